Background: an optimization exercise with open tools, aiming at small area, a short achievable clock period and few clock cycles per item. Do not read the settings as production practice.
At most, simulation tests tie the RTL to the original design; equivalence was not proved.
Runs are listed by start time; runs that overlapped did not see each other's results, and the first one shown may already differ from the original design.
The series may have gaps, and a smaller design here may also do less where the tests do not look.
For runs 3 to 9, 11 to 15, 17, 18 and 20 to 24, only the layout was checked, not whether the RTL still works.

==> flow/design.v <==
package ttavg_pkg;
    localparam int SUM_W         = 32;      
    localparam int MS_PER_MINUTE = 60000;
    localparam int FRAC_ITERS    = 5;       
    localparam int DIV_CNT_W     = 6;       
    localparam int STEP_W        = 4;
    localparam logic [7:0] CEILING_RESET = 8'd220;
    localparam logic [STEP_W-1:0] ST_DISPATCH    = 4'd0;
    localparam logic [STEP_W-1:0] ST_CHECK_FIRST = 4'd1;
    localparam logic [STEP_W-1:0] ST_DIV_TEMPO   = 4'd2;
    localparam logic [STEP_W-1:0] ST_WAIT_TEMPO  = 4'd3;
    localparam logic [STEP_W-1:0] ST_TEMPO       = 4'd4;
    localparam logic [STEP_W-1:0] ST_ACCUM       = 4'd5;
    localparam logic [STEP_W-1:0] ST_DIV_SUM     = 4'd6;
    localparam logic [STEP_W-1:0] ST_WAIT_SUM    = 4'd7;
    localparam logic [STEP_W-1:0] ST_DIV_FRAC    = 4'd8;
    localparam logic [STEP_W-1:0] ST_WAIT_FRAC   = 4'd9;
    localparam logic [STEP_W-1:0] ST_COMPARE     = 4'd10;
    localparam logic [STEP_W-1:0] ST_REPORT      = 4'd11;
    localparam logic [STEP_W-1:0] ST_FIRST       = 4'd12;
    localparam logic [STEP_W-1:0] ST_CLEAR       = 4'd13;
    typedef enum logic [3:0] {
        OP_NOP        = 4'd0,
        OP_LOAD_TEMPO = 4'd1,
        OP_TEMPO      = 4'd2,
        OP_ACCUM      = 4'd3,
        OP_LOAD_SUM   = 4'd4,
        OP_LOAD_FRAC  = 4'd5,
        OP_COMPARE    = 4'd6,
        OP_REPORT     = 4'd7,
        OP_FIRST      = 4'd8,
        OP_CLEAR      = 4'd9
    } op_t;
    typedef enum logic [1:0] {
        COND_NEVER      = 2'd0,
        COND_FUNC       = 2'd1,
        COND_COUNT_ZERO = 2'd2,
        COND_DIV_BUSY   = 2'd3
    } cond_t;
    typedef enum logic [2:0] {
        STATUS_FIRST    = 3'd0,
        STATUS_ACCEPTED = 3'd1,
        STATUS_WARN     = 3'd2,
        STATUS_RESTART  = 3'd3,
        STATUS_CLEARED  = 3'd4
    } status_t;
    typedef struct packed {
        op_t               op;
        cond_t             cond;
        logic [STEP_W-1:0] target;
        logic              last;    
        logic              emit;    
    } uword_t;
    typedef struct packed {
        logic                 start;
        logic [DIV_CNT_W-1:0] iters;
    } div_ctl_t;
endpackage
import ttavg_pkg::*;
module ttavg_div #(
    parameter int DEN_W = 32
) (
    input  logic                       aclk,
    input  logic                       aresetn,
    input  ttavg_pkg::div_ctl_t        ctl,
    input  logic [ttavg_pkg::SUM_W-1:0] num,       
    input  logic [DEN_W-1:0]           rem_init,   
    input  logic [DEN_W-1:0]           den,
    output logic                       busy,
    output logic [ttavg_pkg::SUM_W-1:0] quot,
    output logic [DEN_W-1:0]           rem
);
    logic [DIV_CNT_W-1:0] cnt_reg, cnt_next;
    logic [SUM_W-1:0]     num_reg, quot_reg;
    logic [DEN_W-1:0]     rem_reg, den_reg;
    logic [DEN_W:0]       trial, diff;
    logic                 fits;
    always_comb begin
        trial = {rem_reg, num_reg[SUM_W-1]};
        diff  = trial - {1'b0, den_reg};
        fits  = (trial >= {1'b0, den_reg});
        cnt_next = cnt_reg;
        if (ctl.start) begin
            cnt_next = ctl.iters;
        end else if (cnt_reg != '0) begin
            cnt_next = cnt_reg - DIV_CNT_W'(1);
        end
    end
    always_ff @(posedge aclk) begin
        if (!aresetn) begin
            cnt_reg <= '0;
        end else begin
            cnt_reg <= cnt_next;
        end
    end
    always_ff @(posedge aclk) begin
        if (ctl.start) begin
            num_reg  <= num;
            rem_reg  <= rem_init;
            den_reg  <= den;
            quot_reg <= '0;
        end else if (cnt_reg != '0) begin
            num_reg  <= {num_reg[SUM_W-2:0], 1'b0};
            rem_reg  <= fits ? diff[DEN_W-1:0] : trial[DEN_W-1:0];
            quot_reg <= {quot_reg[SUM_W-2:0], fits};
        end
    end
    assign busy = (cnt_reg != '0);
    assign quot = quot_reg;
    assign rem  = rem_reg;
endmodule
import ttavg_pkg::*;
module tap_tempo_averager_core #(
    parameter int COUNT_WIDTH = 16,
    parameter int TIME_WIDTH  = 32,
    parameter int FRAC_BITS   = 8
) (
    input  logic                               aclk,
    input  logic                               aresetn,
    input  logic                               s_tvalid,
    output logic                               s_tready,
    input  logic [((TIME_WIDTH+7)/8)*8-1:0]    s_tdata,    
    input  logic                               s_tuser,    
    output logic                               m_tvalid,
    input  logic                               m_tready,
    output logic [47:0]                        m_tdata,    
    output logic [2:0]                         m_tuser,    
    input  logic                               cfg_we,
    input  logic [7:0]                         cfg_wdata   
);
    localparam int TQ_W        = FRAC_BITS + 8;    
    localparam int DEN_W       = (TIME_WIDTH > COUNT_WIDTH) ? TIME_WIDTH : COUNT_WIDTH;
    localparam int TEMPO_ITERS = 16 + FRAC_BITS;
    localparam int PROD_W      = TQ_W + COUNT_WIDTH;
    localparam int CMP_W       = ((PROD_W > SUM_W) ? PROD_W : SUM_W) + 2;
    localparam int RND_W       = SUM_W + 6;
    localparam int LRND_W      = TQ_W + 6;
    localparam int FRAC20_W    = COUNT_WIDTH + 5;
    localparam logic [SUM_W-1:0]       MS_Q      = SUM_W'(MS_PER_MINUTE) << FRAC_BITS;
    localparam logic [COUNT_WIDTH-1:0] COUNT_MAX = '1;
    logic              busy_reg, busy_next;
    logic [STEP_W-1:0] step_reg, step_next;
    ttavg_pkg::uword_t uw;
    logic              cond_true, hold, exec;
    logic [7:0]             ceiling_reg;
    logic [TIME_WIDTH-1:0]  prev_time_reg;
    logic [COUNT_WIDTH-1:0] count_reg;
    logic [SUM_W-1:0]       sum_reg;
    logic                   func_reg;
    logic [TIME_WIDTH-1:0]  time_reg;
    logic [TQ_W-1:0]        tempo_reg;     
    logic [PROD_W-1:0]      prod_reg;
    logic [SUM_W-1:0]       qsum_reg;
    logic [COUNT_WIDTH-1:0] rsum_reg;
    logic                   restart_reg, warn_reg;
    logic        m_tvalid_reg;
    ttavg_pkg::status_t status_out_reg;
    logic [11:0] last_out_reg, avgt_out_reg;
    logic [7:0]  avgw_out_reg;
    logic [15:0] total_out_reg;
    ttavg_pkg::div_ctl_t div_ctl;
    logic [SUM_W-1:0]  div_num, div_quot;
    logic [DEN_W-1:0]  div_rem_init, div_den, div_rem;
    logic              div_busy;
    logic [COUNT_WIDTH-1:0] n_cnt;
    logic [TIME_WIDTH-1:0]  interval;
    logic [TQ_W-1:0]        ceil_q;
    logic [FRAC20_W-1:0]    frac20;
    logic [SUM_W:0]         sum_ext;
    logic [CMP_W-1:0]       cmp_p, cmp_s;
    logic                   dev_restart, dev_warn;
    logic [RND_W-1:0]       tenths_acc, whole_acc;
    logic [LRND_W-1:0]      last_acc;
    logic                   half_up;
    assign n_cnt    = count_reg - COUNT_WIDTH'(1);
    assign interval = time_reg - prev_time_reg;           
    assign ceil_q   = {ceiling_reg, {FRAC_BITS{1'b0}}};
    assign sum_ext  = {1'b0, sum_reg} + (SUM_W + 1)'(tempo_reg);
    assign frac20 = (FRAC20_W'(div_rem[COUNT_WIDTH-1:0]) << 4)
                  + (FRAC20_W'(div_rem[COUNT_WIDTH-1:0]) << 2);
    always_comb begin
        uw.op     = OP_NOP;
        uw.cond   = COND_NEVER;
        uw.target = ST_DISPATCH;
        uw.last   = 1'b0;
        uw.emit   = 1'b0;
        unique case (step_reg)
            ST_DISPATCH: begin
                uw.cond   = COND_FUNC;
                uw.target = ST_CLEAR;
            end
            ST_CHECK_FIRST: begin
                uw.cond   = COND_COUNT_ZERO;
                uw.target = ST_FIRST;
            end
            ST_DIV_TEMPO:  uw.op = OP_LOAD_TEMPO;
            ST_WAIT_TEMPO: begin
                uw.cond   = COND_DIV_BUSY;
                uw.target = ST_WAIT_TEMPO;
            end
            ST_TEMPO:      uw.op = OP_TEMPO;
            ST_ACCUM:      uw.op = OP_ACCUM;
            ST_DIV_SUM:    uw.op = OP_LOAD_SUM;
            ST_WAIT_SUM: begin
                uw.cond   = COND_DIV_BUSY;
                uw.target = ST_WAIT_SUM;
            end
            ST_DIV_FRAC:   uw.op = OP_LOAD_FRAC;
            ST_WAIT_FRAC: begin
                uw.cond   = COND_DIV_BUSY;
                uw.target = ST_WAIT_FRAC;
            end
            ST_COMPARE:    uw.op = OP_COMPARE;
            ST_REPORT: begin
                uw.op   = OP_REPORT;
                uw.last = 1'b1;
                uw.emit = 1'b1;
            end
            ST_FIRST: begin
                uw.op   = OP_FIRST;
                uw.last = 1'b1;
                uw.emit = 1'b1;
            end
            ST_CLEAR: begin
                uw.op   = OP_CLEAR;
                uw.last = 1'b1;
                uw.emit = 1'b1;
            end
            default: uw.last = 1'b1;    
        endcase
    end
    always_comb begin
        unique case (uw.cond)
            COND_NEVER:      cond_true = 1'b0;
            COND_FUNC:       cond_true = func_reg;
            COND_COUNT_ZERO: cond_true = (count_reg == '0);
            COND_DIV_BUSY:   cond_true = div_busy;
            default:         cond_true = 1'b0;
        endcase
    end
    assign hold = uw.emit && m_tvalid_reg && !m_tready;
    assign exec = busy_reg && !hold;
    always_comb begin
        busy_next = busy_reg;
        step_next = step_reg;
        if (!busy_reg) begin
            if (s_tvalid) begin
                busy_next = 1'b1;
                step_next = ST_DISPATCH;
            end
        end else if (exec) begin
            if (uw.last) begin
                busy_next = 1'b0;
                step_next = ST_DISPATCH;
            end else if (cond_true) begin
                step_next = uw.target;
            end else begin
                step_next = step_reg + STEP_W'(1);
            end
        end
    end
    always_ff @(posedge aclk) begin
        if (!aresetn) begin
            busy_reg <= 1'b0;
            step_reg <= ST_DISPATCH;
        end else begin
            busy_reg <= busy_next;
            step_reg <= step_next;
        end
    end
    always_comb begin
        div_ctl.start = 1'b0;
        div_ctl.iters = '0;
        div_num      = '0;
        div_rem_init = '0;
        div_den      = DEN_W'(n_cnt);
        if (exec) begin
            unique case (uw.op)
                OP_LOAD_TEMPO: begin
                    div_ctl.start = 1'b1;
                    div_ctl.iters = DIV_CNT_W'(TEMPO_ITERS);
                    div_num       = MS_Q << (SUM_W - TEMPO_ITERS);
                    div_den       = DEN_W'(interval);
                end
                OP_LOAD_SUM: begin
                    div_ctl.start = 1'b1;
                    div_ctl.iters = DIV_CNT_W'(SUM_W);
                    div_num       = sum_reg;
                end
                OP_LOAD_FRAC: begin
                    div_ctl.start = 1'b1;
                    div_ctl.iters = DIV_CNT_W'(FRAC_ITERS);
                    div_num       = SUM_W'(frac20[FRAC_ITERS-1:0]) << (SUM_W - FRAC_ITERS);
                    div_rem_init  = DEN_W'(frac20 >> FRAC_ITERS);
                end
                default: ;
            endcase
        end
    end
    ttavg_div #(
        .DEN_W (DEN_W)
    ) u_div (
        .aclk     (aclk),
        .aresetn  (aresetn),
        .ctl      (div_ctl),
        .num      (div_num),
        .rem_init (div_rem_init),
        .den      (div_den),
        .busy     (div_busy),
        .quot     (div_quot),
        .rem      (div_rem)
    );
    always_comb begin
        cmp_p       = CMP_W'(prod_reg);
        cmp_s       = CMP_W'(sum_reg);
        dev_restart = (cmp_p > (cmp_s << 1)) || (cmp_s > (cmp_p << 1));
        dev_warn    = ((cmp_p << 1) > ((cmp_s << 1) + cmp_s))
                   || ((cmp_s << 1) > ((cmp_p << 1) + cmp_p));
    end
    always_comb begin
        half_up    = ({rsum_reg, 1'b0} >= {1'b0, n_cnt});
        tenths_acc = (RND_W'(qsum_reg) << 4) + (RND_W'(qsum_reg) << 2)
                   + RND_W'(div_quot[FRAC_ITERS-1:0]) + (RND_W'(1) << FRAC_BITS);
        whole_acc  = (RND_W'(qsum_reg) << 1) + RND_W'(half_up)
                   + (RND_W'(1) << FRAC_BITS);
        last_acc   = (LRND_W'(tempo_reg) << 4) + (LRND_W'(tempo_reg) << 2)
                   + (LRND_W'(1) << FRAC_BITS);
    end
    always_ff @(posedge aclk) begin
        if (!aresetn) begin
            ceiling_reg   <= CEILING_RESET;
            prev_time_reg <= '0;
            count_reg     <= '0;
            sum_reg       <= '0;
        end else begin
            if (cfg_we) begin
                ceiling_reg <= cfg_wdata;
            end
            if (exec) begin
                unique case (uw.op)
                    OP_ACCUM: begin
                        prev_time_reg <= time_reg;
                        if (count_reg != COUNT_MAX) begin
                            count_reg <= count_reg + COUNT_WIDTH'(1);
                            sum_reg   <= sum_ext[SUM_W] ? '1 : sum_ext[SUM_W-1:0];
                        end
                    end
                    OP_REPORT: begin
                        if (restart_reg) begin
                            prev_time_reg <= '0;
                            count_reg     <= '0;
                            sum_reg       <= '0;
                        end
                    end
                    OP_FIRST: begin
                        prev_time_reg <= time_reg;
                        count_reg     <= COUNT_WIDTH'(1);
                    end
                    OP_CLEAR: begin
                        prev_time_reg <= '0;
                        count_reg     <= '0;
                        sum_reg       <= '0;
                    end
                    default: ;
                endcase
            end
        end
    end
    always_ff @(posedge aclk) begin
        if (!busy_reg && s_tvalid) begin
            func_reg <= s_tuser;
            time_reg <= s_tdata[TIME_WIDTH-1:0];
        end
        if (exec) begin
            unique case (uw.op)
                OP_TEMPO: begin
                    tempo_reg <= (div_quot > SUM_W'(ceil_q)) ? ceil_q : div_quot[TQ_W-1:0];
                end
                OP_LOAD_SUM: begin
                    prod_reg <= PROD_W'(tempo_reg) * PROD_W'(n_cnt);
                end
                OP_LOAD_FRAC: begin
                    qsum_reg <= div_quot;
                    rsum_reg <= div_rem[COUNT_WIDTH-1:0];
                end
                OP_COMPARE: begin
                    restart_reg <= dev_restart;
                    warn_reg    <= dev_warn;
                end
                default: ;
            endcase
        end
    end
    always_ff @(posedge aclk) begin
        if (!aresetn) begin
            m_tvalid_reg <= 1'b0;
        end else if (exec && uw.emit) begin
            m_tvalid_reg <= 1'b1;
        end else if (m_tready) begin
            m_tvalid_reg <= 1'b0;
        end
    end
    always_ff @(posedge aclk) begin
        if (exec) begin
            unique case (uw.op)
                OP_REPORT: begin
                    status_out_reg <= restart_reg ? STATUS_RESTART
                                    : (warn_reg ? STATUS_WARN : STATUS_ACCEPTED);
                    last_out_reg   <= last_acc[FRAC_BITS+12:FRAC_BITS+1];
                    avgt_out_reg   <= tenths_acc[FRAC_BITS+12:FRAC_BITS+1];
                    avgw_out_reg   <= whole_acc[FRAC_BITS+8:FRAC_BITS+1];
                    total_out_reg  <= restart_reg ? 16'd0 : 16'(count_reg);
                end
                OP_FIRST: begin
                    status_out_reg <= STATUS_FIRST;
                    last_out_reg   <= '0;
                    avgt_out_reg   <= '0;
                    avgw_out_reg   <= '0;
                    total_out_reg  <= 16'd1;
                end
                OP_CLEAR: begin
                    status_out_reg <= STATUS_CLEARED;
                    last_out_reg   <= '0;
                    avgt_out_reg   <= '0;
                    avgw_out_reg   <= '0;
                    total_out_reg  <= '0;
                end
                default: ;
            endcase
        end
    end
    assign s_tready = !busy_reg;
    assign m_tvalid = m_tvalid_reg;
    assign m_tdata  = {total_out_reg, avgw_out_reg, avgt_out_reg, last_out_reg};
    assign m_tuser  = status_out_reg;
endmodule
==> flow/run.sh <==
#!/bin/bash
# synth_recipe.tcl (not shown) runs the flow's synth.tcl, then flattens the netlist and writes it again
# the make line also repeats each setting of config.mk as NAME=value (left out here)
make -C /OpenROAD-flow-scripts/flow DESIGN_CONFIG=/design/flow/config.mk WORK_HOME=/design/flow/orfs CLKGATE_MAP_FILE= SYNTH_SCRIPT=/design/flow/synth_recipe.tcl finish
==> flow/config.mk <==
export PLATFORM = sky130hd
export DESIGN_NAME = tap_tempo_averager_core
export DESIGN_NICKNAME = tap_tempo_averager_core
export VERILOG_FILES = /design/flow/design.v
export SDC_FILE = /design/flow/constraint.sdc
export NUM_CORES = 4
export LEC_CHECK = 0
export CAP_MARGIN = 20
export CORE_MARGIN = 2
export CORE_UTILIZATION = 40
export SLEW_MARGIN = 20
==> flow/constraint.sdc <==
create_clock -name core_clock -period 10.0 [get_ports {aclk}]
set_input_delay 2.0000 -clock core_clock [delete_from_list [all_inputs] [get_ports {aclk}]]
set_output_delay 2.0000 -clock core_clock [all_outputs]
set_load 0.01 [all_outputs]
==> impl_metrics.csv, run 1 <==
group,metric,value,unit
outcome,status,"timing/DRC/antenna clean",
die,core_area,0.0885,mm²
yosys,synth_cell_types,87,
clock_tree,cts_hold_buffers,0,
timing,rsz0062_at_grt,"no",
timing,hold_slack,0.449,ns
job,drv_cap,0,
global_route,grt_pass1_wl,153,mm
yosys,yosys.area.top_type_share,0.209,
yosys,synthArstFlopShare,0,
clock_tree,clockBufferDepth,3,
timing,post-route-period-util,0.837,
timing,max_slew_margin,0.290,
clock_tree,cts_tree,"done",
timing,finalCriticalPeriod,8.37,ns
final_layout,finish.utilization,0.450,
timing,hold_viol,0,
yosys,synth_fp_nets,4575,
routing,ant_nets,0,
die,dieArea,0.0919,mm²
timing,drv_slew,0,
yosys,synth-main-ff-cell,"edfxtp_1",
global_route,antenna_found_initial,1,
die,die_y,303,µm
placement,gp_congestion,0.865,
routing,vias,27900,
critical_path,cp-end-kind,"flip-flop",
min_path,min_path_type,"flip-flop to flip-flop",
timing,fmax,0.119,GHz
critical_path,path_class,"flip-flop to flip-flop",
routing,remaining_drc_errors,0,
yosys,synth_area,0.0358,mm²
timing,finClkSkew,0.0302,ns
final_layout,n_antenna_cell,0,
routing,viasPerCell,5.43,
global_route,track_usage,0.210,
placement,port_buffers,98,
placement,place_ws,1.61,ns
critical_path,critPathLaunchType,"flip-flop",
clock_tree,numCtsBuffers,45,
final_layout,final_nets,4638,
timing,worst_slack,1.63,ns
critical_path,critPathMaxStageDelay,0.78,ns
routing,finalWirelength,95.5,mm
critical_path,cp.arrival,8.72,ns
clock_tree,worst_skew_pair.late_latency,0.61,ns
clock_tree,ctsResizeCount,0,
yosys,yosysSeqAreaShare,0.289,
clock_tree,clkSlewWorstSetupHoldPaths,0.06,ns
yosys,synth_edf_count,249,
critical_path,path_common_cell,"fa_1",
clock_tree,h-tree-depth,2,
timing,worstMarginPinSlew,1.06,ns
yosys,synth_top_area_cell,"edfxtp_1",
placement,hpwlAfterDp,72.2,mm
critical_path,cp_data_required_time,10.35,ns
clock_tree,post-cts-setup-buffers,0,
critical_path,critPathMaxFanout,17,
yosys,synthCells,3868,
die,initial_utilization,0.404,
final_layout,area_growth,11.3,%
final_layout,layout-drive-gt1-share,0.0436,
routing,drt_iter0_drc,1745,
yosys,yosysWarnings,2,
clock_tree,clock-sinks,392,
timing,finalSetupTns,0,ns
timing,setup_viol,0,
yosys,avgSynthCellArea,9.25,µm²
global_route,grt_max_degree,75,
yosys,ys_ff_latch,392,
routing,routedWlPerCell,18.6,µm
die,rows,109,
routing,firstDrtPassIters,8,
die,die_w,303,µm
critical_path,slowest_stage,"a2111oi_1",
die,io-pin-count,99,
clock_tree,root_buffer,"clkbuf_16",
global_route,gr-total-overflow,0,
yosys,yosys-top-cells-area,"edfxtp_1 (21%), ha_1 (16%), fa_1 (11%), dfxtp_1 (8.0%), inv_1 (4.6%)",
global_route,grt_pass1_vias,27400,
==> final timing paths <==
kind                           from                 to  slack (ns)  cells past startpoint
hold / removal    prev_time_reg[23]  prev_time_reg[23]        0.45                      2
setup reg to reg       count_reg[0]       prod_reg[30]        1.63                     29
hold reg to reg   prev_time_reg[23]  prev_time_reg[23]        0.45                      2
setup / recovery       count_reg[0]       prod_reg[30]        1.63                     29
==> through the flow <==
step	instances	instance area [µm²]
2_1_floorplan	3868	35800
3_3_place_gp	5047	38100
3_5_place_dp	5048	38200
4_1_cts	5132	39800
5_1_grt	5133	39800
6_report	5133	39800
==> synth_stat cells (all sizes together) (8+ instances only) <==
library cell,number
a2111oi,8
a211o,8
a211oi,18
a21boi,42
a21o,125
a21oi,246
a22o,63
a311oi,8
a31o,10
a31oi,30
a41oi,8
and2,139
and3,55
buf,12
clkbuf,116
dfxtp,143
edfxtp,249
fa,201
ha,460
inv,441
mux2i,24
nand2,336
nand2b,43
nand3,94
nand4,39
nand4b,8
nor2,210
nor2b,60
nor3,53
nor4,18
o211ai,23
o21a,43
o21ai,153
o21bai,29
o22ai,19
o31ai,11
or2,15
or3,14
xnor2,108
xor2,100
==> cell usage in the layout (no fill, tap or decap), drive strengths merged, types with 108 or more instances in the layout <==
| cell | instances |
|---|---|
| nand2 | 336 |
| and2 | 139 |
| a21oi | 246 |
| o21ai | 153 |
| fa | 201 |
| ha | 460 |
| inv | 446 |
| dfxtp | 143 |
| edfxtp | 249 |
| a21o | 125 |
| xnor2 | 108 |
| nor2 | 210 |
==> cell type report <==
| type | count | area (µm²) |
|---|---|---|
| flip-flops and latches | 392 | 10300 |
| clock buffers | 58 | 1290 |
| well taps | 1165 | 1460 |
| multi-input cells | 2905 | 23400 |
| repair buffers | 144 | 1350 |
| inverters | 443 | 1660 |
| clock inverters | 26 | 352 |
| fillers | 8482 | 48700 |
==> metal layers <==
metal / global-route usage / part of all wire / routed length (µm)
met5: 0 / 0.00014 / 13
met4: 0.0651 / 0.029 / 2760
met3: 0.0411 / 0.064 / 6080
met2: 0.319 / 0.43 / 40800
met1: 0.301 / 0.48 / 45900
==> critical path, delay by kind of cell, from the launching register on <==
kind,cells,cell delay (ns)
AO/OA/AOI/OAI,5,1.46
XOR/XNOR,1,0.14
adder cells (fa/ha/maj),8,3.64
buffers and inverters,7,0.87
flip-flops,1,0.30
AND/OR/NAND/NOR,8,1.72
==> cells by family after synthesis <==
group | after synthesis | synth area share
simple gates | 1113 | 0.154
compound gates | 896 | 0.165
fa+ha+maj | 661 | 0.273
buf+inv | 571 | 0.0603
flops | 392 | 0.289
xor+xnor | 208 | 0.0509
mux | 27 | 0.00766
Testbench counts, summed over its fixed seeds: cycles 220,705, items 3,200.
Power of run 1 is not shown: the default activity estimate is doubtful for this run.
==> run 2, diff against run 1 <==
==> flow/design.v (replaced) <==
package ttavg_pkg;
    localparam logic [7:0] CEILING_RESET = 8'd220;
endpackage
module tap_tempo_averager_core #(
    parameter int COUNT_WIDTH = 16,
    parameter int TIME_WIDTH  = 32,
    parameter int FRAC_BITS   = 8
) (
    input  logic                               aclk,
    input  logic                               aresetn,
    input  logic                               s_tvalid,
    output logic                               s_tready,
    input  logic [((TIME_WIDTH+7)/8)*8-1:0]    s_tdata,
    input  logic                               s_tuser,
    output logic                               m_tvalid,
    input  logic                               m_tready,
    output logic [47:0]                        m_tdata,
    output logic [2:0]                         m_tuser,
    input  logic                               cfg_we,
    input  logic [7:0]                         cfg_wdata
);
    localparam int K      = 2;                        
    localparam int TSTEPS = ((16 + K - 1) / K) * K;   
    localparam int ASTEPS = ((22 + K - 1) / K) * K;   
    localparam int TCYC   = TSTEPS / K;
    localparam int ACYC   = ASTEPS / K;
    localparam logic [31:0] TNUM = 32'd15360000;      
    localparam logic [2:0] S_IDLE  = 3'd0;
    localparam logic [2:0] S_SHORT = 3'd1;
    localparam logic [2:0] S_GAP   = 3'd2;
    localparam logic [2:0] S_TDIV  = 3'd3;
    localparam logic [2:0] S_CLAMP = 3'd4;
    localparam logic [2:0] S_ACC   = 3'd5;
    localparam logic [2:0] S_ADIV  = 3'd6;
    localparam logic [2:0] S_FIN   = 3'd7;
    logic [2:0]  st;
    logic [3:0]  cyc;
    logic [7:0]  ceil_r;
    logic [31:0] prev;
    logic [15:0] count;
    logic [35:0] s15;
    logic [23:0] rem;
    logic [31:0] dreg;
    logic        mv;
    logic [2:0]  status;
    logic [11:0] lt, at;
    logic [7:0]  aw;
    logic [15:0] nsel;
    logic [23:0] dsor;
    logic [K-1:0] dbits, qbits;
    logic [23:0] rem_nx;
    assign nsel = (count == 16'hFFFF) ? 16'hFFFE : count;
    assign dsor = (st == S_TDIV) ? dreg[23:0] : {8'd0, nsel};
    logic [TSTEPS-1:0] tnum_bits;
    logic [ASTEPS-1:0] anum_bits;
    logic [K-1:0]      tsel, asel;
    assign tnum_bits = TNUM[TSTEPS-1:0];
    assign anum_bits = {s15[ASTEPS-3:0], 2'b00};
    always_comb begin
        tsel = '0;
        asel = '0;
        for (int k = 0; k < TCYC; k++)
            if (cyc == 4'(k)) tsel = tnum_bits[TSTEPS-1-k*K -: K];
        for (int k = 0; k < ACYC; k++)
            if (cyc == 4'(k)) asel = anum_bits[ASTEPS-1-k*K -: K];
        dbits = (st == S_TDIV) ? tsel : asel;
    end
    always_comb begin
        logic [24:0] tr;
        logic [25:0] df;
        rem_nx = rem;
        for (int j = 0; j < K; j++) begin
            tr = {rem_nx, dbits[K-1-j]};
            df = {1'b0, tr} - {2'b0, dsor};
            qbits[K-1-j] = !df[25];
            rem_nx = df[25] ? tr[23:0] : df[23:0];
        end
    end
    logic [15:0] ceilq, tq, tempo;
    logic        ovf, big;
    assign ceilq = {ceil_r, 8'd0};
    assign tq    = prev[15:0];
    assign big   = |dreg[31:24];
    assign ovf   = (dreg[31:8] == 24'd0) && (dreg[7:0] <= 8'd234);
    logic [35:0] s15_acc;
    logic [19:0] t15;
    assign t15     = {tq, 4'd0} - {4'd0, tq};
    assign s15_acc = (count == 16'hFFFF) ? s15 : s15 + {16'd0, t15};
    logic [21:0] u;
    logic        c;
    logic        rlo, rhi, wlo, whi, restart;
    logic [2:0]  st_res;
    logic [18:0] t5;
    logic [11:0] lt_res, at_res;
    logic [7:0]  aw_res;
    logic [12:0] y3, y30;
    logic [25:0] m3;
    logic [26:0] m30;
    assign u    = dreg[21:0];
    assign c    = (rem != 24'd0);
    logic [21:0] t45;
    logic [20:0] u2;
    logic [18:0] u8;
    assign t45 = {t15, 1'b0} + {2'b0, t15};
    assign u2  = u[21:1];
    assign u8  = u[21:3];
    assign rlo = u2 < {1'b0, t15};
    assign wlo = u8 < t5;
    assign rhi = ({1'b0, u8} > t15) || (({1'b0, u8} == t15) && ((u[2:0] != 3'd0) || c));
    assign whi = ({1'b0, u2} > t45) || (({1'b0, u2} == t45) && (u[0] || c));
    assign restart = rlo | rhi;
    assign st_res  = restart ? 3'd3 : ((wlo | whi) ? 3'd2 : 3'd1);
    assign t5     = {1'b0, tq, 2'b0} + {3'b0, tq};
    assign lt_res = 12'((t5 + 19'd64) >> 7);
    assign y3     = 13'(({1'b0, u} + 23'd768) >> 9);
    assign y30    = 13'(({1'b0, u} + 23'd7680) >> 9);
    assign m3     = (26'(y3) << 11) + (26'(y3) << 9) + (26'(y3) << 7) + (26'(y3) << 5)
                  + (26'(y3) << 3) + (26'(y3) << 1) + 26'(y3);
    assign m30    = (27'(y30) << 13) + (27'(y30) << 9) + (27'(y30) << 5)
                  + (27'(y30) << 1) + 27'(y30);
    assign at_res = 12'(m3 >> 13);
    assign aw_res = 8'(m30 >> 18);
    logic acc_now, short_now;
    assign short_now = s_tvalid && s_tready && (st != S_FIN);
    assign acc_now   = s_tvalid && s_tready && (st == S_FIN);
    assign s_tready = !mv && ((st == S_FIN) || (st == S_SHORT)
                              || ((st == S_IDLE) && (count == 16'd0)));
    always_ff @(posedge aclk) begin
        if (!aresetn) begin
            st  <= S_IDLE;
            cyc <= '0;
        end else begin
            case (st)
                S_IDLE: begin
                    cyc <= '0;
                    if (s_tvalid && !s_tready)
                        st <= (s_tuser || count == 16'd0) ? S_SHORT : S_GAP;
                end
                S_SHORT: if (short_now) st <= S_IDLE;
                S_GAP:   st <= S_TDIV;
                S_TDIV: begin
                    cyc <= cyc + 4'd1;
                    if (cyc == 4'(TCYC - 1)) begin
                        st  <= S_CLAMP;
                        cyc <= '0;
                    end
                end
                S_CLAMP: st <= S_ACC;
                S_ACC:   st <= S_ADIV;
                S_ADIV: begin
                    cyc <= cyc + 4'd1;
                    if (cyc == 4'(ACYC - 1)) begin
                        st  <= S_FIN;
                        cyc <= '0;
                    end
                end
                S_FIN:   if (acc_now) st <= S_IDLE;
                default: st <= S_IDLE;
            endcase
        end
    end
    always_ff @(posedge aclk) begin
        case (st)
            S_IDLE:  dreg <= s_tdata[31:0];
            S_GAP:   dreg <= dreg - prev;
            S_ADIV:  dreg <= {dreg[31-K:0], qbits};
            default: ;
        endcase
        case (st)
            S_GAP:  rem <= 24'(TNUM >> TSTEPS);
            S_TDIV: rem <= rem_nx;
            S_ACC:  rem <= 24'(s15_acc >> (ASTEPS - 2));
            S_ADIV: rem <= rem_nx;
            default: ;
        endcase
    end
    always_ff @(posedge aclk) begin
        if (!aresetn) begin
            ceil_r <= 8'd220;
            prev   <= '0;
            count  <= '0;
            s15    <= '0;
        end else begin
            if (cfg_we) ceil_r <= cfg_wdata;
            if (short_now) begin
                if (s_tuser) begin
                    prev  <= '0;
                    count <= '0;
                    s15   <= '0;
                end else begin
                    prev  <= s_tdata[31:0];
                    count <= 16'd1;
                end
            end else begin
                case (st)
                    S_TDIV:  prev <= {prev[31-K:0], qbits};
                    S_CLAMP: prev[15:0] <= big ? 16'd0
                                         : ((ovf || tq > ceilq) ? ceilq : tq);
                    S_ACC:   s15 <= s15_acc;
                    S_FIN: if (acc_now) begin
                        if (restart) begin
                            prev  <= '0;
                            count <= '0;
                            s15   <= '0;
                        end else begin
                            prev <= s_tdata[31:0];
                            if (count != 16'hFFFF) count <= count + 16'd1;
                        end
                    end
                    default: ;
                endcase
            end
        end
    end
    always_ff @(posedge aclk) begin
        if (!aresetn) begin
            mv <= 1'b0;
        end else if (short_now || acc_now) begin
            mv <= 1'b1;
        end else if (m_tready) begin
            mv <= 1'b0;
        end
    end
    always_ff @(posedge aclk) begin
        if (short_now) begin
            status <= s_tuser ? 3'd4 : 3'd0;
            lt     <= '0;
            at     <= '0;
            aw     <= '0;
        end else if (acc_now) begin
            status <= st_res;
            lt     <= lt_res;
            at     <= at_res;
            aw     <= aw_res;
        end
    end
    assign m_tvalid = mv;
    assign m_tdata  = {count, aw, at, lt};
    assign m_tuser  = status;
endmodule
==> run 2 against run 1 <==
  * Clock skew decreased by 0.017 ns
  * Fmax shrank 3.4%
  * Count of clock-buffer cells in the layout shrank 39
  * Via count decreased by 24%
  * Critical path depth is 2 lower
  * Design area is 37% lower
  * Synthesized area shrank 37%
  * Synthesized cell count is 29% lower
  * Cell count fell by 31%
==> impl_metrics.csv, run 2 <==
group,metric,value,unit
outcome,status,"timing/DRC/antenna clean",
yosys,synth_most_common_cell,"ha_1",
die,dieArea,0.0580,mm²
die,io-pin-count,99,
global_route,grt_max_degree,75,
timing,drv_slew,0,
yosys,avgSynthCellArea,8.19,µm²
timing,rsz0062_at_grt,"no",
yosys,synth_area,0.0224,mm²
timing,worstMarginPinSlew,1.08,ns
global_route,grt_pass1_vias,20700,
clock_tree,cts_tree,"done",
yosys,yosys.area.top_type_share,0.191,
timing,setup_viol,0,
clock_tree,cts_hold_buffers,0,
die,rows,86,
critical_path,critPathMaxStageDelay,0.88,ns
min_path,min_path_type,"flip-flop to flip-flop",
yosys,synth_top_area_cell,"ha_1",
clock_tree,numCtsBuffers,17,
die,core_area,0.0553,mm²
global_route,grt_busiest_layer,"met2",
timing,post-route-period-util,0.866,
die,die_y,241,µm
final_layout,n_antenna_cell,0,
yosys,yosys-top-cells-area,"ha_1 (19%), dfxtp_1 (12%), edfxtp_1 (7.9%), a21oi_1 (5.2%), fa_1 (5.2%)",
routing,remaining_drc_errors,0,
yosys,ys_ff_latch,191,
final_layout,nFillCells,5442,
yosys,yosysWarnings,1,
final_layout,layout_commonest_cell,"ha_1",
clock_tree,post-cts-setup-buffers,0,
clock_tree,clkSlewWorstSetupHoldPaths,0.08,ns
clock_tree,worst_skew_pair.late_latency,0.51,ns
placement,port_buffers,98,
timing,fmax,0.115,GHz
placement,place_ws,1.51,ns
global_route,track_usage,0.260,
clock_tree,root_buffer,"clkbuf_16",
global_route,grt_pass1_wl,117,mm
critical_path,critPathLaunchType,"flip-flop",
yosys,synthArstFlopShare,0,
yosys,synth_commonest_cells,"ha_1 (342), a21oi_1 (235), inv_1 (222), nand2_1 (208), nor2_1 (190)",
yosys,synth_edf_count,59,
critical_path,cp.arrival,9.01,ns
routing,routedWlPerCell,21.1,µm
final_layout,top_regs,"s15 x36, dreg x32, prev x32",
global_route,use_met1,0.352,
global_route,grtUsageMet3,0.0411,
critical_path,cp_data_required_time,10.34,ns
final_layout,final_nets,3246,
critical_path,slowest_stage,"a221oi_4",
clock_tree,ctsResizeCount,0,
final_layout,top_register,"s15",
placement,gp_congestion,0.955,
final_layout,layout-drive-gt1-share,0.0480,
global_route,gr-total-overflow,0,
routing,finalWirelength,75.1,mm
job,drv_cap,0,
timing,hold_viol,0,
final_layout,finish.utilization,0.450,
clock_tree,h-tree-depth,4,
timing,finalCriticalPeriod,8.66,ns
timing,max_slew_margin,0.264,
placement,hpwlAfterDp,58.6,mm
die,initial_utilization,0.406,
global_route,antenna_found_initial,2,
final_layout,area_growth,11.0,%
yosys,yosysSeqAreaShare,0.197,
critical_path,cp-end-kind,"flip-flop",
yosys,synth_cell_types,89,
routing,drt_iter0_drc,1705,
die,die_w,241,µm
clock_tree,clock-sinks,191,
routing,firstDrtPassIters,5,
critical_path,critPathMaxFanout,17,
final_layout,largest_reg_flops,36,
final_layout,final_cell_mix,"ha_1 (342), a21oi_1 (235), inv_1 (222)",
routing,ant_nets,0,
routing,viasPerCell,5.93,
timing,finalSetupTns,0,ns
yosys,synth_fp_nets,3186,
timing,worst_slack,1.34,ns
global_route,gr-usage-met2,0.417,
clock_tree,clockBufferDepth,2,
routing,vias,21100,
yosys,synthCells,2740,
timing,finClkSkew,0.0131,ns
critical_path,path_class,"flip-flop to flip-flop",
yosys,synth-main-ff-cell,"dfxtp_1",
## run 2: cell families (layout without fill, tap and decap cells)
kind of cell	after synthesis	after routing	share of synthesized area
AND/OR/NAND/NOR	752	752	0.164
XOR/XNOR	189	189	0.0738
adder cells (fa/ha/maj)	400	400	0.242
buffers and inverters	321	394	0.0551
flip-flops	191	191	0.197
multiplexers	67	67	0.0311
AO/OA/AOI/OAI	820	820	0.236
## run 2: per-layer routing
metal | vias to the layer above | wire length, µm
met5 | - | 13
met4 | 2 | 2690
met3 | 140 | 4540
met2 | 683 | 33700
met1 | 10200 | 34100
li1 | 10100 | -
## run 2: metrics by stage
stage	instances	area (µm²)	hold WS, ns
final	3561	24900	0.461
after global routing	3561	24900	0.482
after CTS	3561	24900	0.467
after detailed placement	3529	24300	0.448
after global placement	3529	24300	0.443
after floorplan	2740	22400	0.452
## run 2: final cells by class
cell class	count	area, µm²	share of cell area
multi-input combinational	2228	16800	0.676
clock buffer	19	475	0.0191
tap	748	936	0.0376
sequential	191	4420	0.177
inverter	224	841	0.0338
timing repair buffer	138	1290	0.0518
clock inverter	13	109	0.00437
## run 2: final timing paths
kind | startpoint | endpoint | slack [ns] | depth (start not counted)
worst max-delay path | count[0] | rem[0] | 1.34 | 27
worst min-delay path | aw[7] | aw[7] | 0.46 | 2
worst max register to register | count[0] | rem[0] | 1.34 | 27
worst min register to register | aw[7] | aw[7] | 0.46 | 2
## run 2: critical path: cells and delay by family, from the launching register on
kind | cells | cell delay (ns)
AO/OA/AOI/OAI | 14 | 4.49
AND/OR/NAND/NOR | 6 | 1.54
adder cells (fa/ha/maj) | 3 | 0.82
multiplexers | 2 | 0.79
flip-flops | 1 | 0.43
buffers and inverters | 2 | 0.40
Testbench counts for the RTL of run 2, summed over its fixed seeds: cycles 71,762, items 3,200.
Power of run 2 is left out: the tool's default activity adds up to more than one toggle a clock period on the data nets, which glitch-free logic cannot reach.
==> run 3, diff against run 2 <==
--- a/flow/design.v
+++ b/flow/design.v
@@ -94,7 +94,6 @@
     logic [11:0] lt_res, at_res;
     logic [7:0]  aw_res;
-    logic [12:0] y3, y30;
-    logic [25:0] m3;
-    logic [26:0] m30;
+    logic [1:0]  r3;
+    logic [3:0]  r15;
     assign u    = dreg[21:0];
     assign c    = (rem != 24'd0);
@@ -113,12 +112,34 @@
     assign t5     = {1'b0, tq, 2'b0} + {3'b0, tq};
     assign lt_res = 12'((t5 + 19'd64) >> 7);
-    assign y3     = 13'(({1'b0, u} + 23'd768) >> 9);
-    assign y30    = 13'(({1'b0, u} + 23'd7680) >> 9);
-    assign m3     = (26'(y3) << 11) + (26'(y3) << 9) + (26'(y3) << 7) + (26'(y3) << 5)
-                  + (26'(y3) << 3) + (26'(y3) << 1) + 26'(y3);
-    assign m30    = (27'(y30) << 13) + (27'(y30) << 9) + (27'(y30) << 5)
-                  + (27'(y30) << 1) + 27'(y30);
-    assign at_res = 12'(m3 >> 13);
-    assign aw_res = 8'(m30 >> 18);
+    assign at_res = at + 12'(({1'b0, r3} + 3'd1 + {2'b0, u[8]}) >= 3'd3);
+    assign aw_res = aw + 8'(({1'b0, r15} + 5'd7 + {4'b0, u[9]}) >= 5'd15);
+    logic [1:0]  r3_nx;
+    logic [3:0]  r15_nx;
+    logic [11:0] at_nx;
+    logic [7:0]  aw_nx;
+    always_comb begin
+        logic [2:0] t3;
+        logic [4:0] t15s;
+        int p;
+        t3   = 3'd0;
+        t15s = 5'd0;
+        r3_nx  = r3;
+        r15_nx = r15;
+        at_nx  = at;
+        aw_nx  = aw;
+        for (int j = 0; j < K; j++) begin
+            p = ASTEPS - 1 - (int'(cyc) - 1) * K - j;
+            if (p >= 9) begin
+                t3    = {r3_nx, dreg[K-1-j]};
+                at_nx = {at_nx[10:0], (t3 >= 3'd3)};
+                r3_nx = (t3 >= 3'd3) ? 2'(t3 - 3'd3) : t3[1:0];
+            end
+            if (p >= 10) begin
+                t15s   = {r15_nx, dreg[K-1-j]};
+                aw_nx  = {aw_nx[6:0], (t15s >= 5'd15)};
+                r15_nx = (t15s >= 5'd15) ? 4'(t15s - 5'd15) : t15s[3:0];
+            end
+        end
+    end
     logic acc_now, short_now;
     assign short_now = s_tvalid && s_tready && (st != S_FIN);
@@ -147,5 +168,5 @@
                 end
                 S_CLAMP: st <= S_ACC;
-                S_ACC:   st <= S_ADIV;
+                S_ACC:   if (!mv) st <= S_ADIV;
                 S_ADIV: begin
                     cyc <= cyc + 4'd1;
@@ -197,5 +218,5 @@
                     S_CLAMP: prev[15:0] <= big ? 16'd0
                                          : ((ovf || tq > ceilq) ? ceilq : tq);
-                    S_ACC:   s15 <= s15_acc;
+                    S_ACC:   if (!mv) s15 <= s15_acc;
                     S_FIN: if (acc_now) begin
                         if (restart) begin
@@ -223,14 +244,30 @@
     end
     always_ff @(posedge aclk) begin
+        if (st == S_ACC) begin
+            r3  <= '0;
+            r15 <= '0;
+        end else if (st == S_ADIV && cyc != 4'd0) begin
+            r3  <= r3_nx;
+            r15 <= r15_nx;
+        end
+        if (st == S_ACC && !mv) begin
+            at <= '0;
+            aw <= '0;
+        end else if (st == S_ADIV && cyc != 4'd0) begin
+            at <= at_nx;
+            aw <= aw_nx;
+        end else if (short_now) begin
+            at     <= '0;
+            aw     <= '0;
+        end else if (acc_now) begin
+            at     <= at_res;
+            aw     <= aw_res;
+        end
         if (short_now) begin
             status <= s_tuser ? 3'd4 : 3'd0;
             lt     <= '0;
-            at     <= '0;
-            aw     <= '0;
         end else if (acc_now) begin
             status <= st_res;
             lt     <= lt_res;
-            at     <= at_res;
-            aw     <= aw_res;
         end
     end
--- a/flow/config.mk
+++ b/flow/config.mk
@@ -6,6 +6,8 @@
 export NUM_CORES = 4
 export LEC_CHECK = 0
+export ABC_CLOCK_PERIOD_IN_PS = 5000
 export CAP_MARGIN = 20
 export CORE_MARGIN = 2
 export CORE_UTILIZATION = 40
+export SETUP_SLACK_MARGIN = 5
 export SLEW_MARGIN = 20
==> run 3 against run 2 <==
  * Worst hold slack worse by 0.018 ns
  * Design area increased by 0.69%
  * Synthesized cell count fell by 6.2%
  * Still clean on timing, DRC and antenna
  * Critical path depth up 6
  * Critical endpoint is now rem[5]
==> impl_metrics.csv, run 3 <==
group,metric,value,unit
critical_path,r2r_end,"rem[5]",
global_route,grtUsageMet3,0.0401,
placement,hpwlAfterDp,54.0,mm
die,die_w,227,µm
critical_path,rr_startpoint,"cyc[0]",
routing,vias,20700,
yosys,synth_top_area_cell,"ha_1",
yosys,synth_comb_area_leader,"compound AO/OA/AOI/OAI gates",
timing,finalCriticalPeriod,6.48,ns
routing,remaining_drc_errors,0,
final_layout,area_growth,25.5,%
routing,ant_nets,0,
die,initial_utilization,0.406,
timing,finClkSkew,0.0184,ns
final_layout,layout-drive-gt1-share,0.167,
final_layout,largest_reg_flops,36,
yosys,yosysWarnings,1,
routing,finalWirelength,74.7,mm
critical_path,cp-end-kind,"flip-flop",
clock_tree,h-tree-depth,4,
clock_tree,clkSlewWorstSetupHoldPaths,0.08,ns
yosys,synthCells,2570,
yosys,synth_compound_area_frac,0.257,
clock_tree,cts_tree,"done",
critical_path,cp.arrival,6.68,ns
routing,firstDrtPassIters,6,
yosys,synth-main-ff-cell,"dfxtp_1",
min_path,hold_depth,2,
die,dieArea,0.0518,mm²
timing,hold_viol,0,
die,core_area,0.0492,mm²
global_route,grt_pass1_wl,112,mm
clock_tree,root_buffer,"clkbuf_16",
yosys,ys_ff_latch,197,
timing,rsz0062_at_grt,"yes",
final_layout,top_regs,"s15 x36, dreg x32, prev x32",
clock_tree,cts_hold_buffers,0,
critical_path,critPathMaxFanout,7,
yosys,synth_edf_count,59,
clock_tree,clock-sinks,197,
die,rows,81,
placement,gp_congestion,0.960,
critical_path,path_common_cell,"a21oi_1",
critical_path,r2r_slack,3.52,ns
die,die_y,227,µm
clock_tree,worst_skew_pair.late_latency,0.52,ns
critical_path,reg2reg_depth,33,
timing,fmax,0.154,GHz
global_route,use_met1,0.366,
clock_tree,clockBufferDepth,2,
yosys,synth_cell_types,92,
global_route,gr-total-overflow,0,
yosys,synthArstFlopShare,0,
final_layout,nFillCells,4696,
yosys,synth_most_common_cell,"ha_1",
global_route,gr-usage-met2,0.474,
timing,finalSetupTns,0,ns
yosys,yosys-top-cells-area,"ha_1 (16%), dfxtp_1 (14%), edfxtp_1 (8.9%), a21oi_1 (6.2%), xnor2_1 (4.9%)",
critical_path,slowest_stage,"dfxtp_4",
clock_tree,numCtsBuffers,17,
global_route,grt_pass1_vias,19200,
yosys,yosysSeqAreaShare,0.227,
yosys,synth_fa_ha_area_frac,0.163,
yosys,synth_area,0.0200,mm²
timing,post-route-period-util,0.648,
routing,routedWlPerCell,21.9,µm
final_layout,top_register,"s15",
final_layout,final_cell_mix,"ha_1 (224), nor2_1 (215), nand2_1 (214)",
final_layout,layout_commonest_cell,"ha_1",
routing,drt_iter0_drc,1741,
critical_path,critPathMaxStageDelay,0.41,ns
critical_path,path_class,"flip-flop to flip-flop",
global_route,grt_max_degree,68,
min_path,min_path_type,"flip-flop to flip-flop",
timing,worstMarginPinSlew,1.07,ns
job,drv_cap,0,
placement,port_buffers,98,
global_route,antenna_found_initial,3,
timing,max_slew_margin,0.285,
yosys,synthMuxAreaShare,0.0374,
final_layout,final_nets,3029,
min_path,hold_end,"lt[0]",
yosys,yosys.area.top_type_share,0.158,
critical_path,critPathLaunchType,"flip-flop",
min_path,min-delay-start,"lt[0]",
timing,setup_viol,0,
timing,drv_slew,0,
yosys,synth_commonest_cells,"ha_1 (252), a21oi_1 (247), nand2_1 (235), nor2_1 (226), o21ai_0 (179)",
yosys,avgSynthCellArea,7.77,µm²
critical_path,cp_data_required_time,10.20,ns
yosys,synth_xor_area_frac,0.0732,
routing,viasPerCell,6.07,
outcome,status,"timing/DRC/antenna clean",
yosys,synth-simple-area-share,0.198,
die,io-pin-count,99,
global_route,track_usage,0.283,
global_route,grt_busiest_layer,"met2",
yosys,synth_fp_nets,2873,
## run 3: changes by cell type in the layout (fill, tap and decap cells not counted), sizes merged, moves of 26 or more
cell | before | now
o21ai | 178 | 214
fa | 58 | 5
nand2 | 208 | 239
nor2 | 191 | 227
buf | 41 | 137
o21a | 49 | 23
inv | 233 | 125
nand3 | 60 | 91
ha | 342 | 252
## run 3: layer usage
metal	wire [µm]	vias up
li1	-	9808
met1	31700	9949
met2	35300	744
met3	4790	166
met4	2940	0
met5	0	-
## run 3: logic make-up (layout without fill, tap and decap cells)
family	after synthesis	in the layout
adders and majority gates	257	257
buffers and inverters	228	391
xor gates and xnor gates	167	167
DFF	197	197
and+or+nand+nor	829	834
muxes	72	72
other	0	1
AOI/OAI and AO/OA	820	821
## run 3: what timing repair did
item	in CTS	in global routing
pin swaps	72	158
setup buffers	76	31
endpoints found under the hold margin	0	0
setup endpoints to repair	112	112
gates cloned	7	2
gates resized for setup	144	173
## run 3: critical path: cells and delay by family, from the launching register on
family | cells | cell delay [ns]
AOI/OAI and AO/OA | 19 | 3.34
adders and majority gates | 3 | 0.69
buffers and inverters | 3 | 0.33
DFF | 1 | 0.41
muxes | 2 | 0.51
and+or+nand+nor | 6 | 0.86
## run 3: how the worst max path moves through the flow
stage / start / endpoint / slack, ns / depth (start not counted)
after detailed placement: st[1] / rem[5] / 2.56 / 26
final: cyc[0] / rem[5] / 3.52 / 33
after global placement: cyc[0] / rem[5] / 2.72 / 30
after floorplan: cyc[0] / rem[22] / 4.27 / 32
after global routing: cyc[1] / rem[5] / 3.19 / 31
after CTS: cyc[0] / rem[5] / 3.47 / 33
## run 3: cell type report
cell class                 instances  area [µm²]  area share
multi-input combinational       2151       16300       0.649
tap                              664         831      0.0331
inverter                         121         473      0.0189
clock buffer                      20         489      0.0195
clock inverter                    12         109     0.00434
antenna                            1        2.50   0.0000998
timing repair buffer             238        2300      0.0918
sequential                       197        4590       0.183
## run 3: per-stage QoR
| stage | instance area [µm²] | hold slack [ns] | cells | util | setup WS, ns |
|---|---|---|---|---|---|
| 3_3_place_gp | 21800 | 0.433 | 3255 | 0.445 | 2.72 |
| 6_report | 25100 | 0.443 | 3404 | 0.510 | 3.52 |
| 3_5_place_dp | 21900 | 0.439 | 3255 | 0.445 | 2.56 |
| 2_1_floorplan | 20300 | 0.444 | 2570 | - | 4.27 |
| 4_1_cts | 23900 | 0.450 | 3370 | 0.486 | 3.47 |
| 5_1_grt | 25100 | 0.475 | 3403 | 0.510 | 3.19 |
Power of run 3 is left out for the same reason.
==> run 4, diff against run 3 <==
--- a/flow/design.v
+++ b/flow/design.v
@@ -20,5 +20,5 @@
     input  logic [7:0]                         cfg_wdata
 );
-    localparam int K      = 2;                        
+    localparam int K      = 1;                        
     localparam int TSTEPS = ((16 + K - 1) / K) * K;   
     localparam int ASTEPS = ((22 + K - 1) / K) * K;   
@@ -35,5 +35,5 @@
     localparam logic [2:0] S_FIN   = 3'd7;
     logic [2:0]  st;
-    logic [3:0]  cyc;
+    logic [4:0]  cyc;
     logic [7:0]  ceil_r;
     logic [31:0] prev;
@@ -61,7 +61,7 @@
         asel = '0;
         for (int k = 0; k < TCYC; k++)
-            if (cyc == 4'(k)) tsel = tnum_bits[TSTEPS-1-k*K -: K];
+            if (cyc == 5'(k)) tsel = tnum_bits[TSTEPS-1-k*K -: K];
         for (int k = 0; k < ACYC; k++)
-            if (cyc == 4'(k)) asel = anum_bits[ASTEPS-1-k*K -: K];
+            if (cyc == 5'(k)) asel = anum_bits[ASTEPS-1-k*K -: K];
         dbits = (st == S_TDIV) ? tsel : asel;
     end
@@ -161,6 +161,6 @@
                 S_GAP:   st <= S_TDIV;
                 S_TDIV: begin
-                    cyc <= cyc + 4'd1;
-                    if (cyc == 4'(TCYC - 1)) begin
+                    cyc <= cyc + 5'd1;
+                    if (cyc == 5'(TCYC - 1)) begin
                         st  <= S_CLAMP;
                         cyc <= '0;
@@ -170,6 +170,6 @@
                 S_ACC:   if (!mv) st <= S_ADIV;
                 S_ADIV: begin
-                    cyc <= cyc + 4'd1;
-                    if (cyc == 4'(ACYC - 1)) begin
+                    cyc <= cyc + 5'd1;
+                    if (cyc == 5'(ACYC - 1)) begin
                         st  <= S_FIN;
                         cyc <= '0;
@@ -247,5 +247,5 @@
             r3  <= '0;
             r15 <= '0;
-        end else if (st == S_ADIV && cyc != 4'd0) begin
+        end else if (st == S_ADIV && cyc != 5'd0) begin
             r3  <= r3_nx;
             r15 <= r15_nx;
@@ -254,5 +254,5 @@
             at <= '0;
             aw <= '0;
-        end else if (st == S_ADIV && cyc != 4'd0) begin
+        end else if (st == S_ADIV && cyc != 5'd0) begin
             at <= at_nx;
             aw <= aw_nx;
--- a/flow/config.mk
+++ b/flow/config.mk
@@ -6,5 +6,5 @@
 export NUM_CORES = 4
 export LEC_CHECK = 0
-export ABC_CLOCK_PERIOD_IN_PS = 5000
+export ABC_CLOCK_PERIOD_IN_PS = 3000
 export CAP_MARGIN = 20
 export CORE_MARGIN = 2
==> run 4 against run 3 <==
  * Still clean on timing, DRC and antenna
  * Via count is 9.0% lower
  * Worst setup slack better by 0.87 ns
  * Sequential share of layout area is 1.9 points higher
  * Cell count is 9.5% lower
  * Wire length is 12% lower
  * Count of clock-buffer cells in the layout is 2 lower
  * Fmax is 16% higher
  * Utilization is 1.8 points lower
  * Register-to-register slack better by 0.87 ns
  * Worst hold slack better by 0.026 ns
==> impl_metrics.csv, run 4 <==
group,metric,value,unit
outcome,status,"timing/DRC/antenna clean",
timing,post-route-period-util,0.561,
final_layout,layout-drive-gt1-share,0.151,
yosys,avgSynthCellArea,7.98,µm²
timing,finClkSkew,0.0156,ns
final_layout,layout_commonest_cell,"ha_1",
routing,viasPerCell,6.11,
die,rows,79,
placement,hpwlAfterDp,47.1,mm
yosys,yosysWarnings,1,
critical_path,critPathMaxFanout,4,
die,core_area,0.0463,mm²
routing,drt_iter0_drc,1727,
timing,rsz0062_at_grt,"yes",
yosys,synthCells,2333,
routing,routedWlPerCell,21.3,µm
yosys,synth_area,0.0186,mm²
yosys,yosys-top-cells-area,"ha_1 (15%), dfxtp_1 (15%), edfxtp_1 (9.5%), a21oi_1 (5.3%), o21ai_0 (4.9%)",
critical_path,crit_buf_inv,0,
global_route,antenna_found_initial,2,
die,io-pin-count,99,
critical_path,path_class,"flip-flop to flip-flop",
yosys,ys_ff_latch,198,
yosys,synth_cell_types,88,
timing,finalCriticalPeriod,5.61,ns
clock_tree,clkSlewWorstSetupHoldPaths,0.08,ns
die,die_w,220,µm
final_layout,final_nets,2739,
final_layout,top_regs,"s15 x36, dreg x32, prev x32",
yosys,synthArstFlopShare,0,
job,drv_cap,0,
yosys,synth_most_common_cell,"ha_1",
clock_tree,clock-sinks,198,
timing,finalSetupTns,0,ns
global_route,grt_pass1_wl,97.9,mm
final_layout,fin_cells,3080,
timing,drv_slew,0,
routing,finalWirelength,65.7,mm
placement,dp_cells,2964,
timing,setup_viol,0,
critical_path,slowest_stage,"or4b_4",
timing,worstMarginPinSlew,1.09,ns
routing,remaining_drc_errors,0,
critical_path,crit_family,"compound AO/OA/AOI/OAI gates",
die,dieArea,0.0483,mm²
die,initial_utilization,0.402,
timing,worst_slack,4.39,ns
placement,gp_congestion,0.936,
yosys,yosys.area.top_type_share,0.155,
clock_tree,clockBufferDepth,2,
critical_path,cp-end-kind,"flip-flop",
timing,hold_viol,0,
global_route,gr-total-overflow,0,
critical_path,critPathLaunchType,"flip-flop",
final_layout,final_cell_mix,"ha_1 (213), nor2_1 (187), nand2_1 (169)",
timing,max_slew_margin,0.273,
clock_tree,worst_skew_pair.late_latency,0.52,ns
min_path,min_path_type,"flip-flop to flip-flop",
critical_path,cp.arrival,5.85,ns
final_layout,largest_reg_flops,36,
yosys,synth_fp_nets,2613,
timing,hold_slack,0.469,ns
global_route,grt_pass1_vias,17500,
placement,port_buffers,98,
clock_tree,numCtsBuffers,17,
timing,fmax,0.178,GHz
yosys,synth_edf_count,59,
routing,firstDrtPassIters,6,
routing,ant_nets,0,
yosys,synth_commonest_cells,"ha_1 (230), a21oi_1 (199), nor2_1 (199), o21ai_0 (184), nand2_1 (173)",
global_route,track_usage,0.261,
routing,vias,18800,
die,die_y,220,µm
yosys,synth-main-ff-cell,"dfxtp_1",
clock_tree,root_buffer,"clkbuf_16",
clock_tree,cts_tree,"done",
yosys,synth_top_area_cell,"ha_1",
critical_path,cp_data_required_time,10.24,ns
critical_path,critPathMaxStageDelay,0.51,ns
global_route,grt_max_degree,73,
clock_tree,h-tree-depth,4,
yosys,yosysSeqAreaShare,0.245,
placement,place_ws,3.97,ns
final_layout,top_register,"s15",
final_layout,area_growth,22.1,%
-- run 4: logic make-up (layout without fill, tap and decap cells) --
kind of cell	after synthesis	after routing	synth area share
XOR/XNOR	142	142	0.0672
adder cells (fa/ha/maj)	234	234	0.159
other	0	1	0
AO/OA/AOI/OAI	765	766	0.269
flip-flops	198	198	0.245
buffers and inverters	234	368	0.0489
AND/OR/NAND/NOR	709	713	0.184
multiplexers	51	51	0.0275
-- run 4: final cells by class --
class | instances | area, µm²
Multi-Input combinational cell | 1906 | 14400
Tap cell | 607 | 759
Clock buffer | 18 | 450
Timing Repair Buffer | 198 | 1870
Inverter | 138 | 532
Antenna cell | 1 | 2.50
Sequential cell | 198 | 4590
Clock inverter | 14 | 159
Fill cell | 4482 | 23500
-- run 4: metal layers --
metal	global-route usage	wire length, µm	vias up
met5	0	18	-
met1	0.351	28900	9071
met2	0.419	30300	683
met3	0.0388	3800	136
met4	0.103	2630	2
li1	-	-	8919
-- run 4: worst min-delay path: stages, from the launching register on --
cell,delay [ns]
dfxtp_1,0.33
nand2_1,0.06
nand2_1,0.04
-- run 4: worst paths after layout --
| path | cells past startpoint | to | from | slack (ns) |
|---|---|---|---|---|
| setup / recovery | 25 | status[1] | prev[0] | 4.39 |
| hold / removal | 2 | lt[0] | lt[0] | 0.47 |
| setup reg to reg | 25 | status[1] | prev[0] | 4.39 |
| hold reg to reg | 2 | lt[0] | lt[0] | 0.47 |
-- run 4: per-stage QoR --
stage	instance area, µm²	utilization
finish	22700	0.492
global route	22700	0.492
CTS	21600	0.466
detailed placement	20300	0.438
global placement	20200	0.437
floorplan	18700	-
-- run 4: what timing repair did --
item,in CTS,in global routing
setup buffers,29,41
resized for setup,99,180
hold buffers,0,0
setup endpoints to repair,112,113
cloned,3,10
pin swaps,25,121
hold endpoints to repair,0,0
Power of run 4 is left out for the same reason.
==> run 5, diff against run 4 <==
==> flow/design.v (replaced) <==
package ttavg_pkg;
    localparam logic [7:0] CEILING_RESET = 8'd220;
endpackage
module tap_tempo_averager_core #(
    parameter int COUNT_WIDTH = 16,
    parameter int TIME_WIDTH  = 32,
    parameter int FRAC_BITS   = 8
) (
    input  logic                               aclk,
    input  logic                               aresetn,
    input  logic                               s_tvalid,
    output logic                               s_tready,
    input  logic [((TIME_WIDTH+7)/8)*8-1:0]    s_tdata,
    input  logic                               s_tuser,
    output logic                               m_tvalid,
    input  logic                               m_tready,
    output logic [47:0]                        m_tdata,
    output logic [2:0]                         m_tuser,
    input  logic                               cfg_we,
    input  logic [7:0]                         cfg_wdata
);
    localparam int K      = 2;                        
    localparam int TSTEPS = ((16 + K - 1) / K) * K;   
    localparam int ASTEPS = ((22 + K - 1) / K) * K;   
    localparam int TCYC   = TSTEPS / K;
    localparam int ACYC   = ASTEPS / K;
    localparam int TSW    = ASTEPS - 1;               
    localparam logic [31:0] TNUM = 32'd15360000;      
    logic [7:0]  ceil_r;
    logic [31:0] prev;
    logic [15:0] count;
    logic [35:0] s15;
    localparam logic [2:0] A_IDLE = 3'd0;
    localparam logic [2:0] A_GAP  = 3'd1;
    localparam logic [2:0] A_DIV  = 3'd2;
    localparam logic [2:0] A_CLMP = 3'd3;
    localparam logic [2:0] A_M15  = 3'd4;
    localparam logic [2:0] A_CLR  = 3'd5;
    logic [2:0]  a_st;
    logic [4:0]  a_cyc;
    logic [31:0] da;           
    logic [23:0] ra;
    logic [15:0] ta;           
    logic        hv, hclr;     
    logic [TSTEPS-1:0] tnum_bits;
    logic [K-1:0]      tsel, aq;
    logic [23:0]       ra_nx;
    assign tnum_bits = TNUM[TSTEPS-1:0];
    always_comb begin
        logic [24:0] tr;
        logic [25:0] df;
        tsel = '0;
        for (int k = 0; k < TCYC; k++)
            if (a_cyc == 5'(k)) tsel = tnum_bits[TSTEPS-1-k*K -: K];
        ra_nx = ra;
        for (int j = 0; j < K; j++) begin
            tr = {ra_nx, tsel[K-1-j]};
            df = {1'b0, tr} - {2'b0, da[23:0]};
            aq[K-1-j] = !df[25];
            ra_nx = df[25] ? tr[23:0] : df[23:0];
        end
    end
    logic [15:0] ceilq;
    logic        ovf, big;
    assign ceilq = {ceil_r, 8'd0};
    assign big   = |da[31:24];
    assign ovf   = (da[31:8] == 24'd0) && (da[7:0] <= 8'd234);
    logic a_acc, b_take;
    assign s_tready = (a_st == A_M15) || (a_st == A_CLR);
    assign a_acc    = s_tvalid && s_tready;
    always_ff @(posedge aclk) begin
        if (!aresetn) begin
            a_st  <= A_IDLE;
            a_cyc <= '0;
        end else begin
            case (a_st)
                A_IDLE: begin
                    a_cyc <= '0;
                    if (s_tvalid && !hv) a_st <= s_tuser ? A_CLR : A_GAP;
                end
                A_GAP: a_st <= A_DIV;
                A_DIV: begin
                    a_cyc <= a_cyc + 5'd1;
                    if (a_cyc == 5'(TCYC - 1)) a_st <= A_CLMP;
                end
                A_CLMP: a_st <= A_M15;
                A_M15:  if (a_acc) a_st <= A_IDLE;
                A_CLR:  if (a_acc) a_st <= A_IDLE;
                default: a_st <= A_IDLE;
            endcase
        end
    end
    always_ff @(posedge aclk) begin
        case (a_st)
            A_IDLE: if (!hv) da <= s_tdata[31:0];
            A_GAP:  da <= da - prev;
            A_M15:  da <= {12'd0, ta, 4'd0} - {16'd0, ta};
            default: ;
        endcase
        case (a_st)
            A_GAP:  ra <= 24'(TNUM >> TSTEPS);
            A_DIV:  ra <= ra_nx;
            default: ;
        endcase
        case (a_st)
            A_DIV:  ta <= {ta[15-K:0], aq};
            A_CLMP: ta <= big ? 16'd0 : ((ovf || ta > ceilq) ? ceilq : ta);
            default: ;
        endcase
    end
    always_ff @(posedge aclk) begin
        if (!aresetn) begin
            hv   <= 1'b0;
            hclr <= 1'b0;
        end else if (a_acc) begin
            hv   <= 1'b1;
            hclr <= (a_st == A_CLR);
        end else if (b_take) begin
            hv   <= 1'b0;
        end
    end
    always_ff @(posedge aclk) begin
        if (!aresetn) begin
            prev <= '0;
        end else if (a_acc && a_st == A_M15) begin
            prev <= s_tdata[31:0];
        end
    end
    localparam logic [1:0] B_IDLE = 2'd0;
    localparam logic [1:0] B_DIV  = 2'd1;
    localparam logic [1:0] B_FIN  = 2'd2;
    logic [1:0]  b_st;
    logic [4:0]  b_cyc;
    logic [15:0] rb;
    logic        nsat;
    logic [K-1:0] ud;          
    logic [TSW-1:0] ts;        
    logic [3:0]  r30;          
    logic [1:0]  r90;          
    logic [2:0]  r40;          
    logic [1:0]  r3;           
    logic        gt30, lt30, gt90, lt90, gt40, lt40, gt120, lt120;
    logic        q30lo, cat, caw;
    logic        mv;
    logic [2:0]  status;
    logic [11:0] lt, at;
    logic [7:0]  aw;
    logic [15:0] nsel;
    logic [35:0] s15_acc;
    logic [ASTEPS-1:0] anum_bits;
    logic [K-1:0] asel, bq;
    logic [15:0] rb_nx;
    assign nsel      = {count[15:1], count[0] & ~nsat};
    assign s15_acc   = (count == 16'hFFFF) ? s15 : s15 + {16'd0, da[19:0]};
    assign anum_bits = {s15[ASTEPS-3:0], 2'b00};
    always_comb begin
        logic [16:0] tr;
        logic [17:0] df;
        asel = '0;
        for (int k = 0; k < ACYC; k++)
            if (b_cyc == 5'(k)) asel = anum_bits[ASTEPS-1-k*K -: K];
        rb_nx = rb;
        for (int j = 0; j < K; j++) begin
            tr = {rb_nx, asel[K-1-j]};
            df = {1'b0, tr} - {2'b0, nsel};
            bq[K-1-j] = !df[17];
            rb_nx = df[17] ? tr[15:0] : df[15:0];
        end
    end
    logic [3:0]  r30_n;
    logic [1:0]  r90_n, r3_n;
    logic [2:0]  r40_n;
    logic        gt30_n, lt30_n, gt90_n, lt90_n, gt40_n, lt40_n, gt120_n, lt120_n;
    logic        q30lo_n, cat_n, caw_n, u0_n;
    logic [11:0] at_n;
    logic [7:0]  aw_n;
    logic [TSW-1:0] ts_n;
    int          pos0;
    always_comb begin
        logic       u, q30, q90, q40, q3, t1, t3;
        logic [4:0] x30;
        logic [2:0] x90, x3;
        logic [3:0] x40;
        int         p;
        r30_n = r30;  r90_n = r90;  r40_n = r40;  r3_n = r3;
        gt30_n = gt30; lt30_n = lt30; gt90_n = gt90; lt90_n = lt90;
        gt40_n = gt40; lt40_n = lt40; gt120_n = gt120; lt120_n = lt120;
        q30lo_n = q30lo; cat_n = cat; caw_n = caw; u0_n = 1'b0;
        at_n = at; aw_n = aw;
        u = 1'b0; q30 = 1'b0; q90 = 1'b0; q40 = 1'b0; q3 = 1'b0; t1 = 1'b0; t3 = 1'b0;
        x30 = '0; x90 = '0; x3 = '0; x40 = '0;
        for (int j = 0; j < K; j++) begin
            p  = pos0 - j;
            u  = ud[K-1-j];
            t1 = ts[TSW-1-j];        
            t3 = ts[TSW-3-j];        
            if (p == 0) u0_n = u;
            if (p == 9) caw_n = ({1'b0, r30_n} + 5'd7 + {4'd0, u}) >= 5'd15;
            if (p == 8) cat_n = ({1'b0, r3_n} + 3'd1 + {2'd0, u}) >= 3'd3;
            if (p >= 9) begin
                x3   = {r3_n, u};
                q3   = x3 >= 3'd3;
                r3_n = q3 ? 2'(x3 - 3'd3) : x3[1:0];
                at_n = {at_n[10:0], q3};
            end
            if (p >= 1) begin
                x30   = {r30_n, u};
                q30   = x30 >= 5'd15;
                r30_n = q30 ? 4'(x30 - 5'd15) : x30[3:0];
                x90   = {r90_n, q30};
                q90   = x90 >= 3'd3;
                r90_n = q90 ? 2'(x90 - 3'd3) : x90[1:0];
                if (!gt30_n && !lt30_n) begin gt30_n = q30 & ~t1; lt30_n = ~q30 & t1; end
                if (!gt90_n && !lt90_n) begin gt90_n = q90 & ~t1; lt90_n = ~q90 & t1; end
                if (p >= 10) aw_n = {aw_n[6:0], q30};
                if (p <= 2)  q30lo_n = q30lo_n | q30;
            end
            if (p >= 3) begin
                x40   = {r40_n, u};
                q40   = x40 >= 4'd5;
                r40_n = q40 ? 3'(x40 - 4'd5) : x40[2:0];
                if (!gt40_n && !lt40_n)   begin gt40_n  = q40 & ~t3; lt40_n  = ~q40 & t3; end
                if (!gt120_n && !lt120_n) begin gt120_n = q30 & ~t3; lt120_n = ~q30 & t3; end
            end
        end
        ts_n = ts << K;
    end
    logic c, rlo, rhi, wlo, whi, restart;
    logic [2:0] st_res;
    assign c       = (rb != 16'd0);
    assign rlo     = lt30_n;
    assign wlo     = lt40_n;
    assign rhi     = gt120_n || (!lt120_n && (c || q30lo_n || (r30_n != 4'd0) || u0_n));
    assign whi     = gt90_n  || (!lt90_n  && (c || (r90_n != 2'd0) || (r30_n != 4'd0) || u0_n));
    assign restart = rlo | rhi;
    assign st_res  = restart ? 3'd3 : ((wlo | whi) ? 3'd2 : 3'd1);
    logic b_load, b_short, b_done;
    assign b_take  = (b_st == B_IDLE) && hv && !mv;
    assign b_short = b_take && (hclr || count == 16'd0);
    assign b_load  = b_take && !b_short;
    assign b_done  = (b_st == B_FIN);
    always_ff @(posedge aclk) begin
        if (!aresetn) begin
            b_st  <= B_IDLE;
            b_cyc <= '0;
        end else begin
            case (b_st)
                B_IDLE: begin
                    b_cyc <= '0;
                    if (b_load) b_st <= B_DIV;
                end
                B_DIV: begin
                    b_cyc <= b_cyc + 5'd1;
                    if (b_cyc == 5'(ACYC - 1)) b_st <= B_FIN;
                end
                default: b_st <= B_IDLE;
            endcase
        end
    end
    assign pos0 = (b_st == B_FIN) ? (K - 1) : (ASTEPS - 1 - (int'(b_cyc) - 1) * K);
    always_ff @(posedge aclk) begin
        if (b_load) begin
            rb    <= 16'(s15_acc >> (ASTEPS - 2));
            nsat  <= (count == 16'hFFFF);
            ts    <= TSW'(ta);
            r30   <= '0;  r90 <= '0;  r40 <= '0;  r3 <= '0;
            gt30  <= 1'b0; lt30 <= 1'b0; gt90 <= 1'b0; lt90 <= 1'b0;
            gt40  <= 1'b0; lt40 <= 1'b0; gt120 <= 1'b0; lt120 <= 1'b0;
            q30lo <= 1'b0; cat <= 1'b0; caw <= 1'b0;
        end else if (b_st == B_DIV) begin
            rb <= rb_nx;
            ud <= bq;
            if (b_cyc != 5'd0) begin
                ts    <= ts_n;
                r30   <= r30_n;  r90 <= r90_n;  r40 <= r40_n;  r3 <= r3_n;
                gt30  <= gt30_n; lt30 <= lt30_n; gt90 <= gt90_n; lt90 <= lt90_n;
                gt40  <= gt40_n; lt40 <= lt40_n; gt120 <= gt120_n; lt120 <= lt120_n;
                q30lo <= q30lo_n; cat <= cat_n; caw <= caw_n;
            end
        end
    end
    always_ff @(posedge aclk) begin
        if (!aresetn) begin
            ceil_r <= 8'd220;
            count  <= '0;
            s15    <= '0;
        end else begin
            if (cfg_we) ceil_r <= cfg_wdata;
            if (b_short) begin
                count <= hclr ? 16'd0 : 16'd1;
                s15   <= '0;
            end else if (b_load) begin
                s15 <= s15_acc;
            end else if (b_done) begin
                if (restart) begin
                    count <= '0;
                    s15   <= '0;
                end else if (count != 16'hFFFF) begin
                    count <= count + 16'd1;
                end
            end
        end
    end
    always_ff @(posedge aclk) begin
        if (!aresetn) begin
            mv <= 1'b0;
        end else if (b_short || b_done) begin
            mv <= 1'b1;
        end else if (m_tready) begin
            mv <= 1'b0;
        end
    end
    always_ff @(posedge aclk) begin
        if (b_short) begin
            status <= hclr ? 3'd4 : 3'd0;
            lt <= '0;
            at <= '0;
            aw <= '0;
        end else if (b_load) begin
            lt <= 12'((({1'b0, ta, 2'b0} + {3'b0, ta}) + 19'd64) >> 7);
            at <= '0;
            aw <= '0;
        end else if (b_st == B_DIV && b_cyc != 5'd0) begin
            at <= at_n;
            aw <= aw_n;
        end else if (b_done) begin
            status <= st_res;
            at <= at_n + 12'(cat_n);
            aw <= aw_n + 8'(caw_n);
        end
    end
    assign m_tvalid = mv;
    assign m_tdata  = {count, aw, at, lt};
    assign m_tuser  = status;
endmodule
--- a/flow/config.mk
+++ b/flow/config.mk
@@ -6,5 +6,5 @@
 export NUM_CORES = 4
 export LEC_CHECK = 0
-export ABC_CLOCK_PERIOD_IN_PS = 3000
+export ABC_CLOCK_PERIOD_IN_PS = 4000
 export CAP_MARGIN = 20
 export CORE_MARGIN = 2
==> run 5 against run 4 <==
  * Still clean on timing, DRC and antenna
  * Utilization shrank 0.99 points
  * Worst hold slack lost 0.011 ns
  * Fmax shrank 2.2%
  * Critical path type unchanged
  * Critical endpoint is now ra[18]
  * Largest cell class unchanged
  * Highest routed layer is now met4
==> impl_metrics.csv, run 5 <==
group,metric,value,unit
routing,vias,20700,
timing,max_slew_margin,0.321,
global_route,grt_pass1_wl,105,mm
die,rows,86,
die,io-pin-count,99,
placement,gp_congestion,0.896,
routing,ant_nets,0,
final_layout,n_antenna_cell,0,
die,core_area,0.0549,mm²
yosys,avgSynthCellArea,8.24,µm²
clock_tree,root_buffer,"clkbuf_16",
final_layout,final_nets,3087,
final_layout,finish.utilization,0.482,
yosys,yosysWarnings,1,
timing,hold_viol,0,
critical_path,cp_data_required_time,10.30,ns
yosys,synth_area,0.0221,mm²
timing,post-route-period-util,0.574,
clock_tree,worst_skew_pair.late_latency,0.55,ns
final_layout,multiInputGateArea,0.0151,mm²
die,die_y,239,µm
yosys,yosys.area.top_type_share,0.153,
clock_tree,h-tree-depth,2,
routing,finalWirelength,66.3,mm
yosys,ys_ff_latch,279,
yosys,synth_cell_types,91,
final_layout,layout_commonest_cell,"nand2_1",
global_route,gr-total-overflow,0,
routing,viasPerCell,5.83,
global_route,use_met1,0.294,
final_layout,register_area,0.00670,mm²
global_route,track_usage,0.226,
min_path,min_path_type,"flip-flop to flip-flop",
global_route,grt_max_degree,67,
yosys,synth_fp_nets,2948,
final_layout,fin_cells,3557,
final_layout,nFillCells,5276,
global_route,grt_busiest_layer,"met2",
yosys,synth_commonest_cells,"nand2_1 (293), ha_1 (207), nor2_1 (198), o21ai_0 (193), a21oi_1 (191)",
yosys,synthCells,2689,
critical_path,slowest_stage,"or4_4",
yosys,synth-main-ff-cell,"dfxtp_1",
yosys,synth_edf_count,110,
clock_tree,numCtsBuffers,37,
global_route,grtUsageMet3,0.0257,
routing,drt_iter0_drc,1576,
timing,finClkSkew,0.0320,ns
routing,firstDrtPassIters,6,
yosys,synthArstFlopShare,0,
critical_path,critPathMaxStageDelay,0.49,ns
critical_path,critPathLaunchType,"flip-flop",
timing,drv_slew,0,
die,dieArea,0.0573,mm²
timing,rsz0062_at_grt,"yes",
timing,fmax,0.174,GHz
timing,worstMarginPinSlew,1.02,ns
final_layout,final_cell_mix,"nand2_1 (290), nor2_1 (194), ha_1 (190)",
final_layout,top_regs,"s15 x36, da x32, prev x32",
routing,remaining_drc_errors,0,
clock_tree,clockBufferDepth,3,
global_route,antenna_found_initial,0,
die,initial_utilization,0.404,
critical_path,path_class,"flip-flop to flip-flop",
critical_path,path_common_cell,"a21oi_2",
timing,finalSetupTns,0,ns
critical_path,cp.arrival,6.04,ns
outcome,status,"timing/DRC/antenna clean",
die,die_w,239,µm
routing,routedWlPerCell,18.6,µm
global_route,grt_pass1_vias,19900,
final_layout,top_register,"s15",
clock_tree,clock-sinks,279,
critical_path,cp-end-kind,"flip-flop",
final_layout,largest_reg_flops,36,
job,drv_cap,0,
yosys,synth_most_common_cell,"nand2_1",
yosys,yosys-top-cells-area,"dfxtp_1 (15%), edfxtp_1 (15%), ha_1 (12%), nand2_1 (5.0%), o21ai_0 (4.4%)",
clock_tree,clkSlewWorstSetupHoldPaths,0.06,ns
final_layout,area_growth,19.4,%
clock_tree,cts_tree,"done",
critical_path,critPathMaxFanout,6,
timing,finalCriticalPeriod,5.74,ns
yosys,synth_top_area_cell,"dfxtp_1",
placement,dp_cells,3403,
placement,port_buffers,98,
global_route,gr-usage-met2,0.387,
final_layout,layout-drive-gt1-share,0.118,
timing,setup_viol,0,
placement,hpwlAfterDp,46.8,mm
yosys,yosysSeqAreaShare,0.302,
-- run 5: cell count changes in the layout (fill, tap and decap cells not counted), sizes merged, moves of 22 or more --
cell / delta
ha: -23
edfxtp: +51
a21boi: +38
a221oi: -22
clkbuf: +36
xor2: +26
nand2: +119
inv: +25
a31oi: +35
dfxtp: +30
-- run 5: logic make-up (layout without fill, tap and decap cells) --
| family | after synthesis | in the layout | synth area share |
|---|---|---|---|
| simple gates | 845 | 846 | 0.181 |
| compound gates | 841 | 844 | 0.249 |
| buf+inv | 280 | 440 | 0.0490 |
| mux | 74 | 74 | 0.0344 |
| fa+ha+maj | 213 | 213 | 0.122 |
| flops | 279 | 279 | 0.302 |
| xor+xnor | 157 | 157 | 0.0621 |
-- run 5: layout make-up --
type | count | area share
tap | 704 | 0.0333
clock buffer | 56 | 0.0412
timing repair buffer | 209 | 0.0734
clock inverter | 8 | 0.00213
multi-input combinational | 2134 | 0.572
inverter | 167 | 0.0240
sequential | 279 | 0.254
-- run 5: repair_timing --
action | CTS | global route
setup buffers | 53 | 29
gates resized for setup | 81 | 48
gates cloned | 8 | 0
pin swaps | 43 | 33
endpoints found under the setup margin | 52 | 90
hold buffers | 0 | 0
-- run 5: stage by stage --
step	setup slack [ns]	hold slack (ns)	cell area (µm²)
after CTS	4.32	0.455	26000
final	4.26	0.459	26400
after global routing	4.00	0.474	26400
after floorplan	4.25	0.408	22500
after detailed placement	2.93	0.446	24000
after global placement	3.02	0.441	24000
-- run 5: final timing paths --
kind / start / endpoint / slack (ns) / cells past startpoint
min: ts[16] / ts[18] / 0.46 / 2
max: a_cyc[0] / ra[18] / 4.26 / 26
max reg2reg: a_cyc[0] / ra[18] / 4.26 / 26
min reg2reg: ts[16] / ts[18] / 0.46 / 2
-- run 5: routing by layer --
metal  wire length (µm)  vias up
met5                  0        -
met4               1800        0
met3               3170      121
met2              31800      568
met1              29500     9931
li1                   -    10100
-- run 5: critical path, delay by kind of cell, from the launching register on --
family,cells,cell delay (ns)
AOI/OAI and AO/OA,10,1.97
xor gates and xnor gates,1,0.15
and+or+nand+nor,7,1.15
adders and majority gates,4,1.13
DFF,1,0.36
muxes,1,0.21
buffers and inverters,3,0.52
Power of run 5 is not shown: the default activity estimate is doubtful for this run.
==> run 6, diff against run 5 <==
--- a/flow/design.v
+++ b/flow/design.v
@@ -20,5 +20,5 @@
     input  logic [7:0]                         cfg_wdata
 );
-    localparam int K      = 2;                        
+    localparam int K      = 1;                        
     localparam int TSTEPS = ((16 + K - 1) / K) * K;   
     localparam int ASTEPS = ((22 + K - 1) / K) * K;   
@@ -44,5 +44,5 @@
     logic        hv, hclr;     
     logic [TSTEPS-1:0] tnum_bits;
-    logic [K-1:0]      tsel, aq;
+    logic [K-1:0]      tsel, aq, abits;
     logic [23:0]       ra_nx;
     assign tnum_bits = TNUM[TSTEPS-1:0];
@@ -51,9 +51,9 @@
         logic [25:0] df;
         tsel = '0;
-        for (int k = 0; k < TCYC; k++)
-            if (a_cyc == 5'(k)) tsel = tnum_bits[TSTEPS-1-k*K -: K];
+        for (int k = 1; k < TCYC; k++)
+            if (a_cyc == 5'(k - 1)) tsel = tnum_bits[TSTEPS-1-k*K -: K];
         ra_nx = ra;
         for (int j = 0; j < K; j++) begin
-            tr = {ra_nx, tsel[K-1-j]};
+            tr = {ra_nx, abits[K-1-j]};
             df = {1'b0, tr} - {2'b0, da[23:0]};
             aq[K-1-j] = !df[25];
@@ -104,4 +104,9 @@
         endcase
         case (a_st)
+            A_GAP:  abits <= tnum_bits[TSTEPS-1 -: K];
+            A_DIV:  abits <= tsel;
+            default: ;
+        endcase
+        case (a_st)
             A_DIV:  ta <= {ta[15-K:0], aq};
             A_CLMP: ta <= big ? 16'd0 : ((ovf || ta > ceilq) ? ceilq : ta);
@@ -149,5 +154,5 @@
     logic [35:0] s15_acc;
     logic [ASTEPS-1:0] anum_bits;
-    logic [K-1:0] asel, bq;
+    logic [K-1:0] asel, bq, bbits;
     logic [15:0] rb_nx;
     assign nsel      = {count[15:1], count[0] & ~nsat};
@@ -158,9 +163,9 @@
         logic [17:0] df;
         asel = '0;
-        for (int k = 0; k < ACYC; k++)
-            if (b_cyc == 5'(k)) asel = anum_bits[ASTEPS-1-k*K -: K];
+        for (int k = 1; k < ACYC; k++)
+            if (b_cyc == 5'(k - 1)) asel = anum_bits[ASTEPS-1-k*K -: K];
         rb_nx = rb;
         for (int j = 0; j < K; j++) begin
-            tr = {rb_nx, asel[K-1-j]};
+            tr = {rb_nx, bbits[K-1-j]};
             df = {1'b0, tr} - {2'b0, nsel};
             bq[K-1-j] = !df[17];
@@ -235,8 +240,9 @@
     assign restart = rlo | rhi;
     assign st_res  = restart ? 3'd3 : ((wlo | whi) ? 3'd2 : 3'd1);
-    logic b_load, b_short, b_done;
-    assign b_take  = (b_st == B_IDLE) && hv && !mv;
+    logic b_load, b_short, b_done, b_adv;
+    assign b_take  = (b_st == B_IDLE) && hv && (!mv || !(hclr || count == 16'd0));
     assign b_short = b_take && (hclr || count == 16'd0);
     assign b_load  = b_take && !b_short;
+    assign b_adv   = !((b_cyc == 5'd1) && mv);
     assign b_done  = (b_st == B_FIN);
     always_ff @(posedge aclk) begin
@@ -250,5 +256,5 @@
                     if (b_load) b_st <= B_DIV;
                 end
-                B_DIV: begin
+                B_DIV: if (b_adv) begin
                     b_cyc <= b_cyc + 5'd1;
                     if (b_cyc == 5'(ACYC - 1)) b_st <= B_FIN;
@@ -262,4 +268,5 @@
         if (b_load) begin
             rb    <= 16'(s15_acc >> (ASTEPS - 2));
+            bbits <= s15_acc[ASTEPS-3 -: K];
             nsat  <= (count == 16'hFFFF);
             ts    <= TSW'(ta);
@@ -268,7 +275,8 @@
             gt40  <= 1'b0; lt40 <= 1'b0; gt120 <= 1'b0; lt120 <= 1'b0;
             q30lo <= 1'b0; cat <= 1'b0; caw <= 1'b0;
-        end else if (b_st == B_DIV) begin
-            rb <= rb_nx;
-            ud <= bq;
+        end else if (b_st == B_DIV && b_adv) begin
+            rb    <= rb_nx;
+            ud    <= bq;
+            bbits <= asel;
             if (b_cyc != 5'd0) begin
                 ts    <= ts_n;
@@ -317,9 +325,9 @@
             at <= '0;
             aw <= '0;
-        end else if (b_load) begin
-            lt <= 12'((({1'b0, ta, 2'b0} + {3'b0, ta}) + 19'd64) >> 7);
-            at <= '0;
-            aw <= '0;
-        end else if (b_st == B_DIV && b_cyc != 5'd0) begin
+        end else if (b_st == B_DIV && b_cyc == 5'd1 && !mv) begin
+            lt <= 12'((({1'b0, ts[15:0], 2'b0} + {3'b0, ts[15:0]}) + 19'd64) >> 7);
+            at <= at_n;
+            aw <= aw_n;
+        end else if (b_st == B_DIV && b_cyc > 5'd1) begin
             at <= at_n;
             aw <= aw_n;
--- a/flow/config.mk
+++ b/flow/config.mk
@@ -6,5 +6,5 @@
 export NUM_CORES = 4
 export LEC_CHECK = 0
-export ABC_CLOCK_PERIOD_IN_PS = 4000
+export ABC_CLOCK_PERIOD_IN_PS = 3000
 export CAP_MARGIN = 20
 export CORE_MARGIN = 2
==> run 6 against run 5 <==
  * Fmax increased by 24%
  * Count of clock-buffer cells in the layout decreased by 8
  * Design area fell by 14%
  * Clock skew down 0.0064 ns
  * Non-clock buffer count fell by 91
  * Critical path type unchanged
  * Critical endpoint is now s15[22]
  * Highest routed layer unchanged
==> impl_metrics.csv, run 6 <==
group,metric,value,unit
outcome,status,"timing/DRC/antenna clean",
clock_tree,clock-sinks,280,
timing,worst_slack,5.38,ns
yosys,ys_ff_latch,280,
yosys,synth_fp_nets,2637,
routing,viasPerCell,5.66,
critical_path,path_cells,"inv_1, ha_4, xnor2_1, inv_1, ha_1, xor2_1, xnor2_1, o211a_1, and2_1, a222oi_1, or4_4, o211ai_1, nand3_1, nor2_1, a211o_1",
yosys,synth_commonest_cells,"nand2_1 (307), nor2_1 (180), dfxtp_1 (169), a21oi_1 (165), ha_1 (164)",
placement,dp_cells,3100,
critical_path,r2r_slack,5.38,ns
critical_path,rr_startpoint,"b_cyc[0]",
timing,max_slew_margin,0.333,
die,die_y,227,µm
global_route,grt_max_degree,60,
timing,worstMarginPinSlew,0.976,ns
final_layout,fin_cells,3165,
routing,vias,17900,
placement,hpwlAfterDp,40.3,mm
final_layout,layout_commonest_cell,"nand2_1",
yosys,synth_edf_count,111,
clock_tree,post-cts-setup-buffers,0,
timing,drv_slew,0,
routing,finalWirelength,55.2,mm
die,initial_utilization,0.407,
die,io-pin-count,99,
yosys,synth_most_common_cell,"nand2_1",
min_path,hold_end,"lt[6]",
clock_tree,worst_skew_pair.late_latency,0.56,ns
critical_path,r2r_end,"s15[22]",
clock_tree,clkSlewWorstSetupHoldPaths,0.06,ns
timing,hold_viol,0,
global_route,track_usage,0.214,
final_layout,top_register,"s15",
routing,drt_iter0_drc,1038,
final_layout,largest_reg_flops,36,
final_layout,area_growth,14.1,%
clock_tree,cts_hold_buffers,0,
yosys,yosys-top-cells-area,"dfxtp_1 (17%), edfxtp_1 (17%), ha_1 (10%), nand2_1 (5.8%), a21oi_1 (4.1%)",
min_path,min-delay-start,"lt[6]",
timing,finalCriticalPeriod,4.62,ns
critical_path,crit_buf_inv,2,
final_layout,final_cell_mix,"nand2_1 (307), nor2_1 (178), dfxtp_1 (167)",
placement,gp_congestion,0.909,
critical_path,crit_family,"simple AND/OR/NAND/NOR gates",
placement,place_ws,4.99,ns
timing,rsz0062_at_grt,"no",
clock_tree,cts_tree,"done",
min_path,min_path_type,"flip-flop to flip-flop",
critical_path,critPathMaxFanout,20,
placement,port_buffers,98,
global_route,antenna_found_initial,1,
critical_path,slowest_stage,"nand3_1",
yosys,yosys.area.top_type_share,0.170,
global_route,grt_pass1_vias,17400,
yosys,synthArstFlopShare,0,
routing,top_layer,"met4",
yosys,avgSynthCellArea,8.23,µm²
clock_tree,numCtsBuffers,35,
yosys,yosysWarnings,1,
routing,ant_nets,0,
yosys,synth_cell_types,90,
die,rows,81,
critical_path,critPathLaunchType,"flip-flop",
clock_tree,h-tree-depth,2,
critical_path,cp-end-kind,"flip-flop",
min_path,hold_depth,2,
die,dieArea,0.0517,mm²
yosys,synth_top_area_cell,"dfxtp_1",
final_layout,top_regs,"s15 x36, da x32, prev x32",
global_route,grt_pass1_wl,89.7,mm
timing,setup_viol,0,
yosys,yosysSeqAreaShare,0.337,
critical_path,reg2reg_depth,15,
routing,routedWlPerCell,17.4,µm
global_route,gr-total-overflow,0,
timing,fmax,0.217,GHz
final_layout,layout-drive-gt1-share,0.0572,
routing,wl_met3,2.75,mm
timing,post-route-period-util,0.462,
timing,finalSetupTns,0,ns
routing,firstDrtPassIters,5,
die,die_w,227,µm
clock_tree,clockBufferDepth,3,
clock_tree,ctsResizeCount,1,
routing,wl_met1,25.2,mm
critical_path,cp.arrival,5.11,ns
critical_path,cp_data_required_time,10.49,ns
job,drv_cap,0,
die,core_area,0.0491,mm²
timing,hold_slack,0.458,ns
routing,met2_length,25.5,mm
yosys,synthCells,2423,
timing,finClkSkew,0.0256,ns
critical_path,path_class,"flip-flop to flip-flop",
final_layout,final_nets,2688,
final_layout,nFillCells,4836,
yosys,synth_area,0.0199,mm²
clock_tree,root_buffer,"clkbuf_16",
yosys,synth-main-ff-cell,"dfxtp_1",
critical_path,critPathMaxStageDelay,0.68,ns
routing,remaining_drc_errors,0,
## run 6: area by class of cell
type,instances,area [µm²],area share
Clock inverter,15,216,0.00951
Antenna cell,1,2.50,0.000110
Sequential cell,280,6720,0.295
Timing Repair Buffer,118,1150,0.0505
Tap cell,664,831,0.0365
Multi-Input combinational cell,1882,12300,0.539
Clock buffer,48,986,0.0433
Inverter,157,589,0.0259
## run 6: logic make-up (layout without fill, tap and decap cells)
family,after synthesis,count (layout),synth area share
AND/OR/NAND/NOR,865,865,0.209
AO/OA/AOI/OAI,714,714,0.236
flip-flops,280,280,0.337
buffers and inverters,261,338,0.0517
adder cells (fa/ha/maj),168,168,0.107
XOR/XNOR,119,119,0.0522
multiplexers,16,16,0.00828
other,0,1,0
## run 6: worst reg2reg max path, delay by kind of cell, from the launching register on
family / cells / cell delay [ns]
AOI/OAI and AO/OA: 4 / 0.75
xor gates and xnor gates: 3 / 0.71
adders and majority gates: 2 / 0.49
buffers and inverters: 2 / 0.26
DFF: 1 / 0.44
and+or+nand+nor: 4 / 1.92
## run 6: layer usage
layer / GRT usage / vias to the layer above
li1: - / 8910
met1: 0.279 / 8466
met2: 0.361 / 437
met3: 0.0301 / 114
met4: 0.0793 / 0
met5: 0 / -
## run 6: worst max path at each step
stage                     endpoint     start  slack [ns]  cells after the start
after floorplan              at[6]  b_cyc[0]        5.71                     22
after global placement       aw[7]  b_cyc[0]        5.14                     18
after detailed placement     aw[6]  b_cyc[0]        4.99                     19
after CTS                    aw[6]  b_cyc[0]        5.09                     19
after global routing        at[10]  b_cyc[0]        5.01                     22
final                      s15[22]  b_cyc[0]        5.38                     15
## run 6: metrics by stage
stage / utilization / cell area, µm²
after floorplan: - / 19900
after global placement: 0.438 / 21500
after detailed placement: 0.438 / 21500
after CTS: 0.463 / 22700
after global routing: 0.464 / 22800
final: 0.464 / 22800
Power of run 6 is not shown: the default activity estimate is doubtful for this run.
==> run 7, diff against run 6 <==
--- a/flow/design.v
+++ b/flow/design.v
@@ -20,5 +20,5 @@
     input  logic [7:0]                         cfg_wdata
 );
-    localparam int K      = 1;                        
+    localparam int K      = 2;                        
     localparam int TSTEPS = ((16 + K - 1) / K) * K;   
     localparam int ASTEPS = ((22 + K - 1) / K) * K;   
@@ -37,8 +37,11 @@
     localparam logic [2:0] A_M15  = 3'd4;
     localparam logic [2:0] A_CLR  = 3'd5;
+    localparam logic [2:0] A_G3   = 3'd6;
     logic [2:0]  a_st;
     logic [4:0]  a_cyc;
     logic [31:0] da;           
+    logic [25:0] d3;           
     logic [23:0] ra;
+    logic        rdy;
     logic [15:0] ta;           
     logic        hv, hclr;     
@@ -48,15 +51,21 @@
     assign tnum_bits = TNUM[TSTEPS-1:0];
     always_comb begin
-        logic [24:0] tr;
-        logic [25:0] df;
+        logic [25:0] x;
+        logic [26:0] s1, s2, s3;
         tsel = '0;
         for (int k = 1; k < TCYC; k++)
             if (a_cyc == 5'(k - 1)) tsel = tnum_bits[TSTEPS-1-k*K -: K];
-        ra_nx = ra;
-        for (int j = 0; j < K; j++) begin
-            tr = {ra_nx, abits[K-1-j]};
-            df = {1'b0, tr} - {2'b0, da[23:0]};
-            aq[K-1-j] = !df[25];
-            ra_nx = df[25] ? tr[23:0] : df[23:0];
+        x  = {ra, abits};
+        s1 = {1'b0, x} - {3'b0, da[23:0]};
+        s2 = {1'b0, x} - {2'b0, da[23:0], 1'b0};
+        s3 = {1'b0, x} - {1'b0, d3};
+        if (!s3[26]) begin
+            aq = 2'd3; ra_nx = s3[23:0];
+        end else if (!s2[26]) begin
+            aq = 2'd2; ra_nx = s2[23:0];
+        end else if (!s1[26]) begin
+            aq = 2'd1; ra_nx = s1[23:0];
+        end else begin
+            aq = 2'd0; ra_nx = x[23:0];
         end
     end
@@ -67,5 +76,5 @@
     assign ovf   = (da[31:8] == 24'd0) && (da[7:0] <= 8'd234);
     logic a_acc, b_take;
-    assign s_tready = (a_st == A_M15) || (a_st == A_CLR);
+    assign s_tready = rdy;
     assign a_acc    = s_tvalid && s_tready;
     always_ff @(posedge aclk) begin
@@ -73,18 +82,31 @@
             a_st  <= A_IDLE;
             a_cyc <= '0;
+            rdy   <= 1'b0;
         end else begin
+            rdy <= 1'b0;
             case (a_st)
                 A_IDLE: begin
                     a_cyc <= '0;
-                    if (s_tvalid && !hv) a_st <= s_tuser ? A_CLR : A_GAP;
+                    if (s_tvalid) begin
+                        if (!s_tuser) begin
+                            a_st <= A_GAP;
+                        end else if (!hv) begin
+                            a_st <= A_CLR;
+                            rdy  <= 1'b1;
+                        end
+                    end
                 end
-                A_GAP: a_st <= A_DIV;
+                A_GAP: a_st <= A_G3;
+                A_G3:  if (!hv) a_st <= A_DIV;
                 A_DIV: begin
                     a_cyc <= a_cyc + 5'd1;
                     if (a_cyc == 5'(TCYC - 1)) a_st <= A_CLMP;
                 end
-                A_CLMP: a_st <= A_M15;
-                A_M15:  if (a_acc) a_st <= A_IDLE;
-                A_CLR:  if (a_acc) a_st <= A_IDLE;
+                A_CLMP: begin
+                    a_st <= A_M15;
+                    rdy  <= 1'b1;
+                end
+                A_M15:  if (a_acc) a_st <= A_IDLE; else rdy <= 1'b1;
+                A_CLR:  if (a_acc) a_st <= A_IDLE; else rdy <= 1'b1;
                 default: a_st <= A_IDLE;
             endcase
@@ -93,7 +115,11 @@
     always_ff @(posedge aclk) begin
         case (a_st)
-            A_IDLE: if (!hv) da <= s_tdata[31:0];
+            A_IDLE: da <= s_tdata[31:0];
             A_GAP:  da <= da - prev;
-            A_M15:  da <= {12'd0, ta, 4'd0} - {16'd0, ta};
+            default: ;
+        endcase
+        case (a_st)
+            A_G3:   if (!hv) d3 <= {1'b0, da[23:0], 1'b0} + {2'b0, da[23:0]};
+            A_M15:  d3 <= {6'd0, ta, 4'd0} - {10'd0, ta};
             default: ;
         endcase
@@ -138,4 +164,5 @@
     logic [4:0]  b_cyc;
     logic [15:0] rb;
+    logic [17:0] n3;           
     logic        nsat;
     logic [K-1:0] ud;          
@@ -157,18 +184,24 @@
     logic [15:0] rb_nx;
     assign nsel      = {count[15:1], count[0] & ~nsat};
-    assign s15_acc   = (count == 16'hFFFF) ? s15 : s15 + {16'd0, da[19:0]};
+    assign s15_acc   = (count == 16'hFFFF) ? s15 : s15 + {16'd0, d3[19:0]};
     assign anum_bits = {s15[ASTEPS-3:0], 2'b00};
     always_comb begin
-        logic [16:0] tr;
-        logic [17:0] df;
+        logic [17:0] x;
+        logic [18:0] s1, s2, s3;
         asel = '0;
         for (int k = 1; k < ACYC; k++)
             if (b_cyc == 5'(k - 1)) asel = anum_bits[ASTEPS-1-k*K -: K];
-        rb_nx = rb;
-        for (int j = 0; j < K; j++) begin
-            tr = {rb_nx, bbits[K-1-j]};
-            df = {1'b0, tr} - {2'b0, nsel};
-            bq[K-1-j] = !df[17];
-            rb_nx = df[17] ? tr[15:0] : df[15:0];
+        x  = {rb, bbits};
+        s1 = {1'b0, x} - {3'b0, nsel};
+        s2 = {1'b0, x} - {2'b0, nsel, 1'b0};
+        s3 = {1'b0, x} - {1'b0, n3};
+        if (!s3[18]) begin
+            bq = 2'd3; rb_nx = s3[15:0];
+        end else if (!s2[18]) begin
+            bq = 2'd2; rb_nx = s2[15:0];
+        end else if (!s1[18]) begin
+            bq = 2'd1; rb_nx = s1[15:0];
+        end else begin
+            bq = 2'd0; rb_nx = x[15:0];
         end
     end
@@ -270,4 +303,6 @@
             bbits <= s15_acc[ASTEPS-3 -: K];
             nsat  <= (count == 16'hFFFF);
+            n3    <= (count == 16'hFFFF) ? 18'd196602
+                   : ({1'b0, count, 1'b0} + {2'b0, count});
             ts    <= TSW'(ta);
             r30   <= '0;  r90 <= '0;  r40 <= '0;  r3 <= '0;
==> run 7 against run 6 <==
  * Non-clock buffer count grew 21
  * Utilization decreased by 1.1 points
  * Still clean on timing, DRC and antenna
  * Largest cell class unchanged
  * Sequential share of layout area shrank 3.2 points
  * Critical path type unchanged
  * Wire length rose by 43%
==> impl_metrics.csv, run 7 <==
group,metric,value,unit
final_layout,final_cell_mix,"nand2_1 (399), a21oi_1 (336), ha_1 (308)",
yosys,synth_cell_types,93,
final_layout,top_register,"s15",
final_layout,layout_commonest_cell,"nand2_1",
clock_tree,numCtsBuffers,42,
min_path,min_path_type,"flip-flop to flip-flop",
yosys,synth_commonest_cells,"nand2_1 (400), a21oi_1 (339), ha_1 (310), nor2_1 (269), o21ai_0 (246)",
die,die_w,267,µm
timing,finClkSkew,0.0269,ns
yosys,yosys-top-cells-area,"edfxtp_1 (17%), ha_1 (14%), dfxtp_1 (12%), a21oi_1 (6.2%), nand2_1 (5.4%)",
critical_path,critPathLaunchType,"flip-flop",
yosys,ys_ff_latch,328,
routing,viasPerCell,5.63,
timing,worstMarginPinSlew,1.04,ns
timing,setup_viol,0,
routing,firstDrtPassIters,6,
critical_path,path_common_cell,"nor2_1",
yosys,synth-main-ff-cell,"dfxtp_1",
global_route,grt_max_degree,68,
timing,finalSetupTns,0,ns
clock_tree,clkSlewWorstSetupHoldPaths,0.06,ns
critical_path,path_cells,"inv_2, ha_1, nor3_1, a31o_1, o31a_1, buf_4, nor3_4, nor2_1, a21oi_1, ha_2, nor2_1, mux2i_1, a32oi_1, a22oi_1, nand3_1, o41a_1, o31ai_4, buf_12, nand2_4, a311oi_1",
die,rows,96,
final_layout,n_antenna_cell,0,
timing,rsz0062_at_grt,"no",
job,drv_cap,0,
yosys,yosys.area.top_type_share,0.172,
final_layout,final_nets,3841,
die,initial_utilization,0.403,
yosys,synth_most_common_cell,"nand2_1",
global_route,antenna_found_initial,1,
timing,worst_slack,5.37,ns
yosys,synth_top_area_cell,"edfxtp_1",
routing,remaining_drc_errors,0,
final_layout,layout-drive-gt1-share,0.0513,
critical_path,cp.arrival,5.11,ns
routing,vias,24700,
final_layout,top_regs,"s15 x36, da x32, prev x32",
yosys,synthArstFlopShare,0,
yosys,synthCells,3419,
placement,port_buffers,98,
timing,drv_slew,0,
global_route,gr-total-overflow,0,
routing,finalWirelength,78.7,mm
timing,post-route-period-util,0.463,
die,core_area,0.0685,mm²
routing,routedWlPerCell,17.9,µm
global_route,grt_pass1_vias,23200,
yosys,synth_edf_count,158,
routing,ant_nets,0,
outcome,status,"timing/DRC/antenna clean",
placement,gp_congestion,0.890,
clock_tree,cts_tree,"done",
routing,drt_iter0_drc,1788,
die,die_y,267,µm
placement,place_ws,4.19,ns
die,io-pin-count,99,
timing,max_slew_margin,0.307,
global_route,grt_pass1_wl,126,mm
yosys,yosysSeqAreaShare,0.296,
clock_tree,cts_hold_buffers,0,
placement,hpwlAfterDp,58.5,mm
yosys,avgSynthCellArea,8.06,µm²
yosys,yosysWarnings,1,
critical_path,critPathMaxFanout,19,
yosys,synth_fp_nets,3785,
critical_path,critPathMaxStageDelay,0.48,ns
global_route,track_usage,0.219,
clock_tree,worst_skew_pair.late_latency,0.58,ns
placement,dp_cells,4302,
yosys,synth_area,0.0276,mm²
critical_path,slowest_stage,"o41a_1",
timing,fmax,0.216,GHz
clock_tree,clock-sinks,328,
timing,finalCriticalPeriod,4.63,ns
final_layout,area_growth,12.4,%
final_layout,fin_cells,4390,
critical_path,path_class,"flip-flop to flip-flop",
clock_tree,root_buffer,"clkbuf_16",
critical_path,cp_data_required_time,10.48,ns
final_layout,largest_reg_flops,36,
critical_path,cp-end-kind,"flip-flop",
timing,hold_viol,0,
clock_tree,clockBufferDepth,3,
clock_tree,h-tree-depth,2,
die,dieArea,0.0710,mm²
[run 7: through the flow]
stage          utilization  cell area [µm²]  hold slack, ns
5_1_grt              0.453            31000           0.477
6_report             0.453            31000           0.449
2_1_floorplan            -            27600           0.425
3_5_place_dp         0.430            29400           0.442
4_1_cts              0.451            30800           0.450
3_3_place_gp         0.430            29400           0.438
[run 7: worst max-delay path: cells and delay by family (launching register included)]
family	cells	cell delay [ns]
and+or+nand+nor	6	0.82
adders and majority gates	2	0.53
DFF	1	0.39
buffers and inverters	3	0.50
muxes	1	0.14
AOI/OAI and AO/OA	8	2.13
[run 7: area by class of cell]
cell class              count  area, µm²
flip-flops and latches    328       8150
inverters                 236        886
clock inverters            20        179
well taps                 882       1100
fillers                  6840      37500
repair buffers            139       1320
multi-input cells        2728      18200
clock buffers              57       1190
[run 7: what timing repair did]
action	CTS	global route
setup buffers	2	8
resized for setup	7	16
endpoints found under the setup margin	68	60
pin swaps	1	3
cloned	0	1
[run 7: per-layer routing]
metal / global-route usage / share of wire / vias up
li1: - / - / 12500
met1: 0.284 / 0.45 / 11500
met2: 0.376 / 0.47 / 527
met3: 0.0218 / 0.042 / 133
met4: 0.0793 / 0.036 / 2
met5: 0 / 0.00017 / -
[run 7: final timing paths]
check,from,endpoint,cells after the start,slack [ns]
worst max-delay path,b_cyc[0],count[5],20,5.37
worst max register to register,b_cyc[0],count[5],20,5.37
worst min register to register,caw,caw,2,0.45
worst min-delay path,caw,caw,2,0.45
[run 7: kinds of logic (layout without fill, tap and decap cells)]
group                      Yosys count  after routing  share of synthesized area
AOI/OAI and AO/OA                 1054           1054                      0.241
muxes                               28             28                     0.0105
DFF                                328            328                      0.296
buffers and inverters              363            452                     0.0507
adders and majority gates          320            320                      0.148
and+or+nand+nor                   1113           1113                      0.186
xor gates and xnor gates           213            213                     0.0679
Power of run 7 is not shown: the default activity estimate is doubtful for this run.
==> run 8, diff against run 7 <==
--- a/flow/design.v
+++ b/flow/design.v
@@ -214,5 +214,22 @@
     logic [7:0]  aw_n;
     logic [TSW-1:0] ts_n;
-    int          pos0;
+    logic [ACYC-2:0] mth;
+    function automatic logic m_ge(input logic [ACYC-2:0] th, input int v);
+        if (v <= 0)            m_ge = 1'b1;
+        else if (v >= ACYC)    m_ge = 1'b0;
+        else                   m_ge = th[v-1];
+    endfunction
+    function automatic logic p_ge(input logic [ACYC-2:0] th, input int j, input int x);
+        int l;
+        l = ASTEPS - 1 - j - x;
+        if (l < 0) p_ge = 1'b0;
+        else       p_ge = !m_ge(th, l / K + 1);
+    endfunction
+    function automatic logic p_eq(input logic [ACYC-2:0] th, input int j, input int x);
+        int d;
+        d = ASTEPS - 1 - j - x;
+        if (d < 0 || (d % K) != 0) p_eq = 1'b0;
+        else                       p_eq = m_ge(th, d / K) && !m_ge(th, d / K + 1);
+    endfunction
     always_comb begin
         logic       u, q30, q90, q40, q3, t1, t3;
@@ -220,5 +237,4 @@
         logic [2:0] x90, x3;
         logic [3:0] x40;
-        int         p;
         r30_n = r30;  r90_n = r90;  r40_n = r40;  r3_n = r3;
         gt30_n = gt30; lt30_n = lt30; gt90_n = gt90; lt90_n = lt90;
@@ -229,12 +245,11 @@
         x30 = '0; x90 = '0; x3 = '0; x40 = '0;
         for (int j = 0; j < K; j++) begin
-            p  = pos0 - j;
             u  = ud[K-1-j];
             t1 = ts[TSW-1-j];        
             t3 = ts[TSW-3-j];        
-            if (p == 0) u0_n = u;
-            if (p == 9) caw_n = ({1'b0, r30_n} + 5'd7 + {4'd0, u}) >= 5'd15;
-            if (p == 8) cat_n = ({1'b0, r3_n} + 3'd1 + {2'd0, u}) >= 3'd3;
-            if (p >= 9) begin
+            if (p_eq(mth, j, 0)) u0_n = u;
+            if (p_eq(mth, j, 9)) caw_n = ({1'b0, r30_n} + 5'd7 + {4'd0, u}) >= 5'd15;
+            if (p_eq(mth, j, 8)) cat_n = ({1'b0, r3_n} + 3'd1 + {2'd0, u}) >= 3'd3;
+            if (p_ge(mth, j, 9)) begin
                 x3   = {r3_n, u};
                 q3   = x3 >= 3'd3;
@@ -242,5 +257,5 @@
                 at_n = {at_n[10:0], q3};
             end
-            if (p >= 1) begin
+            if (p_ge(mth, j, 1)) begin
                 x30   = {r30_n, u};
                 q30   = x30 >= 5'd15;
@@ -251,8 +266,8 @@
                 if (!gt30_n && !lt30_n) begin gt30_n = q30 & ~t1; lt30_n = ~q30 & t1; end
                 if (!gt90_n && !lt90_n) begin gt90_n = q90 & ~t1; lt90_n = ~q90 & t1; end
-                if (p >= 10) aw_n = {aw_n[6:0], q30};
-                if (p <= 2)  q30lo_n = q30lo_n | q30;
+                if (p_ge(mth, j, 10)) aw_n = {aw_n[6:0], q30};
+                if (!p_ge(mth, j, 3)) q30lo_n = q30lo_n | q30;
             end
-            if (p >= 3) begin
+            if (p_ge(mth, j, 3)) begin
                 x40   = {r40_n, u};
                 q40   = x40 >= 4'd5;
@@ -297,5 +312,4 @@
         end
     end
-    assign pos0 = (b_st == B_FIN) ? (K - 1) : (ASTEPS - 1 - (int'(b_cyc) - 1) * K);
     always_ff @(posedge aclk) begin
         if (b_load) begin
@@ -306,4 +320,5 @@
                    : ({1'b0, count, 1'b0} + {2'b0, count});
             ts    <= TSW'(ta);
+            mth   <= '0;
             r30   <= '0;  r90 <= '0;  r40 <= '0;  r3 <= '0;
             gt30  <= 1'b0; lt30 <= 1'b0; gt90 <= 1'b0; lt90 <= 1'b0;
@@ -315,4 +330,5 @@
             bbits <= asel;
             if (b_cyc != 5'd0) begin
+                mth   <= {mth[ACYC-3:0], 1'b1};
                 ts    <= ts_n;
                 r30   <= r30_n;  r90 <= r90_n;  r40 <= r40_n;  r3 <= r3_n;
==> flow/flow/run.sh (new file) <==
#!/bin/bash
set -euo pipefail
bash standard.sh SETUP_SLACK_MARGIN=6.5 finish > standard_flow.log 2>&1
==> flow/standard.sh (new file) <==
#!/bin/bash
# synth_recipe.tcl (not shown) runs the flow's synth.tcl, then flattens the netlist and writes it again
# the make line also repeats each setting of config.mk as NAME=value (left out here)
make -C /OpenROAD-flow-scripts/flow DESIGN_CONFIG=/design/flow/config.mk WORK_HOME=/design/flow/orfs CLKGATE_MAP_FILE= SYNTH_SCRIPT=/design/flow/synth_recipe.tcl "${@:-finish}"
--- a/flow/config.mk
+++ b/flow/config.mk
@@ -6,8 +6,6 @@
 export NUM_CORES = 4
 export LEC_CHECK = 0
-export ABC_CLOCK_PERIOD_IN_PS = 3000
 export CAP_MARGIN = 20
 export CORE_MARGIN = 2
 export CORE_UTILIZATION = 40
-export SETUP_SLACK_MARGIN = 5
 export SLEW_MARGIN = 20
removed: flow/run.sh
==> run 8 against run 7 <==
  * First-iteration DRC count is 5.0% lower
  * Global-route usage is 0.41 points lower
  * Still clean on timing, DRC and antenna
  * Critical path depth is 6 lower
  * Worst setup slack better by 1.1 ns
  * Via count is 2.0% higher
  * Synthesized cell count is 1.3% lower
  * Fmax is 31% higher
  * Count of clock-buffer cells in the layout is 3 higher
  * Critical path type unchanged
==> impl_metrics.csv, run 8 <==
group,metric,value,unit
global_route,antenna_found_initial,0,
final_layout,nFillCells,6692,
yosys,synthCells,3373,
die,rows,96,
yosys,yosysWarnings,1,
clock_tree,cts_hold_buffers,0,
critical_path,critPathMaxFanout,7,
critical_path,path_cells,"buf_4, ha_4, o211a_1, o22ai_4, ha_4, buf_4, nor2_1, or4_1, a31oi_1, o31ai_2, nor3_1, a311oi_1, nor4b_2, a21oi_1",
final_layout,top_register,"s15",
yosys,ys_ff_latch,338,
timing,hold_viol,0,
outcome,status,"timing/DRC/antenna clean",
clock_tree,root_buffer,"clkbuf_16",
yosys,synth_commonest_cells,"nand2_1 (381), ha_1 (309), a21oi_1 (304), o21ai_0 (248), nor2_1 (242)",
critical_path,cp-end-kind,"flip-flop",
final_layout,multiInputGateArea,0.0193,mm²
global_route,gr-total-overflow,0,
routing,vias,25200,
routing,ant_nets,0,
clock_tree,numCtsBuffers,42,
die,initial_utilization,0.405,
final_layout,final_nets,3890,
final_layout,top_regs,"s15 x36, da x32, prev x32",
yosys,synth_fp_nets,3738,
final_layout,layout_commonest_cell,"nand2_1",
timing,finClkSkew,0.0241,ns
clock_tree,clock-sinks,338,
yosys,synth_area,0.0279,mm²
final_layout,final_cell_mix,"nand2_1 (373), ha_1 (294), a21oi_1 (290)",
final_layout,n_antenna_cell,0,
critical_path,path_class,"flip-flop to flip-flop",
die,io-pin-count,99,
global_route,track_usage,0.215,
critical_path,cp.arrival,3.83,ns
die,die_y,268,µm
critical_path,critPathMaxStageDelay,0.43,ns
yosys,synth_most_common_cell,"nand2_1",
routing,remaining_drc_errors,0,
routing,finalWirelength,79.2,mm
placement,hpwlAfterDp,56.6,mm
final_layout,layout-drive-gt1-share,0.126,
placement,port_buffers,98,
critical_path,cp_data_required_time,10.31,ns
final_layout,largest_reg_flops,36,
timing,finalSetupTns,0,ns
placement,gp_congestion,0.893,
yosys,synth_edf_count,158,
timing,rsz0062_at_grt,"yes",
clock_tree,worst_skew_pair.late_latency,0.58,ns
clock_tree,h-tree-depth,2,
yosys,avgSynthCellArea,8.27,µm²
global_route,grt_max_degree,66,
job,drv_cap,0,
yosys,synth-main-ff-cell,"dfxtp_1",
timing,drv_slew,0,
global_route,grt_pass1_vias,23900,
clock_tree,clkSlewWorstSetupHoldPaths,0.06,ns
die,dieArea,0.0718,mm²
final_layout,area_growth,19.2,%
yosys,yosysSeqAreaShare,0.299,
die,core_area,0.0688,mm²
timing,max_slew_margin,0.305,
yosys,synth_cell_types,91,
die,die_w,268,µm
timing,setup_viol,0,
clock_tree,cts_tree,"done",
yosys,synthArstFlopShare,0,
min_path,min_path_type,"flip-flop to flip-flop",
critical_path,slowest_stage,"nor3_1",
yosys,yosys.area.top_type_share,0.170,
clock_tree,clockBufferDepth,3,
timing,fmax,0.284,GHz
timing,post-route-period-util,0.352,
routing,viasPerCell,5.61,
global_route,grt_pass1_wl,125,mm
yosys,synth_top_area_cell,"edfxtp_1",
critical_path,critPathLaunchType,"flip-flop",
routing,drt_iter0_drc,1698,
timing,finalCriticalPeriod,3.52,ns
yosys,yosys-top-cells-area,"edfxtp_1 (17%), ha_1 (14%), dfxtp_1 (13%), a21oi_1 (5.5%), nand2_1 (5.1%)",
final_layout,register_area,0.00838,mm²
routing,firstDrtPassIters,5,
timing,worstMarginPinSlew,1.04,ns
routing,routedWlPerCell,17.6,µm
[run 8: changes by cell type in the layout (fill, tap and decap cells not counted), moves of 35 or more]
cell             delta
clkdlybuf4s50_1    -49
nand3_1            -36
buf_4              +58
a21oi_1            -46
nor2_1             -35
dlygate4sd2_1      +44
[run 8: routing by layer]
layer	GRT usage	wire length [µm]	up-vias
met4	0.0707	2370	0
met3	0.0290	3810	133
li1	-	-	12600
met5	0	0	-
met1	0.281	35600	11900
met2	0.364	37400	538
[run 8: worst paths after layout]
| path | cells after the start | from | slack (ns) | to |
|---|---|---|---|---|
| hold / removal | 2 | mth[0] | 0.44 | mth[1] |
| setup / recovery | 14 | ud[1] | 6.48 | status[1] |
| setup reg to reg | 14 | ud[1] | 6.48 | status[1] |
| hold reg to reg | 2 | mth[0] | 0.44 | mth[1] |
[run 8: layout make-up]
type                       instances  area share
multi-input combinational       2695       0.581
sequential                       338       0.252
timing repair buffer             224      0.0640
clock buffer                      60      0.0365
tap                              931      0.0350
inverter                         224      0.0257
clock inverter                    18     0.00549
[run 8: worst max-delay path, delay by kind of cell (launching register included)]
kind                       cells  cell delay [ns]
AOI/OAI and AO/OA              6             1.06
DFF                            1             0.38
adders and majority gates      2             0.35
and+or+nand+nor                4             1.19
buffers and inverters          2             0.26
[run 8: what timing repair did]
| action | 4_1_cts | 5_1_grt |
|---|---|---|
| pin swaps | 23 | 96 |
| setup buffers | 51 | 41 |
| gates resized for setup | 152 | 196 |
| endpoints found under the setup margin | 183 | 156 |
| cloned | 4 | 4 |
[run 8: through the flow]
step,util,worst slack [ns],cell area [µm²],hold slack (ns),std cells
floorplan,-,6.49,27900,0.415,3373
global placement,0.434,5.53,29800,0.425,4312
detailed placement,0.434,5.55,29800,0.428,4312
CTS,0.467,6.47,32100,0.439,4445
global route,0.483,6.32,33200,0.452,4490
finish,0.483,6.48,33200,0.440,4490
[run 8: cells by family (layout without fill, tap and decap cells)]
logic type | Yosys count | after routing | synth area share
xor+xnor | 204 | 204 | 0.0641
simple gates | 1041 | 1041 | 0.174
fa+ha+maj | 319 | 319 | 0.146
buf+inv | 342 | 526 | 0.0476
compound gates | 1062 | 1064 | 0.244
flops | 338 | 338 | 0.299
mux | 67 | 67 | 0.0258
Power of run 8 is not shown: the default activity estimate is doubtful for this run.
==> run 9, diff against run 8 <==
--- a/flow/config.mk
+++ b/flow/config.mk
@@ -6,4 +6,5 @@
 export NUM_CORES = 4
 export LEC_CHECK = 0
+export ABC_CLOCK_PERIOD_IN_PS = 3500
 export CAP_MARGIN = 20
 export CORE_MARGIN = 2
==> run 9 against run 8 <==
  * Utilization stayed put
  * Flip-flop and latch count is the same
  * Non-clock buffer count unchanged
  * Synthesized area stayed put
  * Worst setup slack stayed put
  * Highest routed layer unchanged
==> impl_metrics.csv, run 9 <==
group,metric,value,unit
outcome,status,"timing/DRC/antenna clean",
critical_path,path_cells,"buf_4, ha_4, o211a_1, o22ai_4, ha_4, buf_4, nor2_1, or4_1, a31oi_1, o31ai_2, nor3_1, a311oi_1, nor4b_2, a21oi_1",
yosys,yosys.area.top_type_share,0.170,
final_layout,top_register,"s15",
final_layout,top_regs,"s15 x36, da x32, prev x32",
yosys,synth_cell_types,91,
timing,fmax,0.284,GHz
routing,viasPerCell,5.61,
routing,remaining_drc_errors,0,
yosys,synth-main-ff-cell,"dfxtp_1",
critical_path,cp_data_required_time,10.31,ns
yosys,yosysSeqAreaShare,0.299,
final_layout,nFillCells,6692,
clock_tree,root_buffer,"clkbuf_16",
critical_path,critPathMaxStageDelay,0.43,ns
yosys,synth_commonest_cells,"nand2_1 (381), ha_1 (309), a21oi_1 (304), o21ai_0 (248), nor2_1 (242)",
final_layout,n_antenna_cell,0,
yosys,ys_ff_latch,338,
final_layout,area_growth,19.2,%
final_layout,largest_reg_flops,36,
yosys,synthArstFlopShare,0,
yosys,avgSynthCellArea,8.27,µm²
routing,routedWlPerCell,17.6,µm
timing,worstMarginPinSlew,1.04,ns
final_layout,layout_commonest_cell,"nand2_1",
die,rows,96,
clock_tree,h-tree-depth,2,
final_layout,layout-drive-gt1-share,0.126,
die,dieArea,0.0718,mm²
global_route,gr-total-overflow,0,
timing,setup_viol,0,
critical_path,critPathLaunchType,"flip-flop",
yosys,yosys-top-cells-area,"edfxtp_1 (17%), ha_1 (14%), dfxtp_1 (13%), a21oi_1 (5.5%), nand2_1 (5.1%)",
routing,ant_nets,0,
global_route,grt_pass1_vias,23900,
global_route,grt_max_degree,66,
timing,drv_slew,0,
die,die_y,268,µm
yosys,synth_top_area_cell,"edfxtp_1",
clock_tree,clockBufferDepth,3,
routing,drt_iter0_drc,1698,
critical_path,cp-end-kind,"flip-flop",
placement,gp_congestion,0.893,
routing,vias,25200,
die,core_area,0.0688,mm²
yosys,synth_most_common_cell,"nand2_1",
timing,finClkSkew,0.0241,ns
timing,finalCriticalPeriod,3.52,ns
clock_tree,clkSlewWorstSetupHoldPaths,0.06,ns
job,drv_cap,0,
die,die_w,268,µm
clock_tree,worst_skew_pair.late_latency,0.58,ns
critical_path,slowest_stage,"nor3_1",
die,initial_utilization,0.405,
critical_path,path_class,"flip-flop to flip-flop",
clock_tree,clock-sinks,338,
routing,finalWirelength,79.2,mm
min_path,min_path_type,"flip-flop to flip-flop",
critical_path,cp.arrival,3.83,ns
clock_tree,numCtsBuffers,42,
yosys,synthCells,3373,
timing,finalSetupTns,0,ns
timing,hold_viol,0,
global_route,track_usage,0.215,
timing,rsz0062_at_grt,"yes",
yosys,synth_area,0.0279,mm²
routing,firstDrtPassIters,5,
placement,port_buffers,98,
timing,post-route-period-util,0.352,
global_route,grt_pass1_wl,125,mm
clock_tree,cts_tree,"done",
placement,hpwlAfterDp,56.6,mm
yosys,synth_edf_count,158,
final_layout,final_nets,3890,
critical_path,critPathMaxFanout,7,
final_layout,final_cell_mix,"nand2_1 (373), ha_1 (294), a21oi_1 (290)",
timing,max_slew_margin,0.305,
die,io-pin-count,99,
global_route,antenna_found_initial,0,
yosys,synth_fp_nets,3738,
yosys,yosysWarnings,1,
[run 9: cell type report]
type / count / area [µm²] / area share
multi-input combinational: 2695 / 19300 / 0.581
inverter: 224 / 853 / 0.0257
sequential: 338 / 8380 / 0.252
clock inverter: 18 / 183 / 0.00549
clock buffer: 60 / 1210 / 0.0365
timing repair buffer: 224 / 2130 / 0.0640
tap: 931 / 1160 / 0.0350
[run 9: cells by family after synthesis]
kind of cell    count (synthesis)  share of synthesized area
fa+ha+maj                     319                      0.146
compound gates               1062                      0.244
xor+xnor                      204                     0.0641
buf+inv                       342                     0.0476
flops                         338                      0.299
mux                            67                     0.0258
simple gates                 1041                      0.174
[run 9: stage by stage]
stage / area, µm² / util / hold WS, ns / setup WS, ns / std cells
2_1_floorplan: 27900 / - / 0.415 / 6.49 / 3373
3_3_place_gp: 29800 / 0.434 / 0.425 / 5.53 / 4312
3_5_place_dp: 29800 / 0.434 / 0.428 / 5.55 / 4312
4_1_cts: 32100 / 0.467 / 0.439 / 6.47 / 4445
5_1_grt: 33200 / 0.483 / 0.452 / 6.32 / 4490
6_report: 33200 / 0.483 / 0.440 / 6.48 / 4490
[run 9: critical path: cells and delay by family (launching register included)]
kind | cells | cell delay, ns
adders and majority gates | 2 | 0.35
DFF | 1 | 0.38
buffers and inverters | 2 | 0.26
AOI/OAI and AO/OA | 6 | 1.06
and+or+nand+nor | 4 | 1.19
[run 9: metal layers]
layer	wire length, µm	vias to the layer above	track usage
met5	0	-	0
met1	35600	11900	0.281
met2	37400	538	0.364
met4	2370	0	0.0707
met3	3810	133	0.0290
li1	-	12600	-
[run 9: worst paths after layout]
path                            startpoint         to  slack [ns]  depth (start not counted)
worst max-delay path                 ud[1]  status[1]        6.48                         14
worst min-delay path                mth[0]     mth[1]        0.44                          2
worst max register to register       ud[1]  status[1]        6.48                         14
worst min register to register      mth[0]     mth[1]        0.44                          2
[run 9: timing repair]
item,CTS,global route
resized for setup,152,196
pin swaps,23,96
hold buffers,0,0
setup buffers,51,41
setup endpoints to repair,183,156
hold endpoints to repair,0,0
cloned,4,4
Power of run 9 is not shown: the default activity estimate is doubtful for this run.
==> run 10, diff against run 9 <==
--- a/flow/design.v
+++ b/flow/design.v
@@ -70,6 +70,21 @@
         end
     end
-    logic [15:0] ceilq;
-    logic        ovf, big;
+    logic [15:0] ceilq, tcl;
+    logic        ovf, big, cgt, clt, cgt_n, clt_n;
+    logic [1:0]  cpair;
+    always_comb begin
+        cpair = 2'b00;
+        for (int k = 0; k < 4; k++)
+            if (a_cyc == 5'(k + 1)) cpair = ceil_r[7-2*k -: 2];
+        cgt_n = cgt;
+        clt_n = clt;
+        for (int j = 1; j >= 0; j--) begin
+            if (!cgt_n && !clt_n) begin
+                cgt_n = ta[j] & ~cpair[j];
+                clt_n = ~ta[j] & cpair[j];
+            end
+        end
+    end
+    assign tcl = big ? 16'd0 : ((ovf || cgt_n) ? ceilq : ta);
     assign ceilq = {ceil_r, 8'd0};
     assign big   = |da[31:24];
@@ -101,9 +116,8 @@
                 A_DIV: begin
                     a_cyc <= a_cyc + 5'd1;
-                    if (a_cyc == 5'(TCYC - 1)) a_st <= A_CLMP;
-                end
-                A_CLMP: begin
-                    a_st <= A_M15;
-                    rdy  <= 1'b1;
+                    if (a_cyc == 5'(TCYC - 1)) begin
+                        a_st <= A_M15;
+                        rdy  <= 1'b1;
+                    end
                 end
                 A_M15:  if (a_acc) a_st <= A_IDLE; else rdy <= 1'b1;
@@ -121,5 +135,5 @@
         case (a_st)
             A_G3:   if (!hv) d3 <= {1'b0, da[23:0], 1'b0} + {2'b0, da[23:0]};
-            A_M15:  d3 <= {6'd0, ta, 4'd0} - {10'd0, ta};
+            A_M15:  d3 <= {6'd0, tcl, 4'd0} - {10'd0, tcl};
             default: ;
         endcase
@@ -136,5 +150,16 @@
         case (a_st)
             A_DIV:  ta <= {ta[15-K:0], aq};
-            A_CLMP: ta <= big ? 16'd0 : ((ovf || ta > ceilq) ? ceilq : ta);
+            A_M15:  ta <= tcl;
+            default: ;
+        endcase
+        case (a_st)
+            A_G3: begin
+                cgt <= 1'b0;
+                clt <= 1'b0;
+            end
+            A_DIV: if (a_cyc != 5'd0) begin
+                cgt <= cgt_n;
+                clt <= clt_n;
+            end
             default: ;
         endcase
@@ -183,6 +208,12 @@
     logic [K-1:0] asel, bq, bbits;
     logic [15:0] rb_nx;
+    logic        fin_load, sat_eff;
+    logic [17:0] n3_eff;
+    assign fin_load  = (b_st == B_FIN);
+    assign sat_eff   = fin_load ? (count >= 16'hFFFE) : (count == 16'hFFFF);
+    assign n3_eff    = sat_eff ? 18'd196602
+                     : ({1'b0, count, 1'b0} + {2'b0, count} + (fin_load ? 18'd3 : 18'd0));
     assign nsel      = {count[15:1], count[0] & ~nsat};
-    assign s15_acc   = (count == 16'hFFFF) ? s15 : s15 + {16'd0, d3[19:0]};
+    assign s15_acc   = sat_eff ? s15 : s15 + {16'd0, d3[19:0]};
     assign anum_bits = {s15[ASTEPS-3:0], 2'b00};
     always_comb begin
@@ -289,7 +320,10 @@
     assign st_res  = restart ? 3'd3 : ((wlo | whi) ? 3'd2 : 3'd1);
     logic b_load, b_short, b_done, b_adv;
-    assign b_take  = (b_st == B_IDLE) && hv && (!mv || !(hclr || count == 16'd0));
-    assign b_short = b_take && (hclr || count == 16'd0);
-    assign b_load  = b_take && !b_short;
+    logic b_take_i, b_load_f;
+    assign b_take_i = (b_st == B_IDLE) && hv && (!mv || !(hclr || count == 16'd0));
+    assign b_short  = b_take_i && (hclr || count == 16'd0);
+    assign b_load_f = (b_st == B_FIN) && hv && !hclr && !restart;
+    assign b_load   = (b_take_i && !b_short) || b_load_f;
+    assign b_take   = b_take_i || b_load_f;
     assign b_adv   = !((b_cyc == 5'd1) && mv);
     assign b_done  = (b_st == B_FIN);
@@ -308,5 +342,8 @@
                     if (b_cyc == 5'(ACYC - 1)) b_st <= B_FIN;
                 end
-                default: b_st <= B_IDLE;
+                default: begin
+                    b_cyc <= '0;
+                    b_st  <= b_load_f ? B_DIV : B_IDLE;
+                end
             endcase
         end
@@ -316,7 +353,6 @@
             rb    <= 16'(s15_acc >> (ASTEPS - 2));
             bbits <= s15_acc[ASTEPS-3 -: K];
-            nsat  <= (count == 16'hFFFF);
-            n3    <= (count == 16'hFFFF) ? 18'd196602
-                   : ({1'b0, count, 1'b0} + {2'b0, count});
+            nsat  <= sat_eff;
+            n3    <= n3_eff;
             ts    <= TSW'(ta);
             mth   <= '0;
@@ -349,13 +385,14 @@
                 count <= hclr ? 16'd0 : 16'd1;
                 s15   <= '0;
-            end else if (b_load) begin
-                s15 <= s15_acc;
             end else if (b_done) begin
                 if (restart) begin
                     count <= '0;
                     s15   <= '0;
-                end else if (count != 16'hFFFF) begin
-                    count <= count + 16'd1;
+                end else begin
+                    if (count != 16'hFFFF) count <= count + 16'd1;
+                    if (b_load_f) s15 <= s15_acc;
                 end
+            end else if (b_load) begin
+                s15 <= s15_acc;
             end
         end
==> flow/flow/run.sh (replaced) <==
#!/bin/bash
set -euo pipefail
bash standard.sh SETUP_SLACK_MARGIN=6.6 finish > standard_flow.log 2>&1
--- a/flow/config.mk
+++ b/flow/config.mk
@@ -6,5 +6,4 @@
 export NUM_CORES = 4
 export LEC_CHECK = 0
-export ABC_CLOCK_PERIOD_IN_PS = 3500
 export CAP_MARGIN = 20
 export CORE_MARGIN = 2
==> run 10 against run 9 <==
  * Largest cell class unchanged
  * Die area is 1.7% higher
  * Flip-flop and latch count is 2 higher
  * Global-route usage grew 2.8 points
  * Still clean on timing, DRC and antenna
==> impl_metrics.csv, run 10 <==
group,metric,value,unit
outcome,status,"timing/DRC/antenna clean",
global_route,track_usage,0.242,
critical_path,path_class,"flip-flop to flip-flop",
global_route,grt_pass1_vias,25800,
final_layout,final_cell_mix,"nand2_1 (387), nor2_1 (294), ha_1 (286)",
yosys,synth_most_common_cell,"nand2_1",
timing,finalCriticalPeriod,4.09,ns
yosys,synth_fp_nets,3858,
clock_tree,root_buffer,"clkbuf_16",
routing,viasPerCell,5.69,
final_layout,largest_reg_flops,36,
yosys,ys_ff_latch,340,
final_layout,final_nets,4194,
yosys,yosys-top-cells-area,"edfxtp_1 (17%), ha_1 (14%), dfxtp_1 (13%), nand2_1 (5.8%), a21oi_1 (5.6%)",
critical_path,cp_data_required_time,10.35,ns
clock_tree,clock-sinks,340,
final_layout,multiInputGateArea,0.0217,mm²
critical_path,r2r_slack,5.91,ns
die,rows,97,
routing,finalWirelength,95.4,mm
placement,hpwlAfterDp,60.8,mm
yosys,synth-main-ff-cell,"dfxtp_1",
final_layout,area_growth,34.1,%
die,dieArea,0.0730,mm²
placement,gp_congestion,0.886,
yosys,avgSynthCellArea,8.14,µm²
clock_tree,numCtsBuffers,43,
critical_path,rr_startpoint,"a_cyc[1]",
routing,routedWlPerCell,19.9,µm
global_route,grt_pass1_wl,143,mm
final_layout,n_antenna_cell,0,
global_route,gr-total-overflow,0,
routing,top_layer,"met4",
yosys,synthCells,3482,
yosys,synth_edf_count,160,
critical_path,reg2reg_depth,22,
timing,post-route-period-util,0.409,
yosys,synth_cell_types,85,
routing,remaining_drc_errors,0,
yosys,synthArstFlopShare,0,
timing,max_slew_margin,0.0432,
routing,firstDrtPassIters,5,
die,die_w,270,µm
critical_path,r2r_end,"d3[19]",
timing,worstMarginPinSlew,1.42,ns
final_layout,layout-drive-gt1-share,0.228,
clock_tree,h-tree-depth,2,
die,core_area,0.0701,mm²
die,io-pin-count,99,
min_path,min_path_type,"flip-flop to flip-flop",
yosys,yosysSeqAreaShare,0.297,
timing,finClkSkew,0.0350,ns
routing,drt_iter0_drc,2013,
final_layout,top_regs,"s15 x36, da x32, prev x32",
global_route,grt_max_degree,65,
final_layout,register_area,0.00845,mm²
yosys,synth_commonest_cells,"nand2_1 (435), nor2_1 (330), ha_1 (319), a21oi_1 (318), o21ai_0 (225)",
routing,ant_nets,0,
routing,wl_met3,5.25,mm
yosys,synth_area,0.0284,mm²
routing,wl_met1,40.1,mm
yosys,synth_top_area_cell,"edfxtp_1",
final_layout,layout_commonest_cell,"nand2_1",
die,initial_utilization,0.404,
timing,hold_viol,0,
timing,drv_slew,0,
routing,met2_length,45.3,mm
timing,setup_viol,0,
min_path,hold_end,"mth[4]",
clock_tree,clockBufferDepth,3,
clock_tree,cts_tree,"done",
clock_tree,clkSlewWorstSetupHoldPaths,0.06,ns
timing,fmax,0.244,GHz
critical_path,critPathLaunchType,"flip-flop",
min_path,min-delay-start,"mth[3]",
job,drv_cap,0,
yosys,yosys.area.top_type_share,0.169,
timing,finalSetupTns,0,ns
critical_path,cp-end-kind,"flip-flop",
yosys,yosysWarnings,1,
routing,vias,27300,
final_layout,top_register,"s15",
min_path,hold_depth,2,
timing,rsz0062_at_grt,"yes",
global_route,antenna_found_initial,0,
die,die_y,270,µm
clock_tree,worst_skew_pair.late_latency,0.61,ns
critical_path,critPathMaxFanout,6,
critical_path,cp.arrival,4.44,ns
final_layout,nFillCells,6285,
placement,port_buffers,98,
## run 10: cell types whose count changed in the layout (fill, tap and decap cells not counted), sizes merged, moves of 17 or more
cell,previous run,this run
a211oi,39,56
a22o,19,1
buf,123,294
mux2i,46,63
nand2,381,441
nand3,91,68
nor2,242,330
o211ai,30,11
o21ai,258,233
o31ai,34,15
xnor2,117,146
## run 10: repair_timing
| action | CTS | global route |
|---|---|---|
| pin swaps | 173 | 185 |
| resized for setup | 472 | 320 |
| setup buffers | 187 | 65 |
| endpoints found under the setup margin | 314 | 272 |
| cloned | 23 | 19 |
| hold buffers | 0 | 0 |
## run 10: layout make-up
class	count	area share
clock inverter	29	0.00925
sequential	340	0.222
inverter	218	0.0229
tap	940	0.0309
timing repair buffer	404	0.112
multi-input combinational	2809	0.571
clock buffer	51	0.0307
timing repair inverter	2	0.000855
## run 10: worst max path at each step
stage	cells past startpoint	slack, ns	start	endpoint
floorplan	21	6.01	a_cyc[0]	d3[19]
global placement	16	5.19	da[24]	d3[19]
detailed placement	16	5.11	da[24]	d3[19]
CTS	22	5.88	a_cyc[1]	d3[19]
global route	21	5.73	a_cyc[1]	d3[19]
finish	22	5.91	a_cyc[1]	d3[19]
## run 10: logic make-up (layout without fill, tap and decap cells)
family / Yosys count / in the layout / share of synthesized area
xor+xnor: 245 / 245 / 0.0757
fa+ha+maj: 332 / 332 / 0.149
simple gates: 1157 / 1163 / 0.185
compound gates: 991 / 995 / 0.221
buf+inv: 343 / 704 / 0.0463
flops: 340 / 340 / 0.297
mux: 74 / 74 / 0.0266
## run 10: stage by stage
step | setup slack [ns] | utilization | instances | cell area [µm²] | hold slack, ns
after CTS | 5.88 | 0.509 | 4708 | 35700 | 0.449
after detailed placement | 5.11 | 0.435 | 4418 | 30500 | 0.445
final | 5.91 | 0.542 | 4793 | 38000 | 0.443
after floorplan | 6.01 | - | 3482 | 28700 | 0.432
after global routing | 5.73 | 0.542 | 4793 | 38000 | 0.461
after global placement | 5.19 | 0.435 | 4418 | 30500 | 0.441
## run 10: per-layer routing
| metal | GRT usage | vias up |
|---|---|---|
| met3 | 0.0296 | 247 |
| met1 | 0.309 | 12900 |
| li1 | - | 13200 |
| met4 | 0.102 | 0 |
| met5 | 0 | - |
| met2 | 0.413 | 859 |
## run 10: critical path, cell delays in order, from the launching register on
cell      delay (ns)
dfxtp_4         0.38
inv_4           0.08
ha_4            0.14
nand2_2         0.05
a22oi_2         0.19
nand3_2         0.11
maj3_2          0.37
a211oi_4        0.29
buf_12          0.17
nand2_4         0.06
inv_4           0.07
ha_4            0.19
a21o_1          0.17
a21o_1          0.18
a21o_1          0.18
a21oi_2         0.14
a21boi_4        0.21
a31oi_4         0.05
a41oi_2         0.16
nor2b_1         0.08
or3_1           0.33
mux2i_1         0.15
o21ai_1         0.08
Testbench counts for the RTL of run 10, summed over its fixed seeds: cycles 38,642, items 3,200.
Power of run 10 is not shown: the default activity estimate is doubtful for this run.
==> run 11, diff against run 10 <==
--- a/flow/design.v
+++ b/flow/design.v
@@ -135,5 +135,4 @@
         case (a_st)
             A_G3:   if (!hv) d3 <= {1'b0, da[23:0], 1'b0} + {2'b0, da[23:0]};
-            A_M15:  d3 <= {6'd0, tcl, 4'd0} - {10'd0, tcl};
             default: ;
         endcase
@@ -208,12 +207,10 @@
     logic [K-1:0] asel, bq, bbits;
     logic [15:0] rb_nx;
-    logic        fin_load, sat_eff;
-    logic [17:0] n3_eff;
-    assign fin_load  = (b_st == B_FIN);
-    assign sat_eff   = fin_load ? (count >= 16'hFFFE) : (count == 16'hFFFF);
-    assign n3_eff    = sat_eff ? 18'd196602
-                     : ({1'b0, count, 1'b0} + {2'b0, count} + (fin_load ? 18'd3 : 18'd0));
+    logic        sat_eff;
+    logic [20:0] s15_lo;
+    assign sat_eff   = (b_st == B_FIN) ? (count >= 16'hFFFE) : nsat;
     assign nsel      = {count[15:1], count[0] & ~nsat};
-    assign s15_acc   = sat_eff ? s15 : s15 + {16'd0, d3[19:0]};
+    assign s15_lo    = {1'b0, s15[19:0]} + {1'b0, ta, 4'd0} - {5'd0, ta};
+    assign s15_acc   = sat_eff ? s15 : {s15[35:20] + 16'(s15_lo[20]), s15_lo[19:0]};
     assign anum_bits = {s15[ASTEPS-3:0], 2'b00};
     always_comb begin
@@ -353,6 +350,4 @@
             rb    <= 16'(s15_acc >> (ASTEPS - 2));
             bbits <= s15_acc[ASTEPS-3 -: K];
-            nsat  <= sat_eff;
-            n3    <= n3_eff;
             ts    <= TSW'(ta);
             mth   <= '0;
@@ -379,4 +374,6 @@
             ceil_r <= 8'd220;
             count  <= '0;
+            n3     <= '0;
+            nsat   <= 1'b0;
             s15    <= '0;
         end else begin
@@ -384,11 +381,17 @@
             if (b_short) begin
                 count <= hclr ? 16'd0 : 16'd1;
+                n3    <= hclr ? 18'd0 : 18'd3;
+                nsat  <= 1'b0;
                 s15   <= '0;
             end else if (b_done) begin
                 if (restart) begin
                     count <= '0;
+                    n3    <= '0;
+                    nsat  <= 1'b0;
                     s15   <= '0;
                 end else begin
-                    if (count != 16'hFFFF) count <= count + 16'd1;
+                    if (!nsat) count <= count + 16'd1;
+                    if (count < 16'hFFFE) n3 <= n3 + 18'd3;
+                    if (count == 16'hFFFE) nsat <= 1'b1;
                     if (b_load_f) s15 <= s15_acc;
                 end
--- a/flow/config.mk
+++ b/flow/config.mk
@@ -8,4 +8,4 @@
 export CAP_MARGIN = 20
 export CORE_MARGIN = 2
-export CORE_UTILIZATION = 40
+export CORE_UTILIZATION = 65
 export SLEW_MARGIN = 20
==> run 11 against run 10 <==
  * Critical endpoint is now s15[34]
  * First-iteration DRC count grew 75%
  * Register-to-register slack lost 0.44 ns
  * Worst hold slack gained 0.0049 ns
  * Flip-flop and latch count is the same
==> impl_metrics.csv, run 11 <==
group,metric,value,unit
clock_tree,clock-sinks,340,
global_route,grt_pass1_wl,133,mm
timing,rsz0062_at_grt,"yes",
timing,max_slew_margin,0.114,
critical_path,critPathMaxStageDelay,0.44,ns
yosys,synth_area,0.0275,mm²
yosys,ys_ff_latch,340,
die,io-pin-count,99,
yosys,synth_most_common_cell,"nand2_1",
yosys,synthArstFlopShare,0,
yosys,synth_top_area_cell,"edfxtp_1",
routing,ant_nets,0,
timing,drv_slew,0,
clock_tree,clockBufferDepth,3,
clock_tree,root_buffer,"clkbuf_16",
routing,firstDrtPassIters,9,
die,initial_utilization,0.656,
routing,remaining_drc_errors,0,
critical_path,critPathLaunchType,"flip-flop",
critical_path,path_cells,"inv_1, ha_1, ha_1, a21oi_4, o21a_1, o31ai_2, o211ai_1, a21oi_1, a21o_1, a21o_1, a21oi_2, xnor2_2, ha_4, ha_4, nand2_4, nor2_4, and3_4, inv_2, a211o_1, a21oi_2",
critical_path,cp-end-kind,"flip-flop",
final_layout,register_area,0.00826,mm²
timing,post-route-period-util,0.453,
clock_tree,clkSlewWorstSetupHoldPaths,0.06,ns
final_layout,multiInputGateArea,0.0200,mm²
clock_tree,cts_tree,"done",
placement,port_buffers,98,
clock_tree,cts_hold_buffers,0,
yosys,yosys-top-cells-area,"edfxtp_1 (15%), dfxtp_1 (15%), ha_1 (13%), a21oi_1 (5.6%), nand2_1 (5.0%)",
critical_path,cp_data_required_time,10.53,ns
die,die_y,210,µm
die,core_area,0.0419,mm²
critical_path,path_class,"flip-flop to flip-flop",
critical_path,cp.arrival,5.06,ns
critical_path,crit_buf_inv,2,
die,dieArea,0.0439,mm²
timing,worst_slack,5.47,ns
yosys,synthCells,3401,
final_layout,top_register,"s15",
placement,hpwlAfterDp,55.2,mm
job,drv_cap,0,
min_path,min-delay-start,"lt[0]",
yosys,synth_edf_count,141,
final_layout,area_growth,26.0,%
die,die_w,210,µm
global_route,antenna_found_initial,0,
critical_path,slowest_stage,"xnor2_2",
die,rows,75,
final_layout,final_nets,3975,
timing,finalCriticalPeriod,4.53,ns
final_layout,top_regs,"s15 x36, da x32, prev x32",
final_layout,layout_commonest_cell,"nand2_1",
global_route,grt_pass1_vias,26000,
final_layout,largest_reg_flops,36,
yosys,yosys.area.top_type_share,0.154,
global_route,gr-total-overflow,0,
timing,worstMarginPinSlew,1.33,ns
routing,drt_iter0_drc,3517,
critical_path,crit_family,"compound AO/OA/AOI/OAI gates",
timing,setup_viol,0,
clock_tree,h-tree-depth,2,
routing,vias,28600,
routing,routedWlPerCell,23.2,µm
global_route,grt_max_degree,72,
final_layout,layout-drive-gt1-share,0.187,
critical_path,critPathLaunch,"ta[3]",
placement,place_ws,4.46,ns
critical_path,rr_startpoint,"ta[3]",
yosys,avgSynthCellArea,8.08,µm²
clock_tree,numCtsBuffers,40,
timing,finClkSkew,0.0213,ns
placement,gp_congestion,0.974,
outcome,status,"timing/DRC/antenna clean",
routing,finalWirelength,97.3,mm
timing,fmax,0.221,GHz
routing,viasPerCell,6.80,
critical_path,critPathMaxFanout,4,
timing,hold_viol,0,
final_layout,final_cell_mix,"nand2_1 (337), ha_1 (248), a21oi_1 (241)",
yosys,yosysSeqAreaShare,0.299,
clock_tree,worst_skew_pair.late_latency,0.60,ns
timing,finalSetupTns,0,ns
final_layout,n_antenna_cell,0,
yosys,synth_cell_types,79,
yosys,synth_fp_nets,3744,
yosys,synth_commonest_cells,"nand2_1 (367), a21oi_1 (306), ha_1 (276), nor2_1 (269), inv_1 (257)",
yosys,synth-main-ff-cell,"dfxtp_1",
min_path,min_path_type,"flip-flop to flip-flop",
yosys,yosysWarnings,1,
global_route,track_usage,0.373,
final_layout,nFillCells,2468,
[run 11: changes by cell type in the layout (fill, tap and decap cells not counted), sizes merged, moves of 22 or more]
cell    previous run  this run
ha               319       276
inv              215       259
o211ai            11        33
a21boi            11        53
nand2            441       371
buf              294       200
xor2              99        68
nand3             68       115
mux2i             63        36
xnor2            146       120
nor2             330       270
[run 11: stage by stage]
step                std cells  utilization  cell area, µm²  hold slack, ns
detailed placement       3926        0.695           29100           0.446
floorplan                3401            -           27900           0.432
global route             4203        0.827           34600           0.465
finish                   4203        0.827           34600           0.448
CTS                      4104        0.770           32200           0.450
global placement         3926        0.695           29100           0.437
[run 11: path summary, 6_finish.rpt]
path | to | slack, ns | cells after the start
max | s15[34] | 5.47 | 20
min | lt[0] | 0.45 | 2
max reg2reg | s15[34] | 5.47 | 20
min reg2reg | lt[0] | 0.45 | 2
[run 11: cell families after synthesis]
family          after synthesis  share of synthesized area
compound gates             1010                      0.233
xor+xnor                    188                     0.0600
fa+ha+maj                   298                      0.141
buf+inv                     389                     0.0539
flops                       340                      0.299
mux                          50                     0.0189
simple gates               1126                      0.194
[run 11: worst register-to-register path, cell delays in order, from the launching register on]
cell	delay (ns)
edfxtp_1	0.38
inv_1	0.23
ha_1	0.29
ha_1	0.39
a21oi_4	0.10
o21a_1	0.22
o31ai_2	0.29
o211ai_1	0.17
a21oi_1	0.22
a21o_1	0.16
a21o_1	0.14
a21oi_2	0.09
xnor2_2	0.44
ha_4	0.27
ha_4	0.16
nand2_4	0.06
nor2_4	0.18
and3_4	0.23
inv_2	0.04
a211o_1	0.30
a21oi_2	0.11
[run 11: cell type report]
type | count | area share
well taps | 539 | 0.0195
clock buffers | 62 | 0.0334
flip-flops and latches | 340 | 0.239
multi-input cells | 2682 | 0.577
repair buffers | 309 | 0.100
clock inverters | 12 | 0.00210
inverters | 259 | 0.0287
[run 11: metal layers]
layer	track usage	wire [µm]	vias up
met4	0.201	8040	2
met1	0.451	34600	13400
met3	0.0489	9570	597
met2	0.649	45100	1819
li1	-	-	12800
met5	0	36	-
[run 11: what timing repair did]
action	CTS	global route
cloned	23	21
pin swaps	76	182
setup buffers	81	77
gates resized for setup	273	378
endpoints found under the setup margin	288	269
Power of run 11 is not shown: the default activity estimate is doubtful for this run.
==> run 12, diff against run 11 <==
--- a/flow/design.v
+++ b/flow/design.v
@@ -91,4 +91,10 @@
     assign ovf   = (da[31:8] == 24'd0) && (da[7:0] <= 8'd234);
     logic a_acc, b_take;
+    logic        a_gap;
+    logic [31:0] a_sum;
+    assign a_gap = (a_st == A_GAP);
+    assign a_sum = (a_gap ? da : {8'd0, da[23:0]})
+                 + (a_gap ? ~prev : {7'd0, da[23:0], 1'b0})
+                 + {31'd0, a_gap};
     assign s_tready = rdy;
     assign a_acc    = s_tvalid && s_tready;
@@ -130,9 +136,9 @@
         case (a_st)
             A_IDLE: da <= s_tdata[31:0];
-            A_GAP:  da <= da - prev;
+            A_GAP:  da <= a_sum;
             default: ;
         endcase
         case (a_st)
-            A_G3:   if (!hv) d3 <= {1'b0, da[23:0], 1'b0} + {2'b0, da[23:0]};
+            A_G3:   if (!hv) d3 <= a_sum[25:0];
             default: ;
         endcase
@@ -186,5 +192,5 @@
     localparam logic [1:0] B_FIN  = 2'd2;
     logic [1:0]  b_st;
-    logic [4:0]  b_cyc;
+    logic [ACYC-1:0] bth;      
     logic [15:0] rb;
     logic [17:0] n3;           
@@ -202,4 +208,8 @@
     logic [11:0] lt, at;
     logic [7:0]  aw;
+    function automatic logic cyc_is(input logic [ACYC-1:0] th, input int v);
+        if (v == 0) cyc_is = !th[0];
+        else        cyc_is = th[v-1] && !th[v];
+    endfunction
     logic [15:0] nsel;
     logic [35:0] s15_acc;
@@ -219,5 +229,5 @@
         asel = '0;
         for (int k = 1; k < ACYC; k++)
-            if (b_cyc == 5'(k - 1)) asel = anum_bits[ASTEPS-1-k*K -: K];
+            if (cyc_is(bth, k - 1)) asel = anum_bits[ASTEPS-1-k*K -: K];
         x  = {rb, bbits};
         s1 = {1'b0, x} - {3'b0, nsel};
@@ -243,4 +253,5 @@
     logic [TSW-1:0] ts_n;
     logic [ACYC-2:0] mth;
+    assign mth = bth[ACYC-1:1];
     function automatic logic m_ge(input logic [ACYC-2:0] th, input int v);
         if (v <= 0)            m_ge = 1'b1;
@@ -323,24 +334,14 @@
     assign b_load   = (b_take_i && !b_short) || b_load_f;
     assign b_take   = b_take_i || b_load_f;
-    assign b_adv   = !((b_cyc == 5'd1) && mv);
+    assign b_adv   = !(cyc_is(bth, 1) && mv);
     assign b_done  = (b_st == B_FIN);
     always_ff @(posedge aclk) begin
         if (!aresetn) begin
             b_st  <= B_IDLE;
-            b_cyc <= '0;
         end else begin
             case (b_st)
-                B_IDLE: begin
-                    b_cyc <= '0;
-                    if (b_load) b_st <= B_DIV;
-                end
-                B_DIV: if (b_adv) begin
-                    b_cyc <= b_cyc + 5'd1;
-                    if (b_cyc == 5'(ACYC - 1)) b_st <= B_FIN;
-                end
-                default: begin
-                    b_cyc <= '0;
-                    b_st  <= b_load_f ? B_DIV : B_IDLE;
-                end
+                B_IDLE: if (b_load) b_st <= B_DIV;
+                B_DIV:  if (b_adv && bth[ACYC-2]) b_st <= B_FIN;
+                default: b_st <= b_load_f ? B_DIV : B_IDLE;
             endcase
         end
@@ -351,5 +352,5 @@
             bbits <= s15_acc[ASTEPS-3 -: K];
             ts    <= TSW'(ta);
-            mth   <= '0;
+            bth   <= '0;
             r30   <= '0;  r90 <= '0;  r40 <= '0;  r3 <= '0;
             gt30  <= 1'b0; lt30 <= 1'b0; gt90 <= 1'b0; lt90 <= 1'b0;
@@ -360,6 +361,6 @@
             ud    <= bq;
             bbits <= asel;
-            if (b_cyc != 5'd0) begin
-                mth   <= {mth[ACYC-3:0], 1'b1};
+            bth   <= {bth[ACYC-2:0], 1'b1};
+            if (bth[0]) begin
                 ts    <= ts_n;
                 r30   <= r30_n;  r90 <= r90_n;  r40 <= r40_n;  r3 <= r3_n;
@@ -416,9 +417,9 @@
             at <= '0;
             aw <= '0;
-        end else if (b_st == B_DIV && b_cyc == 5'd1 && !mv) begin
+        end else if (b_st == B_DIV && cyc_is(bth, 1) && !mv) begin
             lt <= 12'((({1'b0, ts[15:0], 2'b0} + {3'b0, ts[15:0]}) + 19'd64) >> 7);
             at <= at_n;
             aw <= aw_n;
-        end else if (b_st == B_DIV && b_cyc > 5'd1) begin
+        end else if (b_st == B_DIV && bth[1]) begin
             at <= at_n;
             aw <= aw_n;
==> flow/flow/run.sh (replaced) <==
#!/bin/bash
set -euo pipefail
bash standard.sh SETUP_SLACK_MARGIN=6.5 finish > standard_flow.log 2>&1
--- a/flow/config.mk
+++ b/flow/config.mk
@@ -8,4 +8,5 @@
 export CAP_MARGIN = 20
 export CORE_MARGIN = 2
-export CORE_UTILIZATION = 65
+export CORE_UTILIZATION = 40
 export SLEW_MARGIN = 20
+export TNS_END_PERCENT = 5
==> run 12 against run 11 <==
  * First-iteration DRC count shrank 50%
  * Clock skew grew 0.0045 ns
  * Critical endpoint is now s15[35]
  * Sequential share of layout area grew 2.4 points
  * Highest routed layer is now met4
  * Critical path type unchanged
  * Non-clock buffer count shrank 114
  * Wire length shrank 22%
  * Synthesized area shrank 4.0%
==> impl_metrics.csv, run 12 <==
group,metric,value,unit
final_layout,final_cell_mix,"nand2_1 (353), nor2_1 (277), a21oi_1 (276)",
timing,hold_viol,0,
clock_tree,h-tree-depth,2,
clock_tree,root_buffer,"clkbuf_16",
final_layout,final_nets,3665,
timing,fmax,0.228,GHz
placement,gp_congestion,0.893,
yosys,synth_fp_nets,3553,
clock_tree,cts_tree,"done",
yosys,synth_top_area_cell,"edfxtp_1",
yosys,synthArstFlopShare,0,
clock_tree,numCtsBuffers,42,
yosys,synth_edf_count,141,
timing,rsz0062_at_grt,"yes",
die,io-pin-count,99,
timing,finalSetupTns,0,ns
clock_tree,clockBufferDepth,3,
timing,max_slew_margin,0.330,
clock_tree,cts_hold_buffers,0,
die,die_w,261,µm
yosys,synth_cell_types,96,
routing,drt_iter0_drc,1754,
global_route,grt_max_degree,85,
clock_tree,clkSlewWorstSetupHoldPaths,0.06,ns
die,core_area,0.0655,mm²
job,drv_cap,0,
die,die_y,261,µm
yosys,yosys.area.top_type_share,0.161,
timing,setup_viol,0,
yosys,yosysWarnings,1,
critical_path,path_class,"flip-flop to flip-flop",
final_layout,layout_commonest_cell,"nand2_1",
routing,finalWirelength,75.8,mm
routing,remaining_drc_errors,0,
timing,post-route-period-util,0.438,
timing,worstMarginPinSlew,0.998,ns
final_layout,largest_reg_flops,36,
yosys,synth_commonest_cells,"nand2_1 (357), a21oi_1 (283), nor2_1 (283), o21ai_0 (251), ha_1 (236)",
timing,finalCriticalPeriod,4.38,ns
routing,vias,23700,
yosys,synthCells,3250,
routing,viasPerCell,5.56,
yosys,synth-main-ff-cell,"dfxtp_1",
final_layout,layout-drive-gt1-share,0.104,
routing,firstDrtPassIters,7,
die,dieArea,0.0680,mm²
die,rows,94,
final_layout,area_growth,17.5,%
final_layout,top_register,"s15",
min_path,min_path_type,"flip-flop to flip-flop",
global_route,track_usage,0.217,
global_route,grt_pass1_wl,119,mm
placement,port_buffers,98,
yosys,avgSynthCellArea,8.11,µm²
yosys,synth_area,0.0264,mm²
final_layout,top_regs,"s15 x36, da x32, prev x32",
yosys,yosys-top-cells-area,"edfxtp_1 (16%), dfxtp_1 (15%), ha_1 (11%), a21oi_1 (5.4%), nand2_1 (5.1%)",
timing,finClkSkew,0.0258,ns
outcome,status,"timing/DRC/antenna clean",
yosys,synth_most_common_cell,"nand2_1",
critical_path,cp_data_required_time,10.48,ns
critical_path,cp.arrival,4.86,ns
routing,ant_nets,0,
global_route,grt_pass1_vias,22200,
placement,hpwlAfterDp,54.3,mm
global_route,gr-total-overflow,0,
yosys,ys_ff_latch,336,
clock_tree,worst_skew_pair.late_latency,0.60,ns
yosys,yosysSeqAreaShare,0.309,
timing,drv_slew,0,
clock_tree,clock-sinks,336,
die,initial_utilization,0.403,
global_route,antenna_found_initial,0,
critical_path,cp-end-kind,"flip-flop",
critical_path,critPathMaxFanout,3,
final_layout,n_antenna_cell,0,
routing,routedWlPerCell,17.8,µm
critical_path,critPathLaunchType,"flip-flop",
[run 12: changes by cell type after synthesis, moves of 18 or more]
cell,delta
o21ai_0,+18
a21oi_1,-23
a21boi_0,-46
inv_1,-22
ha_1,-40
or3_1,-21
[run 12: path summary, 6_finish.rpt]
path / start / end / slack, ns / cells after the start
worst max-delay path: ta[8] / s15[35] / 5.62 / 21
worst min-delay path: ts[16] / ts[18] / 0.44 / 2
worst max register to register: ta[8] / s15[35] / 5.62 / 21
worst min register to register: ts[16] / ts[18] / 0.44 / 2
[run 12: per-layer routing]
metal	share of wire	track usage	vias up
li1	-	-	11900
met3	0.053	0.0367	91
met4	0.021	0.0517	0
met2	0.46	0.355	533
met5	0	0	-
met1	0.47	0.297	11200
[run 12: kinds of logic (layout without fill, tap and decap cells)]
logic type               Yosys count  after routing  synth area share
buffers and inverters            371            515            0.0544
XOR/XNOR                         186            186            0.0618
AO/OA/AOI/OAI                    945            945             0.225
flip-flops                       336            336             0.309
adder cells (fa/ha/maj)          259            259             0.129
multiplexers                      68             68            0.0276
AND/OR/NAND/NOR                 1085           1086             0.194
[run 12: final cells by class]
type                       instances  area [µm²]
timing repair inverter             4        45.0
multi-input combinational       2544       17400
clock inverter                    16         287
inverter                         239         923
clock buffer                      61        1170
fill                            6375       34500
sequential                       336        8150
tap                              864        1080
timing repair buffer             195        1860
[run 12: per-stage QoR]
step / hold WS (ns) / utilization / setup slack, ns / cells / area [µm²]
2_1_floorplan: 0.426 / - / 5.82 / 3250 / 26600
3_3_place_gp: 0.438 / 0.432 / 4.85 / 4106 / 28300
3_5_place_dp: 0.443 / 0.432 / 4.78 / 4106 / 28300
4_1_cts: 0.419 / 0.465 / 5.76 / 4223 / 30400
5_1_grt: 0.466 / 0.473 / 5.43 / 4259 / 31000
6_report: 0.438 / 0.473 / 5.62 / 4259 / 31000
[run 12: critical path, cell delays in order, from the launching register on]
cell and delay (ns):
edfxtp_1 0.45, buf_6 0.15, fa_1 0.49, inv_2 0.05, ha_4 0.27, o2111a_1 0.22, o31ai_4 0.10, a31oi_4 0.17
a41oi_2 0.14, a211oi_2 0.31, a21o_1 0.17, a21oi_2 0.06, xnor2_1 0.17, ha_2 0.23, nand3_4 0.09, nor2_4 0.12
and4_4 0.22, and3_4 0.19, nand3_2 0.09, or3b_4 0.39, xor2_1 0.15, nor2_1 0.05
[run 12: repair_timing]
| item | CTS | global route |
|---|---|---|
| pin swaps | 27 | 39 |
| setup endpoints to repair | 312 | 307 |
| gates resized for setup | 65 | 49 |
| cloned | 4 | 4 |
| setup buffers | 36 | 32 |
Power of run 12 is not shown: the default activity estimate is doubtful for this run.
==> run 13, diff against run 12 <==
--- a/flow/design.v
+++ b/flow/design.v
@@ -87,4 +87,9 @@
     end
     assign tcl = big ? 16'd0 : ((ovf || cgt_n) ? ceilq : ta);
+    logic [19:0] t15q, t15c;
+    logic [11:0] c15;
+    assign t15q = {ta, 4'd0} - {4'd0, ta};
+    assign c15  = {ceil_r, 4'd0} - {4'd0, ceil_r};
+    assign t15c = {c15, 8'd0};
     assign ceilq = {ceil_r, 8'd0};
     assign big   = |da[31:24];
@@ -141,4 +146,5 @@
         case (a_st)
             A_G3:   if (!hv) d3 <= a_sum[25:0];
+            A_M15:  d3 <= big ? 26'd0 : ((ovf || cgt_n) ? {6'd0, t15c} : {6'd0, t15q});
             default: ;
         endcase
@@ -219,8 +225,10 @@
     logic        sat_eff;
     logic [20:0] s15_lo;
+    logic [15:0] s15_hi1;
     assign sat_eff   = (b_st == B_FIN) ? (count >= 16'hFFFE) : nsat;
     assign nsel      = {count[15:1], count[0] & ~nsat};
-    assign s15_lo    = {1'b0, s15[19:0]} + {1'b0, ta, 4'd0} - {5'd0, ta};
-    assign s15_acc   = sat_eff ? s15 : {s15[35:20] + 16'(s15_lo[20]), s15_lo[19:0]};
+    assign s15_lo    = {1'b0, s15[19:0]} + {1'b0, d3[19:0]};
+    assign s15_hi1   = s15[35:20] + 16'd1;
+    assign s15_acc   = sat_eff ? s15 : {(s15_lo[20] ? s15_hi1 : s15[35:20]), s15_lo[19:0]};
     assign anum_bits = {s15[ASTEPS-3:0], 2'b00};
     always_comb begin
==> run 13 against run 12 <==
  * Still clean on timing, DRC and antenna
  * Synthesized area up 3.9%
  * Via count up 9.8%
  * Design area up 5.2%
  * Clock skew down 0.0067 ns
  * Worst hold slack better by 0.0094 ns
  * Die area up 3.9%
  * Non-clock buffer count up 26
  * Count of clock-buffer cells in the layout down 4
  * Utilization up 0.96 points
  * Critical path type unchanged
  * Critical endpoint is now ts[2]
==> impl_metrics.csv, run 13 <==
group,metric,value,unit
job,drv_cap,0,
global_route,gr-total-overflow,0,
yosys,synthArstFlopShare,0,
critical_path,cp_data_required_time,10.33,ns
yosys,synth_top_area_cell,"edfxtp_1",
final_layout,top_regs,"s15 x36, da x32, prev x32",
clock_tree,root_buffer,"clkbuf_16",
routing,routedWlPerCell,19.8,µm
critical_path,critPathMaxStageDelay,0.45,ns
die,initial_utilization,0.406,
placement,port_buffers,98,
final_layout,final_nets,3826,
routing,top_layer,"met4",
timing,post-route-period-util,0.371,
timing,max_slew_margin,0.290,
final_layout,layout_commonest_cell,"nand2_1",
placement,dp_cells,4257,
yosys,avgSynthCellArea,8.08,µm²
die,die_w,266,µm
outcome,status,"timing/DRC/antenna clean",
critical_path,critPathLaunch,"ud[1]",
routing,firstDrtPassIters,6,
routing,met2_length,40.5,mm
critical_path,path_class,"flip-flop to flip-flop",
die,io-pin-count,99,
timing,finalSetupTns,0,ns
yosys,synth_fp_nets,3693,
clock_tree,cts_hold_buffers,0,
timing,finClkSkew,0.0191,ns
yosys,synth_area,0.0274,mm²
clock_tree,h-tree-depth,2,
yosys,ys_ff_latch,336,
final_layout,finalInstanceArea,0.0326,mm²
global_route,grt_pass1_wl,138,mm
placement,placed_area,0.0293,mm²
final_layout,n_antenna_cell,0,
die,rows,95,
die,core_area,0.0675,mm²
clock_tree,cts_tree,"done",
critical_path,critPathMaxFanout,10,
final_layout,layout-drive-gt1-share,0.107,
yosys,yosys-top-cells-area,"edfxtp_1 (15%), dfxtp_1 (14%), ha_1 (11%), nand2_1 (5.4%), a21oi_1 (4.7%)",
timing,finalCriticalPeriod,3.71,ns
timing,rsz0062_at_grt,"yes",
clock_tree,worst_skew_pair.late_latency,0.58,ns
timing,fmax,0.270,GHz
yosys,synthCells,3392,
routing,wl_met1,40.0,mm
timing,worstMarginPinSlew,1.07,ns
critical_path,rr_startpoint,"ud[1]",
clock_tree,clockBufferDepth,3,
clock_tree,numCtsBuffers,41,
clock_tree,clock-sinks,336,
yosys,synth_edf_count,141,
final_layout,fin_cells,4429,
final_layout,largest_reg_flops,36,
yosys,yosys.area.top_type_share,0.154,
final_layout,final_cell_mix,"nand2_1 (387), nor2_1 (253), a21oi_1 (251)",
clock_tree,clkSlewWorstSetupHoldPaths,0.06,ns
yosys,yosysWarnings,1,
placement,hpwlAfterDp,61.2,mm
min_path,min_path_type,"flip-flop to flip-flop",
routing,ant_nets,0,
critical_path,path_cells,"ha_4, a31o_4, a22o_1, ha_4, a31oi_4, a211oi_4, o32a_1, nor4_2, nand4_1, buf_4, a21oi_4, buf_12, buf_12, mux2_2",
die,dieArea,0.0706,mm²
routing,wl_met3,4.43,mm
global_route,track_usage,0.242,
min_path,min-delay-start,"prev[0]",
yosys,synth_cell_types,92,
yosys,yosysSeqAreaShare,0.297,
final_layout,area_growth,18.8,%
placement,gp_congestion,0.915,
routing,vias,26000,
critical_path,slowest_stage,"edfxtp_1",
routing,finalWirelength,87.6,mm
global_route,grt_pass1_vias,24500,
routing,remaining_drc_errors,0,
global_route,grt_max_degree,53,
global_route,antenna_found_initial,0,
die,die_y,266,µm
routing,viasPerCell,5.87,
routing,drt_iter0_drc,2413,
yosys,synth_most_common_cell,"nand2_1",
critical_path,critPathLaunchType,"flip-flop",
critical_path,cp.arrival,4.04,ns
timing,drv_slew,0,
yosys,synth_commonest_cells,"nand2_1 (394), nor2_1 (261), a21oi_1 (260), ha_1 (246), o21ai_0 (224)",
final_layout,top_register,"s15",
timing,hold_viol,0,
timing,hold_slack,0.447,ns
yosys,synth-main-ff-cell,"dfxtp_1",
critical_path,cp-end-kind,"flip-flop",
timing,setup_viol,0,
==> run 13: path summary, 6_finish.rpt <==
path | end | slack (ns) | cells after the start
setup / recovery | ts[2] | 6.29 | 14
hold / removal | prev[0] | 0.45 | 2
setup reg to reg | ts[2] | 6.29 | 14
hold reg to reg | prev[0] | 0.45 | 2
==> run 13: routing by layer <==
| metal | up-vias | GRT usage |
|---|---|---|
| li1 | 12800 | - |
| met5 | - | 0 |
| met4 | 0 | 0.0774 |
| met2 | 733 | 0.402 |
| met1 | 12300 | 0.327 |
| met3 | 144 | 0.0273 |
==> run 13: timing repair <==
action                                  CTS  global route
endpoints found under the setup margin  348           319
pin swaps                                38            27
cloned                                   18             4
resized for setup                       138            69
hold endpoints to repair                  0             0
setup buffers                            53            23
==> run 13: per-stage QoR <==
| step | util | setup WS [ns] |
|---|---|---|
| floorplan | - | 6.44 |
| global placement | 0.433 | 4.55 |
| detailed placement | 0.434 | 4.55 |
| CTS | 0.474 | 6.36 |
| global route | 0.482 | 6.18 |
| finish | 0.482 | 6.29 |
==> run 13: final cells by class <==
cell class / count / area [µm²]
Multi-Input combinational cell: 2721 / 18800
Timing Repair inverter: 2 / 17.5
Sequential cell: 336 / 8160
Clock inverter: 17 / 116
Inverter: 202 / 787
Timing Repair Buffer: 221 / 2440
Clock buffer: 57 / 1190
Fill cell: 6529 / 34900
Tap cell: 873 / 1090
==> run 13: critical path, delay by kind of cell (launching register included) <==
family | cells | cell delay (ns)
AO/OA/AOI/OAI | 6 | 1.24
AND/OR/NAND/NOR | 2 | 0.54
buffers and inverters | 3 | 0.48
flip-flops | 1 | 0.45
adder cells (fa/ha/maj) | 2 | 0.40
multiplexers | 1 | 0.34
==> run 13: kinds of logic (layout without fill, tap and decap cells) <==
family | count (synthesis) | after routing | synth area share
simple gates | 1178 | 1178 | 0.204
compound gates | 1031 | 1033 | 0.246
buf+inv | 337 | 499 | 0.0480
flops | 336 | 336 | 0.297
fa+ha+maj | 257 | 257 | 0.120
xor+xnor | 182 | 182 | 0.0582
mux | 71 | 71 | 0.0267
Power of run 13 is not shown: the default activity estimate is doubtful for this run.
==> run 14, diff against run 13 <==
--- a/flow/config.mk
+++ b/flow/config.mk
@@ -10,3 +10,2 @@
 export CORE_UTILIZATION = 40
 export SLEW_MARGIN = 20
-export TNS_END_PERCENT = 5
==> run 14 against run 13 <==
  * Synthesized area unchanged
  * Worst setup slack worse by 0.060 ns
  * Still clean on timing, DRC and antenna
  * Cell count is 1.9% higher
  * Sequential share of layout area shrank 1.5 points
  * Critical path type unchanged
  * Fmax down 1.6%
  * Global-route usage down 0.38 points
  * Non-clock buffer count rose by 80
  * Count of clock-buffer cells in the layout down 3
  * First-iteration DRC count down 5.1%
  * Flip-flop and latch count unchanged
  * Clock skew about the same
  * Critical path depth grew 2
==> impl_metrics.csv, run 14 <==
group,metric,value,unit
critical_path,critPathLaunchType,"flip-flop",
placement,hpwlAfterDp,61.3,mm
final_layout,top_register,"s15",
die,initial_utilization,0.406,
clock_tree,worst_skew_pair.late_latency,0.58,ns
final_layout,top_regs,"s15 x36, da x32, prev x32",
final_layout,layout_commonest_cell,"nand2_1",
clock_tree,clock-sinks,336,
routing,vias,26800,
critical_path,path_class,"flip-flop to flip-flop",
routing,remaining_drc_errors,0,
global_route,track_usage,0.238,
final_layout,n_antenna_cell,0,
timing,hold_viol,0,
routing,drt_iter0_drc,2289,
timing,drv_slew,0,
global_route,grt_max_degree,52,
yosys,synthArstFlopShare,0,
outcome,status,"timing/DRC/antenna clean",
routing,ant_nets,0,
die,io-pin-count,99,
die,rows,95,
yosys,synth_most_common_cell,"nand2_1",
clock_tree,clockBufferDepth,3,
global_route,gr-total-overflow,0,
die,dieArea,0.0706,mm²
clock_tree,h-tree-depth,2,
job,drv_cap,0,
min_path,min_path_type,"flip-flop to flip-flop",
critical_path,cp-end-kind,"flip-flop",
yosys,synth_area,0.0274,mm²
yosys,yosys-top-cells-area,"edfxtp_1 (15%), dfxtp_1 (14%), ha_1 (11%), nand2_1 (5.4%), a21oi_1 (4.7%)",
yosys,synth_commonest_cells,"nand2_1 (394), nor2_1 (261), a21oi_1 (260), ha_1 (246), o21ai_0 (224)",
die,core_area,0.0675,mm²
placement,port_buffers,98,
yosys,synth_cell_types,92,
critical_path,critPathMaxFanout,7,
routing,viasPerCell,5.93,
routing,finalWirelength,91.0,mm
yosys,synth_top_area_cell,"edfxtp_1",
final_layout,largest_reg_flops,36,
timing,worstMarginPinSlew,1.00,ns
critical_path,reg2reg_depth,16,
routing,routedWlPerCell,20.2,µm
final_layout,final_nets,3910,
timing,finClkSkew,0.0191,ns
timing,post-route-period-util,0.377,
timing,finalCriticalPeriod,3.77,ns
placement,gp_congestion,0.956,
clock_tree,cts_hold_buffers,0,
yosys,synth_fp_nets,3693,
clock_tree,clkSlewWorstSetupHoldPaths,0.06,ns
die,die_y,266,µm
timing,setup_viol,0,
timing,fmax,0.265,GHz
yosys,yosysWarnings,1,
global_route,grt_pass1_wl,136,mm
timing,finalSetupTns,0,ns
critical_path,cp.arrival,4.09,ns
yosys,yosys.area.top_type_share,0.154,
final_layout,layout-drive-gt1-share,0.180,
min_path,hold_depth,2,
clock_tree,cts_tree,"done",
final_layout,area_growth,26.6,%
yosys,yosysSeqAreaShare,0.297,
yosys,ys_ff_latch,336,
yosys,synth_edf_count,141,
critical_path,cp_data_required_time,10.32,ns
yosys,avgSynthCellArea,8.08,µm²
timing,max_slew_margin,0.331,
global_route,antenna_found_initial,0,
clock_tree,root_buffer,"clkbuf_16",
global_route,grt_pass1_vias,24300,
yosys,synthCells,3392,
die,die_w,266,µm
final_layout,final_cell_mix,"nand2_1 (375), nor2_1 (233), ha_1 (228)",
clock_tree,numCtsBuffers,41,
routing,firstDrtPassIters,6,
final_layout,nFillCells,6269,
timing,rsz0062_at_grt,"yes",
yosys,synth-main-ff-cell,"dfxtp_1",
[run 14: cell counts after synthesis]
No cell type changed its count.
[run 14: through the flow]
step                      utilization  cell area [µm²]  hold WS (ns)  std cells  setup WS (ns)
after floorplan                     -            27500         0.426       3392           6.51
after global placement          0.434            29300         0.441       4257           4.73
after global routing            0.514            34700         0.468       4515           6.07
after CTS                       0.477            32200         0.453       4417           6.33
after detailed placement        0.434            29300         0.445       4257           4.70
final                           0.514            34700         0.448       4515           6.23
[run 14: cells by family (layout without fill, tap and decap cells)]
kind of cell	Yosys count	in the layout	synth area share
and+or+nand+nor	1178	1182	0.204
DFF	336	336	0.297
adders and majority gates	257	257	0.120
xor gates and xnor gates	182	182	0.0582
muxes	71	71	0.0267
buffers and inverters	337	583	0.0480
AOI/OAI and AO/OA	1031	1031	0.246
[run 14: path summary, 6_finish.rpt]
check | slack (ns) | start | end
worst max-delay path | 6.23 | ud[1] | rb[7]
worst min-delay path | 0.45 | lt[4] | lt[4]
worst max register to register | 6.23 | ud[1] | rb[7]
worst min register to register | 0.45 | lt[4] | lt[4]
[run 14: timing repair]
| item | CTS | global route |
|---|---|---|
| setup endpoints to repair | 335 | 276 |
| setup buffers | 65 | 78 |
| pin swaps | 67 | 137 |
| gates resized for setup | 242 | 364 |
| cloned | 19 | 20 |
[run 14: layout make-up]
cell class / count / area (µm²) / share of cell area
Clock buffer: 54 / 1110 / 0.0321
Sequential cell: 336 / 8190 / 0.236
Tap cell: 873 / 1090 / 0.0315
Clock inverter: 22 / 171 / 0.00494
Multi-Input combinational cell: 2723 / 19900 / 0.574
Timing Repair Buffer: 301 / 3400 / 0.0981
Timing Repair inverter: 4 / 45.0 / 0.00130
Inverter: 202 / 777 / 0.0224
[run 14: metal layers]
layer  part of all wire  track usage
met1               0.45        0.322
met2               0.48        0.406
met3              0.053       0.0224
met4              0.027       0.0601
met5                  0            0
[run 14: worst max-delay path, stage by stage (launching register included)]
cell and delay (ns):
edfxtp_1 0.50, ha_4 0.23, a31o_4 0.22, a22o_4 0.26, ha_4 0.18, a221oi_1 0.26
o31ai_1 0.11, a211oi_1 0.34, and4bb_4 0.28, nand4_1 0.15, buf_4 0.15, a21oi_4 0.06
buf_6 0.14, buf_12 0.14, buf_12 0.15, a311oi_4 0.30, a21oi_2 0.05
Power of run 14 is not shown: the default activity estimate is doubtful for this run.
==> run 15, diff against run 14 <==
--- a/flow/design.v
+++ b/flow/design.v
@@ -96,10 +96,4 @@
     assign ovf   = (da[31:8] == 24'd0) && (da[7:0] <= 8'd234);
     logic a_acc, b_take;
-    logic        a_gap;
-    logic [31:0] a_sum;
-    assign a_gap = (a_st == A_GAP);
-    assign a_sum = (a_gap ? da : {8'd0, da[23:0]})
-                 + (a_gap ? ~prev : {7'd0, da[23:0], 1'b0})
-                 + {31'd0, a_gap};
     assign s_tready = rdy;
     assign a_acc    = s_tvalid && s_tready;
@@ -141,9 +135,9 @@
         case (a_st)
             A_IDLE: da <= s_tdata[31:0];
-            A_GAP:  da <= a_sum;
+            A_GAP:  da <= da - prev;
             default: ;
         endcase
         case (a_st)
-            A_G3:   if (!hv) d3 <= a_sum[25:0];
+            A_G3:   if (!hv) d3 <= {1'b0, da[23:0], 1'b0} + {2'b0, da[23:0]};
             A_M15:  d3 <= big ? 26'd0 : ((ovf || cgt_n) ? {6'd0, t15c} : {6'd0, t15q});
             default: ;
@@ -336,8 +330,10 @@
     assign st_res  = restart ? 3'd3 : ((wlo | whi) ? 3'd2 : 3'd1);
     logic b_load, b_short, b_done, b_adv;
-    logic b_take_i, b_load_f;
+    logic b_take_i, b_load_f, b_ldf_spec, b_ld_any;
     assign b_take_i = (b_st == B_IDLE) && hv && (!mv || !(hclr || count == 16'd0));
     assign b_short  = b_take_i && (hclr || count == 16'd0);
-    assign b_load_f = (b_st == B_FIN) && hv && !hclr && !restart;
+    assign b_ldf_spec = (b_st == B_FIN) && hv && !hclr;
+    assign b_load_f = b_ldf_spec && !restart;
+    assign b_ld_any = (b_take_i && !b_short) || b_ldf_spec;
     assign b_load   = (b_take_i && !b_short) || b_load_f;
     assign b_take   = b_take_i || b_load_f;
@@ -356,5 +352,5 @@
     end
     always_ff @(posedge aclk) begin
-        if (b_load) begin
+        if (b_ld_any) begin
             rb    <= 16'(s15_acc >> (ASTEPS - 2));
             bbits <= s15_acc[ASTEPS-3 -: K];
@@ -403,5 +399,5 @@
                     if (count < 16'hFFFE) n3 <= n3 + 18'd3;
                     if (count == 16'hFFFE) nsat <= 1'b1;
-                    if (b_load_f) s15 <= s15_acc;
+                    if (b_ldf_spec) s15 <= s15_acc;
                 end
             end else if (b_load) begin
--- a/flow/config.mk
+++ b/flow/config.mk
@@ -10,2 +10,3 @@
 export CORE_UTILIZATION = 40
 export SLEW_MARGIN = 20
+export TNS_END_PERCENT = 5
==> run 15 against run 14 <==
  * Still clean
  * Worst setup slack improved by 0.066 ns
  * Clock skew rose by 0.011 ns
  * Flip-flop and latch count is the same
  * Design area shrank 5.0%
  * Cell count grew 1.7%
  * Via count fell by 3.9%
  * Largest cell class unchanged
==> impl_metrics.csv, run 15 <==
group,metric,value,unit
timing,setup_viol,0,
placement,port_buffers,98,
routing,routedWlPerCell,17.8,µm
routing,finalWirelength,81.6,mm
clock_tree,h-tree-depth,2,
final_layout,finish.utilization,0.472,
routing,vias,25700,
yosys,synth_commonest_cells,"nand2_1 (373), a21oi_1 (305), nor2_1 (289), ha_1 (282), o21ai_0 (240)",
final_layout,top_regs,"s15 x36, da x32, prev x32",
min_path,hold_end,"prev[4]",
critical_path,critPathLaunchType,"flip-flop",
die,initial_utilization,0.402,
yosys,avgSynthCellArea,8.03,µm²
timing,post-route-period-util,0.370,
critical_path,r2r_slack,6.30,ns
routing,remaining_drc_errors,0,
yosys,synthArstFlopShare,0,
critical_path,r2r_end,"s15[29]",
clock_tree,worst_skew_pair.late_latency,0.60,ns
critical_path,cp-end-kind,"flip-flop",
global_route,grt_max_degree,59,
critical_path,path_class,"flip-flop to flip-flop",
final_layout,area_growth,17.4,%
yosys,yosys.area.top_type_share,0.151,
yosys,synth_area,0.0281,mm²
critical_path,rr_startpoint,"ud[1]",
yosys,synthCells,3494,
yosys,yosysWarnings,1,
min_path,hold_depth,2,
final_layout,final_nets,3954,
placement,hpwlAfterDp,58.9,mm
die,die_y,269,µm
yosys,synth_fp_nets,3831,
timing,finClkSkew,0.0305,ns
yosys,yosys-top-cells-area,"edfxtp_1 (15%), dfxtp_1 (14%), ha_1 (13%), a21oi_1 (5.4%), nand2_1 (5.0%)",
yosys,ys_ff_latch,336,
placement,gp_congestion,0.907,
routing,drt_iter0_drc,1605,
die,die_w,269,µm
clock_tree,numCtsBuffers,43,
clock_tree,clock-sinks,336,
timing,hold_viol,0,
yosys,synth_top_area_cell,"edfxtp_1",
critical_path,reg2reg_depth,15,
die,rows,97,
global_route,grt_pass1_wl,129,mm
final_layout,register_area,0.00817,mm²
die,dieArea,0.0723,mm²
global_route,track_usage,0.220,
placement,place_ws,5.08,ns
min_path,min_path_type,"flip-flop to flip-flop",
timing,worst_slack,6.30,ns
final_layout,multiInputGateArea,0.0193,mm²
routing,firstDrtPassIters,5,
placement,dp_cells,4427,
clock_tree,cts_tree,"done",
job,drv_cap,0,
final_layout,n_antenna_cell,0,
final_layout,layout_commonest_cell,"nand2_1",
timing,max_slew_margin,0.304,
final_layout,fin_cells,4592,
final_layout,largest_reg_flops,36,
yosys,yosysSeqAreaShare,0.290,
critical_path,critPathMaxFanout,5,
global_route,antenna_found_initial,0,
final_layout,top_register,"s15",
min_path,min-delay-start,"prev[4]",
clock_tree,root_buffer,"clkbuf_16",
timing,finalSetupTns,0,ns
clock_tree,clockBufferDepth,3,
global_route,grt_pass1_vias,24300,
final_layout,layout-drive-gt1-share,0.101,
outcome,status,"timing/DRC/antenna clean",
timing,worstMarginPinSlew,1.04,ns
routing,viasPerCell,5.60,
timing,rsz0062_at_grt,"yes",
yosys,synth_cell_types,95,
timing,drv_slew,0,
global_route,gr-total-overflow,0,
yosys,synth-main-ff-cell,"dfxtp_1",
timing,finalCriticalPeriod,3.70,ns
yosys,synth_edf_count,141,
routing,ant_nets,0,
final_layout,nFillCells,6904,
clock_tree,cts_hold_buffers,0,
timing,fmax,0.270,GHz
critical_path,cp_data_required_time,10.52,ns
die,core_area,0.0698,mm²
die,io-pin-count,99,
final_layout,final_cell_mix,"nand2_1 (367), a21oi_1 (292), nor2_1 (284)",
yosys,synth_most_common_cell,"nand2_1",
clock_tree,clkSlewWorstSetupHoldPaths,0.06,ns
critical_path,cp.arrival,4.22,ns
run 15: cell types whose count changed after synthesis, moves of 29 or more:
cell     delta
a21oi_1    +45
a21o_1     +36
nand3_1    +31
a31oi_1    -29
ha_1       +36
run 15: repair_timing:
action                                 in CTS  in global routing
pin swaps                                  32                 32
setup endpoints to repair                 221                227
cloned                                      6                  5
setup buffers                              42                 31
resized for setup                         117                 72
endpoints found under the hold margin       0                  0
run 15: kinds of logic (layout without fill, tap and decap cells):
family / count (synthesis) / after routing / synth area share
AND/OR/NAND/NOR: 1163 / 1167 / 0.198
multiplexers: 54 / 54 / 0.0200
adder cells (fa/ha/maj): 293 / 293 / 0.133
buffers and inverters: 366 / 518 / 0.0507
AO/OA/AOI/OAI: 1090 / 1092 / 0.249
flip-flops: 336 / 336 / 0.290
XOR/XNOR: 192 / 192 / 0.0599
run 15: worst max path at each step:
stage	start	cells past startpoint	slack [ns]	endpoint
2_1_floorplan	ud[1]	15	6.37	status[1]
3_3_place_gp	aresetn	9	5.04	n3[17]
3_5_place_dp	aresetn	9	5.08	n3[5]
4_1_cts	ud[1]	15	6.40	n3[14]
5_1_grt	ud[1]	15	6.18	s15[31]
6_report	ud[1]	15	6.30	s15[29]
run 15: critical path, cell delays in order (launching register included):
cell	delay [ns]
edfxtp_1	0.46
ha_4	0.22
o211ai_1	0.20
a21oi_1	0.12
a21oi_2	0.14
ha_2	0.23
a22oi_2	0.11
buf_4	0.19
o21ai_2	0.16
o211ai_1	0.24
buf_4	0.22
o41ai_4	0.34
a31oi_4	0.21
clkbuf_16	0.24
or4_1	0.39
a21oi_1	0.15
run 15: cell type report:
| type | count | share of cell area |
|---|---|---|
| Multi-Input combinational cell | 2798 | 0.585 |
| Sequential cell | 336 | 0.248 |
| Timing Repair Buffer | 204 | 0.0602 |
| Clock buffer | 60 | 0.0371 |
| Tap cell | 940 | 0.0357 |
| Inverter | 234 | 0.0269 |
| Clock inverter | 20 | 0.00737 |
run 15: per-stage QoR:
step	hold slack, ns	instance area, µm²
CTS	0.454	32300
global route	0.475	32900
floorplan	0.425	28100
global placement	0.441	29900
finish	0.453	32900
detailed placement	0.446	29900
run 15: layer usage:
layer,global-route usage,share of wire
met4,0.0634,0.023
met1,0.291,0.46
met3,0.0204,0.039
met5,0,0
met2,0.380,0.48
Power of run 15 is not shown: the default activity estimate is doubtful for this run.
==> run 16, diff against run 15 <==
--- a/flow/design.v
+++ b/flow/design.v
@@ -390,15 +390,9 @@
                 s15   <= '0;
             end else if (b_done) begin
-                if (restart) begin
-                    count <= '0;
-                    n3    <= '0;
-                    nsat  <= 1'b0;
-                    s15   <= '0;
-                end else begin
-                    if (!nsat) count <= count + 16'd1;
-                    if (count < 16'hFFFE) n3 <= n3 + 18'd3;
-                    if (count == 16'hFFFE) nsat <= 1'b1;
-                    if (b_ldf_spec) s15 <= s15_acc;
-                end
+                if (restart)    count <= '0;
+                else if (!nsat) count <= count + 16'd1;
+                if (count < 16'hFFFE) n3 <= n3 + 18'd3;
+                if (count == 16'hFFFE) nsat <= 1'b1;
+                if (b_ldf_spec) s15 <= s15_acc;
             end else if (b_load) begin
                 s15 <= s15_acc;
==> run 16 against run 15 <==
  * Still clean
  * First-iteration DRC count increased by 13%
  * Non-clock buffer count decreased by 36
  * Worst setup slack improved by 0.088 ns
  * Wire length decreased by 4.8%
  * Critical path depth decreased by 3
==> impl_metrics.csv, run 16 <==
group,metric,value,unit
job,drv_cap,0,
final_layout,n_antenna_cell,0,
final_layout,finish.utilization,0.468,
routing,viasPerCell,5.57,
timing,rsz0062_at_grt,"yes",
critical_path,slowest_stage,"edfxtp_1",
timing,post-route-period-util,0.362,
final_layout,final_nets,3848,
clock_tree,h-tree-depth,2,
final_layout,layout-drive-gt1-share,0.0860,
routing,remaining_drc_errors,0,
final_layout,layout_commonest_cell,"nand2_1",
routing,firstDrtPassIters,5,
yosys,avgSynthCellArea,8.12,µm²
timing,max_slew_margin,0.343,
timing,fmax,0.277,GHz
global_route,grt_pass1_vias,23400,
routing,finalWirelength,77.7,mm
timing,drv_slew,0,
yosys,ys_ff_latch,336,
yosys,synth_edf_count,141,
die,rows,96,
global_route,grt_max_degree,66,
placement,hpwlAfterDp,57.0,mm
clock_tree,root_buffer,"clkbuf_16",
clock_tree,clkSlewWorstSetupHoldPaths,0.06,ns
global_route,antenna_found_initial,1,
die,core_area,0.0686,mm²
yosys,yosys-top-cells-area,"edfxtp_1 (15%), dfxtp_1 (14%), ha_1 (13%), nand2_1 (5.1%), xnor2_1 (4.8%)",
critical_path,cp_data_required_time,10.30,ns
critical_path,critPathMaxFanout,4,
die,die_y,267,µm
critical_path,critPathLaunchType,"flip-flop",
global_route,grt_pass1_wl,125,mm
timing,worstMarginPinSlew,0.979,ns
yosys,synth_top_area_cell,"edfxtp_1",
global_route,track_usage,0.214,
outcome,status,"timing/DRC/antenna clean",
clock_tree,cts_hold_buffers,0,
clock_tree,worst_skew_pair.late_latency,0.59,ns
yosys,synth_fp_nets,3755,
critical_path,critPathMaxStageDelay,0.48,ns
clock_tree,cts_tree,"done",
yosys,yosysWarnings,1,
global_route,gr-total-overflow,0,
yosys,synth-main-ff-cell,"dfxtp_1",
critical_path,cp-end-kind,"flip-flop",
yosys,synthCells,3418,
placement,port_buffers,98,
yosys,synth_commonest_cells,"nand2_1 (379), nor2_1 (295), ha_1 (282), a21oi_1 (251), o21ai_0 (219)",
final_layout,final_cell_mix,"nand2_1 (372), nor2_1 (286), ha_1 (274)",
die,die_w,267,µm
routing,ant_nets,0,
yosys,synthArstFlopShare,0,
clock_tree,clockBufferDepth,3,
timing,setup_viol,0,
critical_path,path_cells,"inv_2, ha_1, nor2b_1, o31a_1, o41a_1, o41a_1, a31o_2, a31o_2, a21oi_1, o21ai_0, xnor2_1, o32ai_1",
clock_tree,numCtsBuffers,43,
yosys,synth_cell_types,88,
yosys,synth_most_common_cell,"nand2_1",
routing,vias,24900,
yosys,yosysSeqAreaShare,0.293,
final_layout,largest_reg_flops,36,
routing,routedWlPerCell,17.4,µm
placement,gp_congestion,0.885,
final_layout,top_register,"s15",
yosys,yosys.area.top_type_share,0.153,
die,io-pin-count,99,
timing,hold_viol,0,
final_layout,area_growth,15.7,%
critical_path,path_class,"flip-flop to flip-flop",
min_path,min_path_type,"flip-flop to flip-flop",
timing,finalSetupTns,0,ns
timing,finClkSkew,0.0255,ns
routing,drt_iter0_drc,1814,
final_layout,top_regs,"s15 x36, da x32, prev x32",
die,dieArea,0.0715,mm²
yosys,synth_area,0.0278,mm²
clock_tree,clock-sinks,336,
critical_path,cp.arrival,3.92,ns
die,initial_utilization,0.405,
timing,finalCriticalPeriod,3.62,ns
run 16: changes by cell type after synthesis, sizes merged, moves of 19 or more:
cell and delta:
a22oi -23, nand3 -25, nand2b +20, xor2 +20, a21boi +34, nor2b +19
o21ai -37, a21oi -54, xnor2 +21
run 16: path summary, 6_finish.rpt:
path / end / cells past startpoint / slack (ns) / from
setup / recovery: ra[21] / 12 / 6.38 / d3[1]
hold / removal: ts[16] / 2 / 0.46 / ts[16]
setup reg to reg: ra[21] / 12 / 6.38 / d3[1]
hold reg to reg: ts[16] / 2 / 0.46 / ts[16]
run 16: cell families after synthesis:
kind of cell	after synthesis	synth area share
simple gates	1167	0.198
buf+inv	339	0.0463
compound gates	1004	0.237
mux	45	0.0170
fa+ha+maj	294	0.135
xor+xnor	233	0.0735
flops	336	0.293
run 16: repair_timing:
action                     in CTS  in global routing
pin swaps                      14                 20
resized for setup              99                 48
setup buffers                  27                 14
setup endpoints to repair     177                190
gates cloned                    1                  1
run 16: stage by stage:
stage                     cell area (µm²)  std cells  setup slack [ns]  hold slack (ns)
after floorplan                     27800       3418              6.40            0.415
after global placement              29700       4354              5.66            0.444
after detailed placement            29700       4354              5.63            0.446
after CTS                           31800       4461              6.38            0.456
after global routing                32100       4476              6.20            0.476
final                               32100       4476              6.38            0.457
run 16: cell type report:
class	instances	area, µm²
clock inverter	14	199
timing repair buffer	168	1550
tap	931	1160
clock buffer	65	1280
fill	6763	36500
multi-input combinational	2745	18900
sequential	336	8170
inverter	217	825
run 16: worst max-delay path, delay by kind of cell (launching register included):
kind                     cells  cell delay, ns
XOR/XNOR                     1            0.22
flip-flops                   1            0.48
AND/OR/NAND/NOR              1            0.16
buffers and inverters        1            0.14
AO/OA/AOI/OAI                8            2.09
adder cells (fa/ha/maj)      1            0.25
run 16: metal layers:
metal / wire length (µm) / track usage / vias up
met5: 0 / 0 / -
met4: 2200 / 0.0619 / 0
met3: 3790 / 0.0256 / 101
met2: 35300 / 0.355 / 567
met1: 36300 / 0.292 / 11700
li1: - / - / 12600
Testbench counts for the RTL of run 16, summed over its fixed seeds: cycles 38,642, items 3,200.
Power of run 16 is not shown: the default activity estimate is doubtful for this run.
==> run 17, diff against run 16 <==
--- a/flow/design.v
+++ b/flow/design.v
@@ -320,11 +320,44 @@
         ts_n = ts << K;
     end
-    logic c, rlo, rhi, wlo, whi, restart;
+    logic [1:0] hlo_n, hA_n, hg90_n, hl90_n, hB_n;
+    logic [1:0] hlo, hA, hg90, hl90, hB;
+    always_comb begin
+        logic       q30h, q90h, tf;
+        logic [4:0] x30h;
+        logic [2:0] x90h;
+        logic [3:0] r30h;
+        logic [1:0] r90h;
+        tf = ts_n[TSW-1];                 
+        for (int h = 0; h < 2; h++) begin
+            x30h = {r30_n, h[0]};
+            q30h = x30h >= 5'd15;
+            r30h = q30h ? 4'(x30h - 5'd15) : x30h[3:0];
+            x90h = {r90_n, q30h};
+            q90h = x90h >= 3'd3;
+            r90h = q90h ? 2'(x90h - 3'd3) : x90h[1:0];
+            hlo_n[h]  = (gt30_n || lt30_n) ? lt30_n : (~q30h & tf);
+            hg90_n[h] = (gt90_n || lt90_n) ? gt90_n : (q90h & ~tf);
+            hl90_n[h] = (gt90_n || lt90_n) ? lt90_n : (~q90h & tf);
+            hA_n[h]   = q30lo_n || q30h || (r30h != 4'd0);
+            hB_n[h]   = (r90h != 2'd0) || (r30h != 4'd0);
+        end
+    end
+    always_ff @(posedge aclk) begin
+        if (b_st == B_DIV && bth[ACYC-2]) begin
+            hlo  <= hlo_n;
+            hA   <= hA_n;
+            hg90 <= hg90_n;
+            hl90 <= hl90_n;
+            hB   <= hB_n;
+        end
+    end
+    logic c, rlo, rhi, wlo, whi, restart, u1;
     logic [2:0] st_res;
+    assign u1      = ud[1];
     assign c       = (rb != 16'd0);
-    assign rlo     = lt30_n;
-    assign wlo     = lt40_n;
-    assign rhi     = gt120_n || (!lt120_n && (c || q30lo_n || (r30_n != 4'd0) || u0_n));
-    assign whi     = gt90_n  || (!lt90_n  && (c || (r90_n != 2'd0) || (r30_n != 4'd0) || u0_n));
+    assign rlo     = hlo[u1];
+    assign wlo     = lt40;
+    assign rhi     = gt120 || (!lt120 && (c || hA[u1] || ud[0]));
+    assign whi     = hg90[u1] || (!hl90[u1] && (c || hB[u1] || ud[0]));
     assign restart = rlo | rhi;
     assign st_res  = restart ? 3'd3 : ((wlo | whi) ? 3'd2 : 3'd1);
@@ -424,6 +457,6 @@
         end else if (b_done) begin
             status <= st_res;
-            at <= at_n + 12'(cat_n);
-            aw <= aw_n + 8'(caw_n);
+            at <= at + 12'(cat);
+            aw <= aw + 8'(caw);
         end
     end
==> run 17 against run 16 <==
  * Synthesized cell count rose by 0.50%
  * Register-to-register slack worse by 0.38 ns
  * Die area is 0.80% higher
  * Utilization down 0.25 points
  * Flip-flop and latch count grew 10
==> impl_metrics.csv, run 17 <==
group,metric,value,unit
yosys,synth_area,0.0280,mm²
yosys,synth_top_area_cell,"edfxtp_1",
timing,drv_slew,0,
final_layout,finalInstanceArea,0.0321,mm²
critical_path,critPathMaxStageDelay,0.48,ns
clock_tree,numCtsBuffers,45,
routing,routedWlPerCell,17.2,µm
timing,finalSetupTns,0,ns
placement,hpwlAfterDp,56.2,mm
timing,rsz0062_at_grt,"yes",
yosys,avgSynthCellArea,8.14,µm²
yosys,synth-main-ff-cell,"dfxtp_1",
global_route,grt_pass1_vias,23500,
yosys,yosys.area.top_type_share,0.162,
critical_path,path_class,"flip-flop to flip-flop",
yosys,synth_commonest_cells,"nand2_1 (377), a21oi_1 (301), ha_1 (285), nor2_1 (282), inv_1 (228)",
die,die_w,268,µm
routing,ant_nets,0,
global_route,track_usage,0.212,
clock_tree,cts_hold_buffers,0,
final_layout,register_area,0.00844,mm²
routing,remaining_drc_errors,0,
routing,firstDrtPassIters,6,
yosys,ys_ff_latch,346,
critical_path,critPathMaxFanout,5,
timing,worst_slack,6.00,ns
critical_path,critPathLaunchType,"flip-flop",
clock_tree,h-tree-depth,2,
final_layout,multiInputGateArea,0.0186,mm²
timing,post-route-period-util,0.400,
final_layout,largest_reg_flops,36,
final_layout,final_cell_mix,"nand2_1 (373), a21oi_1 (291), ha_1 (280)",
yosys,synth_fp_nets,3775,
timing,hold_viol,0,
outcome,status,"timing/DRC/antenna clean",
timing,max_slew_margin,0.127,
die,die_y,268,µm
timing,worstMarginPinSlew,1.31,ns
yosys,synthArstFlopShare,0,
clock_tree,clkSlewWorstSetupHoldPaths,0.06,ns
final_layout,final_nets,3863,
final_layout,n_antenna_cell,0,
routing,drt_iter0_drc,1634,
die,initial_utilization,0.406,
yosys,yosys-top-cells-area,"edfxtp_1 (16%), dfxtp_1 (14%), ha_1 (13%), a21oi_1 (5.4%), xnor2_1 (5.3%)",
placement,placed_area,0.0299,mm²
timing,hold_slack,0.456,ns
critical_path,path_cells,"ha_2, a21o_1, a21oi_4, xnor2_2, ha_2, buf_4, a21o_1, a31o_4, a21oi_4, xnor2_2, nor2_1, or2_4, inv_4, ha_4, inv_2, o21ai_2, ha_1, or3_1, or3_1",
global_route,grt_pass1_wl,124,mm
clock_tree,clockBufferDepth,3,
min_path,min_path_type,"flip-flop to flip-flop",
yosys,yosysWarnings,1,
global_route,grt_max_degree,66,
die,rows,96,
routing,vias,24800,
critical_path,slowest_stage,"edfxtp_1",
clock_tree,worst_skew_pair.late_latency,0.59,ns
routing,finalWirelength,77.4,mm
critical_path,crit_buf_inv,3,
clock_tree,clock-sinks,346,
global_route,gr-total-overflow,0,
yosys,synth_edf_count,151,
critical_path,cp-end-kind,"flip-flop",
yosys,synth_cell_types,103,
critical_path,cp_data_required_time,10.33,ns
routing,viasPerCell,5.51,
die,core_area,0.0689,mm²
timing,finClkSkew,0.0142,ns
final_layout,layout_commonest_cell,"nand2_1",
placement,port_buffers,98,
global_route,antenna_found_initial,1,
timing,fmax,0.250,GHz
final_layout,top_register,"s15",
final_layout,area_growth,14.7,%
job,drv_cap,0,
clock_tree,cts_tree,"done",
final_layout,layout-drive-gt1-share,0.0772,
die,io-pin-count,99,
final_layout,nFillCells,6799,
placement,place_ws,5.32,ns
clock_tree,root_buffer,"clkbuf_16",
final_layout,top_regs,"s15 x36, da x32, prev x32",
timing,setup_viol,0,
critical_path,cp.arrival,4.33,ns
timing,finalCriticalPeriod,4.00,ns
die,dieArea,0.0721,mm²
critical_path,crit_family,"compound AO/OA/AOI/OAI gates",
placement,gp_congestion,0.887,
yosys,yosysSeqAreaShare,0.302,
yosys,synth_most_common_cell,"nand2_1",
yosys,synthCells,3435,
-- run 17: timing repair --
item	4_1_cts	5_1_grt
cloned	3	3
setup buffers	20	20
pin swaps	18	21
resized for setup	27	49
endpoints found under the setup margin	176	206
-- run 17: cell type report --
cell class,instances,area share
repair buffers,162,0.0459
flip-flops and latches,346,0.263
clock inverters,19,0.00706
multi-input cells,2734,0.580
clock buffers,65,0.0400
inverters,234,0.0274
well taps,931,0.0363
-- run 17: routing by layer --
| metal | part of all wire | vias up | track usage |
|---|---|---|---|
| li1 | - | 12500 | - |
| met1 | 0.47 | 11600 | 0.284 |
| met2 | 0.45 | 527 | 0.350 |
| met3 | 0.046 | 132 | 0.0302 |
| met4 | 0.033 | 0 | 0.0694 |
| met5 | 0 | - | 0 |
-- run 17: final timing paths --
| kind | startpoint | to | slack [ns] | cells after the start |
|---|---|---|---|---|
| max | ud[1] | hB[1] | 6.00 | 19 |
| min | lt[4] | lt[4] | 0.46 | 2 |
| max reg2reg | ud[1] | hB[1] | 6.00 | 19 |
| min reg2reg | lt[4] | lt[4] | 0.46 | 2 |
-- run 17: metrics by stage --
stage	instances	util
5_1_grt	4491	0.465
4_1_cts	4468	0.460
2_1_floorplan	3435	-
3_3_place_gp	4361	0.433
6_report	4491	0.465
3_5_place_dp	4361	0.433
-- run 17: cells by family (layout without fill, tap and decap cells) --
kind of cell    Yosys count  count (layout)  share of synthesized area
simple gates           1098            1099                      0.183
xor+xnor                249             249                     0.0780
buf+inv                 360             480                     0.0496
mux                      47              47                     0.0172
other cells               1               1                   0.000134
flops                   346             346                      0.302
compound gates         1036            1040                      0.235
fa+ha+maj               298             298                      0.135
-- run 17: worst register-to-register path: cells and delay by family (launching register included) --
family / cells / cell delay [ns]
AOI/OAI and AO/OA: 6 / 1.09
DFF: 1 / 0.48
xor gates and xnor gates: 2 / 0.22
buffers and inverters: 3 / 0.23
and+or+nand+nor: 4 / 0.91
adders and majority gates: 4 / 0.82
Power of run 17 is not shown: the default activity estimate is doubtful for this run.
==> run 18, diff against run 17 <==
==> flow/flow/run.sh (replaced) <==
#!/bin/bash
set -euo pipefail
bash standard.sh SETUP_SLACK_MARGIN=6.8 finish > standard_flow.log 2>&1
--- a/flow/config.mk
+++ b/flow/config.mk
@@ -10,3 +10,3 @@
 export CORE_UTILIZATION = 40
 export SLEW_MARGIN = 20
-export TNS_END_PERCENT = 5
+export TNS_END_PERCENT = 0
==> run 18 against run 17 <==
  * Design area is 1.7% lower
  * Wire length is 2.7% lower
  * Synthesized cell count stayed put
  * Worst hold slack hardly changed
  * Synthesized area is the same
  * Die area unchanged
  * Largest cell class unchanged
  * Highest routed layer unchanged
==> impl_metrics.csv, run 18 <==
group,metric,value,unit
yosys,avgSynthCellArea,8.14,µm²
yosys,synth_edf_count,151,
global_route,grt_pass1_vias,23300,
timing,fmax,0.249,GHz
yosys,synth_top_area_cell,"edfxtp_1",
min_path,min_path_type,"flip-flop to flip-flop",
routing,drt_iter0_drc,1641,
timing,worstMarginPinSlew,1.01,ns
critical_path,critPathMaxStageDelay,0.47,ns
global_route,grt_max_degree,66,
routing,ant_nets,0,
final_layout,layout-drive-gt1-share,0.0567,
timing,rsz0062_at_grt,"yes",
clock_tree,clkSlewWorstSetupHoldPaths,0.06,ns
yosys,ys_ff_latch,346,
job,drv_cap,0,
routing,remaining_drc_errors,0,
clock_tree,h-tree-depth,2,
critical_path,cp_data_required_time,10.33,ns
yosys,yosys-top-cells-area,"edfxtp_1 (16%), dfxtp_1 (14%), ha_1 (13%), a21oi_1 (5.4%), xnor2_1 (5.3%)",
final_layout,top_register,"s15",
final_layout,nFillCells,6837,
die,initial_utilization,0.406,
routing,vias,24400,
yosys,synth_area,0.0280,mm²
placement,hpwlAfterDp,56.2,mm
yosys,synth_commonest_cells,"nand2_1 (377), a21oi_1 (301), ha_1 (285), nor2_1 (282), inv_1 (228)",
final_layout,layout_commonest_cell,"nand2_1",
final_layout,multiInputGateArea,0.0183,mm²
outcome,status,"timing/DRC/antenna clean",
yosys,yosysSeqAreaShare,0.302,
final_layout,area_growth,12.8,%
timing,post-route-period-util,0.401,
yosys,synth_fp_nets,3775,
yosys,yosys.area.top_type_share,0.162,
routing,firstDrtPassIters,5,
timing,drv_slew,0,
die,dieArea,0.0721,mm²
critical_path,path_class,"flip-flop to flip-flop",
yosys,synth-main-ff-cell,"dfxtp_1",
clock_tree,clockBufferDepth,3,
final_layout,final_nets,3831,
die,core_area,0.0689,mm²
final_layout,largest_reg_flops,36,
critical_path,critPathMaxFanout,5,
final_layout,n_antenna_cell,0,
final_layout,top_regs,"s15 x36, da x32, prev x32",
timing,hold_viol,0,
final_layout,final_cell_mix,"nand2_1 (374), a21oi_1 (297), ha_1 (282)",
routing,finalWirelength,75.3,mm
final_layout,finish.utilization,0.458,
yosys,synthArstFlopShare,0,
yosys,synthCells,3435,
critical_path,cp-end-kind,"flip-flop",
clock_tree,worst_skew_pair.late_latency,0.59,ns
routing,viasPerCell,5.48,
die,io-pin-count,99,
clock_tree,root_buffer,"clkbuf_16",
die,die_y,268,µm
yosys,yosysWarnings,1,
yosys,synth_cell_types,103,
critical_path,critPathLaunchType,"flip-flop",
critical_path,slowest_stage,"edfxtp_1",
die,die_w,268,µm
timing,finalCriticalPeriod,4.01,ns
critical_path,cp.arrival,4.34,ns
global_route,grt_pass1_wl,123,mm
clock_tree,cts_tree,"done",
yosys,synth_most_common_cell,"nand2_1",
placement,gp_congestion,0.887,
final_layout,finalInstanceArea,0.0316,mm²
timing,setup_viol,0,
timing,finalSetupTns,0,ns
placement,port_buffers,98,
global_route,gr-total-overflow,0,
timing,max_slew_margin,0.319,
die,rows,96,
global_route,antenna_found_initial,1,
routing,routedWlPerCell,16.9,µm
clock_tree,numCtsBuffers,45,
global_route,track_usage,0.209,
clock_tree,clock-sinks,346,
placement,placed_area,0.0299,mm²
critical_path,path_cells,"ha_2, a21o_1, a21oi_4, xnor2_2, ha_2, buf_4, a21o_1, a31o_4, a21oi_4, xnor2_2, nor2_1, or2_4, inv_2, ha_4, inv_2, o21ai_2, ha_1, or3_1, or3_1",
timing,finClkSkew,0.0163,ns
final_layout,register_area,0.00844,mm²
-- run 18: cell type report --
| cell class | instances | share of cell area |
|---|---|---|
| multi-input cells | 2729 | 0.580 |
| inverters | 234 | 0.0278 |
| clock buffers | 65 | 0.0407 |
| clock inverters | 19 | 0.00718 |
| repair buffers | 135 | 0.0399 |
| well taps | 931 | 0.0369 |
| flip-flops and latches | 346 | 0.267 |
-- run 18: path summary, 6_finish.rpt --
check	from	to	slack, ns	cells after the start
worst max register to register	ud[1]	hB[1]	5.99	19
worst min register to register	lt[4]	lt[4]	0.46	2
worst max-delay path	ud[1]	hB[1]	5.99	19
worst min-delay path	lt[4]	lt[4]	0.46	2
-- run 18: what timing repair did --
action / 4_1_cts / 5_1_grt
hold buffers: 0 / 0
setup buffers: 14 / 0
pin swaps: 15 / 7
resized for setup: 8 / 5
setup endpoints to repair: 245 / 298
-- run 18: worst max-delay path, delay by kind of cell, from the launching register on --
family,cells,cell delay (ns)
buffers and inverters,3,0.24
and+or+nand+nor,4,0.91
xor gates and xnor gates,2,0.22
AOI/OAI and AO/OA,6,1.10
adders and majority gates,4,0.81
DFF,1,0.47
-- run 18: cells by family (layout without fill, tap and decap cells) --
group / Yosys count / after routing / synth area share
AOI/OAI and AO/OA: 1036 / 1036 / 0.235
xor gates and xnor gates: 249 / 249 / 0.0780
adders and majority gates: 298 / 298 / 0.135
buffers and inverters: 360 / 453 / 0.0496
DFF: 346 / 346 / 0.302
muxes: 47 / 47 / 0.0172
other: 1 / 1 / 0.000134
and+or+nand+nor: 1098 / 1098 / 0.183
-- run 18: metal layers --
metal / track usage / wire, µm / vias up / part of all wire
met5: 0 / 0 / - / 0
met1: 0.285 / 35800 / 11400 / 0.48
met2: 0.346 / 34200 / 490 / 0.45
met3: 0.0257 / 3220 / 104 / 0.043
met4: 0.0653 / 2130 / 0 / 0.028
li1: - / - / 12500 / -
-- run 18: per-stage QoR --
step | std cells | hold slack [ns] | setup slack, ns
after detailed placement | 4361 | 0.451 | 5.32
after CTS | 4459 | 0.458 | 5.95
after global placement | 4361 | 0.443 | 5.44
after floorplan | 3435 | 0.425 | 5.99
final | 4459 | 0.456 | 5.99
after global routing | 4459 | 0.479 | 5.78
Power of run 18 is not shown: the default activity estimate is doubtful for this run.
==> run 19, diff against run 18 <==
--- a/flow/design.v
+++ b/flow/design.v
@@ -320,44 +320,11 @@
         ts_n = ts << K;
     end
-    logic [1:0] hlo_n, hA_n, hg90_n, hl90_n, hB_n;
-    logic [1:0] hlo, hA, hg90, hl90, hB;
-    always_comb begin
-        logic       q30h, q90h, tf;
-        logic [4:0] x30h;
-        logic [2:0] x90h;
-        logic [3:0] r30h;
-        logic [1:0] r90h;
-        tf = ts_n[TSW-1];                 
-        for (int h = 0; h < 2; h++) begin
-            x30h = {r30_n, h[0]};
-            q30h = x30h >= 5'd15;
-            r30h = q30h ? 4'(x30h - 5'd15) : x30h[3:0];
-            x90h = {r90_n, q30h};
-            q90h = x90h >= 3'd3;
-            r90h = q90h ? 2'(x90h - 3'd3) : x90h[1:0];
-            hlo_n[h]  = (gt30_n || lt30_n) ? lt30_n : (~q30h & tf);
-            hg90_n[h] = (gt90_n || lt90_n) ? gt90_n : (q90h & ~tf);
-            hl90_n[h] = (gt90_n || lt90_n) ? lt90_n : (~q90h & tf);
-            hA_n[h]   = q30lo_n || q30h || (r30h != 4'd0);
-            hB_n[h]   = (r90h != 2'd0) || (r30h != 4'd0);
-        end
-    end
-    always_ff @(posedge aclk) begin
-        if (b_st == B_DIV && bth[ACYC-2]) begin
-            hlo  <= hlo_n;
-            hA   <= hA_n;
-            hg90 <= hg90_n;
-            hl90 <= hl90_n;
-            hB   <= hB_n;
-        end
-    end
-    logic c, rlo, rhi, wlo, whi, restart, u1;
+    logic c, rlo, rhi, wlo, whi, restart;
     logic [2:0] st_res;
-    assign u1      = ud[1];
     assign c       = (rb != 16'd0);
-    assign rlo     = hlo[u1];
-    assign wlo     = lt40;
-    assign rhi     = gt120 || (!lt120 && (c || hA[u1] || ud[0]));
-    assign whi     = hg90[u1] || (!hl90[u1] && (c || hB[u1] || ud[0]));
+    assign rlo     = lt30_n;
+    assign wlo     = lt40_n;
+    assign rhi     = gt120_n || (!lt120_n && (c || q30lo_n || (r30_n != 4'd0) || u0_n));
+    assign whi     = gt90_n  || (!lt90_n  && (c || (r90_n != 2'd0) || (r30_n != 4'd0) || u0_n));
     assign restart = rlo | rhi;
     assign st_res  = restart ? 3'd3 : ((wlo | whi) ? 3'd2 : 3'd1);
@@ -457,6 +424,6 @@
         end else if (b_done) begin
             status <= st_res;
-            at <= at + 12'(cat);
-            aw <= aw + 8'(caw);
+            at <= at_n + 12'(cat_n);
+            aw <= aw_n + 8'(caw_n);
         end
     end
==> flow/flow/run.sh (replaced) <==
#!/bin/bash
set -euo pipefail
bash standard.sh SETUP_SLACK_MARGIN=6.5 finish > standard_flow.log 2>&1
==> run 19 against run 18 <==
  * Still clean on timing, DRC and antenna
  * Synthesized area is 0.81% lower
  * Count of clock-buffer cells in the layout unchanged
  * Worst hold slack worse by 0.0021 ns
  * Utilization is 0.86 points higher
  * Critical endpoint is now count[5]
  * Highest routed layer unchanged
==> impl_metrics.csv, run 19 <==
group,metric,value,unit
timing,rsz0062_at_grt,"yes",
die,core_area,0.0686,mm²
yosys,synth_edf_count,141,
clock_tree,cts_tree,"done",
yosys,synth_cell_types,88,
clock_tree,numCtsBuffers,43,
min_path,min_path_type,"flip-flop to flip-flop",
clock_tree,h-tree-depth,2,
final_layout,layout_commonest_cell,"nand2_1",
final_layout,layout-drive-gt1-share,0.0813,
placement,gp_congestion,0.885,
yosys,synth-main-ff-cell,"dfxtp_1",
outcome,status,"timing/DRC/antenna clean",
global_route,grt_pass1_vias,23400,
yosys,synthArstFlopShare,0,
yosys,synth_area,0.0278,mm²
final_layout,top_regs,"s15 x36, da x32, prev x32",
placement,hpwlAfterDp,57.0,mm
die,rows,96,
critical_path,path_class,"flip-flop to flip-flop",
routing,viasPerCell,5.54,
placement,port_buffers,98,
final_layout,register_area,0.00817,mm²
final_layout,n_antenna_cell,0,
final_layout,final_cell_mix,"nand2_1 (373), nor2_1 (288), ha_1 (278)",
final_layout,final_nets,3846,
global_route,grt_pass1_wl,124,mm
yosys,yosys.area.top_type_share,0.153,
timing,max_slew_margin,0.349,
job,drv_cap,0,
critical_path,cp_data_required_time,10.49,ns
yosys,synthCells,3418,
global_route,grt_max_degree,66,
die,dieArea,0.0715,mm²
die,die_w,267,µm
timing,finClkSkew,0.0245,ns
yosys,synth_top_area_cell,"edfxtp_1",
yosys,yosys-top-cells-area,"edfxtp_1 (15%), dfxtp_1 (14%), ha_1 (13%), nand2_1 (5.1%), xnor2_1 (4.8%)",
critical_path,path_common_cell,"ha_4",
clock_tree,clockBufferDepth,3,
final_layout,top_register,"s15",
timing,hold_viol,0,
yosys,yosysWarnings,1,
clock_tree,root_buffer,"clkbuf_16",
final_layout,multiInputGateArea,0.0188,mm²
yosys,ys_ff_latch,336,
global_route,track_usage,0.214,
routing,routedWlPerCell,17.2,µm
critical_path,cp.arrival,4.12,ns
global_route,gr-total-overflow,0,
timing,post-route-period-util,0.363,
critical_path,critPathLaunchType,"flip-flop",
critical_path,slowest_stage,"a2111o_1",
timing,finalSetupTns,0,ns
yosys,avgSynthCellArea,8.12,µm²
yosys,synth_commonest_cells,"nand2_1 (379), nor2_1 (295), ha_1 (282), a21oi_1 (251), o21ai_0 (219)",
clock_tree,worst_skew_pair.late_latency,0.59,ns
timing,worstMarginPinSlew,0.970,ns
critical_path,critPathMaxStageDelay,0.49,ns
critical_path,critPathMaxFanout,8,
final_layout,largest_reg_flops,36,
yosys,yosysSeqAreaShare,0.293,
timing,finalCriticalPeriod,3.63,ns
die,io-pin-count,99,
critical_path,cp-end-kind,"flip-flop",
routing,finalWirelength,77.2,mm
clock_tree,clkSlewWorstSetupHoldPaths,0.06,ns
final_layout,area_growth,15.2,%
yosys,synth_fp_nets,3755,
critical_path,crit_buf_inv,3,
routing,vias,24800,
routing,ant_nets,0,
timing,fmax,0.276,GHz
clock_tree,clock-sinks,336,
timing,drv_slew,0,
global_route,antenna_found_initial,1,
yosys,synth_most_common_cell,"nand2_1",
routing,firstDrtPassIters,5,
routing,drt_iter0_drc,1684,
final_layout,nFillCells,6773,
critical_path,crit_family,"compound AO/OA/AOI/OAI gates",
die,die_y,267,µm
critical_path,path_cells,"buf_6, ha_4, o211a_4, o22ai_4, ha_4, inv_2, o221ai_2, a31oi_4, clkinv_4, nor2_1, maj3_2, a2111o_1, nor2_4, nand2_4, or3_4, a31oi_1",
die,initial_utilization,0.405,
timing,setup_viol,0,
routing,remaining_drc_errors,0,
## run 19: tightest hold or removal path: cells and delay by family (launching register included)
family	cells	cell delay (ns)
DFF	1	0.31
and+or+nand+nor	2	0.10
## run 19: kinds of logic (layout without fill, tap and decap cells)
| family | after synthesis | count (layout) | synth area share |
|---|---|---|---|
| compound gates | 1004 | 1004 | 0.237 |
| simple gates | 1167 | 1168 | 0.198 |
| mux | 45 | 45 | 0.0170 |
| flops | 336 | 336 | 0.293 |
| xor+xnor | 233 | 233 | 0.0735 |
| buf+inv | 339 | 463 | 0.0463 |
| fa+ha+maj | 294 | 294 | 0.135 |
## run 19: per-stage QoR
stage          hold slack [ns]  area [µm²]  setup WS [ns]   util  instances
2_1_floorplan            0.415       27800           6.40      -       3418
5_1_grt                  0.476       32000           6.20  0.466       4474
3_3_place_gp             0.444       29700           5.66  0.433       4354
3_5_place_dp             0.446       29700           5.63  0.433       4354
4_1_cts                  0.456       31700           6.38  0.462       4454
6_report                 0.453       32000           6.37  0.466       4474
## run 19: worst paths after layout
path / startpoint / endpoint / slack, ns / cells after the start
worst min-delay path: ts[16] / ts[16] / 0.45 / 2
worst max-delay path: ud[1] / count[5] / 6.37 / 16
worst max register to register: ud[1] / count[5] / 6.37 / 16
worst min register to register: ts[16] / ts[16] / 0.45 / 2
## run 19: final cells by class
| type | count | area share |
|---|---|---|
| Clock buffer | 65 | 0.0401 |
| Clock inverter | 14 | 0.00622 |
| Inverter | 217 | 0.0258 |
| Multi-Input combinational cell | 2744 | 0.588 |
| Sequential cell | 336 | 0.255 |
| Tap cell | 931 | 0.0364 |
| Timing Repair Buffer | 167 | 0.0478 |
## run 19: metal layers
metal  up-vias  GRT usage  share of wire  wire, µm
met3       100     0.0256          0.045      3510
li1      12600          -              -         -
met2       532      0.354           0.46     35200
met5         -          0              0         0
met1     11500      0.292           0.47     36300
met4         0     0.0619          0.028      2130
## run 19: repair_timing
item                                    4_1_cts  5_1_grt
gates resized for setup                      91       35
gates cloned                                  1        0
hold buffers                                  0        0
pin swaps                                    11       17
setup buffers                                20       20
endpoints found under the setup margin      177      192
Testbench counts for the RTL of run 19, summed over its fixed seeds: cycles 38,642, items 3,200.
Power of run 19 is not shown: the default activity estimate is doubtful for this run.
==> run 20, diff against run 19 <==
--- a/flow/design.v
+++ b/flow/design.v
@@ -25,5 +25,4 @@
     localparam int TCYC   = TSTEPS / K;
     localparam int ACYC   = ASTEPS / K;
-    localparam int TSW    = ASTEPS - 1;               
     localparam logic [31:0] TNUM = 32'd15360000;      
     logic [7:0]  ceil_r;
@@ -197,5 +196,5 @@
     logic        nsat;
     logic [K-1:0] ud;          
-    logic [TSW-1:0] ts;        
+    logic [15:0] ts;           
     logic [3:0]  r30;          
     logic [1:0]  r90;          
@@ -253,5 +252,4 @@
     logic [11:0] at_n;
     logic [7:0]  aw_n;
-    logic [TSW-1:0] ts_n;
     logic [ACYC-2:0] mth;
     assign mth = bth[ACYC-1:1];
@@ -287,6 +285,17 @@
         for (int j = 0; j < K; j++) begin
             u  = ud[K-1-j];
-            t1 = ts[TSW-1-j];        
-            t3 = ts[TSW-3-j];        
+            if (mth[2]) begin                        
+                t1 = ts[14-j];
+                t3 = ts[12-j];
+            end else if (mth[1]) begin               
+                t1 = (j == 1) ? ts[15] : 1'b0;
+                t3 = ts[14-j];
+            end else if (mth[0]) begin               
+                t1 = 1'b0;
+                t3 = (j == 1) ? ts[15] : 1'b0;
+            end else begin                           
+                t1 = 1'b0;
+                t3 = 1'b0;
+            end
             if (p_eq(mth, j, 0)) u0_n = u;
             if (p_eq(mth, j, 9)) caw_n = ({1'b0, r30_n} + 5'd7 + {4'd0, u}) >= 5'd15;
@@ -318,5 +327,4 @@
             end
         end
-        ts_n = ts << K;
     end
     logic c, rlo, rhi, wlo, whi, restart;
@@ -355,5 +363,5 @@
             rb    <= 16'(s15_acc >> (ASTEPS - 2));
             bbits <= s15_acc[ASTEPS-3 -: K];
-            ts    <= TSW'(ta);
+            ts    <= ta;
             bth   <= '0;
             r30   <= '0;  r90 <= '0;  r40 <= '0;  r3 <= '0;
@@ -367,5 +375,5 @@
             bth   <= {bth[ACYC-2:0], 1'b1};
             if (bth[0]) begin
-                ts    <= ts_n;
+                if (mth[2]) ts <= ts << K;
                 r30   <= r30_n;  r90 <= r90_n;  r40 <= r40_n;  r3 <= r3_n;
                 gt30  <= gt30_n; lt30 <= lt30_n; gt90 <= gt90_n; lt90 <= lt90_n;
==> run 20 against run 19 <==
  * Still clean on timing, DRC and antenna
  * Worst setup slack worse by 0.070 ns
  * Clock skew is 0.0047 ns higher
  * Synthesized area is 0.54% higher
  * Utilization is 0.15 points lower
  * Global-route usage is 0.082 points higher
  * Flip-flop and latch count is 5 lower
  * Wire length is 1.4% higher
  * Design area hardly changed
  * Die area is 0.53% higher
  * Register-to-register slack worse by 0.07 ns
  * Worst hold slack worse by 0.0031 ns
  * Critical endpoint is now status[1]
==> impl_metrics.csv, run 20 <==
group,metric,value,unit
routing,ant_nets,0,
min_path,min_path_type,"flip-flop to flip-flop",
global_route,grt_pass1_wl,125,mm
routing,remaining_drc_errors,0,
placement,gp_congestion,0.901,
critical_path,critPathLaunchType,"flip-flop",
yosys,yosys.area.top_type_share,0.152,
routing,vias,24800,
clock_tree,numCtsBuffers,43,
timing,max_slew_margin,0.375,
final_layout,top_register,"s15",
critical_path,critPathMaxStageDelay,0.45,ns
clock_tree,clockBufferDepth,3,
timing,finalSetupTns,0,ns
yosys,synth_fp_nets,3787,
timing,finClkSkew,0.0292,ns
final_layout,finalInstanceArea,0.0320,mm²
final_layout,finish.utilization,0.465,
global_route,grt_pass1_vias,23700,
timing,finalCriticalPeriod,3.70,ns
critical_path,r2r_end,"status[1]",
timing,setup_viol,0,
clock_tree,root_buffer,"clkbuf_16",
die,rows,96,
critical_path,slowest_stage,"edfxtp_1",
yosys,avgSynthCellArea,8.09,µm²
final_layout,nFillCells,6797,
critical_path,crit_buf_inv,2,
final_layout,area_growth,14.7,%
placement,place_ws,5.65,ns
timing,fmax,0.271,GHz
critical_path,reg2reg_depth,15,
routing,routedWlPerCell,17.4,µm
final_layout,largest_reg_flops,36,
die,die_w,268,µm
placement,placed_area,0.0299,mm²
timing,worst_slack,6.30,ns
yosys,synth_commonest_cells,"nand2_1 (374), nor2_1 (305), ha_1 (282), a21oi_1 (256), o21ai_0 (242)",
timing,hold_viol,0,
routing,finalWirelength,78.3,mm
critical_path,cp-end-kind,"flip-flop",
clock_tree,worst_skew_pair.late_latency,0.59,ns
timing,worstMarginPinSlew,0.931,ns
yosys,synth_area,0.0279,mm²
timing,post-route-period-util,0.370,
critical_path,cp.arrival,4.03,ns
min_path,min-delay-start,"lt[7]",
final_layout,top_regs,"s15 x36, da x32, prev x32",
clock_tree,cts_tree,"done",
yosys,synth_cell_types,94,
final_layout,final_cell_mix,"nand2_1 (371), nor2_1 (298), ha_1 (278)",
yosys,synth_most_common_cell,"nand2_1",
critical_path,cp_data_required_time,10.33,ns
clock_tree,clock-sinks,331,
critical_path,path_cells,"ha_4, buf_4, a311o_1, a32oi_4, nor2_2, a21oi_4, inv_4, ha_4, o21bai_4, nor3_4, o22ai_2, a221oi_2, a311oi_2, nor4b_2, a21oi_1",
yosys,synthArstFlopShare,0,
critical_path,rr_startpoint,"ud[1]",
placement,hpwlAfterDp,58.0,mm
yosys,ys_ff_latch,331,
yosys,synth_edf_count,141,
final_layout,layout_commonest_cell,"nand2_1",
yosys,yosysSeqAreaShare,0.288,
critical_path,path_common_cell,"ha_4",
clock_tree,cts_hold_buffers,0,
routing,drt_iter0_drc,1488,
min_path,hold_end,"lt[7]",
final_layout,n_antenna_cell,0,
clock_tree,clkSlewWorstSetupHoldPaths,0.06,ns
yosys,synth_top_area_cell,"edfxtp_1",
yosys,yosys-top-cells-area,"edfxtp_1 (15%), dfxtp_1 (14%), ha_1 (13%), xnor2_1 (5.1%), nand2_1 (5.0%)",
timing,rsz0062_at_grt,"yes",
yosys,synthCells,3450,
routing,firstDrtPassIters,6,
placement,port_buffers,98,
final_layout,final_nets,3864,
die,io-pin-count,99,
yosys,yosysWarnings,1,
global_route,antenna_found_initial,0,
critical_path,crit_family,"compound AO/OA/AOI/OAI gates",
clock_tree,h-tree-depth,2,
die,core_area,0.0688,mm²
global_route,grt_max_degree,69,
routing,viasPerCell,5.53,
min_path,hold_depth,2,
outcome,status,"timing/DRC/antenna clean",
job,drv_cap,0,
critical_path,r2r_slack,6.30,ns
die,dieArea,0.0719,mm²
final_layout,layout-drive-gt1-share,0.0730,
critical_path,path_class,"flip-flop to flip-flop",
timing,drv_slew,0,
global_route,track_usage,0.215,
yosys,synth-main-ff-cell,"dfxtp_1",
die,initial_utilization,0.405,
die,die_y,268,µm
critical_path,critPathMaxFanout,6,
global_route,gr-total-overflow,0,
-- run 20: changes by cell type after synthesis, moves of 8 or more --
cell / before / now
o21ai_0: 219 / 242
mux2i_1: 32 / 52
o211ai_1: 16 / 36
nand3_1: 104 / 87
nand2b_1: 60 / 48
o21a_1: 52 / 40
xnor2_1: 151 / 163
a21o_1: 73 / 84
nor2_1: 295 / 305
nor2b_1: 54 / 44
o21ai_1: 4 / 13
o21bai_1: 18 / 27
o31ai_1: 28 / 20
-- run 20: per-stage QoR --
stage | instances | hold slack (ns)
3_5_place_dp | 4380 | 0.447
5_1_grt | 4493 | 0.475
6_report | 4493 | 0.450
3_3_place_gp | 4380 | 0.439
4_1_cts | 4478 | 0.454
2_1_floorplan | 3450 | 0.437
-- run 20: cell type report --
class	instances	area, µm²	area share
multi-input combinational	2769	18900	0.590
sequential	331	8050	0.251
timing repair buffer	162	1490	0.0466
tap	931	1160	0.0364
clock buffer	49	1150	0.0359
inverter	220	833	0.0260
clock inverter	31	420	0.0131
-- run 20: how the worst max path moves through the flow --
stage / slack (ns) / end / startpoint / depth (start not counted)
4_1_cts: 6.30 / status[1] / ud[1] / 15
3_5_place_dp: 5.65 / count[3] / ud[1] / 12
2_1_floorplan: 6.40 / ra[8] / d3[0] / 12
3_3_place_gp: 5.69 / count[9] / ud[1] / 13
6_report: 6.30 / status[1] / ud[1] / 15
5_1_grt: 6.17 / status[1] / ud[1] / 15
-- run 20: kinds of logic after synthesis --
| family | count (synthesis) | share of synthesized area |
|---|---|---|
| AOI/OAI and AO/OA | 1041 | 0.242 |
| and+or+nand+nor | 1126 | 0.188 |
| buffers and inverters | 350 | 0.0483 |
| DFF | 331 | 0.288 |
| muxes | 62 | 0.0227 |
| adders and majority gates | 291 | 0.133 |
| xor gates and xnor gates | 249 | 0.0782 |
-- run 20: worst register-to-register path, cell delays in order (launching register included) --
cell and delay [ns]:
edfxtp_1 0.45, ha_4 0.22, buf_4 0.13, a311o_1 0.39, a32oi_4 0.28, nor2_2 0.10, a21oi_4 0.19, inv_4 0.07
ha_4 0.16, o21bai_4 0.19, nor3_4 0.24, o22ai_2 0.11, a221oi_2 0.35, a311oi_2 0.08, nor4b_2 0.35, a21oi_1 0.13
-- run 20: per-layer routing --
layer  routed length (µm)  share of wire  vias to the layer above  track usage
li1                     -              -                    12700            -
met1                36600           0.47                    11600        0.287
met2                36700           0.47                      472        0.365
met3                 3010          0.038                       95       0.0252
met4                 1930          0.025                        0       0.0590
met5                    0              0                        -            0
-- run 20: what timing repair did --
item                                    CTS  global route
pin swaps                                 7            18
endpoints found under the setup margin  174           226
setup buffers                            17            15
cloned                                    1             0
hold endpoints to repair                  0             0
resized for setup                        25            42
Power of run 20 is not shown: the default activity estimate is doubtful for this run.
==> run 21, diff against run 20 <==
--- a/flow/config.mk
+++ b/flow/config.mk
@@ -8,5 +8,5 @@
 export CAP_MARGIN = 20
 export CORE_MARGIN = 2
-export CORE_UTILIZATION = 40
+export CORE_UTILIZATION = 50
 export SLEW_MARGIN = 20
 export TNS_END_PERCENT = 0
==> run 21 against run 20 <==
  * Still clean on timing, DRC and antenna
  * Fmax shrank 1.2%
  * Clock skew is 0.015 ns lower
  * Die area shrank 20%
  * Largest cell class unchanged
  * Via count rose by 2.9%
  * Count of clock-buffer cells in the layout is 12 higher
  * Worst setup slack got worse by 0.043 ns
  * Critical path depth is 1 higher
  * First-iteration DRC count rose by 16%
  * Critical path type unchanged
  * Worst hold slack gained 0.0050 ns
  * Synthesized cell count stayed put
  * Cell count decreased by 4.0%
  * Synthesized area unchanged
==> impl_metrics.csv, run 21 <==
group,metric,value,unit
critical_path,path_class,"flip-flop to flip-flop",
critical_path,r2r_slack,6.26,ns
timing,max_slew_margin,0.244,
routing,vias,25600,
final_layout,nFillCells,5106,
critical_path,slowest_stage,"edfxtp_1",
min_path,hold_depth,2,
timing,finClkSkew,0.0138,ns
critical_path,r2r_end,"status[1]",
clock_tree,cts_tree,"done",
yosys,synthArstFlopShare,0,
critical_path,cp-end-kind,"flip-flop",
yosys,ys_ff_latch,331,
global_route,grt_pass1_vias,24100,
final_layout,layout-drive-gt1-share,0.0760,
final_layout,top_register,"s15",
routing,finalWirelength,81.7,mm
timing,finalSetupTns,0,ns
yosys,synth-main-ff-cell,"dfxtp_1",
clock_tree,root_buffer,"clkbuf_16",
final_layout,top_regs,"s15 x36, da x32, prev x32",
global_route,antenna_found_initial,0,
final_layout,area_growth,13.9,%
yosys,synth_area,0.0279,mm²
critical_path,path_cells,"ha_4, a21o_1, a31oi_4, inv_4, ha_4, or2_4, buf_4, nor3_2, a21o_1, ha_2, o21bai_4, nor2_1, o31ai_1, a311oi_2, nor4b_2, a21oi_1",
yosys,synth_commonest_cells,"nand2_1 (374), nor2_1 (305), ha_1 (282), a21oi_1 (256), o21ai_0 (242)",
min_path,hold_end,"caw",
final_layout,n_antenna_cell,0,
placement,hpwlAfterDp,60.7,mm
critical_path,crit_family,"compound AO/OA/AOI/OAI gates",
timing,drv_slew,0,
placement,gp_congestion,0.968,
clock_tree,numCtsBuffers,43,
timing,fmax,0.267,GHz
yosys,yosys.area.top_type_share,0.152,
critical_path,crit_buf_inv,2,
global_route,grt_max_degree,57,
timing,worstMarginPinSlew,1.13,ns
routing,remaining_drc_errors,0,
final_layout,largest_reg_flops,36,
final_layout,layout_commonest_cell,"nand2_1",
timing,hold_viol,0,
clock_tree,clockBufferDepth,3,
die,die_y,240,µm
clock_tree,clock-sinks,331,
routing,viasPerCell,5.93,
yosys,yosys-top-cells-area,"edfxtp_1 (15%), dfxtp_1 (14%), ha_1 (13%), xnor2_1 (5.1%), nand2_1 (5.0%)",
yosys,synth_most_common_cell,"nand2_1",
global_route,gr-total-overflow,0,
global_route,track_usage,0.277,
clock_tree,worst_skew_pair.late_latency,0.57,ns
critical_path,critPathMaxStageDelay,0.50,ns
routing,routedWlPerCell,18.9,µm
yosys,synthCells,3450,
yosys,avgSynthCellArea,8.09,µm²
clock_tree,h-tree-depth,2,
routing,firstDrtPassIters,5,
final_layout,final_cell_mix,"nand2_1 (371), nor2_1 (299), ha_1 (276)",
die,io-pin-count,99,
routing,drt_iter0_drc,1729,
yosys,synth_cell_types,94,
timing,rsz0062_at_grt,"yes",
die,core_area,0.0551,mm²
critical_path,critPathLaunchType,"flip-flop",
die,dieArea,0.0577,mm²
yosys,yosysWarnings,1,
clock_tree,clkSlewWorstSetupHoldPaths,0.06,ns
min_path,min_path_type,"flip-flop to flip-flop",
yosys,synth_top_area_cell,"edfxtp_1",
critical_path,cp_data_required_time,10.31,ns
critical_path,reg2reg_depth,16,
die,rows,86,
die,die_w,240,µm
global_route,grt_pass1_wl,128,mm
critical_path,critPathMaxFanout,7,
yosys,synth_fp_nets,3787,
timing,setup_viol,0,
routing,ant_nets,0,
yosys,synth_edf_count,141,
outcome,status,"timing/DRC/antenna clean",
yosys,yosysSeqAreaShare,0.288,
min_path,min-delay-start,"caw",
timing,finalCriticalPeriod,3.74,ns
clock_tree,cts_hold_buffers,0,
die,initial_utilization,0.506,
job,drv_cap,0,
placement,port_buffers,98,
final_layout,finish.utilization,0.577,
timing,post-route-period-util,0.374,
critical_path,rr_startpoint,"ud[1]",
critical_path,cp.arrival,4.05,ns
final_layout,final_nets,3870,
## run 21: cell type report
class,count,area [µm²],area share
multi-input combinational,2772,19000,0.597
sequential,331,8040,0.253
timing repair buffer,165,1560,0.0492
clock buffer,61,1280,0.0402
tap,748,936,0.0295
inverter,220,828,0.0261
clock inverter,17,159,0.00500
## run 21: kinds of logic after synthesis
group	after synthesis	share of synthesized area
AOI/OAI and AO/OA	1041	0.242
xor gates and xnor gates	249	0.0782
adders and majority gates	291	0.133
buffers and inverters	350	0.0483
DFF	331	0.288
muxes	62	0.0227
and+or+nand+nor	1126	0.188
## run 21: worst max-delay path by stage
stage                     start        end  slack [ns]  cells past startpoint
after floorplan           d3[0]      ra[8]        6.40                     12
after global placement    ud[1]   count[9]        5.73                     13
after detailed placement  ud[1]   count[3]        5.67                     12
after CTS                 ud[1]  status[1]        6.25                     15
after global routing      ud[1]  status[1]        6.20                     16
final                     ud[1]  status[1]        6.26                     16
## run 21: what timing repair did
item / 4_1_cts / 5_1_grt
endpoints found under the setup margin: 206 / 221
setup buffers: 25 / 12
gates cloned: 2 / 1
gates resized for setup: 22 / 54
pin swaps: 18 / 21
## run 21: stage by stage
step                hold slack, ns  instance area (µm²)  setup WS (ns)  cells
finish                       0.455                31800           6.26   4314
global route                 0.483                31800           6.20   4314
CTS                          0.456                31400           6.25   4300
detailed placement           0.448                29700           5.67   4195
global placement             0.443                29700           5.73   4195
floorplan                    0.437                28000           6.40   3450
## run 21: per-layer routing
| layer | part of all wire | up-vias | global-route usage |
|---|---|---|---|
| met5 | 0 | - | 0 |
| met4 | 0.038 | 0 | 0.102 |
| met3 | 0.045 | 149 | 0.0255 |
| met2 | 0.47 | 647 | 0.478 |
| met1 | 0.44 | 12100 | 0.359 |
| li1 | - | 12700 | - |
## run 21: worst register-to-register path: cells and delay by family (launching register included)
kind	cells	cell delay, ns
flops	1	0.50
simple gates	4	0.83
buf+inv	2	0.20
compound gates	7	1.36
fa+ha+maj	3	0.58
Power of run 21 is not shown: the default activity estimate is doubtful for this run.
==> run 22, diff against run 21 <==
--- a/flow/config.mk
+++ b/flow/config.mk
@@ -8,5 +8,6 @@
 export CAP_MARGIN = 20
 export CORE_MARGIN = 2
-export CORE_UTILIZATION = 50
+export CORE_UTILIZATION = 40
+export CTS_BUF_LIST = sky130_fd_sc_hd__clkbuf_4 sky130_fd_sc_hd__clkbuf_8
 export SLEW_MARGIN = 20
 export TNS_END_PERCENT = 0
==> run 22 against run 21 <==
  * Synthesized cell count stayed put
  * Count of clock-buffer cells in the layout rose by 40
  * Wire length down 4.3%
  * Global-route usage down 6.2 points
  * Via count decreased by 2.6%
  * Worst hold slack lost 0.0055 ns
  * Sequential share of layout area increased by 0.18 points
  * Still clean
  * Non-clock buffer count shrank 19
  * Cell count increased by 4.8%
==> impl_metrics.csv, run 22 <==
group,metric,value,unit
outcome,status,"timing/DRC/antenna clean",
clock_tree,cts_tree,"done",
clock_tree,numCtsBuffers,67,
timing,fmax,0.269,GHz
routing,firstDrtPassIters,5,
timing,finalCriticalPeriod,3.72,ns
yosys,ys_ff_latch,331,
timing,max_slew_margin,0.375,
final_layout,layout_commonest_cell,"nand2_1",
job,drv_cap,0,
yosys,synthArstFlopShare,0,
critical_path,cp_data_required_time,8.00,ns
critical_path,path_cells,"clkdlybuf4s50_1",
critical_path,critPathMaxFanout,7,
timing,drv_slew,0,
yosys,yosys-top-cells-area,"edfxtp_1 (15%), dfxtp_1 (14%), ha_1 (13%), xnor2_1 (5.1%), nand2_1 (5.0%)",
clock_tree,clockBufferDepth,3,
timing,rsz0062_at_grt,"yes",
die,dieArea,0.0719,mm²
yosys,yosysWarnings,1,
yosys,synth_top_area_cell,"edfxtp_1",
global_route,antenna_found_initial,1,
placement,gp_congestion,0.901,
die,die_y,268,µm
critical_path,cp.depth,1,
clock_tree,clkSlewWorstSetupHoldPaths,0.06,ns
die,die_w,268,µm
global_route,grt_max_degree,69,
routing,ant_nets,0,
critical_path,crit_family,"buffers and inverters",
clock_tree,clock-sinks,331,
final_layout,final_cell_mix,"nand2_1 (371), nor2_1 (299), ha_1 (278)",
yosys,synth_fp_nets,3787,
final_layout,top_regs,"s15 x36, da x32, prev x32",
timing,hold_slack,0.450,ns
yosys,synthCells,3450,
clock_tree,worst_skew_pair.late_latency,0.68,ns
timing,hold_viol,0,
timing,worstMarginPinSlew,0.932,ns
final_layout,largest_reg_flops,36,
global_route,grt_pass1_vias,23800,
routing,drt_iter0_drc,1645,
die,rows,96,
timing,finClkSkew,0.0367,ns
critical_path,cp-end-kind,"output pin",
critical_path,r2r_slack,6.31,ns
min_path,min-delay-start,"lt[7]",
die,initial_utilization,0.405,
global_route,track_usage,0.215,
min_path,min_path_type,"flip-flop to flip-flop",
critical_path,critPathCapture,"m_tdata[34]",
clock_tree,h-tree-depth,3,
die,io-pin-count,99,
yosys,synth_edf_count,141,
final_layout,top_register,"s15",
critical_path,critPathMaxStageDelay,0.60,ns
yosys,avgSynthCellArea,8.09,µm²
critical_path,rr_startpoint,"d3[0]",
critical_path,path_class,"flip-flop to output pin",
critical_path,critPathLaunch,"count[2]",
timing,finalSetupTns,0,ns
final_layout,layout-drive-gt1-share,0.0769,
critical_path,r2r_end,"ra[21]",
yosys,synth_most_common_cell,"nand2_1",
critical_path,reg2reg_depth,14,
timing,setup_viol,0,
placement,place_ws,5.65,ns
global_route,gr-total-overflow,0,
final_layout,area_growth,13.1,%
routing,finalWirelength,78.2,mm
placement,port_buffers,98,
routing,remaining_drc_errors,0,
critical_path,critPathLaunchType,"flip-flop",
routing,routedWlPerCell,17.3,µm
min_path,hold_depth,2,
global_route,grt_pass1_wl,125,mm
yosys,yosys.area.top_type_share,0.152,
yosys,synth_cell_types,94,
yosys,synth_area,0.0279,mm²
yosys,synth-main-ff-cell,"dfxtp_1",
routing,vias,24900,
yosys,synth_commonest_cells,"nand2_1 (374), nor2_1 (305), ha_1 (282), a21oi_1 (256), o21ai_0 (242)",
timing,post-route-period-util,0.372,
placement,hpwlAfterDp,58.0,mm
timing,worst_slack,6.28,ns
die,core_area,0.0688,mm²
yosys,yosysSeqAreaShare,0.288,
clock_tree,root_buffer,"clkbuf_8",
critical_path,slowest_stage,"clkdlybuf4s50_1",
routing,viasPerCell,5.51,
final_layout,final_nets,3872,
critical_path,crit_buf_inv,1,
critical_path,cp.arrival,1.72,ns
run 22: metal layers:
| metal | track usage | share of wire |
|---|---|---|
| met2 | 0.354 | 0.46 |
| met1 | 0.283 | 0.46 |
| met4 | 0.0823 | 0.038 |
| met3 | 0.0344 | 0.043 |
| met5 | 0 | 0 |
run 22: layout make-up:
| cell class | count | area (µm²) |
|---|---|---|
| clock buffer | 101 | 1240 |
| timing repair buffer | 146 | 1370 |
| inverter | 220 | 828 |
| fill | 6855 | 37300 |
| clock inverter | 22 | 134 |
| tap | 931 | 1160 |
| antenna | 1 | 2.50 |
| multi-input combinational | 2769 | 18800 |
| sequential | 331 | 8050 |
run 22: cells by family after synthesis:
kind of cell | Yosys count | share of synthesized area
adders and majority gates | 291 | 0.133
xor gates and xnor gates | 249 | 0.0782
DFF | 331 | 0.288
muxes | 62 | 0.0227
AOI/OAI and AO/OA | 1041 | 0.242
buffers and inverters | 350 | 0.0483
and+or+nand+nor | 1126 | 0.188
run 22: timing repair:
| action | 4_1_cts | 5_1_grt |
|---|---|---|
| hold buffers | 0 | 0 |
| endpoints found under the hold margin | 0 | 0 |
| pin swaps | 3 | 9 |
| gates cloned | 0 | 1 |
| resized for setup | 23 | 26 |
| endpoints found under the setup margin | 181 | 212 |
| setup buffers | 10 | 6 |
run 22: per-stage QoR:
step / cells / utilization / area, µm²
after floorplan: 3450 / - / 28000
after global placement: 4380 / 0.434 / 29900
after detailed placement: 4380 / 0.434 / 29900
after CTS: 4513 / 0.457 / 31400
after global routing: 4521 / 0.459 / 31600
final: 4521 / 0.459 / 31600
run 22: tightest hold or removal path, stage by stage (launching register included):
cell and delay, ns:
dfxtp_1 0.31, nand2_1 0.05, a21oi_1 0.05
run 22: worst min path at each step:
stage	to	slack, ns
after global routing	lt[6]	0.47
after detailed placement	lt[5]	0.45
final	lt[7]	0.45
after CTS	lt[7]	0.45
after global placement	lt[7]	0.44
after floorplan	cat	0.44
Power of run 22 is not shown: the default activity estimate is doubtful for this run.
==> run 23, diff against run 22 <==
--- a/flow/design.v
+++ b/flow/design.v
@@ -328,11 +328,44 @@
         end
     end
-    logic c, rlo, rhi, wlo, whi, restart;
+    logic [1:0] hlo_n, hA_n, hg90_n, hl90_n, hB_n;
+    logic [1:0] hlo, hA, hg90, hl90, hB;
+    always_comb begin
+        logic       q30h, q90h, tf;
+        logic [4:0] x30h;
+        logic [2:0] x90h;
+        logic [3:0] r30h;
+        logic [1:0] r90h;
+        tf = ts[12];                      
+        for (int h = 0; h < 2; h++) begin
+            x30h = {r30_n, h[0]};
+            q30h = x30h >= 5'd15;
+            r30h = q30h ? 4'(x30h - 5'd15) : x30h[3:0];
+            x90h = {r90_n, q30h};
+            q90h = x90h >= 3'd3;
+            r90h = q90h ? 2'(x90h - 3'd3) : x90h[1:0];
+            hlo_n[h]  = (gt30_n || lt30_n) ? lt30_n : (~q30h & tf);
+            hg90_n[h] = (gt90_n || lt90_n) ? gt90_n : (q90h & ~tf);
+            hl90_n[h] = (gt90_n || lt90_n) ? lt90_n : (~q90h & tf);
+            hA_n[h]   = q30lo_n || q30h || (r30h != 4'd0);
+            hB_n[h]   = (r90h != 2'd0) || (r30h != 4'd0);
+        end
+    end
+    always_ff @(posedge aclk) begin
+        if (b_st == B_DIV && bth[ACYC-2]) begin
+            hlo  <= hlo_n;
+            hA   <= hA_n;
+            hg90 <= hg90_n;
+            hl90 <= hl90_n;
+            hB   <= hB_n;
+        end
+    end
+    logic c, rlo, rhi, wlo, whi, restart, u1;
     logic [2:0] st_res;
+    assign u1      = ud[1];
     assign c       = (rb != 16'd0);
-    assign rlo     = lt30_n;
-    assign wlo     = lt40_n;
-    assign rhi     = gt120_n || (!lt120_n && (c || q30lo_n || (r30_n != 4'd0) || u0_n));
-    assign whi     = gt90_n  || (!lt90_n  && (c || (r90_n != 2'd0) || (r30_n != 4'd0) || u0_n));
+    assign rlo     = hlo[u1];
+    assign wlo     = lt40;
+    assign rhi     = gt120 || (!lt120 && (c || hA[u1] || ud[0]));
+    assign whi     = hg90[u1] || (!hl90[u1] && (c || hB[u1] || ud[0]));
     assign restart = rlo | rhi;
     assign st_res  = restart ? 3'd3 : ((wlo | whi) ? 3'd2 : 3'd1);
@@ -432,6 +465,6 @@
         end else if (b_done) begin
             status <= st_res;
-            at <= at_n + 12'(cat_n);
-            aw <= aw_n + 8'(caw_n);
+            at <= at + 12'(cat);
+            aw <= aw + 8'(caw);
         end
     end
--- a/flow/config.mk
+++ b/flow/config.mk
@@ -9,5 +9,4 @@
 export CORE_MARGIN = 2
 export CORE_UTILIZATION = 40
-export CTS_BUF_LIST = sky130_fd_sc_hd__clkbuf_4 sky130_fd_sc_hd__clkbuf_8
 export SLEW_MARGIN = 20
 export TNS_END_PERCENT = 0
==> run 23 against run 22 <==
  * Worst setup slack improved by 0.024 ns
  * Design area increased by 0.28%
  * Fmax is 0.65% higher
  * Synthesized area is 0.12% higher
  * Via count decreased by 1.1%
  * Flip-flop and latch count increased by 10
  * Clock skew is 0.022 ns lower
==> impl_metrics.csv, run 23 <==
group,metric,value,unit
die,rows,96,
final_layout,layout-drive-gt1-share,0.0566,
die,dieArea,0.0720,mm²
global_route,antenna_found_initial,0,
critical_path,critPathMaxStageDelay,0.43,ns
yosys,synth_fp_nets,3774,
timing,drv_slew,0,
critical_path,crit_family,"compound AO/OA/AOI/OAI gates",
routing,viasPerCell,5.51,
final_layout,finalInstanceArea,0.0317,mm²
routing,vias,24600,
global_route,grt_pass1_wl,120,mm
die,core_area,0.0688,mm²
critical_path,critPathLaunch,"ud[1]",
critical_path,cp.arrival,4.01,ns
final_layout,top_regs,"s15 x36, da x32, prev x32",
yosys,yosysSeqAreaShare,0.298,
clock_tree,clkSlewWorstSetupHoldPaths,0.06,ns
outcome,status,"timing/DRC/antenna clean",
placement,placed_area,0.0299,mm²
critical_path,cp_data_required_time,10.31,ns
critical_path,critPathCapture,"hB[1]",
clock_tree,clockBufferDepth,3,
critical_path,reg2reg_depth,17,
routing,top_layer,"met4",
global_route,track_usage,0.203,
final_layout,layout_commonest_cell,"nand2_1",
routing,ant_nets,0,
yosys,synth-main-ff-cell,"dfxtp_1",
yosys,yosys.area.top_type_share,0.162,
yosys,synth_most_common_cell,"nand2_1",
timing,rsz0062_at_grt,"yes",
critical_path,path_common_cell,"ha_2",
routing,wl_met1,35.6,mm
critical_path,crit_buf_inv,1,
routing,routedWlPerCell,16.6,µm
die,initial_utilization,0.406,
yosys,yosys-top-cells-area,"edfxtp_1 (16%), dfxtp_1 (14%), ha_1 (13%), nand2_1 (5.4%), a21oi_1 (4.7%)",
global_route,grt_max_degree,67,
yosys,synth_area,0.0279,mm²
critical_path,cp-end-kind,"flip-flop",
critical_path,r2r_slack,6.30,ns
timing,finClkSkew,0.0150,ns
critical_path,r2r_end,"hB[1]",
timing,hold_viol,0,
timing,worstMarginPinSlew,0.864,ns
clock_tree,clock-sinks,341,
yosys,synth_cell_types,91,
timing,fmax,0.270,GHz
die,die_w,268,µm
critical_path,path_cells,"ha_2, a21oi_2, o21ba_4, xnor2_2, ha_2, a21oi_1, o22a_1, o21ai_4, xnor2_1, nand2_1, o21ai_2, inv_1, ha_2, a21o_1, ha_1, or3_1, or3_1",
final_layout,finish.utilization,0.460,
min_path,min_path_type,"flip-flop to flip-flop",
clock_tree,h-tree-depth,2,
routing,met2_length,33.0,mm
placement,gp_congestion,0.860,
final_layout,nFillCells,6877,
clock_tree,root_buffer,"clkbuf_16",
routing,finalWirelength,74.0,mm
clock_tree,cts_tree,"done",
critical_path,rr_startpoint,"ud[1]",
yosys,yosysWarnings,1,
final_layout,final_nets,3840,
final_layout,area_growth,13.3,%
clock_tree,numCtsBuffers,44,
yosys,synthArstFlopShare,0,
timing,max_slew_margin,0.418,
yosys,synthCells,3434,
final_layout,top_register,"s15",
placement,hpwlAfterDp,55.6,mm
yosys,ys_ff_latch,341,
final_layout,final_cell_mix,"nand2_1 (394), nor2_1 (282), ha_1 (282)",
job,drv_cap,0,
timing,finalCriticalPeriod,3.70,ns
die,io-pin-count,99,
global_route,gr-total-overflow,0,
critical_path,slowest_stage,"edfxtp_1",
yosys,avgSynthCellArea,8.13,µm²
die,die_y,268,µm
critical_path,path_class,"flip-flop to flip-flop",
timing,setup_viol,0,
clock_tree,worst_skew_pair.late_latency,0.58,ns
timing,finalSetupTns,0,ns
routing,firstDrtPassIters,5,
yosys,synth_top_area_cell,"edfxtp_1",
yosys,synth_edf_count,151,
routing,remaining_drc_errors,0,
timing,post-route-period-util,0.370,
critical_path,critPathMaxFanout,4,
placement,port_buffers,98,
global_route,grt_pass1_vias,23200,
final_layout,largest_reg_flops,36,
routing,drt_iter0_drc,1486,
timing,worst_slack,6.30,ns
critical_path,cp.depth,17,
placement,place_ws,5.29,ns
routing,wl_met3,3.03,mm
critical_path,critPathLaunchType,"flip-flop",
yosys,synth_commonest_cells,"nand2_1 (399), nor2_1 (287), ha_1 (285), a21oi_1 (263), inv_1 (207)",
final_layout,n_antenna_cell,0,
run 23: changes by cell type after synthesis, moves of 14 or more:
| cell | before | now |
|---|---|---|
| o21ai_0 | 242 | 150 |
| a21o_1 | 84 | 70 |
| o211ai_1 | 36 | 59 |
| nor2_1 | 305 | 287 |
| o22ai_1 | 27 | 42 |
| o21ai_1 | 13 | 75 |
| a21boi_1 | 0 | 33 |
| xnor2_1 | 163 | 144 |
| nand2_1 | 374 | 399 |
| a21boi_0 | 44 | 13 |
run 23: worst min-delay path by stage:
stage | from | endpoint | slack [ns] | cells past startpoint
after CTS | prev[30] | prev[30] | 0.45 | 2
after detailed placement | lt[3] | lt[3] | 0.45 | 2
after floorplan | prev[10] | prev[10] | 0.44 | 2
after global placement | lt[7] | lt[7] | 0.44 | 2
final | prev[10] | prev[10] | 0.45 | 2
after global routing | prev[21] | prev[21] | 0.46 | 2
run 23: cell type report:
cell class	instances	area [µm²]	area share
repair buffers	141	1310	0.0414
flip-flops and latches	341	8360	0.264
clock inverters	13	131	0.00415
clock buffers	69	1330	0.0421
inverters	209	785	0.0248
multi-input cells	2763	18600	0.587
well taps	931	1160	0.0368
run 23: worst reg2reg max path, delay by kind of cell (launching register included):
family	cells	cell delay, ns
buffers and inverters	1	0.07
AND/OR/NAND/NOR	3	0.73
adder cells (fa/ha/maj)	4	0.90
flip-flops	1	0.43
AO/OA/AOI/OAI	7	1.05
XOR/XNOR	2	0.28
run 23: cells by family after synthesis:
logic type	after synthesis	share of synthesized area
compound gates	1013	0.234
xor+xnor	235	0.0737
fa+ha+maj	295	0.134
buf+inv	330	0.0449
flops	341	0.298
mux	46	0.0168
other cells	1	0.000134
simple gates	1173	0.198
run 23: metal layers:
layer / track usage / vias to the layer above
met5: 0 / -
met4: 0.0664 / 0
met3: 0.0271 / 109
met2: 0.333 / 454
met1: 0.276 / 11400
li1: - / 12600
run 23: stage by stage:
stage,instances,hold WS [ns]
3_3_place_gp,4366,0.440
2_1_floorplan,3434,0.435
5_1_grt,4467,0.463
4_1_cts,4465,0.453
6_report,4467,0.449
3_5_place_dp,4366,0.445
run 23: what timing repair did:
action / CTS / global route
gates resized for setup: 39 / 6
endpoints found under the hold margin: 0 / 0
hold buffers: 0 / 0
pin swaps: 7 / 1
gates cloned: 0 / 0
setup buffers: 17 / 2
setup endpoints to repair: 161 / 176
Power of run 23 is not shown: the default activity estimate is doubtful for this run.
==> run 24, diff against run 23 <==
--- a/flow/config.mk
+++ b/flow/config.mk
@@ -9,4 +9,5 @@
 export CORE_MARGIN = 2
 export CORE_UTILIZATION = 40
+export CTS_BUF_LIST = sky130_fd_sc_hd__clkbuf_4 sky130_fd_sc_hd__clkbuf_8
 export SLEW_MARGIN = 20
 export TNS_END_PERCENT = 0
==> run 24 against run 23 <==
  * Still clean on timing, DRC and antenna
  * Non-clock buffer count fell by 4
  * Register-to-register slack got worse by 0.07 ns
  * Design area fell by 0.19%
  * Critical path type unchanged
  * Largest cell class unchanged
==> impl_metrics.csv, run 24 <==
group,metric,value,unit
global_route,grt_max_degree,67,
yosys,yosys-top-cells-area,"edfxtp_1 (16%), dfxtp_1 (14%), ha_1 (13%), nand2_1 (5.4%), a21oi_1 (4.7%)",
critical_path,path_class,"flip-flop to flip-flop",
timing,hold_viol,0,
placement,gp_congestion,0.860,
min_path,min_path_type,"flip-flop to flip-flop",
timing,max_slew_margin,0.421,
critical_path,cp_data_required_time,10.38,ns
placement,port_buffers,98,
yosys,yosysSeqAreaShare,0.298,
clock_tree,worst_skew_pair.late_latency,0.66,ns
yosys,synth_commonest_cells,"nand2_1 (399), nor2_1 (287), ha_1 (285), a21oi_1 (263), inv_1 (207)",
die,dieArea,0.0720,mm²
timing,finClkSkew,0.0408,ns
global_route,antenna_found_initial,1,
routing,firstDrtPassIters,6,
critical_path,critPathMaxFanout,4,
yosys,synth_edf_count,151,
timing,setup_viol,0,
routing,viasPerCell,5.47,
die,rows,96,
final_layout,top_regs,"s15 x36, da x32, prev x32",
timing,fmax,0.266,GHz
die,io-pin-count,99,
final_layout,nFillCells,6909,
critical_path,cp-end-kind,"flip-flop",
die,core_area,0.0688,mm²
final_layout,area_growth,13.1,%
die,initial_utilization,0.406,
global_route,track_usage,0.205,
timing,drv_slew,0,
yosys,yosysWarnings,1,
die,die_w,268,µm
timing,worstMarginPinSlew,0.862,ns
yosys,ys_ff_latch,341,
routing,routedWlPerCell,16.5,µm
yosys,synth_top_area_cell,"edfxtp_1",
timing,post-route-period-util,0.377,
clock_tree,root_buffer,"clkbuf_8",
clock_tree,cts_tree,"done",
clock_tree,clockBufferDepth,3,
critical_path,critPathLaunchType,"flip-flop",
final_layout,layout-drive-gt1-share,0.0719,
yosys,synth_fp_nets,3774,
yosys,yosys.area.top_type_share,0.162,
timing,rsz0062_at_grt,"yes",
yosys,synthCells,3434,
final_layout,top_register,"s15",
outcome,status,"timing/DRC/antenna clean",
final_layout,layout_commonest_cell,"nand2_1",
routing,remaining_drc_errors,0,
final_layout,final_cell_mix,"nand2_1 (396), nor2_1 (282), ha_1 (282)",
yosys,synth_most_common_cell,"nand2_1",
yosys,avgSynthCellArea,8.13,µm²
routing,drt_iter0_drc,1553,
global_route,grt_pass1_wl,120,mm
yosys,synthArstFlopShare,0,
job,drv_cap,0,
yosys,synth_cell_types,91,
timing,finalCriticalPeriod,3.77,ns
yosys,synth_area,0.0279,mm²
clock_tree,clkSlewWorstSetupHoldPaths,0.06,ns
final_layout,final_nets,3859,
clock_tree,h-tree-depth,3,
die,die_y,268,µm
routing,vias,24600,
critical_path,cp.arrival,4.15,ns
global_route,grt_pass1_vias,23300,
clock_tree,clock-sinks,341,
global_route,gr-total-overflow,0,
final_layout,largest_reg_flops,36,
routing,finalWirelength,74.2,mm
routing,ant_nets,0,
yosys,synth-main-ff-cell,"dfxtp_1",
timing,finalSetupTns,0,ns
clock_tree,numCtsBuffers,67,
placement,hpwlAfterDp,55.6,mm
==> run 24: changes by cell type in the layout (fill, tap and decap cells not counted), moves of 4 or more <==
cell       previous run  this run
clkbuf_8              9        78
clkbuf_16            46         0
clkbuf_4              1        32
clkbuf_1             13         0
dfxtp_1             177       166
dfxtp_2              11        22
buf_4                40        36
==> run 24: per-stage QoR <==
step / cell area (µm²) / hold WS [ns] / cells / worst slack [ns] / utilization
after floorplan: 28000 / 0.435 / 3434 / 6.19 / -
after global placement: 29900 / 0.440 / 4366 / 5.37 / 0.434
after detailed placement: 29900 / 0.445 / 4366 / 5.29 / 0.434
after CTS: 31600 / 0.452 / 4505 / 6.28 / 0.459
after global routing: 31600 / 0.464 / 4506 / 6.03 / 0.459
final: 31600 / 0.451 / 4506 / 6.23 / 0.459
==> run 24: critical path, stage by stage (launching register included) <==
cell,delay [ns]
edfxtp_1,0.43
ha_2,0.22
a21oi_2,0.13
o21ba_4,0.18
xnor2_2,0.09
ha_2,0.20
a21oi_1,0.12
o22a_1,0.20
o21ai_4,0.08
buf_4,0.16
ha_1,0.19
or2_2,0.33
o21ai_2,0.14
o21ai_2,0.09
ha_1,0.29
or3_1,0.33
or3_1,0.31
==> run 24: what timing repair did <==
item | 4_1_cts | 5_1_grt
setup endpoints to repair | 177 | 181
setup buffers | 15 | 0
resized for setup | 44 | 4
pin swaps | 6 | 0
gates cloned | 0 | 0
hold buffers | 0 | 0
==> run 24: logic make-up after synthesis <==
kind of cell,share of synthesized area
other,0.000134
xor gates and xnor gates,0.0737
DFF,0.298
buffers and inverters,0.0449
adders and majority gates,0.134
AOI/OAI and AO/OA,0.234
and+or+nand+nor,0.198
muxes,0.0168
==> run 24: final cells by class <==
| cell class | instances | area (µm²) | area share |
|---|---|---|---|
| clock buffer | 110 | 1310 | 0.0416 |
| timing repair buffer | 137 | 1280 | 0.0405 |
| tap | 931 | 1160 | 0.0369 |
| sequential | 341 | 8370 | 0.265 |
| multi-input combinational | 2763 | 18500 | 0.587 |
| inverter | 209 | 785 | 0.0248 |
| antenna | 1 | 2.50 | 0.0000792 |
| clock inverter | 14 | 140 | 0.00444 |
==> run 24: path summary, 6_finish.rpt <==
check	startpoint	end	slack, ns	cells after the start
setup / recovery	ud[1]	hB[1]	6.23	16
hold / removal	prev[30]	prev[30]	0.45	2
setup reg to reg	ud[1]	hB[1]	6.23	16
hold reg to reg	prev[30]	prev[30]	0.45	2
==> run 24: per-layer routing <==
layer,track usage,part of all wire
met5,0,0
met4,0.0720,0.032
met3,0.0316,0.044
met2,0.335,0.45
met1,0.275,0.48
Power of run 24 is not shown: the default activity estimate is doubtful for this run.
==> run 25, diff against run 24 <==
--- a/flow/design.v
+++ b/flow/design.v
@@ -142,14 +142,11 @@
             default: ;
         endcase
-        case (a_st)
-            A_GAP:  ra <= 24'(TNUM >> TSTEPS);
-            A_DIV:  ra <= ra_nx;
-            default: ;
-        endcase
-        case (a_st)
-            A_GAP:  abits <= tnum_bits[TSTEPS-1 -: K];
-            A_DIV:  abits <= tsel;
-            default: ;
-        endcase
+        if (a_st == A_DIV) begin
+            ra    <= ra_nx;
+            abits <= tsel;
+        end else begin
+            ra    <= 24'(TNUM >> TSTEPS);
+            abits <= tnum_bits[TSTEPS-1 -: K];
+        end
         case (a_st)
             A_DIV:  ta <= {ta[15-K:0], aq};
==> run 25 against run 24 <==
  * Still clean on timing, DRC and antenna
  * Worst hold slack better by 0.0015 ns
  * Die area down 1.4%
  * Register-to-register slack better by 0.11 ns
  * Worst setup slack better by 0.070 ns
  * Synthesized area down 1.4%
  * Flip-flop and latch count unchanged
  * Synthesized cell count down 1.4%
  * Critical path depth down 15
  * Non-clock buffer count down 5
  * First-iteration DRC count up 8.6%
  * Wire length up 7.7%
  * Count of clock-buffer cells in the layout down 10
  * Critical path type is now flip-flop to output pin
  * Largest cell class unchanged
==> impl_metrics.csv, run 25 <==
group,metric,value,unit
critical_path,r2r_slack,6.34,ns
clock_tree,cts_hold_buffers,0,
routing,ant_nets,0,
timing,worstMarginPinSlew,0.993,ns
global_route,antenna_found_initial,0,
timing,max_slew_margin,0.334,
final_layout,final_nets,3817,
final_layout,layout-drive-gt1-share,0.0754,
timing,post-route-period-util,0.370,
die,rows,96,
global_route,gr-total-overflow,0,
yosys,ys_ff_latch,341,
timing,rsz0062_at_grt,"yes",
global_route,grtUsageMet3,0.0338,
yosys,synth_cell_types,107,
global_route,grt_busiest_layer,"met2",
min_path,min-delay-start,"prev[12]",
placement,hpwlAfterDp,60.1,mm
routing,viasPerCell,5.58,
final_layout,area_growth,12.5,%
timing,finalSetupTns,0,ns
die,die_w,266,µm
yosys,synthCells,3385,
final_layout,n_antenna_cell,0,
clock_tree,clock-sinks,341,
clock_tree,root_buffer,"clkbuf_8",
clock_tree,worst_skew_pair.late_latency,0.67,ns
yosys,avgSynthCellArea,8.13,µm²
min_path,hold_depth,2,
final_layout,register_area,0.00810,mm²
critical_path,critPathLaunchType,"flip-flop",
final_layout,final_cell_mix,"nand2_1 (354), a21oi_1 (317), ha_1 (284)",
yosys,synth_top_area_cell,"dfxtp_1",
job,drv_cap,0,
final_layout,top_register,"s15",
die,dieArea,0.0710,mm²
routing,routedWlPerCell,18.1,µm
die,die_y,266,µm
routing,remaining_drc_errors,0,
global_route,grt_pass1_wl,127,mm
global_route,track_usage,0.223,
clock_tree,cts_tree,"done",
critical_path,cp_data_required_time,8.00,ns
final_layout,multiInputGateArea,0.0183,mm²
placement,dp_cells,4280,
clock_tree,clkSlewWorstSetupHoldPaths,0.06,ns
critical_path,r2r_end,"ra[0]",
clock_tree,h-tree-depth,3,
placement,gp_congestion,0.883,
clock_tree,clockBufferDepth,3,
outcome,status,"timing/DRC/antenna clean",
die,initial_utilization,0.403,
final_layout,largest_reg_flops,36,
die,io-pin-count,99,
min_path,min_path_type,"flip-flop to flip-flop",
critical_path,path_cells,"clkdlybuf4s50_1",
timing,hold_viol,0,
timing,fmax,0.271,GHz
global_route,grt_max_degree,74,
global_route,gr-usage-met2,0.375,
timing,drv_slew,0,
critical_path,cp-end-kind,"output pin",
yosys,yosys.area.top_type_share,0.157,
die,core_area,0.0683,mm²
routing,vias,24600,
yosys,yosys-top-cells-area,"dfxtp_1 (16%), edfxtp_1 (14%), ha_1 (13%), a21oi_1 (5.8%), xnor2_1 (5.4%)",
global_route,grt_pass1_vias,23300,
yosys,synth_most_common_cell,"nand2_1",
critical_path,crit_family,"buffers and inverters",
yosys,synthArstFlopShare,0,
global_route,use_met1,0.296,
yosys,synth_area,0.0275,mm²
placement,port_buffers,98,
clock_tree,numCtsBuffers,67,
timing,finalCriticalPeriod,3.70,ns
yosys,yosysWarnings,1,
yosys,yosysSeqAreaShare,0.293,
yosys,synth-main-ff-cell,"dfxtp_1",
yosys,synth_fp_nets,3725,
critical_path,rr_startpoint,"da[0]",
critical_path,reg2reg_depth,13,
final_layout,layout_commonest_cell,"nand2_1",
critical_path,slowest_stage,"clkdlybuf4s50_1",
min_path,hold_end,"prev[12]",
yosys,synth_commonest_cells,"nand2_1 (359), a21oi_1 (318), ha_1 (285), nor2_1 (275), o21ai_0 (231)",
critical_path,crit_buf_inv,1,
routing,finalWirelength,79.9,mm
final_layout,fin_cells,4411,
critical_path,path_class,"flip-flop to output pin",
critical_path,cp.arrival,1.70,ns
final_layout,top_regs,"s15 x36, da x32, prev x32",
final_layout,nFillCells,6820,
critical_path,critPathMaxFanout,6,
routing,firstDrtPassIters,5,
timing,finClkSkew,0.0434,ns
critical_path,critPathMaxStageDelay,0.60,ns
routing,drt_iter0_drc,1686,
yosys,synth_edf_count,125,
timing,setup_viol,0,
==> run 25: cell count changes after synthesis, moves of 31 or more <==
cell and delta:
o21ai_0 +81, o21ai_1 -70, a21oi_1 +55, nand2_1 -40, a21boi_1 -33, o211ai_1 -31
==> run 25: cell type report <==
class                           instances  area share
Multi-Input combinational cell       2711       0.590
Clock inverter                         21     0.00521
Clock buffer                          100      0.0406
Inverter                              224      0.0273
Tap cell                              882      0.0356
Sequential cell                       341       0.261
Timing Repair Buffer                  132      0.0399
==> run 25: metal layers <==
layer  part of all wire  routed length (µm)  up-vias
met2               0.47               37500      528
met1               0.46               36900    11500
met5                  0                   0        -
met3              0.046                3660      125
met4              0.023                1850        0
li1                   -                   -    12400
==> run 25: worst max path at each step <==
stage,startpoint,endpoint,slack [ns],cells past startpoint
floorplan,ud[1],hg90[1],6.61,16
global placement,ud[1],hg90[1],5.85,15
detailed placement,ud[1],hg90[1],5.79,15
CTS,at[8],m_tdata[20],6.24,1
global route,count[0],rb[3],6.15,14
finish,count[3],m_tdata[35],6.30,1
==> run 25: cell families after synthesis <==
kind of cell / count (synthesis) / synth area share
fa+ha+maj: 295 / 0.136
xor+xnor: 245 / 0.0782
mux: 74 / 0.0281
flops: 341 / 0.293
buf+inv: 333 / 0.0469
simple gates: 1095 / 0.185
other cells: 1 / 0.000136
compound gates: 1001 / 0.231
==> run 25: what timing repair did <==
action,4_1_cts,5_1_grt
setup buffers,9,1
gates cloned,0,0
resized for setup,26,14
pin swaps,1,3
endpoints found under the setup margin,147,174
==> run 25: through the flow <==
step	cell area [µm²]	hold slack [ns]	setup slack (ns)	utilization
floorplan	27500	0.436	6.61	-
global placement	29400	0.441	5.85	0.430
detailed placement	29400	0.446	5.79	0.430
CTS	30900	0.454	6.24	0.452
global route	31000	0.472	6.15	0.453
finish	31000	0.453	6.30	0.453
Testbench counts for the RTL of run 25, summed over its fixed seeds: cycles 38,642, items 3,200.
Power of run 25 is not shown: the default activity estimate is doubtful for this run.
==> run 26, diff against run 25 <==
--- a/flow/config.mk
+++ b/flow/config.mk
@@ -9,5 +9,4 @@
 export CORE_MARGIN = 2
 export CORE_UTILIZATION = 40
-export CTS_BUF_LIST = sky130_fd_sc_hd__clkbuf_4 sky130_fd_sc_hd__clkbuf_8
 export SLEW_MARGIN = 20
 export TNS_END_PERCENT = 0
==> run 26 against run 25 <==
  * Still clean on timing, DRC and antenna
  * Cell count down 0.88%
  * Register-to-register slack better by 0.06 ns
  * Non-clock buffer count is 1 higher
  * Synthesized area unchanged
  * Utilization increased by 0.15 points
  * Flip-flop and latch count did not move
  * Worst hold slack got worse by 0.00096 ns
  * Wire length is 0.31% lower
  * Design area rose by 0.33%
  * Via count decreased by 0.29%
  * Synthesized cell count did not move
  * Critical endpoint is now m_tdata[36]
  * Largest cell class unchanged
==> impl_metrics.csv, run 26 <==
group,metric,value,unit
routing,firstDrtPassIters,5,
placement,port_buffers,98,
critical_path,critPathLaunchType,"flip-flop",
min_path,min_path_type,"flip-flop to flip-flop",
min_path,min-delay-start,"lt[4]",
critical_path,cp.arrival,1.67,ns
timing,post-route-period-util,0.367,
yosys,synth_comb_area_leader,"compound AO/OA/AOI/OAI gates",
clock_tree,clock-sinks,341,
die,die_y,266,µm
yosys,synth_fp_nets,3725,
timing,max_slew_margin,0.371,
die,io-pin-count,99,
clock_tree,clkSlewWorstSetupHoldPaths,0.05,ns
yosys,synthArstFlopShare,0,
final_layout,top_regs,"s15 x36, da x32, prev x32",
timing,finalSetupTns,0,ns
yosys,synthMuxAreaShare,0.0281,
clock_tree,root_buffer,"clkbuf_16",
routing,routedWlPerCell,18.2,µm
clock_tree,cts_hold_buffers,0,
yosys,synth_commonest_cells,"nand2_1 (359), a21oi_1 (318), ha_1 (285), nor2_1 (275), o21ai_0 (231)",
clock_tree,h-tree-depth,2,
yosys,synth_fa_ha_area_frac,0.136,
routing,ant_nets,0,
yosys,synthCells,3385,
yosys,synth_edf_count,125,
final_layout,layout_commonest_cell,"nand2_1",
critical_path,critPathMaxFanout,7,
routing,vias,24500,
critical_path,cp_data_required_time,8.00,ns
die,die_w,266,µm
critical_path,critPathLaunch,"count[4]",
final_layout,layout-drive-gt1-share,0.0610,
yosys,synth_top_area_cell,"dfxtp_1",
routing,remaining_drc_errors,0,
yosys,synth_compound_area_frac,0.231,
final_layout,final_nets,3795,
timing,worstMarginPinSlew,0.938,ns
timing,finClkSkew,0.0321,ns
placement,gp_congestion,0.883,
yosys,ys_ff_latch,341,
routing,drt_iter0_drc,1659,
final_layout,area_growth,12.9,%
global_route,antenna_found_initial,0,
clock_tree,cts_tree,"done",
yosys,yosysWarnings,1,
final_layout,final_cell_mix,"nand2_1 (354), a21oi_1 (317), ha_1 (284)",
yosys,synth_most_common_cell,"nand2_1",
yosys,yosys-top-cells-area,"dfxtp_1 (16%), edfxtp_1 (14%), ha_1 (13%), a21oi_1 (5.8%), xnor2_1 (5.4%)",
die,initial_utilization,0.403,
clock_tree,numCtsBuffers,44,
die,dieArea,0.0710,mm²
critical_path,rr_startpoint,"da[0]",
die,rows,96,
final_layout,top_register,"s15",
outcome,status,"timing/DRC/antenna clean",
critical_path,crit_buf_inv,1,
die,core_area,0.0683,mm²
global_route,track_usage,0.222,
critical_path,slowest_stage,"clkdlybuf4s50_1",
timing,rsz0062_at_grt,"yes",
global_route,grt_pass1_vias,23200,
critical_path,critPathMaxStageDelay,0.61,ns
critical_path,path_cells,"clkdlybuf4s50_1",
global_route,grt_max_degree,74,
yosys,synth_cell_types,107,
clock_tree,worst_skew_pair.late_latency,0.59,ns
yosys,synth-simple-area-share,0.185,
global_route,gr-total-overflow,0,
yosys,synth_area,0.0275,mm²
routing,viasPerCell,5.61,
final_layout,n_antenna_cell,0,
critical_path,path_class,"flip-flop to output pin",
yosys,yosys.area.top_type_share,0.157,
yosys,synth-main-ff-cell,"dfxtp_1",
timing,hold_slack,0.452,ns
critical_path,cp-end-kind,"output pin",
global_route,grt_pass1_wl,127,mm
job,drv_cap,0,
timing,hold_viol,0,
yosys,synth_xor_area_frac,0.0782,
clock_tree,clockBufferDepth,3,
timing,fmax,0.272,GHz
yosys,yosysSeqAreaShare,0.293,
timing,finalCriticalPeriod,3.67,ns
timing,setup_viol,0,
placement,hpwlAfterDp,60.1,mm
yosys,avgSynthCellArea,8.13,µm²
final_layout,largest_reg_flops,36,
timing,drv_slew,0,
routing,finalWirelength,79.6,mm
critical_path,crit_family,"buffers and inverters",
run 26: cell counts after synthesis:
No cell type changed its count.
run 26: what timing repair did:
| action | CTS | global route |
|---|---|---|
| endpoints found under the setup margin | 137 | 165 |
| pin swaps | 1 | 3 |
| setup buffers | 8 | 3 |
| gates resized for setup | 10 | 15 |
run 26: stage by stage:
| step | setup WS (ns) | util | instance area, µm² | instances |
|---|---|---|---|---|
| floorplan | 6.61 | - | 27500 | 3385 |
| global placement | 5.85 | 0.430 | 29400 | 4280 |
| detailed placement | 5.79 | 0.430 | 29400 | 4280 |
| CTS | 6.29 | 0.454 | 31000 | 4369 |
| global route | 6.16 | 0.455 | 31100 | 4372 |
| finish | 6.33 | 0.455 | 31100 | 4372 |
run 26: cell families (layout without fill, tap and decap cells):
group,count (synthesis),in the layout
AO/OA/AOI/OAI,1001,1001
XOR/XNOR,245,245
adder cells (fa/ha/maj),295,295
buffers and inverters,333,438
flip-flops,341,341
multiplexers,74,74
other,1,1
AND/OR/NAND/NOR,1095,1095
run 26: layer usage:
| layer | part of all wire | routed length, µm | track usage | vias to the layer above |
|---|---|---|---|---|
| li1 | - | - | - | 12400 |
| met1 | 0.46 | 36900 | 0.297 | 11500 |
| met2 | 0.47 | 37400 | 0.377 | 493 |
| met3 | 0.043 | 3420 | 0.0255 | 108 |
| met4 | 0.024 | 1910 | 0.0591 | 0 |
| met5 | 0 | 0 | 0 | - |
run 26: path summary, 6_finish.rpt:
path         slack (ns)           to  cells after the start
min                0.45        lt[4]                      2
min reg2reg        0.45        lt[4]                      2
max reg2reg        6.40       ra[22]                     12
max                6.33  m_tdata[36]                      1
run 26: layout make-up:
| class | count | area, µm² |
|---|---|---|
| multi-input cells | 2711 | 18300 |
| flip-flops and latches | 341 | 8080 |
| inverters | 224 | 846 |
| repair buffers | 133 | 1250 |
| well taps | 882 | 1100 |
| clock buffers | 62 | 1300 |
| fillers | 6785 | 37300 |
| clock inverters | 19 | 216 |
Power of run 26 is not shown: the default activity estimate is doubtful for this run.
==> run 27, diff against run 26 <==
==> flow/flow/run.sh (replaced) <==
#!/bin/bash
set -euo pipefail
bash standard.sh SETUP_SLACK_MARGIN=6.7 finish > standard_flow.log 2>&1
==> run 27 against run 26 <==
  * Wire length barely moved
  * Worst hold slack got worse by 0.0032 ns
  * Synthesized cell count did not move
  * Sequential share of layout area fell by 0.22 points
  * Critical path depth did not move
  * First-iteration DRC count rose by 2.5%
  * Count of clock-buffer cells in the layout rose by 3
  * Via count rose by 0.55%
  * Synthesized area did not move
  * Die area did not move
  * Utilization rose by 0.66 points
  * Critical path type unchanged
  * Highest routed layer unchanged
==> impl_metrics.csv, run 27 <==
group,metric,value,unit
outcome,status,"timing/DRC/antenna clean",
yosys,yosys-top-cells-area,"dfxtp_1 (16%), edfxtp_1 (14%), ha_1 (13%), a21oi_1 (5.8%), xnor2_1 (5.4%)",
routing,routedWlPerCell,18.1,µm
global_route,grt_pass1_wl,125,mm
critical_path,crit_buf_inv,1,
final_layout,final_cell_mix,"nand2_1 (350), a21oi_1 (311), ha_1 (279)",
timing,drv_slew,0,
yosys,synth_comb_area_leader,"compound AO/OA/AOI/OAI gates",
yosys,synthCells,3385,
die,io-pin-count,99,
die,core_area,0.0683,mm²
yosys,synthArstFlopShare,0,
timing,post-route-period-util,0.355,
final_layout,nFillCells,6681,
critical_path,cp.depth,1,
timing,rsz0062_at_grt,"yes",
yosys,synth_fa_ha_area_frac,0.136,
yosys,synthMuxAreaShare,0.0281,
clock_tree,cts_tree,"done",
clock_tree,h-tree-depth,2,
placement,hpwlAfterDp,59.3,mm
critical_path,r2r_slack,6.53,ns
yosys,synth_edf_count,125,
routing,remaining_drc_errors,0,
critical_path,slowest_stage,"clkdlybuf4s50_1",
placement,port_buffers,98,
clock_tree,clockBufferDepth,3,
routing,viasPerCell,5.60,
final_layout,n_antenna_cell,0,
timing,finalSetupTns,0,ns
final_layout,largest_reg_flops,36,
routing,ant_nets,0,
timing,hold_viol,0,
job,drv_cap,0,
critical_path,path_class,"flip-flop to output pin",
critical_path,cp_data_required_time,8.00,ns
final_layout,top_register,"s15",
critical_path,r2r_end,"hl90[1]",
critical_path,cp.arrival,1.55,ns
clock_tree,clkSlewWorstSetupHoldPaths,0.06,ns
yosys,synth_commonest_cells,"nand2_1 (359), a21oi_1 (318), ha_1 (285), nor2_1 (275), o21ai_0 (231)",
clock_tree,numCtsBuffers,43,
global_route,track_usage,0.218,
yosys,synth_most_common_cell,"nand2_1",
critical_path,critPathLaunchType,"flip-flop",
final_layout,top_regs,"s15 x36, da x32, prev x32",
yosys,synth-simple-area-share,0.185,
die,rows,96,
critical_path,rr_startpoint,"ud[1]",
critical_path,reg2reg_depth,17,
die,dieArea,0.0710,mm²
timing,setup_viol,0,
critical_path,critPathLaunch,"mv",
routing,vias,24700,
timing,max_slew_margin,0.388,
routing,drt_iter0_drc,1700,
yosys,yosysSeqAreaShare,0.293,
final_layout,final_nets,3828,
global_route,grt_max_degree,73,
clock_tree,root_buffer,"clkbuf_16",
final_layout,layout-drive-gt1-share,0.0852,
clock_tree,worst_skew_pair.late_latency,0.58,ns
yosys,synth_top_area_cell,"dfxtp_1",
yosys,yosys.area.top_type_share,0.157,
clock_tree,clock-sinks,341,
timing,finalCriticalPeriod,3.55,ns
global_route,antenna_found_initial,1,
timing,worstMarginPinSlew,0.915,ns
critical_path,critPathMaxStageDelay,0.55,ns
yosys,synth_area,0.0275,mm²
yosys,synth_compound_area_frac,0.231,
yosys,synth-main-ff-cell,"dfxtp_1",
global_route,gr-total-overflow,0,
final_layout,layout_commonest_cell,"nand2_1",
yosys,avgSynthCellArea,8.13,µm²
critical_path,cp-end-kind,"output pin",
yosys,synth_cell_types,107,
yosys,synth_xor_area_frac,0.0782,
placement,gp_congestion,0.921,
critical_path,critPathMaxFanout,6,
timing,fmax,0.282,GHz
die,initial_utilization,0.403,
yosys,yosysWarnings,1,
die,die_y,266,µm
critical_path,critPathCapture,"m_tvalid",
final_layout,area_growth,14.5,%
yosys,synth_fp_nets,3725,
critical_path,path_cells,"clkdlybuf4s50_1",
yosys,ys_ff_latch,341,
clock_tree,cts_hold_buffers,0,
global_route,grt_pass1_vias,23100,
routing,finalWirelength,79.6,mm
min_path,min_path_type,"flip-flop to flip-flop",
critical_path,crit_family,"buffers and inverters",
die,die_w,266,µm
routing,firstDrtPassIters,5,
timing,finClkSkew,0.0266,ns
[run 27: worst reg2reg max path, delay by kind of cell, from the launching register on]
family	cells	cell delay, ns
flops	1	0.45
compound gates	7	1.11
simple gates	2	0.18
xor+xnor	2	0.35
buf+inv	2	0.33
fa+ha+maj	4	0.82
[run 27: cell families (layout without fill, tap and decap cells)]
| group | Yosys count | count (layout) |
|---|---|---|
| fa+ha+maj | 295 | 295 |
| other cells | 1 | 1 |
| simple gates | 1095 | 1095 |
| buf+inv | 333 | 468 |
| compound gates | 1001 | 1002 |
| xor+xnor | 245 | 245 |
| mux | 74 | 74 |
| flops | 341 | 341 |
[run 27: area by class of cell]
class / instances / area, µm² / share of cell area
inverters: 224 / 850 / 0.0269
clock inverters: 13 / 150 / 0.00476
repair buffers: 166 / 1500 / 0.0475
flip-flops and latches: 341 / 8130 / 0.258
clock buffers: 65 / 1280 / 0.0406
multi-input cells: 2712 / 18500 / 0.587
well taps: 882 / 1100 / 0.0350
[run 27: per-stage QoR]
stage          utilization  cells  hold WS (ns)  cell area (µm²)  worst slack (ns)
2_1_floorplan            -   3385         0.436            27600              6.65
3_3_place_gp         0.431   4283         0.441            29400              5.79
3_5_place_dp         0.431   4283         0.445            29400              5.67
4_1_cts              0.455   4376         0.453            31100              6.43
5_1_grt              0.461   4403         0.465            31500              6.37
6_report             0.461   4403         0.448            31500              6.45
[run 27: routing by layer]
| metal | up-vias | global-route usage | wire, µm |
|---|---|---|---|
| met1 | 11500 | 0.292 | 36800 |
| li1 | 12500 | - | - |
| met5 | - | 0 | 0 |
| met3 | 119 | 0.0257 | 3490 |
| met4 | 0 | 0.0692 | 2430 |
| met2 | 536 | 0.366 | 36900 |
[run 27: worst min path at each step]
stage | startpoint | to | slack, ns | cells past startpoint
4_1_cts | lt[7] | lt[7] | 0.45 | 2
2_1_floorplan | prev[10] | prev[10] | 0.44 | 2
3_3_place_gp | lt[7] | lt[7] | 0.44 | 2
3_5_place_dp | lt[7] | lt[7] | 0.44 | 2
6_report | lt[7] | lt[7] | 0.45 | 2
5_1_grt | lt[7] | lt[7] | 0.47 | 2
[run 27: what timing repair did]
| action | CTS | global route |
|---|---|---|
| pin swaps | 4 | 21 |
| endpoints found under the setup margin | 181 | 207 |
| setup buffers | 15 | 25 |
| gates cloned | 0 | 2 |
| gates resized for setup | 60 | 62 |
Power of run 27 is not shown: the default activity estimate is doubtful for this run.
==> run 28, diff against run 27 <==
==> flow/flow/run.sh (replaced) <==
#!/bin/bash
set -euo pipefail
bash standard.sh SETUP_SLACK_MARGIN=6.9 finish > standard_flow.log 2>&1
==> run 28 against run 27 <==
  * Still clean on timing, DRC and antenna
  * First-iteration DRC count rose by 1.9%
  * Global-route usage rose by 0.59 points
  * Count of clock-buffer cells in the layout did not move
  * Worst hold slack got worse by 0.0029 ns
  * Die area did not move
  * Flip-flop and latch count did not move
  * Sequential share of layout area fell by 0.59 points
  * Highest routed layer unchanged
==> impl_metrics.csv, run 28 <==
group,metric,value,unit
min_path,min_path_type,"flip-flop to flip-flop",
routing,finalWirelength,81.9,mm
die,dieArea,0.0710,mm²
yosys,synth_top_area_cell,"dfxtp_1",
min_path,hold_depth,2,
timing,finalCriticalPeriod,3.41,ns
timing,worstMarginPinSlew,0.900,ns
yosys,yosys.area.top_type_share,0.157,
routing,ant_nets,0,
placement,dp_cells,4283,
critical_path,critPathLaunchType,"flip-flop",
clock_tree,cts_tree,"done",
global_route,track_usage,0.224,
yosys,synth_commonest_cells,"nand2_1 (359), a21oi_1 (318), ha_1 (285), nor2_1 (275), o21ai_0 (231)",
global_route,antenna_found_initial,0,
routing,vias,25100,
die,io-pin-count,99,
timing,drv_slew,0,
clock_tree,clockBufferDepth,3,
die,die_w,266,µm
clock_tree,clock-sinks,341,
routing,firstDrtPassIters,5,
critical_path,r2r_slack,6.59,ns
routing,remaining_drc_errors,0,
timing,finalSetupTns,0,ns
timing,worst_slack,6.59,ns
routing,routedWlPerCell,18.4,µm
global_route,grt_max_degree,73,
final_layout,nFillCells,6622,
placement,port_buffers,98,
final_layout,final_cell_mix,"nand2_1 (348), a21oi_1 (307), ha_1 (271)",
global_route,grt_pass1_wl,128,mm
outcome,status,"timing/DRC/antenna clean",
critical_path,cp_data_required_time,10.33,ns
critical_path,path_class,"flip-flop to flip-flop",
yosys,synth_most_common_cell,"nand2_1",
yosys,synthArstFlopShare,0,
min_path,hold_end,"lt[7]",
yosys,synth_fp_nets,3725,
placement,hpwlAfterDp,59.3,mm
yosys,synth_area,0.0275,mm²
critical_path,cp.arrival,3.74,ns
final_layout,largest_reg_flops,36,
final_layout,top_register,"s15",
min_path,min-delay-start,"lt[7]",
clock_tree,root_buffer,"clkbuf_16",
routing,drt_iter0_drc,1732,
clock_tree,worst_skew_pair.late_latency,0.58,ns
critical_path,cp-end-kind,"flip-flop",
yosys,yosysWarnings,1,
final_layout,area_growth,17.3,%
clock_tree,h-tree-depth,2,
final_layout,top_regs,"s15 x36, da x32, prev x32",
final_layout,final_nets,3878,
yosys,synth_edf_count,125,
global_route,gr-total-overflow,0,
timing,rsz0062_at_grt,"yes",
job,drv_cap,0,
placement,gp_congestion,0.921,
timing,post-route-period-util,0.341,
yosys,ys_ff_latch,341,
critical_path,critPathMaxFanout,9,
yosys,yosysSeqAreaShare,0.293,
clock_tree,clkSlewWorstSetupHoldPaths,0.06,ns
yosys,synthCells,3385,
global_route,grt_pass1_vias,23400,
die,initial_utilization,0.403,
final_layout,finish.utilization,0.473,
critical_path,r2r_end,"hl90[1]",
timing,fmax,0.293,GHz
critical_path,reg2reg_depth,14,
timing,max_slew_margin,0.398,
routing,viasPerCell,5.63,
die,core_area,0.0683,mm²
final_layout,fin_cells,4454,
clock_tree,cts_hold_buffers,0,
timing,hold_viol,0,
timing,setup_viol,0,
critical_path,rr_startpoint,"ud[1]",
yosys,avgSynthCellArea,8.13,µm²
yosys,yosys-top-cells-area,"dfxtp_1 (16%), edfxtp_1 (14%), ha_1 (13%), a21oi_1 (5.8%), xnor2_1 (5.4%)",
final_layout,layout_commonest_cell,"nand2_1",
timing,finClkSkew,0.0216,ns
final_layout,layout-drive-gt1-share,0.115,
yosys,synth_cell_types,107,
yosys,synth-main-ff-cell,"dfxtp_1",
clock_tree,numCtsBuffers,43,
placement,place_ws,5.67,ns
die,rows,96,
die,die_y,266,µm
==> run 28: how the worst max path moves through the flow <==
stage             start       to  cells after the start
2_1_floorplan     ud[1]  hg90[1]                     16
3_3_place_gp      ud[1]  hg90[1]                     15
3_5_place_dp      ud[1]  hg90[1]                     15
4_1_cts        count[0]   rb[12]                     17
5_1_grt           ud[1]  hl90[1]                     14
6_report          ud[1]  hl90[1]                     14
==> run 28: cell type report <==
cell class | count | area [µm²] | area share
antenna | 1 | 2.50 | 0.0000775
clock buffer | 65 | 1280 | 0.0396
clock inverter | 13 | 150 | 0.00465
inverter | 224 | 855 | 0.0265
multi-input combinational | 2714 | 18900 | 0.584
sequential | 341 | 8140 | 0.252
tap | 882 | 1100 | 0.0342
timing repair buffer | 214 | 1910 | 0.0592
==> run 28: through the flow <==
step                      area (µm²)  hold WS [ns]
final                          32300         0.445
after global routing           32300         0.462
after CTS                      31700         0.450
after detailed placement       29400         0.445
after global placement         29400         0.441
after floorplan                27600         0.436
==> run 28: worst max-delay path, stage by stage (launching register included) <==
cell and delay [ns]:
edfxtp_1 0.47, buf_6 0.19, a21oi_2 0.15, o21ba_4 0.21
xnor2_4 0.15, ha_4 0.17, a21oi_2 0.04, o31ai_4 0.38
ha_2 0.30, o21bai_4 0.18, mux2i_4 0.11, a21oi_4 0.32
ha_4 0.20, a211oi_4 0.04, a31o_1 0.23
==> run 28: kinds of logic after synthesis <==
kind of cell               synth area share
and+or+nand+nor                       0.185
AOI/OAI and AO/OA                     0.231
DFF                                   0.293
buffers and inverters                0.0469
adders and majority gates             0.136
xor gates and xnor gates             0.0782
muxes                                0.0281
other                              0.000136
==> run 28: what timing repair did <==
| action | 4_1_cts | 5_1_grt |
|---|---|---|
| hold endpoints to repair | 0 | 0 |
| gates resized for setup | 182 | 92 |
| cloned | 5 | 1 |
| setup buffers | 56 | 30 |
| setup endpoints to repair | 247 | 270 |
| pin swaps | 32 | 40 |
==> run 28: routing by layer <==
layer / up-vias / wire, µm / GRT usage
met1: 11800 / 37800 / 0.302
met5: - / 0 / 0
met2: 568 / 38600 / 0.382
met4: 0 / 2090 / 0.0601
met3: 128 / 3460 / 0.0208
li1: 12600 / - / -
Power of run 28 is not shown: the default activity estimate is doubtful for this run.

==> port drivers added, routing unchanged <==
The flow's constraints put no driver on any port. The routed layouts listed below were extracted and timed again, unchanged, in two steps. Step 1 (the two cells are an assumption about what drives the block):
set clk [get_ports {aclk}]
set_driving_cell -lib_cell sky130_fd_sc_hd__clkbuf_16 $clk
set_driving_cell -lib_cell sky130_fd_sc_hd__buf_2 [delete_from_list [all_inputs] $clk]
Step 2, shift: input delay + t, output delay - t, t = (earliest + latest rising clock arrival at the registers) / 2. This alone moves slack from input paths to output paths. Slacks: ideal ports / drivers / drivers and shift; pairs: ideal ports / drivers.
run	t, ns	setup WS [ns]	clock arrival spread, ns	worst register clock-pin slew, ns	worst data-port slew with drivers (ns)
run 1	0.664	1.629 / 1.629 / 1.629	0.032 / 0.032	0.07 / 0.07	0.08
run 2	0.568	1.336 / 1.336 / 1.336	0.014 / 0.014	0.09 / 0.09	0.07
run 3	0.570	3.522 / 3.522 / 3.522	0.019 / 0.019	0.09 / 0.09	0.09
run 4	0.567	4.393 / 4.393 / 4.345	0.016 / 0.016	0.09 / 0.09	0.11
run 5	0.593	4.265 / 4.265 / 4.265	0.040 / 0.039	0.06 / 0.06	0.05
run 6	0.597	5.382 / 5.382 / 5.382	0.025 / 0.026	0.06 / 0.06	0.10
run 7	0.625	5.372 / 5.372 / 5.293	0.030 / 0.031	0.06 / 0.06	0.05
run 8	0.627	6.477 / 6.477 / 5.979	0.025 / 0.024	0.07 / 0.07	0.08
run 9	0.627	6.477 / 6.477 / 5.979	0.025 / 0.024	0.07 / 0.07	0.08
run 10	0.651	5.906 / 5.906 / 5.906	0.035 / 0.035	0.07 / 0.07	0.05
run 11	0.644	5.467 / 5.467 / 5.467	0.022 / 0.022	0.07 / 0.07	0.06
run 12	0.651	5.615 / 5.615 / 5.615	0.026 / 0.025	0.06 / 0.06	0.04
run 13	0.635	6.292 / 6.292 / 5.965	0.020 / 0.019	0.07 / 0.07	0.05
run 14	0.637	6.231 / 6.231 / 5.666	0.020 / 0.020	0.06 / 0.06	0.04
run 15	0.647	6.297 / 6.297 / 5.814	0.030 / 0.031	0.06 / 0.06	0.05
run 16	0.635	6.385 / 6.351 / 6.153	0.026 / 0.027	0.06 / 0.06	0.04
run 17	0.645	6.004 / 6.004 / 5.958	0.020 / 0.020	0.06 / 0.06	0.04
run 18	0.643	5.989 / 5.989 / 5.961	0.020 / 0.021	0.06 / 0.06	0.04
run 19	0.635	6.374 / 6.356 / 6.134	0.025 / 0.025	0.06 / 0.06	0.04
run 20	0.639	6.304 / 6.285 / 6.270	0.030 / 0.030	0.06 / 0.06	0.05
run 21	0.627	6.260 / 6.250 / 6.239	0.015 / 0.015	0.06 / 0.06	0.03
run 22	0.712	6.278 / 6.223 / 6.256	0.046 / 0.046	0.07 / 0.07	0.05
run 23	0.629	6.302 / 6.302 / 6.093	0.017 / 0.017	0.06 / 0.06	0.05
run 24	0.701	6.234 / 6.234 / 6.105	0.041 / 0.041	0.07 / 0.07	0.05
run 25	0.704	6.305 / 6.252 / 6.174	0.046 / 0.046	0.07 / 0.07	0.05
run 26	0.639	6.329 / 6.265 / 6.171	0.033 / 0.033	0.06 / 0.06	0.05
run 27	0.625	6.450 / 6.393 / 6.187	0.026 / 0.027	0.06 / 0.06	0.05
run 28	0.629	6.592 / 6.592 / 6.187	0.021 / 0.021	0.06 / 0.06	0.05
After both steps every run listed still meets setup and hold. The setup slack of run 14, which loses most, moves by 0.000 ns with the drivers and by -0.565 ns with both steps.
